Context: an optimization exercise on an open-source flow, tuned for small area, a short achievable clock period and few clock cycles per item. The choices shown serve that exercise and are no tape-out recipe.
RTL that was checked went through simulation tests only; none was proved equivalent to the original.
Order is by start time. A run may have started before the one above it ended, and the first run may already hold edits.
The series may have gaps, and a smaller design here may also do less where the tests do not look.
For runs 2, 4, 7 to 12, 15, 16, 20 to 23, 26, 27, 29, 30, 39, 42, 43, 46 and 51, only the layout was checked, not whether the RTL still works.
Power figures rest on the tool's default switching activity, not on a simulated workload.

==> design.v <==
package mul_pkg;
    localparam int OP_W       = 16;
    localparam int PROD_W     = 2 * OP_W;
    localparam int NUM_STAGES = 6;
    localparam int MAX_H      = OP_W;
    localparam int MATRIX_W   = PROD_W * MAX_H;
    localparam int LATENCY    = NUM_STAGES + 2;
    function automatic int dadda_h(input int k);
        case (k)
            0:       dadda_h = 13;
            1:       dadda_h = 9;
            2:       dadda_h = 6;
            3:       dadda_h = 4;
            4:       dadda_h = 3;
            default: dadda_h = 2;
        endcase
    endfunction
    typedef union packed {
        logic [PROD_W-1:0] full;
        struct packed {
            logic [OP_W-1:0] hi;
            logic [OP_W-1:0] lo;
        } halves;
    } prod_word_t;
    function automatic int pp_col_height(input int col, input int stages);
        logic [PROD_W-1:0][7:0] h;
        int total;
        int cin;
        int excess;
        for (int c = 0; c < PROD_W; c++)
        begin
            h[c] = (c < OP_W) ? 8'(c + 1) : 8'(PROD_W - 1 - c);
        end
        for (int s = 0; s < stages; s++)
        begin
            cin = 0;
            for (int c = 0; c < PROD_W; c++)
            begin
                total  = {24'd0, h[c]} + cin;
                excess = (total > dadda_h(s)) ? total - dadda_h(s) : 0;
                cin    = (excess + 1) / 2;
                h[c]   = 8'(total - excess);
            end
        end
        pp_col_height = {24'd0, h[col]};
    endfunction
    function automatic int pp_col_carry(input int col, input int stages);
        logic [PROD_W-1:0][7:0] h;
        int total;
        int cin;
        int excess;
        for (int c = 0; c < PROD_W; c++)
        begin
            h[c] = (c < OP_W) ? 8'(c + 1) : 8'(PROD_W - 1 - c);
        end
        for (int s = 0; s < stages; s++)
        begin
            cin = 0;
            for (int c = 0; c < PROD_W; c++)
            begin
                total  = {24'd0, h[c]} + cin;
                excess = (total > dadda_h(s)) ? total - dadda_h(s) : 0;
                cin    = (excess + 1) / 2;
                h[c]   = 8'(total - excess);
            end
        end
        cin = 0;
        for (int c = 0; c < col; c++)
        begin
            total  = {24'd0, h[c]} + cin;
            excess = (total > dadda_h(stages)) ? total - dadda_h(stages) : 0;
            cin    = (excess + 1) / 2;
        end
        pp_col_carry = cin;
    endfunction
endpackage
`timescale 1ns/1ps
import mul_pkg::*;
module mul_operand_prep
(
    input  logic                clk,
    input  logic                rst_n,
    input  logic                in_valid,
    input  logic                mode,
    input  logic [OP_W-1:0]     a,
    input  logic [OP_W-1:0]     b,
    output logic                valid_out,
    output logic                neg_out,
    output logic [MATRIX_W-1:0] matrix_out
);
    logic                a_neg;
    logic                b_neg;
    logic [OP_W-1:0]     a_mag;
    logic [OP_W-1:0]     b_mag;
    logic [MATRIX_W-1:0] pp;
    assign a_neg = mode & a[OP_W-1];
    assign b_neg = mode & b[OP_W-1];
    assign a_mag = (a ^ {OP_W{a_neg}}) + OP_W'(a_neg);
    assign b_mag = (b ^ {OP_W{b_neg}}) + OP_W'(b_neg);
    always_comb
    begin
        pp = '0;
        for (int i = 0; i < OP_W; i++)
        begin
            for (int j = 0; j < OP_W; j++)
            begin
                if (i + j < OP_W)
                begin
                    pp[(i + j) * MAX_H + i] = a_mag[j] & b_mag[i];
                end
                else
                begin
                    pp[(i + j) * MAX_H + OP_W - 1 - j] = a_mag[j] & b_mag[i];
                end
            end
        end
    end
    always_ff @(posedge clk or negedge rst_n)
    begin
        if (!rst_n)
            valid_out <= 1'b0;
        else
            valid_out <= in_valid;
    end
    always_ff @(posedge clk)
    begin
        neg_out    <= a_neg ^ b_neg;
        matrix_out <= pp;
    end
endmodule
`timescale 1ns/1ps
import mul_pkg::*;
module dadda_stage
#(
    parameter int TARGET = 2
) (
    input  logic                clk,
    input  logic                rst_n,
    input  logic                valid_in,
    input  logic                neg_in,
    input  logic [MATRIX_W-1:0] matrix_in,
    output logic                valid_out,
    output logic                neg_out,
    output logic [MATRIX_W-1:0] matrix_out
);
    function automatic int level_of(input int t);
        int lvl;
        lvl = 0;
        for (int k = 0; k < NUM_STAGES; k++)
        begin
            if (mul_pkg::dadda_h(k) == t)
                lvl = k;
        end
        level_of = lvl;
    endfunction
    localparam int LEVEL = level_of(TARGET);
    function automatic int carries_into(input int col);
        carries_into = mul_pkg::pp_col_carry(col, LEVEL);
    endfunction
    logic [PROD_W-1:0][MAX_H-1:0] carry_in;
    logic [MATRIX_W-1:0]          reduced;
    assign carry_in[0] = '0;
    for (genvar c = 0; c < PROD_W; c++)
    begin : g_col
        localparam int HIN    = mul_pkg::pp_col_height(c, LEVEL);
        localparam int CIN    = carries_into(c);
        localparam int TOT    = HIN + CIN;
        localparam int EXCESS = (TOT > TARGET) ? TOT - TARGET : 0;
        localparam int NFA    = EXCESS / 2;
        localparam int NHA    = EXCESS % 2;
        localparam int NUSED  = 3 * NFA + 2 * NHA;
        localparam int NKEEP  = HIN - NUSED;
        logic [MAX_H-1:0] col_in;
        logic [MAX_H-1:0] col_out;
        logic [MAX_H-1:0] cout;
        assign col_in = matrix_in[c * MAX_H +: MAX_H];
        always_comb
        begin
            col_out = '0;
            for (int f = 0; f < NFA; f++)
            begin
                col_out[f] = ^col_in[3 * f +: 3];
            end
            if (NHA != 0)
            begin
                col_out[NFA] = col_in[3 * NFA] ^ col_in[3 * NFA + 1];
            end
            for (int i = 0; i < NKEEP; i++)
            begin
                col_out[NFA + NHA + i] = col_in[NUSED + i];
            end
            for (int j = 0; j < CIN; j++)
            begin
                col_out[NFA + NHA + NKEEP + j] = carry_in[c][j];
            end
        end
        always_comb
        begin
            cout = '0;
            for (int f = 0; f < NFA; f++)
            begin
                cout[f] = (col_in[3 * f] & col_in[3 * f + 1]) |
                          (col_in[3 * f + 2] & (col_in[3 * f] ^ col_in[3 * f + 1]));
            end
            if (NHA != 0)
            begin
                cout[NFA] = col_in[3 * NFA] & col_in[3 * NFA + 1];
            end
        end
        assign reduced[c * MAX_H +: MAX_H] = col_out;
        if (c < PROD_W - 1)
        begin : g_carry
            assign carry_in[c + 1] = cout;
        end
    end
    always_ff @(posedge clk or negedge rst_n)
    begin
        if (!rst_n)
            valid_out <= 1'b0;
        else
            valid_out <= valid_in;
    end
    always_ff @(posedge clk)
    begin
        neg_out    <= neg_in;
        matrix_out <= reduced;
    end
endmodule
`timescale 1ns/1ps
import mul_pkg::*;
module mul_final_add
(
    input  logic                clk,
    input  logic                rst_n,
    input  logic                valid_in,
    input  logic                neg_in,
    input  logic [MATRIX_W-1:0] matrix_in,
    output logic                valid_out,
    output logic [PROD_W-1:0]   product
);
    logic [PROD_W-1:0] row_a;
    logic [PROD_W-1:0] row_b;
    logic [PROD_W-1:0] sum;
    logic [PROD_W-1:0] result;
    always_comb
    begin
        for (int c = 0; c < PROD_W; c++)
        begin
            row_a[c] = matrix_in[c * MAX_H];
            row_b[c] = matrix_in[c * MAX_H + 1];
        end
    end
    assign sum = row_a + row_b;
    assign result = (sum ^ {PROD_W{neg_in}}) + PROD_W'(neg_in);
    always_ff @(posedge clk or negedge rst_n)
    begin
        if (!rst_n)
        begin
            valid_out    <= 1'b0;
            product      <= '0;
        end
        else
        begin
            valid_out    <= valid_in;
            product      <= result;
        end
    end
endmodule
`timescale 1ns/1ps
import mul_pkg::*;
module dadda_mul
(
    input  logic            clk,
    input  logic            rst_n,
    input  logic            in_valid,
    input  logic            mode,
    input  logic [OP_W-1:0] a,
    input  logic [OP_W-1:0] b,
    output logic            out_valid,
    output logic [OP_W-1:0] hi,
    output logic [OP_W-1:0] lo
);
    logic [NUM_STAGES:0] st_valid;
    logic [NUM_STAGES:0] st_neg;
    logic [MATRIX_W-1:0] st_matrix [0:NUM_STAGES];
    logic [PROD_W-1:0]   product;
    mul_operand_prep u_prep (
        .clk        (clk),
        .rst_n      (rst_n),
        .in_valid   (in_valid),
        .mode       (mode),
        .a          (a),
        .b          (b),
        .valid_out  (st_valid[0]),
        .neg_out    (st_neg[0]),
        .matrix_out (st_matrix[0])
    );
    for (genvar k = 0; k < NUM_STAGES; k++)
    begin : g_stage
        dadda_stage #(
            .TARGET (mul_pkg::dadda_h(k))
        ) u_stage (
            .clk        (clk),
            .rst_n      (rst_n),
            .valid_in   (st_valid[k]),
            .neg_in     (st_neg[k]),
            .matrix_in  (st_matrix[k]),
            .valid_out  (st_valid[k + 1]),
            .neg_out    (st_neg[k + 1]),
            .matrix_out (st_matrix[k + 1])
        );
    end
    mul_final_add u_final (
        .clk       (clk),
        .rst_n     (rst_n),
        .valid_in  (st_valid[NUM_STAGES]),
        .neg_in    (st_neg[NUM_STAGES]),
        .matrix_in (st_matrix[NUM_STAGES]),
        .valid_out (out_valid),
        .product   (product)
    );
    assign hi = product[PROD_W-1:OP_W];
    assign lo = product[OP_W-1:0];
endmodule
==> run.sh <==
#!/bin/bash
# synth_recipe.tcl (not shown) runs the flow's synth.tcl, then flattens the netlist and writes it again
# the make line also repeats each setting of config.mk as NAME=value (left out here)
make -C /OpenROAD-flow-scripts/flow DESIGN_CONFIG=/design/flow/config.mk WORK_HOME=/design/flow/orfs CLKGATE_MAP_FILE= SYNTH_SCRIPT=/design/flow/synth_recipe.tcl finish
==> config.mk <==
export PLATFORM = sky130hd
export DESIGN_NAME = dadda_mul
export DESIGN_NICKNAME = dadda_mul
export VERILOG_FILES = /design/flow/design.v
export SDC_FILE = /design/flow/constraint.sdc
export NUM_CORES = 4
export LEC_CHECK = 0
export CAP_MARGIN = 20
export CORE_MARGIN = 2
export CORE_UTILIZATION = 40
export SLEW_MARGIN = 20
==> constraint.sdc <==
create_clock -name core_clock -period 4.0 [get_ports {clk}]
set_input_delay 0.8000 -clock core_clock [delete_from_list [all_inputs] [get_ports {clk}]]
set_output_delay 0.8000 -clock core_clock [all_outputs]
set_load 0.01 [all_outputs]
==> out/metrics.yaml, run 1 <==
outcome: "finished clean"
crit_type: "flip-flop to flip-flop"
rsz0062_at_grt: "no"
mostFrequentLayoutCells: "1,137 x dfxtp_1, 313 x nor2_1, 196 x fa_1, 105 x clkbuf_16, 88 x xnor2_1"
skew_ns: 0.01948
coreArea_mm2: 0.08172
dr.pass1.iters: 4
crit_buf_inv: 1
power_frac_clock_pct: 31.7
synth_cell_type_count: 72
rrSetupSlack_ns: 0.41
drc: 0
relSlewSlack_pct: 47.75
insertion_delay_ns: 0.65
die_area_mm2: 0.08449
r2r-start: "g_stage[5].u_stage.matrix_out[16]$_DFF_P_"
dp_hpwl_um: 38170
slew_viol_final: 0
cp-end-kind: "flip-flop"
period_needed_ns: 3.594
cts_buffers: 104
critPathLaunchType: "flip-flop"
drt_iter0_drc: 758
cp_top_family: "simple AND/OR/NAND/NOR gates"
p_int_w: 0.02265
slowest_stage: "fa_1"
pwr-share-seq_pct: 49.0
netlist_instances: 2257
pwr-share-comb_pct: 19.3
grt_first_pass_wirelength_um: 92410
final_common_cell: "dfxtp_1"
grt_usage_pct: 14.23
max_freq_ghz: 0.2782
die_w_um: 290.7
antenna_found_initial: 1
gp_congestion: 0.8288
globalRoute.totalOverflow: 0
grt_pass1_vias: 16400
pre_cts_ws_ns: 0.2017
cts_setup_buffers: 0
avgViaCountPerCell: 4.363
initial_core_util_pct: 40.23
drv_cap: 0
syn_area_mm2: 0.03287
cp.required_ns: 4.51
power_leakage_nw: 16.11
synth.avg_cell_area_um2: 14.56
area_growth_pct: 17.21
hp-class: "input port to async pin"
cts_root_buf: "clkbuf_16"
r2r-end: "u_final.product[28]$_DFF_PN0_"
numPortBuffers: 68
reg2regPathDepth: 13
core.rowCount: 105
htreeDepth: 3
vias: 15610
critPathMaxFanout: 5
fin_tns_setup_ns: 0
synthFlopType: "dfxtp_1"
async_flop_share_pct: 3.396
wire_per_inst_um: 16.59
path_cells: "ha_1 > inv_1 > fa_1 > nand2b_1 > a211oi_2 > o211ai_1 > nand2_1 > a311oi_1 > nor3b_1 > nand4_1 > nor4_2 > nand3_1 > xor2_1"
yosysSeqAreaShare_pct: 72.35
switching_power_w: 0.008755
power.density_mw_per_mm2: 815.2
clockBufferDepth: 3
cts_tree: "built"
setup_viol: 0
ant_nets: 0
clock_sinks: 1178
p_sw_share_pct: 27.87
fin_ws_ns: 0.4060
routed_wl_um: 59370
clkTransAtPathRegs_ns: 0.06
yosys_warnings: 10
grt_start_max_net_pins: 41
cts_resized: 0
ys_ff_latch: 1178
peakVddDrop_mv: 0.4228
synth_edf_count: 0
worst_pin_slew_ns: 0.7838
arrival_ns: 4.11
nets: 2702
post-route-period-util_pct: 89.85
path_depth: 13
ctsHoldBuffers: 0
post_route_cells_drive_above_1_share_pct: 9.613
die_h_um: 290.7
hold_violations: 0
ioPinCount: 69
worst_path_largest_cell_delay_ns: 0.45
## how the worst max path moves through the flow
stage                                                    startpoint                             end  slack (ns)
after floorplan                                                mode  u_prep.matrix_out[269]$_DFF_P_        0.59
after global placement                                         mode  u_prep.matrix_out[464]$_DFF_P_        0.26
after detailed placement                                       mode  u_prep.matrix_out[385]$_DFF_P_        0.20
after CTS                 g_stage[5].u_stage.matrix_out[16]$_DFF_P_   u_final.product[28]$_DFF_PN0_        0.43
after global routing      g_stage[5].u_stage.matrix_out[16]$_DFF_P_   u_final.product[28]$_DFF_PN0_        0.07
final                     g_stage[5].u_stage.matrix_out[16]$_DFF_P_   u_final.product[28]$_DFF_PN0_        0.41
## metal layers
metal  up-vias  wire length (um)  track usage (%)
li1       7532                 -                -
met1      7652             27300            18.70
met2       339             28180            23.59
met3        88              2553            2.638
met4         0              1338            5.017
met5         -                 0                0
## cell families after synthesis
group,after synthesis,synth area share [%]
mux,5,0.1599
flops,1178,72.35
xor+xnor,126,3.437
fa+ha+maj,247,13.88
simple gates,475,6.334
compound gates,150,2.935
buf+inv,76,0.9021
## registers in the layout (all words and copies together) (netlist names)
signal                      flops
g_stage.u_stage.valid_out       6
u_prep.matrix_out             256
u_prep.valid_out                1
g_stage.u_stage.matrix_out    875
u_final.valid_out               1
u_final.product                32
u_prep.neg_out                  1
g_stage.u_stage.neg_out         6
## synthesized netlist by cell type, types with 2 or more instances
cell | instances | area share, %
buf_2 | 9 | 0.14
dfrtp_1 | 40 | 3.0
o21ai_0 | 33 | 0.50
nor3_1 | 20 | 0.30
inv_1 | 25 | 0.29
ha_1 | 51 | 1.9
and2_1 | 5 | 0.095
clkbuf_1 | 41 | 0.47
nand4_1 | 7 | 0.13
a31oi_1 | 3 | 0.057
mux2_2 | 2 | 0.069
and4_1 | 3 | 0.080
o21ai_1 | 5 | 0.076
nor4_1 | 2 | 0.038
fa_1 | 196 | 12
nand3_1 | 22 | 0.33
a21oi_1 | 48 | 0.73
nand2_1 | 56 | 0.64
or3_1 | 3 | 0.057
xor2_1 | 36 | 0.96
nor2_1 | 313 | 3.6
or2_2 | 4 | 0.076
dfxtp_1 | 1138 | 69
and3_1 | 7 | 0.13
nand4b_1 | 2 | 0.053
o31ai_1 | 5 | 0.11
o21a_1 | 5 | 0.11
xnor2_1 | 88 | 2.3
a211oi_2 | 4 | 0.15
a2111oi_0 | 3 | 0.080
mux2i_1 | 3 | 0.091
a21o_1 | 12 | 0.27
nand2b_1 | 10 | 0.19
a211oi_1 | 4 | 0.091
nor2b_1 | 6 | 0.11
o22ai_1 | 3 | 0.057
or4_1 | 3 | 0.069
o211ai_1 | 6 | 0.14
## cell type report
type                       instances  area, um^2
sequential                      1178       23780
clock buffer                     150        3067
timing repair buffer             107       980.9
clock inverter                    44       469.2
tap                             1070        1339
multi-input combinational       1003        8791
fill                            7052       43190
inverter                          25       93.84
antenna                            1       2.502
## power by group through the flow
stage                     logic [W]  registers, W  clock network (W)
final                       0.00607        0.0154            0.00995
after global routing        0.00683        0.0157             0.0107
after CTS                   0.00612        0.0155             0.0102
after detailed placement    0.00606        0.0157                  0
after global placement      0.00598        0.0156                  0
after floorplan             0.00385        0.0154                  0
## per-stage QoR
step / std cells / instance area (um^2) / hold WS, ns / total power (W) / util (%)
floorplan: 2257 / 32870 / 0.3096 / 0.01928 / -
global placement: 3383 / 34990 / 0.3095 / 0.02160 / 42.82
detailed placement: 3383 / 34990 / 0.3120 / 0.02176 / 42.82
CTS: 3577 / 38520 / 0.2184 / 0.03176 / 47.14
global route: 3577 / 38520 / 0.2947 / 0.03319 / 47.14
finish: 3578 / 38530 / 0.2424 / 0.03141 / 47.15
Testbench counts, summed over its fixed seeds: cycles 16,056, items 16,000.
## Run 2: large edit since run 1, in outline
design.v: 324 -> 1686 lines; modules unchanged: 0
  dadda_mul: edited, 54 -> 1682 lines, shown in part
  removed: mul_operand_prep, dadda_stage, mul_final_add
  code outside the modules changed too, not shown
==> module dadda_mul, changes in run 2, first 20 of 1732 lines <==
@@ -1,54 +1,1682 @@
 module dadda_mul
 (
-    input  logic            clk,
-    input  logic            rst_n,
-    input  logic            in_valid,
-    input  logic            mode,
-    input  logic [OP_W-1:0] a,
-    input  logic [OP_W-1:0] b,
-    output logic            out_valid,
-    output logic [OP_W-1:0] hi,
-    output logic [OP_W-1:0] lo
+    input  logic        clk,
+    input  logic        rst_n,
+    input  logic        in_valid,
+    input  logic        mode,
+    input  logic [15:0] a,
+    input  logic [15:0] b,
+    output logic        out_valid,
+    output logic [15:0] hi,
--- a/config.mk
+++ b/config.mk
@@ -5,6 +5,7 @@
 export SDC_FILE = /design/flow/constraint.sdc
 export NUM_CORES = 4
 export LEC_CHECK = 0
+export ABC_AREA = 1
 export CAP_MARGIN = 20
 export CORE_MARGIN = 2
 export CORE_UTILIZATION = 40
==> out/metrics.yaml, run 2 <==
outcome: "finished clean"
grt_usage_pct: 18.66  # +4.4 points
power_leakage_nw: 5.630  # -65%
slew_viol_final: 0  # unchanged
finish.utilization_pct: 47.20  # +0.053 points
ctsHoldBuffers: 0  # unchanged
synthFlopType: "dfxtp_1"
rsz0062_at_grt: "no"
clkTransAtPathRegs_ns: 0.07  # about the same
ant_nets: 0  # unchanged
routed_wl_um: 23430  # -61%
antenna_found_initial: 0  # -1
yosys_warnings: 1  # -9
avgViaCountPerCell: 4.961  # +14%
fin_tns_setup_ns: 0  # unchanged
clock_sinks: 147  # -88%
synth_edf_count: 0  # unchanged
cp.required_ns: 4.31  # -0.20 ns
synth_area_leaders: "dfxtp_1 28%, fa_1 21%, xor2_1 12%"
wl_met2_um: 11320  # -60%
final_common_cell: "inv_1"
crit_type: "flip-flop to flip-flop"
ioPinCount: 69  # unchanged
post_route_cells_drive_above_1_share_pct: 10.44  # +0.82 points
synth_cell_type_count: 35  # -51%
multi_input_area_mm2: 0.006407  # -27%
die_h_um: 164.6  # -43%
initial_core_util_pct: 40.84  # +0.62 points
use_met2_pct: 31.61  # +8.0 points
netlist_instances: 1092  # -52%
largest_reg_flops: 32  # -96%
htreeDepth: 4  # +1
mostFrequentLayoutCells: "151 x inv_1, 144 x dfxtp_1, 144 x nand2_1, 142 x xor2_1, 107 x fa_1"
critPathMaxFanout: 16  # +11
hp-class: "flip-flop to flip-flop"
gp_congestion: 0.8753  # +5.6%
clockBufferDepth: 2  # -1
setup_viol: 0  # unchanged
grt_first_pass_wirelength_um: 39100  # -58%
vias: 7437  # -52%
yosysMostFrequentCell: "inv_1"
max_freq_ghz: 0.2947  # +5.9%
holdWs_ns: 0.3570  # +0.1146 ns
async_flop_share_pct: 2.041  # -1.4 points
cts_tree: "built"
post-route-period-util_pct: 84.84  # -5.0 points
power_frac_clock_pct: 18.4  # -13 points
cts_root_buf: "clkbuf_16"
worst_pin_slew_ns: 0.6811  # -0.1027 ns
syn_area_mm2: 0.01031  # -69%
cts_resized: 0  # unchanged
synthTopCellsByCount: "151 x inv_1, 144 x dfxtp_1, 144 x nand2_1"
yosys.area.top_type: "dfxtp_1"
period_needed_ns: 3.393  # -0.2005 ns
grtUsageMet3_pct: 3.240  # +0.60 points
fill_cells: 2436  # -65%
antenna_cells: 0  # -1
synth.avg_cell_area_um2: 9.446  # -35%
peakVddDrop_mv: 0.4416  # +4.4%
p_sw_share_pct: 42.44  # +15 points
dr.pass1.iters: 5  # +1
dp_hpwl_um: 17930  # -53%
ys_ff_latch: 147  # -88%
top_regs: "prod x32, vld x3"
skew_ns: 0.01108  # -0.008405 ns
switching_power_w: 0.003900  # -55%
critPathLaunchType: "flip-flop"
coreArea_mm2: 0.02525  # -69%
top_register: "prod"
die_area_mm2: 0.02709  # -68%
drt-met1-wl_um: 10190  # -63%
wl_met3_um: 1191  # -53%
drt_iter0_drc: 476  # -37%
grt_start_max_net_pins: 19  # -54%
die_w_um: 164.6  # -43%
hold_violations: 0  # unchanged
arrival_ns: 3.70  # -0.41 ns
globalRoute.totalOverflow: 0  # unchanged
place_area_mm2: 0.01130  # -68%
pwr-share-seq_pct: 24.9  # -24 points
pwr-share-comb_pct: 56.7  # +37 points
synth_top_area_share_pct: 27.95  # -41 points
grt_busiest_layer: "met2"
use_met1_pct: 23.96  # +5.3 points
core.rowCount: 58  # -45%
relSlewSlack_pct: 54.31  # +6.6 points
cts_buffers: 17  # -84%
drv_cap: 0  # unchanged
nets: 1352  # -50%
power.density_mw_per_mm2: 770.8  # -5.5%
insertion_delay_ns: 0.43  # -0.22 ns
cts_setup_buffers: 0  # unchanged
p_int_w: 0.005289  # -77%
area_growth_pct: 15.56
yosysSeqAreaShare_pct: 28.68  # -44 points
cp-end-kind: "flip-flop"
drc: 0  # unchanged
regArea_mm2: 0.002958  # -88%
fin_area_mm2: 0.01192  # -69%
routed.top_layer: "met4"
grt_pass1_vias: 7670  # -53%
numPortBuffers: 68  # unchanged
wire_per_inst_um: 15.63  # -5.8%
-- run 2: changes by cell type after synthesis, sizes merged, moves of 89 or more --
| cell | change |
|---|---|
| xor2 | +106 |
| dfxtp | -994 |
| inv | +129 |
| nor2 | -267 |
| nand2 | +108 |
| fa | -89 |
| o22ai | +125 |
-- run 2: power by group through the flow --
stage | Combinational [W] | Sequential [W] | Clock, W
after detailed placement | 0.00529 | 0.00234 | 0
after global routing | 0.00619 | 0.00235 | 0.00181
after CTS | 0.00533 | 0.00230 | 0.00175
after floorplan | 0.00390 | 0.00237 | 0
after global placement | 0.00520 | 0.00233 | 0
final | 0.00521 | 0.00229 | 0.00169
-- run 2: worst max-delay path, stage by stage (launching register included) --
cell and delay, ns:
dfxtp_1 0.67, inv_1 0.08, buf_4 0.22, nand2_1 0.10, nand2_2 0.22, o22ai_1 0.22, xor2_1 0.13, fa_1 0.56
inv_1 0.05, fa_1 0.49, inv_1 0.06, fa_1 0.46
-- run 2: area by class of cell --
| cell class | count | area share, % |
|---|---|---|
| inverters | 168 | 5.290 |
| clock inverters | 14 | 1.606 |
| flip-flops and latches | 147 | 24.81 |
| well taps | 330 | 3.464 |
| clock buffers | 18 | 3.600 |
| multi-input cells | 726 | 53.75 |
| repair buffers | 96 | 7.473 |
-- run 2: stage by stage --
step	setup slack, ns	power [W]	instances
after detailed placement	0.6620	0.007628	1467
final	0.6066	0.009188	1499
after global placement	0.7266	0.007526	1467
after floorplan	1.018	0.006274	1092
after global routing	0.4257	0.01036	1499
after CTS	0.6274	0.009385	1499
-- run 2: path summary, 6_finish.rpt --
path | slack, ns | cells after the start | startpoint | endpoint
max in group asynchronous | 3.32 | 1 | rst_n | vld[0]$_DFF_PN0_
min | 0.36 | 0 | vld[1]$_DFF_PN0_ | vld[2]$_DFF_PN0_
min in group asynchronous | 0.54 | 1 | rst_n | vld[2]$_DFF_PN0_
max reg2reg | 0.61 | 11 | b_11_q1$_DFF_P_ | s365_q2$_DFF_P_
min reg2reg | 0.36 | 0 | vld[1]$_DFF_PN0_ | vld[2]$_DFF_PN0_
max | 0.61 | 11 | b_11_q1$_DFF_P_ | s365_q2$_DFF_P_
-- run 2: kinds of logic after synthesis --
logic type	synth area share, %
DFF	28.68
AOI/OAI and AO/OA	11.79
adders and majority gates	27.20
buffers and inverters	9.207
muxes	0.2062
and+or+nand+nor	10.36
xor gates and xnor gates	12.57
## Run 3: large edit since run 2, in outline
design.v: 1686 -> 1876 lines; modules unchanged: 0
  dadda_mul: edited, 1682 -> 1872 lines, shown in part
==> module dadda_mul, changes in run 3, first 45 of 1586 lines <==
@@ -10,10 +10,8 @@
     output logic [15:0] hi,
     output logic [15:0] lo
 );
-    logic [2:0] vld;
+    logic [3:0] vld;
     logic [31:0] prod;
-    logic mode_q1;
-    logic a_15_q1;
     logic ax1;
     logic bx2;
     logic one3;
@@ -51,7 +49,9 @@
     logic pp18;
     logic a_14_q1;
     logic pp19;
+    logic a_15_q1;
     logic pp20;
+    logic ax1_q1;
     logic pp21;
     logic pp22;
     logic ppn23;
@@ -78,11 +78,12 @@
     logic pp41;
     logic pp42;
     logic pp43;
-    logic b_4_q1;
-    logic b_5_q1;
     logic one44;
     logic two45;
+    logic one44_q1;
+    logic b_5_q1;
     logic pp46;
+    logic two45_q1;
     logic pp47;
     logic pp48;
     logic pp49;
@@ -100,11 +101,12 @@
     logic pp61;
     logic pp62;
     logic pp63;
-    logic b_6_q1;
-    logic b_7_q1;
     logic one64;
     logic two65;
==> out/metrics.yaml, run 3 <==
outcome: "finished clean"
ioPinCount: 69  # unchanged
syn_area_mm2: 0.01203  # +17%
fill_cells: 2779  # +14%
power.density_mw_per_mm2: 731.1  # -5.2%
yosys_warnings: 1  # unchanged
synth_cell_type_count: 33  # -5.7%
cts_tree: "built"
async_flop_share_pct: 1.646  # -0.39 points
cts_root_buf: "clkbuf_16"
grt_first_pass_wirelength_um: 42720  # +9.3%
die_h_um: 177.4  # +7.8%
routed_wl_um: 26120  # +11%
synth_edf_count: 0  # unchanged
cp.required_ns: 4.40  # +0.09 ns
vias: 7986  # +7.4%
place_area_mm2: 0.01304  # +15%
cts_setup_buffers: 0  # unchanged
ant_nets: 0  # unchanged
antenna_found_initial: 0  # unchanged
ctsHoldBuffers: 0  # unchanged
mostFrequentLayoutCells: "239 x dfxtp_1, 184 x inv_1, 147 x xor2_1, 126 x o22ai_1, 122 x nand2_1"
ys_ff_latch: 243  # +65%
die_w_um: 177.4  # +7.8%
critPathMaxFanout: 17  # +1
drc: 0  # unchanged
area_growth_pct: 16.95
numPortBuffers: 68  # unchanged
cts_resized: 0  # unchanged
nets: 1449  # +7.2%
dp_hpwl_um: 19210  # +7.1%
clkTransAtPathRegs_ns: 0.06  # about the same
antenna_cells: 0  # unchanged
initial_core_util_pct: 40.58  # -0.26 points
setup_viol: 0  # unchanged
rsz0062_at_grt: "no"
avgViaCountPerCell: 4.802  # -3.2%
critPathLaunchType: "flip-flop"
arrival_ns: 3.01  # -0.69 ns
cp-end-kind: "flip-flop"
fin_tns_setup_ns: 0  # unchanged
yosysMostFrequentCell: "dfxtp_1"
post_route_cells_drive_above_1_share_pct: 7.070  # -3.4 points
drt_iter0_drc: 506  # +6.3%
post-route-period-util_pct: 65.39  # -19 points
worst_pin_slew_ns: 0.7626  # +0.08143 ns
die_area_mm2: 0.03147  # +16%
hold_violations: 0  # unchanged
cts_buffers: 27  # +10
max_freq_ghz: 0.3823  # +30%
fin_area_mm2: 0.01407  # +18%
final_common_cell: "dfxtp_1"
htreeDepth: 1  # -3
grt_pass1_vias: 8209  # +7.0%
period_needed_ns: 2.616  # -0.7778 ns
insertion_delay_ns: 0.53  # +0.10 ns
synth_top_area_share_pct: 39.78  # +12 points
synthSimpleGateAreaFrac_pct: 7.490  # -2.9 points
core.rowCount: 63  # +8.6%
yosys.area.top_type: "dfxtp_1"
grt_start_max_net_pins: 18  # -1
coreArea_mm2: 0.02964  # +17%
clock_sinks: 243  # +65%
slew_viol_final: 0  # unchanged
drv_cap: 0  # unchanged
clockBufferDepth: 3  # +1
skew_ns: 0.009924  # -0.001156 ns
synth_compound_area_share_pct: 8.915  # -2.9 points
finish.utilization_pct: 47.46  # +0.26 points
relSlewSlack_pct: 49.11  # -5.2 points
top_regs: "prod x32, vld x4"
grt_usage_pct: 17.21  # -1.4 points
power_leakage_nw: 6.541  # +16%
synthFlopType: "dfxtp_1"
synthXorXnorAreaFrac_pct: 11.43  # -1.1 points
gp_congestion: 0.8796  # +0.49%
dr.pass1.iters: 5  # unchanged
top_register: "prod"
synth_area_leaders: "dfxtp_1 40%, fa_1 17%, xor2_1 11%"
muxShareOfSynthArea_pct: 0.4681  # +0.26 points
synth_comb_area_leader: "adder cells"
peakVddDrop_mv: 0.4200  # -4.9%
hp-class: "flip-flop to flip-flop"
largest_reg_flops: 32  # unchanged
crit_type: "flip-flop to flip-flop"
synthTopCellsByCount: "239 x dfxtp_1, 184 x inv_1, 147 x xor2_1"
yosysSeqAreaShare_pct: 40.61  # +12 points
wire_per_inst_um: 15.71  # +0.47%
synth.avg_cell_area_um2: 10.07  # +6.6%
synthAdderAreaFrac_pct: 23.20  # -4.0 points
globalRoute.totalOverflow: 0  # unchanged
netlist_instances: 1195  # +9.4%
## run 3: cell types whose count changed after synthesis, moves of 6 or more
| cell | previous run | this run |
|---|---|---|
| buf_6 | 14 | 0 |
| clkbuf_1 | 12 | 26 |
| dfxtp_1 | 144 | 239 |
| inv_1 | 151 | 184 |
| nand2_1 | 144 | 122 |
| nand3_1 | 25 | 16 |
| o21ai_0 | 7 | 13 |
| o22ai_1 | 96 | 126 |
| o22ai_2 | 32 | 0 |
## run 3: worst max-delay path: stages (launching register included)
cell      delay [ns]
dfxtp_1         0.34
clkinv_1        0.38
a21oi_1         0.30
xnor2_1         0.26
inv_1           0.13
fa_1            0.55
inv_1           0.05
fa_1            0.47
## run 3: cells by family after synthesis
group,Yosys count
buffers and inverters,243
AND/OR/NAND/NOR,211
XOR/XNOR,157
multiplexers,5
adder cells (fa/ha/maj),160
AO/OA/AOI/OAI,176
flip-flops,243
## run 3: final timing paths
kind                                      start                to  slack [ns]  cells after the start
worst max register to register  one3_q1$_DFF_P_   s295_q2$_DFF_P_        1.38                      7
worst max-delay path            one3_q1$_DFF_P_   s295_q2$_DFF_P_        1.38                      7
max in group asynchronous                 rst_n  vld[3]$_DFF_PN0_        3.37                      1
worst min register to register  p445_q3$_DFF_P_   prod[0]$_DFF_P_        0.33                      0
worst min-delay path            p445_q3$_DFF_P_   prod[0]$_DFF_P_        0.33                      0
min in group asynchronous                 rst_n  vld[1]$_DFF_PN0_        0.47                      1
## run 3: cell type report
class,count,area (um^2),share of cell area [%]
multi-input cells,709,6195,44.04
flip-flops and latches,243,4885,34.73
inverters,198,745.7,5.302
repair buffers,74,725.7,5.159
clock buffers,28,700.7,4.981
well taps,390,488.0,3.469
clock inverters,21,326.6,2.322
## run 3: report_power, final
group,switching (W),internal [W]
clock,0.00103,0.00175
sequential,0.000446,0.00337
combinational,0.00200,0.00169
## run 3: metrics by stage
stage | cells | power (W) | setup slack (ns) | hold slack (ns)
4_1_cts | 1663 | 0.01050 | 1.376 | 0.3278
3_5_place_dp | 1614 | 0.007667 | 1.382 | 0.3121
3_3_place_gp | 1614 | 0.007555 | 1.409 | 0.3128
5_1_grt | 1663 | 0.01134 | 1.165 | 0.3369
2_1_floorplan | 1195 | 0.006399 | 1.766 | 0.3096
6_report | 1663 | 0.01028 | 1.384 | 0.3271
## run 3: layer usage
layer	global-route usage, %	part of all wire [%]
met1	23.20	45
met2	28.86	47
met3	2.356	5.6
met4	4.918	2.3
met5	0	0
Testbench counts for the RTL of run 3, summed over its fixed seeds: cycles 16,024, items 16,000.
==> run 4, diff against run 3 <==
==> design.v: back to that of run 2 <==
--- a/config.mk
+++ b/config.mk
@@ -9,4 +9,5 @@
 export CAP_MARGIN = 20
 export CORE_MARGIN = 2
 export CORE_UTILIZATION = 40
+export SETUP_SLACK_MARGIN = 1.1
 export SLEW_MARGIN = 20
==> out/metrics.yaml, run 4 <==
cts_root_buf: "clkbuf_16"
synth_area_leaders: "dfxtp_1 28%, fa_1 21%, xor2_1 12%"
ant_nets: 0  # unchanged
synth.avg_cell_area_um2: 9.446  # -6.2%
cp-end-kind: "flip-flop"
largest_reg_flops: 32  # unchanged
cp.required_ns: 4.31  # -0.09 ns
area_growth_pct: 25.91
peakVddDrop_mv: 0.4636  # +10%
yosys.area.top_type: "dfxtp_1"
fill_cells: 2308  # -17%
mostFrequentLayoutCells: "141 x inv_1, 135 x dfxtp_1, 131 x nand2_1, 128 x xor2_1, 105 x fa_1"
slew_viol_final: 0  # unchanged
hp-class: "flip-flop to flip-flop"
power_leakage_nw: 6.017  # -8.0%
arrival_ns: 3.19  # +0.18 ns
holdWs_ns: 0.3500  # +0.02285 ns
drv_cap: 0  # unchanged
post_route_cells_drive_above_1_share_pct: 21.06  # +14 points
insertion_delay_ns: 0.43  # -0.10 ns
top_regs: "prod x32, vld x3"
yosys_warnings: 1  # unchanged
grt_first_pass_wirelength_um: 40540  # -5.1%
place_area_mm2: 0.01129  # -13%
fin_area_mm2: 0.01299  # -7.7%
crit_type: "flip-flop to flip-flop"
globalRoute.totalOverflow: 0  # unchanged
hold_violations: 0  # unchanged
antenna_cells: 0  # unchanged
finish.utilization_pct: 51.43  # +4.0 points
htreeDepth: 4  # +3
dr.pass1.iters: 5  # unchanged
post-route-period-util_pct: 72.10  # +6.7 points
drt_iter0_drc: 542  # +7.1%
vias: 7879  # -1.3%
synthTopCellsByCount: "151 x inv_1, 144 x dfxtp_1, 144 x nand2_1"
async_flop_share_pct: 2.041  # +0.39 points
cts_tree: "built"
final_common_cell: "inv_1"
drc: 0  # unchanged
outcome: "finished clean"
ioPinCount: 69  # unchanged
die_w_um: 164.6  # -7.2%
fin_tns_setup_ns: 0  # unchanged
grt_usage_pct: 19.47  # +2.3 points
synth_edf_count: 0  # unchanged
cts_buffers: 17  # -37%
synth_cell_type_count: 35  # +6.1%
setup_viol: 0  # unchanged
critPathMaxFanout: 16  # -1
coreArea_mm2: 0.02525  # -15%
relSlewSlack_pct: 60.83  # +12 points
clock_sinks: 147  # -40%
grt_pass1_vias: 7960  # -3.0%
die_area_mm2: 0.02709  # -14%
die_h_um: 164.6  # -7.2%
avgViaCountPerCell: 5.113  # +6.5%
nets: 1394  # -3.8%
top_register: "prod"
netlist_instances: 1092  # -8.6%
worst_pin_slew_ns: 0.5813  # -0.1812 ns
yosysSeqAreaShare_pct: 28.68  # -12 points
power.density_mw_per_mm2: 715.5  # -2.1%
max_freq_ghz: 0.3467  # -9.3%
clkTransAtPathRegs_ns: 0.07  # about the same
critPathLaunchType: "flip-flop"
core.rowCount: 58  # -7.9%
clockBufferDepth: 2  # -1
antenna_found_initial: 0  # unchanged
numPortBuffers: 68  # unchanged
skew_ns: 0.01334  # +0.003421 ns
dp_hpwl_um: 17950  # -6.5%
yosysMostFrequentCell: "inv_1"
initial_core_util_pct: 40.84  # +0.26 points
rsz0062_at_grt: "yes"
wire_per_inst_um: 16.57  # +5.5%
synth_top_area_share_pct: 27.95  # -12 points
synthFlopType: "dfxtp_1"
syn_area_mm2: 0.01031  # -14%
period_needed_ns: 2.884  # +0.2684 ns
ys_ff_latch: 147  # -40%
gp_congestion: 0.8952  # +1.8%
grt_start_max_net_pins: 19  # +1
routed_wl_um: 25540  # -2.2%
run 4: path summary, 6_finish.rpt:
path,endpoint,slack (ns),startpoint,cells after the start
max reg2reg,s365_q2$_DFF_P_,1.12,b_9_q1$_DFF_P_,9
max,s365_q2$_DFF_P_,1.12,b_9_q1$_DFF_P_,9
min in group asynchronous,vld[1]$_DFF_PN0_,0.54,rst_n,1
min,vld[2]$_DFF_PN0_,0.35,vld[1]$_DFF_PN0_,0
max in group asynchronous,vld[2]$_DFF_PN0_,3.32,rst_n,1
min reg2reg,vld[2]$_DFF_PN0_,0.35,vld[1]$_DFF_PN0_,0
run 4: worst max-delay path: stages, from the launching register on:
cell     delay [ns]
dfxtp_4        0.37
or2_4          0.29
nand2_4        0.21
o22ai_2        0.11
xor2_1         0.17
fa_1           0.54
inv_1          0.06
fa_1           0.49
inv_1          0.05
fa_1           0.46
run 4: cells by family after synthesis:
| group | share of synthesized area [%] |
|---|---|
| buffers and inverters | 9.207 |
| flip-flops | 28.68 |
| AND/OR/NAND/NOR | 10.36 |
| multiplexers | 0.2062 |
| adder cells (fa/ha/maj) | 27.20 |
| AO/OA/AOI/OAI | 11.79 |
| XOR/XNOR | 12.57 |
run 4: layout make-up:
class                   count  area (um^2)  share of cell area, %
clock buffers              18        439.2                  3.381
multi-input cells         730         7018                  54.04
well taps                 330        412.9                  3.179
repair buffers            134         1299                  10.00
flip-flops and latches    147         2982                  22.96
clock inverters            14        158.9                  1.223
inverters                 168        678.2                  5.222
run 4: per-layer routing:
layer / share of wire (%) / GRT usage (%)
met5: 0 / 0
met4: 3.6 / 7.826
met3: 7.3 / 4.169
met2: 47 / 32.05
met1: 42 / 24.95
run 4: report_power, final:
part	internal, W	switching, W	leakage (nW)
Sequential	0.00208	0.000217	1.25
Combinational	0.00229	0.00308	4.47
Clock	0.000906	0.000717	0.294
Total	0.00528	0.00402	6.02
run 4: what timing repair did:
item / in CTS / in global routing
gates cloned: 2 / 2
hold buffers: 0 / 0
setup buffers: 28 / 11
resized for setup: 72 / 88
endpoints found under the setup margin: 42 / 30
pin swaps: 15 / 53
run 4: through the flow:
step	total power, W	cells	worst slack (ns)
CTS	0.009361	1528	1.080
global route	0.01043	1541	1.026
finish	0.009293	1541	1.116
floorplan	0.006275	1092	1.105
global placement	0.007512	1466	0.7041
detailed placement	0.007611	1466	0.6274
==> run 5, diff against run 4 <==
==> design.v: back to that of run 3 <==
--- a/config.mk
+++ b/config.mk
@@ -9,5 +9,5 @@
 export CAP_MARGIN = 20
 export CORE_MARGIN = 2
 export CORE_UTILIZATION = 40
-export SETUP_SLACK_MARGIN = 1.1
+export SETUP_SLACK_MARGIN = 1.9
 export SLEW_MARGIN = 20
==> out/metrics.yaml, run 5 <==
outcome: "finished clean"
top_register: "prod"
hp-class: "flip-flop to flip-flop"
dr.pass1.iters: 5  # unchanged
cts_buffers: 27  # +10
reg2regPathDepth: 7  # -2
netlist_instances: 1195  # +9.4%
avgViaCountPerCell: 4.985  # -2.5%
max_freq_ghz: 0.4496  # +30%
min_from: "g448_q2$_DFF_P_"
yosys.area.top_type: "dfxtp_1"
post_route_cells_drive_above_1_share_pct: 25.99  # +4.9 points
routed_wl_um: 30150  # +18%
gp_congestion: 0.9342  # +4.4%
drt_iter0_drc: 748  # +38%
pwr-share-comb_pct: 37.5  # -20 points
async_flop_share_pct: 1.646  # -0.39 points
top_regs: "prod x32, vld x4"
arrival_ns: 2.64  # -0.55 ns
initial_core_util_pct: 40.58  # -0.26 points
worst_pin_slew_ns: 0.4576  # -0.1237 ns
wire_per_inst_um: 16.99  # +2.5%
synth_area_leaders: "dfxtp_1 40%, fa_1 17%, xor2_1 11%"
cts_tree: "built"
critPathMaxFanout: 5  # -11
ys_ff_latch: 243  # +65%
hold_path_end: "g448_q3$_DFF_P_"
hold_depth: 0  # unchanged
syn_area_mm2: 0.01203  # +17%
htreeDepth: 1  # -3
fin_tns_setup_ns: 0  # unchanged
clkTransAtPathRegs_ns: 0.06  # about the same
critPathLaunchType: "flip-flop"
globalRoute.totalOverflow: 0  # unchanged
grt_first_pass_wirelength_um: 46400  # +14%
core.rowCount: 63  # +8.6%
largest_reg_flops: 32  # unchanged
skew_ns: 0.009930  # -0.003415 ns
period_needed_ns: 2.224  # -0.6598 ns
synth_comb_area_leader: "adder cells"
synthFlopType: "dfxtp_1"
yosysSeqAreaShare_pct: 40.61  # +12 points
final_common_cell: "dfxtp_1"
rsz0062_at_grt: "yes"
crit_start: "two145_q1$_DFF_P_"
clock_sinks: 243  # +65%
mostFrequentLayoutCells: "206 x dfxtp_1, 153 x inv_1, 125 x xor2_1, 122 x nand2_1, 102 x fa_1"
synth.avg_cell_area_um2: 10.07  # +6.6%
clockBufferDepth: 3  # +1
synth_compound_area_share_pct: 8.915  # -2.9 points
slew_viol_final: 0  # unchanged
rrSetupSlack_ns: 1.78  # +0.66 ns
grt_usage_pct: 18.85  # -0.61 points
cp-end-kind: "flip-flop"
r2r-end: "s287_q2$_DFF_P_"
switching_power_w: 0.003587  # -11%
power.density_mw_per_mm2: 647.1  # -9.6%
die_h_um: 177.4  # +7.8%
area_growth_pct: 32.66
cts_root_buf: "clkbuf_16"
cp.required_ns: 4.41  # +0.10 ns
muxShareOfSynthArea_pct: 0.4681  # +0.26 points
peakVddDrop_mv: 0.2975  # -36%
synthSimpleGateAreaFrac_pct: 7.490  # -2.9 points
relSlewSlack_pct: 69.49  # +8.7 points
hold_violations: 0  # unchanged
grt_pass1_vias: 8877  # +12%
synth_cell_type_count: 33  # -5.7%
synth_edf_count: 0  # unchanged
pwr-share-seq_pct: 37.1  # +12 points
die_area_mm2: 0.03147  # +16%
yosysMostFrequentCell: "dfxtp_1"
post-route-period-util_pct: 55.60  # -16 points
power_frac_clock_pct: 25.4  # +7.9 points
synth_top_area_share_pct: 39.78  # +12 points
synthXorXnorAreaFrac_pct: 11.43  # -1.1 points
r2r-start: "two145_q1$_DFF_P_"
antenna_cells: 0  # unchanged
finish.utilization_pct: 53.84  # +2.4 points
crit_type: "flip-flop to flip-flop"
dp_hpwl_um: 19250  # +7.2%
drv_cap: 0  # unchanged
drc: 0  # unchanged
yosys_warnings: 1  # unchanged
p_sw_share_pct: 34.74  # -8.5 points
coreArea_mm2: 0.02964  # +17%
insertion_delay_ns: 0.54  # +0.11 ns
p_int_w: 0.006738  # +28%
nets: 1560  # +12%
grt_start_max_net_pins: 18  # -1
ioPinCount: 69  # unchanged
ant_nets: 0  # unchanged
synthTopCellsByCount: "239 x dfxtp_1, 184 x inv_1, 147 x xor2_1"
setup_viol: 0  # unchanged
synthAdderAreaFrac_pct: 23.20  # -4.0 points
endpoint: "s287_q2$_DFF_P_"
power_leakage_nw: 7.223  # +20%
vias: 8849  # +12%
die_w_um: 177.4  # +7.8%
numPortBuffers: 68  # unchanged
antenna_found_initial: 0  # unchanged
-- run 5: changes by cell type in the layout (fill, tap and decap cells not counted), sizes merged, moves of 5 or more --
cell and delta:
buf +42, clkbuf +19, clkdlybuf4s50 -33, clkinvlp +28, dfxtp +95, dlygate4sd2 +33, inv +8, nand2 -28
nand3 -10, nor2 +5, o21ai +6, or2 -6, xor2 +5
-- run 5: cell type report --
class	instances	area (um^2)
Clock inverter	13	181.4
Sequential cell	243	4971
Tap cell	390	488.0
Clock buffer	37	774.5
Timing Repair Buffer	176	1697
Inverter	198	890.9
Fill cell	2580	13680
Timing Repair inverter	9	61.31
Multi-Input combinational cell	709	6893
-- run 5: kinds of logic (layout without fill, tap and decap cells) --
logic type      count (synthesis)  count (layout)
xor+xnor                      157             157
flops                         243             243
simple gates                  211             211
compound gates                176             176
buf+inv                       243             433
mux                             5               5
fa+ha+maj                     160             160
-- run 5: power groups by stage --
stage / Combinational [W] / Sequential [W] / Clock [W]
global route: 0.00459 / 0.00393 / 0.00278
CTS: 0.00387 / 0.00385 / 0.00269
global placement: 0.00370 / 0.00387 / 0
finish: 0.00387 / 0.00383 / 0.00262
floorplan: 0.00255 / 0.00386 / 0
detailed placement: 0.00379 / 0.00389 / 0
-- run 5: metal layers --
metal  wire, um  GRT usage (%)  up-vias
li1           -              -     4107
met1      12400          24.36     4258
met2      14160          31.98      391
met3       2452          3.149       93
met4       1141          6.387        0
met5          0              0        -
-- run 5: critical path, cell delays in order, from the launching register on --
cell and delay [ns]:
dfxtp_4 0.39, clkinvlp_4 0.15, buf_4 0.19, o22ai_2 0.12, xor2_1 0.32, fa_1 0.46, inv_1 0.08, fa_1 0.38
-- run 5: through the flow --
step / instances / setup WS (ns) / instance area (um^2) / total power, W / hold WS [ns]
floorplan: 1195 / 1.891 / 12120 / 0.006411 / 0.3096
global placement: 1613 / 1.479 / 13060 / 0.007568 / 0.3104
detailed placement: 1613 / 1.485 / 13060 / 0.007678 / 0.3158
CTS: 1753 / 1.830 / 15300 / 0.01041 / 0.3303
global route: 1775 / 1.697 / 15960 / 0.01130 / 0.3323
finish: 1775 / 1.776 / 15960 / 0.01033 / 0.3255
-- run 5: what timing repair did --
action	in CTS	in global routing
gates resized for setup	177	82
cloned	8	1
pin swaps	32	45
hold buffers	0	0
setup endpoints to repair	106	39
setup buffers	82	21
Testbench counts for the RTL of run 5, summed over its fixed seeds: cycles 16,024, items 16,000.
==> run 6, diff against run 5 <==
--- a/config.mk
+++ b/config.mk
@@ -8,6 +8,7 @@
 export ABC_AREA = 1
 export CAP_MARGIN = 20
 export CORE_MARGIN = 2
-export CORE_UTILIZATION = 40
+export CORE_UTILIZATION = 60
+export CTS_BUF_LIST = sky130_fd_sc_hd__clkbuf_4 sky130_fd_sc_hd__clkbuf_8
 export SETUP_SLACK_MARGIN = 1.9
 export SLEW_MARGIN = 20
==> out/metrics.yaml, run 6 <==
arrival_ns: 2.69  # +0.05 ns
cp.required_ns: 4.40  # about the same
fill_cells: 1195  # -54%
yosysSeqAreaShare_pct: 40.61  # unchanged
synth_comb_area_leader: "adder cells"
hold_violations: 0  # unchanged
cpMostUsedCell: "fa_1"
drv_cap: 0  # unchanged
coreArea_mm2: 0.01959  # -34%
critPathMaxFanout: 7  # +2
ant_nets: 0  # unchanged
synth_edf_count: 0  # unchanged
drc: 0  # unchanged
globalRoute.totalOverflow: 0  # unchanged
ioPinCount: 69  # unchanged
outcome: "finished clean"
final_common_cell: "dfxtp_1"
synthAdderAreaFrac_pct: 23.20  # unchanged
yosysMostFrequentCell: "dfxtp_1"
muxShareOfSynthArea_pct: 0.4681  # unchanged
rrSetupSlack_ns: 1.71  # -0.07 ns
largest_reg_flops: 32  # unchanged
drt_iter0_drc: 847  # +13%
pre_cts_ws_ns: 1.501  # +0.01666 ns
async_flop_share_pct: 1.646  # unchanged
ys_ff_latch: 243  # unchanged
fin_area_mm2: 0.01571  # -1.5%
initial_core_util_pct: 61.40  # +21 points
yosys.area.top_type: "dfxtp_1"
critPathLaunchType: "flip-flop"
syn_area_mm2: 0.01203  # unchanged
finish.utilization_pct: 80.21  # +26 points
avgViaCountPerCell: 5.482  # +10%
skew_ns: 0.02133  # +0.01140 ns
fin_cells: 1665  # -6.2%
grt_first_pass_wirelength_um: 47060  # +1.4%
synthSimpleGateAreaFrac_pct: 7.490  # unchanged
cp_top_family: "adder cells"
top_register: "prod"
cp-end-kind: "flip-flop"
setup_viol: 0  # unchanged
vias: 9127  # +3.1%
worst_path_largest_cell_delay_ns: 0.51  # +0.05 ns
worst_pin_slew_ns: 0.4508  # -0.006862 ns
dp_cells: 1487  # -7.8%
fin_tns_setup_ns: 0  # unchanged
post-route-period-util_pct: 57.25  # +1.6 points
routed_wl_um: 30430  # +0.92%
antenna_cells: 0  # unchanged
synthTopCellsByCount: "239 x dfxtp_1, 184 x inv_1, 147 x xor2_1"
nets: 1567  # +0.45%
clock_sinks: 243  # unchanged
cts_tree: "built"
path_cells: "clkinvlp_4 > buf_12 > buf_6 > o22ai_2 > xor2_1 > fa_1 > inv_1 > fa_1"
numPortBuffers: 68  # unchanged
p_total_w: 0.01013  # -1.9%
synth_area_leaders: "dfxtp_1 40%, fa_1 17%, xor2_1 11%"
rsz0062_at_grt: "yes"
period_needed_ns: 2.290  # +0.06562 ns
grt_pass1_vias: 9255  # +4.3%
max_freq_ghz: 0.4367  # -2.9%
synth_compound_area_share_pct: 8.915  # unchanged
dp_hpwl_um: 17730  # -7.9%
die_area_mm2: 0.02120  # -33%
core.rowCount: 51  # -19%
die_w_um: 145.6  # -18%
slowest_stage: "fa_1"
synthXorXnorAreaFrac_pct: 11.43  # unchanged
grt_usage_pct: 27.88  # +9.0 points
wire_per_inst_um: 18.28  # +7.6%
top_regs: "prod x32, vld x4"
relSlewSlack_pct: 69.95  # +0.46 points
htreeDepth: 2  # +1
area_growth_pct: 30.64
yosys_warnings: 1  # unchanged
netlist_instances: 1195  # unchanged
gp_congestion: 0.8900  # -4.7%
power_leakage_nw: 7.199  # -0.34%
hp-class: "flip-flop to flip-flop"
crit_type: "flip-flop to flip-flop"
post_route_cells_drive_above_1_share_pct: 27.00  # +1.0 points
antenna_found_initial: 0  # unchanged
cts_buffers: 40  # +48%
place_area_mm2: 0.01290  # -1.3%
fin_ws_ns: 1.710  # -0.06562 ns
synthFlopType: "dfxtp_1"
clkTransAtPathRegs_ns: 0.06  # about the same
insertion_delay_ns: 0.54  # about the same
clockBufferDepth: 3  # unchanged
holdWs_ns: 0.3248  # -0.0007630 ns
synth_cell_type_count: 33  # unchanged
cts_root_buf: "clkbuf_8"
peakVddDrop_mv: 0.4666  # +57%
synth.avg_cell_area_um2: 10.07  # unchanged
grt_start_max_net_pins: 18  # unchanged
slew_viol_final: 0  # unchanged
power.density_mw_per_mm2: 644.9  # -0.34%
dr.pass1.iters: 6  # +1
crit_buf_inv: 4  # +1
die_h_um: 145.6  # -18%
synth_top_area_share_pct: 39.78  # unchanged
mostFrequentLayoutCells: "207 x dfxtp_1, 150 x inv_1, 128 x xor2_1, 122 x nand2_1, 98 x fa_1"
## run 6: cell types whose count changed in the layout (fill, tap and decap cells not counted), moves of 5 or more
cell	before	now
o22ai_1	64	69
clkbuf_1	5	0
clkbuf_8	4	54
clkbuf_4	0	11
buf_12	14	20
clkbuf_16	28	0
buf_4	77	72
o22ai_2	47	42
## run 6: layout make-up
type | instances | area [um^2] | area share, %
inverters | 198 | 885.9 | 5.638
clock buffers | 65 | 825.8 | 5.256
well taps | 265 | 331.6 | 2.110
flip-flops and latches | 243 | 4965 | 31.60
repair buffers | 172 | 1715 | 10.92
clock inverters | 6 | 86.33 | 0.5494
multi-input cells | 709 | 6850 | 43.60
repair inverters | 7 | 52.55 | 0.3344
## run 6: worst register-to-register path: stages (launching register included)
cell and delay (ns):
dfxtp_2 0.35, clkinvlp_4 0.11, buf_12 0.14, buf_6 0.14, o22ai_2 0.14, xor2_1 0.27, fa_1 0.51, inv_1 0.11
fa_1 0.38
## run 6: repair_timing
action | in CTS | in global routing
hold buffers | 0 | 0
setup buffers | 81 | 19
pin swaps | 34 | 44
resized for setup | 166 | 79
cloned | 7 | 0
endpoints found under the setup margin | 104 | 58
## run 6: cells by family (layout without fill, tap and decap cells)
kind of cell,Yosys count,after routing
flip-flops,243,243
buffers and inverters,243,448
AND/OR/NAND/NOR,211,211
AO/OA/AOI/OAI,176,176
adder cells (fa/ha/maj),160,160
XOR/XNOR,157,157
multiplexers,5,5
## run 6: report_power, final
part	internal (W)	total [W]	switching, W	leakage (nW)
sequential	0.00337	0.00384	0.000470	2.06
clock	0.00144	0.00240	0.000964	0.480
combinational	0.00176	0.00389	0.00213	4.66
total	0.00656	0.0101	0.00357	7.20
## run 6: layer usage
layer | GRT usage (%) | up-vias | wire, um
met5 | 0 | - | 0
met2 | 44.31 | 522 | 14090
li1 | - | 4128 | -
met4 | 12.01 | 0 | 1407
met1 | 36.49 | 4326 | 12010
met3 | 7.053 | 151 | 2926
## run 6: final timing paths
path,start,endpoint,depth (start not counted)
max,a_12_q1$_DFF_P_,s287_q2$_DFF_P_,8
min,G509_q2$_DFF_P_,G509_q3$_DFF_P_,0
max reg2reg,a_12_q1$_DFF_P_,s287_q2$_DFF_P_,8
min reg2reg,G509_q2$_DFF_P_,G509_q3$_DFF_P_,0
max in group asynchronous,rst_n,vld[2]$_DFF_PN0_,1
min in group asynchronous,rst_n,vld[3]$_DFF_PN0_,1
==> run 7: too many edits to list; what changed since run 6 <==
design.v: 1876 -> 2138 lines; modules unchanged: 0
  mul_fa: new, 11 lines, not shown
  mul_ha: new, 10 lines
  dadda_mul: edited, 1872 -> 2112 lines, shown in part
  code outside the modules changed too, not shown
==> module mul_ha as of run 7 <==
module mul_ha
(
    input  logic a,
    input  logic b,
    output logic s,
    output logic co
);
    assign s  = a ^ b;
    assign co = a & b;
endmodule
==> module dadda_mul, changes in run 7, first 14 of 2015 lines <==
@@ -10,8 +10,10 @@
     output logic [15:0] hi,
     output logic [15:0] lo
 );
-    logic [3:0] vld;
+    logic [4:0] vld;
     logic [31:0] prod;
+    logic mode_q1;
+    logic a_15_q1;
     logic ax1;
     logic bx2;
     logic one3;
@@ -49,9 +51,7 @@
     logic pp18;
--- a/config.mk
+++ b/config.mk
@@ -8,7 +8,6 @@
 export ABC_AREA = 1
 export CAP_MARGIN = 20
 export CORE_MARGIN = 2
-export CORE_UTILIZATION = 60
-export CTS_BUF_LIST = sky130_fd_sc_hd__clkbuf_4 sky130_fd_sc_hd__clkbuf_8
-export SETUP_SLACK_MARGIN = 1.9
+export CORE_UTILIZATION = 40
+export SETUP_SLACK_MARGIN = 2.2
 export SLEW_MARGIN = 20
==> out/metrics.yaml, run 7 <==
dp_hpwl_um: 21630  # +22%
synth_top_area_share_pct: 48.44  # +8.7 points
slew_viol_final: 0  # unchanged
largest_reg_flops: 32  # unchanged
gp_congestion: 0.8611  # -3.2%
crit_start: "vld[4]$_DFF_PN0_"
min_from: "p505_q3$_DFF_P_"
critPathMaxFanout: 1  # -6
clkTransAtPathRegs_ns: 0.06  # about the same
vias: 9593  # +5.1%
grt_pass1_vias: 9827  # +6.2%
initial_core_util_pct: 40.51  # -21 points
outcome: "finished clean"
yosysMostFrequentCell: "dfxtp_1"
synth_edf_count: 0  # unchanged
clock_sinks: 363  # +49%
arrival_ns: 1.01  # -1.68 ns
worst_pin_slew_ns: 0.6746  # +0.2238 ns
wire_per_inst_um: 15.58  # -15%
relSlewSlack_pct: 54.55  # -15 points
finish.utilization_pct: 49.05  # -31 points
r2r-end: "s235_q2$_DFF_P_"
reg2regPathDepth: 5  # -3
grt_first_pass_wirelength_um: 50760  # +7.9%
crit_type: "flip-flop to output pin"
ant_nets: 0  # unchanged
hp-class: "flip-flop to flip-flop"
post-route-period-util_pct: 45.31  # -12 points
holdWs_ns: 0.3194  # -0.005370 ns
antenna_cells: 0  # unchanged
yosys.area.top_type: "dfxtp_1"
globalRoute.totalOverflow: 0  # unchanged
drv_cap: 0  # unchanged
cts_buffers: 40  # unchanged
die_area_mm2: 0.03855  # +82%
synthTopCellsByCount: "358 x dfxtp_1, 277 x inv_1, 150 x xor2_1"
period_needed_ns: 1.813  # -0.4773 ns
netlist_instances: 1408  # +18%
async_flop_share_pct: 1.377  # -0.27 points
critPathLaunchType: "flip-flop"
syn_area_mm2: 0.01480  # +23%
rrSetupSlack_ns: 2.22  # +0.51 ns
max_freq_ghz: 0.5517  # +26%
hold_depth: 0  # unchanged
ioPinCount: 69  # unchanged
die_h_um: 196.3  # +35%
ys_ff_latch: 363  # +49%
hold_path_end: "p505_q4$_DFF_P_"
cts_root_buf: "clkbuf_16"
worst_path_largest_cell_delay_ns: 0.35  # -0.16 ns
grt_usage_pct: 16.67  # -11 points
path_cells: "buf_2"
clockBufferDepth: 3  # unchanged
peakVddDrop_mv: 0.3067  # -34%
fin_ws_ns: 2.188  # +0.4773 ns
r2r-start: "a_15_q1$_DFF_P_"
mostFrequentLayoutCells: "335 x dfxtp_1, 255 x inv_1, 150 x xor2_1, 127 x o22ai_1, 114 x nand2_1"
numPortBuffers: 68  # unchanged
drt-met1-wl_um: 13850  # +15%
post_route_cells_drive_above_1_share_pct: 16.12  # -11 points
p_total_w: 0.01283  # +27%
synthFlopType: "dfxtp_1"
synth_area_leaders: "dfxtp_1 48%, fa_1 14%, xor2_1 8.9%"
hold_violations: 0  # unchanged
synth.avg_cell_area_um2: 10.51  # +4.4%
drc: 0  # unchanged
pre_cts_ws_ns: 1.898  # +0.3962 ns
top_register: "prod"
yosys_warnings: 1  # unchanged
grt_start_max_net_pins: 19  # +1
drt_iter0_drc: 727  # -14%
cp.required_ns: 3.20  # -1.20 ns
routed_wl_um: 31550  # +3.7%
fin_tns_setup_ns: 0  # unchanged
fill_cells: 3253  # +170%
area_growth_pct: 21.06
slowest_stage: "dfrtp_1"
rsz0062_at_grt: "yes"
cp-end-kind: "output pin"
skew_ns: 0.02099  # -0.0003370 ns
wl_met2_um: 14310  # +1.6%
yosysSeqAreaShare_pct: 49.28  # +8.7 points
dr.pass1.iters: 5  # -1
avgViaCountPerCell: 4.737  # -14%
synth_cell_type_count: 29  # -12%
antenna_found_initial: 1  # +1
setup_viol: 0  # unchanged
final_common_cell: "dfxtp_1"
power.density_mw_per_mm2: 716.3  # +11%
top_regs: "prod x32, vld x5"
htreeDepth: 2  # unchanged
insertion_delay_ns: 0.55  # about the same
cp_top_family: "flip-flops"
cts_tree: "built"
die_w_um: 196.3  # +35%
coreArea_mm2: 0.03652  # +86%
crit_buf_inv: 1  # -3
nets: 1722  # +9.9%
ctsHoldBuffers: 0  # unchanged
power_leakage_nw: 8.551  # +19%
wl_met3_um: 2364  # -19%
routed.top_layer: "met5"
core.rowCount: 70  # +37%
run 7: cell types whose count changed in the layout (fill, tap and decap cells not counted), moves of 19 or more:
| cell | before | now |
|---|---|---|
| o22ai_2 | 42 | 1 |
| dlygate4sd2_1 | 33 | 0 |
| inv_1 | 150 | 255 |
| o22ai_1 | 69 | 127 |
| xor2_1 | 128 | 150 |
| dfxtp_1 | 207 | 335 |
| buf_2 | 0 | 23 |
| buf_4 | 72 | 39 |
| xor2_2 | 19 | 0 |
| clkbuf_16 | 0 | 42 |
| clkbuf_8 | 54 | 10 |
run 7: cell families (layout without fill, tap and decap cells):
logic type / count (synthesis) / count (layout) / synth area share, %
compound gates: 169 / 169 / 6.926
xor+xnor: 157 / 157 / 9.293
fa+ha+maj: 161 / 161 / 19.04
buf+inv: 341 / 490 / 8.904
flops: 363 / 363 / 49.28
mux: 7 / 7 / 0.5328
simple gates: 210 / 210 / 6.021
run 7: metrics by stage:
step | cell area, um^2 | instances
5_1_grt | 17910 | 2025
4_1_cts | 17530 | 1999
6_report | 17910 | 2025
3_3_place_gp | 15880 | 1900
3_5_place_dp | 15880 | 1900
2_1_floorplan | 14800 | 1408
run 7: how the worst max path moves through the flow:
stage / end / slack [ns] / cells past startpoint
6_report: out_valid / 2.19 / 1
3_3_place_gp: s233_q2$_DFF_P_ / 1.99 / 6
3_5_place_dp: s223_q2$_DFF_P_ / 1.90 / 6
5_1_grt: out_valid / 2.15 / 1
4_1_cts: out_valid / 2.16 / 1
2_1_floorplan: s223_q2$_DFF_P_ / 2.26 / 6
run 7: layout make-up:
type / count / area [um^2] / share of cell area [%]
sequential: 363 / 7321 / 40.87
multi-input combinational: 704 / 6217 / 34.71
clock buffer: 53 / 1192 / 6.656
inverter: 292 / 1190 / 6.642
timing repair buffer: 120 / 1122 / 6.265
tap: 468 / 585.6 / 3.269
clock inverter: 21 / 257.7 / 1.439
timing repair inverter: 4 / 27.53 / 0.1537
run 7: metal layers:
metal  track usage [%]  vias up
met5                 0        -
met4             6.453        2
met3             3.268       79
met2             26.99      386
met1             22.10     4552
li1                  -     4574
run 7: where the power goes:
group	switching [W]	internal, W	total (W)
combinational	0.00201	0.00155	0.00356
clock	0.00147	0.00243	0.00390
sequential	0.000539	0.00483	0.00537
total	0.00402	0.00881	0.0128
run 7: timing repair:
item	CTS	global route
hold endpoints to repair	0	0
pin swaps	2	1
setup buffers	25	22
gates resized for setup	173	39
gates cloned	0	4
endpoints found under the setup margin	97	53
## Run 8: large edit since run 7, in outline
design.v: 2138 -> 1769 lines; modules unchanged: 2
  dadda_mul: edited, 2112 -> 1743 lines, shown in part
==> module dadda_mul, changes in run 8, first 29 of 2043 lines <==
@@ -10,10 +10,8 @@
     output logic [15:0] hi,
     output logic [15:0] lo
 );
-    logic [4:0] vld;
+    logic [3:0] vld;
     logic [31:0] prod;
-    logic mode_q1;
-    logic a_15_q1;
     logic ax1;
     logic bx2;
     logic one3;
@@ -51,7 +49,9 @@
     logic pp18;
     logic a_14_q1;
     logic pp19;
+    logic a_15_q1;
     logic pp20;
+    logic ax1_q1;
     logic pp21;
     logic pp22;
     logic ppn23;
@@ -216,6 +216,7 @@
     logic pp161;
     logic pp162;
     logic pp163;
+    logic mode_q1;
     logic d8164;
     logic pp165;
--- a/config.mk
+++ b/config.mk
@@ -9,5 +9,7 @@
 export CAP_MARGIN = 20
 export CORE_MARGIN = 2
 export CORE_UTILIZATION = 40
-export SETUP_SLACK_MARGIN = 2.2
+export SETUP_SLACK_MARGIN = 1.9
 export SLEW_MARGIN = 20
+export SYNTH_HIERARCHICAL = 1
+export SYNTH_MINIMUM_KEEP_SIZE = 0
==> out/metrics.yaml, run 8 <==
outcome: "finished clean"
initial_core_util_pct: 40.83  # +0.32 points
wire_per_inst_um: 16.64  # +6.8%
htreeDepth: 1  # -1
top_register: "prod"
core.rowCount: 62  # -11%
arrival_ns: 2.64  # +1.63 ns
setup_viol: 0  # unchanged
worst_pin_slew_ns: 0.5542  # -0.1204 ns
antenna_found_initial: 0  # -1
yosys.area.top_type: "dfxtp_1"
vias: 8152  # -15%
ctsHoldBuffers: 0  # unchanged
numPortBuffers: 68  # unchanged
hold_violations: 0  # unchanged
clockBufferDepth: 3  # unchanged
cts_buffers: 27  # -33%
synth_edf_count: 0  # unchanged
crit_start: "one84_q1$_DFF_P_"
netlist_instances: 1108  # -21%
fin_tns_setup_ns: 0  # unchanged
relSlewSlack_pct: 63.05  # +8.5 points
top_regs: "prod x32, vld x4"
critPathMaxFanout: 6  # +5
rrSetupSlack_ns: 1.75  # -0.47 ns
die_area_mm2: 0.03085  # -20%
globalRoute.totalOverflow: 0  # unchanged
ys_ff_latch: 243  # -33%
place_area_mm2: 0.01279  # -19%
max_freq_ghz: 0.4446  # -19%
peakVddDrop_mv: 0.3590  # +17%
pwr-share-comb_pct: 37.0  # +9.2 points
holdWs_ns: 0.3269  # +0.007479 ns
power.density_mw_per_mm2: 667.9  # -6.8%
pwr-share-seq_pct: 38.4  # -3.4 points
ant_nets: 0  # unchanged
post-route-period-util_pct: 56.23  # +11 points
p_sw_share_pct: 34.35  # +3.0 points
clock_sinks: 243  # -33%
period_needed_ns: 2.249  # +0.4367 ns
avgViaCountPerCell: 4.998  # +5.5%
crit_type: "flip-flop to flip-flop"
regArea_mm2: 0.004928  # -33%
r2r-start: "one84_q1$_DFF_P_"
synth.avg_cell_area_um2: 10.63  # +1.2%
dp_hpwl_um: 17870  # -17%
cts_tree: "built"
final_common_cell: "dfxtp_1"
p_total_w: 0.01002  # -22%
grt_start_max_net_pins: 19  # unchanged
yosys_warnings: 7  # +6
synth_cell_type_count: 36  # +24%
antenna_cells: 0  # unchanged
power_leakage_nw: 6.497  # -24%
endpoint: "s287_q2$_DFF_P_"
nets: 1430  # -17%
cts_root_buf: "clkbuf_16"
synthFlopType: "dfxtp_1"
drv_cap: 0  # unchanged
r2r-end: "s287_q2$_DFF_P_"
multi_input_area_mm2: 0.006817  # +9.6%
switching_power_w: 0.003441  # -14%
grt_usage_pct: 17.65  # +0.98 points
async_flop_share_pct: 1.646  # +0.27 points
coreArea_mm2: 0.02886  # -21%
die_w_um: 175.6  # -11%
synthTopCellsByCount: "239 x dfxtp_1, 145 x xor2_1, 126 x o22ai_1"
drt_iter0_drc: 680  # -6.5%
p_int_w: 0.006576  # -25%
fill_cells: 2554  # -21%
mostFrequentLayoutCells: "220 x dfxtp_1, 126 x xor2_1, 110 x nand2_1, 98 x fa_1, 88 x o22ai_1"
synth_top_area_share_pct: 40.61  # -7.8 points
post_route_cells_drive_above_1_share_pct: 22.05  # +5.9 points
gp_congestion: 0.9104  # +5.7%
rsz0062_at_grt: "yes"
fin_ws_ns: 1.751  # -0.4367 ns
skew_ns: 0.03676  # +0.01577 ns
reg2regPathDepth: 5  # unchanged
yosysMostFrequentCell: "dfxtp_1"
insertion_delay_ns: 0.54  # about the same
slew_viol_final: 0  # unchanged
grt_pass1_vias: 8434  # -14%
yosysSeqAreaShare_pct: 41.46  # -7.8 points
pre_cts_ws_ns: 1.329  # -0.5682 ns
hold_path_end: "p449_q3$_DFF_P_"
fin_area_mm2: 0.01500  # -16%
cp.required_ns: 4.39  # +1.19 ns
hp-class: "flip-flop to flip-flop"
grt_first_pass_wirelength_um: 43170  # -15%
ioPinCount: 69  # unchanged
min_from: "p449_q2$_DFF_P_"
routed_wl_um: 27140  # -14%
syn_area_mm2: 0.01178  # -20%
cp-end-kind: "flip-flop"
critPathLaunchType: "flip-flop"
die_h_um: 175.6  # -11%
power_frac_clock_pct: 24.6  # -5.8 points
synth_area_leaders: "dfxtp_1 41%, fa_1 19%, xor2_1 11%"
dr.pass1.iters: 7  # +2
largest_reg_flops: 32  # unchanged
area_growth_pct: 27.30
hold_depth: 0  # unchanged
clkTransAtPathRegs_ns: 0.06  # about the same
drc: 0  # unchanged
-- run 8: cell count changes after synthesis, moves of 5 or more --
cell and delta:
xor2_1 -5, nand3_1 -6, nand2_1 -7, buf_1 +7, dfxtp_1 -119, clkinv_1 +6
inv_1 -192, nand2_2 +5, clkbuf_1 -7
-- run 8: routing by layer --
metal	wire [um]	vias up	global-route usage, %
li1	-	3814	-
met1	11240	3921	22.56
met2	12830	343	29.41
met3	2019	74	3.810
met4	1051	0	6.577
met5	0	-	0
-- run 8: timing repair --
action | in CTS | in global routing
endpoints found under the setup margin | 110 | 61
resized for setup | 141 | 67
setup buffers | 43 | 16
pin swaps | 23 | 34
gates cloned | 6 | 0
-- run 8: critical path, cell delays in order, from the launching register on --
cell and delay (ns):
dfxtp_4 0.40, clkinvlp_4 0.23, o22ai_1 0.27, xor2_1 0.25, fa_1 0.49, fa_1 0.46
-- run 8: cell families (layout without fill, tap and decap cells) --
group                    count (synthesis)  after routing  share of synthesized area (%)
adder cells (fa/ha/maj)                167            167                          24.68
XOR/XNOR                               156            156                          11.60
buffers and inverters                  155            292                          5.352
AO/OA/AOI/OAI                          173            173                          8.973
AND/OR/NAND/NOR                        208            208                          7.433
flip-flops                             243            243                          41.46
multiplexers                             5              5                         0.4778
other                                    1              3                        0.03183
-- run 8: Yosys stat by module (local to each module, per instance) --
module,flops+latches,area (um^2)
dadda_mul,243,9350
mul_fa,0,20.02
mul_ha,0,12.51
-- run 8: power groups by stage --
stage / registers [W] / logic (W) / clock network [W]
after floorplan: 0.00387 / 0.00249 / 0
after global placement: 0.00389 / 0.00360 / 0
after detailed placement: 0.00391 / 0.00371 / 0
after CTS: 0.00386 / 0.00372 / 0.00254
after global routing: 0.00396 / 0.00440 / 0.00264
final: 0.00385 / 0.00370 / 0.00247
-- run 8: cell type report --
class	instances	area share, %
inverter	104	3.529
timing repair inverter	5	0.2336
timing repair buffer	134	8.775
clock inverter	12	1.001
clock buffer	37	4.955
tap	384	3.203
multi-input combinational	712	45.45
sequential	243	32.86
-- run 8: metrics by stage --
step | instances | utilization, %
finish | 1631 | 51.98
global route | 1631 | 51.98
CTS | 1615 | 50.16
detailed placement | 1517 | 44.34
global placement | 1517 | 44.34
floorplan | 1110 | -
==> run 9: too many edits to list; what changed since run 8 <==
design.v: 1769 -> 2009 lines; modules unchanged: 2
  dadda_mul: edited, 1743 -> 1983 lines, shown in part
==> module dadda_mul, changes in run 9, first 29 of 1836 lines <==
@@ -10,8 +10,10 @@
     output logic [15:0] hi,
     output logic [15:0] lo
 );
-    logic [3:0] vld;
+    logic [4:0] vld;
     logic [31:0] prod;
+    logic mode_q1;
+    logic a_15_q1;
     logic ax1;
     logic bx2;
     logic one3;
@@ -49,9 +51,7 @@
     logic pp18;
     logic a_14_q1;
     logic pp19;
-    logic a_15_q1;
     logic pp20;
-    logic ax1_q1;
     logic pp21;
     logic pp22;
     logic ppn23;
@@ -216,7 +216,6 @@
     logic pp161;
     logic pp162;
     logic pp163;
-    logic mode_q1;
     logic d8164;
     logic pp165;
--- a/config.mk
+++ b/config.mk
@@ -9,7 +9,7 @@
 export CAP_MARGIN = 20
 export CORE_MARGIN = 2
 export CORE_UTILIZATION = 40
-export SETUP_SLACK_MARGIN = 1.9
+export SETUP_SLACK_MARGIN = 2.35
 export SLEW_MARGIN = 20
 export SYNTH_HIERARCHICAL = 1
 export SYNTH_MINIMUM_KEEP_SIZE = 0
==> out/metrics.yaml, run 9 <==
cts_tree: "built"
yosys.area.top_type: "dfxtp_1"
die_area_mm2: 0.03687  # +20%
dp_cells: 1699  # +12%
crit_type: "flip-flop to output pin"
insertion_delay_ns: 0.53  # about the same
gp_congestion: 0.8470  # -7.0%
area.share.sequential_pct: 41.18  # +8.3 points
die_h_um: 192.0  # +9.3%
syn_area_mm2: 0.01414  # +20%
cp_top_family: "flip-flops"
pre_cts_ws_ns: 1.775  # +0.4460 ns
pwr-share-comb_pct: 27.7  # -9.3 points
cp-end-kind: "output pin"
fin_cells: 1840  # +13%
cts_root_buf: "clkbuf_16"
core.rowCount: 68  # +9.7%
grt_pass1_vias: 9103  # +7.9%
initial_core_util_pct: 40.74  # -0.093 points
multi_input_area_share_pct: 37.87  # -7.6 points
slew_viol_final: 0  # unchanged
clkCellAreaFrac_pct: 7.606  # +1.7 points
post_route_cells_drive_above_1_share_pct: 24.91  # +2.9 points
arrival_ns: 1.00  # -1.64 ns
mostFrequentLayoutCells: "316 x dfxtp_1, 136 x xor2_1, 109 x nand2_1, 107 x fa_1, 84 x o22ai_1"
synth_top_area_share_pct: 50.68  # +10 points
crit_buf_inv: 1  # unchanged
wire_per_inst_um: 17.13  # +3.0%
fin_ws_ns: 2.203  # +0.4517 ns
numPortBuffers: 68  # unchanged
worst_pin_slew_ns: 0.6304  # +0.07616 ns
buffer_area_share_pct: 6.874  # -1.9 points
switching_power_w: 0.003969  # +15%
slowest_stage: "dfrtp_1"
hold_violations: 0  # unchanged
nets: 1556  # +8.8%
n_clock_buffer: 57  # +54%
grt_usage_pct: 17.21  # -0.43 points
grt_start_max_net_pins: 20  # +1
dp_hpwl_um: 19800  # +11%
skew_ns: 0.02621  # -0.01055 ns
seq_cells: 363  # +49%
antenna_cells: 0  # unchanged
multi_input_gates: 709  # -0.42%
inv_count: 113  # +3.7%
setup_viol: 0  # unchanged
clockBufferDepth: 3  # unchanged
largestClassByArea: "sequential cells"
avgViaCountPerCell: 4.890  # -2.2%
htreeDepth: 2  # +1
area_growth_pct: 26.91
synthTopCellsByCount: "358 x dfxtp_1, 149 x xor2_1, 128 x o22ai_1"
rsz0062_at_grt: "yes"
p_sw_share_pct: 31.16  # -3.2 points
dr.pass1.iters: 5  # -2
final_common_cell: "dfxtp_1"
top_register: "prod"
relSlewSlack_pct: 57.53  # -5.5 points
antenna_found_initial: 0  # unchanged
multi_input_area_mm2: 0.006797  # -0.29%
power.density_mw_per_mm2: 709.8  # +6.3%
outcome: "finished clean"
routed_wl_um: 31520  # +16%
hp-class: "flip-flop to flip-flop"
period_needed_ns: 1.797  # -0.4517 ns
synthFlopType: "dfxtp_1"
regArea_mm2: 0.007390  # +50%
path_cells: "buf_2"
synth.avg_cell_area_um2: 11.56  # +8.7%
ioPinCount: 69  # unchanged
netlist_instances: 1223  # +10%
cp.required_ns: 3.20  # -1.19 ns
globalRoute.totalOverflow: 0  # unchanged
synth_cell_type_count: 33  # -8.3%
async_flop_share_pct: 1.377  # -0.27 points
top_regs: "prod x32, vld x5"
clkTransAtPathRegs_ns: 0.06  # about the same
vias: 8997  # +10%
taps: 455  # +18%
fin_tns_setup_ns: 0  # unchanged
peakVddDrop_mv: 0.2726  # -24%
power_frac_clock_pct: 29.3  # +4.7 points
largest_reg_flops: 32  # unchanged
synth_area_leaders: "dfxtp_1 51%, fa_1 15%, xor2_1 9.2%"
critPathMaxFanout: 1  # -5
post-route-period-util_pct: 44.94  # -11 points
drv_cap: 0  # unchanged
die_w_um: 192.0  # +9.3%
p_int_w: 0.008770  # +33%
yosysSeqAreaShare_pct: 51.57  # +10 points
worst_path_largest_cell_delay_ns: 0.35  # -0.14 ns
power_leakage_nw: 7.805  # +20%
cts_buffers: 40  # +48%
fill_cells: 2982  # +17%
yosysMostFrequentCell: "dfxtp_1"
drc: 0  # unchanged
coreArea_mm2: 0.03471  # +20%
max_freq_ghz: 0.5563  # +25%
pwr-share-seq_pct: 43.0  # +4.6 points
drt_iter0_drc: 482  # -29%
critPathLaunchType: "flip-flop"
holdWs_ns: 0.3235  # -0.003422 ns
num-nonclk-buffers: 127  # -5.2%
grt_first_pass_wirelength_um: 48910  # +13%
synth_edf_count: 0  # unchanged
ys_ff_latch: 363  # +49%
ant_nets: 0  # unchanged
yosys_warnings: 7  # unchanged
clock_sinks: 363  # +49%
==> run 9: worst reg2reg max path: stages, from the launching register on <==
cell and delay [ns]:
dfxtp_4 0.39, clkinvlp_4 0.20, buf_6 0.18, o22ai_2 0.14, xor2_2 0.21, fa_2 0.44
==> run 9: what timing repair did <==
action | CTS | global route
setup endpoints to repair | 142 | 95
setup buffers | 43 | 14
hold endpoints to repair | 0 | 0
cloned | 9 | 2
pin swaps | 7 | 30
hold buffers | 0 | 0
resized for setup | 236 | 133
==> run 9: stage by stage <==
stage,total power (W),cell area (um^2),utilization [%]
floorplan,0.007587,14170,-
global placement,0.008718,15190,43.76
detailed placement,0.008836,15190,43.76
CTS,0.01272,17170,49.47
global route,0.01378,17950,51.70
finish,0.01274,17950,51.70
==> run 9: final timing paths <==
check | from | end | slack (ns) | depth (start not counted)
worst max-delay path | vld[4]$_DFF_PN0_ | out_valid | 2.20 | 1
worst min-delay path | g452_q3$_DFF_P_ | g452_q4$_DFF_P_ | 0.32 | 0
worst max register to register | one64_q1$_DFF_P_ | s195_q2$_DFF_P_ | 2.30 | 5
worst min register to register | g452_q3$_DFF_P_ | g452_q4$_DFF_P_ | 0.32 | 0
max in group asynchronous | rst_n | vld[4]$_DFF_PN0_ | 3.33 | 1
min in group asynchronous | rst_n | vld[0]$_DFF_PN0_ | 0.49 | 1
==> run 9: logic make-up (layout without fill, tap and decap cells) <==
kind of cell	after synthesis	after routing	share of synthesized area (%)
AO/OA/AOI/OAI	168	168	7.211
XOR/XNOR	155	155	9.600
adder cells (fa/ha/maj)	166	166	20.47
buffers and inverters	154	313	4.389
flip-flops	363	363	51.57
multiplexers	7	7	0.5575
other	1	3	0.02652
AND/OR/NAND/NOR	209	210	6.176
==> run 9: modules after synthesis, one instance, submodules excluded <==
module	cell area (um^2)	copies in the design	cells	flip-flops and latches
dadda_mul	11710	1	1094	363
mul_fa	20.02	109	1	0
mul_ha	12.51	20	1	0
==> run 9: per-layer routing <==
layer	track usage, %	wire length (um)
met5	0	0
met1	23.50	13710
met3	3.764	2433
met2	27.21	14360
met4	5.637	1013
==> run 9: power by group through the flow <==
stage          registers [W]  clock network (W)  logic, W
3_5_place_dp         0.00552                  0   0.00332
6_report             0.00548            0.00373   0.00353
2_1_floorplan        0.00542                  0   0.00216
4_1_cts              0.00547            0.00382   0.00343
5_1_grt              0.00562            0.00397   0.00419
3_3_place_gp         0.00550                  0   0.00322
## Run 10: large edit since run 9, in outline
design.v: 2009 -> 2137 lines; modules unchanged: 2
  dadda_mul: edited, 1983 -> 2111 lines, shown in part
==> module dadda_mul, changes in run 10, first 29 of 925 lines <==
@@ -10,10 +10,8 @@
     output logic [15:0] hi,
     output logic [15:0] lo
 );
-    logic [4:0] vld;
+    logic [5:0] vld;
     logic [31:0] prod;
-    logic mode_q1;
-    logic a_15_q1;
     logic ax1;
     logic bx2;
     logic one3;
@@ -51,7 +49,9 @@
     logic pp18;
     logic a_14_q1;
     logic pp19;
+    logic a_15_q1;
     logic pp20;
+    logic ax1_q1;
     logic pp21;
     logic pp22;
     logic ppn23;
@@ -216,6 +216,7 @@
     logic pp161;
     logic pp162;
     logic pp163;
+    logic mode_q1;
     logic d8164;
     logic pp165;
--- a/config.mk
+++ b/config.mk
@@ -9,7 +9,7 @@
 export CAP_MARGIN = 20
 export CORE_MARGIN = 2
 export CORE_UTILIZATION = 40
-export SETUP_SLACK_MARGIN = 2.35
+export SETUP_SLACK_MARGIN = 2.4
 export SLEW_MARGIN = 20
 export SYNTH_HIERARCHICAL = 1
 export SYNTH_MINIMUM_KEEP_SIZE = 0
==> out/metrics.yaml, run 10 <==
max_freq_ghz: 0.5434  # -2.3%
wire_per_inst_um: 16.85  # -1.6%
outcome: "finished clean"
synthAdderAreaFrac_pct: 18.60  # -1.9 points
cts_buffers: 44  # +10%
fin_tns_setup_ns: 0  # unchanged
synthXorXnorAreaFrac_pct: 9.761  # +0.16 points
path_cells: "buf_2"
power_frac_clock_pct: 28.4  # -0.9 points
worst_pin_slew_ns: 0.5224  # -0.1080 ns
post_route_cells_drive_above_1_share_pct: 28.13  # +3.2 points
pwr-share-seq_pct: 47.8  # +4.8 points
top_regs: "prod x32, vld x6"
critPathMaxFanout: 1  # unchanged
setup_viol: 0  # unchanged
die_w_um: 200.4  # +4.4%
synth_cell_type_count: 30  # -9.1%
peakVddDrop_mv: 0.3395  # +25%
power.density_mw_per_mm2: 689.8  # -2.8%
hp-class: "flip-flop to flip-flop"
post-route-period-util_pct: 46.01  # +1.1 points
synthTopCellsByCount: "423 x dfxtp_1, 168 x xor2_1, 128 x o22ai_1"
cts_root_buf: "clkbuf_16"
synth.avg_cell_area_um2: 12.26  # +6.0%
p_sw_share_pct: 29.61  # -1.5 points
htreeDepth: 2  # unchanged
arrival_ns: 1.04  # +0.04 ns
syn_area_mm2: 0.01543  # +9.1%
hold_depth: 0  # unchanged
drc: 0  # unchanged
yosys_warnings: 7  # unchanged
muxShareOfSynthArea_pct: 0.5107  # -0.047 points
period_needed_ns: 1.840  # +0.04284 ns
yosysMostFrequentCell: "dfxtp_1"
finish.utilization_pct: 52.33  # +0.64 points
synth_comb_area_leader: "adder cells"
pwr-share-comb_pct: 23.8  # -3.9 points
dp_hpwl_um: 20360  # +2.8%
grt_first_pass_wirelength_um: 50570  # +3.4%
numPortBuffers: 68  # unchanged
grt_pass1_vias: 9651  # +6.0%
initial_core_util_pct: 40.78  # +0.046 points
relSlewSlack_pct: 65.06  # +7.5 points
die_h_um: 200.4  # +4.4%
yosys.area.top_type: "dfxtp_1"
drt_iter0_drc: 601  # +25%
fill_cells: 3211  # +7.7%
core.rowCount: 71  # +4.4%
critPathLaunchType: "flip-flop"
grt_start_max_net_pins: 20  # unchanged
gp_congestion: 0.8405  # -0.77%
ant_nets: 0  # unchanged
globalRoute.totalOverflow: 0  # unchanged
ioPinCount: 69  # unchanged
synthSimpleGateAreaFrac_pct: 4.467  # -1.7 points
antenna_found_initial: 1  # +1
synthFlopType: "dfxtp_1"
r2r-start: "one104_q1$_DFF_P_"
coreArea_mm2: 0.03784  # +9.0%
final_common_cell: "dfxtp_1"
netlist_instances: 1259  # +2.9%
antenna_cells: 0  # unchanged
async_flop_share_pct: 1.399  # +0.021 points
multi_input_area_mm2: 0.007029  # +3.4%
worst_path_largest_cell_delay_ns: 0.36  # about the same
slew_viol_final: 0  # unchanged
crit_start: "vld[5]$_DFF_PN0_"
synth_compound_area_share_pct: 6.672  # -0.54 points
die_area_mm2: 0.04017  # +8.9%
top_register: "prod"
synth_edf_count: 0  # unchanged
vias: 9360  # +4.0%
insertion_delay_ns: 0.55  # +0.02 ns
nets: 1624  # +4.4%
largest_reg_flops: 32  # unchanged
hold_violations: 0  # unchanged
synth_top_area_share_pct: 54.87  # +4.2 points
avgViaCountPerCell: 4.763  # -2.6%
switching_power_w: 0.004045  # +1.9%
skew_ns: 0.01455  # -0.01167 ns
clock_sinks: 429  # +18%
synth_area_leaders: "dfxtp_1 55%, fa_1 14%, xor2_1 9.5%"
regArea_mm2: 0.008720  # +18%
cp_top_family: "flip-flops"
dr.pass1.iters: 5  # unchanged
cts_tree: "built"
p_total_w: 0.01366  # +7.2%
path_depth: 1  # unchanged
slowest_stage: "dfrtp_1"
area_growth_pct: 28.33
clockBufferDepth: 3  # unchanged
min_from: "g452_q4$_DFF_P_"
mostFrequentLayoutCells: "382 x dfxtp_1, 133 x xor2_1, 105 x fa_1, 96 x nand2_1, 69 x buf_4"
clkTransAtPathRegs_ns: 0.06  # about the same
grt_usage_pct: 15.91  # -1.3 points
reg2regPathDepth: 5  # unchanged
crit_buf_inv: 1  # unchanged
rsz0062_at_grt: "yes"
cp-end-kind: "output pin"
drv_cap: 0  # unchanged
cp.required_ns: 3.20  # about the same
power_leakage_nw: 8.491  # +8.8%
p_int_w: 0.009617  # +9.7%
routed_wl_um: 33120  # +5.1%
yosysSeqAreaShare_pct: 55.84  # +4.3 points
crit_type: "flip-flop to output pin"
ys_ff_latch: 429  # +18%
## run 10: cell types whose count changed after synthesis, sizes merged, moves of 3 or more
| cell | previous run | this run |
|---|---|---|
| inv | 87 | 79 |
| nand2 | 125 | 105 |
| buf | 22 | 51 |
| dfxtp | 358 | 423 |
| xor2 | 149 | 168 |
| nor2 | 56 | 53 |
| nand3 | 22 | 8 |
| clkbuf | 29 | 0 |
## run 10: worst paths after layout
path / slack (ns) / end
worst max-delay path: 2.16 / out_valid
worst min-delay path: 0.32 / g452_q5$_DFF_P_
worst max register to register: 2.26 / s319_q2$_DFF_P_
worst min register to register: 0.32 / g452_q5$_DFF_P_
max in group asynchronous: 3.31 / vld[4]$_DFF_PN0_
min in group asynchronous: 0.48 / vld[2]$_DFF_PN0_
## run 10: repair_timing
item / in CTS / in global routing
setup buffers: 53 / 29
pin swaps: 7 / 46
endpoints found under the setup margin: 128 / 91
gates resized for setup: 251 / 160
cloned: 9 / 6
hold buffers: 0 / 0
## run 10: power groups by stage
stage / sequential (W) / clock (W) / combinational [W]
3_5_place_dp: 0.00659 / 0 / 0.00310
4_1_cts: 0.00652 / 0.00401 / 0.00311
5_1_grt: 0.00668 / 0.00418 / 0.00382
2_1_floorplan: 0.00647 / 0 / 0.00198
3_3_place_gp: 0.00656 / 0 / 0.00305
6_report: 0.00653 / 0.00388 / 0.00325
## run 10: Yosys stat by module (local to each module, per instance)
module / copies in the design / flops+latches / cell area, um^2
mul_ha: 20 / 0 / 12.51
dadda_mul: 1 / 429 / 13000
mul_fa: 109 / 0 / 20.02
## run 10: per-stage QoR
step	instance area (um^2)	worst slack, ns	hold slack [ns]	instances
after global routing	19810	2.116	0.3303	1965
after CTS	18570	2.124	0.3259	1930
after floorplan	15440	2.402	0.3096	1261
after detailed placement	16510	1.818	0.3121	1792
after global placement	16510	1.894	0.3127	1792
final	19810	2.160	0.3238	1965
## run 10: layout make-up
| type | instances | area share (%) |
|---|---|---|
| Timing Repair Buffer | 155 | 7.297 |
| Clock buffer | 59 | 6.355 |
| Inverter | 97 | 2.514 |
| Timing Repair inverter | 13 | 0.4422 |
| Clock inverter | 17 | 0.6444 |
| Sequential cell | 429 | 44.03 |
| Multi-Input combinational cell | 684 | 35.49 |
| Tap cell | 511 | 3.228 |
## run 10: routing by layer
layer	up-vias	global-route usage, %	wire length (um)
met4	0	6.376	980
met1	4582	21.45	14360
met2	334	25.09	15310
li1	4365	-	-
met5	-	0	0
met3	79	3.360	2467
==> run 11, diff against run 10 <==
==> design.v: back to that of run 9 <==
--- a/config.mk
+++ b/config.mk
@@ -9,7 +9,7 @@
 export CAP_MARGIN = 20
 export CORE_MARGIN = 2
 export CORE_UTILIZATION = 40
-export SETUP_SLACK_MARGIN = 2.4
+export SETUP_SLACK_MARGIN = 2.2
 export SLEW_MARGIN = 20
 export SYNTH_HIERARCHICAL = 1
 export SYNTH_MINIMUM_KEEP_SIZE = 0
==> out/metrics.yaml, run 11 <==
outcome: "finished clean"
ys_ff_latch: 363  # -15%
peakVddDrop_mv: 0.3087  # -9.1%
cts_root_buf: "clkbuf_16"
clock_sinks: 363  # -15%
insertion_delay_ns: 0.53  # -0.02 ns
numPortBuffers: 68  # unchanged
hp-class: "flip-flop to flip-flop"
drv_cap: 0  # unchanged
dr.pass1.iters: 5  # unchanged
top_regs: "prod x32, vld x5"
avgViaCountPerCell: 4.754  # -0.21%
async_flop_share_pct: 1.377  # -0.021 points
slowest_stage: "dfrtp_1"
cp-end-kind: "output pin"
vias: 8623  # -7.9%
worst_path_largest_cell_delay_ns: 0.35  # about the same
antenna_cells: 0  # unchanged
power.density_mw_per_mm2: 729.5  # +5.8%
nets: 1530  # -5.8%
period_needed_ns: 1.805  # -0.03549 ns
grt_start_max_net_pins: 20  # unchanged
drc: 0  # unchanged
yosysSeqAreaShare_pct: 51.57  # -4.3 points
cts_tree: "built"
top_register: "prod"
fin_area_mm2: 0.01694  # -14%
yosysMostFrequentCell: "dfxtp_1"
synth_area_leaders: "dfxtp_1 51%, fa_1 15%, xor2_1 9.2%"
setup_viol: 0  # unchanged
synth_edf_count: 0  # unchanged
grt_first_pass_wirelength_um: 45230  # -11%
coreArea_mm2: 0.03471  # -8.3%
synth_cell_type_count: 33  # +10%
clockBufferDepth: 3  # unchanged
place_area_mm2: 0.01519  # -8.0%
critPathMaxFanout: 1  # unchanged
netlist_instances: 1223  # -2.9%
path_cells: "buf_2"
ant_nets: 0  # unchanged
rsz0062_at_grt: "yes"
die_area_mm2: 0.03687  # -8.2%
core.rowCount: 68  # -4.2%
yosys_warnings: 7  # unchanged
slew_viol_final: 0  # unchanged
grt_usage_pct: 15.68  # -0.23 points
clkTransAtPathRegs_ns: 0.06  # about the same
yosys.area.top_type: "dfxtp_1"
htreeDepth: 2  # unchanged
antenna_found_initial: 0  # -1
grt_pass1_vias: 8628  # -11%
power_leakage_nw: 7.512  # -12%
fin_tns_setup_ns: 0  # unchanged
post_route_cells_drive_above_1_share_pct: 16.04  # -12 points
cts_buffers: 40  # -9.1%
max_freq_ghz: 0.5541  # +2.0%
largest_reg_flops: 32  # unchanged
die_w_um: 192.0  # -4.2%
synthFlopType: "dfxtp_1"
dp_hpwl_um: 19550  # -4.0%
area_growth_pct: 19.81
ioPinCount: 69  # unchanged
globalRoute.totalOverflow: 0  # unchanged
critPathLaunchType: "flip-flop"
die_h_um: 192.0  # -4.2%
drt_iter0_drc: 568  # -5.5%
initial_core_util_pct: 40.74  # -0.046 points
worst_pin_slew_ns: 0.6109  # +0.08851 ns
synth_top_area_share_pct: 50.68  # -4.2 points
mostFrequentLayoutCells: "345 x dfxtp_1, 149 x xor2_1, 128 x o22ai_1, 111 x nand2_1, 109 x fa_1"
arrival_ns: 1.00  # -0.04 ns
relSlewSlack_pct: 59.23  # -5.8 points
gp_congestion: 0.8384  # -0.25%
post-route-period-util_pct: 45.12  # -0.89 points
skew_ns: 0.02317  # +0.008624 ns
crit_type: "flip-flop to output pin"
cp.required_ns: 3.20  # about the same
routed_wl_um: 28860  # -13%
final_common_cell: "dfxtp_1"
synth.avg_cell_area_um2: 11.56  # -5.7%
syn_area_mm2: 0.01414  # -8.4%
hold_violations: 0  # unchanged
crit_buf_inv: 1  # unchanged
synthTopCellsByCount: "358 x dfxtp_1, 149 x xor2_1, 128 x o22ai_1"
wire_per_inst_um: 15.91  # -5.6%
ctsHoldBuffers: 0  # unchanged
cp_top_family: "flip-flops"
run 11: area by class of cell:
type	instances	area [um^2]
clock buffer	51	1114
tap	455	569.3
inverter	103	464.2
timing repair inverter	1	7.507
fill	3117	17770
timing repair buffer	110	957.2
multi-input combinational	709	6297
sequential	363	7313
clock inverter	22	220.2
run 11: worst paths after layout:
path	slack, ns	startpoint	to	cells past startpoint
min in group asynchronous	0.48	rst_n	vld[4]$_DFF_PN0_	1
setup reg to reg	2.23	one44_q1$_DFF_P_	s205_q2$_DFF_P_	4
hold / removal	0.32	g448_q3$_DFF_P_	g448_q4$_DFF_P_	0
hold reg to reg	0.32	g448_q3$_DFF_P_	g448_q4$_DFF_P_	0
setup / recovery	2.20	vld[4]$_DFF_PN0_	out_valid	1
max in group asynchronous	3.34	rst_n	vld[3]$_DFF_PN0_	1
run 11: per-layer routing:
layer / part of all wire [%] / up-vias / GRT usage [%]
li1: - / 4171 / -
met1: 47 / 4127 / 22.00
met2: 45 / 270 / 24.59
met3: 5.5 / 55 / 2.887
met4: 2.1 / 0 / 4.932
met5: 0 / - / 0
run 11: kinds of logic after synthesis:
logic type | count (synthesis) | share of synthesized area, %
AOI/OAI and AO/OA | 168 | 7.211
and+or+nand+nor | 209 | 6.176
buffers and inverters | 154 | 4.389
muxes | 7 | 0.5575
other | 1 | 0.02652
DFF | 363 | 51.57
adders and majority gates | 166 | 20.47
xor gates and xnor gates | 155 | 9.600
run 11: report_power, final:
group / internal [W] / switching, W
Sequential: 0.00483 / 0.000589
Clock: 0.00218 / 0.00147
Combinational: 0.00149 / 0.00180
run 11: what timing repair did:
| action | CTS | global route |
|---|---|---|
| gates resized for setup | 162 | 33 |
| pin swaps | 1 | 3 |
| hold endpoints to repair | 0 | 0 |
| setup buffers | 10 | 29 |
| cloned | 0 | 2 |
| endpoints found under the setup margin | 102 | 45 |
run 11: Yosys stat by module (local to each module, per instance):
module | cell area, um^2 | flops+latches
dadda_mul | 11710 | 363
mul_ha | 12.51 | 0
mul_fa | 20.02 | 0
run 11: per-stage QoR:
stage	total power (W)	worst slack (ns)	utilization, %	hold slack [ns]	std cells
after floorplan	0.007585	2.258	-	0.3096	1225
after global placement	0.008719	1.839	43.75	0.3107	1700
after detailed placement	0.008809	1.760	43.75	0.3121	1700
after CTS	0.01240	2.172	47.54	0.3284	1783
after global routing	0.01337	2.146	48.81	0.3316	1814
final	0.01236	2.195	48.81	0.3235	1814
==> run 12, diff against run 11 <==
--- a/config.mk
+++ b/config.mk
@@ -9,6 +9,8 @@
 export CAP_MARGIN = 20
 export CORE_MARGIN = 2
 export CORE_UTILIZATION = 40
+export CTS_CLUSTER_DIAMETER = 150
+export CTS_CLUSTER_SIZE = 30
 export SETUP_SLACK_MARGIN = 2.2
 export SLEW_MARGIN = 20
 export SYNTH_HIERARCHICAL = 1
==> out/metrics.yaml, run 12 <==
gp_congestion: 0.8384  # unchanged
insertion_delay_ns: 0.51  # -0.02 ns
final_common_cell: "dfxtp_1"
cts_root_buf: "clkbuf_16"
drc: 0  # unchanged
crit_buf_inv: 1  # unchanged
die_area_mm2: 0.03687  # unchanged
path_cells: "buf_2"
cts_buffers: 16  # -60%
synth_area_leaders: "dfxtp_1 51%, fa_1 15%, xor2_1 9.2%"
peakVddDrop_mv: 0.2486  # -19%
globalRoute.totalOverflow: 0  # unchanged
hp-class: "flip-flop to flip-flop"
grt_pass1_vias: 8441  # -2.2%
p_total_w: 0.01065  # -14%
critPathMaxFanout: 1  # unchanged
antenna_found_initial: 0  # unchanged
die_h_um: 192.0  # unchanged
relSlewSlack_pct: 60.03  # +0.80 points
multi_input_area_mm2: 0.006297  # unchanged
period_needed_ns: 1.804  # -0.001110 ns
mostFrequentLayoutCells: "337 x dfxtp_1, 149 x xor2_1, 128 x o22ai_1, 111 x nand2_1, 109 x fa_1"
post_route_cells_drive_above_1_share_pct: 13.22  # -2.8 points
synth_edf_count: 0  # unchanged
ys_ff_latch: 363  # unchanged
power_leakage_nw: 7.094  # -5.6%
worst_path_largest_cell_delay_ns: 0.37  # +0.02 ns
fin_tns_setup_ns: 0  # unchanged
skew_ns: 0.03215  # +0.008972 ns
async_flop_share_pct: 1.377  # unchanged
wire_per_inst_um: 16.04  # +0.82%
dr.pass1.iters: 5  # unchanged
critPathLaunchType: "flip-flop"
regArea_mm2: 0.007321  # +0.10%
clock_sinks: 363  # unchanged
synth_cell_type_count: 33  # unchanged
largest_reg_flops: 32  # unchanged
ant_nets: 0  # unchanged
rsz0062_at_grt: "yes"
synth_top_area_share_pct: 50.68  # unchanged
cp.required_ns: 3.20  # about the same
pre_cts_ws_ns: 1.760  # unchanged
antenna_cells: 0  # unchanged
yosysMostFrequentCell: "dfxtp_1"
core.rowCount: 68  # unchanged
vias: 8349  # -3.2%
cp_top_family: "flip-flops"
worst_pin_slew_ns: 0.5989  # -0.01195 ns
cts_tree: "built"
numPortBuffers: 68  # unchanged
syn_area_mm2: 0.01414  # unchanged
area_growth_pct: 13.96
fill_cells: 3172  # +1.8%
holdWs_ns: 0.3033  # -0.02012 ns
ctsHoldBuffers: 0  # unchanged
power.density_mw_per_mm2: 660.8  # -9.4%
drt_iter0_drc: 489  # -14%
top_register: "prod"
top_regs: "prod x32, vld x5"
grt_usage_pct: 15.20  # -0.48 points
setup_viol: 0  # unchanged
crit_type: "flip-flop to output pin"
synth.avg_cell_area_um2: 11.56  # unchanged
coreArea_mm2: 0.03471  # unchanged
yosys_warnings: 7  # unchanged
yosysSeqAreaShare_pct: 51.57  # unchanged
netlist_instances: 1223  # unchanged
dp_cells: 1700  # unchanged
fin_ws_ns: 2.196  # +0.001110 ns
fin_cells: 1756  # -3.2%
grt_first_pass_wirelength_um: 44350  # -2.0%
clockBufferDepth: 3  # unchanged
hold_violations: 0  # unchanged
slowest_stage: "dfrtp_1"
initial_core_util_pct: 40.74  # unchanged
synthFlopType: "dfxtp_1"
arrival_ns: 1.00  # about the same
nets: 1502  # -1.8%
avgViaCountPerCell: 4.755  # about the same
htreeDepth: 1  # -1
yosys.area.top_type: "dfxtp_1"
grt_start_max_net_pins: 32  # +60%
dp_hpwl_um: 19550  # unchanged
cp-end-kind: "output pin"
max_freq_ghz: 0.5544  # about the same
synthTopCellsByCount: "358 x dfxtp_1, 149 x xor2_1, 128 x o22ai_1"
clkTransAtPathRegs_ns: 0.11  # +0.05 ns
drv_cap: 0  # unchanged
outcome: "finished clean"
post-route-period-util_pct: 45.09  # about the same
slew_viol_final: 0  # unchanged
routed_wl_um: 28170  # -2.4%
die_w_um: 192.0  # unchanged
ioPinCount: 69  # unchanged
==> run 12: cell counts after synthesis <==
Identical to the previous run, type by type.
==> run 12: kinds of logic after synthesis <==
| kind of cell | after synthesis | synth area share [%] |
|---|---|---|
| and+or+nand+nor | 209 | 6.176 |
| DFF | 363 | 51.57 |
| adders and majority gates | 166 | 20.47 |
| other | 1 | 0.02652 |
| AOI/OAI and AO/OA | 168 | 7.211 |
| buffers and inverters | 154 | 4.389 |
| muxes | 7 | 0.5575 |
| xor gates and xnor gates | 155 | 9.600 |
==> run 12: layout make-up <==
cell class / count / area share (%)
flip-flops and latches: 363 / 45.43
multi-input cells: 709 / 39.08
repair buffers: 107 / 6.211
well taps: 455 / 3.533
inverters: 103 / 2.904
clock buffers: 18 / 2.663
clock inverters: 1 / 0.1863
==> run 12: what timing repair did <==
action	4_1_cts	5_1_grt
resized for setup	169	46
cloned	0	1
setup endpoints to repair	104	64
setup buffers	11	25
pin swaps	1	2
==> run 12: worst register-to-register path, cell delays in order (launching register included) <==
cell,delay [ns]
dfxtp_1,0.33
inv_1,0.44
o22ai_1,0.20
xor2_1,0.18
fa_1,0.47
==> run 12: final timing paths <==
path / slack (ns) / from / to / cells after the start
hold reg to reg: 0.30 / pp6_q3$_DFF_P_ / pp6_q4$_DFF_P_ / 0
hold / removal: 0.30 / pp6_q3$_DFF_P_ / pp6_q4$_DFF_P_ / 0
max in group asynchronous: 3.34 / rst_n / vld[1]$_DFF_PN0_ / 1
min in group asynchronous: 0.49 / rst_n / vld[2]$_DFF_PN0_ / 1
setup reg to reg: 2.25 / one44_q1$_DFF_P_ / s205_q2$_DFF_P_ / 4
setup / recovery: 2.20 / vld[4]$_DFF_PN0_ / out_valid / 1
==> run 12: report_power, final <==
group          total (W)  internal, W  switching, W
logic            0.00333      0.00154       0.00179
clock network    0.00189     0.000788       0.00110
registers        0.00543      0.00483      0.000600
==> run 12: through the flow <==
step                utilization, %  cell area (um^2)
floorplan                        -             14150
global placement             43.75             15190
detailed placement           43.75             15190
CTS                          45.12             15660
global route                 46.42             16120
finish                       46.42             16120
==> run 12: metal layers <==
| layer | share of wire, % | routed length [um] | up-vias | GRT usage, % |
|---|---|---|---|---|
| li1 | - | - | 4074 | - |
| met1 | 48 | 13560 | 4030 | 21.65 |
| met2 | 46 | 12840 | 215 | 24.53 |
| met3 | 4.8 | 1366 | 30 | 1.973 |
| met4 | 1.4 | 400 | 0 | 3.817 |
| met5 | 0 | 0 | - | 0 |
--- run 13: outline of the changes from run 12 ---
design.v: 2009 -> 1966 lines; modules unchanged: 2
  dadda_mul: edited, 1983 -> 1940 lines, shown in part
==> module dadda_mul as of run 13, first 13 of 1940 lines <==
module dadda_mul
(
    input  logic        clk,
    input  logic        rst_n,
    input  logic        in_valid,
    input  logic        mode,
    input  logic [15:0] a,
    input  logic [15:0] b,
    output logic        out_valid,
    output logic [15:0] hi,
    output logic [15:0] lo
);
    logic [4:0] vld;
removed: run.sh
==> flow/run.sh (new file) <==
#!/bin/bash
# Standard ORFS layout, except that the port buffers are plain buf_2 cells
# (the default choice is a slow delay-buffer cell).
set -euo pipefail
bash standard.sh BUFFER_PORTS_ARGS="-buffer_cell sky130_fd_sc_hd__buf_2" finish > standard.log 2>&1
==> standard.sh (new file) <==
#!/bin/bash
# synth_recipe.tcl (not shown) runs the flow's synth.tcl, then flattens the netlist and writes it again
# the make line also repeats each setting of config.mk as NAME=value (left out here)
make -C /OpenROAD-flow-scripts/flow DESIGN_CONFIG=/design/flow/config.mk WORK_HOME=/design/flow/orfs CLKGATE_MAP_FILE= SYNTH_SCRIPT=/design/flow/synth_recipe.tcl "${@:-finish}"
==> out/metrics.yaml, run 13 <==
grt_start_max_net_pins: 32  # unchanged
post-route-period-util_pct: 45.46  # +0.37 points
fin_tns_setup_ns: 0  # unchanged
routed_wl_um: 27020  # -4.1%
clkTransAtPathRegs_ns: 0.11  # about the same
relSlewSlack_pct: 57.58  # -2.4 points
critPathMaxFanout: 1  # unchanged
power_leakage_nw: 6.900  # -2.7%
cp-end-kind: "output pin"
globalRoute.totalOverflow: 0  # unchanged
max_freq_ghz: 0.5500  # -0.80%
ant_nets: 0  # unchanged
outcome: "finished clean"
die_h_um: 188.7  # -1.7%
r2r-start: "a_4_q1$_DFF_P_"
clockBufferDepth: 3  # unchanged
worst_path_largest_cell_delay_ns: 0.37  # about the same
yosys_warnings: 7  # unchanged
peakVddDrop_mv: 0.2892  # +16%
cts_root_buf: "clkbuf_16"
path_cells: "buf_2"
crit_type: "flip-flop to output pin"
final_common_cell: "dfxtp_1"
reg2regPathDepth: 4  # unchanged
dr.pass1.iters: 5  # unchanged
worst_pin_slew_ns: 0.6363  # +0.03738 ns
grt_pass1_vias: 8612  # +2.0%
period_needed_ns: 1.818  # +0.01462 ns
rrSetupSlack_ns: 2.25  # about the same
fin_ws_ns: 2.182  # -0.01462 ns
cts_tree: "built"
synth_area_leaders: "dfxtp_1 48%, fa_1 16%, xor2_1 9.6%"
path_depth: 1  # unchanged
drv_cap: 0  # unchanged
insertion_delay_ns: 0.51  # about the same
fin_cells: 1719  # -2.1%
power.density_mw_per_mm2: 656.0  # -0.73%
cts_buffers: 15  # -1
hp-class: "input port to async pin"
netlist_instances: 1206  # -1.4%
wire_per_inst_um: 15.72  # -2.0%
die_w_um: 188.7  # -1.7%
finish.utilization_pct: 45.89  # -0.53 points
slew_viol_final: 0  # unchanged
grt_usage_pct: 15.43  # +0.23 points
largest_reg_flops: 32  # unchanged
initial_core_util_pct: 40.71  # about the same
core.rowCount: 67  # -1.5%
dp_hpwl_um: 19080  # -2.4%
synth_top_area_share_pct: 48.10  # -2.6 points
rsz0062_at_grt: "yes"
hold_violations: 0  # unchanged
coreArea_mm2: 0.03353  # -3.4%
drc: 0  # unchanged
post_route_cells_drive_above_1_share_pct: 16.37  # +3.1 points
mostFrequentLayoutCells: "304 x dfxtp_1, 148 x xor2_1, 128 x o22ai_1, 119 x nand2_1, 107 x fa_1"
yosys.area.top_type: "dfxtp_1"
htreeDepth: 1  # unchanged
numPortBuffers: 68  # unchanged
holdWs_ns: 0.06671  # -0.2366 ns
top_register: "prod"
pre_cts_ws_ns: 1.726  # -0.03380 ns
setup_viol: 0  # unchanged
cp.required_ns: 3.20  # about the same
crit_buf_inv: 1  # unchanged
drt_iter0_drc: 534  # +9.2%
nets: 1481  # -1.4%
cp_top_family: "flip-flops"
antenna_found_initial: 1  # +1
vias: 8345  # -0.048%
arrival_ns: 1.02  # +0.02 ns
synthFlopType: "dfxtp_1"
top_regs: "prod x32, vld x5"
p_total_w: 0.01009  # -5.2%
skew_ns: 0.03374  # +0.001596 ns
synthTopCellsByCount: "328 x dfxtp_1, 149 x xor2_1, 128 x o22ai_1"
critPathLaunchType: "flip-flop"
r2r-end: "s237_q2$_DFF_P_"
die_area_mm2: 0.03562  # -3.4%
gp_congestion: 0.8331  # -0.63%
avgViaCountPerCell: 4.855  # +2.1%
antenna_cells: 0  # unchanged
fin_area_mm2: 0.01539  # -4.5%
synth.avg_cell_area_um2: 11.32  # -2.1%
synth_cell_type_count: 29  # -12%
synth_edf_count: 0  # unchanged
grt_first_pass_wirelength_um: 44410  # +0.14%
ctsHoldBuffers: 0  # unchanged
area_growth_pct: 12.73
async_flop_share_pct: 1.502  # +0.12 points
slowest_stage: "dfrtp_1"
dp_cells: 1674  # -1.5%
place_area_mm2: 0.01435  # -5.5%
yosysMostFrequentCell: "dfxtp_1"
yosysSeqAreaShare_pct: 49.02  # -2.5 points
syn_area_mm2: 0.01365  # -3.5%
ioPinCount: 69  # unchanged
clock_sinks: 333  # -8.3%
ys_ff_latch: 333  # -8.3%
## run 13: cell count changes after synthesis, sizes merged, moves of 2 or more
cell,delta
a21oi,-3
clkinv,+2
dfxtp,-30
fa,-2
ha,+11
inv,+7
nand2,+5
nand3,-4
nor2,+2
xnor2,-3
## run 13: cells by family (layout without fill, tap and decap cells)
| kind of cell | after synthesis | in the layout | synth area share, % |
|---|---|---|---|
| DFF | 333 | 333 | 49.02 |
| and+or+nand+nor | 212 | 212 | 6.664 |
| adders and majority gates | 175 | 175 | 21.92 |
| AOI/OAI and AO/OA | 165 | 165 | 7.388 |
| buffers and inverters | 162 | 227 | 4.675 |
| xor gates and xnor gates | 152 | 152 | 9.753 |
| muxes | 7 | 7 | 0.5775 |
## run 13: worst reg2reg max path, stage by stage, from the launching register on
cell      delay (ns)
dfxtp_1         0.36
clkinv_2        0.27
o22ai_1         0.30
xor2_1          0.27
fa_1            0.44
## run 13: layer usage
metal  up-vias  track usage, %  share of wire, %
met4         2           3.786               1.8
met2       245           25.58                46
met3        43           2.067               5.3
met1      4064           21.41                47
met5         -               0             0.044
li1       3991               -                 -
## run 13: report_power, final
group / internal [W] / switching [W]
clock network: 0.000706 / 0.00102
logic: 0.00149 / 0.00175
registers: 0.00452 / 0.000598
total: 0.00672 / 0.00337
## run 13: area by class of cell
| type | instances | area, um^2 |
|---|---|---|
| repair inverters | 1 | 5.005 |
| flip-flops and latches | 333 | 6726 |
| clock inverters | 2 | 38.79 |
| repair buffers | 96 | 817.0 |
| fillers | 3120 | 18140 |
| inverters | 112 | 514.2 |
| well taps | 448 | 560.5 |
| multi-input cells | 711 | 6347 |
| clock buffers | 16 | 379.1 |
## run 13: timing repair
action / CTS / global route
endpoints found under the setup margin: 99 / 88
pin swaps: 1 / 1
gates resized for setup: 41 / 49
gates cloned: 1 / 0
endpoints found under the hold margin: 0 / 0
setup buffers: 7 / 19
## run 13: modules after synthesis (local to each module, per instance)
module / cells / times used
mul_fa: 1 / 107
dadda_mul: 1068 / 1
mul_ha: 1 / 31
## run 13: worst max path at each step
stage | slack, ns | start | to
6_report | 2.18 | vld[4]$_DFF_PN0_ | out_valid
4_1_cts | 2.16 | b_9_q1$_DFF_P_ | s197_q2$_DFF_P_
5_1_grt | 2.14 | vld[4]$_DFF_PN0_ | out_valid
3_5_place_dp | 1.73 | b_9_q1$_DFF_P_ | s197_q2$_DFF_P_
3_3_place_gp | 1.74 | b_9_q1$_DFF_P_ | s197_q2$_DFF_P_
2_1_floorplan | 2.29 | ax1_q1$_DFF_P_ | s239_q2$_DFF_P_
Testbench counts for the RTL of run 13, summed over its fixed seeds: cycles 16,032, items 16,000.
==> run 14, diff against run 13 <==
==> run.sh (new file) <==
#!/bin/bash
# synth_recipe.tcl (not shown) runs the flow's synth.tcl, then flattens the netlist and writes it again
# the make line also repeats each setting of config.mk as NAME=value (left out here)
make -C /OpenROAD-flow-scripts/flow DESIGN_CONFIG=/design/flow/config.mk WORK_HOME=/design/flow/orfs CLKGATE_MAP_FILE= SYNTH_SCRIPT=/design/flow/synth_recipe.tcl finish
removed: flow/run.sh
removed: standard.sh
==> out/metrics.yaml, run 14 <==
outcome: "finished clean"
ioPinCount: 69  # unchanged
hold_violations: 0  # unchanged
htreeDepth: 1  # unchanged
mostFrequentLayoutCells: "306 x dfxtp_1, 148 x xor2_1, 128 x o22ai_1, 119 x nand2_1, 107 x fa_1"
async_flop_share_pct: 1.502  # unchanged
die_w_um: 188.7  # unchanged
synthTopCellsByCount: "328 x dfxtp_1, 149 x xor2_1, 128 x o22ai_1"
coreArea_mm2: 0.03353  # unchanged
top_regs: "prod x32, vld x5"
slowest_stage: "dfrtp_1"
globalRoute.totalOverflow: 0  # unchanged
min_from: "p471_q3$_DFF_P_"
crit_type: "flip-flop to output pin"
skew_ns: 0.04380  # +0.01005 ns
cts_tree: "built"
r2r-start: "one84_q1$_DFF_P_"
power_leakage_nw: 6.906  # about the same
crit_buf_inv: 1  # unchanged
crit_start: "vld[4]$_DFF_PN0_"
gp_congestion: 0.8426  # +1.1%
synth_area_leaders: "dfxtp_1 48%, fa_1 16%, xor2_1 9.6%"
grt_usage_pct: 15.70  # +0.27 points
grt_first_pass_wirelength_um: 44770  # +0.81%
period_needed_ns: 1.797  # -0.02108 ns
wire_per_inst_um: 15.75  # +0.22%
critPathMaxFanout: 1  # unchanged
hp-class: "flip-flop to flip-flop"
post_route_cells_drive_above_1_share_pct: 13.67  # -2.7 points
place_area_mm2: 0.01469  # +2.4%
top_register: "prod"
area_growth_pct: 13.83
numPortBuffers: 68  # unchanged
worst_pin_slew_ns: 0.6268  # -0.009550 ns
routed_wl_um: 27110  # +0.33%
critPathLaunchType: "flip-flop"
yosysSeqAreaShare_pct: 49.02  # unchanged
initial_core_util_pct: 40.71  # unchanged
yosys.area.top_type: "dfxtp_1"
synth_cell_type_count: 29  # unchanged
drv_cap: 0  # unchanged
clock_sinks: 333  # unchanged
clockBufferDepth: 3  # unchanged
antenna_found_initial: 1  # unchanged
yosysMostFrequentCell: "dfxtp_1"
die_h_um: 188.7  # unchanged
cp_top_family: "flip-flops"
synth_edf_count: 0  # unchanged
vias: 8285  # -0.72%
p_total_w: 0.01004  # -0.51%
synthFlopType: "dfxtp_1"
cts_root_buf: "clkbuf_16"
avgViaCountPerCell: 4.814  # -0.83%
largest_reg_flops: 32  # unchanged
final_common_cell: "dfxtp_1"
drc: 0  # unchanged
post-route-period-util_pct: 44.93  # -0.53 points
cp-end-kind: "output pin"
cp.required_ns: 3.20  # about the same
clkTransAtPathRegs_ns: 0.11  # about the same
worst_path_largest_cell_delay_ns: 0.37  # about the same
synth.avg_cell_area_um2: 11.32  # unchanged
die_area_mm2: 0.03562  # unchanged
grt_pass1_vias: 8573  # -0.45%
fin_tns_setup_ns: 0  # unchanged
yosys_warnings: 7  # unchanged
peakVddDrop_mv: 0.2936  # +1.5%
nets: 1484  # +0.20%
setup_viol: 0  # unchanged
core.rowCount: 67  # unchanged
antenna_cells: 0  # unchanged
relSlewSlack_pct: 58.21  # +0.64 points
ctsHoldBuffers: 0  # unchanged
netlist_instances: 1206  # unchanged
cts_buffers: 15  # unchanged
syn_area_mm2: 0.01365  # unchanged
arrival_ns: 1.00  # -0.02 ns
grt_start_max_net_pins: 32  # unchanged
insertion_delay_ns: 0.52  # about the same
max_freq_ghz: 0.5564  # +1.2%
synth_top_area_share_pct: 48.10  # unchanged
dp_hpwl_um: 19070  # about the same
power.density_mw_per_mm2: 646.3  # -1.5%
fin_area_mm2: 0.01554  # +0.98%
slew_viol_final: 0  # unchanged
ant_nets: 0  # unchanged
path_cells: "buf_2"
rsz0062_at_grt: "yes"
dr.pass1.iters: 5  # unchanged
drt_iter0_drc: 545  # +2.1%
ys_ff_latch: 333  # unchanged
-- run 14: what timing repair did --
action / CTS / global route
setup endpoints to repair: 134 / 83
cloned: 1 / 1
pin swaps: 1 / 2
gates resized for setup: 175 / 41
setup buffers: 12 / 16
-- run 14: cell type report --
class / instances / area, um^2
clock buffer: 16 / 379.1
clock inverter: 1 / 30.03
multi-input combinational: 711 / 6356
inverter: 112 / 513.0
timing repair inverter: 2 / 12.51
fill: 3134 / 17990
sequential: 333 / 6721
tap: 448 / 560.5
timing repair buffer: 98 / 965.9
-- run 14: report_power, final --
part           switching (W)  leakage (nW)  internal [W]  total (W)
clock                0.00101         0.197      0.000701    0.00171
combinational        0.00174          3.89       0.00148    0.00322
sequential          0.000591          2.82       0.00452    0.00511
-- run 14: cells by family after synthesis --
logic type	count (synthesis)	share of synthesized area [%]
buffers and inverters	162	4.675
adder cells (fa/ha/maj)	175	21.92
flip-flops	333	49.02
multiplexers	7	0.5775
AND/OR/NAND/NOR	212	6.664
XOR/XNOR	152	9.753
AO/OA/AOI/OAI	165	7.388
-- run 14: routing by layer --
layer | share of wire, % | up-vias | GRT usage [%]
met5 | 0 | - | 0
li1 | - | 4006 | -
met3 | 4.9 | 34 | 1.863
met2 | 46 | 214 | 25.38
met1 | 47 | 4031 | 22.29
met4 | 2.3 | 0 | 4.357
-- run 14: through the flow --
| stage | hold slack [ns] | worst slack [ns] | instances | util (%) |
|---|---|---|---|---|
| 2_1_floorplan | 0.3096 | 2.286 | 1206 | - |
| 3_3_place_gp | 0.3115 | 1.827 | 1674 | 43.81 |
| 3_5_place_dp | 0.3121 | 1.750 | 1674 | 43.81 |
| 4_1_cts | 0.3322 | 2.170 | 1704 | 45.13 |
| 5_1_grt | 0.3430 | 2.142 | 1721 | 46.34 |
| 6_report | 0.3290 | 2.203 | 1721 | 46.34 |
-- run 14: path summary, 6_finish.rpt --
check                                    to  slack, ns  depth (start not counted)
max in group asynchronous  vld[0]$_DFF_PN0_       3.31                          1
setup / recovery                  out_valid       2.20                          1
hold / removal              p471_q4$_DFF_P_       0.33                          0
setup reg to reg            s235_q2$_DFF_P_       2.25                          5
hold reg to reg             p471_q4$_DFF_P_       0.33                          0
min in group asynchronous  vld[2]$_DFF_PN0_       0.51                          1
-- run 14: Yosys stat by module, one instance, submodules excluded --
module / flops+latches / cells inside / area [um^2] / copies in the design
mul_ha: 0 / 1 / 12.51 / 31
dadda_mul: 333 / 1068 / 11120 / 1
mul_fa: 0 / 1 / 20.02 / 107
==> run 15: too many edits to list; what changed since run 14 <==
design.v: 1966 -> 1808 lines; modules unchanged: 2
  dadda_mul: edited, 1940 -> 1782 lines, shown in part
==> module dadda_mul, changes in run 15, first 27 of 1539 lines <==
@@ -10,18 +10,19 @@
     output logic [15:0] hi,
     output logic [15:0] lo
 );
-    logic [4:0] vld;
+    logic [3:0] vld;
     logic [31:0] prod;
+    logic mode_q1;
+    logic a_15_q1;
     logic ax1;
     logic bx2;
+    logic b_0_q1;
+    logic b_1_q1;
     logic one3;
     logic two4;
-    logic one3_q1;
     logic a_0_q1;
-    logic b_1_q1;
     logic pp5;
     logic a_1_q1;
-    logic two4_q1;
     logic pp6;
     logic a_2_q1;
     logic pp7;
@@ -49,18 +50,15 @@
     logic pp18;
     logic a_14_q1;
--- a/config.mk
+++ b/config.mk
@@ -11,7 +11,7 @@
 export CORE_UTILIZATION = 40
 export CTS_CLUSTER_DIAMETER = 150
 export CTS_CLUSTER_SIZE = 30
-export SETUP_SLACK_MARGIN = 2.2
+export SETUP_SLACK_MARGIN = 1.9
 export SLEW_MARGIN = 20
 export SYNTH_HIERARCHICAL = 1
 export SYNTH_MINIMUM_KEEP_SIZE = 0
==> out/metrics.yaml, run 15 <==
antenna_found_initial: 0  # -1
hold_depth: 0  # unchanged
core.rowCount: 64  # -4.5%
grt_pass1_vias: 7739  # -9.7%
cts_tree: "built"
antenna_cells: 0  # unchanged
netlist_instances: 1126  # -6.6%
cp-end-kind: "flip-flop"
area_growth_pct: 13.24
rrSetupSlack_ns: 1.94  # -0.31 ns
globalRoute.totalOverflow: 0  # unchanged
die_w_um: 179.4  # -5.0%
hold_violations: 0  # unchanged
synthFlopType: "dfxtp_1"
ys_ff_latch: 253  # -24%
wire_per_inst_um: 16.17  # +2.6%
skew_ns: 0.02651  # -0.01729 ns
ctsHoldBuffers: 0  # unchanged
final_common_cell: "dfxtp_1"
async_flop_share_pct: 1.581  # +0.080 points
cp.required_ns: 4.37  # +1.17 ns
peakVddDrop_mv: 0.3251  # +11%
vias: 7766  # -6.3%
grt_start_max_net_pins: 32  # unchanged
regArea_mm2: 0.005091  # -24%
top_register: "prod"
outcome: "finished clean"
p_total_w: 0.009346  # -6.9%
synth_edf_count: 0  # unchanged
fin_cells: 1578  # -8.3%
synth_cell_type_count: 32  # +10%
power_leakage_nw: 6.183  # -10%
fin_ws_ns: 1.936  # -0.2666 ns
finish.utilization_pct: 45.79  # -0.55 points
clock_sinks: 253  # -24%
setup_viol: 0  # unchanged
insertion_delay_ns: 0.50  # -0.02 ns
yosys.area.top_type: "dfxtp_1"
grt_usage_pct: 15.74  # +0.042 points
avgViaCountPerCell: 4.921  # +2.2%
dr.pass1.iters: 5  # unchanged
syn_area_mm2: 0.01230  # -9.9%
drt_iter0_drc: 530  # -2.8%
fin_tns_setup_ns: 0  # unchanged
drc: 0  # unchanged
hp-class: "flip-flop to flip-flop"
min_from: "pp6_q2$_DFF_P_"
ant_nets: 0  # unchanged
r2r-end: "s265_q2$_DFF_P_"
synth_area_leaders: "dfxtp_1 41%, fa_1 18%, xor2_1 10%"
numPortBuffers: 68  # unchanged
crit_type: "flip-flop to flip-flop"
dp_hpwl_um: 18050  # -5.4%
synth_top_area_share_pct: 40.51  # -7.6 points
clkTransAtPathRegs_ns: 0.12  # about the same
relSlewSlack_pct: 55.74  # -2.5 points
cts_buffers: 12  # -3
yosysMostFrequentCell: "dfxtp_1"
largest_reg_flops: 32  # unchanged
power.density_mw_per_mm2: 670.8  # +3.8%
post-route-period-util_pct: 51.60  # +6.7 points
hold_path_end: "pp6_q3$_DFF_P_"
drv_cap: 0  # unchanged
yosysSeqAreaShare_pct: 41.33  # -7.7 points
initial_core_util_pct: 40.44  # -0.27 points
synth.avg_cell_area_um2: 10.93  # -3.5%
max_freq_ghz: 0.4845  # -13%
routed_wl_um: 25510  # -5.9%
die_h_um: 179.4  # -5.0%
synthTopCellsByCount: "249 x dfxtp_1, 143 x nand2_1, 140 x xor2_1"
post_route_cells_drive_above_1_share_pct: 12.86  # -0.81 points
worst_pin_slew_ns: 0.6632  # +0.03645 ns
ioPinCount: 69  # unchanged
critPathLaunchType: "flip-flop"
slew_viol_final: 0  # unchanged
pre_cts_ws_ns: 1.585  # -0.1646 ns
grt_first_pass_wirelength_um: 39990  # -11%
r2r-start: "b_13_q1$_DFF_P_"
multi_input_area_mm2: 0.006765  # +6.4%
dp_cells: 1546  # -7.6%
die_area_mm2: 0.03218  # -9.7%
nets: 1392  # -6.2%
gp_congestion: 0.8257  # -2.0%
arrival_ns: 2.43  # +1.43 ns
clockBufferDepth: 3  # unchanged
yosys_warnings: 7  # unchanged
htreeDepth: 1  # unchanged
fill_cells: 2814  # -10%
coreArea_mm2: 0.03043  # -9.3%
cts_root_buf: "clkbuf_16"
reg2regPathDepth: 8  # +3
mostFrequentLayoutCells: "246 x dfxtp_1, 140 x xor2_1, 133 x nand2_1, 108 x fa_1, 77 x o22ai_1"
rsz0062_at_grt: "no"
period_needed_ns: 2.064  # +0.2666 ns
top_regs: "prod x32, vld x4"
critPathMaxFanout: 21  # +20
==> run 15: metal layers <==
metal  track usage, %  up-vias  share of wire, %
met3            2.025       21               5.3
met1            21.34     3797                46
met2            27.19      196                48
met5                0        -                 0
li1                 -     3752                 -
met4            2.991        0               1.1
==> run 15: worst max-delay path, cell delays in order, from the launching register on <==
cell,delay [ns]
dfxtp_1,0.34
buf_8,0.17
or2_4,0.30
nand2_4,0.11
nand2_4,0.13
buf_4,0.17
o22ai_2,0.10
xor2_1,0.19
fa_1,0.42
==> run 15: worst max-delay path by stage <==
stage               depth (start not counted)  slack, ns              end       startpoint
CTS                                         7       1.90  s273_q2$_DFF_P_  b_13_q1$_DFF_P_
floorplan                                   4       2.06  p509_q3$_DFF_P_  s279_q2$_DFF_P_
global placement                            6       1.58  s253_q2$_DFF_P_   b_9_q1$_DFF_P_
global route                                6       1.88  s235_q2$_DFF_P_   b_5_q1$_DFF_P_
finish                                      8       1.94  s265_q2$_DFF_P_  b_13_q1$_DFF_P_
detailed placement                          6       1.59  s247_q2$_DFF_P_   b_9_q1$_DFF_P_
==> run 15: cells by family (layout without fill, tap and decap cells) <==
| kind of cell | Yosys count | in the layout | share of synthesized area [%] |
|---|---|---|---|
| adders and majority gates | 175 | 175 | 24.38 |
| AOI/OAI and AO/OA | 165 | 165 | 10.19 |
| and+or+nand+nor | 249 | 252 | 8.572 |
| DFF | 253 | 253 | 41.33 |
| xor gates and xnor gates | 144 | 144 | 10.25 |
| buffers and inverters | 140 | 193 | 5.278 |
==> run 15: repair_timing <==
action	CTS	global route
gates cloned	0	3
endpoints found under the setup margin	122	56
gates resized for setup	57	45
endpoints found under the hold margin	0	0
setup buffers	0	14
pin swaps	1	11
==> run 15: layout make-up <==
cell class              instances  area share (%)
clock buffers                  14           2.362
clock inverters                 1          0.1437
inverters                      88           2.667
multi-input cells             736           48.55
flip-flops and latches        253           36.54
well taps                     396           3.556
repair buffers                 90           6.178
==> run 15: Yosys stat by module, one instance, submodules excluded <==
module     times used  cells  flops+latches  cell area, um^2
dadda_mul           1    988            253             9774
mul_fa            107      1              0            20.02
mul_ha             31      1              0            12.51
==> run 15: per-stage QoR <==
step                      instance area [um^2]  hold WS [ns]
after floorplan                          12300        0.3096
after global placement                   13220        0.3155
after detailed placement                 13220        0.3138
after CTS                                13600        0.3195
after global routing                     13930        0.3198
final                                    13930        0.3167
==> run 15: where the power goes <==
group          internal [W]  leakage, nW  switching, W
logic               0.00184         3.87       0.00230
clock network      0.000605        0.171      0.000809
registers           0.00341         2.14      0.000379
total               0.00586         6.18       0.00349
## Run 16: large edit since run 15, in outline
design.v: 1808 -> 1822 lines; modules unchanged: 2
  dadda_mul: edited, 1782 -> 1796 lines, shown in part
==> module dadda_mul, changes in run 16, first 28 of 912 lines <==
@@ -16,13 +16,14 @@
     logic a_15_q1;
     logic ax1;
     logic bx2;
-    logic b_0_q1;
-    logic b_1_q1;
     logic one3;
     logic two4;
+    logic one3_q1;
     logic a_0_q1;
+    logic b_1_q1;
     logic pp5;
     logic a_1_q1;
+    logic two4_q1;
     logic pp6;
     logic a_2_q1;
     logic pp7;
@@ -54,11 +55,12 @@
     logic pp21;
     logic pp22;
     logic ppn23;
-    logic b_2_q1;
-    logic b_3_q1;
     logic one24;
     logic two25;
+    logic one24_q1;
+    logic b_3_q1;
     logic pp26;
--- a/config.mk
+++ b/config.mk
@@ -11,7 +11,7 @@
 export CORE_UTILIZATION = 40
 export CTS_CLUSTER_DIAMETER = 150
 export CTS_CLUSTER_SIZE = 30
-export SETUP_SLACK_MARGIN = 1.9
+export SETUP_SLACK_MARGIN = 2.0
 export SLEW_MARGIN = 20
 export SYNTH_HIERARCHICAL = 1
 export SYNTH_MINIMUM_KEEP_SIZE = 0
==> out/metrics.yaml, run 16 <==
grt_pass1_vias: 7898  # +2.1%
clockBufferDepth: 3  # unchanged
power.density_mw_per_mm2: 690.3  # +2.9%
synth_cell_type_count: 26  # -19%
core.rowCount: 63  # -1.6%
cts_root_buf: "clkbuf_16"
cp-end-kind: "flip-flop"
numPortBuffers: 68  # unchanged
avgViaCountPerCell: 4.878  # -0.89%
htreeDepth: 1  # unchanged
netlist_instances: 1135  # +0.80%
syn_area_mm2: 0.01213  # -1.5%
arrival_ns: 2.37  # -0.06 ns
synth_area_leaders: "dfxtp_1 42%, fa_1 18%, xor2_1 11%"
grt_usage_pct: 16.47  # +0.73 points
critPathMaxFanout: 17  # -19%
synth_edf_count: 0  # unchanged
yosysSeqAreaShare_pct: 43.26  # +1.9 points
grt_first_pass_wirelength_um: 41320  # +3.3%
cts_buffers: 12  # unchanged
muxShareOfSynthArea_pct: 0.6501  # +0.65 points
min_from: "g470_q2$_DFF_P_"
antenna_found_initial: 0  # unchanged
dr.pass1.iters: 5  # unchanged
routed_wl_um: 24990  # -2.1%
worst_pin_slew_ns: 1.025  # +0.3620 ns
dp_cells: 1546  # unchanged
die_h_um: 178.1  # -0.71%
outcome: "finished clean"
largest_reg_flops: 32  # unchanged
globalRoute.totalOverflow: 0  # unchanged
synthXorXnorAreaFrac_pct: 10.91  # +0.66 points
hp-class: "flip-flop to flip-flop"
synth_top_area_share_pct: 42.43  # +1.9 points
yosys.area.top_type: "dfxtp_1"
place_area_mm2: 0.01310  # -0.92%
dp_hpwl_um: 18390  # +1.9%
cp.required_ns: 4.34  # -0.03 ns
drc: 0  # unchanged
critPathLaunchType: "flip-flop"
gp_congestion: 0.8196  # -0.74%
top_register: "prod"
skew_ns: 0.01906  # -0.007450 ns
fill_cells: 2783  # -1.1%
crit_type: "flip-flop to flip-flop"
synthSimpleGateAreaFrac_pct: 7.151  # -1.4 points
ant_nets: 0  # unchanged
r2r-start: "a_15_q1$_DFF_P_"
synth_compound_area_share_pct: 8.049  # -2.1 points
multi_input_area_mm2: 0.006260  # -7.5%
slew_viol_final: 0  # unchanged
mostFrequentLayoutCells: "246 x dfxtp_1, 146 x xor2_1, 128 x o22ai_1, 125 x nand2_1, 108 x fa_1"
grt_start_max_net_pins: 32  # unchanged
insertion_delay_ns: 0.49  # about the same
nets: 1381  # -0.79%
period_needed_ns: 2.028  # -0.03598 ns
synthTopCellsByCount: "257 x dfxtp_1, 147 x xor2_1, 128 x o22ai_1"
rrSetupSlack_ns: 1.97  # +0.04 ns
synthFlopType: "dfxtp_1"
async_flop_share_pct: 1.533  # -0.048 points
regArea_mm2: 0.005266  # +3.4%
ys_ff_latch: 261  # +3.2%
power_leakage_nw: 6.061  # -2.0%
peakVddDrop_mv: 0.2903  # -11%
ioPinCount: 69  # unchanged
clock_sinks: 261  # +3.2%
crit_start: "a_15_q1$_DFF_P_"
initial_core_util_pct: 40.80  # +0.37 points
post-route-period-util_pct: 50.70  # -0.90 points
fin_area_mm2: 0.01350  # -3.1%
synthAdderAreaFrac_pct: 24.64  # +0.26 points
clkTransAtPathRegs_ns: 0.12  # about the same
antenna_cells: 0  # unchanged
setup_viol: 0  # unchanged
rsz0062_at_grt: "yes"
wire_per_inst_um: 16.00  # -1.1%
synth.avg_cell_area_um2: 10.68  # -2.2%
top_regs: "prod x32, vld x4"
die_w_um: 178.1  # -0.71%
yosysMostFrequentCell: "dfxtp_1"
final_common_cell: "dfxtp_1"
drt_iter0_drc: 516  # -2.6%
area_growth_pct: 11.34
relSlewSlack_pct: 31.56  # -24 points
max_freq_ghz: 0.4931  # +1.8%
fin_tns_setup_ns: 0  # unchanged
hold_violations: 0  # unchanged
synth_comb_area_leader: "adder cells"
post_route_cells_drive_above_1_share_pct: 5.802  # -7.1 points
fin_cells: 1562  # -1.0%
cts_tree: "built"
drv_cap: 0  # unchanged
die_area_mm2: 0.03172  # -1.4%
yosys_warnings: 7  # unchanged
vias: 7619  # -1.9%
coreArea_mm2: 0.02972  # -2.3%
==> run 16: cell count changes in the layout (fill, tap and decap cells not counted), moves of 7 or more <==
cell	delta
o22ai_2	-49
nand2_2	-9
nand2_4	-16
inv_1	+30
o22ai_1	+51
buf_4	-14
nand2_1	-8
mux2_2	+7
==> run 16: path summary, 6_finish.rpt <==
check	end	cells after the start
setup / recovery	s233_q2$_DFF_P_	4
hold / removal	g470_q3$_DFF_P_	0
setup reg to reg	s233_q2$_DFF_P_	4
hold reg to reg	g470_q3$_DFF_P_	0
max in group asynchronous	vld[1]$_DFF_PN0_	1
min in group asynchronous	vld[3]$_DFF_PN0_	1
==> run 16: what timing repair did <==
action | 4_1_cts | 5_1_grt
endpoints found under the hold margin | 0 | 0
endpoints found under the setup margin | 62 | 81
pin swaps | 3 | 17
hold buffers | 0 | 0
resized for setup | 45 | 24
setup buffers | 1 | 0
==> run 16: logic make-up after synthesis <==
logic type | count (synthesis)
compound gates | 162
xor+xnor | 151
mux | 7
simple gates | 215
flops | 261
fa+ha+maj | 174
buf+inv | 165
==> run 16: through the flow <==
stage               worst slack (ns)  total power (W)  util [%]  hold slack [ns]
finish                         1.972         0.009319     45.43           0.3373
global route                   1.909          0.01033     45.43           0.3450
CTS                            1.955         0.009493     45.17           0.3374
detailed placement             1.762         0.008178     44.08           0.3121
global placement               1.861         0.008073     44.08           0.3149
floorplan                      2.105         0.006836         -           0.3096
==> run 16: per-module statistics from Yosys (local to each module, per instance) <==
module     area [um^2]  copies in the design  cells  flops+latches
mul_fa           20.02                   107      1              0
dadda_mul         9595                     1    997            261
mul_ha           12.51                    31      1              0
==> run 16: layer usage <==
layer,wire length [um],global-route usage [%]
met4,369,3.347
met3,1324,2.835
met1,11450,22.04
met2,11840,28.07
met5,0,0
==> run 16: area by class of cell <==
type,instances,share of cell area [%]
Tap cell,390,3.614
Sequential cell,261,39.01
Timing Repair Buffer,72,5.014
Clock inverter,1,0.08341
Multi-Input combinational cell,709,46.37
Inverter,115,3.475
Clock buffer,14,2.437
==> run 16: worst max-delay path: stages (launching register included) <==
cell and delay [ns]:
dfxtp_1 0.35, clkinv_1 0.38, o22ai_1 0.38, xor2_1 0.27, fa_1 0.50
==> run 16: report_power, final <==
part / internal, W / total, W / switching (W)
clock: 0.000599 / 0.00140 / 0.000801
combinational: 0.00178 / 0.00405 / 0.00227
sequential: 0.00350 / 0.00387 / 0.000370
total: 0.00588 / 0.00932 / 0.00344
==> run 17, diff against run 16 <==
==> design.v: back to that of run 13 <==
--- a/config.mk
+++ b/config.mk
@@ -11,7 +11,7 @@
 export CORE_UTILIZATION = 40
 export CTS_CLUSTER_DIAMETER = 150
 export CTS_CLUSTER_SIZE = 30
-export SETUP_SLACK_MARGIN = 2.0
+export SETUP_SLACK_MARGIN = 2.15
 export SLEW_MARGIN = 20
 export SYNTH_HIERARCHICAL = 1
 export SYNTH_MINIMUM_KEEP_SIZE = 0
==> out/metrics.yaml, run 17 <==
synth_cell_type_count: 29  # +12%
pwr-share-comb_pct: 31.6  # -12 points
worst_pin_slew_ns: 0.6233  # -0.4020 ns
numPortBuffers: 68  # unchanged
worst_path_largest_cell_delay_ns: 0.37  # -0.13 ns
critPathMaxFanout: 1  # -16
pre_cts_ws_ns: 1.750  # -0.01188 ns
drv_cap: 0  # unchanged
period_needed_ns: 1.796  # -0.2320 ns
globalRoute.totalOverflow: 0  # unchanged
drt_iter0_drc: 471  # -8.7%
die_h_um: 188.7  # +6.0%
min_from: "p471_q3$_DFF_P_"
nets: 1475  # +6.8%
p_int_w: 0.006626  # +13%
yosys_warnings: 7  # unchanged
crit_type: "flip-flop to output pin"
hold_depth: 0  # unchanged
synthTopCellsByCount: "328 x dfxtp_1, 149 x xor2_1, 128 x o22ai_1"
ioPinCount: 69  # unchanged
pwr-share-seq_pct: 51.2  # +9.6 points
rrSetupSlack_ns: 2.21  # +0.24 ns
synth_area_leaders: "dfxtp_1 48%, fa_1 16%, xor2_1 9.6%"
dp_hpwl_um: 19070  # +3.7%
insertion_delay_ns: 0.52  # +0.03 ns
arrival_ns: 1.00  # -1.37 ns
wire_per_inst_um: 15.61  # -2.4%
post-route-period-util_pct: 44.90  # -5.8 points
hold_path_end: "p471_q4$_DFF_P_"
max_freq_ghz: 0.5569  # +13%
fin_ws_ns: 2.204  # +0.2320 ns
fin_area_mm2: 0.01529  # +13%
mostFrequentLayoutCells: "313 x dfxtp_1, 149 x xor2_1, 128 x o22ai_1, 119 x nand2_1, 107 x fa_1"
cp_top_family: "flip-flops"
vias: 8228  # +8.0%
power_frac_clock_pct: 17.2  # +2.2 points
coreArea_mm2: 0.03353  # +13%
crit_buf_inv: 1  # unchanged
grt_usage_pct: 15.47  # -1.0 points
relSlewSlack_pct: 58.45  # +27 points
synth_top_area_share_pct: 48.10  # +5.7 points
grt_pass1_vias: 8543  # +8.2%
switching_power_w: 0.003315  # -3.6%
hp-class: "flip-flop to flip-flop"
clockBufferDepth: 3  # unchanged
initial_core_util_pct: 40.71  # -0.094 points
synth_edf_count: 0  # unchanged
grt_first_pass_wirelength_um: 44230  # +7.0%
regArea_mm2: 0.006713  # +27%
antenna_cells: 0  # unchanged
cts_root_buf: "clkbuf_16"
top_regs: "prod x32, vld x5"
hold_violations: 0  # unchanged
clkTransAtPathRegs_ns: 0.11  # about the same
power.density_mw_per_mm2: 650.2  # -5.8%
rsz0062_at_grt: "yes"
async_flop_share_pct: 1.502  # -0.031 points
reg2regPathDepth: 4  # unchanged
netlist_instances: 1206  # +6.3%
dr.pass1.iters: 5  # unchanged
grt_start_max_net_pins: 32  # unchanged
setup_viol: 0  # unchanged
largest_reg_flops: 32  # unchanged
top_register: "prod"
critPathLaunchType: "flip-flop"
die_area_mm2: 0.03562  # +12%
fin_tns_setup_ns: 0  # unchanged
die_w_um: 188.7  # +6.0%
drc: 0  # unchanged
gp_congestion: 0.8426  # +2.8%
syn_area_mm2: 0.01365  # +13%
fill_cells: 3157  # +13%
cp-end-kind: "output pin"
slowest_stage: "dfrtp_1"
cts_tree: "built"
outcome: "finished clean"
r2r-start: "two45_q1$_DFF_P_"
crit_start: "vld[4]$_DFF_PN0_"
clock_sinks: 333  # +28%
core.rowCount: 67  # +6.3%
place_area_mm2: 0.01469  # +12%
antenna_found_initial: 1  # +1
synthFlopType: "dfxtp_1"
final_common_cell: "dfxtp_1"
area_growth_pct: 12.00
r2r-end: "s227_q2$_DFF_P_"
path_cells: "buf_2"
holdWs_ns: 0.3259  # -0.01138 ns
ys_ff_latch: 333  # +28%
synth.avg_cell_area_um2: 11.32  # +6.0%
yosysSeqAreaShare_pct: 49.02  # +5.8 points
slew_viol_final: 0  # unchanged
multi_input_area_mm2: 0.006324  # +1.0%
ant_nets: 0  # unchanged
yosysMostFrequentCell: "dfxtp_1"
power_leakage_nw: 6.831  # +13%
skew_ns: 0.04053  # +0.02147 ns
avgViaCountPerCell: 4.806  # -1.5%
cp.required_ns: 3.20  # -1.14 ns
p_total_w: 0.009940  # +6.7%
peakVddDrop_mv: 0.2793  # -3.8%
post_route_cells_drive_above_1_share_pct: 11.79  # +6.0 points
htreeDepth: 1  # unchanged
p_sw_share_pct: 33.34  # -3.6 points
routed_wl_um: 26720  # +6.9%
yosys.area.top_type: "dfxtp_1"
cts_buffers: 15  # +3
-- run 17: cell types whose count changed after synthesis, moves of 4 or more --
cell | before | now
dfxtp_1 | 257 | 328
inv_1 | 99 | 89
inv_2 | 1 | 5
nand2_1 | 125 | 119
-- run 17: timing repair --
action	CTS	global route
hold buffers	0	0
setup endpoints to repair	129	50
pin swaps	0	1
resized for setup	165	18
cloned	0	1
setup buffers	0	20
-- run 17: cells by family after synthesis --
family | after synthesis | share of synthesized area (%)
buffers and inverters | 162 | 4.675
AOI/OAI and AO/OA | 165 | 7.388
and+or+nand+nor | 212 | 6.664
xor gates and xnor gates | 152 | 9.753
DFF | 333 | 49.02
muxes | 7 | 0.5775
adders and majority gates | 175 | 21.92
-- run 17: power by group through the flow --
stage / combinational [W] / sequential [W] / clock, W
floorplan: 0.00218 / 0.00510 / 0
global placement: 0.00328 / 0.00516 / 0
detailed placement: 0.00333 / 0.00519 / 0
CTS: 0.00322 / 0.00511 / 0.00179
global route: 0.00379 / 0.00523 / 0.00190
finish: 0.00314 / 0.00509 / 0.00171
-- run 17: how the worst max path moves through the flow --
stage	endpoint	slack (ns)	depth (start not counted)
2_1_floorplan	s239_q2$_DFF_P_	2.29	5
3_3_place_gp	s245_q2$_DFF_P_	1.83	4
3_5_place_dp	s245_q2$_DFF_P_	1.75	4
4_1_cts	s245_q2$_DFF_P_	2.14	5
5_1_grt	s245_q2$_DFF_P_	2.13	5
6_report	out_valid	2.20	1
-- run 17: stage by stage --
stage | util (%) | instances
detailed placement | 43.81 | 1674
CTS | 44.71 | 1691
finish | 45.59 | 1712
floorplan | - | 1206
global placement | 43.81 | 1674
global route | 45.59 | 1712
-- run 17: area by class of cell --
cell class / instances / area share [%]
sequential: 333 / 43.91
multi-input combinational: 711 / 41.36
timing repair buffer: 90 / 5.189
tap: 448 / 3.666
inverter: 112 / 3.167
clock buffer: 16 / 2.480
clock inverter: 1 / 0.1964
timing repair inverter: 1 / 0.03274
-- run 17: Yosys stat by module (local to each module, per instance) --
module     copies in the design  cells  flip-flops and latches  area, um^2
dadda_mul                     1   1068                     333       11120
mul_fa                      107      1                       0       20.02
mul_ha                       31      1                       0       12.51
-- run 17: metal layers --
metal / vias up / global-route usage [%] / share of wire, % / routed length [um]
li1: 3988 / - / - / -
met1: 3975 / 21.68 / 47 / 12470
met4: 0 / 4.718 / 2.5 / 655
met5: - / 0 / 0 / 0
met2: 228 / 24.96 / 45 / 12160
met3: 37 / 2.067 / 5.4 / 1439
Testbench counts for the RTL of run 17, summed over its fixed seeds: cycles 16,032, items 16,000.
==> run 18, diff against run 17 <==
--- a/config.mk
+++ b/config.mk
@@ -8,10 +8,10 @@
 export ABC_AREA = 1
 export CAP_MARGIN = 20
 export CORE_MARGIN = 2
-export CORE_UTILIZATION = 40
+export CORE_UTILIZATION = 70
 export CTS_CLUSTER_DIAMETER = 150
 export CTS_CLUSTER_SIZE = 30
-export SETUP_SLACK_MARGIN = 2.15
+export SETUP_SLACK_MARGIN = 2.2
 export SLEW_MARGIN = 20
 export SYNTH_HIERARCHICAL = 1
 export SYNTH_MINIMUM_KEEP_SIZE = 0
==> out/metrics.yaml, run 18 <==
power_leakage_nw: 6.902  # +1.1%
cts_buffers: 15  # unchanged
hold_violations: 0  # unchanged
critPathLaunchType: "flip-flop"
synth_edf_count: 0  # unchanged
fin_tns_setup_ns: 0  # unchanged
max_freq_ghz: 0.5554  # -0.26%
insertion_delay_ns: 0.50  # -0.02 ns
critPathMaxFanout: 16  # +15
ioPinCount: 69  # unchanged
period_needed_ns: 1.801  # +0.004740 ns
post_route_cells_drive_above_1_share_pct: 13.63  # +1.8 points
wire_per_inst_um: 17.77  # +14%
largest_reg_flops: 32  # unchanged
hold_depth: 0  # unchanged
synthFlopType: "dfxtp_1"
area_growth_pct: 11.78
power.density_mw_per_mm2: 661.6  # +1.7%
reg2regPathDepth: 4  # unchanged
hold_path_end: "g472_q4$_DFF_P_"
arrival_ns: 2.16  # +1.16 ns
synth_cell_type_count: 29  # unchanged
die_area_mm2: 0.02063  # -42%
synthTopCellsByCount: "328 x dfxtp_1, 149 x xor2_1, 128 x o22ai_1"
synthAdderAreaFrac_pct: 21.92  # unchanged
ctsHoldBuffers: 0  # unchanged
yosys_warnings: 7  # unchanged
worst_pin_slew_ns: 0.6104  # -0.01290 ns
post-route-period-util_pct: 45.01  # +0.12 points
syn_area_mm2: 0.01365  # unchanged
place_area_mm2: 0.01445  # -1.6%
routed_wl_um: 27410  # +2.6%
drv_cap: 0  # unchanged
grt_pass1_vias: 8377  # -1.9%
cts_root_buf: "clkbuf_16"
antenna_cells: 0  # unchanged
globalRoute.totalOverflow: 0  # unchanged
dp_hpwl_um: 18650  # -2.2%
min_from: "g472_q3$_DFF_P_"
netlist_instances: 1206  # unchanged
relSlewSlack_pct: 59.26  # +0.81 points
peakVddDrop_mv: 0.5537  # +98%
clock_sinks: 333  # unchanged
clockBufferDepth: 3  # unchanged
clkTransAtPathRegs_ns: 0.10  # about the same
dr.pass1.iters: 8  # +3
top_register: "prod"
nets: 1488  # +0.88%
cts_tree: "built"
yosysMostFrequentCell: "dfxtp_1"
vias: 8593  # +4.4%
synthSimpleGateAreaFrac_pct: 6.664  # unchanged
r2r-end: "s233_q2$_DFF_P_"
core.rowCount: 51  # -24%
outcome: "finished clean"
top_regs: "prod x32, vld x5"
synth_area_leaders: "dfxtp_1 48%, fa_1 16%, xor2_1 9.6%"
r2r-start: "one44_q1$_DFF_P_"
grt_start_max_net_pins: 32  # unchanged
holdWs_ns: 0.3346  # +0.008746 ns
fill_cells: 1243  # -61%
rsz0062_at_grt: "yes"
cp-end-kind: "flip-flop"
finish.utilization_pct: 79.18  # +34 points
synth_comb_area_leader: "adder cells"
die_h_um: 143.6  # -24%
grt_usage_pct: 27.21  # +12 points
htreeDepth: 1  # unchanged
die_w_um: 143.6  # -24%
synth_compound_area_share_pct: 7.388  # unchanged
fin_area_mm2: 0.01526  # -0.20%
hp-class: "flip-flop to flip-flop"
ys_ff_latch: 333  # unchanged
synth.avg_cell_area_um2: 11.32  # unchanged
drt_iter0_drc: 736  # +56%
slew_viol_final: 0  # unchanged
coreArea_mm2: 0.01927  # -43%
avgViaCountPerCell: 5.573  # +16%
skew_ns: 0.03662  # -0.003909 ns
gp_congestion: 0.8782  # +4.2%
mostFrequentLayoutCells: "309 x dfxtp_1, 149 x xor2_1, 125 x o22ai_1, 119 x nand2_1, 107 x fa_1"
synthXorXnorAreaFrac_pct: 9.753  # unchanged
muxShareOfSynthArea_pct: 0.5775  # unchanged
drc: 0  # unchanged
yosysSeqAreaShare_pct: 49.02  # unchanged
grt_first_pass_wirelength_um: 43170  # -2.4%
setup_viol: 0  # unchanged
synth_top_area_share_pct: 48.10  # unchanged
crit_type: "flip-flop to flip-flop"
initial_core_util_pct: 70.83  # +30 points
numPortBuffers: 68  # unchanged
ant_nets: 0  # unchanged
yosys.area.top_type: "dfxtp_1"
rrSetupSlack_ns: 2.20  # about the same
cp.required_ns: 4.36  # +1.16 ns
final_common_cell: "dfxtp_1"
async_flop_share_pct: 1.502  # unchanged
antenna_found_initial: 2  # +1
[run 18: cell counts after synthesis]
Identical to the previous run, type by type.
[run 18: cell families after synthesis]
logic type / count (synthesis)
xor gates and xnor gates: 152
and+or+nand+nor: 212
AOI/OAI and AO/OA: 165
muxes: 7
adders and majority gates: 175
DFF: 333
buffers and inverters: 162
[run 18: worst max-delay path by stage]
stage / start / endpoint / slack (ns) / depth (start not counted)
floorplan: ax1_q1$_DFF_P_ / s239_q2$_DFF_P_ / 2.29 / 5
global placement: b_1_q1$_DFF_P_ / s245_q2$_DFF_P_ / 1.86 / 4
detailed placement: b_1_q1$_DFF_P_ / s245_q2$_DFF_P_ / 1.80 / 4
CTS: prod[9]$_DFF_P_ / lo[9] / 2.12 / 1
global route: vld[4]$_DFF_PN0_ / out_valid / 2.15 / 1
finish: one44_q1$_DFF_P_ / s233_q2$_DFF_P_ / 2.20 / 4
[run 18: through the flow]
step / cells / worst slack, ns / power, W
4_1_cts: 1521 / 2.121 / 0.01015
2_1_floorplan: 1206 / 2.286 / 0.007282
6_report: 1542 / 2.199 / 0.01009
3_3_place_gp: 1490 / 1.858 / 0.008314
3_5_place_dp: 1490 / 1.801 / 0.008563
5_1_grt: 1542 / 2.153 / 0.01093
[run 18: per-layer routing]
metal	part of all wire (%)	track usage [%]
met4	2.8	8.050
met2	47	43.43
met1	42	38.60
met3	8.5	4.698
met5	0.077	0
[run 18: repair_timing]
| action | 4_1_cts | 5_1_grt |
|---|---|---|
| gates cloned | 0 | 0 |
| setup buffers | 14 | 21 |
| endpoints found under the setup margin | 134 | 72 |
| resized for setup | 171 | 37 |
| pin swaps | 1 | 2 |
[run 18: power by group]
part / switching (W) / internal (W) / leakage (nW)
Sequential: 0.000613 / 0.00451 / 2.82
Clock: 0.000996 / 0.000700 / 0.197
Combinational: 0.00180 / 0.00147 / 3.89
Total: 0.00341 / 0.00668 / 6.90
[run 18: final cells by class]
| cell class | instances | area [um^2] | share of cell area [%] |
|---|---|---|---|
| Timing Repair Buffer | 104 | 923.4 | 6.052 |
| Sequential cell | 333 | 6723 | 44.06 |
| Clock inverter | 1 | 30.03 | 0.1968 |
| Inverter | 112 | 513.0 | 3.362 |
| Multi-Input combinational cell | 711 | 6359 | 41.67 |
| Tap cell | 265 | 331.6 | 2.173 |
| Clock buffer | 16 | 379.1 | 2.485 |
[run 18: critical path: stages, from the launching register on]
cell and delay [ns]:
dfxtp_1 0.33, inv_1 0.45, o22ai_1 0.17, xor2_1 0.18
fa_1 0.53
==> run 19, diff against run 18 <==
--- a/config.mk
+++ b/config.mk
@@ -8,7 +8,7 @@
 export ABC_AREA = 1
 export CAP_MARGIN = 20
 export CORE_MARGIN = 2
-export CORE_UTILIZATION = 70
+export CORE_UTILIZATION = 60
 export CTS_CLUSTER_DIAMETER = 150
 export CTS_CLUSTER_SIZE = 30
 export SETUP_SLACK_MARGIN = 2.2
==> out/metrics.yaml, run 19 <==
p_int_w: 0.006637  # -0.67%
vias: 8292  # -3.5%
worst_pin_slew_ns: 0.6160  # +0.005677 ns
antenna_cells: 0  # unchanged
final_common_cell: "dfxtp_1"
slowest_stage: "dfrtp_1"
rsz0062_at_grt: "yes"
r2r-start: "one24_q1$_DFF_P_"
drt_iter0_drc: 641  # -13%
slew_viol_final: 0  # unchanged
fin_area_mm2: 0.01520  # -0.37%
htreeDepth: 1  # unchanged
gp_congestion: 0.8282  # -5.7%
wire_per_inst_um: 16.99  # -4.4%
switching_power_w: 0.003341  # -2.1%
regArea_mm2: 0.006714  # -0.13%
post_route_cells_drive_above_1_share_pct: 12.37  # -1.3 points
arrival_ns: 1.01  # -1.15 ns
initial_core_util_pct: 60.66  # -10 points
nets: 1480  # -0.54%
die_h_um: 154.8  # +7.8%
synth_top_area_share_pct: 48.10  # unchanged
skew_ns: 0.04023  # +0.003615 ns
async_flop_share_pct: 1.502  # unchanged
ctsHoldBuffers: 0  # unchanged
yosys.area.top_type: "dfxtp_1"
wl_met3_um: 1742  # -25%
synth.avg_cell_area_um2: 11.32  # unchanged
die_w_um: 154.8  # +7.8%
cp_top_family: "flip-flops"
drt-met1-wl_um: 12300  # +7.1%
place_area_mm2: 0.01448  # +0.17%
outcome: "finished clean"
synth_area_leaders: "dfxtp_1 48%, fa_1 16%, xor2_1 9.6%"
max_freq_ghz: 0.5536  # -0.32%
ant_nets: 0  # unchanged
critPathLaunchType: "flip-flop"
routed.top_layer: "met5"
globalRoute.totalOverflow: 0  # unchanged
cts_buffers: 15  # unchanged
yosysMostFrequentCell: "dfxtp_1"
crit_type: "flip-flop to output pin"
die_area_mm2: 0.02397  # +16%
post-route-period-util_pct: 45.16  # +0.15 points
period_needed_ns: 1.806  # +0.005830 ns
netlist_instances: 1206  # unchanged
pwr-share-comb_pct: 31.8  # -0.6 points
worst_path_largest_cell_delay_ns: 0.37  # -0.16 ns
cp.required_ns: 3.20  # -1.16 ns
antenna_found_initial: 2  # unchanged
pwr-share-seq_pct: 51.2  # +0.4 points
insertion_delay_ns: 0.51  # about the same
mostFrequentLayoutCells: "314 x dfxtp_1, 149 x xor2_1, 128 x o22ai_1, 119 x nand2_1, 107 x fa_1"
routed_wl_um: 26400  # -3.7%
cts_root_buf: "clkbuf_16"
wl_met2_um: 11750  # -8.4%
synthTopCellsByCount: "328 x dfxtp_1, 149 x xor2_1, 128 x o22ai_1"
peakVddDrop_mv: 0.6044  # +9.1%
top_regs: "prod x32, vld x5"
power_leakage_nw: 6.859  # -0.63%
grt_pass1_vias: 8090  # -3.4%
holdWs_ns: 0.2933  # -0.04135 ns
power.density_mw_per_mm2: 656.4  # -0.78%
drc: 0  # unchanged
path_cells: "buf_2"
area_growth_pct: 11.37
yosysSeqAreaShare_pct: 49.02  # unchanged
reg2regPathDepth: 5  # +1
dp_hpwl_um: 18400  # -1.3%
multi_input_area_mm2: 0.006337  # -0.33%
grt_start_max_net_pins: 32  # unchanged
clock_sinks: 333  # unchanged
hold_violations: 0  # unchanged
rrSetupSlack_ns: 2.23  # +0.03 ns
clockBufferDepth: 3  # unchanged
largest_reg_flops: 32  # unchanged
drv_cap: 0  # unchanged
syn_area_mm2: 0.01365  # unchanged
grt_usage_pct: 22.46  # -4.8 points
cts_tree: "built"
clkTransAtPathRegs_ns: 0.11  # about the same
cp-end-kind: "output pin"
power_frac_clock_pct: 17.0  # +0.2 points
r2r-end: "s233_q2$_DFF_P_"
critPathMaxFanout: 1  # -15
dr.pass1.iters: 5  # -3
endpoint: "out_valid"
crit_start: "vld[4]$_DFF_PN0_"
path_depth: 1  # -3
synth_edf_count: 0  # unchanged
grt_first_pass_wirelength_um: 42190  # -2.3%
top_register: "prod"
synthFlopType: "dfxtp_1"
ioPinCount: 69  # unchanged
fin_tns_setup_ns: 0  # unchanged
avgViaCountPerCell: 5.336  # -4.2%
synth_cell_type_count: 29  # unchanged
numPortBuffers: 68  # unchanged
p_sw_share_pct: 33.48  # -0.32 points
fill_cells: 1703  # +37%
relSlewSlack_pct: 58.93  # -0.33 points
hp-class: "flip-flop to flip-flop"
coreArea_mm2: 0.02250  # +17%
setup_viol: 0  # unchanged
yosys_warnings: 7  # unchanged
ys_ff_latch: 333  # unchanged
crit_buf_inv: 1  # unchanged
core.rowCount: 55  # +7.8%
run 19: cell counts after synthesis:
Identical to the previous run, type by type.
run 19: layout make-up:
type,count,area share [%]
Timing Repair Buffer,96,5.761
Tap cell,285,2.346
Multi-Input combinational cell,711,41.69
Sequential cell,333,44.16
Clock inverter,1,0.1975
Inverter,112,3.350
Clock buffer,16,2.494
run 19: cells by family (layout without fill, tap and decap cells):
group / count (synthesis) / count (layout) / synth area share [%]
mux: 7 / 7 / 0.5775
flops: 333 / 333 / 49.02
buf+inv: 162 / 225 / 4.675
compound gates: 165 / 165 / 7.388
simple gates: 212 / 212 / 6.664
xor+xnor: 152 / 152 / 9.753
fa+ha+maj: 175 / 175 / 21.92
run 19: worst min-delay path by stage:
stage / startpoint / endpoint / slack (ns) / cells past startpoint
2_1_floorplan: b_1_q2$_DFF_P_ / b_1_q3$_DFF_P_ / 0.31 / 0
3_3_place_gp: s181_q3$_DFF_P_ / s181_q4$_DFF_P_ / 0.31 / 0
3_5_place_dp: s181_q3$_DFF_P_ / s181_q4$_DFF_P_ / 0.31 / 0
4_1_cts: s181_q3$_DFF_P_ / s181_q4$_DFF_P_ / 0.29 / 0
5_1_grt: s181_q3$_DFF_P_ / s181_q4$_DFF_P_ / 0.29 / 0
6_report: s181_q3$_DFF_P_ / s181_q4$_DFF_P_ / 0.29 / 0
run 19: repair_timing:
item	4_1_cts	5_1_grt
resized for setup	171	20
pin swaps	0	1
setup buffers	8	19
cloned	0	0
endpoints found under the setup margin	132	60
run 19: power by group through the flow:
stage                     Combinational, W  Sequential [W]  Clock [W]
after detailed placement           0.00330         0.00520          0
final                              0.00317         0.00511    0.00170
after CTS                          0.00320         0.00512    0.00176
after global placement             0.00319         0.00517          0
after global routing               0.00377         0.00523    0.00187
after floorplan                    0.00218         0.00510          0
run 19: Yosys stat by module (local to each module, per instance):
| module | cells | copies in the design | flip-flops and latches |
|---|---|---|---|
| dadda_mul | 1068 | 1 | 333 |
| mul_fa | 1 | 107 | 0 |
| mul_ha | 1 | 31 | 0 |
run 19: stage by stage:
step                total power, W  setup slack, ns  cells  utilization [%]
finish                    0.009978            2.194   1554            67.56
global route               0.01088            2.152   1554            67.56
detailed placement        0.008499            1.804   1510            64.34
global placement          0.008365            1.825   1510            64.34
floorplan                 0.007282            2.286   1206                -
CTS                        0.01008            2.167   1535            66.15
run 19: per-layer routing:
layer / vias to the layer above / track usage, %
met1: 4000 / 32.51
met5: - / 0
met2: 259 / 35.65
met3: 37 / 3.839
met4: 2 / 5.379
li1: 3994 / -
==> run 20: too many edits to list; what changed since run 19 <==
design.v: 1966 -> 1822 lines; modules unchanged: 2
  dadda_mul: edited, 1940 -> 1796 lines, shown in part
==> module dadda_mul, changes in run 20, first 23 of 1143 lines <==
@@ -10,8 +10,10 @@
     output logic [15:0] hi,
     output logic [15:0] lo
 );
-    logic [4:0] vld;
+    logic [3:0] vld;
     logic [31:0] prod;
+    logic mode_q1;
+    logic a_15_q1;
     logic ax1;
     logic bx2;
     logic one3;
@@ -49,9 +51,7 @@
     logic pp18;
     logic a_14_q1;
     logic pp19;
-    logic a_15_q1;
     logic pp20;
-    logic ax1_q1;
     logic pp21;
     logic pp22;
     logic ppn23;
@@ -216,7 +216,6 @@
--- a/config.mk
+++ b/config.mk
@@ -8,10 +8,10 @@
 export ABC_AREA = 1
 export CAP_MARGIN = 20
 export CORE_MARGIN = 2
-export CORE_UTILIZATION = 60
+export CORE_UTILIZATION = 40
 export CTS_CLUSTER_DIAMETER = 150
 export CTS_CLUSTER_SIZE = 30
-export SETUP_SLACK_MARGIN = 2.2
+export SETUP_SLACK_MARGIN = 2.1
 export SLEW_MARGIN = 20
 export SYNTH_HIERARCHICAL = 1
 export SYNTH_MINIMUM_KEEP_SIZE = 0
==> out/metrics.yaml, run 20 <==
outcome: "finished clean"
cts_root_buf: "clkbuf_16"
synth.avg_cell_area_um2: 10.72  # -5.3%
clkTransAtPathRegs_ns: 0.12  # about the same
fin_area_mm2: 0.01379  # -9.3%
globalRoute.totalOverflow: 0  # unchanged
synth_edf_count: 0  # unchanged
area_growth_pct: 13.63
coreArea_mm2: 0.02972  # +32%
vias: 7736  # -6.7%
hold_path_end: "p469_q3$_DFF_P_"
cts_tree: "built"
skew_ns: 0.02283  # -0.01740 ns
yosys_warnings: 7  # unchanged
p_int_w: 0.006001  # -9.6%
largest_reg_flops: 32  # unchanged
synthFlopType: "dfxtp_1"
synth_cell_type_count: 28  # -3.4%
wire_per_inst_um: 16.22  # -4.5%
core.rowCount: 63  # +15%
async_flop_share_pct: 1.538  # +0.037 points
ioPinCount: 69  # unchanged
setup_viol: 0  # unchanged
fin_tns_setup_ns: 0  # unchanged
drv_cap: 0  # unchanged
synth_area_leaders: "dfxtp_1 42%, fa_1 18%, xor2_1 11%"
die_h_um: 178.2  # +15%
top_regs: "prod x32, vld x4"
gp_congestion: 0.8157  # -1.5%
nets: 1392  # -5.9%
yosysMostFrequentCell: "dfxtp_1"
switching_power_w: 0.003529  # +5.6%
dp_hpwl_um: 18360  # -0.20%
critPathMaxFanout: 1  # unchanged
r2r-start: "s251_q2$_DFF_P_"
power_frac_clock_pct: 14.9  # -2.1 points
die_w_um: 178.2  # +15%
insertion_delay_ns: 0.50  # about the same
peakVddDrop_mv: 0.2941  # -51%
clockBufferDepth: 3  # unchanged
slew_viol_final: 0  # unchanged
cp-end-kind: "flip-flop"
drt_iter0_drc: 528  # -18%
place_area_mm2: 0.01310  # -9.5%
crit_type: "flip-flop to flip-flop"
routed_wl_um: 25540  # -3.3%
clock_sinks: 260  # -22%
crit_start: "s251_q2$_DFF_P_"
syn_area_mm2: 0.01213  # -11%
mostFrequentLayoutCells: "218 x dfxtp_1, 147 x xor2_1, 128 x o22ai_1, 122 x nand2_1, 96 x fa_1"
post-route-period-util_pct: 48.59  # +3.4 points
avgViaCountPerCell: 4.915  # -7.9%
pwr-share-seq_pct: 40.9  # -10 points
cp.required_ns: 4.37  # +1.17 ns
period_needed_ns: 1.944  # +0.1373 ns
hp-class: "flip-flop to flip-flop"
p_sw_share_pct: 37.03  # +3.6 points
grt_pass1_vias: 7804  # -3.5%
die_area_mm2: 0.03174  # +32%
grt_first_pass_wirelength_um: 41230  # -2.3%
ys_ff_latch: 260  # -22%
initial_core_util_pct: 40.82  # -20 points
critPathLaunchType: "flip-flop"
rrSetupSlack_ns: 2.06  # -0.17 ns
fill_cells: 2714  # +59%
top_register: "prod"
drc: 0  # unchanged
netlist_instances: 1132  # -6.1%
rsz0062_at_grt: "yes"
dr.pass1.iters: 5  # unchanged
finish.utilization_pct: 46.39  # -21 points
grt_usage_pct: 16.66  # -5.8 points
ant_nets: 0  # unchanged
relSlewSlack_pct: 57.01  # -1.9 points
min_from: "p469_q2$_DFF_P_"
endpoint: "s443_q3$_DFF_P_"
post_route_cells_drive_above_1_share_pct: 12.50  # +0.13 points
htreeDepth: 1  # unchanged
grt_start_max_net_pins: 32  # unchanged
pwr-share-comb_pct: 44.2  # +12 points
yosys.area.top_type: "dfxtp_1"
r2r-end: "s443_q3$_DFF_P_"
hold_violations: 0  # unchanged
synth_top_area_share_pct: 42.24  # -5.9 points
worst_pin_slew_ns: 0.6442  # +0.02814 ns
synthTopCellsByCount: "256 x dfxtp_1, 148 x xor2_1, 128 x o22ai_1"
power.density_mw_per_mm2: 691.3  # +5.3%
numPortBuffers: 68  # unchanged
max_freq_ghz: 0.5145  # -7.1%
antenna_cells: 0  # unchanged
cts_buffers: 12  # -3
final_common_cell: "dfxtp_1"
antenna_found_initial: 0  # -2
power_leakage_nw: 6.092  # -11%
reg2regPathDepth: 3  # -2
hold_depth: 0  # unchanged
yosysSeqAreaShare_pct: 43.07  # -5.9 points
arrival_ns: 2.32  # +1.31 ns
==> run 20: cell types whose count changed after synthesis, moves of 4 or more <==
cell / previous run / this run
nand2_1: 119 / 125
inv_2: 5 / 1
inv_1: 89 / 96
dfxtp_1: 328 / 256
==> run 20: per-stage QoR <==
stage / instances / total power [W] / setup WS (ns) / hold slack (ns)
6_report: 1574 / 0.009530 / 2.056 / 0.3365
5_1_grt: 1574 / 0.01058 / 2.014 / 0.3444
4_1_cts: 1561 / 0.009547 / 2.053 / 0.3372
3_5_place_dp: 1543 / 0.008200 / 1.788 / 0.3121
3_3_place_gp: 1543 / 0.008084 / 1.818 / 0.3123
2_1_floorplan: 1132 / 0.006877 / 2.105 / 0.3096
==> run 20: layout make-up <==
cell class	count	area (um^2)	area share [%]
sequential	260	5280	38.30
timing repair buffer	85	828.3	6.008
inverter	112	465.4	3.376
clock buffer	15	332.8	2.414
clock inverter	1	11.26	0.08168
tap	390	488.0	3.540
multi-input combinational	710	6375	46.24
timing repair inverter	1	5.005	0.03630
==> run 20: kinds of logic after synthesis <==
kind of cell	count (synthesis)	share of synthesized area (%)
flops	260	43.07
simple gates	216	7.374
fa+ha+maj	174	24.63
compound gates	162	8.045
buf+inv	162	5.332
xor+xnor	151	10.90
mux	7	0.6498
==> run 20: per-layer routing <==
layer | vias up | GRT usage (%) | part of all wire (%)
met1 | 3733 | 22.50 | 44
met3 | 26 | 2.664 | 6.7
met4 | 0 | 3.757 | 1.8
li1 | 3739 | - | -
met5 | - | 0 | 0
met2 | 238 | 28.13 | 47
==> run 20: repair_timing <==
item                       4_1_cts  5_1_grt
setup buffers                    2       12
resized for setup               97       71
hold buffers                     0        0
setup endpoints to repair      133       86
gates cloned                     0        1
pin swaps                       37       18
==> run 20: power groups by stage <==
stage	registers (W)	logic [W]	clock network, W
2_1_floorplan	0.00390	0.00297	0
3_3_place_gp	0.00391	0.00417	0
3_5_place_dp	0.00393	0.00427	0
4_1_cts	0.00388	0.00419	0.00148
5_1_grt	0.00399	0.00502	0.00157
6_report	0.00390	0.00422	0.00142
==> run 20: worst max-delay path: stages, from the launching register on <==
cell	delay (ns)
dfxtp_2	0.36
fa_2	0.57
fa_1	0.43
fa_1	0.45
==> run 20: Yosys stat by module, one instance, submodules excluded <==
module | flip-flops and latches | cells inside | cell area [um^2]
mul_ha | 0 | 1 | 12.51
mul_fa | 0 | 1 | 20.02
dadda_mul | 260 | 994 | 9602
==> run 21, diff against run 20 <==
--- a/config.mk
+++ b/config.mk
@@ -11,7 +11,8 @@
 export CORE_UTILIZATION = 40
 export CTS_CLUSTER_DIAMETER = 150
 export CTS_CLUSTER_SIZE = 30
-export SETUP_SLACK_MARGIN = 2.1
+export GPL_TIMING_DRIVEN = 1
+export SETUP_SLACK_MARGIN = 2.0
 export SLEW_MARGIN = 20
 export SYNTH_HIERARCHICAL = 1
 export SYNTH_MINIMUM_KEEP_SIZE = 0
==> out/metrics.yaml, run 21 <==
outcome: "finished clean"
antenna_cells: 0  # unchanged
clkTransAtPathRegs_ns: 0.12  # about the same
synthFlopType: "dfxtp_1"
ys_ff_latch: 260  # unchanged
arrival_ns: 2.34  # +0.02 ns
wire_per_inst_um: 16.01  # -1.3%
yosys_warnings: 7  # unchanged
cts_tree: "built"
ant_nets: 0  # unchanged
worst_path_largest_cell_delay_ns: 0.54  # -0.03 ns
setup_viol: 0  # unchanged
clockBufferDepth: 3  # unchanged
power_frac_clock_pct: 15.2  # +0.3 points
yosysSeqAreaShare_pct: 43.07  # unchanged
worst_pin_slew_ns: 0.9417  # +0.2975 ns
relSlewSlack_pct: 37.14  # -20 points
post-route-period-util_pct: 49.02  # +0.43 points
yosys.area.top_type: "dfxtp_1"
critPathLaunchType: "flip-flop"
nets: 1381  # -0.79%
largest_reg_flops: 32  # unchanged
grt_pass1_vias: 7805  # +0.013%
grt_usage_pct: 16.63  # -0.032 points
final_common_cell: "dfxtp_1"
pwr-share-comb_pct: 43.4  # -0.8 points
die_area_mm2: 0.03174  # unchanged
die_h_um: 178.2  # unchanged
mostFrequentLayoutCells: "244 x dfxtp_1, 148 x xor2_1, 128 x o22ai_1, 124 x nand2_1, 107 x fa_1"
htreeDepth: 1  # unchanged
avgViaCountPerCell: 4.883  # -0.65%
period_needed_ns: 1.961  # +0.01731 ns
hp-class: "flip-flop to flip-flop"
cts_buffers: 12  # unchanged
cp_top_family: "adder cells"
synth.avg_cell_area_um2: 10.72  # unchanged
switching_power_w: 0.003458  # -2.0%
gp_congestion: 0.8157  # unchanged
drt_iter0_drc: 542  # +2.7%
initial_core_util_pct: 40.82  # unchanged
netlist_instances: 1132  # unchanged
cts_root_buf: "clkbuf_16"
die_w_um: 178.2  # unchanged
power.density_mw_per_mm2: 690.6  # -0.11%
pwr-share-seq_pct: 41.3  # +0.4 points
rsz0062_at_grt: "yes"
async_flop_share_pct: 1.538  # unchanged
dr.pass1.iters: 5  # unchanged
path_depth: 3  # unchanged
area_growth_pct: 11.18
clock_sinks: 260  # unchanged
crit_type: "flip-flop to flip-flop"
globalRoute.totalOverflow: 0  # unchanged
hold_depth: 0  # unchanged
cp-end-kind: "flip-flop"
cpMostUsedCell: "fa_1"
ioPinCount: 69  # unchanged
p_total_w: 0.009314  # -2.3%
skew_ns: 0.02150  # -0.001324 ns
core.rowCount: 63  # unchanged
path_cells: "fa_1 > fa_1 > fa_1"
synth_edf_count: 0  # unchanged
numPortBuffers: 68  # unchanged
drc: 0  # unchanged
crit_buf_inv: 0  # unchanged
grt_first_pass_wirelength_um: 41180  # -0.13%
antenna_found_initial: 0  # unchanged
top_regs: "prod x32, vld x4"
power_leakage_nw: 6.058  # -0.57%
routed_wl_um: 25020  # -2.0%
drv_cap: 0  # unchanged
grt_start_max_net_pins: 32  # unchanged
insertion_delay_ns: 0.50  # about the same
synth_top_area_share_pct: 42.24  # unchanged
p_int_w: 0.005857  # -2.4%
slowest_stage: "fa_1"
reg2regPathDepth: 3  # unchanged
slew_viol_final: 0  # unchanged
vias: 7632  # -1.3%
hold_violations: 0  # unchanged
coreArea_mm2: 0.02972  # unchanged
peakVddDrop_mv: 0.2948  # +0.24%
syn_area_mm2: 0.01213  # unchanged
top_register: "prod"
yosysMostFrequentCell: "dfxtp_1"
p_sw_share_pct: 37.12  # +0.089 points
critPathMaxFanout: 1  # unchanged
ctsHoldBuffers: 0  # unchanged
synth_cell_type_count: 28  # unchanged
dp_hpwl_um: 18360  # unchanged
post_route_cells_drive_above_1_share_pct: 6.564  # -5.9 points
cp.required_ns: 4.37  # about the same
synthTopCellsByCount: "256 x dfxtp_1, 148 x xor2_1, 128 x o22ai_1"
fin_tns_setup_ns: 0  # unchanged
synth_area_leaders: "dfxtp_1 42%, fa_1 18%, xor2_1 11%"
max_freq_ghz: 0.5100  # -0.88%
## run 21: repair_timing
| action | in CTS | in global routing |
|---|---|---|
| endpoints found under the setup margin | 67 | 56 |
| pin swaps | 4 | 18 |
| cloned | 0 | 0 |
| gates resized for setup | 48 | 18 |
| setup buffers | 2 | 2 |
## run 21: power by group through the flow
stage          clock network (W)  registers [W]  logic, W
2_1_floorplan                  0        0.00390   0.00297
3_3_place_gp                   0        0.00391   0.00417
3_5_place_dp                   0        0.00393   0.00427
4_1_cts                  0.00148        0.00387   0.00418
5_1_grt                  0.00157        0.00394   0.00486
6_report                 0.00142        0.00385   0.00405
## run 21: final cells by class
cell class	instances	area, um^2
sequential	260	5240
multi-input combinational	710	6265
clock inverter	1	11.26
tap	390	488.0
fill	2777	16230
timing repair buffer	75	695.7
clock buffer	15	332.8
inverter	112	455.4
## run 21: modules after synthesis, one instance, submodules excluded
| module | flip-flops and latches | area, um^2 | cells inside | times used |
|---|---|---|---|---|
| dadda_mul | 260 | 9602 | 994 | 1 |
| mul_fa | 0 | 20.02 | 1 | 107 |
| mul_ha | 0 | 12.51 | 1 | 31 |
## run 21: kinds of logic after synthesis
family | after synthesis | share of synthesized area, %
flip-flops | 260 | 43.07
AND/OR/NAND/NOR | 216 | 7.374
adder cells (fa/ha/maj) | 174 | 24.63
AO/OA/AOI/OAI | 162 | 8.045
buffers and inverters | 162 | 5.332
XOR/XNOR | 151 | 10.90
multiplexers | 7 | 0.6498
## run 21: stage by stage
step           util (%)  setup WS, ns  cell area (um^2)  hold WS [ns]  cells
2_1_floorplan         -         2.105             12130        0.3096   1132
3_3_place_gp      44.07         1.818             13100        0.3123   1543
3_5_place_dp      44.07         1.788             13100        0.3121   1543
4_1_cts           45.20         2.001             13430        0.3372   1561
5_1_grt           45.39         1.980             13490        0.3445   1563
6_report          45.39         2.039             13490        0.3368   1563
## run 21: layer usage
layer  global-route usage [%]  vias to the layer above  share of wire, %
met1                    22.38                     3675                45
met4                    3.757                        0               1.9
met3                    2.685                       27               5.7
met5                        0                        -                 0
li1                         -                     3713                 -
met2                    28.15                      217                47
## run 21: final timing paths
kind	slack, ns	from	end
min	0.34	p469_q2$_DFF_P_	p469_q3$_DFF_P_
max	2.04	s251_q2$_DFF_P_	s443_q3$_DFF_P_
max in group asynchronous	3.35	rst_n	vld[0]$_DFF_PN0_
min in group asynchronous	0.49	rst_n	vld[3]$_DFF_PN0_
min reg2reg	0.34	p469_q2$_DFF_P_	p469_q3$_DFF_P_
max reg2reg	2.04	s251_q2$_DFF_P_	s443_q3$_DFF_P_
==> run 22, diff against run 21 <==
--- a/config.mk
+++ b/config.mk
@@ -11,8 +11,7 @@
 export CORE_UTILIZATION = 40
 export CTS_CLUSTER_DIAMETER = 150
 export CTS_CLUSTER_SIZE = 30
-export GPL_TIMING_DRIVEN = 1
-export SETUP_SLACK_MARGIN = 2.0
+export SETUP_SLACK_MARGIN = 2.2
 export SLEW_MARGIN = 20
 export SYNTH_HIERARCHICAL = 1
 export SYNTH_MINIMUM_KEEP_SIZE = 0
==> out/metrics.yaml, run 22 <==
hold_violations: 0  # unchanged
top_register: "prod"
crit_buf_inv: 0  # unchanged
initial_core_util_pct: 40.82  # unchanged
comb-power_w: 0.00449  # +11%
setup_viol: 0  # unchanged
synth_cell_type_count: 28  # unchanged
post_route_cells_drive_above_1_share_pct: 20.15  # +14 points
ioPinCount: 69  # unchanged
ys_ff_latch: 260  # unchanged
worst_path_largest_cell_delay_ns: 0.58  # +0.04 ns
fill_cells: 2696  # -2.9%
grt_start_max_net_pins: 32  # unchanged
p_int_w: 0.006123  # +4.5%
routed_wl_um: 26970  # +7.8%
endpoint: "s435_q3$_DFF_P_"
reg2regPathDepth: 3  # unchanged
power_frac_clock_pct: 14.4  # -0.8 points
core.rowCount: 63  # unchanged
cts_setup_buffers: 12  # +10
r2r-end: "s435_q3$_DFF_P_"
synth_top_area_share_pct: 42.24  # unchanged
rrSetupSlack_ns: 2.06  # +0.02 ns
drt_iter0_drc: 556  # +2.6%
ctsHoldBuffers: 0  # unchanged
crit_start: "s227_q2$_DFF_P_"
drv_cap: 0  # unchanged
top_regs: "prod x32, vld x4"
antenna_cells: 0  # unchanged
synth_comb_area_leader: "adder cells"
die_area_mm2: 0.03174  # unchanged
yosys_warnings: 7  # unchanged
p_sw_share_pct: 37.71  # +0.59 points
coreArea_mm2: 0.02972  # unchanged
die_w_um: 178.2  # unchanged
insertion_delay_ns: 0.50  # about the same
relSlewSlack_pct: 58.50  # +21 points
power_leakage_nw: 6.223  # +2.7%
worst_pin_slew_ns: 0.6225  # -0.3192 ns
post-route-period-util_pct: 48.59  # -0.43 points
cts_buffers: 12  # unchanged
maxPowerGroup: "combinational cells"
slew_viol_final: 0  # unchanged
wire_per_inst_um: 16.90  # +5.6%
outcome: "finished clean"
syn_area_mm2: 0.01213  # unchanged
synthTopCellsByCount: "256 x dfxtp_1, 148 x xor2_1, 128 x o22ai_1"
p_total_w: 0.009829  # +5.5%
synthXorXnorAreaFrac_pct: 10.90  # unchanged
period_needed_ns: 1.944  # -0.01737 ns
yosysSeqAreaShare_pct: 43.07  # unchanged
p_clk_w: 0.00141  # about the same
cp.required_ns: 4.43  # +0.06 ns
power.density_mw_per_mm2: 693.1  # +0.37%
skew_ns: 0.02582  # +0.004320 ns
vias: 7982  # +4.6%
synth_area_leaders: "dfxtp_1 42%, fa_1 18%, xor2_1 11%"
slowest_stage: "fa_2"
area_growth_pct: 16.89
pwr-share-seq_pct: 39.9  # -1.4 points
grt_first_pass_wirelength_um: 42490  # +3.2%
numPortBuffers: 68  # unchanged
yosys.area.top_type: "dfxtp_1"
critPathLaunchType: "flip-flop"
clock_sinks: 260  # unchanged
synth.avg_cell_area_um2: 10.72  # unchanged
nets: 1414  # +2.4%
pwr-share-comb_pct: 45.7  # +2.3 points
muxShareOfSynthArea_pct: 0.6498  # unchanged
hp-class: "flip-flop to flip-flop"
netlist_instances: 1132  # unchanged
peakVddDrop_mv: 0.2797  # -5.1%
critPathMaxFanout: 1  # unchanged
globalRoute.totalOverflow: 0  # unchanged
cp_top_family: "adder cells"
crit_type: "flip-flop to flip-flop"
arrival_ns: 2.38  # +0.04 ns
seq_power_w: 0.00392  # +2%
synth_edf_count: 0  # unchanged
clockBufferDepth: 3  # unchanged
dr.pass1.iters: 5  # unchanged
avgViaCountPerCell: 5.001  # +2.4%
yosysMostFrequentCell: "dfxtp_1"
cts_root_buf: "clkbuf_16"
path_cells: "fa_2 > fa_1 > fa_2"
cp-end-kind: "flip-flop"
async_flop_share_pct: 1.538  # unchanged
max_freq_ghz: 0.5145  # +0.89%
synthFlopType: "dfxtp_1"
r2r-start: "s227_q2$_DFF_P_"
switching_power_w: 0.003707  # +7.2%
path_depth: 3  # unchanged
grt_pass1_vias: 8186  # +4.9%
dp_hpwl_um: 18420  # +0.29%
die_h_um: 178.2  # unchanged
synth_compound_area_share_pct: 8.045  # unchanged
cpMostUsedCell: "fa_2"
final_common_cell: "dfxtp_1"
mostFrequentLayoutCells: "210 x dfxtp_1, 146 x xor2_1, 128 x o22ai_1, 117 x nand2_1, 82 x fa_1"
clkTransAtPathRegs_ns: 0.11  # about the same
antenna_found_initial: 1  # +1
synthSimpleGateAreaFrac_pct: 7.374  # unchanged
rsz0062_at_grt: "yes"
gp_congestion: 0.8361  # +2.5%
htreeDepth: 1  # unchanged
ant_nets: 0  # unchanged
cts_resized: 211  # +340%
grt_usage_pct: 17.06  # +0.43 points
cts_tree: "built"
drc: 0  # unchanged
largest_reg_flops: 32  # unchanged
fin_tns_setup_ns: 0  # unchanged
synthAdderAreaFrac_pct: 24.63  # unchanged
run 22: cell count changes in the layout (fill, tap and decap cells not counted), moves of 5 or more:
cell and change:
dfxtp_2 +30, fa_1 -25, dfxtp_1 -34, a21oi_2 +5, a21oi_1 -8, buf_4 +15
inv_1 -16, inv_4 +6, clkinvlp_4 +11, buf_12 +17, nand2_1 -7, buf_2 +32
dlygate4sd2_1 -33, fa_2 +25
run 22: cell families after synthesis:
family | count (synthesis)
DFF | 260
adders and majority gates | 174
AOI/OAI and AO/OA | 162
xor gates and xnor gates | 151
muxes | 7
and+or+nand+nor | 216
buffers and inverters | 162
run 22: Yosys stat by module (local to each module, per instance):
module | area, um^2 | cells | flops+latches
mul_ha | 12.51 | 1 | 0
dadda_mul | 9602 | 994 | 260
mul_fa | 20.02 | 1 | 0
run 22: worst min-delay path by stage:
stage | start | to | slack (ns) | cells past startpoint
global route | p469_q2$_DFF_P_ | p469_q3$_DFF_P_ | 0.34 | 0
detailed placement | p469_q3$_DFF_P_ | prod[0]$_DFF_P_ | 0.31 | 0
CTS | p469_q3$_DFF_P_ | prod[0]$_DFF_P_ | 0.34 | 0
global placement | p469_q3$_DFF_P_ | prod[0]$_DFF_P_ | 0.31 | 0
floorplan | g470_q2$_DFF_P_ | g470_q3$_DFF_P_ | 0.31 | 0
finish | p469_q3$_DFF_P_ | prod[0]$_DFF_P_ | 0.33 | 0
run 22: cell type report:
cell class	instances	area [um^2]	area share (%)
multi-input cells	710	6510	45.91
clock inverters	1	11.26	0.07941
well taps	390	488.0	3.441
clock buffers	15	332.8	2.347
flip-flops and latches	260	5293	37.32
repair buffers	108	1035	7.297
inverters	112	511.7	3.609
run 22: layer usage:
layer / routed length (um) / global-route usage, % / vias to the layer above
li1: - / - / 3774
met1: 11920 / 23.56 / 3888
met2: 12610 / 28.63 / 279
met3: 1755 / 1.854 / 41
met4: 677 / 4.303 / 0
met5: 0 / 0 / -
run 22: stage by stage:
step | worst slack [ns] | area [um^2] | cells | hold slack (ns) | util (%)
2_1_floorplan | 2.140 | 12150 | 1132 | 0.3096 | -
3_3_place_gp | 1.764 | 13120 | 1543 | 0.3127 | 44.14
3_5_place_dp | 1.651 | 13120 | 1543 | 0.3143 | 44.14
4_1_cts | 2.056 | 13600 | 1571 | 0.3369 | 45.77
5_1_grt | 1.997 | 14180 | 1596 | 0.3442 | 47.72
6_report | 2.056 | 14180 | 1596 | 0.3335 | 47.72
==> run 23, diff against run 22 <==
--- a/config.mk
+++ b/config.mk
@@ -11,7 +11,8 @@
 export CORE_UTILIZATION = 40
 export CTS_CLUSTER_DIAMETER = 150
 export CTS_CLUSTER_SIZE = 30
-export SETUP_SLACK_MARGIN = 2.2
+export GPL_TIMING_DRIVEN = 1
+export SETUP_SLACK_MARGIN = 2.1
 export SLEW_MARGIN = 20
 export SYNTH_HIERARCHICAL = 1
 export SYNTH_MINIMUM_KEEP_SIZE = 0
==> out/metrics.yaml, run 23 <==
fin_tns_setup_ns: 0  # unchanged
muxShareOfSynthArea_pct: 0.6498  # unchanged
grt_busiest_layer: "met2"
initial_core_util_pct: 40.82  # unchanged
period_needed_ns: 1.944  # +0.00006000 ns
grt_pass1_vias: 7804  # -4.7%
drv_cap: 0  # unchanged
holdWs_ns: 0.3365  # +0.002926 ns
drt_iter0_drc: 528  # -5.0%
switching_power_w: 0.003529  # -4.8%
synth_compound_area_share_pct: 8.045  # unchanged
cts_root_buf: "clkbuf_16"
wire_per_inst_um: 16.22  # -4.0%
syn_area_mm2: 0.01213  # unchanged
core.rowCount: 63  # unchanged
reg2regPathDepth: 3  # unchanged
nets: 1392  # -1.6%
synthSimpleGateAreaFrac_pct: 7.374  # unchanged
cts_tree: "built"
ctsHoldBuffers: 0  # unchanged
power_leakage_nw: 6.092  # -2.1%
vias: 7736  # -3.1%
final_common_cell: "dfxtp_1"
synthFlopType: "dfxtp_1"
top_register: "prod"
grtUsageMet3_pct: 2.664  # +0.81 points
wl_met2_um: 11990  # -4.9%
hold_depth: 0  # unchanged
ys_ff_latch: 260  # unchanged
pwr-share-seq_pct: 40.9  # +1.0 points
synthAdderAreaFrac_pct: 24.63  # unchanged
worst_path_largest_cell_delay_ns: 0.57  # about the same
netlist_instances: 1132  # unchanged
post_route_cells_drive_above_1_share_pct: 12.50  # -7.6 points
insertion_delay_ns: 0.50  # about the same
routed_wl_um: 25540  # -5.3%
globalRoute.totalOverflow: 0  # unchanged
fill_cells: 2714  # +0.67%
power.density_mw_per_mm2: 691.3  # -0.26%
yosys.area.top_type: "dfxtp_1"
slowest_stage: "fa_2"
synth_area_leaders: "dfxtp_1 42%, fa_1 18%, xor2_1 11%"
numPortBuffers: 68  # unchanged
outcome: "finished clean"
critPathMaxFanout: 1  # unchanged
clockBufferDepth: 3  # unchanged
grt_first_pass_wirelength_um: 41230  # -3.0%
max_freq_ghz: 0.5145  # about the same
htreeDepth: 1  # unchanged
arrival_ns: 2.32  # -0.06 ns
critPathLaunchType: "flip-flop"
pwr-share-comb_pct: 44.2  # -1.5 points
hp-class: "flip-flop to flip-flop"
peakVddDrop_mv: 0.2941  # +5.2%
cpMostUsedCell: "fa_1"
antenna_cells: 0  # unchanged
gp_congestion: 0.8157  # -2.4%
die_h_um: 178.2  # unchanged
synth_top_area_share_pct: 42.24  # unchanged
mostFrequentLayoutCells: "218 x dfxtp_1, 147 x xor2_1, 128 x o22ai_1, 122 x nand2_1, 96 x fa_1"
synthXorXnorAreaFrac_pct: 10.90  # unchanged
power_frac_clock_pct: 14.9  # +0.5 points
ant_nets: 0  # unchanged
worst_pin_slew_ns: 0.6442  # +0.02169 ns
drt-met1-wl_um: 11360  # -4.7%
yosysMostFrequentCell: "dfxtp_1"
slew_viol_final: 0  # unchanged
cp-end-kind: "flip-flop"
cp_top_family: "adder cells"
clock_sinks: 260  # unchanged
synth_cell_type_count: 28  # unchanged
dp_hpwl_um: 18360  # -0.29%
synthTopCellsByCount: "256 x dfxtp_1, 148 x xor2_1, 128 x o22ai_1"
hold_violations: 0  # unchanged
crit_type: "flip-flop to flip-flop"
area_growth_pct: 13.63
path_depth: 3  # unchanged
grt_usage_pct: 16.66  # -0.40 points
die_w_um: 178.2  # unchanged
routed.top_layer: "met4"
dr.pass1.iters: 5  # unchanged
p_sw_share_pct: 37.03  # -0.67 points
rsz0062_at_grt: "yes"
use_met1_pct: 22.50  # -1.1 points
path_cells: "fa_2 > fa_1 > fa_1"
avgViaCountPerCell: 4.915  # -1.7%
cts_buffers: 12  # unchanged
relSlewSlack_pct: 57.01  # -1.5 points
clkTransAtPathRegs_ns: 0.12  # about the same
ioPinCount: 69  # unchanged
p_int_w: 0.006001  # -2.0%
antenna_found_initial: 0  # -1
synth_edf_count: 0  # unchanged
grt_start_max_net_pins: 32  # unchanged
synth_comb_area_leader: "adder cells"
skew_ns: 0.02283  # -0.002995 ns
wl_met3_um: 1722  # -1.9%
synth.avg_cell_area_um2: 10.72  # unchanged
use_met2_pct: 28.13  # -0.50 points
largest_reg_flops: 32  # unchanged
cp.required_ns: 4.37  # -0.06 ns
top_regs: "prod x32, vld x4"
post-route-period-util_pct: 48.59  # about the same
crit_buf_inv: 0  # unchanged
coreArea_mm2: 0.02972  # unchanged
yosysSeqAreaShare_pct: 43.07  # unchanged
setup_viol: 0  # unchanged
yosys_warnings: 7  # unchanged
die_area_mm2: 0.03174  # unchanged
async_flop_share_pct: 1.538  # unchanged
drc: 0  # unchanged
[run 23: worst reg2reg max path, delay by kind of cell (launching register included)]
family | cells | cell delay (ns)
DFF | 1 | 0.36
adders and majority gates | 3 | 1.45
[run 23: what timing repair did]
action                                  in CTS  in global routing
endpoints found under the setup margin     133                 86
resized for setup                           97                 71
gates cloned                                 0                  1
setup buffers                                2                 12
pin swaps                                   37                 18
[run 23: kinds of logic after synthesis]
family | count (synthesis)
XOR/XNOR | 151
multiplexers | 7
flip-flops | 260
AO/OA/AOI/OAI | 162
AND/OR/NAND/NOR | 216
adder cells (fa/ha/maj) | 174
buffers and inverters | 162
[run 23: worst paths after layout]
kind	from	end	slack (ns)
min in group asynchronous	rst_n	vld[3]$_DFF_PN0_	0.50
max	s251_q2$_DFF_P_	s443_q3$_DFF_P_	2.06
max in group asynchronous	rst_n	vld[0]$_DFF_PN0_	3.35
min	p469_q2$_DFF_P_	p469_q3$_DFF_P_	0.34
max reg2reg	s251_q2$_DFF_P_	s443_q3$_DFF_P_	2.06
min reg2reg	p469_q2$_DFF_P_	p469_q3$_DFF_P_	0.34
[run 23: power by group through the flow]
stage               Clock (W)  Sequential (W)  Combinational [W]
finish                0.00142         0.00390            0.00422
global route          0.00157         0.00399            0.00502
CTS                   0.00148         0.00388            0.00419
detailed placement          0         0.00393            0.00427
global placement            0         0.00391            0.00417
floorplan                   0         0.00390            0.00297
[run 23: cell type report]
cell class	count	area, um^2	area share, %
clock buffers	15	332.8	2.414
clock inverters	1	11.26	0.08168
inverters	112	465.4	3.376
multi-input cells	710	6375	46.24
flip-flops and latches	260	5280	38.30
well taps	390	488.0	3.540
repair buffers	85	828.3	6.008
repair inverters	1	5.005	0.03630
[run 23: Yosys stat by module, one instance, submodules excluded]
module	flip-flops and latches	times used	cells	area, um^2
dadda_mul	260	1	994	9602
mul_ha	0	31	1	12.51
mul_fa	0	107	1	20.02
[run 23: through the flow]
| step | std cells | power, W | utilization [%] | cell area, um^2 | setup slack, ns |
|---|---|---|---|---|---|
| 2_1_floorplan | 1132 | 0.006877 | - | 12130 | 2.105 |
| 3_3_place_gp | 1543 | 0.008084 | 44.07 | 13100 | 1.818 |
| 3_5_place_dp | 1543 | 0.008200 | 44.07 | 13100 | 1.788 |
| 4_1_cts | 1561 | 0.009547 | 45.45 | 13510 | 2.053 |
| 5_1_grt | 1574 | 0.01058 | 46.39 | 13790 | 2.014 |
| 6_report | 1574 | 0.009530 | 46.39 | 13790 | 2.056 |
## Run 24: large edit since run 23, in outline
design.v: 1822 -> 1858 lines; modules unchanged: 2
  dadda_mul: edited, 1796 -> 1832 lines, shown in part
==> module dadda_mul, changes in run 24, first 28 of 3367 lines <==
@@ -12,78 +12,75 @@
 );
     logic [3:0] vld;
     logic [31:0] prod;
-    logic mode_q1;
-    logic a_15_q1;
     logic ax1;
     logic bx2;
-    logic one3;
-    logic two4;
-    logic one3_q1;
-    logic a_0_q1;
+    logic an3;
+    logic an4;
+    logic an5;
+    logic an6;
+    logic an7;
+    logic an8;
+    logic an9;
+    logic an10;
+    logic an11;
+    logic an12;
+    logic an13;
+    logic an14;
+    logic an15;
+    logic an16;
+    logic an17;
+    logic an18;
--- a/config.mk
+++ b/config.mk
@@ -11,8 +11,7 @@
 export CORE_UTILIZATION = 40
 export CTS_CLUSTER_DIAMETER = 150
 export CTS_CLUSTER_SIZE = 30
-export GPL_TIMING_DRIVEN = 1
-export SETUP_SLACK_MARGIN = 2.1
+export SETUP_SLACK_MARGIN = 2.2
 export SLEW_MARGIN = 20
 export SYNTH_HIERARCHICAL = 1
 export SYNTH_MINIMUM_KEEP_SIZE = 0
==> out/metrics.yaml, run 24 <==
outcome: "finished clean"
drv_cap: 0  # unchanged
clkTransAtPathRegs_ns: 0.11  # about the same
place_area_mm2: 0.01308  # -0.13%
pwr-share-seq_pct: 41.4  # +0.5 points
post-route-period-util_pct: 48.71  # +0.12 points
use_met1_pct: 22.35  # -0.16 points
gp_congestion: 0.8175  # +0.22%
ys_ff_latch: 261  # +0.38%
yosysMostFrequentCell: "dfxtp_1"
core.rowCount: 63  # unchanged
globalRoute.totalOverflow: 0  # unchanged
cp-end-kind: "flip-flop"
ctsHoldBuffers: 0  # unchanged
grt_usage_pct: 16.02  # -0.64 points
routed_wl_um: 24920  # -2.4%
drc: 0  # unchanged
cts_tree: "built"
grt_first_pass_wirelength_um: 40340  # -2.2%
numPortBuffers: 68  # unchanged
relSlewSlack_pct: 59.86  # +2.9 points
max_freq_ghz: 0.5132  # -0.25%
r2r-end: "s468_q3$_DFF_P_"
synth_cell_type_count: 25  # -11%
power.density_mw_per_mm2: 725.8  # +5.0%
async_flop_share_pct: 1.533  # -0.0059 points
ioPinCount: 69  # unchanged
peakVddDrop_mv: 0.3106  # +5.6%
antenna_found_initial: 0  # unchanged
synth.avg_cell_area_um2: 10.59  # -1.2%
syn_area_mm2: 0.01219  # +0.51%
slew_viol_final: 0  # unchanged
synth_edf_count: 0  # unchanged
clockBufferDepth: 3  # unchanged
rsz0062_at_grt: "yes"
critPathMaxFanout: 1  # unchanged
clkCellAreaFrac_pct: 2.500  # +0.0043 points
synthFlopType: "dfxtp_1"
pre_cts_ws_ns: 1.929  # +0.1414 ns
rrSetupSlack_ns: 2.05  # about the same
use_met2_pct: 26.53  # -1.6 points
taps: 390  # unchanged
regArea_mm2: 0.005343  # +1.2%
skew_ns: 0.01744  # -0.005390 ns
synth_area_leaders: "dfxtp_1 42%, fa_1 18%, xor2_1 10%"
synthTopCellsByCount: "257 x dfxtp_1, 146 x xor2_1, 128 x o22ai_1"
grt_busiest_layer: "met2"
insertion_delay_ns: 0.49  # about the same
worst_pin_slew_ns: 0.6020  # -0.04216 ns
post_route_cells_drive_above_1_share_pct: 17.36  # +4.9 points
multi_input_area_mm2: 0.006501  # +2.0%
fin_tns_setup_ns: 0  # unchanged
reg2regPathDepth: 3  # unchanged
p_sw_share_pct: 37.37  # +0.34 points
switching_power_w: 0.003692  # +4.6%
dr.pass1.iters: 4  # -1
die_area_mm2: 0.03189  # +0.49%
drt_iter0_drc: 451  # -15%
netlist_instances: 1151  # +1.7%
power_leakage_nw: 5.971  # -2.0%
largestClassByArea: "multi-input gates"
initial_core_util_pct: 40.92  # +0.098 points
hold_violations: 0  # unchanged
fin_area_mm2: 0.01361  # -1.3%
power_frac_clock_pct: 14.0  # -0.9 points
die_h_um: 178.6  # +0.25%
grtUsageMet3_pct: 1.939  # -0.72 points
synth_top_area_share_pct: 42.20  # -0.048 points
yosysSeqAreaShare_pct: 43.02  # -0.052 points
hp-class: "flip-flop to flip-flop"
final_common_cell: "dfxtp_1"
pwr-share-comb_pct: 44.5  # +0.3 points
cp.required_ns: 4.36  # about the same
yosys_warnings: 7  # unchanged
ant_nets: 0  # unchanged
htreeDepth: 1  # unchanged
seq_cells: 261  # +0.38%
top_regs: "prod x32, vld x4"
antenna_cells: 0  # unchanged
p_total_w: 0.009880  # +3.7%
grt_start_max_net_pins: 32  # unchanged
nets: 1368  # -1.7%
arrival_ns: 2.31  # about the same
dp_cells: 1529  # -0.91%
clock_sinks: 261  # +0.38%
area.share.sequential_pct: 39.25  # +0.95 points
fill_cells: 2765  # +1.9%
crit_type: "flip-flop to flip-flop"
area_growth_pct: 11.64
cts_root_buf: "clkbuf_16"
fin_ws_ns: 2.051  # -0.004910 ns
n_clock_buffer: 14  # -1
coreArea_mm2: 0.02980  # +0.27%
critPathLaunchType: "flip-flop"
die_w_um: 178.6  # +0.25%
buffer_area_share_pct: 4.477  # -1.5 points
vias: 7564  # -2.2%
avgViaCountPerCell: 4.886  # -0.58%
cts_buffers: 12  # unchanged
yosys.area.top_type: "dfxtp_1"
top_register: "prod"
inv_count: 88  # -22%
min_from: "p486_q3$_DFF_P_"
p_int_w: 0.006187  # +3.1%
num-nonclk-buffers: 76  # -11%
grt_pass1_vias: 7684  # -1.5%
hold_path_end: "prod[0]$_DFF_P_"
wire_per_inst_um: 16.10  # -0.77%
mostFrequentLayoutCells: "183 x dfxtp_1, 145 x xor2_1, 128 x o22ai_1, 110 x nand2_1, 86 x inv_1"
period_needed_ns: 1.949  # +0.004910 ns
dp_hpwl_um: 17560  # -4.4%
largest_reg_flops: 32  # unchanged
multi_input_gates: 718  # +1.1%
fin_cells: 1548  # -1.7%
r2r-start: "c285_q2$_DFF_P_"
multi_input_area_share_pct: 47.76  # +1.5 points
setup_viol: 0  # unchanged
hold_depth: 0  # unchanged
==> run 24: cell count changes in the layout (fill, tap and decap cells not counted), moves of 10 or more <==
cell,before,now
fa_2,12,27
buf_2,1,32
xnor2_1,3,13
fa_1,96,81
clkdlybuf4s15_1,26,0
dfxtp_1,218,183
dfxtp_2,35,72
nand2_1,122,110
a21oi_1,20,30
clkinv_2,14,0
==> run 24: power by group through the flow <==
stage,sequential [W],clock [W],combinational [W]
floorplan,0.00395,0,0.00299
global placement,0.00410,0,0.00413
detailed placement,0.00412,0,0.00420
CTS,0.00408,0.00145,0.00422
global route,0.00419,0.00154,0.00521
finish,0.00409,0.00139,0.00440
==> run 24: worst max-delay path by stage <==
stage          slack (ns)          endpoint  depth (start not counted)            start
3_3_place_gp         1.95  prod[16]$_DFF_P_                         10  c445_q3$_DFF_P_
3_5_place_dp         1.93  prod[17]$_DFF_P_                         10  c445_q3$_DFF_P_
4_1_cts              2.05   s468_q3$_DFF_P_                          3  s290_q2$_DFF_P_
6_report             2.05   s468_q3$_DFF_P_                          3  c285_q2$_DFF_P_
2_1_floorplan        2.14  prod[17]$_DFF_P_                         11  c445_q3$_DFF_P_
5_1_grt              2.02   s468_q3$_DFF_P_                          3  c285_q2$_DFF_P_
==> run 24: kinds of logic after synthesis <==
| logic type | share of synthesized area (%) |
|---|---|
| flip-flops | 43.02 |
| AND/OR/NAND/NOR | 7.163 |
| adder cells (fa/ha/maj) | 24.61 |
| buffers and inverters | 5.541 |
| AO/OA/AOI/OAI | 8.250 |
| XOR/XNOR | 11.42 |
==> run 24: what timing repair did <==
| item | CTS | global route |
|---|---|---|
| gates cloned | 0 | 1 |
| endpoints found under the setup margin | 163 | 91 |
| resized for setup | 199 | 63 |
| pin swaps | 17 | 22 |
| setup buffers | 1 | 2 |
==> run 24: worst max-delay path: stages, from the launching register on <==
cell     delay, ns
dfxtp_2       0.34
fa_1          0.60
fa_1          0.44
fa_1          0.44
==> run 24: per-stage QoR <==
stage	hold WS (ns)	util, %
6_report	0.3361	45.68
5_1_grt	0.3461	45.68
4_1_cts	0.3380	45.03
3_5_place_dp	0.3144	43.89
3_3_place_gp	0.3111	43.89
2_1_floorplan	0.3096	-
==> run 24: Yosys stat by module (local to each module, per instance) <==
module,copies in the design,area (um^2),cells inside,flip-flops and latches
dadda_mul,1,9663,1013,261
mul_ha,31,12.51,1,0
mul_fa,107,20.02,1,0
==> run 24: per-layer routing <==
layer,share of wire [%],vias up
met3,4.8,22
met4,1.4,0
met1,47,3665
li1,-,3695
met5,0,-
met2,47,182
Testbench counts for the RTL of run 24, summed over its fixed seeds: cycles 16,024, items 16,000.
==> run 25, diff against run 24 <==
--- a/config.mk
+++ b/config.mk
@@ -11,7 +11,8 @@
 export CORE_UTILIZATION = 40
 export CTS_CLUSTER_DIAMETER = 150
 export CTS_CLUSTER_SIZE = 30
-export SETUP_SLACK_MARGIN = 2.2
+export GPL_TIMING_DRIVEN = 1
+export SETUP_SLACK_MARGIN = 2.1
 export SLEW_MARGIN = 20
 export SYNTH_HIERARCHICAL = 1
 export SYNTH_MINIMUM_KEEP_SIZE = 0
==> out/metrics.yaml, run 25 <==
outcome: "finished clean"
synth_area_leaders: "dfxtp_1 42%, fa_1 18%, xor2_1 10%"
cts_tree: "built"
crit_buf_inv: 0  # unchanged
cp_top_family: "adder cells"
drt_iter0_drc: 425  # -5.8%
cp-end-kind: "flip-flop"
mostFrequentLayoutCells: "193 x dfxtp_1, 146 x xor2_1, 128 x o22ai_1, 120 x nand2_1, 100 x fa_1"
cts_buffers: 12  # unchanged
final_common_cell: "dfxtp_1"
place_area_mm2: 0.01305  # -0.19%
grt_pass1_vias: 7815  # +1.7%
numPortBuffers: 68  # unchanged
initial_core_util_pct: 40.92  # unchanged
yosysSeqAreaShare_pct: 43.02  # unchanged
grt_usage_pct: 16.06  # +0.044 points
path_cells: "fa_1 > fa_2 > fa_1"
slew_viol_final: 0  # unchanged
routed_wl_um: 24440  # -1.9%
yosys_warnings: 7  # unchanged
wire_per_inst_um: 15.81  # -1.8%
coreArea_mm2: 0.02980  # unchanged
netlist_instances: 1151  # unchanged
drc: 0  # unchanged
syn_area_mm2: 0.01219  # unchanged
power_leakage_nw: 5.977  # +0.11%
min_from: "p486_q3$_DFF_P_"
die_area_mm2: 0.03189  # unchanged
ys_ff_latch: 261  # unchanged
nets: 1366  # -0.15%
synthFlopType: "dfxtp_1"
hp-class: "flip-flop to flip-flop"
post_route_cells_drive_above_1_share_pct: 10.90  # -6.5 points
htreeDepth: 1  # unchanged
antenna_cells: 0  # unchanged
hold_violations: 0  # unchanged
vias: 7616  # +0.69%
critPathMaxFanout: 1  # unchanged
setup_viol: 0  # unchanged
synth.avg_cell_area_um2: 10.59  # unchanged
top_regs: "prod x32, vld x4"
drv_cap: 0  # unchanged
slowest_stage: "fa_2"
die_w_um: 178.6  # unchanged
avgViaCountPerCell: 4.926  # +0.82%
area_growth_pct: 11.10
async_flop_share_pct: 1.533  # unchanged
clkTransAtPathRegs_ns: 0.11  # about the same
grt_start_max_net_pins: 32  # unchanged
grt_first_pass_wirelength_um: 40680  # +0.84%
crit_type: "flip-flop to flip-flop"
cpMostUsedCell: "fa_1"
post-route-period-util_pct: 48.21  # -0.50 points
globalRoute.totalOverflow: 0  # unchanged
regArea_mm2: 0.005328  # -0.28%
skew_ns: 0.01597  # -0.001471 ns
worst_path_largest_cell_delay_ns: 0.59  # about the same
synth_cell_type_count: 25  # unchanged
max_freq_ghz: 0.5185  # +1.0%
peakVddDrop_mv: 0.3125  # +0.61%
core.rowCount: 63  # unchanged
cp.required_ns: 4.38  # +0.02 ns
insertion_delay_ns: 0.49  # about the same
gp_congestion: 0.8218  # +0.53%
fill_cells: 2804  # +1.4%
top_register: "prod"
cts_root_buf: "clkbuf_16"
worst_pin_slew_ns: 0.7084  # +0.1064 ns
power.density_mw_per_mm2: 710.4  # -2.1%
synth_edf_count: 0  # unchanged
fin_tns_setup_ns: 0  # unchanged
ctsHoldBuffers: 0  # unchanged
synthTopCellsByCount: "257 x dfxtp_1, 146 x xor2_1, 128 x o22ai_1"
die_h_um: 178.6  # unchanged
ant_nets: 0  # unchanged
clock_sinks: 261  # unchanged
dr.pass1.iters: 4  # unchanged
largest_reg_flops: 32  # unchanged
antenna_found_initial: 0  # unchanged
rsz0062_at_grt: "yes"
clockBufferDepth: 3  # unchanged
r2r-start: "s248_q2$_DFF_P_"
arrival_ns: 2.31  # about the same
ioPinCount: 69  # unchanged
crit_start: "s248_q2$_DFF_P_"
period_needed_ns: 1.929  # -0.02003 ns
synth_top_area_share_pct: 42.20  # unchanged
yosysMostFrequentCell: "dfxtp_1"
fin_area_mm2: 0.01355  # -0.48%
yosys.area.top_type: "dfxtp_1"
critPathLaunchType: "flip-flop"
dp_hpwl_um: 17490  # -0.39%
relSlewSlack_pct: 52.71  # -7.2 points
multi_input_area_mm2: 0.006374  # -2.0%
[run 25: cell families after synthesis]
kind of cell               synth area share, %
and+or+nand+nor                          7.163
AOI/OAI and AO/OA                        8.250
buffers and inverters                    5.541
DFF                                      43.02
xor gates and xnor gates                 11.42
adders and majority gates                24.61
[run 25: per-stage QoR]
| step | worst slack, ns | power, W | std cells | util (%) | hold WS (ns) |
|---|---|---|---|---|---|
| after CTS | 2.056 | 0.009650 | 1546 | 45.08 | 0.3332 |
| after detailed placement | 1.850 | 0.008327 | 1530 | 43.81 | 0.3182 |
| after floorplan | 2.105 | 0.006963 | 1151 | - | 0.3096 |
| after global placement | 1.893 | 0.008239 | 1530 | 43.81 | 0.3130 |
| after global routing | 2.047 | 0.01067 | 1546 | 45.46 | 0.3426 |
| final | 2.071 | 0.009623 | 1546 | 45.46 | 0.3289 |
[run 25: repair_timing]
item	CTS	global route
resized for setup	84	77
setup buffers	1	0
setup endpoints to repair	80	107
pin swaps	39	19
[run 25: worst paths after layout]
check	endpoint	slack (ns)	cells past startpoint
max	s452_q3$_DFF_P_	2.07	3
min	prod[0]$_DFF_P_	0.33	0
max reg2reg	s452_q3$_DFF_P_	2.07	3
min reg2reg	prod[0]$_DFF_P_	0.33	0
max in group asynchronous	vld[3]$_DFF_PN0_	3.33	1
min in group asynchronous	vld[0]$_DFF_PN0_	0.50	1
[run 25: metal layers]
metal  part of all wire [%]  wire length (um)  vias up  GRT usage [%]
li1                       -                 -     3689              -
met1                     46             11360     3714          22.20
met2                     47             11580      190          26.83
met3                    4.6              1124       23          2.067
met4                    1.5               378        0          3.726
met5                      0                 0        -              0
[run 25: modules after synthesis, one instance, submodules excluded]
module	cell area (um^2)	copies in the design	flops+latches
mul_ha	12.51	31	0
mul_fa	20.02	107	0
dadda_mul	9663	1	261
[run 25: layout make-up]
class                   instances  area share [%]
inverters                      88           2.438
well taps                     390           3.602
multi-input cells             718           47.05
clock buffers                  14           2.429
repair buffers                 74           5.071
flip-flops and latches        261           39.33
clock inverters                 1         0.08313
[run 25: worst register-to-register path, delay by kind of cell (launching register included)]
| kind | cells | cell delay, ns |
|---|---|---|
| adders and majority gates | 3 | 1.49 |
| DFF | 1 | 0.34 |
[run 25: power by group]
group	switching [W]	internal [W]	leakage, nW
combinational	0.00225	0.00191	3.60
clock	0.000801	0.000599	0.167
sequential	0.000507	0.00355	2.21
==> run 26, diff against run 25 <==
==> design.v: back to that of run 20 <==
--- a/config.mk
+++ b/config.mk
@@ -8,10 +8,9 @@
 export ABC_AREA = 1
 export CAP_MARGIN = 20
 export CORE_MARGIN = 2
-export CORE_UTILIZATION = 40
+export CORE_UTILIZATION = 60
 export CTS_CLUSTER_DIAMETER = 150
 export CTS_CLUSTER_SIZE = 30
-export GPL_TIMING_DRIVEN = 1
 export SETUP_SLACK_MARGIN = 2.1
 export SLEW_MARGIN = 20
 export SYNTH_HIERARCHICAL = 1
==> out/metrics.yaml, run 26 <==
post_route_cells_drive_above_1_share_pct: 11.82  # +0.92 points
rrSetupSlack_ns: 2.06  # about the same
grt_first_pass_wirelength_um: 40450  # -0.58%
relSlewSlack_pct: 57.98  # +5.3 points
drt_iter0_drc: 483  # +14%
die_h_um: 146.2  # -18%
synthFlopType: "dfxtp_1"
worst_pin_slew_ns: 0.6304  # -0.07806 ns
clkTransAtPathRegs_ns: 0.11  # about the same
antenna_found_initial: 1  # +1
antenna_cells: 0  # unchanged
cp-end-kind: "flip-flop"
area_growth_pct: 12.32
crit_type: "flip-flop to flip-flop"
outcome: "finished clean"
hp-class: "flip-flop to flip-flop"
htreeDepth: 1  # unchanged
mostFrequentLayoutCells: "218 x dfxtp_1, 146 x xor2_1, 128 x o22ai_1, 119 x nand2_1, 99 x fa_1"
syn_area_mm2: 0.01213  # -0.50%
grt_pass1_vias: 7852  # +0.47%
path_cells: "fa_1 > fa_2 > fa_1"
yosys_warnings: 7  # unchanged
ys_ff_latch: 260  # -0.38%
ioPinCount: 69  # unchanged
finish.utilization_pct: 68.00  # +23 points
nets: 1385  # +1.4%
clockBufferDepth: 3  # unchanged
slowest_stage: "fa_2"
final_common_cell: "dfxtp_1"
gp_congestion: 0.8242  # +0.29%
cp.required_ns: 4.37  # about the same
numPortBuffers: 68  # unchanged
power.density_mw_per_mm2: 700.5  # -1.4%
setup_viol: 0  # unchanged
arrival_ns: 2.31  # about the same
coreArea_mm2: 0.02004  # -33%
p_total_w: 0.009545  # -0.81%
synth_area_leaders: "dfxtp_1 42%, fa_1 18%, xor2_1 11%"
skew_ns: 0.02475  # +0.008781 ns
core.rowCount: 52  # -17%
dr.pass1.iters: 5  # +1
insertion_delay_ns: 0.49  # about the same
reg2regPathDepth: 3  # unchanged
avgViaCountPerCell: 5.304  # +7.7%
grt_usage_pct: 23.68  # +7.6 points
critPathLaunchType: "flip-flop"
cts_tree: "built"
synthTopCellsByCount: "256 x dfxtp_1, 148 x xor2_1, 128 x o22ai_1"
slew_viol_final: 0  # unchanged
peakVddDrop_mv: 0.5128  # +64%
initial_core_util_pct: 60.54  # +20 points
die_w_um: 146.2  # -18%
hold_violations: 0  # unchanged
largest_reg_flops: 32  # unchanged
endpoint: "s445_q3$_DFF_P_"
top_regs: "prod x32, vld x4"
synth.avg_cell_area_um2: 10.72  # +1.2%
fin_tns_setup_ns: 0  # unchanged
crit_start: "s261_q2$_DFF_P_"
drc: 0  # unchanged
async_flop_share_pct: 1.538  # +0.0059 points
max_freq_ghz: 0.5154  # -0.60%
netlist_instances: 1132  # -1.7%
cts_root_buf: "clkbuf_16"
rsz0062_at_grt: "yes"
worst_path_largest_cell_delay_ns: 0.58  # about the same
top_register: "prod"
drv_cap: 0  # unchanged
critPathMaxFanout: 1  # unchanged
yosys.area.top_type: "dfxtp_1"
hold_depth: 0  # unchanged
wire_per_inst_um: 16.85  # +6.6%
r2r-start: "s261_q2$_DFF_P_"
ctsHoldBuffers: 0  # unchanged
synth_top_area_share_pct: 42.24  # +0.048 points
yosysSeqAreaShare_pct: 43.07  # +0.052 points
clock_sinks: 260  # -0.38%
power_leakage_nw: 6.092  # +1.9%
yosysMostFrequentCell: "dfxtp_1"
vias: 7669  # +0.70%
synth_edf_count: 0  # unchanged
ant_nets: 0  # unchanged
globalRoute.totalOverflow: 0  # unchanged
grt_start_max_net_pins: 32  # unchanged
dp_hpwl_um: 17200  # -1.6%
hold_path_end: "pp6_q3$_DFF_P_"
cpMostUsedCell: "fa_1"
post-route-period-util_pct: 48.50  # +0.29 points
period_needed_ns: 1.940  # +0.01163 ns
cts_buffers: 12  # unchanged
routed_wl_um: 24370  # -0.29%
die_area_mm2: 0.02137  # -33%
synth_cell_type_count: 28  # +12%
min_from: "pp6_q2$_DFF_P_"
r2r-end: "s445_q3$_DFF_P_"
-- run 26: cell type report --
| class | instances | area (um^2) |
|---|---|---|
| Multi-Input combinational cell | 710 | 6405 |
| Clock buffer | 14 | 329.1 |
| Sequential cell | 260 | 5278 |
| Tap cell | 270 | 337.8 |
| Inverter | 112 | 461.7 |
| Fill cell | 1632 | 6412 |
| Clock inverter | 1 | 11.26 |
| Timing Repair Buffer | 79 | 804.5 |
-- run 26: critical path: cells and delay by family, from the launching register on --
family	cells	cell delay [ns]
adder cells (fa/ha/maj)	3	1.43
flip-flops	1	0.38
-- run 26: Yosys stat by module (local to each module, per instance) --
module | cells | copies in the design | flip-flops and latches | cell area, um^2
dadda_mul | 994 | 1 | 260 | 9602
mul_fa | 1 | 107 | 0 | 20.02
mul_ha | 1 | 31 | 0 | 12.51
-- run 26: repair_timing --
action / 4_1_cts / 5_1_grt
setup endpoints to repair: 153 / 68
pin swaps: 40 / 24
gates resized for setup: 88 / 60
setup buffers: 2 / 6
-- run 26: routing by layer --
metal,wire (um),part of all wire [%],track usage (%)
met5,13,0.053,0
met4,589,2.4,6.068
met3,1312,5.4,3.688
met2,10910,45,38.00
met1,11550,47,34.04
-- run 26: where the power goes --
part / internal, W / switching [W] / total [W] / leakage [nW]
clock network: 0.000598 / 0.000786 / 0.00138 / 0.167
logic: 0.00190 / 0.00237 / 0.00427 / 3.72
registers: 0.00350 / 0.000383 / 0.00389 / 2.20
total: 0.00601 / 0.00354 / 0.00955 / 6.09
-- run 26: metrics by stage --
step,cells,worst slack (ns),hold WS [ns],area [um^2]
finish,1446,2.060,0.3353,13630
global route,1446,2.012,0.3298,13630
CTS,1440,2.026,0.3356,13350
global placement,1423,1.638,0.3139,12950
detailed placement,1423,1.588,0.3132,12950
floorplan,1132,2.105,0.3096,12130
-- run 26: cell families after synthesis --
logic type	Yosys count	synth area share (%)
multiplexers	7	0.6498
AND/OR/NAND/NOR	216	7.374
XOR/XNOR	151	10.90
flip-flops	260	43.07
buffers and inverters	162	5.332
AO/OA/AOI/OAI	162	8.045
adder cells (fa/ha/maj)	174	24.63
--- run 27: outline of the changes from run 26 ---
design.v: 1822 -> 1966 lines; modules unchanged: 2
  dadda_mul: edited, 1796 -> 1940 lines, shown in part
==> module dadda_mul, changes in run 27, first 21 of 1163 lines <==
@@ -10,10 +10,8 @@
     output logic [15:0] hi,
     output logic [15:0] lo
 );
-    logic [3:0] vld;
+    logic [4:0] vld;
     logic [31:0] prod;
-    logic mode_q1;
-    logic a_15_q1;
     logic ax1;
     logic bx2;
     logic one3;
@@ -51,7 +49,9 @@
     logic pp18;
     logic a_14_q1;
     logic pp19;
+    logic a_15_q1;
     logic pp20;
+    logic ax1_q1;
     logic pp21;
     logic pp22;
--- a/config.mk
+++ b/config.mk
@@ -8,10 +8,11 @@
 export ABC_AREA = 1
 export CAP_MARGIN = 20
 export CORE_MARGIN = 2
-export CORE_UTILIZATION = 60
+export CORE_UTILIZATION = 40
 export CTS_CLUSTER_DIAMETER = 150
 export CTS_CLUSTER_SIZE = 30
-export SETUP_SLACK_MARGIN = 2.1
+export GPL_TIMING_DRIVEN = 1
+export SETUP_SLACK_MARGIN = 2.2
 export SLEW_MARGIN = 20
 export SYNTH_HIERARCHICAL = 1
 export SYNTH_MINIMUM_KEEP_SIZE = 0
==> out/metrics.yaml, run 27 <==
outcome: "finished clean"
period_needed_ns: 1.811  # -0.1296 ns
globalRoute.totalOverflow: 0  # unchanged
hold_violations: 0  # unchanged
vias: 8283  # +8.0%
dp_hpwl_um: 19650  # +14%
top_regs: "prod x32, vld x5"
dp_cells: 1684  # +18%
critPathMaxFanout: 1  # unchanged
dr.pass1.iters: 5  # unchanged
post_route_cells_drive_above_1_share_pct: 12.82  # +1.0 points
die_w_um: 188.7  # +29%
drc: 0  # unchanged
post-route-period-util_pct: 45.26  # -3.2 points
grt_pass1_vias: 8379  # +6.7%
synth_cell_type_count: 25  # -11%
synth_edf_count: 0  # unchanged
relSlewSlack_pct: 53.49  # -4.5 points
yosys.area.top_type: "dfxtp_1"
grt_start_max_net_pins: 32  # unchanged
gp_congestion: 0.8725  # +5.9%
rsz0062_at_grt: "yes"
synth_top_area_share_pct: 48.14  # +5.9 points
grt_usage_pct: 15.57  # -8.1 points
syn_area_mm2: 0.01364  # +12%
ioPinCount: 69  # unchanged
finish.utilization_pct: 46.83  # -21 points
synth_compound_area_share_pct: 7.687  # -0.36 points
synthTopCellsByCount: "328 x dfxtp_1, 148 x xor2_1, 128 x o22ai_1"
largest_reg_flops: 32  # unchanged
synthXorXnorAreaFrac_pct: 9.695  # -1.2 points
clockBufferDepth: 3  # unchanged
yosysMostFrequentCell: "dfxtp_1"
clock_sinks: 333  # +28%
synth_area_leaders: "dfxtp_1 48%, fa_1 16%, xor2_1 9.5%"
grtUsageMet3_pct: 2.421  # -1.3 points
cp-end-kind: "output pin"
final_common_cell: "dfxtp_1"
peakVddDrop_mv: 0.3814  # -26%
cts_setup_buffers: 15  # +13
crit_type: "flip-flop to output pin"
use_met1_pct: 21.29  # -13 points
worst_pin_slew_ns: 0.6968  # +0.06641 ns
synthAdderAreaFrac_pct: 21.85  # -2.8 points
cts_root_buf: "clkbuf_16"
coreArea_mm2: 0.03353  # +67%
synth.avg_cell_area_um2: 11.20  # +4.5%
critPathLaunchType: "flip-flop"
grt_first_pass_wirelength_um: 44370  # +9.7%
avgViaCountPerCell: 4.774  # -10%
die_h_um: 188.7  # +29%
initial_core_util_pct: 40.68  # -20 points
routed_wl_um: 27410  # +12%
skew_ns: 0.03397  # +0.009218 ns
wire_per_inst_um: 15.80  # -6.3%
ctsHoldBuffers: 0  # unchanged
antenna_found_initial: 0  # -1
cts_buffers: 15  # +3
netlist_instances: 1218  # +7.6%
mostFrequentLayoutCells: "299 x dfxtp_1, 148 x xor2_1, 128 x o22ai_1, 124 x nand2_1, 107 x fa_1"
top_register: "prod"
ys_ff_latch: 333  # +28%
insertion_delay_ns: 0.51  # +0.02 ns
fin_cells: 1735  # +20%
worst_path_largest_cell_delay_ns: 0.37  # -0.21 ns
muxShareOfSynthArea_pct: 0.4953  # -0.15 points
area_growth_pct: 15.12
yosysSeqAreaShare_pct: 49.06  # +6.0 points
yosys_warnings: 7  # unchanged
clkTransAtPathRegs_ns: 0.11  # about the same
slowest_stage: "dfrtp_1"
arrival_ns: 1.01  # -1.30 ns
power_leakage_nw: 7.038  # +16%
antenna_cells: 0  # unchanged
cts_resized: 156  # +77%
p_total_w: 0.01009  # +5.7%
max_freq_ghz: 0.5523  # +7.2%
synthSimpleGateAreaFrac_pct: 6.081  # -1.3 points
synth_comb_area_leader: "adder cells"
htreeDepth: 1  # unchanged
fin_ws_ns: 2.189  # +0.1296 ns
drt_iter0_drc: 533  # +10%
pre_cts_ws_ns: 1.876  # +0.2878 ns
holdWs_ns: 0.3364  # +0.001039 ns
ant_nets: 0  # unchanged
synthFlopType: "dfxtp_1"
core.rowCount: 67  # +29%
place_area_mm2: 0.01467  # +13%
nets: 1496  # +8.0%
fin_area_mm2: 0.01570  # +15%
slew_viol_final: 0  # unchanged
drv_cap: 0  # unchanged
fin_tns_setup_ns: 0  # unchanged
path_cells: "buf_2"
use_met2_pct: 25.42  # -13 points
setup_viol: 0  # unchanged
power.density_mw_per_mm2: 642.7  # -8.2%
cp_top_family: "flip-flops"
cp.required_ns: 3.20  # -1.17 ns
cts_tree: "built"
die_area_mm2: 0.03559  # +67%
crit_buf_inv: 1  # +1
async_flop_share_pct: 1.502  # -0.037 points
numPortBuffers: 68  # unchanged
hp-class: "flip-flop to flip-flop"
grt_busiest_layer: "met2"
[run 27: cell types whose count changed in the layout (fill, tap and decap cells not counted), sizes merged, moves of 4 or more]
| cell | before | now |
|---|---|---|
| dfxtp | 256 | 328 |
| nand3 | 16 | 20 |
| o21bai | 0 | 4 |
| dlygate4sd2 | 16 | 0 |
| buf | 12 | 65 |
| a21o | 2 | 11 |
| clkinv | 15 | 3 |
| inv | 92 | 100 |
| clkdlybuf4s15 | 16 | 0 |
| nor2 | 62 | 47 |
| clkinvlp | 6 | 28 |
[run 27: area by class of cell]
cell class	instances	area (um^2)
fillers	3104	17830
clock buffers	16	379.1
multi-input cells	706	6277
repair inverters	1	7.507
repair buffers	101	1120
flip-flops and latches	333	6733
inverters	128	586.8
clock inverters	2	38.79
well taps	448	560.5
[run 27: per-module statistics from Yosys, one instance, submodules excluded]
module / times used / cells / flops+latches / cell area (um^2)
dadda_mul: 1 / 1080 / 333 / 11110
mul_ha: 31 / 1 / 0 / 12.51
mul_fa: 107 / 1 / 0 / 20.02
[run 27: final timing paths]
check,startpoint,end,slack (ns),cells past startpoint
hold reg to reg,p469_q4$_DFF_P_,prod[0]$_DFF_P_,0.34,0
hold / removal,p469_q4$_DFF_P_,prod[0]$_DFF_P_,0.34,0
setup reg to reg,one84_q1$_DFF_P_,s219_q2$_DFF_P_,2.23,4
setup / recovery,vld[4]$_DFF_PN0_,out_valid,2.19,1
max in group asynchronous,rst_n,vld[0]$_DFF_PN0_,3.31,1
min in group asynchronous,rst_n,vld[2]$_DFF_PN0_,0.50,1
[run 27: logic make-up (layout without fill, tap and decap cells)]
kind of cell	count (synthesis)	in the layout
compound gates	170	170
fa+ha+maj	174	174
flops	333	333
simple gates	205	205
mux	6	6
xor+xnor	151	151
buf+inv	179	248
[run 27: worst reg2reg max path: cells and delay by family, from the launching register on]
| family | cells | cell delay [ns] |
|---|---|---|
| buf+inv | 1 | 0.39 |
| fa+ha+maj | 1 | 0.45 |
| xor+xnor | 1 | 0.27 |
| compound gates | 1 | 0.19 |
| flops | 1 | 0.35 |
[run 27: report_power, final]
part	internal [W]	total, W	switching (W)
Clock	0.000705	0.00172	0.00101
Combinational	0.00153	0.00323	0.00169
Sequential	0.00452	0.00515	0.000629
Total	0.00676	0.0101	0.00333
[run 27: layer usage]
layer / share of wire [%] / vias up / wire length, um
met5: 0 / - / 0
met4: 3.0 / 0 / 816
met3: 5.8 / 43 / 1594
met2: 45 / 216 / 12470
met1: 46 / 3989 / 12530
li1: - / 4035 / -
==> run 28, diff against run 27 <==
==> design.v: back to that of run 24 <==
==> flow/run.sh (new file) <==
#!/bin/bash
# Standard ORFS layout, except that the port buffers are plain buf_2 cells
# (the default choice is a slow delay-buffer cell).
set -euo pipefail
bash standard.sh BUFFER_PORTS_ARGS="-buffer_cell sky130_fd_sc_hd__buf_2" finish > standard.log 2>&1
==> standard.sh (new file) <==
#!/bin/bash
# synth_recipe.tcl (not shown) runs the flow's synth.tcl, then flattens the netlist and writes it again
# the make line also repeats each setting of config.mk as NAME=value (left out here)
make -C /OpenROAD-flow-scripts/flow DESIGN_CONFIG=/design/flow/config.mk WORK_HOME=/design/flow/orfs CLKGATE_MAP_FILE= SYNTH_SCRIPT=/design/flow/synth_recipe.tcl "${@:-finish}"
--- a/config.mk
+++ b/config.mk
@@ -11,8 +11,7 @@
 export CORE_UTILIZATION = 40
 export CTS_CLUSTER_DIAMETER = 150
 export CTS_CLUSTER_SIZE = 30
-export GPL_TIMING_DRIVEN = 1
-export SETUP_SLACK_MARGIN = 2.2
+export SETUP_SLACK_MARGIN = 2.1
 export SLEW_MARGIN = 20
 export SYNTH_HIERARCHICAL = 1
 export SYNTH_MINIMUM_KEEP_SIZE = 0
removed: run.sh
==> out/metrics.yaml, run 28 <==
setup_viol: 0  # unchanged
antenna_cells: 0  # unchanged
finish.utilization_pct: 44.58  # -2.2 points
htreeDepth: 1  # unchanged
avgViaCountPerCell: 4.901  # +2.7%
cts_buffers: 12  # -3
routed_wl_um: 24430  # -11%
r2r-end: "s448_q3$_DFF_P_"
synth_top_area_share_pct: 42.20  # -5.9 points
async_flop_share_pct: 1.533  # +0.031 points
ioPinCount: 69  # unchanged
mostFrequentLayoutCells: "195 x dfxtp_1, 146 x xor2_1, 128 x o22ai_1, 120 x nand2_1, 99 x fa_1"
critPathLaunchType: "flip-flop"
p_total_w: 0.009644  # -4.4%
area_growth_pct: 8.938
pwr-share-seq_pct: 41.9  # -9.1 points
yosys_warnings: 7  # unchanged
globalRoute.totalOverflow: 0  # unchanged
numPortBuffers: 68  # unchanged
largest_reg_flops: 32  # unchanged
syn_area_mm2: 0.01219  # -11%
grt_usage_pct: 16.04  # +0.48 points
post-route-period-util_pct: 48.40  # +3.1 points
wire_per_inst_um: 15.78  # -0.11%
power_leakage_nw: 5.970  # -15%
yosysMostFrequentCell: "dfxtp_1"
drv_cap: 0  # unchanged
max_freq_ghz: 0.5165  # -6.5%
top_regs: "prod x32, vld x4"
grt_first_pass_wirelength_um: 40680  # -8.3%
ant_nets: 0  # unchanged
synthFlopType: "dfxtp_1"
yosysSeqAreaShare_pct: 43.02  # -6.0 points
nets: 1368  # -8.6%
core.rowCount: 63  # -6.0%
wl_met3_um: 1536  # -3.6%
switching_power_w: 0.003618  # +8.6%
drt_iter0_drc: 396  # -26%
insertion_delay_ns: 0.50  # about the same
ys_ff_latch: 261  # -22%
regArea_mm2: 0.005323  # -21%
rsz0062_at_grt: "yes"
rrSetupSlack_ns: 2.06  # -0.17 ns
arrival_ns: 2.32  # +1.31 ns
reg2regPathDepth: 3  # -1
crit_type: "flip-flop to flip-flop"
use_met2_pct: 26.48  # +1.1 points
yosys.area.top_type: "dfxtp_1"
dp_hpwl_um: 17270  # -12%
cp-end-kind: "flip-flop"
grt_pass1_vias: 7936  # -5.3%
use_met1_pct: 21.27  # about the same
cts_tree: "built"
fin_cells: 1548  # -11%
final_common_cell: "dfxtp_1"
antenna_found_initial: 0  # unchanged
p_int_w: 0.006026  # -11%
r2r-start: "c233_q2$_DFF_P_"
p_sw_share_pct: 37.52  # +4.5 points
routed.top_layer: "met4"
peakVddDrop_mv: 0.3033  # -20%
cts_root_buf: "clkbuf_16"
vias: 7587  # -8.4%
grtUsageMet3_pct: 3.112  # +0.69 points
synth_cell_type_count: 25  # unchanged
critPathMaxFanout: 1  # unchanged
pwr-share-comb_pct: 43.4  # +11 points
synth_edf_count: 0  # unchanged
grt_busiest_layer: "met2"
relSlewSlack_pct: 50.66  # -2.8 points
power_frac_clock_pct: 14.7  # -2.3 points
synth_area_leaders: "dfxtp_1 42%, fa_1 18%, xor2_1 10%"
dr.pass1.iters: 7  # +2
outcome: "finished clean"
netlist_instances: 1151  # -5.5%
synth.avg_cell_area_um2: 10.59  # -5.4%
cp.required_ns: 4.38  # +1.18 ns
die_w_um: 178.6  # -5.3%
worst_pin_slew_ns: 0.7391  # +0.04237 ns
die_h_um: 178.6  # -5.3%
grt_start_max_net_pins: 32  # unchanged
fill_cells: 2821  # -9.1%
synthTopCellsByCount: "257 x dfxtp_1, 146 x xor2_1, 128 x o22ai_1"
clkTransAtPathRegs_ns: 0.11  # about the same
top_register: "prod"
drt-met1-wl_um: 11060  # -12%
wl_met2_um: 11370  # -8.8%
hp-class: "input port to async pin"
multi_input_area_mm2: 0.006394  # +1.9%
hold_violations: 0  # unchanged
initial_core_util_pct: 40.92  # +0.24 points
slew_viol_final: 0  # unchanged
coreArea_mm2: 0.02980  # -11%
drc: 0  # unchanged
die_area_mm2: 0.03189  # -10%
fin_ws_ns: 2.064  # -0.1256 ns
period_needed_ns: 1.936  # +0.1256 ns
clock_sinks: 261  # -22%
fin_tns_setup_ns: 0  # unchanged
skew_ns: 0.02017  # -0.01380 ns
post_route_cells_drive_above_1_share_pct: 16.23  # +3.4 points
gp_congestion: 0.8350  # -4.3%
power.density_mw_per_mm2: 726.1  # +13%
dp_cells: 1532  # -9.0%
pre_cts_ws_ns: 1.857  # -0.01941 ns
clockBufferDepth: 3  # unchanged
==> run 28: critical path: stages, from the launching register on <==
cell,delay (ns)
dfxtp_2,0.34
fa_1,0.50
fa_2,0.58
fa_1,0.40
==> run 28: layout make-up <==
cell class | count | share of cell area (%)
Clock buffer | 14 | 2.477
Clock inverter | 1 | 0.08478
Inverter | 88 | 2.487
Multi-Input combinational cell | 718 | 48.14
Sequential cell | 261 | 40.07
Tap cell | 390 | 3.674
Timing Repair Buffer | 76 | 3.071
==> run 28: cell families (layout without fill, tap and decap cells) <==
kind of cell,after synthesis,in the layout,synth area share [%]
adder cells (fa/ha/maj),175,175,24.61
AND/OR/NAND/NOR,216,216,7.163
XOR/XNOR,159,159,11.42
AO/OA/AOI/OAI,168,168,8.250
buffers and inverters,172,179,5.541
flip-flops,261,261,43.02
==> run 28: how the worst max path moves through the flow <==
stage | startpoint | end
after floorplan | s250_q2$_DFF_P_ | s454_q3$_DFF_P_
after global placement | s450_q3$_DFF_P_ | prod[16]$_DFF_P_
after detailed placement | s450_q3$_DFF_P_ | prod[17]$_DFF_P_
after CTS | c249_q2$_DFF_P_ | s454_q3$_DFF_P_
after global routing | c257_q2$_DFF_P_ | s458_q3$_DFF_P_
final | c233_q2$_DFF_P_ | s448_q3$_DFF_P_
==> run 28: per-module statistics from Yosys (local to each module, per instance) <==
| module | flip-flops and latches | times used | cell area [um^2] |
|---|---|---|---|
| dadda_mul | 261 | 1 | 9663 |
| mul_fa | 0 | 107 | 20.02 |
| mul_ha | 0 | 31 | 12.51 |
==> run 28: what timing repair did <==
item,CTS,global route
cloned,0,0
setup endpoints to repair,40,93
setup buffers,1,0
hold buffers,0,0
pin swaps,39,20
gates resized for setup,29,61
==> run 28: power by group through the flow <==
| stage | combinational [W] | sequential [W] | clock, W |
|---|---|---|---|
| floorplan | 0.00301 | 0.00395 | 0 |
| global placement | 0.00401 | 0.00406 | 0 |
| detailed placement | 0.00409 | 0.00408 | 0 |
| CTS | 0.00413 | 0.00402 | 0.00148 |
| global route | 0.00499 | 0.00414 | 0.00157 |
| finish | 0.00418 | 0.00404 | 0.00142 |
==> run 28: through the flow <==
stage                     instance area, um^2  hold slack, ns
after floorplan                         12190          0.3096
after global placement                  12730          0.3112
after detailed placement                12730          0.3143
after CTS                               13120         0.06758
after global routing                    13280         0.06710
final                                   13280         0.08560
Testbench counts for the RTL of run 28, summed over its fixed seeds: cycles 16,024, items 16,000.
==> run 29, diff against run 28 <==
--- a/design.v
+++ b/design.v
@@ -398,8 +398,6 @@
     logic c201_q2;
     logic s314;
     logic c315;
-    logic s204_q2;
-    logic c203_q2;
     logic s316;
     logic c317;
     logic s206_q2;
@@ -427,8 +425,6 @@
     logic b_11_q2;
     logic s326;
     logic c327;
-    logic c217_q2;
-    logic c219_q2;
     logic s328;
     logic c329;
     logic s224_q2;
@@ -441,8 +437,6 @@
     logic s232_q2;
     logic s332;
     logic c333;
-    logic c225_q2;
-    logic c227_q2;
     logic s334;
     logic c335;
     logic s234_q2;
@@ -450,9 +444,6 @@
     logic pp144_q2;
     logic s336;
     logic c337;
-    logic c229_q2;
-    logic c231_q2;
-    logic c233_q2;
     logic s338;
     logic c339;
     logic s238_q2;
@@ -460,8 +451,6 @@
     logic s242_q2;
     logic s340;
     logic c341;
-    logic c235_q2;
-    logic c237_q2;
     logic s342;
     logic c343;
     logic s244_q2;
@@ -469,9 +458,6 @@
     logic s248_q2;
     logic s344;
     logic c345;
-    logic c239_q2;
-    logic c241_q2;
-    logic c243_q2;
     logic s346;
     logic c347;
     logic s250_q2;
@@ -479,9 +465,6 @@
     logic s254_q2;
     logic s348;
     logic c349;
-    logic c245_q2;
-    logic c247_q2;
-    logic c249_q2;
     logic s350;
     logic c351;
     logic s256_q2;
@@ -489,9 +472,6 @@
     logic s260_q2;
     logic s352;
     logic c353;
-    logic c251_q2;
-    logic c253_q2;
-    logic c255_q2;
     logic s354;
     logic c355;
     logic s262_q2;
@@ -499,9 +479,6 @@
     logic s266_q2;
     logic s356;
     logic c357;
-    logic c257_q2;
-    logic c259_q2;
-    logic c261_q2;
     logic s358;
     logic c359;
     logic s268_q2;
@@ -509,9 +486,6 @@
     logic s272_q2;
     logic s360;
     logic c361;
-    logic c263_q2;
-    logic c265_q2;
-    logic c267_q2;
     logic s362;
     logic c363;
     logic s274_q2;
@@ -519,9 +493,6 @@
     logic s278_q2;
     logic s364;
     logic c365;
-    logic c269_q2;
-    logic c271_q2;
-    logic c273_q2;
     logic s366;
     logic c367;
     logic s280_q2;
@@ -529,9 +500,6 @@
     logic pp187_q2;
     logic s368;
     logic c369;
-    logic c275_q2;
-    logic c277_q2;
-    logic c279_q2;
     logic s370;
     logic c371;
     logic s284_q2;
@@ -539,8 +507,6 @@
     logic pp188_q2;
     logic s372;
     logic c373;
-    logic c281_q2;
-    logic c283_q2;
     logic s374;
     logic c375;
     logic s288_q2;
@@ -558,9 +524,6 @@
     logic c293_q2;
     logic s380;
     logic c381;
-    logic s300_q2;
-    logic s302_q2;
-    logic c297_q2;
     logic s382;
     logic c383;
     logic s304_q2;
@@ -568,17 +531,10 @@
     logic c301_q2;
     logic s384;
     logic c385;
-    logic s306_q2;
-    logic pp194_q2;
-    logic c305_q2;
     logic s386;
     logic c387;
-    logic s308_q2;
-    logic c307_q2;
     logic s388;
     logic c389;
-    logic s310_q2;
-    logic c309_q2;
     logic s390;
     logic c391;
     logic s392;
@@ -591,31 +547,43 @@
     logic c215_q2;
     logic s398;
     logic c399;
+    logic s328_q2;
     logic s400;
     logic c401;
     logic c223_q2;
     logic s402;
     logic c403;
+    logic s334_q2;
     logic s404;
     logic c405;
+    logic s338_q2;
     logic s406;
     logic c407;
+    logic s342_q2;
     logic s408;
     logic c409;
+    logic s346_q2;
     logic s410;
     logic c411;
+    logic s350_q2;
     logic s412;
     logic c413;
+    logic s354_q2;
     logic s414;
     logic c415;
+    logic s358_q2;
     logic s416;
     logic c417;
+    logic s362_q2;
     logic s418;
     logic c419;
+    logic s366_q2;
     logic s420;
     logic c421;
+    logic s370_q2;
     logic s422;
     logic c423;
+    logic s374_q2;
     logic s424;
     logic c425;
     logic c287_q2;
@@ -627,45 +595,65 @@
     logic c295_q2;
     logic s430;
     logic c431;
+    logic s382_q2;
     logic c299_q2;
     logic s432;
     logic c433;
     logic c303_q2;
+    logic c383_q2;
     logic s434;
     logic c435;
+    logic s386_q2;
     logic s436;
     logic c437;
+    logic s388_q2;
+    logic c387_q2;
     logic s438;
     logic c439;
+    logic s390_q2;
+    logic c389_q2;
     logic s440;
     logic c441;
     logic s392_q2;
+    logic c391_q2;
     logic s442;
     logic c443;
+    logic c329_q2;
     logic s444;
     logic c445;
     logic s446;
     logic c447;
+    logic c335_q2;
     logic s448;
     logic c449;
+    logic c339_q2;
     logic s450;
     logic c451;
+    logic c343_q2;
     logic s452;
     logic c453;
+    logic c347_q2;
     logic s454;
     logic c455;
+    logic c351_q2;
     logic s456;
     logic c457;
+    logic c355_q2;
     logic s458;
     logic c459;
+    logic c359_q2;
     logic s460;
     logic c461;
+    logic c363_q2;
     logic s462;
     logic c463;
+    logic c367_q2;
     logic s464;
     logic c465;
+    logic c371_q2;
     logic s466;
     logic c467;
+    logic c375_q2;
     logic s468;
     logic c469;
     logic s470;
@@ -686,12 +674,12 @@
     logic c485;
     logic p486;
     logic g487;
-    logic s200_q2;
-    logic c199_q2;
     logic p488;
     logic g489;
+    logic s316_q2;
     logic p490;
     logic g491;
+    logic c317_q2;
     logic p492;
     logic g493;
     logic p494;
@@ -756,20 +744,14 @@
     logic c471_q3;
     logic p526;
     logic g527;
-    logic s474_q3;
-    logic c473_q3;
     logic p528;
     logic g529;
     logic s476_q3;
     logic c475_q3;
     logic p530;
     logic g531;
-    logic s478_q3;
-    logic c477_q3;
     logic p532;
     logic g533;
-    logic s480_q3;
-    logic c479_q3;
     logic p534;
     logic g535;
     logic p536;
@@ -784,6 +766,7 @@
     logic p486_q2;
     logic p486_q3;
     logic P541;
+    logic p488_q2;
     logic p488_q3;
     logic s198_q2;
     logic s198_q3;
@@ -819,18 +802,23 @@
     logic P561;
     logic G562;
     logic P563;
+    logic g529_q3;
     logic G564;
+    logic p528_q3;
     logic P565;
+    logic g535_q3;
+    logic p534_q3;
+    logic g533_q3;
     logic G566;
+    logic p532_q3;
     logic P567;
-    logic g539_q3;
-    logic p538_q3;
-    logic g537_q3;
     logic G568;
+    logic p538_q3;
     logic p536_q3;
     logic P569;
     logic G570;
     logic P571;
+    logic g489_q2;
     logic g489_q3;
     logic G572;
     logic P573;
@@ -860,8 +848,10 @@
     logic P595;
     logic G596;
     logic P597;
+    logic g537_q3;
     logic G598;
     logic P599;
+    logic G568_q3;
     logic G600;
     logic P601;
     logic G602;
@@ -1255,83 +1245,83 @@
     assign c311 = pp179 | pp196;
     mul_ha u_s312 (.a(pp180), .b(pp197), .s(s312), .co(c313));
     mul_fa u_s314 (.a(s202_q2), .b(b_5_q2), .ci(c201_q2), .s(s314), .co(c315));
-    mul_ha u_s316 (.a(s204_q2), .b(c203_q2), .s(s316), .co(c317));
+    mul_ha u_s316 (.a(s204), .b(c203), .s(s316), .co(c317));
     mul_fa u_s318 (.a(s206_q2), .b(s208_q2), .ci(c205_q2), .s(s318), .co(c319));
     mul_fa u_s320 (.a(s210_q2), .b(pp84_q2), .ci(c207_q2), .s(s320), .co(c321));
     mul_fa u_s322 (.a(s212_q2), .b(s214_q2), .ci(c211_q2), .s(s322), .co(c323));
     mul_fa u_s324 (.a(s216_q2), .b(s218_q2), .ci(c213_q2), .s(s324), .co(c325));
     mul_fa u_s326 (.a(s220_q2), .b(s222_q2), .ci(b_11_q2), .s(s326), .co(c327));
-    mul_ha u_s328 (.a(c217_q2), .b(c219_q2), .s(s328), .co(c329));
+    mul_ha u_s328 (.a(c217), .b(c219), .s(s328), .co(c329));
     mul_fa u_s330 (.a(s224_q2), .b(s226_q2), .ci(c221_q2), .s(s330), .co(c331));
     mul_fa u_s332 (.a(s228_q2), .b(s230_q2), .ci(s232_q2), .s(s332), .co(c333));
-    mul_ha u_s334 (.a(c225_q2), .b(c227_q2), .s(s334), .co(c335));
+    mul_ha u_s334 (.a(c225), .b(c227), .s(s334), .co(c335));
     mul_fa u_s336 (.a(s234_q2), .b(s236_q2), .ci(pp144_q2), .s(s336), .co(c337));
-    mul_fa u_s338 (.a(c229_q2), .b(c231_q2), .ci(c233_q2), .s(s338), .co(c339));
+    mul_fa u_s338 (.a(c229), .b(c231), .ci(c233), .s(s338), .co(c339));
     mul_fa u_s340 (.a(s238_q2), .b(s240_q2), .ci(s242_q2), .s(s340), .co(c341));
-    mul_ha u_s342 (.a(c235_q2), .b(c237_q2), .s(s342), .co(c343));
+    mul_ha u_s342 (.a(c235), .b(c237), .s(s342), .co(c343));
     mul_fa u_s344 (.a(s244_q2), .b(s246_q2), .ci(s248_q2), .s(s344), .co(c345));
-    mul_fa u_s346 (.a(c239_q2), .b(c241_q2), .ci(c243_q2), .s(s346), .co(c347));
+    mul_fa u_s346 (.a(c239), .b(c241), .ci(c243), .s(s346), .co(c347));
     mul_fa u_s348 (.a(s250_q2), .b(s252_q2), .ci(s254_q2), .s(s348), .co(c349));
-    mul_fa u_s350 (.a(c245_q2), .b(c247_q2), .ci(c249_q2), .s(s350), .co(c351));
+    mul_fa u_s350 (.a(c245), .b(c247), .ci(c249), .s(s350), .co(c351));
     mul_fa u_s352 (.a(s256_q2), .b(s258_q2), .ci(s260_q2), .s(s352), .co(c353));
-    mul_fa u_s354 (.a(c251_q2), .b(c253_q2), .ci(c255_q2), .s(s354), .co(c355));
+    mul_fa u_s354 (.a(c251), .b(c253), .ci(c255), .s(s354), .co(c355));
     mul_fa u_s356 (.a(s262_q2), .b(s264_q2), .ci(s266_q2), .s(s356), .co(c357));
-    mul_fa u_s358 (.a(c257_q2), .b(c259_q2), .ci(c261_q2), .s(s358), .co(c359));
+    mul_fa u_s358 (.a(c257), .b(c259), .ci(c261), .s(s358), .co(c359));
     mul_fa u_s360 (.a(s268_q2), .b(s270_q2), .ci(s272_q2), .s(s360), .co(c361));
-    mul_fa u_s362 (.a(c263_q2), .b(c265_q2), .ci(c267_q2), .s(s362), .co(c363));
+    mul_fa u_s362 (.a(c263), .b(c265), .ci(c267), .s(s362), .co(c363));
     mul_fa u_s364 (.a(s274_q2), .b(s276_q2), .ci(s278_q2), .s(s364), .co(c365));
-    mul_fa u_s366 (.a(c269_q2), .b(c271_q2), .ci(c273_q2), .s(s366), .co(c367));
+    mul_fa u_s366 (.a(c269), .b(c271), .ci(c273), .s(s366), .co(c367));
     mul_fa u_s368 (.a(s280_q2), .b(s282_q2), .ci(pp187_q2), .s(s368), .co(c369));
-    mul_fa u_s370 (.a(c275_q2), .b(c277_q2), .ci(c279_q2), .s(s370), .co(c371));
+    mul_fa u_s370 (.a(c275), .b(c277), .ci(c279), .s(s370), .co(c371));
     mul_fa u_s372 (.a(s284_q2), .b(s286_q2), .ci(pp188_q2), .s(s372), .co(c373));
-    mul_ha u_s374 (.a(c281_q2), .b(c283_q2), .s(s374), .co(c375));
+    mul_ha u_s374 (.a(c281), .b(c283), .s(s374), .co(c375));
     mul_fa u_s376 (.a(s288_q2), .b(s290_q2), .ci(c285_q2), .s(s376), .co(c377));
     mul_fa u_s378 (.a(s292_q2), .b(s294_q2), .ci(c289_q2), .s(s378), .co(c379));
     mul_fa u_s380 (.a(s296_q2), .b(s298_q2), .ci(c293_q2), .s(s380), .co(c381));
-    mul_fa u_s382 (.a(s300_q2), .b(s302_q2), .ci(c297_q2), .s(s382), .co(c383));
+    mul_fa u_s382 (.a(s300), .b(s302), .ci(c297), .s(s382), .co(c383));
     mul_fa u_s384 (.a(s304_q2), .b(pp193_q2), .ci(c301_q2), .s(s384), .co(c385));
-    mul_fa u_s386 (.a(s306_q2), .b(pp194_q2), .ci(c305_q2), .s(s386), .co(c387));
-    mul_ha u_s388 (.a(s308_q2), .b(c307_q2), .s(s388), .co(c389));
-    mul_ha u_s390 (.a(s310_q2), .b(c309_q2), .s(s390), .co(c391));
+    mul_fa u_s386 (.a(s306), .b(pp194), .ci(c305), .s(s386), .co(c387));
+    mul_ha u_s388 (.a(s308), .b(c307), .s(s388), .co(c389));
+    mul_ha u_s390 (.a(s310), .b(c309), .s(s390), .co(c391));
     mul_ha u_s392 (.a(s312), .b(c311), .s(s392), .co(c393));
     mul_fa u_s394 (.a(s320), .b(c209_q2), .ci(c319), .s(s394), .co(c395));
     mul_ha u_s396 (.a(s322), .b(c321), .s(s396), .co(c397));
     mul_fa u_s398 (.a(s324), .b(c215_q2), .ci(c323), .s(s398), .co(c399));
-    mul_fa u_s400 (.a(s326), .b(s328), .ci(c325), .s(s400), .co(c401));
+    mul_fa u_s400 (.a(s326), .b(s328_q2), .ci(c325), .s(s400), .co(c401));
     mul_fa u_s402 (.a(s330), .b(c223_q2), .ci(c327), .s(s402), .co(c403));
-    mul_fa u_s404 (.a(s332), .b(s334), .ci(c331), .s(s404), .co(c405));
-    mul_fa u_s406 (.a(s336), .b(s338), .ci(c333), .s(s406), .co(c407));
-    mul_fa u_s408 (.a(s340), .b(s342), .ci(c337), .s(s408), .co(c409));
-    mul_fa u_s410 (.a(s344), .b(s346), .ci(c341), .s(s410), .co(c411));
-    mul_fa u_s412 (.a(s348), .b(s350), .ci(c345), .s(s412), .co(c413));
-    mul_fa u_s414 (.a(s352), .b(s354), .ci(c349), .s(s414), .co(c415));
-    mul_fa u_s416 (.a(s356), .b(s358), .ci(c353), .s(s416), .co(c417));
-    mul_fa u_s418 (.a(s360), .b(s362), .ci(c357), .s(s418), .co(c419));
-    mul_fa u_s420 (.a(s364), .b(s366), .ci(c361), .s(s420), .co(c421));
-    mul_fa u_s422 (.a(s368), .b(s370), .ci(c365), .s(s422), .co(c423));
-    mul_fa u_s424 (.a(s372), .b(s374), .ci(c369), .s(s424), .co(c425));
+    mul_fa u_s404 (.a(s332), .b(s334_q2), .ci(c331), .s(s404), .co(c405));
+    mul_fa u_s406 (.a(s336), .b(s338_q2), .ci(c333), .s(s406), .co(c407));
+    mul_fa u_s408 (.a(s340), .b(s342_q2), .ci(c337), .s(s408), .co(c409));
+    mul_fa u_s410 (.a(s344), .b(s346_q2), .ci(c341), .s(s410), .co(c411));
+    mul_fa u_s412 (.a(s348), .b(s350_q2), .ci(c345), .s(s412), .co(c413));
+    mul_fa u_s414 (.a(s352), .b(s354_q2), .ci(c349), .s(s414), .co(c415));
+    mul_fa u_s416 (.a(s356), .b(s358_q2), .ci(c353), .s(s416), .co(c417));
+    mul_fa u_s418 (.a(s360), .b(s362_q2), .ci(c357), .s(s418), .co(c419));
+    mul_fa u_s420 (.a(s364), .b(s366_q2), .ci(c361), .s(s420), .co(c421));
+    mul_fa u_s422 (.a(s368), .b(s370_q2), .ci(c365), .s(s422), .co(c423));
+    mul_fa u_s424 (.a(s372), .b(s374_q2), .ci(c369), .s(s424), .co(c425));
     mul_fa u_s426 (.a(s376), .b(c287_q2), .ci(c373), .s(s426), .co(c427));
     mul_fa u_s428 (.a(s378), .b(c291_q2), .ci(c377), .s(s428), .co(c429));
     mul_fa u_s430 (.a(s380), .b(c295_q2), .ci(c379), .s(s430), .co(c431));
-    mul_fa u_s432 (.a(s382), .b(c299_q2), .ci(c381), .s(s432), .co(c433));
-    mul_fa u_s434 (.a(s384), .b(c303_q2), .ci(c383), .s(s434), .co(c435));
-    mul_ha u_s436 (.a(s386), .b(c385), .s(s436), .co(c437));
-    mul_ha u_s438 (.a(s388), .b(c387), .s(s438), .co(c439));
-    mul_ha u_s440 (.a(s390), .b(c389), .s(s440), .co(c441));
-    mul_ha u_s442 (.a(s392_q2), .b(c391), .s(s442), .co(c443));
-    mul_fa u_s444 (.a(s402), .b(c329), .ci(c401), .s(s444), .co(c445));
+    mul_fa u_s432 (.a(s382_q2), .b(c299_q2), .ci(c381), .s(s432), .co(c433));
+    mul_fa u_s434 (.a(s384), .b(c303_q2), .ci(c383_q2), .s(s434), .co(c435));
+    mul_ha u_s436 (.a(s386_q2), .b(c385), .s(s436), .co(c437));
+    mul_ha u_s438 (.a(s388_q2), .b(c387_q2), .s(s438), .co(c439));
+    mul_ha u_s440 (.a(s390_q2), .b(c389_q2), .s(s440), .co(c441));
+    mul_ha u_s442 (.a(s392_q2), .b(c391_q2), .s(s442), .co(c443));
+    mul_fa u_s444 (.a(s402), .b(c329_q2), .ci(c401), .s(s444), .co(c445));
     mul_ha u_s446 (.a(s404), .b(c403), .s(s446), .co(c447));
-    mul_fa u_s448 (.a(s406), .b(c335), .ci(c405), .s(s448), .co(c449));
-    mul_fa u_s450 (.a(s408), .b(c339), .ci(c407), .s(s450), .co(c451));
-    mul_fa u_s452 (.a(s410), .b(c343), .ci(c409), .s(s452), .co(c453));
-    mul_fa u_s454 (.a(s412), .b(c347), .ci(c411), .s(s454), .co(c455));
-    mul_fa u_s456 (.a(s414), .b(c351), .ci(c413), .s(s456), .co(c457));
-    mul_fa u_s458 (.a(s416), .b(c355), .ci(c415), .s(s458), .co(c459));
-    mul_fa u_s460 (.a(s418), .b(c359), .ci(c417), .s(s460), .co(c461));
-    mul_fa u_s462 (.a(s420), .b(c363), .ci(c419), .s(s462), .co(c463));
-    mul_fa u_s464 (.a(s422), .b(c367), .ci(c421), .s(s464), .co(c465));
-    mul_fa u_s466 (.a(s424), .b(c371), .ci(c423), .s(s466), .co(c467));
-    mul_fa u_s468 (.a(s426), .b(c375), .ci(c425), .s(s468), .co(c469));
+    mul_fa u_s448 (.a(s406), .b(c335_q2), .ci(c405), .s(s448), .co(c449));
+    mul_fa u_s450 (.a(s408), .b(c339_q2), .ci(c407), .s(s450), .co(c451));
+    mul_fa u_s452 (.a(s410), .b(c343_q2), .ci(c409), .s(s452), .co(c453));
+    mul_fa u_s454 (.a(s412), .b(c347_q2), .ci(c411), .s(s454), .co(c455));
+    mul_fa u_s456 (.a(s414), .b(c351_q2), .ci(c413), .s(s456), .co(c457));
+    mul_fa u_s458 (.a(s416), .b(c355_q2), .ci(c415), .s(s458), .co(c459));
+    mul_fa u_s460 (.a(s418), .b(c359_q2), .ci(c417), .s(s460), .co(c461));
+    mul_fa u_s462 (.a(s420), .b(c363_q2), .ci(c419), .s(s462), .co(c463));
+    mul_fa u_s464 (.a(s422), .b(c367_q2), .ci(c421), .s(s464), .co(c465));
+    mul_fa u_s466 (.a(s424), .b(c371_q2), .ci(c423), .s(s466), .co(c467));
+    mul_fa u_s468 (.a(s426), .b(c375_q2), .ci(c425), .s(s468), .co(c469));
     mul_ha u_s470 (.a(s428), .b(c427), .s(s470), .co(c471));
     mul_ha u_s472 (.a(s430), .b(c429), .s(s472), .co(c473));
     mul_ha u_s474 (.a(s432), .b(c431), .s(s474), .co(c475));
@@ -1342,12 +1332,12 @@
     mul_ha u_s484 (.a(s442), .b(c441), .s(s484), .co(c485));
     assign p486 = pp22 ^ b_1_q1;
     assign g487 = pp22 & b_1_q1;
-    assign p488 = s200_q2 ^ c199_q2;
-    assign g489 = s200_q2 & c199_q2;
-    assign p490 = s316 ^ c315;
-    assign g491 = s316 & c315;
-    assign p492 = s318 ^ c317;
-    assign g493 = s318 & c317;
+    assign p488 = s200 ^ c199;
+    assign g489 = s200 & c199;
+    assign p490 = s316_q2 ^ c315;
+    assign g491 = s316_q2 & c315;
+    assign p492 = s318 ^ c317_q2;
+    assign g493 = s318 & c317_q2;
     assign p494 = s396 ^ c395;
     assign g495 = s396 & c395;
     assign p496 = s398 ^ c397;
@@ -1382,14 +1372,14 @@
     assign g525 = s470_q3 & c469_q3;
     assign p526 = s472_q3 ^ c471_q3;
     assign g527 = s472_q3 & c471_q3;
-    assign p528 = s474_q3 ^ c473_q3;
-    assign g529 = s474_q3 & c473_q3;
+    assign p528 = s474 ^ c473;
+    assign g529 = s474 & c473;
     assign p530 = s476_q3 ^ c475_q3;
     assign g531 = s476_q3 & c475_q3;
-    assign p532 = s478_q3 ^ c477_q3;
-    assign g533 = s478_q3 & c477_q3;
-    assign p534 = s480_q3 ^ c479_q3;
-    assign g535 = s480_q3 & c479_q3;
+    assign p532 = s478 ^ c477;
+    assign g533 = s478 & c477;
+    assign p534 = s480 ^ c479;
+    assign g535 = s480 & c479;
     assign p536 = s482 ^ c481;
     assign g537 = s482 & c481;
     assign p538 = s484 ^ c483;
@@ -1418,11 +1408,11 @@
     assign P561 = p522 & p520;
     assign G562 = g527 | (p526 & g525);
     assign P563 = p526 & p524;
-    assign G564 = g531 | (p530 & g529);
-    assign P565 = p530 & p528;
-    assign G566 = g535 | (p534 & g533);
-    assign P567 = p534 & p532;
-    assign G568 = g539_q3 | (p538_q3 & g537_q3);
+    assign G564 = g531 | (p530 & g529_q3);
+    assign P565 = p530 & p528_q3;
+    assign G566 = g535_q3 | (p534_q3 & g533_q3);
+    assign P567 = p534_q3 & p532_q3;
+    assign G568 = g539 | (p538 & g537);
     assign P569 = p538_q3 & p536_q3;
     assign G570 = s198_q3 & G540;
     assign P571 = s198_q3 & P541;
@@ -1448,13 +1438,13 @@
     assign P591 = p520 & P559;
     assign G592 = G560 | (P561 & G558);
     assign P593 = P561 & P559;
-    assign G594 = g529 | (p528 & G562);
-    assign P595 = p528 & P563;
+    assign G594 = g529_q3 | (p528_q3 & G562);
+    assign P595 = p528_q3 & P563;
     assign G596 = G564 | (P565 & G562);
     assign P597 = P565 & P563;
     assign G598 = g537_q3 | (p536_q3 & G566);
     assign P599 = p536_q3 & P567;
-    assign G600 = G568 | (P569 & G566);
+    assign G600 = G568_q3 | (P569 & G566);
     assign P601 = P569 & P567;
     assign G602 = s314_q3 & G572;
     assign P603 = s314_q3 & P573;
@@ -1480,8 +1470,8 @@
     assign P623 = P591 & P589;
     assign G624 = G592 | (P593 & G588);
     assign P625 = P593 & P589;
-    assign G626 = g533 | (p532 & G596);
-    assign P627 = p532 & P597;
+    assign G626 = g533_q3 | (p532_q3 & G596);
+    assign P627 = p532_q3 & P597;
     assign G628 = G566 | (P567 & G596);
     assign P629 = P567 & P597;
     assign G630 = G598 | (P599 & G596);
@@ -1578,10 +1568,10 @@
     assign sum721 = p522 ^ G678;
     assign sum722 = p524 ^ G680;
     assign sum723 = p526 ^ G682;
-    assign sum724 = p528 ^ G684;
+    assign sum724 = p528_q3 ^ G684;
     assign sum725 = p530 ^ G686;
-    assign sum726 = p532 ^ G688;
-    assign sum727 = p534 ^ G690;
+    assign sum726 = p532_q3 ^ G688;
+    assign sum727 = p534_q3 ^ G690;
     assign sum728 = p536_q3 ^ G692;
     assign sum729 = p538_q3 ^ G694;
     always_ff @(posedge clk or negedge rst_n)
@@ -1638,8 +1628,6 @@
         s202_q2 <= s202;
         b_5_q2 <= b_5_q1;
         c201_q2 <= c201;
-        s204_q2 <= s204;
-        c203_q2 <= c203;
         s206_q2 <= s206;
         s208_q2 <= s208;
         c205_q2 <= c205;
@@ -1655,74 +1643,42 @@
         s220_q2 <= s220;
         s222_q2 <= s222;
         b_11_q2 <= b_11_q1;
-        c217_q2 <= c217;
-        c219_q2 <= c219;
         s224_q2 <= s224;
         s226_q2 <= s226;
         c221_q2 <= c221;
         s228_q2 <= s228;
         s230_q2 <= s230;
         s232_q2 <= s232;
-        c225_q2 <= c225;
-        c227_q2 <= c227;
         s234_q2 <= s234;
         s236_q2 <= s236;
         pp144_q2 <= pp144;
-        c229_q2 <= c229;
-        c231_q2 <= c231;
-        c233_q2 <= c233;
         s238_q2 <= s238;
         s240_q2 <= s240;
         s242_q2 <= s242;
-        c235_q2 <= c235;
-        c237_q2 <= c237;
         s244_q2 <= s244;
         s246_q2 <= s246;
         s248_q2 <= s248;
-        c239_q2 <= c239;
-        c241_q2 <= c241;
-        c243_q2 <= c243;
         s250_q2 <= s250;
         s252_q2 <= s252;
         s254_q2 <= s254;
-        c245_q2 <= c245;
-        c247_q2 <= c247;
-        c249_q2 <= c249;
         s256_q2 <= s256;
         s258_q2 <= s258;
         s260_q2 <= s260;
-        c251_q2 <= c251;
-        c253_q2 <= c253;
-        c255_q2 <= c255;
         s262_q2 <= s262;
         s264_q2 <= s264;
         s266_q2 <= s266;
-        c257_q2 <= c257;
-        c259_q2 <= c259;
-        c261_q2 <= c261;
         s268_q2 <= s268;
         s270_q2 <= s270;
         s272_q2 <= s272;
-        c263_q2 <= c263;
-        c265_q2 <= c265;
-        c267_q2 <= c267;
         s274_q2 <= s274;
         s276_q2 <= s276;
         s278_q2 <= s278;
-        c269_q2 <= c269;
-        c271_q2 <= c271;
-        c273_q2 <= c273;
         s280_q2 <= s280;
         s282_q2 <= s282;
         pp187_q2 <= pp187;
-        c275_q2 <= c275;
-        c277_q2 <= c277;
-        c279_q2 <= c279;
         s284_q2 <= s284;
         s286_q2 <= s286;
         pp188_q2 <= pp188;
-        c281_q2 <= c281;
-        c283_q2 <= c283;
         s288_q2 <= s288;
         s290_q2 <= s290;
         c285_q2 <= c285;
@@ -1732,30 +1688,52 @@
         s296_q2 <= s296;
         s298_q2 <= s298;
         c293_q2 <= c293;
-        s300_q2 <= s300;
-        s302_q2 <= s302;
-        c297_q2 <= c297;
         s304_q2 <= s304;
         pp193_q2 <= pp193;
         c301_q2 <= c301;
-        s306_q2 <= s306;
-        pp194_q2 <= pp194;
-        c305_q2 <= c305;
-        s308_q2 <= s308;
-        c307_q2 <= c307;
-        s310_q2 <= s310;
-        c309_q2 <= c309;
         c209_q2 <= c209;
         c215_q2 <= c215;
+        s328_q2 <= s328;
         c223_q2 <= c223;
+        s334_q2 <= s334;
+        s338_q2 <= s338;
+        s342_q2 <= s342;
+        s346_q2 <= s346;
+        s350_q2 <= s350;
+        s354_q2 <= s354;
+        s358_q2 <= s358;
+        s362_q2 <= s362;
+        s366_q2 <= s366;
+        s370_q2 <= s370;
+        s374_q2 <= s374;
         c287_q2 <= c287;
         c291_q2 <= c291;
         c295_q2 <= c295;
+        s382_q2 <= s382;
         c299_q2 <= c299;
         c303_q2 <= c303;
+        c383_q2 <= c383;
+        s386_q2 <= s386;
+        s388_q2 <= s388;
+        c387_q2 <= c387;
+        s390_q2 <= s390;
+        c389_q2 <= c389;
         s392_q2 <= s392;
-        s200_q2 <= s200;
-        c199_q2 <= c199;
+        c391_q2 <= c391;
+        c329_q2 <= c329;
+        c335_q2 <= c335;
+        c339_q2 <= c339;
+        c343_q2 <= c343;
+        c347_q2 <= c347;
+        c351_q2 <= c351;
+        c355_q2 <= c355;
+        c359_q2 <= c359;
+        c363_q2 <= c363;
+        c367_q2 <= c367;
+        c371_q2 <= c371;
+        c375_q2 <= c375;
+        s316_q2 <= s316;
+        c317_q2 <= c317;
         s446_q3 <= s446;
         c445_q3 <= c445;
         s448_q3 <= s448;
@@ -1784,21 +1762,16 @@
         c469_q3 <= c469;
         s472_q3 <= s472;
         c471_q3 <= c471;
-        s474_q3 <= s474;
-        c473_q3 <= c473;
         s476_q3 <= s476;
         c475_q3 <= c475;
-        s478_q3 <= s478;
-        c477_q3 <= c477;
-        s480_q3 <= s480;
-        c479_q3 <= c479;
         pp23_q2 <= pp23;
         pp23_q3 <= pp23_q2;
         g487_q2 <= g487;
         g487_q3 <= g487_q2;
         p486_q2 <= p486;
         p486_q3 <= p486_q2;
-        p488_q3 <= p488;
+        p488_q2 <= p488;
+        p488_q3 <= p488_q2;
         s198_q2 <= s198;
         s198_q3 <= s198_q2;
         p490_q3 <= p490;
@@ -1811,13 +1784,20 @@
         s444_q3 <= s444;
         g499_q3 <= g499;
         p498_q3 <= p498;
-        g539_q3 <= g539;
+        g529_q3 <= g529;
+        p528_q3 <= p528;
+        g535_q3 <= g535;
+        p534_q3 <= p534;
+        g533_q3 <= g533;
+        p532_q3 <= p532;
         p538_q3 <= p538;
-        g537_q3 <= g537;
         p536_q3 <= p536;
-        g489_q3 <= g489;
+        g489_q2 <= g489;
+        g489_q3 <= g489_q2;
         g491_q3 <= g491;
         G546_q3 <= G546;
+        g537_q3 <= g537;
+        G568_q3 <= G568;
         g495_q3 <= g495;
         prod[0] <= sum698;
         prod[1] <= sum699;
==> run.sh (new file) <==
#!/bin/bash
# synth_recipe.tcl (not shown) runs the flow's synth.tcl, then flattens the netlist and writes it again
# the make line also repeats each setting of config.mk as NAME=value (left out here)
make -C /OpenROAD-flow-scripts/flow DESIGN_CONFIG=/design/flow/config.mk WORK_HOME=/design/flow/orfs CLKGATE_MAP_FILE= SYNTH_SCRIPT=/design/flow/synth_recipe.tcl finish
removed: flow/run.sh
removed: standard.sh
==> out/metrics.yaml, run 29 <==
outcome: "finished clean"
dp_hpwl_um: 17590  # +1.9%
arrival_ns: 2.32  # about the same
cp-end-kind: "flip-flop"
wl_met2_um: 12050  # +6.0%
drt_iter0_drc: 583  # +47%
fill_cells: 2675  # -5.2%
ant_nets: 0  # unchanged
final_common_cell: "dfxtp_1"
post_route_cells_drive_above_1_share_pct: 17.18  # +0.95 points
path_cells: "fa_1 > fa_1 > fa_1"
synth_area_leaders: "dfxtp_1 41%, fa_1 18%, xor2_1 11%"
crit_type: "flip-flop to flip-flop"
die_h_um: 177.2  # -0.81%
peakVddDrop_mv: 0.2728  # -10%
grt_start_max_net_pins: 32  # unchanged
top_regs: "prod x32, vld x4"
grt_pass1_vias: 7840  # -1.2%
yosysSeqAreaShare_pct: 42.07  # -0.95 points
synth_top_area_share_pct: 41.23  # -0.96 points
insertion_delay_ns: 0.49  # about the same
hp-class: "flip-flop to flip-flop"
ioPinCount: 69  # unchanged
wl_met3_um: 1873  # +22%
largest_reg_flops: 32  # unchanged
grtUsageMet3_pct: 2.191  # -0.92 points
ctsHoldBuffers: 0  # unchanged
place_area_mm2: 0.01289  # +1.3%
fin_cells: 1589  # +2.6%
setup_viol: 0  # unchanged
numPortBuffers: 68  # unchanged
use_met2_pct: 26.69  # +0.21 points
worst_pin_slew_ns: 0.3316  # -0.4076 ns
pre_cts_ws_ns: 1.488  # -0.3688 ns
die_w_um: 177.2  # -0.81%
top_register: "prod"
fin_ws_ns: 2.054  # -0.009410 ns
use_met1_pct: 22.40  # +1.1 points
holdWs_ns: 0.3163  # +0.2307 ns
finish.utilization_pct: 47.60  # +3.0 points
antenna_cells: 0  # unchanged
p_total_w: 0.009704  # +0.62%
yosysMostFrequentCell: "dfxtp_1"
cts_root_buf: "clkbuf_16"
antenna_found_initial: 0  # unchanged
grt_busiest_layer: "met2"
period_needed_ns: 1.946  # +0.009410 ns
wire_per_inst_um: 16.22  # +2.8%
relSlewSlack_pct: 77.90  # +27 points
routed.top_layer: "met4"
coreArea_mm2: 0.02956  # -0.79%
critPathLaunchType: "flip-flop"
rsz0062_at_grt: "yes"
routed_wl_um: 25780  # +5.5%
crit_buf_inv: 0  # unchanged
core.rowCount: 63  # unchanged
mostFrequentLayoutCells: "185 x dfxtp_1, 145 x xor2_1, 123 x o22ai_1, 116 x nand2_1, 88 x fa_1"
gp_congestion: 0.9314  # +12%
grt_first_pass_wirelength_um: 40370  # -0.78%
ys_ff_latch: 251  # -3.8%
dr.pass1.iters: 5  # -2
slew_viol_final: 0  # unchanged
fin_area_mm2: 0.01407  # +5.9%
drv_cap: 0  # unchanged
synth_edf_count: 0  # unchanged
grt_usage_pct: 16.20  # +0.16 points
critPathMaxFanout: 1  # unchanged
netlist_instances: 1141  # -0.87%
drc: 0  # unchanged
worst_path_largest_cell_delay_ns: 0.55  # -0.03 ns
post-route-period-util_pct: 48.64  # +0.24 points
globalRoute.totalOverflow: 0  # unchanged
skew_ns: 0.02430  # +0.004132 ns
fin_tns_setup_ns: 0  # unchanged
nets: 1408  # +2.9%
max_freq_ghz: 0.5140  # -0.48%
cpMostUsedCell: "fa_1"
die_area_mm2: 0.03138  # -1.6%
clock_sinks: 251  # -3.8%
yosys.area.top_type: "dfxtp_1"
power.density_mw_per_mm2: 689.7  # -5.0%
slowest_stage: "fa_1"
synth_cell_type_count: 24  # -4.0%
drt-met1-wl_um: 11360  # +2.6%
hold_violations: 0  # unchanged
cts_buffers: 12  # unchanged
cp_top_family: "adder cells"
initial_core_util_pct: 40.57  # -0.35 points
syn_area_mm2: 0.01199  # -1.6%
clockBufferDepth: 3  # unchanged
synthTopCellsByCount: "247 x dfxtp_1, 146 x xor2_1, 128 x o22ai_1"
cp.required_ns: 4.37  # about the same
synthFlopType: "dfxtp_1"
htreeDepth: 1  # unchanged
cts_tree: "built"
dp_cells: 1523  # -0.59%
vias: 7871  # +3.7%
clkTransAtPathRegs_ns: 0.12  # about the same
power_leakage_nw: 6.179  # +3.5%
synth.avg_cell_area_um2: 10.51  # -0.78%
yosys_warnings: 7  # unchanged
async_flop_share_pct: 1.594  # +0.061 points
area_growth_pct: 17.33
avgViaCountPerCell: 4.953  # +1.1%
-- run 29: cell count changes in the layout (fill, tap and decap cells not counted), sizes merged --
| cell | delta |
|---|---|
| buf | -19 |
| clkbuf | +3 |
| clkdlybuf4s15 | +24 |
| clkdlybuf4s50 | +35 |
| clkinv | +1 |
| clkinvlp | +1 |
| dfxtp | -10 |
| dlygate4sd2 | +7 |
| inv | -2 |
| nor2 | +2 |
| nor3b | -1 |
-- run 29: layout make-up --
cell class                 instances  area (um^2)  area share [%]
clock buffer                      14        329.1           2.339
clock inverter                     2        25.02          0.1778
inverter                          87        330.3           2.348
multi-input combinational        719         6529           46.40
sequential                       251         5215           37.06
tap                              390        488.0           3.468
timing repair buffer             126         1155           8.207
-- run 29: kinds of logic (layout without fill, tap and decap cells) --
logic type | after synthesis | count (layout) | share of synthesized area [%]
AND/OR/NAND/NOR | 217 | 217 | 7.282
AO/OA/AOI/OAI | 168 | 168 | 8.419
buffers and inverters | 171 | 229 | 5.602
XOR/XNOR | 159 | 159 | 11.61
flip-flops | 251 | 251 | 42.07
adder cells (fa/ha/maj) | 175 | 175 | 25.02
-- run 29: timing repair --
action | in CTS | in global routing
pin swaps | 41 | 27
setup buffers | 14 | 36
setup endpoints to repair | 109 | 73
gates resized for setup | 145 | 77
-- run 29: report_power, final --
group / internal, W / switching [W] / total (W)
clock: 0.000604 / 0.000778 / 0.00138
combinational: 0.00202 / 0.00231 / 0.00433
sequential: 0.00347 / 0.000519 / 0.00399
-- run 29: Yosys stat by module (local to each module, per instance) --
| module | cell area (um^2) | times used |
|---|---|---|
| mul_ha | 12.51 | 31 |
| dadda_mul | 9463 | 1 |
| mul_fa | 20.02 | 107 |
-- run 29: worst paths after layout --
path | depth (start not counted) | from | slack, ns | to
worst min-delay path | 0 | pp23_q2$_DFF_P_ | 0.32 | pp23_q3$_DFF_P_
worst max register to register | 3 | s224_q2$_DFF_P_ | 2.05 | s444_q3$_DFF_P_
worst min register to register | 0 | pp23_q2$_DFF_P_ | 0.32 | pp23_q3$_DFF_P_
worst max-delay path | 3 | s224_q2$_DFF_P_ | 2.05 | s444_q3$_DFF_P_
max in group asynchronous | 1 | rst_n | 3.33 | vld[3]$_DFF_PN0_
min in group asynchronous | 1 | rst_n | 0.50 | vld[1]$_DFF_PN0_
==> run 30, diff against run 29 <==
--- a/design.v
+++ b/design.v
@@ -398,6 +398,8 @@
     logic c201_q2;
     logic s314;
     logic c315;
+    logic s204_q2;
+    logic c203_q2;
     logic s316;
     logic c317;
     logic s206_q2;
@@ -444,6 +446,9 @@
     logic pp144_q2;
     logic s336;
     logic c337;
+    logic c229_q2;
+    logic c231_q2;
+    logic c233_q2;
     logic s338;
     logic c339;
     logic s238_q2;
@@ -458,6 +463,9 @@
     logic s248_q2;
     logic s344;
     logic c345;
+    logic c239_q2;
+    logic c241_q2;
+    logic c243_q2;
     logic s346;
     logic c347;
     logic s250_q2;
@@ -465,6 +473,9 @@
     logic s254_q2;
     logic s348;
     logic c349;
+    logic c245_q2;
+    logic c247_q2;
+    logic c249_q2;
     logic s350;
     logic c351;
     logic s256_q2;
@@ -472,6 +483,9 @@
     logic s260_q2;
     logic s352;
     logic c353;
+    logic c251_q2;
+    logic c253_q2;
+    logic c255_q2;
     logic s354;
     logic c355;
     logic s262_q2;
@@ -479,6 +493,9 @@
     logic s266_q2;
     logic s356;
     logic c357;
+    logic c257_q2;
+    logic c259_q2;
+    logic c261_q2;
     logic s358;
     logic c359;
     logic s268_q2;
@@ -486,6 +503,9 @@
     logic s272_q2;
     logic s360;
     logic c361;
+    logic c263_q2;
+    logic c265_q2;
+    logic c267_q2;
     logic s362;
     logic c363;
     logic s274_q2;
@@ -493,6 +513,9 @@
     logic s278_q2;
     logic s364;
     logic c365;
+    logic c269_q2;
+    logic c271_q2;
+    logic c273_q2;
     logic s366;
     logic c367;
     logic s280_q2;
@@ -500,6 +523,9 @@
     logic pp187_q2;
     logic s368;
     logic c369;
+    logic c275_q2;
+    logic c277_q2;
+    logic c279_q2;
     logic s370;
     logic c371;
     logic s284_q2;
@@ -524,6 +550,9 @@
     logic c293_q2;
     logic s380;
     logic c381;
+    logic s300_q2;
+    logic s302_q2;
+    logic c297_q2;
     logic s382;
     logic c383;
     logic s304_q2;
@@ -531,8 +560,13 @@
     logic c301_q2;
     logic s384;
     logic c385;
+    logic s306_q2;
+    logic pp194_q2;
+    logic c305_q2;
     logic s386;
     logic c387;
+    logic s308_q2;
+    logic c307_q2;
     logic s388;
     logic c389;
     logic s390;
@@ -556,31 +590,23 @@
     logic s334_q2;
     logic s404;
     logic c405;
-    logic s338_q2;
     logic s406;
     logic c407;
     logic s342_q2;
     logic s408;
     logic c409;
-    logic s346_q2;
     logic s410;
     logic c411;
-    logic s350_q2;
     logic s412;
     logic c413;
-    logic s354_q2;
     logic s414;
     logic c415;
-    logic s358_q2;
     logic s416;
     logic c417;
-    logic s362_q2;
     logic s418;
     logic c419;
-    logic s366_q2;
     logic s420;
     logic c421;
-    logic s370_q2;
     logic s422;
     logic c423;
     logic s374_q2;
@@ -595,23 +621,17 @@
     logic c295_q2;
     logic s430;
     logic c431;
-    logic s382_q2;
     logic c299_q2;
     logic s432;
     logic c433;
     logic c303_q2;
-    logic c383_q2;
     logic s434;
     logic c435;
-    logic s386_q2;
     logic s436;
     logic c437;
-    logic s388_q2;
-    logic c387_q2;
     logic s438;
     logic c439;
     logic s390_q2;
-    logic c389_q2;
     logic s440;
     logic c441;
     logic s392_q2;
@@ -626,31 +646,23 @@
     logic c335_q2;
     logic s448;
     logic c449;
-    logic c339_q2;
     logic s450;
     logic c451;
     logic c343_q2;
     logic s452;
     logic c453;
-    logic c347_q2;
     logic s454;
     logic c455;
-    logic c351_q2;
     logic s456;
     logic c457;
-    logic c355_q2;
     logic s458;
     logic c459;
-    logic c359_q2;
     logic s460;
     logic c461;
-    logic c363_q2;
     logic s462;
     logic c463;
-    logic c367_q2;
     logic s464;
     logic c465;
-    logic c371_q2;
     logic s466;
     logic c467;
     logic c375_q2;
@@ -676,10 +688,8 @@
     logic g487;
     logic p488;
     logic g489;
-    logic s316_q2;
     logic p490;
     logic g491;
-    logic c317_q2;
     logic p492;
     logic g493;
     logic p494;
@@ -744,6 +754,8 @@
     logic c471_q3;
     logic p526;
     logic g527;
+    logic s474_q3;
+    logic c473_q3;
     logic p528;
     logic g529;
     logic s476_q3;
@@ -802,9 +814,7 @@
     logic P561;
     logic G562;
     logic P563;
-    logic g529_q3;
     logic G564;
-    logic p528_q3;
     logic P565;
     logic g535_q3;
     logic p534_q3;
@@ -1245,7 +1255,7 @@
     assign c311 = pp179 | pp196;
     mul_ha u_s312 (.a(pp180), .b(pp197), .s(s312), .co(c313));
     mul_fa u_s314 (.a(s202_q2), .b(b_5_q2), .ci(c201_q2), .s(s314), .co(c315));
-    mul_ha u_s316 (.a(s204), .b(c203), .s(s316), .co(c317));
+    mul_ha u_s316 (.a(s204_q2), .b(c203_q2), .s(s316), .co(c317));
     mul_fa u_s318 (.a(s206_q2), .b(s208_q2), .ci(c205_q2), .s(s318), .co(c319));
     mul_fa u_s320 (.a(s210_q2), .b(pp84_q2), .ci(c207_q2), .s(s320), .co(c321));
     mul_fa u_s322 (.a(s212_q2), .b(s214_q2), .ci(c211_q2), .s(s322), .co(c323));
@@ -1256,32 +1266,32 @@
     mul_fa u_s332 (.a(s228_q2), .b(s230_q2), .ci(s232_q2), .s(s332), .co(c333));
     mul_ha u_s334 (.a(c225), .b(c227), .s(s334), .co(c335));
     mul_fa u_s336 (.a(s234_q2), .b(s236_q2), .ci(pp144_q2), .s(s336), .co(c337));
-    mul_fa u_s338 (.a(c229), .b(c231), .ci(c233), .s(s338), .co(c339));
+    mul_fa u_s338 (.a(c229_q2), .b(c231_q2), .ci(c233_q2), .s(s338), .co(c339));
     mul_fa u_s340 (.a(s238_q2), .b(s240_q2), .ci(s242_q2), .s(s340), .co(c341));
     mul_ha u_s342 (.a(c235), .b(c237), .s(s342), .co(c343));
     mul_fa u_s344 (.a(s244_q2), .b(s246_q2), .ci(s248_q2), .s(s344), .co(c345));
-    mul_fa u_s346 (.a(c239), .b(c241), .ci(c243), .s(s346), .co(c347));
+    mul_fa u_s346 (.a(c239_q2), .b(c241_q2), .ci(c243_q2), .s(s346), .co(c347));
     mul_fa u_s348 (.a(s250_q2), .b(s252_q2), .ci(s254_q2), .s(s348), .co(c349));
-    mul_fa u_s350 (.a(c245), .b(c247), .ci(c249), .s(s350), .co(c351));
+    mul_fa u_s350 (.a(c245_q2), .b(c247_q2), .ci(c249_q2), .s(s350), .co(c351));
     mul_fa u_s352 (.a(s256_q2), .b(s258_q2), .ci(s260_q2), .s(s352), .co(c353));
-    mul_fa u_s354 (.a(c251), .b(c253), .ci(c255), .s(s354), .co(c355));
+    mul_fa u_s354 (.a(c251_q2), .b(c253_q2), .ci(c255_q2), .s(s354), .co(c355));
     mul_fa u_s356 (.a(s262_q2), .b(s264_q2), .ci(s266_q2), .s(s356), .co(c357));
-    mul_fa u_s358 (.a(c257), .b(c259), .ci(c261), .s(s358), .co(c359));
+    mul_fa u_s358 (.a(c257_q2), .b(c259_q2), .ci(c261_q2), .s(s358), .co(c359));
     mul_fa u_s360 (.a(s268_q2), .b(s270_q2), .ci(s272_q2), .s(s360), .co(c361));
-    mul_fa u_s362 (.a(c263), .b(c265), .ci(c267), .s(s362), .co(c363));
+    mul_fa u_s362 (.a(c263_q2), .b(c265_q2), .ci(c267_q2), .s(s362), .co(c363));
     mul_fa u_s364 (.a(s274_q2), .b(s276_q2), .ci(s278_q2), .s(s364), .co(c365));
-    mul_fa u_s366 (.a(c269), .b(c271), .ci(c273), .s(s366), .co(c367));
+    mul_fa u_s366 (.a(c269_q2), .b(c271_q2), .ci(c273_q2), .s(s366), .co(c367));
     mul_fa u_s368 (.a(s280_q2), .b(s282_q2), .ci(pp187_q2), .s(s368), .co(c369));
-    mul_fa u_s370 (.a(c275), .b(c277), .ci(c279), .s(s370), .co(c371));
+    mul_fa u_s370 (.a(c275_q2), .b(c277_q2), .ci(c279_q2), .s(s370), .co(c371));
     mul_fa u_s372 (.a(s284_q2), .b(s286_q2), .ci(pp188_q2), .s(s372), .co(c373));
     mul_ha u_s374 (.a(c281), .b(c283), .s(s374), .co(c375));
     mul_fa u_s376 (.a(s288_q2), .b(s290_q2), .ci(c285_q2), .s(s376), .co(c377));
     mul_fa u_s378 (.a(s292_q2), .b(s294_q2), .ci(c289_q2), .s(s378), .co(c379));
     mul_fa u_s380 (.a(s296_q2), .b(s298_q2), .ci(c293_q2), .s(s380), .co(c381));
-    mul_fa u_s382 (.a(s300), .b(s302), .ci(c297), .s(s382), .co(c383));
+    mul_fa u_s382 (.a(s300_q2), .b(s302_q2), .ci(c297_q2), .s(s382), .co(c383));
     mul_fa u_s384 (.a(s304_q2), .b(pp193_q2), .ci(c301_q2), .s(s384), .co(c385));
-    mul_fa u_s386 (.a(s306), .b(pp194), .ci(c305), .s(s386), .co(c387));
-    mul_ha u_s388 (.a(s308), .b(c307), .s(s388), .co(c389));
+    mul_fa u_s386 (.a(s306_q2), .b(pp194_q2), .ci(c305_q2), .s(s386), .co(c387));
+    mul_ha u_s388 (.a(s308_q2), .b(c307_q2), .s(s388), .co(c389));
     mul_ha u_s390 (.a(s310), .b(c309), .s(s390), .co(c391));
     mul_ha u_s392 (.a(s312), .b(c311), .s(s392), .co(c393));
     mul_fa u_s394 (.a(s320), .b(c209_q2), .ci(c319), .s(s394), .co(c395));
@@ -1290,37 +1300,37 @@
     mul_fa u_s400 (.a(s326), .b(s328_q2), .ci(c325), .s(s400), .co(c401));
     mul_fa u_s402 (.a(s330), .b(c223_q2), .ci(c327), .s(s402), .co(c403));
     mul_fa u_s404 (.a(s332), .b(s334_q2), .ci(c331), .s(s404), .co(c405));
-    mul_fa u_s406 (.a(s336), .b(s338_q2), .ci(c333), .s(s406), .co(c407));
+    mul_fa u_s406 (.a(s336), .b(s338), .ci(c333), .s(s406), .co(c407));
     mul_fa u_s408 (.a(s340), .b(s342_q2), .ci(c337), .s(s408), .co(c409));
-    mul_fa u_s410 (.a(s344), .b(s346_q2), .ci(c341), .s(s410), .co(c411));
-    mul_fa u_s412 (.a(s348), .b(s350_q2), .ci(c345), .s(s412), .co(c413));
-    mul_fa u_s414 (.a(s352), .b(s354_q2), .ci(c349), .s(s414), .co(c415));
-    mul_fa u_s416 (.a(s356), .b(s358_q2), .ci(c353), .s(s416), .co(c417));
-    mul_fa u_s418 (.a(s360), .b(s362_q2), .ci(c357), .s(s418), .co(c419));
-    mul_fa u_s420 (.a(s364), .b(s366_q2), .ci(c361), .s(s420), .co(c421));
-    mul_fa u_s422 (.a(s368), .b(s370_q2), .ci(c365), .s(s422), .co(c423));
+    mul_fa u_s410 (.a(s344), .b(s346), .ci(c341), .s(s410), .co(c411));
+    mul_fa u_s412 (.a(s348), .b(s350), .ci(c345), .s(s412), .co(c413));
+    mul_fa u_s414 (.a(s352), .b(s354), .ci(c349), .s(s414), .co(c415));
+    mul_fa u_s416 (.a(s356), .b(s358), .ci(c353), .s(s416), .co(c417));
+    mul_fa u_s418 (.a(s360), .b(s362), .ci(c357), .s(s418), .co(c419));
+    mul_fa u_s420 (.a(s364), .b(s366), .ci(c361), .s(s420), .co(c421));
+    mul_fa u_s422 (.a(s368), .b(s370), .ci(c365), .s(s422), .co(c423));
     mul_fa u_s424 (.a(s372), .b(s374_q2), .ci(c369), .s(s424), .co(c425));
     mul_fa u_s426 (.a(s376), .b(c287_q2), .ci(c373), .s(s426), .co(c427));
     mul_fa u_s428 (.a(s378), .b(c291_q2), .ci(c377), .s(s428), .co(c429));
     mul_fa u_s430 (.a(s380), .b(c295_q2), .ci(c379), .s(s430), .co(c431));
-    mul_fa u_s432 (.a(s382_q2), .b(c299_q2), .ci(c381), .s(s432), .co(c433));
-    mul_fa u_s434 (.a(s384), .b(c303_q2), .ci(c383_q2), .s(s434), .co(c435));
-    mul_ha u_s436 (.a(s386_q2), .b(c385), .s(s436), .co(c437));
-    mul_ha u_s438 (.a(s388_q2), .b(c387_q2), .s(s438), .co(c439));
-    mul_ha u_s440 (.a(s390_q2), .b(c389_q2), .s(s440), .co(c441));
+    mul_fa u_s432 (.a(s382), .b(c299_q2), .ci(c381), .s(s432), .co(c433));
+    mul_fa u_s434 (.a(s384), .b(c303_q2), .ci(c383), .s(s434), .co(c435));
+    mul_ha u_s436 (.a(s386), .b(c385), .s(s436), .co(c437));
+    mul_ha u_s438 (.a(s388), .b(c387), .s(s438), .co(c439));
+    mul_ha u_s440 (.a(s390_q2), .b(c389), .s(s440), .co(c441));
     mul_ha u_s442 (.a(s392_q2), .b(c391_q2), .s(s442), .co(c443));
     mul_fa u_s444 (.a(s402), .b(c329_q2), .ci(c401), .s(s444), .co(c445));
     mul_ha u_s446 (.a(s404), .b(c403), .s(s446), .co(c447));
     mul_fa u_s448 (.a(s406), .b(c335_q2), .ci(c405), .s(s448), .co(c449));
-    mul_fa u_s450 (.a(s408), .b(c339_q2), .ci(c407), .s(s450), .co(c451));
+    mul_fa u_s450 (.a(s408), .b(c339), .ci(c407), .s(s450), .co(c451));
     mul_fa u_s452 (.a(s410), .b(c343_q2), .ci(c409), .s(s452), .co(c453));
-    mul_fa u_s454 (.a(s412), .b(c347_q2), .ci(c411), .s(s454), .co(c455));
-    mul_fa u_s456 (.a(s414), .b(c351_q2), .ci(c413), .s(s456), .co(c457));
-    mul_fa u_s458 (.a(s416), .b(c355_q2), .ci(c415), .s(s458), .co(c459));
-    mul_fa u_s460 (.a(s418), .b(c359_q2), .ci(c417), .s(s460), .co(c461));
-    mul_fa u_s462 (.a(s420), .b(c363_q2), .ci(c419), .s(s462), .co(c463));
-    mul_fa u_s464 (.a(s422), .b(c367_q2), .ci(c421), .s(s464), .co(c465));
-    mul_fa u_s466 (.a(s424), .b(c371_q2), .ci(c423), .s(s466), .co(c467));
+    mul_fa u_s454 (.a(s412), .b(c347), .ci(c411), .s(s454), .co(c455));
+    mul_fa u_s456 (.a(s414), .b(c351), .ci(c413), .s(s456), .co(c457));
+    mul_fa u_s458 (.a(s416), .b(c355), .ci(c415), .s(s458), .co(c459));
+    mul_fa u_s460 (.a(s418), .b(c359), .ci(c417), .s(s460), .co(c461));
+    mul_fa u_s462 (.a(s420), .b(c363), .ci(c419), .s(s462), .co(c463));
+    mul_fa u_s464 (.a(s422), .b(c367), .ci(c421), .s(s464), .co(c465));
+    mul_fa u_s466 (.a(s424), .b(c371), .ci(c423), .s(s466), .co(c467));
     mul_fa u_s468 (.a(s426), .b(c375_q2), .ci(c425), .s(s468), .co(c469));
     mul_ha u_s470 (.a(s428), .b(c427), .s(s470), .co(c471));
     mul_ha u_s472 (.a(s430), .b(c429), .s(s472), .co(c473));
@@ -1334,10 +1344,10 @@
     assign g487 = pp22 & b_1_q1;
     assign p488 = s200 ^ c199;
     assign g489 = s200 & c199;
-    assign p490 = s316_q2 ^ c315;
-    assign g491 = s316_q2 & c315;
-    assign p492 = s318 ^ c317_q2;
-    assign g493 = s318 & c317_q2;
+    assign p490 = s316 ^ c315;
+    assign g491 = s316 & c315;
+    assign p492 = s318 ^ c317;
+    assign g493 = s318 & c317;
     assign p494 = s396 ^ c395;
     assign g495 = s396 & c395;
     assign p496 = s398 ^ c397;
@@ -1372,8 +1382,8 @@
     assign g525 = s470_q3 & c469_q3;
     assign p526 = s472_q3 ^ c471_q3;
     assign g527 = s472_q3 & c471_q3;
-    assign p528 = s474 ^ c473;
-    assign g529 = s474 & c473;
+    assign p528 = s474_q3 ^ c473_q3;
+    assign g529 = s474_q3 & c473_q3;
     assign p530 = s476_q3 ^ c475_q3;
     assign g531 = s476_q3 & c475_q3;
     assign p532 = s478 ^ c477;
@@ -1408,8 +1418,8 @@
     assign P561 = p522 & p520;
     assign G562 = g527 | (p526 & g525);
     assign P563 = p526 & p524;
-    assign G564 = g531 | (p530 & g529_q3);
-    assign P565 = p530 & p528_q3;
+    assign G564 = g531 | (p530 & g529);
+    assign P565 = p530 & p528;
     assign G566 = g535_q3 | (p534_q3 & g533_q3);
     assign P567 = p534_q3 & p532_q3;
     assign G568 = g539 | (p538 & g537);
@@ -1438,8 +1448,8 @@
     assign P591 = p520 & P559;
     assign G592 = G560 | (P561 & G558);
     assign P593 = P561 & P559;
-    assign G594 = g529_q3 | (p528_q3 & G562);
-    assign P595 = p528_q3 & P563;
+    assign G594 = g529 | (p528 & G562);
+    assign P595 = p528 & P563;
     assign G596 = G564 | (P565 & G562);
     assign P597 = P565 & P563;
     assign G598 = g537_q3 | (p536_q3 & G566);
@@ -1568,7 +1578,7 @@
     assign sum721 = p522 ^ G678;
     assign sum722 = p524 ^ G680;
     assign sum723 = p526 ^ G682;
-    assign sum724 = p528_q3 ^ G684;
+    assign sum724 = p528 ^ G684;
     assign sum725 = p530 ^ G686;
     assign sum726 = p532_q3 ^ G688;
     assign sum727 = p534_q3 ^ G690;
@@ -1628,6 +1638,8 @@
         s202_q2 <= s202;
         b_5_q2 <= b_5_q1;
         c201_q2 <= c201;
+        s204_q2 <= s204;
+        c203_q2 <= c203;
         s206_q2 <= s206;
         s208_q2 <= s208;
         c205_q2 <= c205;
@@ -1652,30 +1664,54 @@
         s234_q2 <= s234;
         s236_q2 <= s236;
         pp144_q2 <= pp144;
+        c229_q2 <= c229;
+        c231_q2 <= c231;
+        c233_q2 <= c233;
         s238_q2 <= s238;
         s240_q2 <= s240;
         s242_q2 <= s242;
         s244_q2 <= s244;
         s246_q2 <= s246;
         s248_q2 <= s248;
+        c239_q2 <= c239;
+        c241_q2 <= c241;
+        c243_q2 <= c243;
         s250_q2 <= s250;
         s252_q2 <= s252;
         s254_q2 <= s254;
+        c245_q2 <= c245;
+        c247_q2 <= c247;
+        c249_q2 <= c249;
         s256_q2 <= s256;
         s258_q2 <= s258;
         s260_q2 <= s260;
+        c251_q2 <= c251;
+        c253_q2 <= c253;
+        c255_q2 <= c255;
         s262_q2 <= s262;
         s264_q2 <= s264;
         s266_q2 <= s266;
+        c257_q2 <= c257;
+        c259_q2 <= c259;
+        c261_q2 <= c261;
         s268_q2 <= s268;
         s270_q2 <= s270;
         s272_q2 <= s272;
+        c263_q2 <= c263;
+        c265_q2 <= c265;
+        c267_q2 <= c267;
         s274_q2 <= s274;
         s276_q2 <= s276;
         s278_q2 <= s278;
+        c269_q2 <= c269;
+        c271_q2 <= c271;
+        c273_q2 <= c273;
         s280_q2 <= s280;
         s282_q2 <= s282;
         pp187_q2 <= pp187;
+        c275_q2 <= c275;
+        c277_q2 <= c277;
+        c279_q2 <= c279;
         s284_q2 <= s284;
         s286_q2 <= s286;
         pp188_q2 <= pp188;
@@ -1688,52 +1724,36 @@
         s296_q2 <= s296;
         s298_q2 <= s298;
         c293_q2 <= c293;
+        s300_q2 <= s300;
+        s302_q2 <= s302;
+        c297_q2 <= c297;
         s304_q2 <= s304;
         pp193_q2 <= pp193;
         c301_q2 <= c301;
+        s306_q2 <= s306;
+        pp194_q2 <= pp194;
+        c305_q2 <= c305;
+        s308_q2 <= s308;
+        c307_q2 <= c307;
         c209_q2 <= c209;
         c215_q2 <= c215;
         s328_q2 <= s328;
         c223_q2 <= c223;
         s334_q2 <= s334;
-        s338_q2 <= s338;
         s342_q2 <= s342;
-        s346_q2 <= s346;
-        s350_q2 <= s350;
-        s354_q2 <= s354;
-        s358_q2 <= s358;
-        s362_q2 <= s362;
-        s366_q2 <= s366;
-        s370_q2 <= s370;
         s374_q2 <= s374;
         c287_q2 <= c287;
         c291_q2 <= c291;
         c295_q2 <= c295;
-        s382_q2 <= s382;
         c299_q2 <= c299;
         c303_q2 <= c303;
-        c383_q2 <= c383;
-        s386_q2 <= s386;
-        s388_q2 <= s388;
-        c387_q2 <= c387;
         s390_q2 <= s390;
-        c389_q2 <= c389;
         s392_q2 <= s392;
         c391_q2 <= c391;
         c329_q2 <= c329;
         c335_q2 <= c335;
-        c339_q2 <= c339;
         c343_q2 <= c343;
-        c347_q2 <= c347;
-        c351_q2 <= c351;
-        c355_q2 <= c355;
-        c359_q2 <= c359;
-        c363_q2 <= c363;
-        c367_q2 <= c367;
-        c371_q2 <= c371;
         c375_q2 <= c375;
-        s316_q2 <= s316;
-        c317_q2 <= c317;
         s446_q3 <= s446;
         c445_q3 <= c445;
         s448_q3 <= s448;
@@ -1762,6 +1782,8 @@
         c469_q3 <= c469;
         s472_q3 <= s472;
         c471_q3 <= c471;
+        s474_q3 <= s474;
+        c473_q3 <= c473;
         s476_q3 <= s476;
         c475_q3 <= c475;
         pp23_q2 <= pp23;
@@ -1784,8 +1806,6 @@
         s444_q3 <= s444;
         g499_q3 <= g499;
         p498_q3 <= p498;
-        g529_q3 <= g529;
-        p528_q3 <= p528;
         g535_q3 <= g535;
         p534_q3 <= p534;
         g533_q3 <= g533;
==> out/metrics.yaml, run 30 <==
grt_first_pass_wirelength_um: 40230  # -0.33%
grt_usage_pct: 15.97  # -0.24 points
synth_edf_count: 0  # unchanged
setup_viol: 0  # unchanged
drc: 0  # unchanged
period_needed_ns: 1.949  # +0.002980 ns
die_w_um: 178.6  # +0.83%
power_leakage_nw: 5.976  # -3.3%
fin_tns_setup_ns: 0  # unchanged
cts_root_buf: "clkbuf_16"
critPathLaunchType: "flip-flop"
crit_buf_inv: 0  # unchanged
cts_tree: "built"
mostFrequentLayoutCells: "185 x dfxtp_1, 146 x xor2_1, 128 x o22ai_1, 116 x nand2_1, 98 x fa_1"
area_growth_pct: 11.65
nets: 1367  # -2.9%
cp-end-kind: "flip-flop"
clkTransAtPathRegs_ns: 0.12  # about the same
async_flop_share_pct: 1.533  # -0.061 points
insertion_delay_ns: 0.50  # about the same
dp_hpwl_um: 18210  # +3.5%
drv_cap: 0  # unchanged
final_common_cell: "dfxtp_1"
gp_congestion: 0.8544  # -8.3%
antenna_cells: 0  # unchanged
netlist_instances: 1151  # +0.88%
numPortBuffers: 68  # unchanged
synthTopCellsByCount: "257 x dfxtp_1, 146 x xor2_1, 128 x o22ai_1"
p_int_w: 0.006112  # +0.25%
power.density_mw_per_mm2: 713.9  # +3.5%
outcome: "finished clean"
slowest_stage: "fa_2"
yosys.area.top_type: "dfxtp_1"
ctsHoldBuffers: 0  # unchanged
synth_cell_type_count: 24  # unchanged
critPathMaxFanout: 1  # unchanged
post-route-period-util_pct: 48.71  # +0.074 points
coreArea_mm2: 0.02980  # +0.80%
core.rowCount: 63  # unchanged
relSlewSlack_pct: 61.93  # -16 points
crit_type: "flip-flop to flip-flop"
synth.avg_cell_area_um2: 10.60  # +0.82%
yosysMostFrequentCell: "dfxtp_1"
avgViaCountPerCell: 4.915  # -0.77%
die_h_um: 178.6  # +0.83%
p_total_w: 0.009722  # +0.18%
pwr-share-comb_pct: 43.6  # -1.0 points
grt_start_max_net_pins: 32  # unchanged
ant_nets: 0  # unchanged
p_sw_share_pct: 37.13  # -0.044 points
ys_ff_latch: 261  # +4.0%
wire_per_inst_um: 15.74  # -3.0%
yosysSeqAreaShare_pct: 43.00  # +0.94 points
dr.pass1.iters: 5  # unchanged
vias: 7604  # -3.4%
htreeDepth: 1  # unchanged
cpMostUsedCell: "fa_1"
drt_iter0_drc: 710  # +22%
hold_violations: 0  # unchanged
max_freq_ghz: 0.5132  # -0.15%
arrival_ns: 2.33  # about the same
slew_viol_final: 0  # unchanged
cts_buffers: 12  # unchanged
ioPinCount: 69  # unchanged
post_route_cells_drive_above_1_share_pct: 12.53  # -4.6 points
finish.utilization_pct: 45.70  # -1.9 points
path_cells: "fa_1 > fa_2 > fa_1"
rsz0062_at_grt: "yes"
globalRoute.totalOverflow: 0  # unchanged
hp-class: "flip-flop to flip-flop"
synth_area_leaders: "dfxtp_1 42%, fa_1 18%, xor2_1 10%"
initial_core_util_pct: 40.93  # +0.36 points
synthFlopType: "dfxtp_1"
cp_top_family: "adder cells"
synth_top_area_share_pct: 42.18  # +0.95 points
top_regs: "prod x32, vld x4"
skew_ns: 0.02746  # +0.003153 ns
antenna_found_initial: 0  # unchanged
yosys_warnings: 7  # unchanged
largest_reg_flops: 32  # unchanged
grt_pass1_vias: 7674  # -2.1%
die_area_mm2: 0.03191  # +1.7%
pwr-share-seq_pct: 42.0  # +0.9 points
routed_wl_um: 24350  # -5.5%
clockBufferDepth: 3  # unchanged
worst_pin_slew_ns: 0.5710  # +0.2395 ns
syn_area_mm2: 0.01220  # +1.7%
clock_sinks: 261  # +4.0%
power_frac_clock_pct: 14.4  # +0.2 points
cp.required_ns: 4.38  # about the same
peakVddDrop_mv: 0.3129  # +15%
switching_power_w: 0.003610  # about the same
top_register: "prod"
worst_path_largest_cell_delay_ns: 0.59  # +0.04 ns
run 30: cell count changes after synthesis, sizes merged:
cell	delta
dfxtp	+10
buf	+2
clkbuf	-2
run 30: final cells by class:
cell class                      count  area (um^2)
Fill cell                        2793        16180
Multi-Input combinational cell    719         6431
Sequential cell                   261         5335
Timing Repair Buffer               75        696.9
Tap cell                          390        488.0
Clock buffer                       14        329.1
Inverter                           87        326.6
Clock inverter                      1        11.26
run 30: what timing repair did:
action,in CTS,in global routing
setup endpoints to repair,97,69
gates resized for setup,101,81
pin swaps,41,24
setup buffers,1,0
run 30: through the flow:
step	hold slack, ns	std cells	area (um^2)	setup WS (ns)
global placement	0.3105	1531	13060	1.868
detailed placement	0.3121	1531	13060	1.848
CTS	0.3262	1547	13480	2.033
global route	0.3393	1547	13620	2.022
floorplan	0.3096	1151	12210	2.105
finish	0.3272	1547	13620	2.051
run 30: worst paths after layout:
kind / start / end / slack, ns / cells past startpoint
worst max-delay path: c243_q2$_DFF_P_ / s452_q3$_DFF_P_ / 2.05 / 3
worst min-delay path: s198_q2$_DFF_P_ / s198_q3$_DFF_P_ / 0.33 / 0
worst max register to register: c243_q2$_DFF_P_ / s452_q3$_DFF_P_ / 2.05 / 3
worst min register to register: s198_q2$_DFF_P_ / s198_q3$_DFF_P_ / 0.33 / 0
max in group asynchronous: rst_n / vld[1]$_DFF_PN0_ / 3.34 / 1
min in group asynchronous: rst_n / vld[3]$_DFF_PN0_ / 0.50 / 1
run 30: metal layers:
layer | routed length, um | GRT usage, % | vias up
met1 | 11130 | 22.21 | 3647
met4 | 356 | 3.388 | 0
met2 | 11390 | 26.22 | 232
li1 | - | - | 3695
met5 | 0 | 0 | -
met3 | 1468 | 2.643 | 30
run 30: cell families after synthesis:
group	share of synthesized area, %
flops	43.00
simple gates	7.160
fa+ha+maj	24.60
buf+inv	5.540
compound gates	8.279
xor+xnor	11.42
run 30: power by group through the flow:
| stage | clock, W | combinational (W) | sequential, W |
|---|---|---|---|
| floorplan | 0 | 0.00300 | 0.00397 |
| global placement | 0 | 0.00416 | 0.00409 |
| detailed placement | 0 | 0.00424 | 0.00412 |
| CTS | 0.00146 | 0.00419 | 0.00406 |
| global route | 0.00154 | 0.00507 | 0.00419 |
| finish | 0.00140 | 0.00424 | 0.00408 |
run 30: per-module statistics from Yosys, one instance, submodules excluded:
module | times used | cells inside
mul_ha | 31 | 1
mul_fa | 107 | 1
dadda_mul | 1 | 1013
==> run 31, diff against run 30 <==
==> design.v: back to that of run 24 <==
==> out/metrics.yaml, run 31 <==
synthFlopType: "dfxtp_1"
hold_depth: 0  # unchanged
power_leakage_nw: 5.977  # about the same
top_regs: "prod x32, vld x4"
power.density_mw_per_mm2: 710.4  # -0.49%
critPathMaxFanout: 1  # unchanged
place_area_mm2: 0.01305  # about the same
grt_pass1_vias: 7815  # +1.8%
cts_tree: "built"
coreArea_mm2: 0.02980  # unchanged
htreeDepth: 1  # unchanged
crit_type: "flip-flop to flip-flop"
top_register: "prod"
finish.utilization_pct: 45.46  # -0.24 points
clock_sinks: 261  # unchanged
yosysSeqAreaShare_pct: 43.02  # about the same
post-route-period-util_pct: 48.21  # -0.50 points
yosys_warnings: 7  # unchanged
nets: 1366  # -0.073%
gp_congestion: 0.8218  # -3.8%
arrival_ns: 2.31  # -0.02 ns
post_route_cells_drive_above_1_share_pct: 10.90  # -1.6 points
insertion_delay_ns: 0.49  # about the same
fin_cells: 1546  # -0.065%
ys_ff_latch: 261  # unchanged
synth_edf_count: 0  # unchanged
cts_root_buf: "clkbuf_16"
vias: 7616  # +0.16%
antenna_cells: 0  # unchanged
rsz0062_at_grt: "yes"
antenna_found_initial: 0  # unchanged
syn_area_mm2: 0.01219  # about the same
grt_first_pass_wirelength_um: 40680  # +1.1%
routed_wl_um: 24440  # +0.37%
ant_nets: 0  # unchanged
hp-class: "flip-flop to flip-flop"
peakVddDrop_mv: 0.3125  # -0.12%
grt_usage_pct: 16.06  # +0.093 points
async_flop_share_pct: 1.533  # unchanged
synth.avg_cell_area_um2: 10.59  # about the same
cp-end-kind: "flip-flop"
die_area_mm2: 0.03189  # about the same
dr.pass1.iters: 4  # -1
largest_reg_flops: 32  # unchanged
ioPinCount: 69  # unchanged
worst_pin_slew_ns: 0.7084  # +0.1374 ns
globalRoute.totalOverflow: 0  # unchanged
netlist_instances: 1151  # unchanged
yosys.area.top_type: "dfxtp_1"
hold_violations: 0  # unchanged
relSlewSlack_pct: 52.71  # -9.2 points
final_common_cell: "dfxtp_1"
drc: 0  # unchanged
outcome: "finished clean"
cp.required_ns: 4.38  # about the same
r2r-start: "s248_q2$_DFF_P_"
synthTopCellsByCount: "257 x dfxtp_1, 146 x xor2_1, 128 x o22ai_1"
clkTransAtPathRegs_ns: 0.11  # about the same
avgViaCountPerCell: 4.926  # +0.22%
grt_start_max_net_pins: 32  # unchanged
core.rowCount: 63  # unchanged
die_w_um: 178.6  # about the same
r2r-end: "s452_q3$_DFF_P_"
wire_per_inst_um: 15.81  # +0.43%
reg2regPathDepth: 3  # unchanged
clockBufferDepth: 3  # unchanged
slew_viol_final: 0  # unchanged
drt_iter0_drc: 425  # -40%
drv_cap: 0  # unchanged
dp_cells: 1530  # -0.065%
area_growth_pct: 11.10
fin_tns_setup_ns: 0  # unchanged
fin_area_mm2: 0.01355  # -0.52%
min_from: "p486_q3$_DFF_P_"
rrSetupSlack_ns: 2.07  # +0.02 ns
initial_core_util_pct: 40.92  # about the same
critPathLaunchType: "flip-flop"
synth_area_leaders: "dfxtp_1 42%, fa_1 18%, xor2_1 10%"
dp_hpwl_um: 17490  # -3.9%
numPortBuffers: 68  # unchanged
setup_viol: 0  # unchanged
max_freq_ghz: 0.5185  # +1.0%
cts_buffers: 12  # unchanged
die_h_um: 178.6  # about the same
mostFrequentLayoutCells: "193 x dfxtp_1, 146 x xor2_1, 128 x o22ai_1, 120 x nand2_1, 100 x fa_1"
yosysMostFrequentCell: "dfxtp_1"
skew_ns: 0.01597  # -0.01149 ns
synth_cell_type_count: 25  # +4.2%
p_total_w: 0.009623  # -1.0%
period_needed_ns: 1.929  # -0.02006 ns
hold_path_end: "prod[0]$_DFF_P_"
synth_top_area_share_pct: 42.20  # about the same
==> run 31: cell families after synthesis <==
logic type / after synthesis / synth area share [%]
buf+inv: 172 / 5.541
compound gates: 168 / 8.250
fa+ha+maj: 175 / 24.61
flops: 261 / 43.02
xor+xnor: 159 / 11.42
simple gates: 216 / 7.163
==> run 31: how the worst max path moves through the flow <==
stage / from / endpoint / slack [ns] / cells past startpoint
after detailed placement: s446_q3$_DFF_P_ / prod[17]$_DFF_P_ / 1.85 / 10
after global routing: s270_q2$_DFF_P_ / s460_q3$_DFF_P_ / 2.05 / 3
after CTS: c243_q2$_DFF_P_ / s452_q3$_DFF_P_ / 2.06 / 3
after global placement: s450_q3$_DFF_P_ / prod[16]$_DFF_P_ / 1.89 / 10
after floorplan: s250_q2$_DFF_P_ / s454_q3$_DFF_P_ / 2.10 / 3
final: s248_q2$_DFF_P_ / s452_q3$_DFF_P_ / 2.07 / 3
==> run 31: timing repair <==
action                     in CTS  in global routing
gates cloned                    0                  0
setup buffers                   1                  0
setup endpoints to repair      80                107
pin swaps                      39                 19
hold buffers                    0                  0
resized for setup              84                 77
==> run 31: modules after synthesis (local to each module, per instance) <==
| module | area, um^2 | cells | flip-flops and latches | times used |
|---|---|---|---|---|
| mul_ha | 12.51 | 1 | 0 | 31 |
| dadda_mul | 9663 | 1013 | 261 | 1 |
| mul_fa | 20.02 | 1 | 0 | 107 |
==> run 31: worst max-delay path, stage by stage (launching register included) <==
cell and delay, ns:
dfxtp_2 0.34, fa_1 0.51, fa_2 0.59, fa_1 0.39
==> run 31: layout make-up <==
class                      instances  area, um^2
multi-input combinational        718        6374
sequential                       261        5328
fill                            2804       16250
clock inverter                     1       11.26
inverter                          88       330.3
clock buffer                      14       329.1
timing repair buffer              74       686.9
tap                              390       488.0
==> run 31: metal layers <==
metal  track usage (%)  vias to the layer above  routed length, um
met5                 0                        -                  0
met4             3.726                        0                378
met3             2.067                       23               1124
met2             26.83                      190              11580
met1             22.20                     3714              11360
li1                  -                     3689                  -
==> run 31: stage by stage <==
stage | setup slack, ns | hold slack (ns)
finish | 2.071 | 0.3289
global route | 2.047 | 0.3426
CTS | 2.056 | 0.3332
detailed placement | 1.850 | 0.3182
global placement | 1.893 | 0.3130
floorplan | 2.105 | 0.3096
==> run 31: power by group <==
group / internal, W / switching [W]
Clock: 0.000599 / 0.000801
Combinational: 0.00191 / 0.00225
Sequential: 0.00355 / 0.000507
Total: 0.00606 / 0.00356
Testbench counts for the RTL of run 31, summed over its fixed seeds: cycles 16,024, items 16,000.
==> run 32, diff against run 31 <==
==> flow/run.sh (new file) <==
#!/bin/bash
# Standard ORFS layout, except that the port buffers are plain buf_1 cells
# (the default choice is a slow delay-buffer cell).
set -euo pipefail
bash standard.sh BUFFER_PORTS_ARGS="-buffer_cell sky130_fd_sc_hd__buf_1" finish > standard.log 2>&1
==> standard.sh (new file) <==
#!/bin/bash
# synth_recipe.tcl (not shown) runs the flow's synth.tcl, then flattens the netlist and writes it again
# the make line also repeats each setting of config.mk as NAME=value (left out here)
make -C /OpenROAD-flow-scripts/flow DESIGN_CONFIG=/design/flow/config.mk WORK_HOME=/design/flow/orfs CLKGATE_MAP_FILE= SYNTH_SCRIPT=/design/flow/synth_recipe.tcl "${@:-finish}"
removed: run.sh
==> out/metrics.yaml, run 32 <==
cts_buffers: 12  # unchanged
yosysMostFrequentCell: "dfxtp_1"
synth_compound_area_share_pct: 8.250  # unchanged
critPathLaunchType: "flip-flop"
power.density_mw_per_mm2: 724.3  # +2.0%
ys_ff_latch: 261  # unchanged
grt_pass1_vias: 7681  # -1.7%
slowest_stage: "fa_1"
wire_per_inst_um: 15.65  # -1.0%
fin_ws_ns: 2.056  # -0.01550 ns
use_met1_pct: 21.65  # -0.55 points
drv_cap: 0  # unchanged
initial_core_util_pct: 40.92  # unchanged
async_flop_share_pct: 1.533  # unchanged
cp-end-kind: "flip-flop"
cp.required_ns: 4.43  # +0.05 ns
top_register: "prod"
core.rowCount: 63  # unchanged
drc: 0  # unchanged
synth_edf_count: 0  # unchanged
grt_start_max_net_pins: 32  # unchanged
grtUsageMet3_pct: 2.536  # +0.47 points
yosys_warnings: 7  # unchanged
pre_cts_ws_ns: 1.873  # +0.02304 ns
drt_iter0_drc: 506  # +19%
grt_first_pass_wirelength_um: 40200  # -1.2%
crit_type: "flip-flop to flip-flop"
worst_pin_slew_ns: 0.7838  # +0.07534 ns
synth_cell_type_count: 25  # unchanged
synthXorXnorAreaFrac_pct: 11.42  # unchanged
r2r-end: "s444_q3$_DFF_P_"
muxShareOfSynthArea_pct: 0  # unchanged
syn_area_mm2: 0.01219  # unchanged
cts_root_buf: "clkbuf_16"
die_w_um: 178.6  # unchanged
post-route-period-util_pct: 48.60  # +0.39 points
fin_tns_setup_ns: 0  # unchanged
fill_cells: 2780  # -0.86%
yosys.area.top_type: "dfxtp_1"
final_common_cell: "dfxtp_1"
insertion_delay_ns: 0.50  # about the same
numPortBuffers: 68  # unchanged
synthAdderAreaFrac_pct: 24.61  # unchanged
mostFrequentLayoutCells: "200 x dfxtp_1, 146 x xor2_1, 128 x o22ai_1, 118 x nand2_1, 98 x fa_1"
setup_viol: 0  # unchanged
die_h_um: 178.6  # unchanged
synth_area_leaders: "dfxtp_1 42%, fa_1 18%, xor2_1 10%"
synth.avg_cell_area_um2: 10.59  # unchanged
path_cells: "fa_1 > fa_1 > fa_2"
antenna_found_initial: 0  # unchanged
outcome: "finished clean"
max_freq_ghz: 0.5144  # -0.80%
dp_cells: 1531  # +0.065%
largest_reg_flops: 32  # unchanged
fin_cells: 1548  # +0.13%
ctsHoldBuffers: 0  # unchanged
worst_path_largest_cell_delay_ns: 0.57  # -0.02 ns
place_area_mm2: 0.01264  # -3.2%
clkTransAtPathRegs_ns: 0.11  # about the same
reg2regPathDepth: 3  # unchanged
avgViaCountPerCell: 4.890  # -0.73%
htreeDepth: 1  # unchanged
synthTopCellsByCount: "257 x dfxtp_1, 146 x xor2_1, 128 x o22ai_1"
gp_congestion: 0.8192  # -0.32%
synthSimpleGateAreaFrac_pct: 7.163  # unchanged
post_route_cells_drive_above_1_share_pct: 10.02  # -0.88 points
period_needed_ns: 1.944  # +0.01550 ns
ant_nets: 0  # unchanged
die_area_mm2: 0.03189  # unchanged
cpMostUsedCell: "fa_1"
hp-class: "input port to async pin"
synthFlopType: "dfxtp_1"
clock_sinks: 261  # unchanged
coreArea_mm2: 0.02980  # unchanged
dp_hpwl_um: 17290  # -1.1%
ioPinCount: 69  # unchanged
globalRoute.totalOverflow: 0  # unchanged
vias: 7570  # -0.60%
power_leakage_nw: 5.779  # -3.3%
skew_ns: 0.02674  # +0.01077 ns
critPathMaxFanout: 1  # unchanged
use_met2_pct: 26.30  # -0.53 points
relSlewSlack_pct: 47.68  # -5.0 points
top_regs: "prod x32, vld x4"
rrSetupSlack_ns: 2.06  # -0.02 ns
nets: 1367  # +0.073%
clockBufferDepth: 3  # unchanged
grt_usage_pct: 15.92  # -0.14 points
holdWs_ns: 0.1252  # -0.2038 ns
cts_tree: "built"
rsz0062_at_grt: "yes"
hold_violations: 0  # unchanged
slew_viol_final: 0  # unchanged
antenna_cells: 0  # unchanged
area_growth_pct: 8.014
grt_busiest_layer: "met2"
peakVddDrop_mv: 0.3704  # +19%
dr.pass1.iters: 5  # +1
r2r-start: "c221_q2$_DFF_P_"
netlist_instances: 1151  # unchanged
synth_top_area_share_pct: 42.20  # unchanged
routed_wl_um: 24220  # -0.91%
synth_comb_area_leader: "adder cells"
arrival_ns: 2.38  # +0.07 ns
fin_area_mm2: 0.01317  # -2.8%
yosysSeqAreaShare_pct: 43.02  # unchanged
[run 32: cell type report]
class / count / area, um^2 / area share [%]
Timing Repair Buffer: 75 / 311.5 / 2.366
Tap cell: 390 / 488.0 / 3.705
Sequential cell: 261 / 5319 / 40.39
Multi-Input combinational cell: 718 / 6370 / 48.37
Clock inverter: 1 / 8.758 / 0.06650
Clock buffer: 15 / 342.8 / 2.603
Inverter: 88 / 330.3 / 2.508
[run 32: worst max path at each step]
stage                     from  depth (start not counted)               end
6_report       c221_q2$_DFF_P_                          3   s444_q3$_DFF_P_
5_1_grt        s246_q2$_DFF_P_                          3   s452_q3$_DFF_P_
4_1_cts        c233_q2$_DFF_P_                          3   s448_q3$_DFF_P_
3_5_place_dp   s446_q3$_DFF_P_                         10  prod[17]$_DFF_P_
3_3_place_gp   s450_q3$_DFF_P_                         10  prod[16]$_DFF_P_
2_1_floorplan  s250_q2$_DFF_P_                          3   s454_q3$_DFF_P_
[run 32: logic make-up after synthesis]
kind of cell | after synthesis
flops | 261
simple gates | 216
fa+ha+maj | 175
buf+inv | 172
compound gates | 168
xor+xnor | 159
[run 32: modules after synthesis (local to each module, per instance)]
module / flops+latches / times used
mul_fa: 0 / 107
dadda_mul: 261 / 1
mul_ha: 0 / 31
[run 32: metrics by stage]
| step | power [W] | util [%] |
|---|---|---|
| floorplan | 0.006963 | - |
| global placement | 0.008027 | 42.41 |
| detailed placement | 0.008151 | 42.41 |
| CTS | 0.009618 | 43.80 |
| global route | 0.01058 | 44.20 |
| finish | 0.009540 | 44.20 |
[run 32: critical path: cells and delay by family (launching register included)]
| family | cells | cell delay, ns |
|---|---|---|
| fa+ha+maj | 3 | 1.55 |
| flops | 1 | 0.34 |
[run 32: routing by layer]
layer  up-vias  share of wire, %
li1       3702                 -
met1      3648                46
met2       191                46
met3        29               5.7
met4         0               2.2
met5         -                 0
[run 32: timing repair]
action                     in CTS  in global routing
setup endpoints to repair      50                 98
setup buffers                   1                  0
gates resized for setup        34                 49
pin swaps                      39                 19
[run 32: power breakdown]
group	total (W)	switching [W]	internal [W]
Sequential	0.00405	0.000501	0.00355
Clock	0.00141	0.000798	0.000617
Combinational	0.00408	0.00227	0.00181
Total	0.00954	0.00357	0.00597
==> run 33, diff against run 32 <==
--- a/config.mk
+++ b/config.mk
@@ -11,7 +11,7 @@
 export CORE_UTILIZATION = 40
 export CTS_CLUSTER_DIAMETER = 150
 export CTS_CLUSTER_SIZE = 30
-export SETUP_SLACK_MARGIN = 2.1
+export SETUP_SLACK_MARGIN = 2.05
 export SLEW_MARGIN = 20
 export SYNTH_HIERARCHICAL = 1
 export SYNTH_MINIMUM_KEEP_SIZE = 0
==> out/metrics.yaml, run 33 <==
path_cells: "fa_1 > fa_2 > fa_1"
outcome: "finished clean"
gp_congestion: 0.8192  # unchanged
synth_edf_count: 0  # unchanged
ctsHoldBuffers: 0  # unchanged
routed_wl_um: 24330  # +0.46%
power.density_mw_per_mm2: 724.2  # about the same
crit_type: "flip-flop to flip-flop"
drt_iter0_drc: 466  # -7.9%
die_w_um: 178.6  # unchanged
rrSetupSlack_ns: 2.03  # -0.03 ns
htreeDepth: 1  # unchanged
fin_ws_ns: 2.030  # -0.02595 ns
crit_start: "s262_q2$_DFF_P_"
coreArea_mm2: 0.02980  # unchanged
cts_tree: "built"
core.rowCount: 63  # unchanged
max_freq_ghz: 0.5076  # -1.3%
ant_nets: 0  # unchanged
cts_buffers: 12  # unchanged
worst_path_largest_cell_delay_ns: 0.56  # about the same
mostFrequentLayoutCells: "214 x dfxtp_1, 146 x xor2_1, 128 x o22ai_1, 121 x nand2_1, 104 x fa_1"
wire_per_inst_um: 15.72  # +0.46%
initial_core_util_pct: 40.92  # unchanged
dr.pass1.iters: 5  # unchanged
ioPinCount: 69  # unchanged
power_leakage_nw: 5.785  # about the same
clockBufferDepth: 3  # unchanged
final_common_cell: "dfxtp_1"
wl_met3_um: 1250  # -9.1%
clkTransAtPathRegs_ns: 0.12  # about the same
synth_cell_type_count: 25  # unchanged
yosys.area.top_type: "dfxtp_1"
slowest_stage: "fa_2"
fin_tns_setup_ns: 0  # unchanged
post_route_cells_drive_above_1_share_pct: 8.117  # -1.9 points
area_growth_pct: 7.737
clock_sinks: 261  # unchanged
globalRoute.totalOverflow: 0  # unchanged
netlist_instances: 1151  # unchanged
synthFlopType: "dfxtp_1"
avgViaCountPerCell: 4.908  # +0.37%
period_needed_ns: 1.970  # +0.02595 ns
dp_cells: 1531  # unchanged
drc: 0  # unchanged
peakVddDrop_mv: 0.3708  # +0.10%
synth_top_area_share_pct: 42.20  # unchanged
routed.top_layer: "met4"
synth_area_leaders: "dfxtp_1 42%, fa_1 18%, xor2_1 10%"
cts_root_buf: "clkbuf_16"
endpoint: "s458_q3$_DFF_P_"
critPathLaunchType: "flip-flop"
reg2regPathDepth: 3  # unchanged
antenna_cells: 0  # unchanged
top_regs: "prod x32, vld x4"
wl_met2_um: 11330  # +0.65%
relSlewSlack_pct: 45.55  # -2.1 points
r2r-start: "s262_q2$_DFF_P_"
critPathMaxFanout: 1  # unchanged
cpMostUsedCell: "fa_1"
setup_viol: 0  # unchanged
grt_first_pass_wirelength_um: 40100  # -0.24%
hold_violations: 0  # unchanged
yosys_warnings: 7  # unchanged
pre_cts_ws_ns: 1.873  # unchanged
yosysSeqAreaShare_pct: 43.02  # unchanged
die_area_mm2: 0.03189  # unchanged
nets: 1367  # unchanged
cp-end-kind: "flip-flop"
ys_ff_latch: 261  # unchanged
arrival_ns: 2.34  # -0.04 ns
syn_area_mm2: 0.01219  # unchanged
skew_ns: 0.02578  # -0.0009618 ns
grt_usage_pct: 15.88  # -0.045 points
die_h_um: 178.6  # unchanged
antenna_found_initial: 0  # unchanged
grt_start_max_net_pins: 32  # unchanged
post-route-period-util_pct: 49.25  # +0.65 points
fin_cells: 1548  # unchanged
drv_cap: 0  # unchanged
numPortBuffers: 68  # unchanged
drt-met1-wl_um: 11220  # +1.5%
grt_pass1_vias: 7690  # +0.12%
r2r-end: "s458_q3$_DFF_P_"
dp_hpwl_um: 17290  # unchanged
synth.avg_cell_area_um2: 10.59  # unchanged
yosysMostFrequentCell: "dfxtp_1"
cp.required_ns: 4.37  # -0.06 ns
synthTopCellsByCount: "257 x dfxtp_1, 146 x xor2_1, 128 x o22ai_1"
vias: 7598  # +0.37%
insertion_delay_ns: 0.50  # about the same
async_flop_share_pct: 1.533  # unchanged
worst_pin_slew_ns: 0.8157  # +0.03193 ns
rsz0062_at_grt: "yes"
top_register: "prod"
hp-class: "input port to async pin"
largest_reg_flops: 32  # unchanged
slew_viol_final: 0  # unchanged
[run 33: cell counts after synthesis]
Identical to the previous run, type by type.
[run 33: per-stage QoR]
step / hold WS [ns] / instance area, um^2 / power (W) / utilization [%]
5_1_grt: 0.1203 / 13140 / 0.01056 / 44.09
3_5_place_dp: 0.3184 / 12640 / 0.008151 / 42.41
3_3_place_gp: 0.3114 / 12640 / 0.008027 / 42.41
6_report: 0.1245 / 13140 / 0.009514 / 44.09
4_1_cts: 0.1136 / 13020 / 0.009602 / 43.71
2_1_floorplan: 0.3096 / 12190 / 0.006963 / -
[run 33: kinds of logic (layout without fill, tap and decap cells)]
logic type,Yosys count,count (layout),share of synthesized area (%)
AO/OA/AOI/OAI,168,168,8.250
AND/OR/NAND/NOR,216,216,7.163
adder cells (fa/ha/maj),175,175,24.61
buffers and inverters,172,179,5.541
XOR/XNOR,159,159,11.42
flip-flops,261,261,43.02
[run 33: metal layers]
metal,vias up,global-route usage [%]
li1,3696,-
met5,-,0
met1,3713,21.58
met3,28,2.536
met4,0,4.472
met2,161,26.22
[run 33: layout make-up]
| type | instances | area [um^2] |
|---|---|---|
| Clock buffer | 15 | 342.8 |
| Tap cell | 390 | 488.0 |
| Fill cell | 2786 | 16660 |
| Sequential cell | 261 | 5304 |
| Timing Repair Buffer | 75 | 311.5 |
| Multi-Input combinational cell | 718 | 6351 |
| Clock inverter | 1 | 8.758 |
| Inverter | 88 | 330.3 |
[run 33: per-module statistics from Yosys, one instance, submodules excluded]
module     flops+latches  cell area (um^2)  times used
dadda_mul            261              9663           1
mul_fa                 0             20.02         107
mul_ha                 0             12.51          31
[run 33: critical path, delay by kind of cell (launching register included)]
| kind | cells | cell delay, ns |
|---|---|---|
| flops | 1 | 0.38 |
| fa+ha+maj | 3 | 1.46 |
[run 33: power breakdown]
part / switching [W] / total (W) / internal [W]
clock: 0.000799 / 0.00142 / 0.000617
combinational: 0.00227 / 0.00405 / 0.00179
sequential: 0.000502 / 0.00405 / 0.00354
[run 33: repair_timing]
item	CTS	global route
setup endpoints to repair	23	66
hold endpoints to repair	0	0
setup buffers	1	0
gates resized for setup	17	45
pin swaps	26	30
==> run 34, diff against run 33 <==
--- a/config.mk
+++ b/config.mk
@@ -11,7 +11,7 @@
 export CORE_UTILIZATION = 40
 export CTS_CLUSTER_DIAMETER = 150
 export CTS_CLUSTER_SIZE = 30
-export SETUP_SLACK_MARGIN = 2.05
+export SETUP_SLACK_MARGIN = 2.15
 export SLEW_MARGIN = 20
 export SYNTH_HIERARCHICAL = 1
 export SYNTH_MINIMUM_KEEP_SIZE = 0
==> out/metrics.yaml, run 34 <==
ant_nets: 0  # unchanged
synthXorXnorAreaFrac_pct: 11.42  # unchanged
yosys_warnings: 7  # unchanged
post-route-period-util_pct: 48.65  # -0.60 points
critPathMaxFanout: 1  # unchanged
dr.pass1.iters: 7  # +2
setup_viol: 0  # unchanged
fin_ws_ns: 2.054  # +0.02414 ns
worst_pin_slew_ns: 0.6582  # -0.1575 ns
cts_tree: "built"
routed_wl_um: 24180  # -0.62%
nets: 1365  # -0.15%
yosysMostFrequentCell: "dfxtp_1"
cts_buffers: 12  # unchanged
largest_reg_flops: 32  # unchanged
cts_root_buf: "clkbuf_16"
outcome: "finished clean"
top_regs: "prod x32, vld x4"
clock_sinks: 261  # unchanged
clkTransAtPathRegs_ns: 0.11  # about the same
avgViaCountPerCell: 4.881  # -0.56%
yosysSeqAreaShare_pct: 43.02  # unchanged
core.rowCount: 63  # unchanged
antenna_cells: 0  # unchanged
drc: 0  # unchanged
netlist_instances: 1151  # unchanged
skew_ns: 0.01586  # -0.009919 ns
rsz0062_at_grt: "yes"
slew_viol_final: 0  # unchanged
globalRoute.totalOverflow: 0  # unchanged
r2r-start: "pp144_q2$_DFF_P_"
die_h_um: 178.6  # unchanged
insertion_delay_ns: 0.49  # about the same
synth_top_area_share_pct: 42.20  # unchanged
grt_usage_pct: 15.63  # -0.25 points
grt_pass1_vias: 7650  # -0.52%
p_sw_share_pct: 37.75  # +0.27 points
synth_edf_count: 0  # unchanged
fin_tns_setup_ns: 0  # unchanged
syn_area_mm2: 0.01219  # unchanged
relSlewSlack_pct: 56.06  # +11 points
crit_start: "pp144_q2$_DFF_P_"
synthTopCellsByCount: "257 x dfxtp_1, 146 x xor2_1, 128 x o22ai_1"
critPathLaunchType: "flip-flop"
grt_first_pass_wirelength_um: 39660  # -1.1%
rrSetupSlack_ns: 2.05  # +0.02 ns
power.density_mw_per_mm2: 732.2  # +1.1%
cp-end-kind: "flip-flop"
pwr-share-seq_pct: 42.4  # about the same
ctsHoldBuffers: 0  # unchanged
wire_per_inst_um: 15.65  # -0.43%
switching_power_w: 0.003654  # +2.5%
initial_core_util_pct: 40.92  # unchanged
pwr-share-comb_pct: 43.1  # +0.5 points
p_int_w: 0.006024  # +1.3%
muxShareOfSynthArea_pct: 0  # unchanged
clockBufferDepth: 3  # unchanged
power_leakage_nw: 5.765  # -0.34%
coreArea_mm2: 0.02980  # unchanged
async_flop_share_pct: 1.533  # unchanged
synth_cell_type_count: 25  # unchanged
gp_congestion: 0.8052  # -1.7%
vias: 7541  # -0.75%
top_register: "prod"
post_route_cells_drive_above_1_share_pct: 12.03  # +3.9 points
yosys.area.top_type: "dfxtp_1"
synth.avg_cell_area_um2: 10.59  # unchanged
drt_iter0_drc: 485  # +4.1%
synthFlopType: "dfxtp_1"
antenna_found_initial: 0  # unchanged
dp_hpwl_um: 17450  # +0.90%
area_growth_pct: 8.405
die_area_mm2: 0.03189  # unchanged
synth_compound_area_share_pct: 8.250  # unchanged
power_frac_clock_pct: 14.5  # -0.4 points
synthAdderAreaFrac_pct: 24.61  # unchanged
ys_ff_latch: 261  # unchanged
peakVddDrop_mv: 0.2509  # -32%
cp.required_ns: 4.44  # +0.07 ns
synth_comb_area_leader: "adder cells"
drv_cap: 0  # unchanged
htreeDepth: 1  # unchanged
mostFrequentLayoutCells: "188 x dfxtp_1, 146 x xor2_1, 128 x o22ai_1, 119 x nand2_1, 91 x fa_1"
synthSimpleGateAreaFrac_pct: 7.163  # unchanged
synth_area_leaders: "dfxtp_1 42%, fa_1 18%, xor2_1 10%"
hp-class: "input port to async pin"
ioPinCount: 69  # unchanged
max_freq_ghz: 0.5139  # +1.2%
arrival_ns: 2.38  # +0.04 ns
hold_violations: 0  # unchanged
period_needed_ns: 1.946  # -0.02414 ns
numPortBuffers: 68  # unchanged
pre_cts_ws_ns: 1.910  # +0.03701 ns
grt_start_max_net_pins: 32  # unchanged
final_common_cell: "dfxtp_1"
die_w_um: 178.6  # unchanged
crit_type: "flip-flop to flip-flop"
-- run 34: cell counts after synthesis --
No cell type changed its count.
-- run 34: logic make-up (layout without fill, tap and decap cells) --
group                      count (synthesis)  count (layout)
DFF                                      261             261
and+or+nand+nor                          216             217
adders and majority gates                175             175
buffers and inverters                    172             175
AOI/OAI and AO/OA                        168             168
xor gates and xnor gates                 159             159
-- run 34: repair_timing --
action / CTS / global route
gates resized for setup: 49 / 64
setup buffers: 1 / 2
gates cloned: 0 / 1
endpoints found under the setup margin: 92 / 91
pin swaps: 12 / 16
-- run 34: final cells by class --
cell class	count	area, um^2
repair buffers	72	299.0
well taps	390	488.0
fillers	2851	16580
inverters	88	330.3
flip-flops and latches	261	5346
clock buffers	14	329.1
multi-input cells	719	6414
clock inverters	1	11.26
-- run 34: metrics by stage --
stage	hold slack, ns	area (um^2)	utilization (%)	std cells	total power [W]
after CTS	0.08735	13050	43.80	1542	0.009648
after floorplan	0.3096	12210	-	1151	0.006920
final	0.1103	13220	44.36	1545	0.009678
after global routing	0.09168	13220	44.36	1545	0.01072
after global placement	0.3113	12610	42.32	1526	0.008000
after detailed placement	0.3135	12610	42.32	1526	0.008097
-- run 34: worst paths after layout --
kind                               endpoint  depth (start not counted)
max                         s448_q3$_DFF_P_                          3
min                        vld[2]$_DFF_PN0_                          1
max reg2reg                 s448_q3$_DFF_P_                          3
min reg2reg                 pp23_q3$_DFF_P_                          0
max in group asynchronous  vld[0]$_DFF_PN0_                          1
min in group core_clock     pp23_q3$_DFF_P_                          0
-- run 34: power groups by stage --
stage / logic (W) / clock network, W / registers (W)
2_1_floorplan: 0.00297 / 0 / 0.00395
3_3_place_gp: 0.00389 / 0 / 0.00411
3_5_place_dp: 0.00397 / 0 / 0.00413
4_1_cts: 0.00409 / 0.00147 / 0.00409
5_1_grt: 0.00496 / 0.00156 / 0.00420
6_report: 0.00417 / 0.00140 / 0.00410
-- run 34: routing by layer --
metal / vias up / global-route usage (%) / wire [um]
li1: 3689 / - / -
met1: 3654 / 21.58 / 11180
met2: 177 / 26.17 / 11560
met3: 21 / 1.854 / 1068
met4: 0 / 3.828 / 373
met5: - / 0 / 0
-- run 34: modules after synthesis, one instance, submodules excluded --
module,cell area [um^2],flops+latches
dadda_mul,9663,261
mul_fa,20.02,0
mul_ha,12.51,0
-- run 34: critical path: stages (launching register included) --
cell and delay (ns):
dfxtp_2 0.34, fa_2 0.58, fa_2 0.45, fa_2 0.52
==> run 35, diff against run 34 <==
--- a/design.v
+++ b/design.v
@@ -13,6 +13,23 @@
     assign s  = a ^ b ^ ci;
     assign co = (a & b) | (ci & (a ^ b));
 endmodule
+module mul_xor2
+(
+    input  logic a,
+    input  logic b,
+    output logic y
+);
+    assign y = a ^ b;
+endmodule
+module mul_maj3
+(
+    input  logic a,
+    input  logic b,
+    input  logic c,
+    output logic y
+);
+    assign y = (a & b) | (c & (a | b));
+endmodule
 module mul_ha
 (
     input  logic a,
--- a/config.mk
+++ b/config.mk
@@ -8,10 +8,10 @@
 export ABC_AREA = 1
 export CAP_MARGIN = 20
 export CORE_MARGIN = 2
-export CORE_UTILIZATION = 40
+export CORE_UTILIZATION = 55
 export CTS_CLUSTER_DIAMETER = 150
 export CTS_CLUSTER_SIZE = 30
-export SETUP_SLACK_MARGIN = 2.15
+export SETUP_SLACK_MARGIN = 2.1
 export SLEW_MARGIN = 20
 export SYNTH_HIERARCHICAL = 1
 export SYNTH_MINIMUM_KEEP_SIZE = 0
==> out/metrics.yaml, run 35 <==
max_freq_ghz: 0.5143  # about the same
peakVddDrop_mv: 0.3608  # +44%
grt_start_max_net_pins: 32  # unchanged
cts_tree: "built"
rsz0062_at_grt: "yes"
gp_congestion: 0.8278  # +2.8%
cts_root_buf: "clkbuf_16"
die_area_mm2: 0.02337  # -27%
skew_ns: 0.02260  # +0.006741 ns
critPathMaxFanout: 1  # unchanged
drt_iter0_drc: 381  # -21%
yosysSeqAreaShare_pct: 43.02  # about the same
power_leakage_nw: 5.771  # about the same
cts_buffers: 12  # unchanged
post_route_cells_drive_above_1_share_pct: 8.658  # -3.4 points
ys_ff_latch: 261  # unchanged
clockBufferDepth: 3  # unchanged
pwr-share-seq_pct: 42.8  # +0.4 points
clkTransAtPathRegs_ns: 0.11  # about the same
yosys_warnings: 7  # unchanged
fill_cells: 1908  # -33%
synthFlopType: "dfxtp_1"
synthTopCellsByCount: "257 x dfxtp_1, 146 x xor2_1, 128 x o22ai_1"
ioPinCount: 69  # unchanged
syn_area_mm2: 0.01219  # about the same
core.rowCount: 54  # -14%
avgViaCountPerCell: 5.174  # +6.0%
synth_area_leaders: "dfxtp_1 42%, fa_1 18%, xor2_1 10%"
clock_sinks: 261  # unchanged
area_growth_pct: 6.609
synth_edf_count: 0  # unchanged
coreArea_mm2: 0.02182  # -27%
hp-class: "input port to async pin"
numPortBuffers: 68  # unchanged
yosysMostFrequentCell: "dfxtp_1"
arrival_ns: 2.37  # about the same
top_register: "prod"
antenna_cells: 0  # unchanged
relSlewSlack_pct: 51.51  # -4.6 points
grt_pass1_vias: 7479  # -2.2%
p_int_w: 0.005928  # -1.6%
slowest_stage: "fa_1"
slew_viol_final: 0  # unchanged
power_frac_clock_pct: 14.8  # +0.3 points
worst_pin_slew_ns: 0.7264  # +0.06820 ns
largest_reg_flops: 32  # unchanged
globalRoute.totalOverflow: 0  # unchanged
power.density_mw_per_mm2: 729.9  # -0.31%
ant_nets: 0  # unchanged
hold_violations: 0  # unchanged
crit_buf_inv: 0  # unchanged
wire_per_inst_um: 16.16  # +3.2%
finish.utilization_pct: 59.56  # +15 points
cp-end-kind: "flip-flop"
insertion_delay_ns: 0.49  # about the same
cp_top_family: "adder cells"
final_common_cell: "dfxtp_1"
grt_first_pass_wirelength_um: 38700  # -2.4%
drc: 0  # unchanged
nets: 1365  # unchanged
post-route-period-util_pct: 48.61  # about the same
drv_cap: 0  # unchanged
vias: 7425  # -1.5%
initial_core_util_pct: 55.87  # +15 points
netlist_instances: 1151  # unchanged
path_cells: "fa_1 > fa_2 > fa_1"
fin_tns_setup_ns: 0  # unchanged
cpMostUsedCell: "fa_1"
synth_cell_type_count: 25  # unchanged
critPathLaunchType: "flip-flop"
period_needed_ns: 1.944  # -0.001350 ns
worst_path_largest_cell_delay_ns: 0.57  # about the same
dr.pass1.iters: 4  # -3
pwr-share-comb_pct: 42.4  # -0.7 points
switching_power_w: 0.003559  # -2.6%
top_regs: "prod x32, vld x4"
mostFrequentLayoutCells: "208 x dfxtp_1, 146 x xor2_1, 128 x o22ai_1, 119 x nand2_1, 102 x fa_1"
yosys.area.top_type: "dfxtp_1"
setup_viol: 0  # unchanged
cp.required_ns: 4.43  # about the same
outcome: "finished clean"
async_flop_share_pct: 1.533  # unchanged
synth_top_area_share_pct: 42.20  # about the same
die_h_um: 152.9  # -14%
die_w_um: 152.9  # -14%
htreeDepth: 1  # unchanged
synth.avg_cell_area_um2: 10.59  # about the same
grt_usage_pct: 20.30  # +4.7 points
holdWs_ns: 0.1046  # -0.005641 ns
routed_wl_um: 23180  # -4.1%
p_sw_share_pct: 37.52  # -0.24 points
crit_type: "flip-flop to flip-flop"
antenna_found_initial: 0  # unchanged
p_total_w: 0.009487  # -2.0%
dp_hpwl_um: 16720  # -4.2%
[run 35: changes by cell type in the layout (fill, tap and decap cells not counted), sizes merged]
cell and delta:
buf +2, clkbuf -1, nand2 -1
[run 35: metal layers]
metal	GRT usage, %	share of wire (%)
met1	29.89	49
met2	33.14	45
met3	2.297	4.4
met4	3.483	1.0
met5	0	0
[run 35: repair_timing]
action                                  in CTS  in global routing
endpoints found under the setup margin      50                 78
resized for setup                           33                 40
setup buffers                                1                  0
pin swaps                                   39                 23
hold buffers                                 0                  0
[run 35: power by group through the flow]
stage | clock [W] | combinational [W] | sequential [W]
2_1_floorplan | 0 | 0.00301 | 0.00395
3_3_place_gp | 0 | 0.00389 | 0.00409
3_5_place_dp | 0 | 0.00398 | 0.00410
4_1_cts | 0.00145 | 0.00401 | 0.00405
5_1_grt | 0.00154 | 0.00480 | 0.00415
6_report | 0.00140 | 0.00403 | 0.00406
[run 35: path summary, 6_finish.rpt]
check / slack (ns) / depth (start not counted) / from / endpoint
max: 2.06 / 3 / s246_q2$_DFF_P_ / s452_q3$_DFF_P_
min in group core_clock: 0.34 / 0 / s198_q2$_DFF_P_ / s198_q3$_DFF_P_
max reg2reg: 2.06 / 3 / s246_q2$_DFF_P_ / s452_q3$_DFF_P_
max in group asynchronous: 3.73 / 1 / rst_n / vld[0]$_DFF_PN0_
min reg2reg: 0.34 / 0 / s198_q2$_DFF_P_ / s198_q3$_DFF_P_
min: 0.10 / 1 / rst_n / vld[2]$_DFF_PN0_
[run 35: cells by family after synthesis]
| kind of cell | count (synthesis) | synth area share [%] |
|---|---|---|
| flip-flops | 261 | 43.02 |
| AND/OR/NAND/NOR | 216 | 7.163 |
| adder cells (fa/ha/maj) | 175 | 24.61 |
| buffers and inverters | 172 | 5.532 |
| AO/OA/AOI/OAI | 168 | 8.251 |
| XOR/XNOR | 159 | 11.42 |
[run 35: area by class of cell]
class	count	area [um^2]	area share, %
flip-flops and latches	261	5311	40.86
inverters	88	330.3	2.541
repair buffers	73	296.5	2.281
clock inverters	1	11.26	0.08664
clock buffers	14	329.1	2.532
multi-input cells	718	6369	49.00
well taps	280	350.3	2.695
[run 35: per-stage QoR]
stage          std cells  setup slack, ns  area [um^2]
2_1_floorplan       1151            2.105        12190
3_3_place_gp        1419            1.873        12480
3_5_place_dp        1419            1.847        12480
4_1_cts             1435            2.041        12880
5_1_grt             1435            2.004        13000
6_report            1435            2.056        13000
Testbench counts for the RTL of run 35, summed over its fixed seeds: cycles 16,024, items 16,000.
==> run 36, diff against run 35 <==
--- a/config.mk
+++ b/config.mk
@@ -8,9 +8,10 @@
 export ABC_AREA = 1
 export CAP_MARGIN = 20
 export CORE_MARGIN = 2
-export CORE_UTILIZATION = 55
+export CORE_UTILIZATION = 40
 export CTS_CLUSTER_DIAMETER = 150
 export CTS_CLUSTER_SIZE = 30
+export PLACE_DENSITY = 0.6
 export SETUP_SLACK_MARGIN = 2.1
 export SLEW_MARGIN = 20
 export SYNTH_HIERARCHICAL = 1
==> out/metrics.yaml, run 36 <==
globalRoute.totalOverflow: 0  # unchanged
path_cells: "fa_1 > fa_1 > fa_2"
synth_area_leaders: "dfxtp_1 42%, fa_1 18%, xor2_1 10%"
synth.avg_cell_area_um2: 10.59  # unchanged
cp-end-kind: "flip-flop"
synthSimpleGateAreaFrac_pct: 7.163  # unchanged
drt_iter0_drc: 451  # +18%
critPathMaxFanout: 1  # unchanged
avgViaCountPerCell: 4.925  # -4.8%
grt_pass1_vias: 7886  # +5.4%
nets: 1370  # +0.37%
rrSetupSlack_ns: 2.05  # about the same
syn_area_mm2: 0.01219  # unchanged
ys_ff_latch: 261  # unchanged
drv_cap: 0  # unchanged
cp.required_ns: 4.38  # -0.05 ns
die_w_um: 178.6  # +17%
synthFlopType: "dfxtp_1"
gp_congestion: 0.8211  # -0.81%
routed_wl_um: 24510  # +5.7%
drc: 0  # unchanged
grt_start_max_net_pins: 32  # unchanged
regArea_mm2: 0.005321  # +0.19%
grt_first_pass_wirelength_um: 40700  # +5.2%
multi_input_area_mm2: 0.006389  # +0.31%
clockBufferDepth: 3  # unchanged
worst_pin_slew_ns: 0.7386  # +0.01225 ns
synth_cell_type_count: 25  # unchanged
cts_buffers: 12  # unchanged
fin_tns_setup_ns: 0  # unchanged
post_route_cells_drive_above_1_share_pct: 10.26  # +1.6 points
ant_nets: 0  # unchanged
coreArea_mm2: 0.02980  # +37%
hp-class: "input port to async pin"
relSlewSlack_pct: 50.69  # -0.82 points
numPortBuffers: 68  # unchanged
grt_usage_pct: 16.09  # -4.2 points
vias: 7633  # +2.8%
slowest_stage: "fa_1"
mostFrequentLayoutCells: "198 x dfxtp_1, 146 x xor2_1, 128 x o22ai_1, 118 x nand2_1, 100 x fa_1"
synth_top_area_share_pct: 42.20  # unchanged
async_flop_share_pct: 1.533  # unchanged
fin_cells: 1550  # +8.0%
power.density_mw_per_mm2: 729.1  # -0.11%
initial_core_util_pct: 40.92  # -15 points
setup_viol: 0  # unchanged
top_register: "prod"
synthTopCellsByCount: "257 x dfxtp_1, 146 x xor2_1, 128 x o22ai_1"
period_needed_ns: 1.948  # +0.003380 ns
cpMostUsedCell: "fa_1"
slew_viol_final: 0  # unchanged
top_regs: "prod x32, vld x4"
muxShareOfSynthArea_pct: 0  # unchanged
fill_cells: 2817  # +48%
antenna_found_initial: 0  # unchanged
worst_path_largest_cell_delay_ns: 0.56  # about the same
skew_ns: 0.02109  # -0.001507 ns
largest_reg_flops: 32  # unchanged
synth_comb_area_leader: "adder cells"
hold_violations: 0  # unchanged
dr.pass1.iters: 5  # +1
area_growth_pct: 8.293
insertion_delay_ns: 0.50  # about the same
power_leakage_nw: 5.795  # +0.42%
clock_sinks: 261  # unchanged
synthAdderAreaFrac_pct: 24.61  # unchanged
r2r-end: "s444_q3$_DFF_P_"
yosysSeqAreaShare_pct: 43.02  # unchanged
dp_cells: 1531  # +7.9%
outcome: "finished clean"
synthXorXnorAreaFrac_pct: 11.42  # unchanged
reg2regPathDepth: 3  # unchanged
cts_tree: "built"
antenna_cells: 0  # unchanged
netlist_instances: 1151  # unchanged
yosys.area.top_type: "dfxtp_1"
core.rowCount: 63  # +17%
synth_compound_area_share_pct: 8.251  # unchanged
die_h_um: 178.6  # +17%
dp_hpwl_um: 17400  # +4.1%
yosysMostFrequentCell: "dfxtp_1"
peakVddDrop_mv: 0.2820  # -22%
htreeDepth: 1  # unchanged
max_freq_ghz: 0.5134  # -0.17%
clkTransAtPathRegs_ns: 0.11  # about the same
rsz0062_at_grt: "yes"
cts_root_buf: "clkbuf_16"
arrival_ns: 2.33  # -0.04 ns
p_total_w: 0.009627  # +1.5%
holdWs_ns: 0.1152  # +0.01057 ns
critPathLaunchType: "flip-flop"
crit_type: "flip-flop to flip-flop"
ioPinCount: 69  # unchanged
die_area_mm2: 0.03189  # +36%
synth_edf_count: 0  # unchanged
r2r-start: "s224_q2$_DFF_P_"
post-route-period-util_pct: 48.70  # +0.084 points
yosys_warnings: 7  # unchanged
wire_per_inst_um: 15.81  # -2.1%
final_common_cell: "dfxtp_1"
==> run 36: cell counts after synthesis <==
Identical to the previous run, type by type.
==> run 36: power by group <==
part           switching (W)  total, W  internal [W]
clock               0.000802   0.00140      0.000598
combinational        0.00232   0.00417       0.00185
sequential          0.000503   0.00405       0.00355
==> run 36: layer usage <==
| layer | track usage [%] | share of wire, % | vias up |
|---|---|---|---|
| met3 | 3.133 | 6.4 | 41 |
| met2 | 26.43 | 46 | 201 |
| li1 | - | - | 3696 |
| met5 | 0 | 0 | - |
| met1 | 21.48 | 45 | 3695 |
| met4 | 4.878 | 2.2 | 0 |
==> run 36: modules after synthesis (local to each module, per instance) <==
| module | area [um^2] | copies in the design | flip-flops and latches |
|---|---|---|---|
| mul_fa | 20.02 | 107 | 0 |
| dadda_mul | 9662 | 1 | 261 |
| mul_ha | 12.51 | 31 | 0 |
==> run 36: cell families (layout without fill, tap and decap cells) <==
group,after synthesis,after routing
and+or+nand+nor,216,216
AOI/OAI and AO/OA,168,168
adders and majority gates,175,175
xor gates and xnor gates,159,159
DFF,261,261
buffers and inverters,172,181
==> run 36: repair_timing <==
item | CTS | global route
resized for setup | 33 | 54
setup buffers | 1 | 3
pin swaps | 41 | 18
hold buffers | 0 | 0
endpoints found under the setup margin | 38 | 92
==> run 36: how the worst max path moves through the flow <==
stage	startpoint	to	slack, ns	cells past startpoint
6_report	s224_q2$_DFF_P_	s444_q3$_DFF_P_	2.05	3
5_1_grt	s254_q2$_DFF_P_	s454_q3$_DFF_P_	2.01	3
4_1_cts	s278_q2$_DFF_P_	s462_q3$_DFF_P_	2.06	3
3_5_place_dp	s450_q3$_DFF_P_	prod[17]$_DFF_P_	1.84	10
3_3_place_gp	s450_q3$_DFF_P_	prod[16]$_DFF_P_	1.90	10
2_1_floorplan	s250_q2$_DFF_P_	s454_q3$_DFF_P_	2.10	3
==> run 36: final cells by class <==
type                       instances  share of cell area [%]
clock buffer                      14                   2.492
clock inverter                     1                 0.08529
inverter                          88                   2.502
multi-input combinational        718                   48.39
sequential                       261                   40.31
tap                              390                   3.696
timing repair buffer              78                   2.530
==> run 36: worst max-delay path, delay by kind of cell, from the launching register on <==
family,cells,cell delay (ns)
flip-flops,1,0.34
adder cells (fa/ha/maj),3,1.50
==> run 36: per-stage QoR <==
step	cell area, um^2	utilization, %	setup WS [ns]
2_1_floorplan	12190	-	2.105
3_3_place_gp	12640	42.41	1.904
3_5_place_dp	12640	42.41	1.844
4_1_cts	13030	43.74	2.057
5_1_grt	13200	44.31	2.010
6_report	13200	44.31	2.052
==> run 37, diff against run 36 <==
--- a/config.mk
+++ b/config.mk
@@ -9,9 +9,8 @@
 export CAP_MARGIN = 20
 export CORE_MARGIN = 2
 export CORE_UTILIZATION = 40
-export CTS_CLUSTER_DIAMETER = 150
-export CTS_CLUSTER_SIZE = 30
-export PLACE_DENSITY = 0.6
+export CTS_CLUSTER_DIAMETER = 100
+export CTS_CLUSTER_SIZE = 20
 export SETUP_SLACK_MARGIN = 2.1
 export SLEW_MARGIN = 20
 export SYNTH_HIERARCHICAL = 1
==> out/metrics.yaml, run 37 <==
wire_per_inst_um: 15.82  # about the same
ant_nets: 0  # unchanged
worst_path_largest_cell_delay_ns: 0.56  # about the same
grt_start_max_net_pins: 22  # -31%
worst_pin_slew_ns: 0.8410  # +0.1024 ns
pre_cts_ws_ns: 1.844  # unchanged
setup_viol: 0  # unchanged
clkTransAtPathRegs_ns: 0.08  # -0.03 ns
grt_usage_pct: 16.16  # +0.079 points
globalRoute.totalOverflow: 0  # unchanged
ctsHoldBuffers: 0  # unchanged
antenna_cells: 0  # unchanged
grt_pass1_vias: 7949  # +0.80%
cts_setup_buffers: 1  # unchanged
synth_area_leaders: "dfxtp_1 42%, fa_1 18%, xor2_1 10%"
insertion_delay_ns: 0.51  # about the same
power_leakage_nw: 5.875  # +1.4%
clock_sinks: 261  # unchanged
crit_buf_inv: 0  # unchanged
die_h_um: 178.6  # unchanged
finish.utilization_pct: 44.86  # +0.55 points
cp_top_family: "adder cells"
drc: 0  # unchanged
rsz0062_at_grt: "yes"
synth.avg_cell_area_um2: 10.59  # unchanged
critPathMaxFanout: 1  # unchanged
synthTopCellsByCount: "257 x dfxtp_1, 146 x xor2_1, 128 x o22ai_1"
slowest_stage: "fa_1"
area_growth_pct: 9.637
top_register: "prod"
hold_violations: 0  # unchanged
arrival_ns: 2.33  # about the same
netlist_instances: 1151  # unchanged
clockBufferDepth: 3  # unchanged
synth_top_area_share_pct: 42.20  # unchanged
nets: 1376  # +0.44%
crit_type: "flip-flop to flip-flop"
cts_root_buf: "clkbuf_16"
post_route_cells_drive_above_1_share_pct: 10.20  # -0.062 points
yosys.area.top_type: "dfxtp_1"
fill_cells: 2797  # -0.71%
core.rowCount: 63  # unchanged
synthFlopType: "dfxtp_1"
synth_cell_type_count: 25  # unchanged
synth_edf_count: 0  # unchanged
largest_reg_flops: 32  # unchanged
async_flop_share_pct: 1.533  # unchanged
ioPinCount: 69  # unchanged
dp_hpwl_um: 17400  # unchanged
power.density_mw_per_mm2: 748.0  # +2.6%
ys_ff_latch: 261  # unchanged
cp-end-kind: "flip-flop"
die_w_um: 178.6  # unchanged
drv_cap: 0  # unchanged
top_regs: "prod x32, vld x4"
avgViaCountPerCell: 4.949  # +0.50%
mostFrequentLayoutCells: "204 x dfxtp_1, 146 x xor2_1, 128 x o22ai_1, 119 x nand2_1, 99 x fa_1"
routed_wl_um: 24640  # +0.51%
max_freq_ghz: 0.5138  # about the same
numPortBuffers: 68  # unchanged
syn_area_mm2: 0.01219  # unchanged
critPathLaunchType: "flip-flop"
outcome: "finished clean"
initial_core_util_pct: 40.92  # unchanged
path_cells: "fa_1 > fa_1 > fa_2"
yosysMostFrequentCell: "dfxtp_1"
slew_viol_final: 0  # unchanged
post-route-period-util_pct: 48.66  # about the same
gp_congestion: 0.8211  # unchanged
antenna_found_initial: 0  # unchanged
cts_tree: "built"
fin_ws_ns: 2.054  # +0.001610 ns
hp-class: "input port to async pin"
final_common_cell: "dfxtp_1"
vias: 7706  # +0.96%
fin_tns_setup_ns: 0  # unchanged
skew_ns: 0.02792  # +0.006830 ns
coreArea_mm2: 0.02980  # unchanged
yosysSeqAreaShare_pct: 43.02  # unchanged
htreeDepth: 1  # unchanged
cts_resized: 29  # -12%
grt_first_pass_wirelength_um: 40840  # +0.36%
die_area_mm2: 0.03189  # unchanged
drt_iter0_drc: 480  # +6.4%
p_total_w: 0.009999  # +3.9%
dr.pass1.iters: 5  # unchanged
relSlewSlack_pct: 43.85  # -6.8 points
holdWs_ns: 0.1019  # -0.01325 ns
cpMostUsedCell: "fa_1"
peakVddDrop_mv: 0.3067  # +8.8%
period_needed_ns: 1.946  # -0.001610 ns
cp.required_ns: 4.39  # about the same
cts_buffers: 17  # +5
yosys_warnings: 7  # unchanged
==> run 37: cell counts after synthesis <==
Identical to the previous run, type by type.
==> run 37: where the power goes <==
part | switching, W | total (W) | internal, W
clock network | 0.000867 | 0.00171 | 0.000845
registers | 0.000505 | 0.00406 | 0.00355
logic | 0.00232 | 0.00423 | 0.00191
total | 0.00369 | 0.0100 | 0.00630
==> run 37: layout make-up <==
type	count	area [um^2]	share of cell area, %
clock buffers	18	429.2	3.211
inverters	88	330.3	2.471
well taps	390	488.0	3.651
repair buffers	79	362.8	2.715
multi-input cells	718	6385	47.77
clock inverters	3	55.05	0.4119
flip-flops and latches	261	5316	39.77
==> run 37: logic make-up (layout without fill, tap and decap cells) <==
kind of cell             after synthesis  after routing  share of synthesized area (%)
AO/OA/AOI/OAI                        168            168                          8.251
flip-flops                           261            261                          43.02
AND/OR/NAND/NOR                      216            216                          7.163
adder cells (fa/ha/maj)              175            175                          24.61
buffers and inverters                172            188                          5.532
XOR/XNOR                             159            159                          11.42
==> run 37: per-layer routing <==
layer | vias up | track usage [%] | part of all wire (%)
met1 | 3747 | 21.40 | 45
met4 | 0 | 5.183 | 2.2
li1 | 3721 | - | -
met5 | - | 0 | 0
met3 | 33 | 3.346 | 6.4
met2 | 205 | 26.50 | 46
==> run 37: per-module statistics from Yosys, one instance, submodules excluded <==
| module | cells inside | area, um^2 | copies in the design |
|---|---|---|---|
| dadda_mul | 1013 | 9662 | 1 |
| mul_fa | 1 | 20.02 | 107 |
| mul_ha | 1 | 12.51 | 31 |
==> run 37: path summary, 6_finish.rpt <==
check | startpoint | endpoint | slack [ns] | depth (start not counted)
worst max-delay path | s224_q2$_DFF_P_ | s444_q3$_DFF_P_ | 2.05 | 3
worst min-delay path | rst_n | vld[3]$_DFF_PN0_ | 0.10 | 1
max in group asynchronous | rst_n | vld[0]$_DFF_PN0_ | 3.73 | 1
worst max register to register | s224_q2$_DFF_P_ | s444_q3$_DFF_P_ | 2.05 | 3
min in group core_clock | p486_q2$_DFF_P_ | p486_q3$_DFF_P_ | 0.33 | 0
worst min register to register | p486_q2$_DFF_P_ | p486_q3$_DFF_P_ | 0.33 | 0
==> run 37: metrics by stage <==
stage,std cells,instance area [um^2]
6_report,1557,13370
5_1_grt,1557,13370
4_1_cts,1553,13180
3_5_place_dp,1531,12640
3_3_place_gp,1531,12640
2_1_floorplan,1151,12190
==> run 37: worst register-to-register path, delay by kind of cell, from the launching register on <==
family / cells / cell delay, ns
adder cells (fa/ha/maj): 3 / 1.50
flip-flops: 1 / 0.33
==> run 38, diff against run 37 <==
--- a/config.mk
+++ b/config.mk
@@ -8,9 +8,9 @@
 export ABC_AREA = 1
 export CAP_MARGIN = 20
 export CORE_MARGIN = 2
-export CORE_UTILIZATION = 40
-export CTS_CLUSTER_DIAMETER = 100
-export CTS_CLUSTER_SIZE = 20
+export CORE_UTILIZATION = 60
+export CTS_CLUSTER_DIAMETER = 150
+export CTS_CLUSTER_SIZE = 30
 export SETUP_SLACK_MARGIN = 2.1
 export SLEW_MARGIN = 20
 export SYNTH_HIERARCHICAL = 1
==> out/metrics.yaml, run 38 <==
grt_start_max_net_pins: 32  # +45%
power_frac_clock_pct: 14.5  # -2.6 points
synth.avg_cell_area_um2: 10.59  # unchanged
yosys.area.top_type: "dfxtp_1"
crit_type: "flip-flop to flip-flop"
worst_pin_slew_ns: 0.7473  # -0.09378 ns
cts_buffers: 12  # -5
coreArea_mm2: 0.02010  # -33%
yosys_warnings: 7  # unchanged
maxPowerGroup: "combinational cells"
max_freq_ghz: 0.5103  # -0.68%
period_needed_ns: 1.960  # +0.01334 ns
async_flop_share_pct: 1.533  # unchanged
grt_usage_pct: 22.42  # +6.3 points
nets: 1365  # -0.80%
top_register: "prod"
routed_wl_um: 23130  # -6.1%
post-route-period-util_pct: 48.99  # +0.33 points
core.rowCount: 52  # -17%
drc: 0  # unchanged
arrival_ns: 2.33  # about the same
crit_start: "c243_q2$_DFF_P_"
die_w_um: 146.5  # -18%
multi_input_area_mm2: 0.006384  # about the same
hold_violations: 0  # unchanged
reg2regPathDepth: 3  # unchanged
dr.pass1.iters: 4  # -1
post_route_cells_drive_above_1_share_pct: 9.091  # -1.1 points
relSlewSlack_pct: 50.11  # +6.3 points
avgViaCountPerCell: 5.226  # +5.6%
drv_cap: 0  # unchanged
critPathLaunchType: "flip-flop"
rrSetupSlack_ns: 2.04  # about the same
clock_sinks: 261  # unchanged
cp-end-kind: "flip-flop"
vias: 7447  # -3.4%
cts_tree: "built"
grt_pass1_vias: 7681  # -3.4%
pwr-share-comb_pct: 42.9  # +0.6 points
die_h_um: 146.5  # -18%
ant_nets: 0  # unchanged
comb-power_w: 0.00409  # -3%
htreeDepth: 1  # unchanged
yosysMostFrequentCell: "dfxtp_1"
power.density_mw_per_mm2: 733.6  # -1.9%
power_leakage_nw: 5.767  # -1.8%
synthTopCellsByCount: "257 x dfxtp_1, 146 x xor2_1, 128 x o22ai_1"
mostFrequentLayoutCells: "204 x dfxtp_1, 146 x xor2_1, 128 x o22ai_1, 119 x nand2_1, 100 x fa_1"
final_common_cell: "dfxtp_1"
p_clk_w: 0.00139  # -19%
skew_ns: 0.01789  # -0.01003 ns
top_regs: "prod x32, vld x4"
hp-class: "input port to async pin"
antenna_found_initial: 0  # unchanged
critPathMaxFanout: 1  # unchanged
gp_congestion: 0.8162  # -0.60%
slew_viol_final: 0  # unchanged
synth_cell_type_count: 25  # unchanged
area_growth_pct: 6.640
regArea_mm2: 0.005316  # unchanged
ys_ff_latch: 261  # unchanged
numPortBuffers: 68  # unchanged
endpoint: "s452_q3$_DFF_P_"
fill_cells: 1642  # -41%
peakVddDrop_mv: 0.4276  # +39%
r2r-end: "s452_q3$_DFF_P_"
cp.required_ns: 4.37  # -0.02 ns
pwr-share-seq_pct: 42.6  # +2.0 points
drt_iter0_drc: 394  # -18%
globalRoute.totalOverflow: 0  # unchanged
yosysSeqAreaShare_pct: 43.02  # unchanged
grt_first_pass_wirelength_um: 38860  # -4.9%
p_sw_share_pct: 37.50  # +0.56 points
syn_area_mm2: 0.01219  # unchanged
fin_tns_setup_ns: 0  # unchanged
rsz0062_at_grt: "yes"
r2r-start: "c243_q2$_DFF_P_"
netlist_instances: 1151  # unchanged
ioPinCount: 69  # unchanged
outcome: "finished clean"
p_int_w: 0.005960  # -5.5%
largest_reg_flops: 32  # unchanged
insertion_delay_ns: 0.48  # -0.03 ns
synthFlopType: "dfxtp_1"
synth_top_area_share_pct: 42.20  # unchanged
initial_core_util_pct: 60.64  # +20 points
wire_per_inst_um: 16.23  # +2.6%
holdWs_ns: 0.1257  # +0.02378 ns
die_area_mm2: 0.02148  # -33%
dp_hpwl_um: 16600  # -4.6%
synth_edf_count: 0  # unchanged
antenna_cells: 0  # unchanged
finish.utilization_pct: 64.67  # +20 points
cts_root_buf: "clkbuf_16"
synth_area_leaders: "dfxtp_1 42%, fa_1 18%, xor2_1 10%"
setup_viol: 0  # unchanged
clkTransAtPathRegs_ns: 0.11  # +0.03 ns
switching_power_w: 0.003577  # -3.2%
clockBufferDepth: 3  # unchanged
seq_power_w: 0.00406  # about the same
run 38: cell types whose count changed in the layout (fill, tap and decap cells not counted), sizes merged:
cell and delta:
clkbuf -4, bufinv -1, inv -1, buf -6
run 38: area by class of cell:
type	count	share of cell area [%]
well taps	270	2.598
multi-input cells	718	49.10
flip-flops and latches	261	40.89
clock buffers	14	2.531
inverters	88	2.541
clock inverters	1	0.08661
repair buffers	73	2.252
run 38: what timing repair did:
action,CTS,global route
hold buffers,0,0
gates resized for setup,34,44
pin swaps,36,27
setup endpoints to repair,43,80
setup buffers,1,0
run 38: routing by layer:
| layer | vias to the layer above | global-route usage, % | share of wire (%) |
|---|---|---|---|
| met1 | 3604 | 33.05 | 49 |
| met4 | 0 | 4.369 | 1.1 |
| met5 | - | 0 | 0 |
| li1 | 3681 | - | - |
| met2 | 146 | 35.92 | 45 |
| met3 | 16 | 3.125 | 4.3 |
run 38: critical path: stages, from the launching register on:
cell and delay, ns:
dfxtp_2 0.34, fa_1 0.50, fa_2 0.60, fa_1 0.41
run 38: per-stage QoR:
step           area [um^2]  total power, W  setup slack [ns]  std cells
3_3_place_gp         12470        0.007966             1.879       1409
4_1_cts              12870        0.009559             2.037       1425
5_1_grt              13000         0.01054             2.005       1425
2_1_floorplan        12190        0.006963             2.105       1151
3_5_place_dp         12470        0.008091             1.857       1409
6_report             13000        0.009537             2.040       1425
run 38: cell families after synthesis:
group,after synthesis,share of synthesized area [%]
AOI/OAI and AO/OA,168,8.251
and+or+nand+nor,216,7.163
xor gates and xnor gates,159,11.42
buffers and inverters,172,5.532
adders and majority gates,175,24.61
DFF,261,43.02
run 38: worst min path at each step:
| stage | start | to | slack (ns) | cells after the start |
|---|---|---|---|---|
| after floorplan | g487_q2$_DFF_P_ | g487_q3$_DFF_P_ | 0.31 | 0 |
| after global placement | s198_q2$_DFF_P_ | s198_q3$_DFF_P_ | 0.31 | 0 |
| after detailed placement | p486_q2$_DFF_P_ | p486_q3$_DFF_P_ | 0.32 | 0 |
| after CTS | rst_n | vld[0]$_DFF_PN0_ | 0.12 | 1 |
| after global routing | rst_n | vld[0]$_DFF_PN0_ | 0.13 | 1 |
| final | rst_n | vld[0]$_DFF_PN0_ | 0.13 | 1 |
run 38: modules after synthesis (local to each module, per instance):
module | copies in the design | area, um^2 | flops+latches
dadda_mul | 1 | 9662 | 261
mul_fa | 107 | 20.02 | 0
mul_ha | 31 | 12.51 | 0
--- run 39: outline of the changes from run 38 ---
design.v: 1875 -> 1875 lines; modules unchanged: 4
  dadda_mul: edited, 1832 -> 1832 lines, shown in part
==> module dadda_mul, changes in run 39, first 29 of 627 lines <==
@@ -367,23 +367,23 @@
     logic c311;
     logic s312;
     logic c313;
-    logic s202_q2;
-    logic b_5_q2;
+    logic pp63_q2;
     logic c201_q2;
+    logic s202_q2;
     logic s314;
     logic c315;
     logic s204_q2;
     logic c203_q2;
     logic s316;
     logic c317;
-    logic s206_q2;
     logic s208_q2;
+    logic s206_q2;
     logic c205_q2;
     logic s318;
     logic c319;
-    logic s210_q2;
     logic pp84_q2;
-    logic c207_q2;
+    logic c209_q2;
+    logic s210_q2;
     logic s320;
     logic c321;
     logic s212_q2;
--- a/config.mk
+++ b/config.mk
@@ -8,7 +8,7 @@
 export ABC_AREA = 1
 export CAP_MARGIN = 20
 export CORE_MARGIN = 2
-export CORE_UTILIZATION = 60
+export CORE_UTILIZATION = 40
 export CTS_CLUSTER_DIAMETER = 150
 export CTS_CLUSTER_SIZE = 30
 export SETUP_SLACK_MARGIN = 2.1
==> out/metrics.yaml, run 39 <==
outcome: "finished clean"
antenna_cells: 0  # unchanged
core.rowCount: 64  # +23%
cp-end-kind: "flip-flop"
synth.avg_cell_area_um2: 10.62  # +0.26%
yosys_warnings: 7  # unchanged
die_w_um: 178.9  # +22%
async_flop_share_pct: 1.533  # unchanged
drt_iter0_drc: 490  # +24%
yosys.area.top_type: "dfxtp_1"
fin_tns_setup_ns: 0  # unchanged
mostFrequentLayoutCells: "200 x dfxtp_1, 148 x xor2_1, 128 x o22ai_1, 118 x nand2_1, 105 x fa_1"
arrival_ns: 2.31  # -0.02 ns
dp_hpwl_um: 17770  # +7.0%
avgViaCountPerCell: 4.878  # -6.6%
htreeDepth: 1  # unchanged
grt_pass1_vias: 7597  # -1.1%
synth_top_area_share_pct: 42.05  # -0.15 points
yosysMostFrequentCell: "dfxtp_1"
die_area_mm2: 0.03200  # +49%
gp_congestion: 0.8499  # +4.1%
drc: 0  # unchanged
dp_cells: 1538  # +9.2%
cts_root_buf: "clkbuf_16"
max_freq_ghz: 0.5145  # +0.82%
power_leakage_nw: 5.794  # +0.46%
cts_buffers: 12  # unchanged
dr.pass1.iters: 5  # +1
rrSetupSlack_ns: 2.06  # +0.02 ns
critPathMaxFanout: 1  # unchanged
fill_cells: 2859  # +74%
regArea_mm2: 0.005316  # unchanged
synthTopCellsByCount: "257 x dfxtp_1, 148 x xor2_1, 128 x o22ai_1"
period_needed_ns: 1.944  # -0.01594 ns
ys_ff_latch: 261  # unchanged
worst_path_largest_cell_delay_ns: 0.54  # -0.06 ns
grt_usage_pct: 15.81  # -6.6 points
post_route_cells_drive_above_1_share_pct: 10.09  # +1.0 points
synth_edf_count: 0  # unchanged
fin_cells: 1555  # +9.1%
clockBufferDepth: 3  # unchanged
synth_area_leaders: "dfxtp_1 42%, fa_1 18%, xor2_1 11%"
vias: 7586  # +1.9%
rsz0062_at_grt: "yes"
setup_viol: 0  # unchanged
peakVddDrop_mv: 0.3129  # -27%
ctsHoldBuffers: 0  # unchanged
cts_tree: "built"
grt_start_max_net_pins: 32  # unchanged
hold_violations: 0  # unchanged
hp-class: "input port to async pin"
drv_cap: 0  # unchanged
globalRoute.totalOverflow: 0  # unchanged
r2r-start: "c229_q2$_DFF_P_"
synth_cell_type_count: 26  # +4.0%
routed_wl_um: 24310  # +5.1%
cp.required_ns: 4.37  # about the same
skew_ns: 0.01616  # -0.001728 ns
multi_input_area_mm2: 0.006380  # about the same
area_growth_pct: 7.742
die_h_um: 178.9  # +22%
coreArea_mm2: 0.03035  # +51%
top_regs: "prod x32, vld x4"
synthFlopType: "dfxtp_1"
post-route-period-util_pct: 48.59  # -0.40 points
wire_per_inst_um: 15.63  # -3.7%
critPathLaunchType: "flip-flop"
insertion_delay_ns: 0.49  # about the same
ioPinCount: 69  # unchanged
clkTransAtPathRegs_ns: 0.11  # about the same
path_cells: "fa_1 > fa_1 > fa_1"
numPortBuffers: 68  # unchanged
slew_viol_final: 0  # unchanged
top_register: "prod"
final_common_cell: "dfxtp_1"
antenna_found_initial: 1  # +1
yosysSeqAreaShare_pct: 42.87  # -0.15 points
r2r-end: "s448_q3$_DFF_P_"
netlist_instances: 1152  # +0.087%
clock_sinks: 261  # unchanged
slowest_stage: "fa_1"
crit_start: "c229_q2$_DFF_P_"
syn_area_mm2: 0.01223  # +0.35%
ant_nets: 0  # unchanged
relSlewSlack_pct: 51.12  # +1.0 points
power.density_mw_per_mm2: 717.8  # -2.1%
worst_pin_slew_ns: 0.7322  # -0.01507 ns
grt_first_pass_wirelength_um: 39720  # +2.2%
crit_type: "flip-flop to flip-flop"
cpMostUsedCell: "fa_1"
initial_core_util_pct: 40.31  # -20 points
largest_reg_flops: 32  # unchanged
nets: 1369  # +0.29%
endpoint: "s448_q3$_DFF_P_"
reg2regPathDepth: 3  # unchanged
[run 39: cells by family (layout without fill, tap and decap cells)]
logic type      after synthesis  after routing  share of synthesized area, %
compound gates              168            168                         8.253
xor+xnor                    159            159                         11.38
fa+ha+maj                   175            175                         24.52
buf+inv                     172            179                         5.625
flops                       261            261                         42.87
simple gates                217            217                         7.343
[run 39: area by class of cell]
cell class,count,share of cell area (%)
tap,396,3.759
clock inverter,1,0.08543
inverter,88,2.506
multi-input combinational,719,48.40
sequential,261,40.33
clock buffer,14,2.496
timing repair buffer,76,2.421
[run 39: worst max-delay path: cells and delay by family, from the launching register on]
kind	cells	cell delay, ns
fa+ha+maj	3	1.47
flops	1	0.36
[run 39: power by group]
group / leakage, nW / switching [W] / total [W] / internal (W)
clock: 0.167 / 0.000802 / 0.00140 / 0.000599
combinational: 3.42 / 0.00225 / 0.00401 / 0.00176
sequential: 2.21 / 0.000505 / 0.00405 / 0.00355
total: 5.79 / 0.00355 / 0.00946 / 0.00591
[run 39: metal layers]
layer  GRT usage [%]  vias to the layer above  share of wire (%)
met3           2.587                       25                6.2
met2           26.15                      186                 46
li1                -                     3700                  -
met5               0                        -                  0
met4           3.455                        0                1.3
met1           21.80                     3675                 46
[run 39: through the flow]
stage | hold WS (ns) | setup slack, ns | utilization (%) | instance area, um^2 | power, W
after global routing | 0.1074 | 1.995 | 43.43 | 13180 | 0.01050
final | 0.1151 | 2.056 | 43.43 | 13180 | 0.009462
after floorplan | 0.3096 | 2.110 | - | 12230 | 0.006951
after global placement | 0.3134 | 1.979 | 41.75 | 12670 | 0.007932
after detailed placement | 0.3132 | 1.958 | 41.75 | 12670 | 0.008056
after CTS | 0.1027 | 2.037 | 42.97 | 13040 | 0.009483
[run 39: worst min path at each step]
| stage | slack, ns | cells past startpoint | startpoint | end |
|---|---|---|---|---|
| 6_report | 0.12 | 1 | rst_n | vld[3]$_DFF_PN0_ |
| 4_1_cts | 0.10 | 1 | rst_n | vld[3]$_DFF_PN0_ |
| 5_1_grt | 0.11 | 1 | rst_n | vld[2]$_DFF_PN0_ |
| 3_3_place_gp | 0.31 | 0 | pp23_q2$_DFF_P_ | pp23_q3$_DFF_P_ |
| 2_1_floorplan | 0.31 | 0 | g487_q2$_DFF_P_ | g487_q3$_DFF_P_ |
| 3_5_place_dp | 0.31 | 0 | g487_q2$_DFF_P_ | g487_q3$_DFF_P_ |
[run 39: repair_timing]
item                       4_1_cts  5_1_grt
setup buffers                    1        1
pin swaps                       28       29
setup endpoints to repair       33       73
resized for setup               18       56
==> run 40, diff against run 39 <==
==> design.v: back to that of run 35 <==
--- a/config.mk
+++ b/config.mk
@@ -8,10 +8,10 @@
 export ABC_AREA = 1
 export CAP_MARGIN = 20
 export CORE_MARGIN = 2
-export CORE_UTILIZATION = 40
+export CORE_UTILIZATION = 55
 export CTS_CLUSTER_DIAMETER = 150
 export CTS_CLUSTER_SIZE = 30
-export SETUP_SLACK_MARGIN = 2.1
+export SETUP_SLACK_MARGIN = 2.15
 export SLEW_MARGIN = 20
 export SYNTH_HIERARCHICAL = 1
 export SYNTH_MINIMUM_KEEP_SIZE = 0
==> out/metrics.yaml, run 40 <==
p_int_w: 0.006013  # +1.8%
period_needed_ns: 1.923  # -0.02026 ns
outcome: "finished clean"
power_leakage_nw: 5.786  # -0.13%
crit_start: "s250_q2$_DFF_P_"
avgViaCountPerCell: 5.202  # +6.6%
fill_cells: 1828  # -36%
grt_pass1_vias: 7628  # +0.41%
r2r-start: "s250_q2$_DFF_P_"
critPathLaunchType: "flip-flop"
numPortBuffers: 68  # unchanged
cts_tree: "built"
finish.utilization_pct: 60.02  # +17 points
place_area_mm2: 0.01248  # -1.5%
synth_edf_count: 0  # unchanged
hold_violations: 0  # unchanged
critPathMaxFanout: 1  # unchanged
rsz0062_at_grt: "yes"
power_frac_clock_pct: 14.5  # -0.3 points
insertion_delay_ns: 0.49  # about the same
yosysMostFrequentCell: "dfxtp_1"
switching_power_w: 0.003628  # +2.1%
drc: 0  # unchanged
synthXorXnorAreaFrac_pct: 11.42  # +0.040 points
synth_area_leaders: "dfxtp_1 42%, fa_1 18%, xor2_1 10%"
cts_buffers: 12  # unchanged
arrival_ns: 2.36  # +0.05 ns
holdWs_ns: 0.1102  # -0.004951 ns
async_flop_share_pct: 1.533  # unchanged
drt_iter0_drc: 412  # -16%
synth_comb_area_leader: "adder cells"
die_h_um: 152.9  # -15%
p_total_w: 0.009641  # +1.9%
pwr-share-comb_pct: 43.1  # +0.7 points
area_growth_pct: 7.440
top_register: "prod"
post_route_cells_drive_above_1_share_pct: 10.98  # +0.88 points
muxShareOfSynthArea_pct: 0  # unchanged
fin_tns_setup_ns: 0  # unchanged
initial_core_util_pct: 55.87  # +16 points
cp.required_ns: 4.44  # +0.07 ns
syn_area_mm2: 0.01219  # -0.35%
ctsHoldBuffers: 0  # unchanged
antenna_cells: 0  # unchanged
clkTransAtPathRegs_ns: 0.11  # about the same
setup_viol: 0  # unchanged
nets: 1367  # -0.15%
clock_sinks: 261  # unchanged
pre_cts_ws_ns: 1.887  # -0.07113 ns
synth_cell_type_count: 25  # -3.8%
drv_cap: 0  # unchanged
grt_first_pass_wirelength_um: 39140  # -1.5%
vias: 7475  # -1.5%
yosys.area.top_type: "dfxtp_1"
synthFlopType: "dfxtp_1"
power.density_mw_per_mm2: 736.0  # +2.5%
synth.avg_cell_area_um2: 10.59  # -0.26%
coreArea_mm2: 0.02182  # -28%
core.rowCount: 54  # -16%
synth_compound_area_share_pct: 8.251  # about the same
slew_viol_final: 0  # unchanged
crit_type: "flip-flop to flip-flop"
max_freq_ghz: 0.5199  # +1.1%
synthTopCellsByCount: "257 x dfxtp_1, 146 x xor2_1, 128 x o22ai_1"
cp-end-kind: "flip-flop"
synthAdderAreaFrac_pct: 24.61  # +0.086 points
post-route-period-util_pct: 48.08  # -0.51 points
grt_usage_pct: 20.45  # +4.6 points
yosys_warnings: 7  # unchanged
die_w_um: 152.9  # -15%
htreeDepth: 1  # unchanged
synth_top_area_share_pct: 42.20  # +0.15 points
fin_area_mm2: 0.01310  # -0.63%
routed_wl_um: 23470  # -3.4%
yosysSeqAreaShare_pct: 43.02  # +0.15 points
netlist_instances: 1151  # -0.087%
gp_congestion: 0.8110  # -4.6%
ys_ff_latch: 261  # unchanged
globalRoute.totalOverflow: 0  # unchanged
antenna_found_initial: 0  # -1
grt_start_max_net_pins: 32  # unchanged
relSlewSlack_pct: 50.93  # -0.19 points
final_common_cell: "dfxtp_1"
dp_cells: 1417  # -7.9%
fin_cells: 1437  # -7.6%
synthSimpleGateAreaFrac_pct: 7.163  # -0.18 points
skew_ns: 0.02915  # +0.01299 ns
mostFrequentLayoutCells: "201 x dfxtp_1, 146 x xor2_1, 128 x o22ai_1, 115 x nand2_1, 94 x fa_1"
p_sw_share_pct: 37.63  # +0.081 points
clockBufferDepth: 3  # unchanged
top_regs: "prod x32, vld x4"
dr.pass1.iters: 5  # unchanged
pwr-share-seq_pct: 42.4  # -0.4 points
fin_ws_ns: 2.077  # +0.02026 ns
die_area_mm2: 0.02337  # -27%
ioPinCount: 69  # unchanged
peakVddDrop_mv: 0.3756  # +20%
dp_hpwl_um: 16820  # -5.3%
hp-class: "input port to async pin"
wire_per_inst_um: 16.33  # +4.5%
largest_reg_flops: 32  # unchanged
ant_nets: 0  # unchanged
worst_pin_slew_ns: 0.7350  # +0.002784 ns
cts_root_buf: "clkbuf_16"
==> run 40: area by class of cell <==
| class | instances | area (um^2) | area share, % |
|---|---|---|---|
| Timing Repair Buffer | 75 | 320.3 | 2.445 |
| Sequential cell | 261 | 5330 | 40.69 |
| Multi-Input combinational cell | 718 | 6427 | 49.07 |
| Clock inverter | 1 | 11.26 | 0.08597 |
| Clock buffer | 14 | 329.1 | 2.512 |
| Tap cell | 280 | 350.3 | 2.675 |
| Inverter | 88 | 330.3 | 2.522 |
==> run 40: logic make-up after synthesis <==
logic type               Yosys count
AND/OR/NAND/NOR                  216
adder cells (fa/ha/maj)          175
buffers and inverters            172
XOR/XNOR                         159
flip-flops                       261
AO/OA/AOI/OAI                    168
==> run 40: final timing paths <==
| path | cells past startpoint | slack, ns | endpoint |
|---|---|---|---|
| worst max-delay path | 3 | 2.08 | s454_q3$_DFF_P_ |
| worst min-delay path | 1 | 0.11 | vld[1]$_DFF_PN0_ |
| worst max register to register | 3 | 2.08 | s454_q3$_DFF_P_ |
| worst min register to register | 0 | 0.33 | g487_q3$_DFF_P_ |
| max in group asynchronous | 1 | 3.71 | vld[2]$_DFF_PN0_ |
| min in group core_clock | 0 | 0.33 | g487_q3$_DFF_P_ |
==> run 40: timing repair <==
action / 4_1_cts / 5_1_grt
gates resized for setup: 40 / 62
pin swaps: 12 / 16
endpoints found under the setup margin: 75 / 92
setup buffers: 1 / 4
==> run 40: power groups by stage <==
stage / Sequential (W) / Clock, W / Combinational (W)
floorplan: 0.00395 / 0 / 0.00297
finish: 0.00408 / 0.00140 / 0.00416
CTS: 0.00407 / 0.00145 / 0.00406
global route: 0.00418 / 0.00154 / 0.00493
detailed placement: 0.00411 / 0 / 0.00394
global placement: 0.00410 / 0 / 0.00385
==> run 40: modules after synthesis, one instance, submodules excluded <==
module | area [um^2] | cells | flops+latches | copies in the design
dadda_mul | 9662 | 1013 | 261 | 1
mul_ha | 12.51 | 1 | 0 | 31
mul_fa | 20.02 | 1 | 0 | 107
==> run 40: critical path: stages (launching register included) <==
cell,delay [ns]
dfxtp_4,0.38
fa_2,0.54
fa_1,0.44
fa_2,0.52
==> run 40: layer usage <==
layer,global-route usage [%],up-vias,part of all wire (%)
met5,0,-,0
met4,3.968,0,1.6
met3,2.523,19,3.7
met2,33.25,154,45
met1,29.88,3613,49
li1,-,3689,-
Testbench counts for the RTL of run 40, summed over its fixed seeds: cycles 16,024, items 16,000.
==> run 41, diff against run 40 <==
--- a/config.mk
+++ b/config.mk
@@ -8,10 +8,10 @@
 export ABC_AREA = 1
 export CAP_MARGIN = 20
 export CORE_MARGIN = 2
-export CORE_UTILIZATION = 55
+export CORE_UTILIZATION = 50
 export CTS_CLUSTER_DIAMETER = 150
 export CTS_CLUSTER_SIZE = 30
-export SETUP_SLACK_MARGIN = 2.15
+export SETUP_SLACK_MARGIN = 2.1
 export SLEW_MARGIN = 20
 export SYNTH_HIERARCHICAL = 1
 export SYNTH_MINIMUM_KEEP_SIZE = 0
==> out/metrics.yaml, run 41 <==
pre_cts_ws_ns: 1.851  # -0.03564 ns
insertion_delay_ns: 0.49  # about the same
clkTransAtPathRegs_ns: 0.11  # about the same
antenna_found_initial: 0  # unchanged
drc: 0  # unchanged
cts_tree: "built"
top_register: "prod"
grt_pass1_vias: 7336  # -3.8%
skew_ns: 0.02128  # -0.007878 ns
die_area_mm2: 0.02565  # +9.7%
cp.required_ns: 4.37  # -0.07 ns
worst_pin_slew_ns: 0.7064  # -0.02860 ns
routed_wl_um: 22880  # -2.5%
synth_edf_count: 0  # unchanged
grt_start_max_net_pins: 32  # unchanged
routed.top_layer: "met4"
globalRoute.totalOverflow: 0  # unchanged
max_freq_ghz: 0.5165  # -0.66%
cts_buffers: 12  # unchanged
relSlewSlack_pct: 52.84  # +1.9 points
wire_per_inst_um: 15.49  # -5.1%
synthSimpleGateAreaFrac_pct: 7.163  # unchanged
yosys_warnings: 7  # unchanged
synth_area_leaders: "dfxtp_1 42%, fa_1 18%, xor2_1 10%"
muxShareOfSynthArea_pct: 0  # unchanged
outcome: "finished clean"
die_w_um: 160.2  # +4.8%
finish.utilization_pct: 54.11  # -5.9 points
synth_compound_area_share_pct: 8.251  # unchanged
place_area_mm2: 0.01252  # +0.34%
ioPinCount: 69  # unchanged
initial_core_util_pct: 50.58  # -5.3 points
synth.avg_cell_area_um2: 10.59  # unchanged
yosysMostFrequentCell: "dfxtp_1"
yosys.area.top_type: "dfxtp_1"
netlist_instances: 1151  # unchanged
synth_cell_type_count: 25  # unchanged
peakVddDrop_mv: 0.3325  # -11%
rsz0062_at_grt: "yes"
power_leakage_nw: 5.757  # -0.51%
area_growth_pct: 6.979
hp-class: "input port to async pin"
ys_ff_latch: 261  # unchanged
synthXorXnorAreaFrac_pct: 11.42  # unchanged
synthFlopType: "dfxtp_1"
fin_tns_setup_ns: 0  # unchanged
grt_usage_pct: 18.41  # -2.0 points
drt_iter0_drc: 423  # +2.7%
setup_viol: 0  # unchanged
critPathLaunchType: "flip-flop"
post_route_cells_drive_above_1_share_pct: 9.193  # -1.8 points
gp_congestion: 0.7869  # -3.0%
critPathMaxFanout: 1  # unchanged
htreeDepth: 1  # unchanged
cts_root_buf: "clkbuf_16"
vias: 7460  # -0.20%
wl_met3_um: 1009  # +15%
syn_area_mm2: 0.01219  # unchanged
slew_viol_final: 0  # unchanged
clock_sinks: 261  # unchanged
drt-met1-wl_um: 11180  # -3.3%
yosysSeqAreaShare_pct: 43.02  # unchanged
core.rowCount: 57  # +5.6%
die_h_um: 160.2  # +4.8%
nets: 1363  # -0.29%
fin_area_mm2: 0.01304  # -0.43%
drv_cap: 0  # unchanged
hold_violations: 0  # unchanged
mostFrequentLayoutCells: "201 x dfxtp_1, 146 x xor2_1, 128 x o22ai_1, 119 x nand2_1, 99 x fa_1"
synth_top_area_share_pct: 42.20  # unchanged
grt_first_pass_wirelength_um: 38360  # -2.0%
dp_hpwl_um: 16640  # -1.1%
fin_ws_ns: 2.064  # -0.01282 ns
post-route-period-util_pct: 48.41  # +0.32 points
crit_type: "flip-flop to flip-flop"
async_flop_share_pct: 1.533  # unchanged
fill_cells: 2187  # +20%
wl_met2_um: 10450  # -2.0%
power.density_mw_per_mm2: 722.6  # -1.8%
numPortBuffers: 68  # unchanged
final_common_cell: "dfxtp_1"
antenna_cells: 0  # unchanged
cp-end-kind: "flip-flop"
coreArea_mm2: 0.02411  # +10%
synthTopCellsByCount: "257 x dfxtp_1, 146 x xor2_1, 128 x o22ai_1"
top_regs: "prod x32, vld x4"
period_needed_ns: 1.936  # +0.01282 ns
synthAdderAreaFrac_pct: 24.61  # unchanged
avgViaCountPerCell: 5.051  # -2.9%
clockBufferDepth: 3  # unchanged
dr.pass1.iters: 4  # -1
synth_comb_area_leader: "adder cells"
largest_reg_flops: 32  # unchanged
arrival_ns: 2.30  # -0.06 ns
ant_nets: 0  # unchanged
-- run 41: cell counts after synthesis --
Identical to the previous run, type by type.
-- run 41: kinds of logic after synthesis --
family	after synthesis
AND/OR/NAND/NOR	216
adder cells (fa/ha/maj)	175
flip-flops	261
AO/OA/AOI/OAI	168
buffers and inverters	172
XOR/XNOR	159
-- run 41: cell type report --
class	count	area [um^2]	share of cell area [%]
clock buffers	14	329.1	2.523
inverters	88	330.3	2.533
well taps	324	405.4	3.108
flip-flops and latches	261	5323	40.81
repair buffers	71	281.5	2.158
clock inverters	1	11.26	0.08634
multi-input cells	718	6362	48.78
-- run 41: stage by stage --
step | total power [W] | std cells | hold slack, ns
after floorplan | 0.006963 | 1151 | 0.3096
after global placement | 0.007967 | 1461 | 0.3118
final | 0.009425 | 1477 | 0.1123
after CTS | 0.009479 | 1477 | 0.1129
after global routing | 0.01051 | 1477 | 0.1149
after detailed placement | 0.008057 | 1461 | 0.3193
-- run 41: Yosys stat by module (local to each module, per instance) --
module / cell area (um^2) / copies in the design
mul_fa: 20.02 / 107
dadda_mul: 9662 / 1
mul_ha: 12.51 / 31
-- run 41: timing repair --
action | in CTS | in global routing
setup endpoints to repair | 50 | 97
pin swaps | 40 | 19
hold buffers | 0 | 0
resized for setup | 38 | 43
setup buffers | 1 | 0
-- run 41: power by group --
group          leakage, nW  internal [W]  total, W  switching (W)
Clock                0.167      0.000598   0.00139       0.000796
Combinational         3.38       0.00177   0.00396        0.00219
Sequential            2.21       0.00355   0.00407       0.000517
-- run 41: per-layer routing --
| layer | track usage, % | vias up |
|---|---|---|
| met5 | 0 | - |
| met3 | 2.390 | 18 |
| met4 | 3.440 | 0 |
| met1 | 27.14 | 3589 |
| li1 | - | 3687 |
| met2 | 29.48 | 166 |
-- run 41: worst paths after layout --
path	from	end	slack, ns	depth (start not counted)
min in group core_clock	p486_q2$_DFF_P_	p486_q3$_DFF_P_	0.34	0
min	rst_n	vld[0]$_DFF_PN0_	0.11	1
max	c229_q2$_DFF_P_	s448_q3$_DFF_P_	2.06	3
min reg2reg	p486_q2$_DFF_P_	p486_q3$_DFF_P_	0.34	0
max reg2reg	c229_q2$_DFF_P_	s448_q3$_DFF_P_	2.06	3
max in group asynchronous	rst_n	vld[2]$_DFF_PN0_	3.72	1
-- run 41: worst max-delay path, cell delays in order, from the launching register on --
cell	delay [ns]
dfxtp_1	0.33
fa_1	0.51
fa_2	0.59
fa_1	0.40
--- run 42: outline of the changes from run 41 ---
design.v: 1875 -> 1845 lines; modules unchanged: 4
  dadda_mul: edited, 1832 -> 1802 lines, shown in part
==> module dadda_mul, changes in run 42, first 28 of 1716 lines <==
@@ -72,27 +72,44 @@
     logic pp38;
     logic pp39;
     logic ppn40;
-    logic onen41;
-    logic twon42;
-    logic onen41_q1;
+    logic one41;
+    logic two42;
+    logic one41_q1;
+    logic a_0_q1;
     logic b_3_q1;
     logic pp43;
-    logic twon42_q1;
+    logic a_1_q1;
+    logic two42_q1;
     logic pp44;
+    logic a_2_q1;
     logic pp45;
+    logic a_3_q1;
     logic pp46;
+    logic a_4_q1;
     logic pp47;
+    logic a_5_q1;
     logic pp48;
+    logic a_6_q1;
     logic pp49;
+    logic a_7_q1;
--- a/config.mk
+++ b/config.mk
@@ -11,7 +11,7 @@
 export CORE_UTILIZATION = 50
 export CTS_CLUSTER_DIAMETER = 150
 export CTS_CLUSTER_SIZE = 30
-export SETUP_SLACK_MARGIN = 2.1
+export SETUP_SLACK_MARGIN = 2.0
 export SLEW_MARGIN = 20
 export SYNTH_HIERARCHICAL = 1
 export SYNTH_MINIMUM_KEEP_SIZE = 0
==> out/metrics.yaml, run 42 <==
top_register: "prod"
slew_viol_final: 0  # unchanged
rrSetupSlack_ns: 1.79  # -0.27 ns
numPortBuffers: 68  # unchanged
synth_area_leaders: "dfxtp_1 40%, fa_1 18%, xor2_1 11%"
globalRoute.totalOverflow: 0  # unchanged
period_needed_ns: 2.211  # +0.2744 ns
relSlewSlack_pct: 63.45  # +11 points
hold_violations: 0  # unchanged
mostFrequentLayoutCells: "196 x dfxtp_1, 125 x nand2_1, 122 x xor2_1, 103 x inv_1, 90 x fa_1"
die_area_mm2: 0.02530  # -1.3%
coreArea_mm2: 0.02354  # -2.3%
core.rowCount: 56  # -1.8%
clockBufferDepth: 3  # unchanged
yosysSeqAreaShare_pct: 41.12  # -1.9 points
comb-power_w: 0.00388  # -2%
cts_root_buf: "clkbuf_16"
syn_area_mm2: 0.01202  # -1.4%
finish.utilization_pct: 60.36  # +6.3 points
max_freq_ghz: 0.4524  # -12%
yosys_warnings: 7  # unchanged
reg2regPathDepth: 6  # +3
netlist_instances: 1150  # -0.087%
grt_pass1_vias: 7745  # +5.6%
power.density_mw_per_mm2: 644.2  # -11%
pre_cts_ws_ns: 1.330  # -0.5218 ns
drt_iter0_drc: 617  # +46%
gp_congestion: 0.9382  # +19%
seq_power_w: 0.00392  # -4%
synth_edf_count: 0  # unchanged
wire_per_inst_um: 17.68  # +14%
fill_cells: 1987  # -9.1%
arrival_ns: 2.64  # +0.34 ns
pwr-share-seq_pct: 42.8  # -0.3 points
hp-class: "input port to async pin"
worst_pin_slew_ns: 0.5475  # -0.1589 ns
avgViaCountPerCell: 5.101  # +1.0%
nets: 1444  # +5.9%
p_sw_share_pct: 36.57  # -0.64 points
fin_tns_setup_ns: 0  # unchanged
top_regs: "prod x32, vld x4"
dp_hpwl_um: 19910  # +20%
clkTransAtPathRegs_ns: 0.11  # about the same
maxPowerGroup: "sequential cells"
p_int_w: 0.005807  # -1.9%
grt_start_max_net_pins: 32  # unchanged
insertion_delay_ns: 0.48  # about the same
largest_reg_flops: 32  # unchanged
synthFlopType: "dfxtp_1"
p_clk_w: 0.00135  # -3%
power_leakage_nw: 6.371  # +11%
htreeDepth: 1  # unchanged
synth.avg_cell_area_um2: 10.46  # -1.3%
synthTopCellsByCount: "242 x dfxtp_1, 146 x xor2_1, 129 x inv_1"
peakVddDrop_mv: 0.3819  # +15%
clock_sinks: 246  # -5.7%
ys_ff_latch: 246  # -5.7%
r2r-end: "s332_q2$_DFF_P_"
critPathMaxFanout: 6  # +5
dp_cells: 1486  # +1.7%
switching_power_w: 0.003347  # -4.5%
initial_core_util_pct: 51.07  # +0.50 points
fin_ws_ns: 1.789  # -0.2744 ns
drv_cap: 0  # unchanged
r2r-start: "two82_q1$_DFF_P_"
grt_first_pass_wirelength_um: 42990  # +12%
synth_cell_type_count: 29  # +16%
antenna_cells: 0  # unchanged
yosysMostFrequentCell: "dfxtp_1"
critPathLaunchType: "flip-flop"
setup_viol: 0  # unchanged
area_growth_pct: 18.19
crit_type: "flip-flop to flip-flop"
final_common_cell: "dfxtp_1"
ctsHoldBuffers: 0  # unchanged
power_frac_clock_pct: 14.8  # about the same
cts_buffers: 12  # unchanged
ant_nets: 0  # unchanged
fin_cells: 1553  # +5.1%
async_flop_share_pct: 1.626  # +0.093 points
pwr-share-comb_pct: 42.4  # +0.3 points
dr.pass1.iters: 5  # +1
post-route-period-util_pct: 55.27  # +6.9 points
grt_usage_pct: 21.50  # +3.1 points
antenna_found_initial: 0  # unchanged
cts_tree: "built"
die_h_um: 159.1  # -0.67%
outcome: "finished clean"
post_route_cells_drive_above_1_share_pct: 21.96  # +13 points
rsz0062_at_grt: "yes"
vias: 7922  # +6.2%
cp.required_ns: 4.43  # +0.06 ns
skew_ns: 0.03181  # +0.01054 ns
die_w_um: 159.1  # -0.67%
drc: 0  # unchanged
cp-end-kind: "flip-flop"
routed_wl_um: 27450  # +20%
synth_top_area_share_pct: 40.29  # -1.9 points
yosys.area.top_type: "dfxtp_1"
ioPinCount: 69  # unchanged
-- run 42: stage by stage --
| stage | total power (W) | hold WS (ns) | instance area, um^2 |
|---|---|---|---|
| 4_1_cts | 0.009236 | 0.09927 | 13810 |
| 2_1_floorplan | 0.006610 | 0.3096 | 12130 |
| 5_1_grt | 0.01012 | 0.1049 | 14210 |
| 3_3_place_gp | 0.007584 | 0.3143 | 12520 |
| 6_report | 0.009154 | 0.1263 | 14210 |
| 3_5_place_dp | 0.007702 | 0.3121 | 12520 |
-- run 42: area by class of cell --
cell class | count | area [um^2] | area share (%)
timing repair inverter | 1 | 7.507 | 0.05283
inverter | 133 | 551.8 | 3.883
tap | 319 | 399.1 | 2.809
multi-input combinational | 711 | 7008 | 49.31
clock inverter | 1 | 30.03 | 0.2113
clock buffer | 14 | 329.1 | 2.316
timing repair buffer | 128 | 835.8 | 5.881
sequential | 246 | 5050 | 35.53
-- run 42: per-layer routing --
metal / wire length (um) / share of wire [%] / global-route usage [%]
met5: 0 / 0 / 0.7576
met4: 667 / 2.4 / 5.372
met2: 11970 / 44 / 33.34
met1: 12890 / 47 / 31.51
met3: 1919 / 7.0 / 3.543
-- run 42: kinds of logic after synthesis --
kind of cell               share of synthesized area [%]
AOI/OAI and AO/OA                                  8.835
adders and majority gates                          24.89
DFF                                                41.12
buffers and inverters                              6.410
and+or+nand+nor                                    7.170
muxes                                             0.2809
xor gates and xnor gates                           11.29
-- run 42: Yosys stat by module (local to each module, per instance) --
module | cells | cell area, um^2 | times used
mul_ha | 1 | 12.51 | 31
dadda_mul | 1012 | 9494 | 1
mul_fa | 1 | 20.02 | 107
-- run 42: worst max-delay path by stage --
stage	from	endpoint	slack, ns	cells after the start
after global routing	two82_q1$_DFF_P_	s326_q2$_DFF_P_	1.76	6
after CTS	two82_q1$_DFF_P_	s330_q2$_DFF_P_	1.87	6
after floorplan	b_1_q1$_DFF_P_	s324_q2$_DFF_P_	1.99	5
final	two82_q1$_DFF_P_	s332_q2$_DFF_P_	1.79	6
after global placement	b_11_q1$_DFF_P_	s326_q2$_DFF_P_	1.35	5
after detailed placement	b_11_q1$_DFF_P_	s326_q2$_DFF_P_	1.33	5
-- run 42: critical path, cell delays in order, from the launching register on --
cell	delay [ns]
dfxtp_4	0.40
clkinvlp_4	0.20
buf_4	0.20
o22ai_2	0.12
xor2_1	0.21
fa_1	0.49
fa_2	0.54
-- run 42: repair_timing --
item                                    CTS  global route
resized for setup                       151            64
cloned                                    1             0
endpoints found under the setup margin   79            63
pin swaps                                68            36
setup buffers                            42             9
==> run 43, diff against run 42 <==
--- a/config.mk
+++ b/config.mk
@@ -11,7 +11,7 @@
 export CORE_UTILIZATION = 50
 export CTS_CLUSTER_DIAMETER = 150
 export CTS_CLUSTER_SIZE = 30
-export SETUP_SLACK_MARGIN = 2.0
+export SETUP_SLACK_MARGIN = 2.1
 export SLEW_MARGIN = 20
 export SYNTH_HIERARCHICAL = 1
 export SYNTH_MINIMUM_KEEP_SIZE = 0
==> out/metrics.yaml, run 43 <==
holdWs_ns: 0.1125  # -0.01376 ns
outcome: "finished clean"
drt_iter0_drc: 498  # -19%
switching_power_w: 0.003444  # +2.9%
coreArea_mm2: 0.02354  # unchanged
netlist_instances: 1150  # unchanged
fin_area_mm2: 0.01450  # +2.0%
dp_cells: 1483  # -0.20%
hold_violations: 0  # unchanged
avgViaCountPerCell: 5.055  # -0.90%
clock_sinks: 246  # unchanged
place_area_mm2: 0.01280  # +2.2%
synthFlopType: "dfxtp_1"
yosysMostFrequentCell: "dfxtp_1"
p_int_w: 0.005934  # +2.2%
synth_cell_type_count: 29  # unchanged
dp_hpwl_um: 20050  # +0.70%
hp-class: "input port to async pin"
wl_met2_um: 11970  # about the same
gp_congestion: 0.9518  # +1.4%
routed.top_layer: "met4"
fin_cells: 1555  # +0.13%
drt-met1-wl_um: 13070  # +1.4%
synth_edf_count: 0  # unchanged
pre_cts_ws_ns: 1.435  # +0.1055 ns
worst_pin_slew_ns: 0.4301  # -0.1173 ns
antenna_found_initial: 0  # unchanged
dr.pass1.iters: 5  # unchanged
arrival_ns: 2.49  # -0.15 ns
synthTopCellsByCount: "242 x dfxtp_1, 146 x xor2_1, 129 x inv_1"
cp-end-kind: "flip-flop"
skew_ns: 0.03284  # +0.001026 ns
clockBufferDepth: 3  # unchanged
grt_usage_pct: 21.30  # -0.21 points
setup_viol: 0  # unchanged
globalRoute.totalOverflow: 0  # unchanged
area_growth_pct: 20.59
grt_pass1_vias: 7679  # -0.85%
cts_buffers: 12  # unchanged
fin_ws_ns: 1.878  # +0.08824 ns
pwr-share-seq_pct: 42.0  # -0.8 points
fill_cells: 1983  # -0.20%
insertion_delay_ns: 0.49  # about the same
ioPinCount: 69  # unchanged
period_needed_ns: 2.122  # -0.08824 ns
vias: 7861  # -0.77%
cts_tree: "built"
yosys_warnings: 7  # unchanged
htreeDepth: 1  # unchanged
async_flop_share_pct: 1.626  # unchanged
drv_cap: 0  # unchanged
synth.avg_cell_area_um2: 10.46  # unchanged
mostFrequentLayoutCells: "184 x dfxtp_1, 125 x nand2_1, 115 x xor2_1, 105 x inv_1, 86 x fa_1"
p_total_w: 0.009378  # +2.4%
syn_area_mm2: 0.01202  # unchanged
core.rowCount: 56  # unchanged
cp.required_ns: 4.37  # -0.06 ns
peakVddDrop_mv: 0.3832  # +0.33%
grt_first_pass_wirelength_um: 42520  # -1.1%
cts_root_buf: "clkbuf_16"
pwr-share-comb_pct: 43.4  # +1.0 points
post-route-period-util_pct: 53.06  # -2.2 points
ctsHoldBuffers: 0  # unchanged
synth_area_leaders: "dfxtp_1 40%, fa_1 18%, xor2_1 11%"
p_sw_share_pct: 36.73  # +0.16 points
yosysSeqAreaShare_pct: 41.12  # unchanged
final_common_cell: "dfxtp_1"
slew_viol_final: 0  # unchanged
fin_tns_setup_ns: 0  # unchanged
drc: 0  # unchanged
ant_nets: 0  # unchanged
clkTransAtPathRegs_ns: 0.11  # about the same
nets: 1446  # +0.14%
crit_type: "flip-flop to flip-flop"
power.density_mw_per_mm2: 646.8  # +0.40%
power_frac_clock_pct: 14.5  # -0.3 points
yosys.area.top_type: "dfxtp_1"
wire_per_inst_um: 17.66  # -0.12%
top_regs: "prod x32, vld x4"
critPathMaxFanout: 7  # +1
power_leakage_nw: 6.475  # +1.6%
antenna_cells: 0  # unchanged
top_register: "prod"
synth_top_area_share_pct: 40.29  # unchanged
ys_ff_latch: 246  # unchanged
die_w_um: 159.1  # unchanged
die_h_um: 159.1  # unchanged
rsz0062_at_grt: "yes"
wl_met3_um: 1764  # -8.1%
post_route_cells_drive_above_1_share_pct: 25.49  # +3.5 points
max_freq_ghz: 0.4712  # +4.2%
numPortBuffers: 68  # unchanged
largest_reg_flops: 32  # unchanged
finish.utilization_pct: 61.59  # +1.2 points
initial_core_util_pct: 51.07  # unchanged
die_area_mm2: 0.02530  # unchanged
critPathLaunchType: "flip-flop"
routed_wl_um: 27450  # about the same
grt_start_max_net_pins: 32  # unchanged
relSlewSlack_pct: 71.23  # +7.8 points
-- run 43: power by group through the flow --
stage	registers [W]	logic, W	clock network (W)
floorplan	0.00388	0.00280	0
global placement	0.00399	0.00364	0
detailed placement	0.00401	0.00374	0
CTS	0.00396	0.00384	0.00143
global route	0.00403	0.00479	0.00150
finish	0.00394	0.00407	0.00136
-- run 43: cell families after synthesis --
| family | count (synthesis) | share of synthesized area, % |
|---|---|---|
| DFF | 246 | 41.12 |
| and+or+nand+nor | 206 | 7.170 |
| buffers and inverters | 193 | 6.410 |
| adders and majority gates | 175 | 24.89 |
| AOI/OAI and AO/OA | 172 | 8.835 |
| xor gates and xnor gates | 155 | 11.29 |
| muxes | 3 | 0.2809 |
-- run 43: final timing paths --
path,start,end,slack [ns],depth (start not counted)
worst max-delay path,a_11_q1$_DFF_P_,s356_q2$_DFF_P_,1.88,5
worst min-delay path,rst_n,vld[1]$_DFF_PN0_,0.11,1
min in group core_clock,g489_q2$_DFF_P_,g489_q3$_DFF_P_,0.34,0
worst max register to register,a_11_q1$_DFF_P_,s356_q2$_DFF_P_,1.88,5
worst min register to register,g489_q2$_DFF_P_,g489_q3$_DFF_P_,0.34,0
max in group asynchronous,rst_n,vld[0]$_DFF_PN0_,3.71,1
-- run 43: area by class of cell --
cell class | count | area [um^2] | area share (%)
inverter | 133 | 564.3 | 3.892
multi-input combinational | 711 | 7211 | 49.73
timing repair buffer | 131 | 894.6 | 6.170
clock inverter | 1 | 30.03 | 0.2071
sequential | 246 | 5072 | 34.98
clock buffer | 14 | 329.1 | 2.269
tap | 319 | 399.1 | 2.753
-- run 43: critical path: stages (launching register included) --
cell	delay, ns
dfxtp_2	0.37
clkinvlp_4	0.24
o22ai_2	0.20
xor2_1	0.26
fa_1	0.49
fa_1	0.45
-- run 43: what timing repair did --
item	4_1_cts	5_1_grt
setup buffers	16	41
endpoints found under the setup margin	85	71
gates resized for setup	112	101
pin swaps	41	56
-- run 43: routing by layer --
| layer | up-vias | global-route usage, % |
|---|---|---|
| met3 | 51 | 3.204 |
| met2 | 296 | 33.00 |
| met4 | 0 | 4.504 |
| met5 | - | 0 |
| met1 | 3705 | 31.83 |
| li1 | 3809 | - |
-- run 43: per-module statistics from Yosys (local to each module, per instance) --
module,times used,flops+latches,cells inside
dadda_mul,1,246,1012
mul_fa,107,0,1
mul_ha,31,0,1
==> run 44: too many edits to list; what changed since run 43 <==
design.v: 1845 -> 1851 lines; modules unchanged: 4
  dadda_mul: edited, 1802 -> 1808 lines, shown in part
==> module dadda_mul, changes in run 44, first 23 of 1736 lines <==
@@ -72,44 +72,27 @@
     logic pp38;
     logic pp39;
     logic ppn40;
-    logic one41;
-    logic two42;
-    logic one41_q1;
-    logic a_0_q1;
+    logic onen41;
+    logic twon42;
+    logic onen41_q1;
     logic b_3_q1;
     logic pp43;
-    logic a_1_q1;
-    logic two42_q1;
+    logic twon42_q1;
     logic pp44;
-    logic a_2_q1;
     logic pp45;
-    logic a_3_q1;
     logic pp46;
-    logic a_4_q1;
     logic pp47;
--- a/config.mk
+++ b/config.mk
@@ -8,10 +8,10 @@
 export ABC_AREA = 1
 export CAP_MARGIN = 20
 export CORE_MARGIN = 2
-export CORE_UTILIZATION = 50
+export CORE_UTILIZATION = 40
 export CTS_CLUSTER_DIAMETER = 150
 export CTS_CLUSTER_SIZE = 30
-export SETUP_SLACK_MARGIN = 2.1
+export SETUP_SLACK_MARGIN = 2.15
 export SLEW_MARGIN = 20
 export SYNTH_HIERARCHICAL = 1
 export SYNTH_MINIMUM_KEEP_SIZE = 0
==> out/metrics.yaml, run 44 <==
setup_viol: 0  # unchanged
r2r-start: "an12_q1$_DFF_P_"
grt_first_pass_wirelength_um: 41120  # -3.3%
max_freq_ghz: 0.5227  # +11%
critPathLaunchType: "flip-flop"
crit_buf_inv: 1  # unchanged
power_leakage_nw: 5.982  # -7.6%
path_depth: 5  # unchanged
p_int_w: 0.005894  # -0.67%
clkTransAtPathRegs_ns: 0.11  # about the same
crit_type: "flip-flop to flip-flop"
yosys_warnings: 7  # unchanged
antenna_found_initial: 1  # +1
yosysSeqAreaShare_pct: 41.75  # +0.63 points
cp.required_ns: 4.37  # about the same
synth_edf_count: 0  # unchanged
grt_start_max_net_pins: 32  # unchanged
cp-end-kind: "flip-flop"
p_sw_share_pct: 37.68  # +0.95 points
cts_buffers: 12  # unchanged
drc: 0  # unchanged
initial_core_util_pct: 40.55  # -11 points
ctsHoldBuffers: 0  # unchanged
path_cells: "buf_4 > o22ai_1 > xor2_1 > fa_2 > fa_1"
post-route-period-util_pct: 47.83  # -5.2 points
netlist_instances: 1140  # -0.87%
power.density_mw_per_mm2: 689.6  # +6.6%
yosysMostFrequentCell: "dfxtp_1"
drv_cap: 0  # unchanged
pwr-share-comb_pct: 43.6  # +0.2 points
relSlewSlack_pct: 73.73  # +2.5 points
reg2regPathDepth: 5  # unchanged
die_h_um: 177.1  # +11%
antenna_cells: 0  # unchanged
fin_tns_setup_ns: 0  # unchanged
top_register: "prod"
fill_cells: 2708  # +37%
finish.utilization_pct: 46.40  # -15 points
cp_top_family: "adder cells"
clock_sinks: 249  # +1.2%
cts_tree: "built"
mostFrequentLayoutCells: "195 x dfxtp_1, 147 x xor2_1, 125 x o22ai_1, 113 x nand2_1, 84 x inv_1"
clockBufferDepth: 3  # unchanged
arrival_ns: 2.29  # -0.20 ns
ant_nets: 0  # unchanged
largest_reg_flops: 32  # unchanged
worst_pin_slew_ns: 0.3940  # -0.03607 ns
final_common_cell: "dfxtp_1"
grt_usage_pct: 16.44  # -4.9 points
synth_top_area_share_pct: 40.91  # +0.62 points
synthTopCellsByCount: "245 x dfxtp_1, 148 x xor2_1, 128 x o22ai_1"
globalRoute.totalOverflow: 0  # unchanged
pwr-share-seq_pct: 41.8  # -0.2 points
power_frac_clock_pct: 14.6  # about the same
gp_congestion: 0.8761  # -8.0%
htreeDepth: 1  # unchanged
peakVddDrop_mv: 0.2841  # -26%
hp-class: "input port to async pin"
crit_start: "an12_q1$_DFF_P_"
endpoint: "s336_q2$_DFF_P_"
outcome: "finished clean"
hold_violations: 0  # unchanged
rsz0062_at_grt: "yes"
rrSetupSlack_ns: 2.09  # +0.21 ns
ys_ff_latch: 249  # +1.2%
synthFlopType: "dfxtp_1"
die_w_um: 177.1  # +11%
slowest_stage: "dfxtp_4"
critPathMaxFanout: 9  # +2
core.rowCount: 63  # +13%
vias: 7812  # -0.62%
insertion_delay_ns: 0.49  # about the same
synth_area_leaders: "dfxtp_1 41%, fa_1 18%, xor2_1 11%"
ioPinCount: 69  # unchanged
die_area_mm2: 0.03137  # +24%
top_regs: "prod x32, vld x4"
async_flop_share_pct: 1.606  # -0.020 points
dp_hpwl_um: 17500  # -13%
worst_path_largest_cell_delay_ns: 0.47  # -0.02 ns
yosys.area.top_type: "dfxtp_1"
avgViaCountPerCell: 4.904  # -3.0%
fin_ws_ns: 2.087  # +0.2093 ns
area_growth_pct: 14.41
switching_power_w: 0.003564  # +3.5%
synth_cell_type_count: 25  # -14%
coreArea_mm2: 0.02956  # +26%
numPortBuffers: 68  # unchanged
syn_area_mm2: 0.01199  # -0.30%
drt_iter0_drc: 568  # +14%
grt_pass1_vias: 7893  # +2.8%
nets: 1413  # -2.3%
skew_ns: 0.01984  # -0.01300 ns
dr.pass1.iters: 5  # unchanged
synth.avg_cell_area_um2: 10.52  # +0.57%
routed_wl_um: 25950  # -5.5%
r2r-end: "s336_q2$_DFF_P_"
pre_cts_ws_ns: 1.703  # +0.2675 ns
slew_viol_final: 0  # unchanged
wire_per_inst_um: 16.29  # -7.7%
post_route_cells_drive_above_1_share_pct: 17.62  # -7.9 points
cts_root_buf: "clkbuf_16"
period_needed_ns: 1.913  # -0.2093 ns
run 44: cell count changes in the layout (fill, tap and decap cells not counted), moves of 12 or more:
| cell | change |
|---|---|
| o22ai_1 | +70 |
| xor2_1 | +32 |
| inv_1 | -21 |
| dfxtp_4 | +16 |
| xor2_2 | -30 |
| nand2_1 | -12 |
| dfxtp_2 | -24 |
| buf_4 | +12 |
| o22ai_2 | -57 |
| o22ai_4 | -13 |
run 44: logic make-up after synthesis:
group / synth area share (%)
compound gates: 8.423
xor+xnor: 11.62
fa+ha+maj: 25.03
buf+inv: 5.709
flops: 41.75
simple gates: 7.473
run 44: layout make-up:
class / instances / area (um^2) / share of cell area [%]
clock buffer: 14 / 329.1 / 2.399
clock inverter: 1 / 30.03 / 0.2189
inverter: 88 / 336.6 / 2.454
multi-input combinational: 719 / 6586 / 48.02
sequential: 249 / 5162 / 37.64
tap: 390 / 488.0 / 3.558
timing repair buffer: 132 / 783.3 / 5.711
run 44: power by group through the flow:
stage	combinational, W	clock [W]	sequential (W)
after global placement	0.00364	0	0.00400
after floorplan	0.00280	0	0.00387
after CTS	0.00391	0.00145	0.00395
final	0.00413	0.00138	0.00395
after global routing	0.00489	0.00153	0.00406
after detailed placement	0.00370	0	0.00402
run 44: per-stage QoR:
stage          power [W]  std cells  hold WS [ns]  cell area, um^2
2_1_floorplan   0.006666       1140        0.3096            12270
3_3_place_gp    0.007638       1523        0.3127            12480
3_5_place_dp    0.007722       1523        0.3121            12480
4_1_cts         0.009302       1561       0.08886            13260
5_1_grt          0.01048       1593       0.09566            13720
6_report        0.009458       1593        0.1061            13720
run 44: routing by layer:
metal  share of wire, %  track usage (%)  vias up
li1                   -                -     3772
met1                 45            23.00     3717
met2                 45            25.71      264
met3                7.6            3.436       57
met4                2.4            4.649        2
met5              0.069                0        -
run 44: worst register-to-register path: stages, from the launching register on:
cell,delay (ns)
dfxtp_4,0.47
buf_4,0.23
o22ai_1,0.12
xor2_1,0.18
fa_2,0.36
fa_1,0.43
run 44: modules after synthesis, one instance, submodules excluded:
module | cells inside | cell area (um^2)
dadda_mul | 1002 | 9458
mul_fa | 1 | 20.02
mul_ha | 1 | 12.51
run 44: repair_timing:
item | CTS | global route
setup endpoints to repair | 87 | 38
pin swaps | 7 | 20
setup buffers | 23 | 32
resized for setup | 91 | 56
Testbench counts for the RTL of run 44, summed over its fixed seeds: cycles 16,024, items 16,000.
==> run 45, diff against run 44 <==
--- a/config.mk
+++ b/config.mk
@@ -8,10 +8,10 @@
 export ABC_AREA = 1
 export CAP_MARGIN = 20
 export CORE_MARGIN = 2
-export CORE_UTILIZATION = 40
+export CORE_UTILIZATION = 50
 export CTS_CLUSTER_DIAMETER = 150
 export CTS_CLUSTER_SIZE = 30
-export SETUP_SLACK_MARGIN = 2.15
+export SETUP_SLACK_MARGIN = 2.1
 export SLEW_MARGIN = 20
 export SYNTH_HIERARCHICAL = 1
 export SYNTH_MINIMUM_KEEP_SIZE = 0
==> out/metrics.yaml, run 45 <==
outcome: "finished clean"
htreeDepth: 1  # unchanged
crit_type: "flip-flop to flip-flop"
drt_iter0_drc: 535  # -5.8%
nets: 1392  # -1.5%
wl_met2_um: 11120  # -4.7%
yosys.area.top_type: "dfxtp_1"
synthTopCellsByCount: "245 x dfxtp_1, 148 x xor2_1, 128 x o22ai_1"
drc: 0  # unchanged
die_h_um: 158.8  # -10%
skew_ns: 0.02437  # +0.004529 ns
coreArea_mm2: 0.02347  # -21%
fill_cells: 2059  # -24%
hold_violations: 0  # unchanged
avgViaCountPerCell: 5.230  # +6.6%
power_frac_clock_pct: 15.0  # +0.4 points
ys_ff_latch: 249  # unchanged
max_freq_ghz: 0.5225  # about the same
rsz0062_at_grt: "yes"
yosysSeqAreaShare_pct: 41.75  # unchanged
grt_first_pass_wirelength_um: 40140  # -2.4%
power_leakage_nw: 5.893  # -1.5%
dr.pass1.iters: 5  # unchanged
relSlewSlack_pct: 75.18  # +1.5 points
p_clk_w: 0.00139  # about the same
routed_wl_um: 25070  # -3.4%
post-route-period-util_pct: 47.85  # about the same
antenna_found_initial: 0  # -1
ant_nets: 0  # unchanged
top_register: "prod"
place_area_mm2: 0.01238  # -0.83%
period_needed_ns: 1.914  # +0.0008300 ns
synth_edf_count: 0  # unchanged
vias: 7850  # +0.49%
die_w_um: 158.8  # -10%
r2r-start: "c277_q2$_DFF_P_"
grt_usage_pct: 19.65  # +3.2 points
routed.top_layer: "met4"
power.density_mw_per_mm2: 695.9  # +0.91%
clockBufferDepth: 3  # unchanged
regArea_mm2: 0.005142  # -0.39%
fin_tns_setup_ns: 0  # unchanged
r2r-end: "p522_q3$_DFF_P_"
critPathMaxFanout: 1  # -8
comb-power_w: 0.00397  # -4%
core.rowCount: 56  # -11%
p_int_w: 0.005791  # -1.8%
initial_core_util_pct: 51.07  # +11 points
switching_power_w: 0.003507  # -1.6%
final_common_cell: "dfxtp_1"
post_route_cells_drive_above_1_share_pct: 12.94  # -4.7 points
worst_pin_slew_ns: 0.3722  # -0.02181 ns
numPortBuffers: 68  # unchanged
slew_viol_final: 0  # unchanged
area_growth_pct: 11.46
rrSetupSlack_ns: 2.09  # about the same
fin_area_mm2: 0.01336  # -2.6%
p_sw_share_pct: 37.72  # +0.038 points
clkTransAtPathRegs_ns: 0.11  # about the same
synth_top_area_share_pct: 40.91  # unchanged
arrival_ns: 2.30  # about the same
pwr-share-seq_pct: 42.4  # +0.6 points
clock_sinks: 249  # unchanged
cp-end-kind: "flip-flop"
globalRoute.totalOverflow: 0  # unchanged
cts_root_buf: "clkbuf_16"
synthFlopType: "dfxtp_1"
die_area_mm2: 0.02523  # -20%
cp.required_ns: 4.39  # +0.02 ns
grt_pass1_vias: 7796  # -1.2%
seq_power_w: 0.00394  # about the same
gp_congestion: 0.8500  # -3.0%
hp-class: "input port to async pin"
synth_area_leaders: "dfxtp_1 41%, fa_1 18%, xor2_1 11%"
largest_reg_flops: 32  # unchanged
insertion_delay_ns: 0.49  # about the same
wire_per_inst_um: 16.70  # +2.6%
yosys_warnings: 7  # unchanged
drv_cap: 0  # unchanged
cts_buffers: 12  # unchanged
syn_area_mm2: 0.01199  # unchanged
antenna_cells: 0  # unchanged
setup_viol: 0  # unchanged
dp_hpwl_um: 17300  # -1.1%
ctsHoldBuffers: 0  # unchanged
multi_input_area_mm2: 0.006484  # -1.6%
ioPinCount: 69  # unchanged
async_flop_share_pct: 1.606  # unchanged
top_regs: "prod x32, vld x4"
pwr-share-comb_pct: 42.7  # -0.9 points
critPathLaunchType: "flip-flop"
synth_cell_type_count: 25  # unchanged
yosysMostFrequentCell: "dfxtp_1"
wl_met3_um: 2014  # +1.5%
maxPowerGroup: "combinational cells"
synth.avg_cell_area_um2: 10.52  # unchanged
reg2regPathDepth: 4  # -1
grt_start_max_net_pins: 32  # unchanged
netlist_instances: 1140  # unchanged
cts_tree: "built"
mostFrequentLayoutCells: "203 x dfxtp_1, 147 x xor2_1, 126 x o22ai_1, 117 x nand2_1, 98 x fa_1"
drt-met1-wl_um: 11480  # -1.5%
peakVddDrop_mv: 0.3724  # +31%
## run 45: cell type report
| class | count | area share, % |
|---|---|---|
| clock inverters | 1 | 0.2247 |
| multi-input cells | 719 | 48.53 |
| flip-flops and latches | 249 | 38.49 |
| inverters | 88 | 2.500 |
| repair buffers | 111 | 4.813 |
| clock buffers | 14 | 2.463 |
| well taps | 319 | 2.987 |
## run 45: Yosys stat by module, one instance, submodules excluded
module / cells inside / area, um^2 / copies in the design
mul_fa: 1 / 20.02 / 107
dadda_mul: 1002 / 9458 / 1
mul_ha: 1 / 12.51 / 31
## run 45: per-layer routing
layer / GRT usage, % / up-vias
li1: - / 3736
met1: 28.53 / 3760
met2: 31.08 / 310
met3: 3.710 / 44
met4: 3.420 / 0
met5: 0 / -
## run 45: what timing repair did
item / CTS / global route
resized for setup: 83 / 35
pin swaps: 7 / 4
setup buffers: 10 / 23
endpoints found under the hold margin: 0 / 0
endpoints found under the setup margin: 49 / 36
## run 45: how the worst max path moves through the flow
stage	from	endpoint	cells past startpoint
after floorplan	onen61_q1$_DFF_P_	s344_q2$_DFF_P_	6
after global placement	onen20_q1$_DFF_P_	s360_q2$_DFF_P_	6
after detailed placement	onen121_q1$_DFF_P_	s344_q2$_DFF_P_	4
after CTS	c277_q2$_DFF_P_	p522_q3$_DFF_P_	4
after global routing	c277_q2$_DFF_P_	p522_q3$_DFF_P_	4
final	c277_q2$_DFF_P_	p522_q3$_DFF_P_	4
## run 45: cells by family (layout without fill, tap and decap cells)
| logic type | Yosys count | in the layout | share of synthesized area [%] |
|---|---|---|---|
| AOI/OAI and AO/OA | 168 | 168 | 8.423 |
| DFF | 249 | 249 | 41.75 |
| adders and majority gates | 175 | 175 | 25.03 |
| and+or+nand+nor | 217 | 217 | 7.473 |
| buffers and inverters | 172 | 214 | 5.709 |
| xor gates and xnor gates | 159 | 159 | 11.62 |
## run 45: stage by stage
stage	instances	power [W]	setup WS [ns]	hold slack, ns	utilization [%]
after floorplan	1140	0.006635	2.066	0.3096	-
after global placement	1453	0.007593	1.690	0.3135	52.73
after detailed placement	1453	0.007730	1.619	0.3138	52.73
after CTS	1478	0.009217	2.084	0.09972	55.40
after global routing	1501	0.01028	2.049	0.1036	56.92
final	1501	0.009298	2.086	0.1161	56.92
## run 45: worst max-delay path, stage by stage, from the launching register on
cell     delay, ns
dfxtp_2       0.34
fa_2          0.38
fa_2          0.35
fa_1          0.46
ha_1          0.28
==> run 46: too many edits to list; what changed since run 45 <==
design.v: 1851 -> 1839 lines; modules unchanged: 4
  dadda_mul: edited, 1808 -> 1796 lines, shown in part
==> module dadda_mul, changes in run 46, first 30 of 874 lines <==
@@ -372,8 +372,6 @@
     logic s202_q2;
     logic s314;
     logic c315;
-    logic c203_q2;
-    logic s204_q2;
     logic s316;
     logic c317;
     logic c205_q2;
@@ -388,15 +386,10 @@
     logic s214_q2;
     logic s322;
     logic c323;
-    logic c213_q2;
-    logic c215_q2;
-    logic s218_q2;
     logic s324;
     logic c325;
     logic s326;
     logic c327;
-    logic s220_q2;
-    logic s222_q2;
     logic s328;
     logic c329;
     logic c221_q2;
@@ -404,13 +397,8 @@
     logic s224_q2;
     logic s330;
     logic c331;
-    logic c225_q2;
--- a/config.mk
+++ b/config.mk
@@ -8,7 +8,7 @@
 export ABC_AREA = 1
 export CAP_MARGIN = 20
 export CORE_MARGIN = 2
-export CORE_UTILIZATION = 50
+export CORE_UTILIZATION = 40
 export CTS_CLUSTER_DIAMETER = 150
 export CTS_CLUSTER_SIZE = 30
 export SETUP_SLACK_MARGIN = 2.1
==> out/metrics.yaml, run 46 <==
cpMostUsedCell: "fa_2"
final_common_cell: "dfxtp_1"
ctsHoldBuffers: 0  # unchanged
slew_viol_final: 0  # unchanged
grt_pass1_vias: 8002  # +2.6%
yosysSeqAreaShare_pct: 41.16  # -0.59 points
max_freq_ghz: 0.4903  # -6.2%
yosysMostFrequentCell: "dfxtp_1"
antenna_found_initial: 0  # unchanged
cp.required_ns: 4.43  # +0.04 ns
synth_edf_count: 0  # unchanged
drc: 0  # unchanged
die_h_um: 176.2  # +11%
synth.avg_cell_area_um2: 10.50  # -0.14%
critPathLaunchType: "flip-flop"
numPortBuffers: 68  # unchanged
top_register: "prod"
netlist_instances: 1130  # -0.88%
r2r-start: "c277_q2$_DFF_P_"
relSlewSlack_pct: 76.48  # +1.3 points
die_area_mm2: 0.03106  # +23%
yosys.area.top_type: "dfxtp_1"
core.rowCount: 63  # +13%
largest_reg_flops: 32  # unchanged
clock_sinks: 243  # -2.4%
worst_pin_slew_ns: 0.3519  # -0.02030 ns
period_needed_ns: 2.040  # +0.1259 ns
power_leakage_nw: 6.149  # +4.3%
area_growth_pct: 17.33
skew_ns: 0.03484  # +0.01048 ns
antenna_cells: 0  # unchanged
async_flop_share_pct: 1.646  # +0.040 points
cts_root_buf: "clkbuf_16"
ioPinCount: 69  # unchanged
rsz0062_at_grt: "yes"
synthFlopType: "dfxtp_1"
peakVddDrop_mv: 0.3270  # -12%
mostFrequentLayoutCells: "190 x dfxtp_1, 147 x xor2_1, 119 x nand2_1, 111 x o22ai_1, 82 x fa_1"
synth_top_area_share_pct: 40.32  # -0.59 points
fin_area_mm2: 0.01392  # +4.2%
yosys_warnings: 7  # unchanged
drt_iter0_drc: 589  # +10%
top_regs: "prod x32, vld x4"
grt_start_max_net_pins: 32  # unchanged
cts_tree: "built"
slowest_stage: "fa_2"
routed_wl_um: 27020  # +7.8%
synth_cell_type_count: 26  # +4.0%
finish.utilization_pct: 47.36  # -9.6 points
coreArea_mm2: 0.02940  # +25%
rrSetupSlack_ns: 1.96  # -0.13 ns
fin_tns_setup_ns: 0  # unchanged
gp_congestion: 0.8623  # +1.4%
globalRoute.totalOverflow: 0  # unchanged
die_w_um: 176.2  # +11%
wire_per_inst_um: 16.77  # +0.40%
synth_area_leaders: "dfxtp_1 40%, fa_1 18%, xor2_1 11%"
vias: 8078  # +2.9%
hp-class: "input port to async pin"
synthTopCellsByCount: "239 x dfxtp_1, 148 x xor2_1, 128 x o22ai_1"
dp_hpwl_um: 17350  # +0.29%
place_area_mm2: 0.01234  # -0.30%
fin_cells: 1611  # +7.3%
cp_top_family: "adder cells"
ys_ff_latch: 243  # -2.4%
fin_ws_ns: 1.960  # -0.1259 ns
dp_cells: 1511  # +4.0%
post-route-period-util_pct: 50.99  # +3.1 points
ant_nets: 0  # unchanged
initial_core_util_pct: 40.36  # -11 points
cts_buffers: 12  # unchanged
crit_buf_inv: 0  # unchanged
grt_usage_pct: 16.66  # -3.0 points
critPathMaxFanout: 1  # unchanged
hold_violations: 0  # unchanged
crit_type: "flip-flop to flip-flop"
clockBufferDepth: 3  # unchanged
nets: 1431  # +2.8%
dr.pass1.iters: 7  # +2
clkTransAtPathRegs_ns: 0.11  # about the same
power.density_mw_per_mm2: 656.1  # -5.7%
cp-end-kind: "flip-flop"
insertion_delay_ns: 0.50  # about the same
post_route_cells_drive_above_1_share_pct: 19.08  # +6.1 points
syn_area_mm2: 0.01187  # -1.0%
fill_cells: 2654  # +29%
reg2regPathDepth: 4  # unchanged
pre_cts_ws_ns: 1.494  # -0.1250 ns
htreeDepth: 1  # unchanged
arrival_ns: 2.47  # +0.17 ns
drv_cap: 0  # unchanged
outcome: "finished clean"
setup_viol: 0  # unchanged
path_cells: "fa_2 > fa_2 > fa_1 > ha_2"
crit_start: "c277_q2$_DFF_P_"
r2r-end: "p520_q3$_DFF_P_"
avgViaCountPerCell: 5.014  # -4.1%
grt_first_pass_wirelength_um: 41320  # +3.0%
worst_path_largest_cell_delay_ns: 0.53  # +0.07 ns
run 46: where the power goes:
group          internal (W)  switching (W)  total [W]
Clock              0.000605       0.000772    0.00138
Combinational       0.00179        0.00205    0.00384
Sequential          0.00339       0.000529    0.00392
run 46: layout make-up:
class | count | area [um^2] | share of cell area [%]
clock inverter | 1 | 30.03 | 0.2157
sequential | 243 | 5044 | 36.22
inverter | 85 | 322.8 | 2.318
timing repair buffer | 160 | 1170 | 8.402
tap | 390 | 488.0 | 3.505
multi-input combinational | 718 | 6540 | 46.97
clock buffer | 14 | 329.1 | 2.363
run 46: cell families after synthesis:
| family | share of synthesized area (%) |
|---|---|
| adder cells (fa/ha/maj) | 25.22 |
| AND/OR/NAND/NOR | 7.602 |
| buffers and inverters | 5.694 |
| AO/OA/AOI/OAI | 8.583 |
| flip-flops | 41.16 |
| XOR/XNOR | 11.74 |
run 46: worst max path at each step:
stage                      end  cells after the start
6_report       p520_q3$_DFF_P_                      4
4_1_cts        p506_q3$_DFF_P_                      4
3_5_place_dp   s386_q2$_DFF_P_                      4
3_3_place_gp   s386_q2$_DFF_P_                      4
5_1_grt        p506_q3$_DFF_P_                      4
2_1_floorplan  p504_q3$_DFF_P_                      4
run 46: per-stage QoR:
stage / power [W] / hold slack (ns)
global route: 0.01020 / 0.1005
detailed placement: 0.007617 / 0.3121
finish: 0.009135 / 0.1070
floorplan: 0.006494 / 0.3096
CTS: 0.009056 / 0.09323
global placement: 0.007525 / 0.3111
run 46: what timing repair did:
action / 4_1_cts / 5_1_grt
setup buffers: 12 / 73
cloned: 0 / 0
setup endpoints to repair: 98 / 49
pin swaps: 11 / 18
resized for setup: 98 / 50
run 46: per-module statistics from Yosys (local to each module, per instance):
module,flops+latches,cells,copies in the design,area [um^2]
dadda_mul,243,992,1,9336
mul_fa,0,1,107,20.02
mul_ha,0,1,31,12.51
run 46: layer usage:
layer,share of wire (%),track usage [%],wire (um)
met1,42,22.27,11420
met2,46,27.57,12440
met3,8.3,2.649,2235
met4,3.4,5.682,922
met5,0,0,0
==> run 47, diff against run 46 <==
==> design.v: back to that of run 44 <==
==> out/metrics.yaml, run 47 <==
coreArea_mm2: 0.02956  # +0.54%
synth_comb_area_leader: "adder cells"
yosys_warnings: 7  # unchanged
clkTransAtPathRegs_ns: 0.11  # about the same
yosysSeqAreaShare_pct: 41.75  # +0.59 points
cts_buffers: 12  # unchanged
wire_per_inst_um: 16.26  # -3.1%
dp_hpwl_um: 17780  # +2.4%
antenna_found_initial: 1  # +1
slowest_stage: "fa_2"
top_regs: "prod x32, vld x4"
syn_area_mm2: 0.01199  # +1.0%
grt_pass1_vias: 7793  # -2.6%
nets: 1379  # -3.6%
cpMostUsedCell: "fa_2"
switching_power_w: 0.003527  # +5.2%
muxShareOfSynthArea_pct: 0  # unchanged
outcome: "finished clean"
worst_path_largest_cell_delay_ns: 0.43  # -0.10 ns
pwr-share-comb_pct: 42.9  # +0.9 points
crit_buf_inv: 0  # unchanged
synth_area_leaders: "dfxtp_1 41%, fa_1 18%, xor2_1 11%"
ctsHoldBuffers: 0  # unchanged
yosys.area.top_type: "dfxtp_1"
crit_type: "flip-flop to flip-flop"
drc: 0  # unchanged
relSlewSlack_pct: 62.74  # -14 points
cp_top_family: "adder cells"
drv_cap: 0  # unchanged
fill_cells: 2799  # +5.5%
power.density_mw_per_mm2: 698.4  # +6.5%
peakVddDrop_mv: 0.3053  # -6.6%
largest_reg_flops: 32  # unchanged
p_int_w: 0.005802  # +0.35%
skew_ns: 0.02320  # -0.01164 ns
seq_power_w: 0.00394  # about the same
synth_cell_type_count: 25  # -3.8%
critPathLaunchType: "flip-flop"
cts_root_buf: "clkbuf_16"
gp_congestion: 0.8708  # +0.99%
setup_viol: 0  # unchanged
maxPowerGroup: "combinational cells"
synth_compound_area_share_pct: 8.423  # -0.16 points
die_w_um: 177.1  # +0.50%
r2r-start: "c277_q2$_DFF_P_"
avgViaCountPerCell: 4.954  # -1.2%
htreeDepth: 1  # unchanged
clock_sinks: 249  # +2.5%
synthFlopType: "dfxtp_1"
die_area_mm2: 0.03137  # +1.0%
crit_start: "c277_q2$_DFF_P_"
core.rowCount: 63  # unchanged
die_h_um: 177.1  # +0.50%
synthTopCellsByCount: "245 x dfxtp_1, 148 x xor2_1, 128 x o22ai_1"
worst_pin_slew_ns: 0.5589  # +0.2070 ns
cp.required_ns: 4.38  # -0.05 ns
ioPinCount: 69  # unchanged
period_needed_ns: 1.881  # -0.1591 ns
yosysMostFrequentCell: "dfxtp_1"
mostFrequentLayoutCells: "201 x dfxtp_1, 147 x xor2_1, 125 x o22ai_1, 117 x nand2_1, 94 x fa_1"
vias: 7724  # -4.4%
cp-end-kind: "flip-flop"
p_clk_w: 0.00139  # about the same
dr.pass1.iters: 5  # -2
synth_top_area_share_pct: 40.91  # +0.59 points
synthAdderAreaFrac_pct: 25.03  # -0.19 points
area_growth_pct: 11.42
path_depth: 4  # unchanged
ant_nets: 0  # unchanged
arrival_ns: 2.26  # -0.21 ns
grt_start_max_net_pins: 32  # unchanged
ys_ff_latch: 249  # +2.5%
final_common_cell: "dfxtp_1"
reg2regPathDepth: 4  # unchanged
max_freq_ghz: 0.5317  # +8.5%
numPortBuffers: 68  # unchanged
post_route_cells_drive_above_1_share_pct: 12.92  # -6.2 points
netlist_instances: 1140  # +0.88%
fin_cells: 1559  # -3.2%
critPathMaxFanout: 1  # unchanged
drt_iter0_drc: 615  # +4.4%
synthSimpleGateAreaFrac_pct: 7.473  # -0.13 points
initial_core_util_pct: 40.55  # +0.20 points
comb-power_w: 0.00400  # +4%
power_frac_clock_pct: 14.9  # -0.2 points
synth_edf_count: 0  # unchanged
routed_wl_um: 25350  # -6.2%
async_flop_share_pct: 1.606  # -0.040 points
cts_tree: "built"
synthXorXnorAreaFrac_pct: 11.62  # -0.12 points
top_register: "prod"
insertion_delay_ns: 0.49  # about the same
globalRoute.totalOverflow: 0  # unchanged
synth.avg_cell_area_um2: 10.52  # +0.14%
hold_violations: 0  # unchanged
rsz0062_at_grt: "yes"
grt_first_pass_wirelength_um: 40590  # -1.8%
p_sw_share_pct: 37.80  # +1.1 points
hp-class: "input port to async pin"
antenna_cells: 0  # unchanged
pwr-share-seq_pct: 42.3  # -0.6 points
fin_tns_setup_ns: 0  # unchanged
post-route-period-util_pct: 47.02  # -4.0 points
slew_viol_final: 0  # unchanged
power_leakage_nw: 5.823  # -5.3%
dp_cells: 1526  # +0.99%
path_cells: "fa_2 > fa_2 > fa_2 > ha_1"
grt_usage_pct: 16.34  # -0.32 points
clockBufferDepth: 3  # unchanged
run 47: cell count changes in the layout (fill, tap and decap cells not counted), moves of 12 or more:
cell     before  now
fa_1         82   94
o22ai_1     111  125
o22ai_2      17    3
buf_4        65   22
buf_12       15    1
run 47: cell families (layout without fill, tap and decap cells):
kind of cell,after synthesis,in the layout
buffers and inverters,172,201
AOI/OAI and AO/OA,168,168
adders and majority gates,175,175
xor gates and xnor gates,159,159
DFF,249,249
and+or+nand+nor,217,217
run 47: modules after synthesis (local to each module, per instance):
module	cell area, um^2	cells inside	flip-flops and latches
dadda_mul	9458	1002	249
mul_fa	20.02	1	0
mul_ha	12.51	1	0
run 47: stage by stage:
step / area, um^2 / total power [W] / util (%) / worst slack [ns] / hold WS [ns]
after CTS: 13100 / 0.009190 / 44.32 / 2.084 / 0.09464
after detailed placement: 12480 / 0.007716 / 42.23 / 1.692 / 0.3144
after floorplan: 12120 / 0.006635 / - / 2.066 / 0.3096
final: 13360 / 0.009329 / 45.19 / 2.119 / 0.1080
after global placement: 12480 / 0.007617 / 42.23 / 1.723 / 0.3147
after global routing: 13360 / 0.01032 / 45.19 / 2.047 / 0.1013
run 47: worst register-to-register path: stages (launching register included):
cell	delay, ns
dfxtp_2	0.34
fa_2	0.39
fa_2	0.43
fa_2	0.34
ha_1	0.29
run 47: cell type report:
type / instances / area [um^2] / area share, %
Multi-Input combinational cell: 719 / 6502 / 48.68
Sequential cell: 249 / 5150 / 38.56
Timing Repair Buffer: 98 / 523.0 / 3.916
Tap cell: 390 / 488.0 / 3.653
Inverter: 88 / 334.1 / 2.501
Clock buffer: 14 / 329.1 / 2.464
Clock inverter: 1 / 30.03 / 0.2248
run 47: worst paths after layout:
kind                            slack [ns]          endpoint
worst min-delay path                  0.11  vld[3]$_DFF_PN0_
min in group core_clock               0.33   prod[0]$_DFF_P_
worst max-delay path                  2.12   p522_q3$_DFF_P_
max in group asynchronous             3.72  vld[2]$_DFF_PN0_
worst min register to register        0.33   prod[0]$_DFF_P_
worst max register to register        2.12   p522_q3$_DFF_P_
run 47: what timing repair did:
action,CTS,global route
pin swaps,2,11
endpoints found under the setup margin,59,36
gates resized for setup,81,46
setup buffers,12,6
run 47: layer usage:
layer / wire [um] / vias to the layer above / GRT usage [%]
li1: - / 3709 / -
met1: 11500 / 3702 / 23.14
met2: 11480 / 277 / 26.28
met3: 1883 / 36 / 2.363
met4: 485 / 0 / 4.063
met5: 0 / - / 0
Testbench counts for the RTL of run 47, summed over its fixed seeds: cycles 16,024, items 16,000.
==> run 48, diff against run 47 <==
--- a/config.mk
+++ b/config.mk
@@ -6,6 +6,7 @@
 export NUM_CORES = 4
 export LEC_CHECK = 0
 export ABC_AREA = 1
+export ABC_CLOCK_PERIOD_IN_PS = 1900
 export CAP_MARGIN = 20
 export CORE_MARGIN = 2
 export CORE_UTILIZATION = 40
==> out/metrics.yaml, run 48 <==
dp_cells: 1526  # unchanged
drv_cap: 0  # unchanged
r2r-start: "c277_q2$_DFF_P_"
vias: 7724  # unchanged
synth_edf_count: 0  # unchanged
slowest_stage: "fa_2"
grt_start_max_net_pins: 32  # unchanged
antenna_cells: 0  # unchanged
die_area_mm2: 0.03137  # unchanged
synth_area_leaders: "dfxtp_1 41%, fa_1 18%, xor2_1 11%"
clock_sinks: 249  # unchanged
outcome: "finished clean"
netlist_instances: 1140  # unchanged
setup_viol: 0  # unchanged
top_register: "prod"
holdWs_ns: 0.1080  # unchanged
fin_tns_setup_ns: 0  # unchanged
top_regs: "prod x32, vld x4"
max_freq_ghz: 0.5317  # unchanged
rrSetupSlack_ns: 2.12  # about the same
mostFrequentLayoutCells: "201 x dfxtp_1, 147 x xor2_1, 125 x o22ai_1, 117 x nand2_1, 94 x fa_1"
syn_area_mm2: 0.01199  # unchanged
final_common_cell: "dfxtp_1"
dr.pass1.iters: 5  # unchanged
grt_usage_pct: 16.34  # unchanged
wire_per_inst_um: 16.26  # unchanged
cp-end-kind: "flip-flop"
reg2regPathDepth: 4  # unchanged
cpMostUsedCell: "fa_2"
critPathMaxFanout: 1  # unchanged
numPortBuffers: 68  # unchanged
clkTransAtPathRegs_ns: 0.11  # about the same
ctsHoldBuffers: 0  # unchanged
finish.utilization_pct: 45.19  # unchanged
drc: 0  # unchanged
grt_first_pass_wirelength_um: 40590  # unchanged
relSlewSlack_pct: 62.74  # unchanged
hp-class: "input port to async pin"
ys_ff_latch: 249  # unchanged
crit_type: "flip-flop to flip-flop"
grt_pass1_vias: 7793  # unchanged
peakVddDrop_mv: 0.3053  # unchanged
synthFlopType: "dfxtp_1"
avgViaCountPerCell: 4.954  # unchanged
skew_ns: 0.02320  # unchanged
cp.required_ns: 4.38  # about the same
largest_reg_flops: 32  # unchanged
synthTopCellsByCount: "245 x dfxtp_1, 148 x xor2_1, 128 x o22ai_1"
htreeDepth: 1  # unchanged
clockBufferDepth: 3  # unchanged
arrival_ns: 2.26  # about the same
fin_area_mm2: 0.01336  # unchanged
antenna_found_initial: 1  # unchanged
dp_hpwl_um: 17780  # unchanged
area_growth_pct: 11.42  # unchanged
initial_core_util_pct: 40.55  # unchanged
die_h_um: 177.1  # unchanged
synth.avg_cell_area_um2: 10.52  # unchanged
period_needed_ns: 1.881  # unchanged
fin_cells: 1559  # unchanged
gp_congestion: 0.8708  # unchanged
globalRoute.totalOverflow: 0  # unchanged
cts_tree: "built"
die_w_um: 177.1  # unchanged
synth_top_area_share_pct: 40.91  # unchanged
yosys.area.top_type: "dfxtp_1"
yosys_warnings: 7  # unchanged
cts_buffers: 12  # unchanged
post_route_cells_drive_above_1_share_pct: 12.92  # unchanged
nets: 1379  # unchanged
ioPinCount: 69  # unchanged
place_area_mm2: 0.01248  # unchanged
routed_wl_um: 25350  # unchanged
path_cells: "fa_2 > fa_2 > fa_2 > ha_1"
power.density_mw_per_mm2: 698.4  # unchanged
hold_violations: 0  # unchanged
cts_root_buf: "clkbuf_16"
post-route-period-util_pct: 47.02  # unchanged
core.rowCount: 63  # unchanged
rsz0062_at_grt: "yes"
worst_pin_slew_ns: 0.5589  # unchanged
synth_cell_type_count: 25  # unchanged
drt_iter0_drc: 615  # unchanged
insertion_delay_ns: 0.49  # about the same
coreArea_mm2: 0.02956  # unchanged
r2r-end: "p522_q3$_DFF_P_"
async_flop_share_pct: 1.606  # unchanged
yosysMostFrequentCell: "dfxtp_1"
power_leakage_nw: 5.823  # unchanged
worst_path_largest_cell_delay_ns: 0.43  # about the same
yosysSeqAreaShare_pct: 41.75  # unchanged
ant_nets: 0  # unchanged
critPathLaunchType: "flip-flop"
slew_viol_final: 0  # unchanged
run 48: per-stage QoR:
| stage | power [W] | setup WS (ns) |
|---|---|---|
| after floorplan | 0.006635 | 2.066 |
| after global placement | 0.007617 | 1.723 |
| after detailed placement | 0.007716 | 1.692 |
| after CTS | 0.009190 | 2.084 |
| after global routing | 0.01032 | 2.047 |
| final | 0.009329 | 2.119 |
run 48: repair_timing:
action | 4_1_cts | 5_1_grt
pin swaps | 2 | 11
endpoints found under the hold margin | 0 | 0
setup buffers | 12 | 6
setup endpoints to repair | 59 | 36
resized for setup | 81 | 46
run 48: cell type report:
cell class              count  area, um^2
clock buffers              14       329.1
clock inverters             1       30.03
fillers                  2799       16200
inverters                  88       334.1
multi-input cells         719        6502
flip-flops and latches    249        5150
well taps                 390       488.0
repair buffers             98       523.0
run 48: how the worst max path moves through the flow:
stage	startpoint	to	slack, ns	cells past startpoint
after global routing	s448_q3$_DFF_P_	prod[17]$_DFF_P_	2.05	10
after global placement	onen20_q1$_DFF_P_	s360_q2$_DFF_P_	1.72	6
final	c277_q2$_DFF_P_	p522_q3$_DFF_P_	2.12	4
after detailed placement	onen20_q1$_DFF_P_	s360_q2$_DFF_P_	1.69	6
after CTS	c277_q2$_DFF_P_	p522_q3$_DFF_P_	2.08	4
after floorplan	onen61_q1$_DFF_P_	s344_q2$_DFF_P_	2.07	6
run 48: per-layer routing:
metal / vias up / GRT usage (%) / share of wire [%]
li1: 3709 / - / -
met3: 36 / 2.363 / 7.4
met5: - / 0 / 0
met4: 0 / 4.063 / 1.9
met2: 277 / 26.28 / 45
met1: 3702 / 23.14 / 45
run 48: report_power, final:
part | switching (W) | leakage, nW | internal [W]
sequential | 0.000518 | 2.12 | 0.00343
clock | 0.000782 | 0.173 | 0.000606
combinational | 0.00223 | 3.53 | 0.00177
run 48: kinds of logic (layout without fill, tap and decap cells):
logic type / count (synthesis) / after routing / synth area share [%]
buffers and inverters: 172 / 201 / 5.709
and+or+nand+nor: 217 / 217 / 7.473
xor gates and xnor gates: 159 / 159 / 11.62
AOI/OAI and AO/OA: 168 / 168 / 8.423
adders and majority gates: 175 / 175 / 25.03
DFF: 249 / 249 / 41.75
run 48: modules after synthesis, one instance, submodules excluded:
module | flip-flops and latches | cell area (um^2) | cells inside
dadda_mul | 249 | 9458 | 1002
mul_fa | 0 | 20.02 | 1
mul_ha | 0 | 12.51 | 1
run 48: worst max-delay path: cells and delay by family, from the launching register on:
family | cells | cell delay, ns
adders and majority gates | 4 | 1.45
DFF | 1 | 0.34
==> run 49, diff against run 48 <==
--- a/config.mk
+++ b/config.mk
@@ -6,10 +6,9 @@
 export NUM_CORES = 4
 export LEC_CHECK = 0
 export ABC_AREA = 1
-export ABC_CLOCK_PERIOD_IN_PS = 1900
 export CAP_MARGIN = 20
 export CORE_MARGIN = 2
-export CORE_UTILIZATION = 40
+export CORE_UTILIZATION = 45
 export CTS_CLUSTER_DIAMETER = 150
 export CTS_CLUSTER_SIZE = 30
 export SETUP_SLACK_MARGIN = 2.1
==> out/metrics.yaml, run 49 <==
syn_area_mm2: 0.01199  # unchanged
area_growth_pct: 11.75
synth_cell_type_count: 25  # unchanged
grt_usage_pct: 17.59  # +1.3 points
die_h_um: 167.2  # -5.6%
avgViaCountPerCell: 5.072  # +2.4%
mostFrequentLayoutCells: "197 x dfxtp_1, 147 x xor2_1, 126 x o22ai_1, 116 x nand2_1, 98 x fa_1"
wire_per_inst_um: 16.41  # +0.96%
skew_ns: 0.02007  # -0.003136 ns
nets: 1400  # +1.5%
slowest_stage: "fa_1"
synth.avg_cell_area_um2: 10.52  # unchanged
post-route-period-util_pct: 48.32  # +1.3 points
async_flop_share_pct: 1.606  # unchanged
htreeDepth: 1  # unchanged
ioPinCount: 69  # unchanged
post_route_cells_drive_above_1_share_pct: 14.11  # +1.2 points
setup_viol: 0  # unchanged
core.rowCount: 59  # -6.3%
fin_area_mm2: 0.01340  # +0.30%
dp_hpwl_um: 17850  # +0.44%
synthSimpleGateAreaFrac_pct: 7.473  # unchanged
routed_wl_um: 25050  # -1.2%
synth_edf_count: 0  # unchanged
synthAdderAreaFrac_pct: 25.03  # unchanged
insertion_delay_ns: 0.48  # about the same
hold_violations: 0  # unchanged
worst_path_largest_cell_delay_ns: 0.46  # +0.03 ns
cts_root_buf: "clkbuf_16"
die_area_mm2: 0.02796  # -11%
dr.pass1.iters: 16  # +11
rrSetupSlack_ns: 2.07  # -0.05 ns
ctsHoldBuffers: 0  # unchanged
critPathLaunchType: "flip-flop"
initial_core_util_pct: 45.87  # +5.3 points
period_needed_ns: 1.933  # +0.05225 ns
yosysMostFrequentCell: "dfxtp_1"
top_register: "prod"
clockBufferDepth: 3  # unchanged
fin_tns_setup_ns: 0  # unchanged
gp_congestion: 0.9303  # +6.8%
coreArea_mm2: 0.02613  # -12%
grt_pass1_vias: 7720  # -0.94%
yosysSeqAreaShare_pct: 41.75  # unchanged
yosys_warnings: 7  # unchanged
synth_comb_area_leader: "adder cells"
hp-class: "input port to async pin"
worst_pin_slew_ns: 0.3945  # -0.1645 ns
rsz0062_at_grt: "yes"
cp-end-kind: "flip-flop"
path_cells: "fa_2 > fa_2 > fa_1 > ha_1"
antenna_cells: 0  # unchanged
drv_cap: 0  # unchanged
clock_sinks: 249  # unchanged
ys_ff_latch: 249  # unchanged
synthTopCellsByCount: "245 x dfxtp_1, 148 x xor2_1, 128 x o22ai_1"
peakVddDrop_mv: 0.2746  # -10%
max_freq_ghz: 0.5174  # -2.7%
cts_tree: "built"
top_regs: "prod x32, vld x4"
grt_first_pass_wirelength_um: 39610  # -2.4%
synthXorXnorAreaFrac_pct: 11.62  # unchanged
antenna_found_initial: 0  # -1
yosys.area.top_type: "dfxtp_1"
synthFlopType: "dfxtp_1"
relSlewSlack_pct: 73.70  # +11 points
ant_nets: 0  # unchanged
arrival_ns: 2.31  # +0.05 ns
outcome: "finished clean"
die_w_um: 167.2  # -5.6%
synth_area_leaders: "dfxtp_1 41%, fa_1 18%, xor2_1 11%"
largest_reg_flops: 32  # unchanged
power_leakage_nw: 5.914  # +1.6%
globalRoute.totalOverflow: 0  # unchanged
numPortBuffers: 68  # unchanged
place_area_mm2: 0.01241  # -0.55%
synth_compound_area_share_pct: 8.423  # unchanged
vias: 7740  # +0.21%
clkTransAtPathRegs_ns: 0.12  # about the same
slew_viol_final: 0  # unchanged
fill_cells: 2400  # -14%
cts_buffers: 12  # unchanged
critPathMaxFanout: 1  # unchanged
cp.required_ns: 4.38  # about the same
crit_type: "flip-flop to flip-flop"
muxShareOfSynthArea_pct: 0  # unchanged
synth_top_area_share_pct: 40.91  # unchanged
drc: 0  # unchanged
cpMostUsedCell: "fa_2"
drt_iter0_drc: 515  # -16%
netlist_instances: 1140  # unchanged
final_common_cell: "dfxtp_1"
power.density_mw_per_mm2: 693.9  # -0.65%
grt_start_max_net_pins: 32  # unchanged
run 49: cell types whose count changed in the layout (fill, tap and decap cells not counted), sizes merged:
| cell | change |
|---|---|
| buf | +19 |
| clkbuf | +2 |
| clkinvlp | +1 |
run 49: metal layers:
metal / GRT usage [%] / wire [um] / vias to the layer above
met2: 27.73 / 11240 / 312
met1: 24.38 / 11150 / 3645
met4: 4.764 / 486 / 0
met5: 0 / 0 / -
met3: 4.231 / 2164 / 37
li1: - / - / 3746
run 49: layout make-up:
class                   count  area (um^2)  share of cell area, %
repair buffers            118        659.4                  4.922
multi-input cells         719         6461                  48.23
repair inverters            1        5.005                0.03736
well taps                 335        419.2                  3.129
clock buffers              15        332.8                  2.484
inverters                  88        334.1                  2.494
flip-flops and latches    249         5155                  38.48
clock inverters             1        30.03                 0.2242
run 49: final timing paths:
check | from | to | cells after the start
max | c277_q2$_DFF_P_ | p522_q3$_DFF_P_ | 4
min | rst_n | vld[1]$_DFF_PN0_ | 1
max reg2reg | c277_q2$_DFF_P_ | p522_q3$_DFF_P_ | 4
min reg2reg | pp23_q2$_DFF_P_ | pp23_q3$_DFF_P_ | 0
max in group asynchronous | rst_n | vld[2]$_DFF_PN0_ | 1
min in group core_clock | pp23_q2$_DFF_P_ | pp23_q3$_DFF_P_ | 0
run 49: stage by stage:
stage	power [W]	worst slack, ns	hold slack (ns)	util (%)	std cells
3_3_place_gp	0.007583	1.734	0.3128	47.50	1471
2_1_floorplan	0.006635	2.066	0.3096	-	1140
6_report	0.009296	2.067	0.1160	51.26	1526
3_5_place_dp	0.007726	1.746	0.3121	47.50	1471
5_1_grt	0.01024	2.003	0.1089	51.26	1526
4_1_cts	0.009207	2.066	0.09961	49.90	1501
run 49: per-module statistics from Yosys (local to each module, per instance):
module	times used	cells inside	cell area (um^2)
mul_ha	31	1	12.51
mul_fa	107	1	20.02
dadda_mul	1	1002	9458
run 49: timing repair:
action | 4_1_cts | 5_1_grt
gates cloned | 0 | 1
resized for setup | 78 | 43
pin swaps | 5 | 8
endpoints found under the setup margin | 44 | 39
setup buffers | 14 | 24
run 49: where the power goes:
| group | internal (W) | switching (W) | total, W |
|---|---|---|---|
| sequential | 0.00343 | 0.000522 | 0.00395 |
| clock | 0.000609 | 0.000776 | 0.00139 |
| combinational | 0.00177 | 0.00219 | 0.00396 |
| total | 0.00581 | 0.00349 | 0.00930 |
run 49: critical path: cells and delay by family (launching register included):
family | cells | cell delay (ns)
DFF | 1 | 0.34
adders and majority gates | 4 | 1.48
==> run 50, diff against run 49 <==
--- a/config.mk
+++ b/config.mk
@@ -8,9 +8,9 @@
 export ABC_AREA = 1
 export CAP_MARGIN = 20
 export CORE_MARGIN = 2
-export CORE_UTILIZATION = 45
-export CTS_CLUSTER_DIAMETER = 150
-export CTS_CLUSTER_SIZE = 30
+export CORE_UTILIZATION = 40
+export CTS_CLUSTER_DIAMETER = 120
+export CTS_CLUSTER_SIZE = 25
 export SETUP_SLACK_MARGIN = 2.1
 export SLEW_MARGIN = 20
 export SYNTH_HIERARCHICAL = 1
==> out/metrics.yaml, run 50 <==
outcome: "finished clean"
skew_ns: 0.01398  # -0.006085 ns
top_register: "prod"
cts_buffers: 13  # +1
area_growth_pct: 11.52
crit_start: "c277_q2$_DFF_P_"
slowest_stage: "fa_2"
gp_congestion: 0.8708  # -6.4%
yosysMostFrequentCell: "dfxtp_1"
drv_cap: 0  # unchanged
dr.pass1.iters: 5  # -11
fin_area_mm2: 0.01337  # -0.21%
netlist_instances: 1140  # unchanged
worst_pin_slew_ns: 0.5435  # +0.1490 ns
numPortBuffers: 68  # unchanged
grt_pass1_vias: 7809  # +1.2%
synth_edf_count: 0  # unchanged
place_area_mm2: 0.01248  # +0.55%
die_h_um: 177.1  # +5.9%
ctsHoldBuffers: 0  # unchanged
cts_root_buf: "clkbuf_16"
final_common_cell: "dfxtp_1"
grt_usage_pct: 16.39  # -1.2 points
grt_first_pass_wirelength_um: 40700  # +2.8%
avgViaCountPerCell: 4.943  # -2.6%
antenna_cells: 0  # unchanged
top_regs: "prod x32, vld x4"
cp-end-kind: "flip-flop"
largest_reg_flops: 32  # unchanged
nets: 1386  # -1.0%
cp.required_ns: 4.37  # about the same
synthFlopType: "dfxtp_1"
power.density_mw_per_mm2: 695.3  # +0.21%
wire_per_inst_um: 16.12  # -1.8%
synth.avg_cell_area_um2: 10.52  # unchanged
ant_nets: 0  # unchanged
yosys_warnings: 7  # unchanged
endpoint: "p522_q3$_DFF_P_"
clkTransAtPathRegs_ns: 0.10  # -0.02 ns
cts_tree: "built"
path_cells: "fa_2 > fa_2 > fa_2 > ha_1"
dp_hpwl_um: 17780  # -0.44%
fin_tns_setup_ns: 0  # unchanged
die_area_mm2: 0.03137  # +12%
grt_start_max_net_pins: 27  # -16%
r2r-start: "c277_q2$_DFF_P_"
crit_type: "flip-flop to flip-flop"
vias: 7740  # unchanged
slew_viol_final: 0  # unchanged
post-route-period-util_pct: 47.10  # -1.2 points
drt_iter0_drc: 562  # +9.1%
arrival_ns: 2.25  # -0.06 ns
path_depth: 4  # unchanged
clockBufferDepth: 3  # unchanged
rrSetupSlack_ns: 2.12  # +0.05 ns
cp_top_family: "adder cells"
core.rowCount: 63  # +6.8%
antenna_found_initial: 1  # +1
setup_viol: 0  # unchanged
globalRoute.totalOverflow: 0  # unchanged
post_route_cells_drive_above_1_share_pct: 13.18  # -0.93 points
power_leakage_nw: 5.840  # -1.3%
synth_cell_type_count: 25  # unchanged
insertion_delay_ns: 0.48  # about the same
crit_buf_inv: 0  # unchanged
synth_top_area_share_pct: 40.91  # unchanged
htreeDepth: 1  # unchanged
mostFrequentLayoutCells: "200 x dfxtp_1, 147 x xor2_1, 126 x o22ai_1, 116 x nand2_1, 95 x fa_1"
critPathLaunchType: "flip-flop"
initial_core_util_pct: 40.55  # -5.3 points
rsz0062_at_grt: "yes"
period_needed_ns: 1.884  # -0.04885 ns
ioPinCount: 69  # unchanged
cpMostUsedCell: "fa_2"
async_flop_share_pct: 1.606  # unchanged
coreArea_mm2: 0.02956  # +13%
relSlewSlack_pct: 63.77  # -9.9 points
clock_sinks: 249  # unchanged
r2r-end: "p522_q3$_DFF_P_"
hold_violations: 0  # unchanged
critPathMaxFanout: 1  # unchanged
drc: 0  # unchanged
syn_area_mm2: 0.01199  # unchanged
hp-class: "input port to async pin"
routed_wl_um: 25250  # +0.81%
reg2regPathDepth: 4  # unchanged
worst_path_largest_cell_delay_ns: 0.43  # -0.03 ns
synthTopCellsByCount: "245 x dfxtp_1, 148 x xor2_1, 128 x o22ai_1"
ys_ff_latch: 249  # unchanged
yosys.area.top_type: "dfxtp_1"
synth_area_leaders: "dfxtp_1 41%, fa_1 18%, xor2_1 11%"
die_w_um: 177.1  # +5.9%
yosysSeqAreaShare_pct: 41.75  # unchanged
peakVddDrop_mv: 0.2850  # +3.8%
max_freq_ghz: 0.5308  # +2.6%
-- run 50: cell count changes in the layout (fill, tap and decap cells not counted), moves of 2 or more --
cell | previous run | this run
a21oi_1 | 30 | 27
fa_1 | 98 | 95
inv_2 | 3 | 1
dfxtp_1 | 197 | 200
dfxtp_2 | 12 | 9
ha_4 | 5 | 7
a21oi_2 | 5 | 7
fa_2 | 10 | 13
nor2_2 | 2 | 4
inv_1 | 84 | 86
buf_4 | 43 | 31
-- run 50: repair_timing --
action | 4_1_cts | 5_1_grt
pin swaps | 2 | 10
setup buffers | 14 | 10
endpoints found under the setup margin | 53 | 35
resized for setup | 74 | 50
-- run 50: worst min path at each step --
stage,startpoint,end,slack (ns),cells after the start
final,rst_n,vld[1]$_DFF_PN0_,0.13,1
after floorplan,g487_q2$_DFF_P_,g487_q3$_DFF_P_,0.31,0
after global routing,rst_n,vld[1]$_DFF_PN0_,0.12,1
after detailed placement,g489_q2$_DFF_P_,g489_q3$_DFF_P_,0.31,0
after CTS,rst_n,vld[1]$_DFF_PN0_,0.11,1
after global placement,g489_q2$_DFF_P_,g489_q3$_DFF_P_,0.31,0
-- run 50: layout make-up --
type | count | area (um^2)
timing repair buffer | 104 | 556.8
multi-input combinational | 719 | 6502
fill | 2787 | 16190
sequential | 249 | 5151
clock buffer | 16 | 336.6
inverter | 88 | 334.1
tap | 390 | 488.0
-- run 50: kinds of logic (layout without fill, tap and decap cells) --
group           Yosys count  count (layout)  share of synthesized area, %
compound gates          168             168                         8.423
flops                   249             249                         41.75
xor+xnor                159             159                         11.62
buf+inv                 172             208                         5.709
simple gates            217             217                         7.473
fa+ha+maj               175             175                         25.03
-- run 50: power by group --
group | leakage [nW] | switching, W | total, W | internal [W]
logic | 3.56 | 0.00222 | 0.00400 | 0.00177
clock network | 0.164 | 0.000757 | 0.00136 | 0.000598
registers | 2.12 | 0.000517 | 0.00394 | 0.00343
total | 5.84 | 0.00350 | 0.00930 | 0.00580
-- run 50: metal layers --
metal	GRT usage (%)	vias to the layer above	part of all wire (%)
li1	-	3719	-
met4	3.581	0	1.3
met1	23.20	3732	45
met3	2.534	30	8.0
met5	0	-	0
met2	26.49	259	46
-- run 50: metrics by stage --
stage                     hold slack, ns  total power (W)  std cells  setup slack (ns)  util (%)
after floorplan                   0.3096         0.006635       1140             2.066         -
after global placement            0.3147         0.007617       1526             1.723     42.23
after detailed placement          0.3144         0.007716       1526             1.692     42.23
after CTS                         0.1117         0.009156       1556             2.078     44.25
after global routing              0.1181          0.01031       1566             2.049     45.23
final                             0.1263         0.009296       1566             2.116     45.23
==> run 51: too many edits to list; what changed since run 50 <==
design.v: 1851 -> 2013 lines; modules unchanged: 4
  dadda_mul: edited, 1808 -> 1970 lines, shown in part
==> module dadda_mul, changes in run 51, first 21 of 1344 lines <==
@@ -10,7 +10,7 @@
     output logic [15:0] hi,
     output logic [15:0] lo
 );
-    logic [3:0] vld;
+    logic [4:0] vld;
     logic [31:0] prod;
     logic ax1;
     logic bx2;
@@ -381,6 +381,9 @@
     logic s206_q2;
     logic s318;
     logic c319;
+    logic pp84_q2;
+    logic c209_q2;
+    logic c207_q2;
     logic s320;
     logic c321;
     logic c211_q2;
@@ -393,6 +396,9 @@
     logic s218_q2;
--- a/config.mk
+++ b/config.mk
@@ -9,9 +9,9 @@
 export CAP_MARGIN = 20
 export CORE_MARGIN = 2
 export CORE_UTILIZATION = 40
-export CTS_CLUSTER_DIAMETER = 120
-export CTS_CLUSTER_SIZE = 25
-export SETUP_SLACK_MARGIN = 2.1
+export CTS_CLUSTER_DIAMETER = 150
+export CTS_CLUSTER_SIZE = 30
+export SETUP_SLACK_MARGIN = 2.2
 export SLEW_MARGIN = 20
 export SYNTH_HIERARCHICAL = 1
 export SYNTH_MINIMUM_KEEP_SIZE = 0
==> out/metrics.yaml, run 51 <==
cts_tree: "built"
top_regs: "prod x32, vld x5"
synthTopCellsByCount: "325 x dfxtp_1, 148 x xor2_1, 128 x o22ai_1"
gp_congestion: 0.8675  # -0.38%
grt_first_pass_wirelength_um: 43210  # +6.2%
top_register: "prod"
routed_wl_um: 26370  # +4.4%
die_w_um: 188.8  # +6.6%
nets: 1430  # +3.2%
grt_start_max_net_pins: 32  # +19%
dp_hpwl_um: 18140  # +2.1%
synth_cell_type_count: 26  # +4.0%
max_freq_ghz: 0.5579  # +5.1%
insertion_delay_ns: 0.50  # +0.02 ns
synth.avg_cell_area_um2: 11.23  # +6.8%
finish.utilization_pct: 43.83  # -1.4 points
power.density_mw_per_mm2: 681.3  # -2.0%
yosys.area.top_type: "dfxtp_1"
vias: 8082  # +4.4%
cp-end-kind: "output pin"
yosysSeqAreaShare_pct: 48.52  # +6.8 points
coreArea_mm2: 0.03362  # +14%
clock_sinks: 330  # +33%
hp-class: "input port to async pin"
skew_ns: 0.02071  # +0.006729 ns
die_area_mm2: 0.03566  # +14%
htreeDepth: 1  # unchanged
regArea_mm2: 0.006724  # +31%
post-route-period-util_pct: 44.81  # -2.3 points
holdWs_ns: 0.1159  # -0.01040 ns
crit_start: "vld[4]$_DFF_PN0_"
multi_input_area_mm2: 0.006379  # -1.9%
post_route_cells_drive_above_1_share_pct: 11.31  # -1.9 points
globalRoute.totalOverflow: 0  # unchanged
antenna_cells: 0  # unchanged
async_flop_share_pct: 1.515  # -0.091 points
cts_buffers: 14  # +1
dr.pass1.iters: 5  # unchanged
rrSetupSlack_ns: 2.23  # +0.11 ns
synthFlopType: "dfxtp_1"
relSlewSlack_pct: 60.32  # -3.5 points
synth_top_area_share_pct: 47.61  # +6.7 points
die_h_um: 188.8  # +6.6%
critPathLaunchType: "flip-flop"
crit_type: "flip-flop to output pin"
hold_violations: 0  # unchanged
drv_cap: 0  # unchanged
power_leakage_nw: 6.539  # +12%
fin_tns_setup_ns: 0  # unchanged
reg2regPathDepth: 3  # -1
slowest_stage: "dfrtp_1"
final_common_cell: "dfxtp_1"
slew_viol_final: 0  # unchanged
cp.required_ns: 3.20  # -1.17 ns
clockBufferDepth: 3  # unchanged
drc: 0  # unchanged
r2r-start: "pp123_q2$_DFF_P_"
initial_core_util_pct: 40.66  # +0.10 points
synth_edf_count: 0  # unchanged
ant_nets: 0  # unchanged
setup_viol: 0  # unchanged
crit_buf_inv: 1  # +1
path_cells: "buf_1"
r2r-end: "s444_q3$_DFF_P_"
numPortBuffers: 68  # unchanged
syn_area_mm2: 0.01367  # +14%
mostFrequentLayoutCells: "267 x dfxtp_1, 148 x xor2_1, 128 x o22ai_1, 104 x nand2_1, 95 x fa_1"
cts_root_buf: "clkbuf_16"
largest_reg_flops: 32  # unchanged
worst_pin_slew_ns: 0.5946  # +0.05114 ns
netlist_instances: 1217  # +6.8%
worst_path_largest_cell_delay_ns: 0.37  # -0.06 ns
area_growth_pct: 7.818
avgViaCountPerCell: 4.845  # -2.0%
ys_ff_latch: 330  # +33%
yosys_warnings: 7  # unchanged
outcome: "finished clean"
peakVddDrop_mv: 0.2698  # -5.3%
p_total_w: 0.01004  # +8.0%
antenna_found_initial: 0  # -1
grt_pass1_vias: 8344  # +6.9%
rsz0062_at_grt: "yes"
arrival_ns: 0.99  # -1.26 ns
yosysMostFrequentCell: "dfxtp_1"
synth_area_leaders: "dfxtp_1 48%, fa_1 16%, xor2_1 9.5%"
ioPinCount: 69  # unchanged
endpoint: "out_valid"
cp_top_family: "flip-flops"
grt_usage_pct: 15.11  # -1.3 points
core.rowCount: 67  # +6.3%
drt_iter0_drc: 509  # -9.4%
fill_cells: 3162  # +13%
critPathMaxFanout: 1  # unchanged
path_depth: 1  # -3
period_needed_ns: 1.792  # -0.09164 ns
wire_per_inst_um: 15.81  # -1.9%
clkTransAtPathRegs_ns: 0.11  # about the same
==> run 51: cell types whose count changed after synthesis, moves of 4 or more <==
cell and delta:
a21oi_1 -7, nand2_1 -15, buf_2 +14, nand3_1 +5, nor2_1 -4, a21o_1 +13, dfxtp_1 +80, clkbuf_1 -16
==> run 51: worst min path at each step <==
stage               startpoint          endpoint  slack (ns)
6_report                 rst_n  vld[4]$_DFF_PN0_        0.12
5_1_grt                  rst_n  vld[4]$_DFF_PN0_        0.11
4_1_cts                  rst_n  vld[4]$_DFF_PN0_        0.09
3_5_place_dp   s394_q3$_DFF_P_   s394_q4$_DFF_P_        0.31
3_3_place_gp   s198_q3$_DFF_P_   s198_q4$_DFF_P_        0.31
2_1_floorplan  g487_q2$_DFF_P_   g487_q3$_DFF_P_        0.31
==> run 51: report_power, final <==
part           switching, W  leakage (nW)  internal, W
Sequential         0.000716          2.79      0.00453
Clock              0.000966         0.187     0.000686
Combinational       0.00163          3.56      0.00151
Total               0.00331          6.54      0.00673
==> run 51: per-stage QoR <==
stage                     cell area, um^2  setup WS, ns  cells
final                               14740         2.208   1668
after global routing                14740         2.153   1668
after CTS                           14630         2.172   1668
after detailed placement            14120         1.788   1650
after global placement              14120         1.860   1650
after floorplan                     13670         2.223   1217
==> run 51: final cells by class <==
cell class / count / area share (%)
timing repair buffer: 70 / 2.386
sequential: 330 / 45.63
multi-input combinational: 713 / 43.29
inverter: 90 / 2.293
tap: 448 / 3.804
clock buffer: 17 / 2.598
==> run 51: routing by layer <==
metal	up-vias	global-route usage, %	share of wire (%)
met4	0	3.816	1.9
met2	237	24.89	45
met1	3904	21.10	47
li1	3895	-	-
met3	46	1.918	5.8
met5	-	0	0
==> run 51: cells by family (layout without fill, tap and decap cells) <==
logic type | Yosys count | in the layout | synth area share [%]
simple gates | 203 | 203 | 6.244
flops | 330 | 330 | 48.52
fa+ha+maj | 175 | 175 | 21.90
compound gates | 176 | 176 | 7.956
buf+inv | 174 | 177 | 5.191
xor+xnor | 159 | 159 | 10.19
==> run 51: what timing repair did <==
| item | CTS | global route |
|---|---|---|
| setup endpoints to repair | 131 | 52 |
| setup buffers | 1 | 0 |
| resized for setup | 69 | 43 |
| pin swaps | 1 | 8 |
| endpoints found under the hold margin | 0 | 0 |
| hold buffers | 0 | 0 |
==> run 51: per-module statistics from Yosys, one instance, submodules excluded <==
| module | copies in the design | cells inside |
|---|---|---|
| dadda_mul | 1 | 1079 |
| mul_fa | 107 | 1 |
| mul_ha | 31 | 1 |

## port drivers added, routing unchanged
In the flow no input, the clock included, has a driving cell. The finished layouts below were timed again as built, in two steps. Step 1: set_driving_cell puts a clkbuf_16 on clk and a buf_2 on each other input, an assumption about the parent block. Step 2 adds t to the input delays and takes it off the output delays; t is the mean of the earliest and latest rising clock arrival at the registers after step 1. Input paths then give back, and output paths get back, about the clock's delay inside the block. Slacks: ideal / step 1 / step 2; pairs: ideal / step 1.
run | shift t [ns] | slack for setup (ns) | worst slew at a driven data input, ns | pins driven straight from the clock port
run 1 | 0.705 | 0.406 / 0.406 / 0.055 | 0.06 | 1
run 2 | 0.474 | 0.607 / 0.607 / 0.607 | 0.05 | 1
run 3 | 0.571 | 1.384 / 1.384 / 1.384 | 0.05 | 1
run 4 | 0.475 | 1.116 / 1.116 / 1.116 | 0.05 | 1
run 5 | 0.583 | 1.776 / 1.776 / 1.776 | 0.04 | 1
run 6 | 0.574 | 1.710 / 1.710 / 1.710 | 0.03 | 1
run 7 | 0.587 | 2.187 / 2.135 / 2.092 | 0.06 | 1
run 8 | 0.579 | 1.751 / 1.751 / 1.751 | 0.04 | 1
run 9 | 0.572 | 2.203 / 2.150 / 2.154 | 0.04 | 1
run 10 | 0.595 | 2.160 / 2.110 / 2.150 | 0.04 | 1
run 11 | 0.568 | 2.195 / 2.147 / 2.136 | 0.04 | 1
run 12 | 0.542 | 2.196 / 2.149 / 2.171 | 0.04 | 1
run 13 | 0.545 | 2.182 / 2.134 / 2.253 | 0.03 | 1
run 14 | 0.549 | 2.203 / 2.153 / 2.141 | 0.04 | 1
run 15 | 0.534 | 1.936 / 1.936 / 1.936 | 0.04 | 1
run 16 | 0.530 | 1.972 / 1.972 / 1.972 | 0.04 | 1
run 17 | 0.546 | 2.204 / 2.155 / 2.145 | 0.04 | 1
run 18 | 0.534 | 2.199 / 2.154 / 2.163 | 0.04 | 1
run 19 | 0.529 | 2.194 / 2.150 / 2.191 | 0.04 | 1
run 20 | 0.536 | 2.056 / 2.056 / 2.056 | 0.05 | 1
run 21 | 0.537 | 2.039 / 2.021 / 2.039 | 0.05 | 1
run 22 | 0.532 | 2.056 / 2.056 / 2.056 | 0.05 | 1
run 23 | 0.536 | 2.056 / 2.056 / 2.056 | 0.05 | 1
run 24 | 0.526 | 2.051 / 2.051 / 2.051 | 0.05 | 1
run 25 | 0.532 | 2.071 / 2.071 / 2.071 | 0.04 | 1
run 26 | 0.529 | 2.060 / 2.060 / 2.060 | 0.04 | 1
run 27 | 0.540 | 2.189 / 2.145 / 2.125 | 0.04 | 1
run 28 | 0.538 | 2.064 / 2.064 / 2.064 | 0.05 | 1
run 29 | 0.524 | 2.054 / 2.054 / 2.054 | 0.05 | 1
run 30 | 0.534 | 2.051 / 2.051 / 2.051 | 0.05 | 1
run 31 | 0.532 | 2.071 / 2.071 / 2.071 | 0.04 | 1
run 32 | 0.537 | 2.056 / 2.056 / 2.056 | 0.05 | 1
run 33 | 0.536 | 2.030 / 2.030 / 2.030 | 0.05 | 1
run 34 | 0.534 | 2.054 / 2.054 / 2.054 | 0.04 | 1
run 35 | 0.524 | 2.056 / 2.056 / 2.056 | 0.04 | 1
run 36 | 0.534 | 2.052 / 2.052 / 2.052 | 0.05 | 1
run 37 | 0.542 | 2.054 / 2.054 / 2.054 | 0.05 | 1
run 38 | 0.522 | 2.040 / 2.040 / 2.040 | 0.05 | 1
run 39 | 0.536 | 2.056 / 2.056 / 2.056 | 0.05 | 1
run 40 | 0.524 | 2.077 / 2.077 / 2.077 | 0.05 | 1
run 41 | 0.531 | 2.064 / 2.064 / 2.064 | 0.04 | 1
run 42 | 0.515 | 1.789 / 1.789 / 1.789 | 0.03 | 1
run 43 | 0.520 | 1.878 / 1.878 / 1.878 | 0.03 | 1
run 44 | 0.528 | 2.087 / 2.087 / 2.087 | 0.04 | 1
run 45 | 0.524 | 2.086 / 2.086 / 2.086 | 0.03 | 1
run 46 | 0.530 | 1.960 / 1.960 / 1.960 | 0.04 | 1
run 47 | 0.524 | 2.119 / 2.119 / 2.119 | 0.04 | 1
run 48 | 0.524 | 2.119 / 2.119 / 2.119 | 0.04 | 1
run 49 | 0.518 | 2.067 / 2.067 / 2.067 | 0.04 | 1
run 50 | 0.518 | 2.116 / 2.116 / 2.116 | 0.04 | 1
run 51 | 0.544 | 2.208 / 2.158 / 2.231 | 0.06 | 1
After both steps every run listed still meets setup and hold. For run 1, which loses most, drivers alone change the setup slack by 0.000 ns; drivers and shift together by -0.351 ns.
